What follows belongs to an exercise in optimizing a design on an open flow for small area, a short achievable clock period and few clock cycles per item; a production flow would make more cautious choices.
At most, simulation tests tie the RTL to the original design; equivalence was not proved.
The runs stand in the order in which they began. Some may have run side by side, so a run need not build on the results above it, and the first need not be the original design.
The series may have gaps, and a smaller design here may also do less where the tests do not look.
For runs 3, 4, 6, 8, 9 and 11, only the layout was checked, not whether the RTL still works.

--- flow/design.v ---
`timescale 1ns / 1ps
package esc_pkg;
	localparam int QUEUE_DEPTH_DEF = 4;
	localparam int IN_DATA_W       = 56;
	localparam int OUT_DATA_W      = 80;
	localparam int CFG_IDX_W       = 3;
	localparam int CFG_DATA_W      = 48;
	typedef enum logic [CFG_IDX_W-1:0] {
		REG_TEMP_CALIB  = 3'd0,
		REG_PRESS_1_3   = 3'd1,
		REG_PRESS_4_6   = 3'd2,
		REG_PRESS_7_9   = 3'd3,
		REG_HUM_1_3     = 3'd4,
		REG_HUM_4_6     = 3'd5
	} reg_idx_t;
	typedef struct packed {
		logic [47:0] temp;
		logic [47:0] p13;
		logic [47:0] p46;
		logic [47:0] p79;
		logic [31:0] h13;
		logic [31:0] h46;
	} calib_t;
	typedef struct packed {
		logic signed [31:0] tfine;
		logic [23:0]        temperature;
		logic [16:0]        humidity;
		logic [19:0]        raw_press;
	} front_res_t;
endpackage
`timescale 1ns / 1ps
module esc_queue #(
	parameter int DEPTH = esc_pkg::QUEUE_DEPTH_DEF
) (
	input  logic                clk,
	input  logic                arst_n,
	input  logic                push,
	input  esc_pkg::front_res_t wdata,
	input  logic                pop,
	output esc_pkg::front_res_t rdata,
	output logic                full,
	output logic                empty
);
	localparam int PW = (DEPTH > 1) ? $clog2(DEPTH) : 1;
	localparam int CW = $clog2(DEPTH + 1);
	logic [$bits(wdata)-1:0]  entry_q [DEPTH];
	logic [PW-1:0]       wr_ptr_q, rd_ptr_q;
	logic [CW-1:0]       cnt_q;
	assign full  = (cnt_q == CW'(DEPTH));
	assign empty = (cnt_q == '0);
	assign rdata = entry_q[rd_ptr_q];
	always_ff @(posedge clk or negedge arst_n) begin
		if (!arst_n) begin
			wr_ptr_q <= '0;
			rd_ptr_q <= '0;
			cnt_q    <= '0;
		end else begin
			if (push)
				wr_ptr_q <= (wr_ptr_q == PW'(DEPTH - 1)) ? '0 : wr_ptr_q + 1'b1;
			if (pop)
				rd_ptr_q <= (rd_ptr_q == PW'(DEPTH - 1)) ? '0 : rd_ptr_q + 1'b1;
			if (push && !pop)      cnt_q <= cnt_q + 1'b1;
			else if (pop && !push) cnt_q <= cnt_q - 1'b1;
		end
	end
	always_ff @(posedge clk) begin
		if (push) entry_q[wr_ptr_q] <= wdata;
	end
endmodule
`timescale 1ns / 1ps
module esc_front (
	input  logic                          clk,
	input  logic                          arst_n,
	input  logic                          s_tvalid,
	output logic                          s_tready,
	input  logic [esc_pkg::IN_DATA_W-1:0] s_tdata,
	input  esc_pkg::calib_t               calib,
	input  logic                          q_full,
	output logic                          q_push,
	output esc_pkg::front_res_t           q_data
);
	logic signed [31:0] t2, t3, h1, h2, h3, h4, h5, h6;
	always_comb begin
		t2 = 32'($signed(calib.temp[31:16]));
		t3 = 32'($signed(calib.temp[47:32]));
		h1 = {24'b0, calib.h13[7:0]};
		h2 = 32'($signed(calib.h13[23:8]));
		h3 = {24'b0, calib.h13[31:24]};
		h4 = 32'($signed(calib.h46[11:0]));
		h5 = 32'($signed(calib.h46[23:12]));
		h6 = 32'($signed(calib.h46[31:24]));
	end
	logic en;
	logic vld_s1, vld_s2, vld_s3, vld_s4, vld_s5, vld_s6, vld_s7, vld_s8, vld_s9;
	assign en       = !vld_s9 || !q_full;
	assign s_tready = en;
	assign q_push   = vld_s9 && !q_full;
	always_ff @(posedge clk or negedge arst_n) begin
		if (!arst_n) begin
			vld_s1 <= 1'b0; vld_s2 <= 1'b0; vld_s3 <= 1'b0;
			vld_s4 <= 1'b0; vld_s5 <= 1'b0; vld_s6 <= 1'b0;
			vld_s7 <= 1'b0; vld_s8 <= 1'b0; vld_s9 <= 1'b0;
		end else if (en) begin
			vld_s1 <= s_tvalid;
			vld_s2 <= vld_s1; vld_s3 <= vld_s2; vld_s4 <= vld_s3;
			vld_s5 <= vld_s4; vld_s6 <= vld_s5; vld_s7 <= vld_s6;
			vld_s8 <= vld_s7; vld_s9 <= vld_s8;
		end
	end
	logic signed [31:0] m1_s1, dd_s1, v1_s2, m2_s2, tfine_s3;
	logic signed [31:0] pa_s4, pb_s4, pc_s4, x_s5, y0_s5, x_s6, y1_s6;
	logic signed [31:0] vv_s7, vv_s8, ss_s8, vv_s9, w_s9, sv;
	logic signed [31:0] tfine_s4, tfine_s5, tfine_s6, tfine_s7, tfine_s8, tfine_s9;
	logic [23:0]        temp_s4, temp_s5, temp_s6, temp_s7, temp_s8, temp_s9;
	logic [15:0]        hum_s1, hum_s2, hum_s3, hum_s4;
	logic [19:0]        rp_s1, rp_s2, rp_s3, rp_s4, rp_s5, rp_s6, rp_s7, rp_s8, rp_s9;
	logic [19:0]        raw_press, raw_temp;
	logic [15:0]        raw_hum;
	logic signed [31:0] e1, dt;
	always_comb begin
		raw_press = s_tdata[19:0];
		raw_temp  = s_tdata[39:20];
		raw_hum   = s_tdata[55:40];
		e1 = $signed({15'b0, raw_temp[19:3]}) - $signed({15'b0, calib.temp[15:0], 1'b0});
		dt = $signed({16'b0, raw_temp[19:4]}) - $signed({16'b0, calib.temp[15:0]});
	end
	logic signed [31:0] tt, hv_base;
	logic [23:0]        temp_sat;
	always_comb begin
		tt = ((tfine_s3 <<< 2) + tfine_s3 + 32'sd128) >>> 8;
		if (tt > 32'sd8388607)       temp_sat = 24'h7FFFFF;
		else if (tt < -32'sd8388608) temp_sat = 24'h800000;
		else                         temp_sat = tt[23:0];
		hv_base = tfine_s3 - 32'sd76800;
	end
	assign sv = vv_s7 >>> 15;
	always_ff @(posedge clk) begin
		if (en) begin
			m1_s1  <= e1 * t2;
			dd_s1  <= dt * dt;
			hum_s1 <= raw_hum;
			rp_s1  <= raw_press;
			v1_s2  <= m1_s1 >>> 11;
			m2_s2  <= (dd_s1 >>> 12) * t3;
			hum_s2 <= hum_s1;
			rp_s2  <= rp_s1;
			tfine_s3 <= v1_s2 + (m2_s2 >>> 14);
			hum_s3   <= hum_s2;
			rp_s3    <= rp_s2;
			pa_s4    <= h5 * hv_base;
			pb_s4    <= hv_base * h6;
			pc_s4    <= hv_base * h3;
			temp_s4  <= temp_sat;
			tfine_s4 <= tfine_s3;
			hum_s4   <= hum_s3;
			rp_s4    <= rp_s3;
			x_s5     <= ($signed({2'b0, hum_s4, 14'b0}) - (h4 <<< 20) - pa_s4
				+ 32'sd16384) >>> 15;
			y0_s5    <= (pb_s4 >>> 10) * ((pc_s4 >>> 11) + 32'sd32768);
			temp_s5  <= temp_s4;
			tfine_s5 <= tfine_s4;
			rp_s5    <= rp_s4;
			y1_s6    <= ((y0_s5 >>> 10) + 32'sd2097152) * h2 + 32'sd8192;
			x_s6     <= x_s5;
			temp_s6  <= temp_s5;
			tfine_s6 <= tfine_s5;
			rp_s6    <= rp_s5;
			vv_s7    <= x_s6 * (y1_s6 >>> 14);
			temp_s7  <= temp_s6;
			tfine_s7 <= tfine_s6;
			rp_s7    <= rp_s6;
			ss_s8    <= sv * sv;
			vv_s8    <= vv_s7;
			temp_s8  <= temp_s7;
			tfine_s8 <= tfine_s7;
			rp_s8    <= rp_s7;
			w_s9     <= (ss_s8 >>> 7) * h1;
			vv_s9    <= vv_s8;
			temp_s9  <= temp_s8;
			tfine_s9 <= tfine_s8;
			rp_s9    <= rp_s8;
		end
	end
	logic signed [31:0] hv;
	logic [31:0]        hc;
	always_comb begin
		hv = vv_s9 - (w_s9 >>> 4);
		if (hv[31])                   hc = 32'd0;
		else if (hv > 32'sd419430400) hc = 32'd419430400;
		else                          hc = hv;
		q_data.tfine       = tfine_s9;
		q_data.temperature = temp_s9;
		q_data.humidity    = hc[28:12];
		q_data.raw_press   = rp_s9;
	end
endmodule
`timescale 1ns / 1ps
module esc_back (
	input  logic                           clk,
	input  logic                           arst_n,
	input  esc_pkg::calib_t                calib,
	input  logic                           q_empty,
	input  esc_pkg::front_res_t            q_data,
	output logic                           q_pop,
	output logic                           m_tvalid,
	input  logic                           m_tready,
	output logic [esc_pkg::OUT_DATA_W-1:0] m_tdata
);
	typedef enum logic [3:0] {
		ST_IDLE = 4'b0001,
		ST_MUL  = 4'b0010,
		ST_DIV  = 4'b0100,
		ST_FIN  = 4'b1000
	} state_t;
	typedef enum logic [3:0] {
		OP_AA  = 4'd0,
		OP_B6  = 4'd1,
		OP_B5  = 4'd2,
		OP_C3  = 4'd3,
		OP_C2  = 4'd4,
		OP_X1  = 4'd5,
		OP_NUM = 4'd6,
		OP_Q9  = 4'd7,
		OP_QQ  = 4'd8,
		OP_P8  = 4'd9
	} op_t;
	state_t state_q;
	logic [3:0] op_q;
	logic [1:0]  ph_q;
	logic [5:0]  cnt_q;
	logic        na_q, nb_q, pv_q, ov_q;
	logic [63:0] a_q, aa_q, b_q, c_q, x_q, pq_q, acc_q, pp_q, dvd_q, dvs_q, rem_q;
	logic [23:0] temp_q, o_temp_q;
	logic [16:0] hum_q, o_hum_q;
	logic [19:0] rp_q;
	logic [31:0] o_pres_q;
	logic        o_pv_q;
	logic [63:0] p1, p2, p3, p4, p5, p6, p7, p8, p9;
	always_comb begin
		p1 = {48'b0, calib.p13[15:0]};
		p2 = 64'($signed(calib.p13[31:16]));
		p3 = 64'($signed(calib.p13[47:32]));
		p4 = 64'($signed(calib.p46[15:0]));
		p5 = 64'($signed(calib.p46[31:16]));
		p6 = 64'($signed(calib.p46[47:32]));
		p7 = 64'($signed(calib.p79[15:0]));
		p8 = 64'($signed(calib.p79[31:16]));
		p9 = 64'($signed(calib.p79[47:32]));
	end
	logic [63:0] opa, opb, num_base, qv;
	always_comb begin
		num_base = ((64'd1048576 - {44'b0, rp_q}) << 31) - b_q;
		qv       = 64'($signed(pq_q) >>> 13);
		case (op_q)
			OP_AA:   begin opa = a_q;      opb = a_q;       end
			OP_B6:   begin opa = aa_q;     opb = p6;        end
			OP_B5:   begin opa = a_q;      opb = p5;        end
			OP_C3:   begin opa = aa_q;     opb = p3;        end
			OP_C2:   begin opa = a_q;      opb = p2;        end
			OP_X1:   begin opa = c_q;      opb = p1;        end
			OP_NUM:  begin opa = num_base; opb = 64'd3125;  end
			OP_Q9:   begin opa = p9;       opb = qv;        end
			OP_QQ:   begin opa = c_q;      opb = qv;        end
			OP_P8:   begin opa = p8;       opb = pq_q;      end
			default: begin opa = '0;       opb = '0;        end
		endcase
	end
	logic [31:0] mx, my;
	logic [63:0] mp, prod;
	always_comb begin
		mx   = (ph_q == 2'd2) ? opa[63:32] : opa[31:0];
		my   = (ph_q == 2'd1) ? opb[63:32] : opb[31:0];
		mp   = {32'b0, mx} * {32'b0, my};
		prod = acc_q + {pp_q[31:0], 32'b0};
	end
	logic [64:0] dr, dr_sub;
	logic        dge;
	logic [63:0] quo;
	always_comb begin
		dr     = {rem_q, dvd_q[63]};
		dr_sub = dr - {1'b0, dvs_q};
		dge    = !dr_sub[64];
		quo    = {dvd_q[62:0], dge};
	end
	logic [63:0] pr;
	logic [31:0] pres_sat;
	always_comb begin
		pr = 64'($signed(c_q) >>> 8) + (p7 << 4);
		if (pr[63])             pres_sat = 32'd0;
		else if (|pr[63:32])    pres_sat = 32'hFFFFFFFF;
		else                    pres_sat = pr[31:0];
	end
	logic out_load;
	assign q_pop    = (state_q == ST_IDLE) && !q_empty;
	assign out_load = (state_q == ST_FIN) && (!ov_q || m_tready);
	assign m_tvalid = ov_q;
	assign m_tdata  = {6'b0, o_hum_q, o_pv_q, o_pres_q, o_temp_q};
	always_ff @(posedge clk or negedge arst_n) begin
		if (!arst_n) begin
			state_q <= ST_IDLE;
			op_q    <= OP_AA;
			ph_q    <= 2'd0;
			cnt_q   <= '0;
			ov_q    <= 1'b0;
		end else begin
			if (out_load)              ov_q <= 1'b1;
			else if (ov_q && m_tready) ov_q <= 1'b0;
			case (state_q)
				ST_IDLE: begin
					if (q_pop) begin
						a_q     <= 64'($signed(q_data.tfine)) - 64'd128000;
						temp_q  <= q_data.temperature;
						hum_q   <= q_data.humidity;
						rp_q    <= q_data.raw_press;
						op_q    <= OP_AA;
						ph_q    <= 2'd0;
						state_q <= ST_MUL;
					end
				end
				ST_MUL: begin
					ph_q <= ph_q + 2'd1;
					case (ph_q)
						2'd0: pp_q <= mp;
						2'd1: begin acc_q <= pp_q; pp_q <= mp; end
						2'd2: begin acc_q <= acc_q + {pp_q[31:0], 32'b0}; pp_q <= mp; end
						default: begin
							op_q <= op_q + 4'd1;
							case (op_q)
								OP_AA: aa_q <= prod;
								OP_B6: b_q  <= prod;
								OP_B5: b_q  <= b_q + (prod << 17) + (p4 << 35);
								OP_C3: c_q  <= 64'($signed(prod) >>> 8);
								OP_C2: c_q  <= c_q + (prod << 12) + (64'd1 << 47);
								OP_X1: x_q  <= 64'($signed(prod) >>> 33);
								OP_NUM: begin
									if (x_q == '0) begin
										pv_q    <= 1'b0;
										state_q <= ST_FIN;
									end else begin
										pv_q    <= 1'b1;
										na_q    <= prod[63];
										nb_q    <= x_q[63];
										dvd_q   <= prod[63] ? -prod : prod;
										dvs_q   <= x_q[63] ? -x_q : x_q;
										rem_q   <= '0;
										cnt_q   <= '0;
										state_q <= ST_DIV;
									end
								end
								OP_Q9: c_q <= prod;
								OP_QQ: c_q <= 64'($signed(prod) >>> 25);
								OP_P8: begin
									c_q     <= pq_q + c_q + 64'($signed(prod) >>> 19);
									state_q <= ST_FIN;
								end
								default: state_q <= ST_IDLE;
							endcase
						end
					endcase
				end
				ST_DIV: begin
					rem_q <= dge ? dr_sub[63:0] : dr[63:0];
					dvd_q <= quo;
					cnt_q <= cnt_q + 6'd1;
					if (cnt_q == 6'd63) begin
						pq_q    <= (na_q ^ nb_q) ? -quo : quo;
						op_q    <= OP_Q9;
						ph_q    <= 2'd0;
						state_q <= ST_MUL;
					end
				end
				ST_FIN: begin
					if (out_load) begin
						o_temp_q <= temp_q;
						o_hum_q  <= hum_q;
						o_pv_q   <= pv_q;
						o_pres_q <= pv_q ? pres_sat : 32'd0;
						state_q  <= ST_IDLE;
					end
				end
				default: state_q <= ST_IDLE;
			endcase
		end
	end
endmodule
`timescale 1ns / 1ps
module env_sensor_compensation_unit #(
	parameter int QUEUE_DEPTH = esc_pkg::QUEUE_DEPTH_DEF
) (
	input  logic                           clk,
	input  logic                           arst_n,
	input  logic                           s_tvalid,
	output logic                           s_tready,
	input  logic [esc_pkg::IN_DATA_W-1:0]  s_tdata,
	output logic                           m_tvalid,
	input  logic                           m_tready,
	output logic [esc_pkg::OUT_DATA_W-1:0] m_tdata,
	input  logic                           cfg_we,
	input  logic [esc_pkg::CFG_IDX_W-1:0]  cfg_index,
	input  logic [esc_pkg::CFG_DATA_W-1:0] cfg_wdata
);
	esc_pkg::calib_t     calib_q;
	esc_pkg::front_res_t f_data, q_rdata;
	logic                f_push, q_full, q_empty, q_pop;
	always_ff @(posedge clk or negedge arst_n) begin
		if (!arst_n) begin
			calib_q <= '0;
		end else if (cfg_we) begin
			case (cfg_index)
				esc_pkg::REG_TEMP_CALIB: calib_q.temp <= cfg_wdata;
				esc_pkg::REG_PRESS_1_3:  calib_q.p13  <= cfg_wdata;
				esc_pkg::REG_PRESS_4_6:  calib_q.p46  <= cfg_wdata;
				esc_pkg::REG_PRESS_7_9:  calib_q.p79  <= cfg_wdata;
				esc_pkg::REG_HUM_1_3:    calib_q.h13  <= cfg_wdata[31:0];
				esc_pkg::REG_HUM_4_6:    calib_q.h46  <= cfg_wdata[31:0];
				default: ;
			endcase
		end
	end
	esc_front u_front (
		.clk      (clk),
		.arst_n   (arst_n),
		.s_tvalid (s_tvalid),
		.s_tready (s_tready),
		.s_tdata  (s_tdata),
		.calib    (calib_q),
		.q_full   (q_full),
		.q_push   (f_push),
		.q_data   (f_data)
	);
	esc_queue #(
		.DEPTH (QUEUE_DEPTH)
	) u_queue (
		.clk    (clk),
		.arst_n (arst_n),
		.push   (f_push),
		.wdata  (f_data),
		.pop    (q_pop),
		.rdata  (q_rdata),
		.full   (q_full),
		.empty  (q_empty)
	);
	esc_back u_back (
		.clk      (clk),
		.arst_n   (arst_n),
		.calib    (calib_q),
		.q_empty  (q_empty),
		.q_data   (q_rdata),
		.q_pop    (q_pop),
		.m_tvalid (m_tvalid),
		.m_tready (m_tready),
		.m_tdata  (m_tdata)
	);
endmodule
--- flow/run.sh ---
#!/bin/bash
# synth_recipe.tcl (not shown) runs the flow's synth.tcl, then flattens the netlist and writes it again
# the make line also repeats each setting of config.mk as NAME=value (left out here)
make -C /OpenROAD-flow-scripts/flow DESIGN_CONFIG=/design/flow/config.mk WORK_HOME=/design/flow/orfs CLKGATE_MAP_FILE= SYNTH_SCRIPT=/design/flow/synth_recipe.tcl finish
--- flow/config.mk ---
export PLATFORM = sky130hd
export DESIGN_NAME = env_sensor_compensation_unit
export DESIGN_NICKNAME = env_sensor_compensation_unit
export VERILOG_FILES = /design/flow/design.v
export SDC_FILE = /design/flow/constraint.sdc
export NUM_CORES = 8
export LEC_CHECK = 0
export CAP_MARGIN = 20
export CORE_MARGIN = 2
export CORE_UTILIZATION = 25
export SLEW_MARGIN = 20
--- flow/constraint.sdc ---
create_clock -name core_clock -period 12.5 [get_ports {clk}]
set_input_delay 2.5000 -clock core_clock [delete_from_list [all_inputs] [get_ports {clk}]]
set_output_delay 2.5000 -clock core_clock [all_outputs]
set_load 0.01 [all_outputs]
==> results.sh, run 1 <==
export IMPL_min_path_cells=0
export IMPL_fin_area_um2=275700
export IMPL_grt_pass1_wl_mm=1150
export IMPL_synth_cells=23547
export IMPL_ys_ff_latch=2319
export IMPL_hp_start="u_front.tfine_s8[17]"
export IMPL_grt_usage_pct=15.26
export IMPL_area_delta_synth_final_pct=12.37
export IMPL_avgRoutedWirePerCell_um=20.79
export IMPL_slew_viol_final=0
export IMPL_grt_max_degree=178
export IMPL_skew_ns=0.1112
export IMPL_dieWidth_um=994.7
export IMPL_fp_coreArea_um2=977400
export IMPL_numClockSinks=2319
export IMPL_reg2reg_depth=37
export IMPL_cts_tree="done"
export IMPL_synth_fa_ha_area_share_pct=38.88
export IMPL_antenna_left=0
export IMPL_worstPathArrival_ns=12.73
export IMPL_cp_start_kind="register"
export IMPL_ff_latch_area_um2=68200
export IMPL_vias_per_cell=4.665
export IMPL_final_period_utilization_pct=96.17
export IMPL_io_buffers=184
export IMPL_clk_pin_slew_ns=0.07
export IMPL_worst_slew_pin_slew_ns=1.247
export IMPL_first_iter_violations=15776
export IMPL_initial_core_util_pct=25.10
export IMPL_syn_area_um2=245400
export IMPL_post_synth_xor_area_fraction_pct=3.680
export IMPL_critPathKind="reg -> reg"
export IMPL_firstDrtPassIters=9
export IMPL_cts_root_buf="clkbuf_16"
export IMPL_grt_pass1_vias=178900
export IMPL_avgSynthCellArea_um2=10.42
export IMPL_hold_path_end="u_front.tfine_s9[17]"
export IMPL_fin_crit_ns=12.02
export IMPL_cp_common_cell="fa_1"
export IMPL_layout_nets=29296
export IMPL_io_pins=194
export IMPL_fin_util_pct=28.21
export IMPL_r2r_start="u_back.op_q[3]"
export IMPL_yosys_most_used_dff="edfxtp_1"
export IMPL_cts_buffer_depth=4
export IMPL_synth_comb_area_leader="adder cells"
export IMPL_synth_simple_area_share_pct=12.15
export IMPL_fill_cells=101611
export IMPL_fp_dieH_um=994.7
export IMPL_clk_latency_ns=0.97
export IMPL_slew_headroom_pct=16.42
export IMPL_finalHoldViolations=0
export IMPL_min_path_type="reg -> reg"
export IMPL_grt_remaining_overflow=0
export IMPL_crit_slowest_cell="dfrtp_1"
export IMPL_final_cell_mix="4519 x inv_1, 3693 x fa_1, 2544 x nand2_1, 2030 x edfxtp_1, 1710 x ha_1"
export IMPL_layout_commonest_cell="inv_1"
export IMPL_multi_input_area_um2=157400
export IMPL_max_freq_mhz=83.18
export IMPL_drt_total_wl_mm=769.9
export IMPL_drive_above_1_share_pct=7.087
export IMPL_postCtsResizedCells=0
export IMPL_ctsHoldBuffers=0
export IMPL_dp_cells=36465
export IMPL_async_reset_ff_share_pct=12.46
export IMPL_seq_area_frac_synth_pct=27.79
export IMPL_muxShareOfSynthArea_pct=2.148
export IMPL_final_cells=37041
export IMPL_die_area_um2=989300
export IMPL_maxCapViolCount=0
export IMPL_synthDistinctLibCells=119
export IMPL_dpl_instance_area_um2=266400
export IMPL_vias=172786
export IMPL_rows=363
export IMPL_cts_buffers=264
export IMPL_post_cts_buffers=0
export IMPL_worstPathMaxFanout=25
export IMPL_htreeDepth=5
export IMPL_status="timing/DRC/antenna clean"
export IMPL_cp_required_ns=13.21
export IMPL_r2r_setup_slack_ns=0.48
export IMPL_drc_errors=0
export IMPL_finalSetupViolations=0
export IMPL_gp_congestion=0.9789
export IMPL_synth_compound_area_share_pct=6.935
export IMPL_yosys_warnings=4
export IMPL_antenna_found_initial=110
export IMPL_slowest_delay_ns=0.83
export IMPL_dp_hpwl_mm=600.6
export IMPL_worstSetupEndpointType="register"
export IMPL_reg2reg_to="u_back.pp_q[60]"
export IMPL_synth_edf_count=2030
-- synth_stat cells, drive strengths merged, types with 113 or more instances --
library cell / n / area (um^2)
a21oi: 797 / 3989
inv: 4523 / 16980
clkbuf: 839 / 3151
and2: 1217 / 7614
fa: 3694 / 73950
a21o: 284 / 2132
mux2: 279 / 3142
edfxtp: 2030 / 60960
nand2b: 276 / 1727
ha: 1712 / 21420
buf: 113 / 519.2
nand3: 178 / 895.9
o21a: 130 / 975.9
xnor2: 746 / 6541
nor2: 1299 / 4878
nand2: 2550 / 9577
nor2b: 185 / 1157
xor2: 284 / 2487
nor3: 198 / 1012
o21ai: 489 / 2451
dfrtp: 288 / 7207
-- flip-flops by register name, indices dropped and copies added (netlist names), 26 cells and up --
name	cells
u_front.vv_s7	32
u_back.dvs_q	64
u_front.w_s9	28
u_back.b_q	64
u_back.pq_q	64
u_queue.entry_q	332
u_back.c_q	64
u_front.vv_s8	31
calib_q	256
u_back.x_q	31
u_back.o_pres_q	32
u_back.pp_q	64
u_back.acc_q	64
u_back.a_q	33
u_front.pa_s4	32
u_back.aa_q	64
u_back.rem_q	64
u_back.dvd_q	64
u_front.vv_s9	32
u_front.ss_s8	26
-- metrics by stage --
stage | setup TNS [ns] | setup slack, ns | hold WS [ns]
floorplan | -2433.86 | -2.645 | 0.4003
global placement | 0 | 0.2835 | 0.4005
detailed placement | 0 | 0.2963 | 0.4045
CTS | 0 | 0.2724 | 0.3799
global route | -0.03258 | -0.03258 | 0.3901
finish | 0 | 0.4782 | 0.3496
-- worst max-delay path by stage --
stage	to	slack, ns	from	cells past startpoint
floorplan	u_front.dd_s1[12]	-2.64	u_queue.cnt_q[0]	4
global placement	u_back.pp_q[60]	0.28	u_back.rp_q[5]	45
detailed placement	u_back.pp_q[60]	0.30	u_back.rp_q[5]	49
CTS	u_back.pp_q[60]	0.27	u_back.rp_q[5]	46
global route	u_back.pp_q[60]	-0.03	u_back.rp_q[0]	51
finish	u_back.pp_q[60]	0.48	u_back.op_q[3]	37
-- routing by layer --
metal,global-route usage (%),share of wire [%],vias up
li1,-,-,75388
met1,20.49,42,89063
met2,23.49,44,6899
met3,3.714,9.4,1406
met4,6.465,5.0,30
met5,0,0.028,-
-- area by class of cell --
type	count	share of cell area (%)
tap	12957	5.880
antenna	95	0.08623
inverter	4525	6.162
timing repair buffer	883	2.803
sequential	2319	24.74
multi-input combinational	15785	57.09
clock inverter	163	0.7370
clock buffer	314	2.509
-- worst max-delay path, delay by kind of cell, from the launching register on --
family                   cells  cell delay (ns)
AO/OA/AOI/OAI               16             3.48
XOR/XNOR                     1             0.16
adder cells (fa/ha/maj)      9             4.36
buffers and inverters        5             0.99
flip-flops                   1             0.83
AND/OR/NAND/NOR              6             1.89
-- cells by family after synthesis --
group | after synthesis
DFF | 2319
muxes | 388
AOI/OAI and AO/OA | 2597
and+or+nand+nor | 6328
buffers and inverters | 5477
adders and majority gates | 5407
other | 1
xor gates and xnor gates | 1030
Testbench counts, summed over its fixed seeds: cycles 81,496, items 768.
Power of run 1 is left out: the tool's default activity adds up to more than one toggle a clock period on the data nets, which glitch-free logic cannot reach.
==> inputs of run 2 (changes only) <==
==> flow/design.v (replaced) <==
`timescale 1ns / 1ps
package esc_pkg;
	localparam int QUEUE_DEPTH_DEF = 4;
	localparam int IN_DATA_W       = 56;
	localparam int OUT_DATA_W      = 80;
	localparam int CFG_IDX_W       = 3;
	localparam int CFG_DATA_W      = 48;
	typedef enum logic [CFG_IDX_W-1:0] {
		REG_TEMP_CALIB  = 3'd0,
		REG_PRESS_1_3   = 3'd1,
		REG_PRESS_4_6   = 3'd2,
		REG_PRESS_7_9   = 3'd3,
		REG_HUM_1_3     = 3'd4,
		REG_HUM_4_6     = 3'd5
	} reg_idx_t;
	typedef struct packed {
		logic [47:0] temp;
		logic [47:0] p13;
		logic [47:0] p46;
		logic [47:0] p79;
		logic [31:0] h13;
		logic [31:0] h46;
	} calib_t;
	typedef struct packed {
		logic signed [31:0] tfine;
		logic [23:0]        temperature;
		logic [16:0]        humidity;
		logic [19:0]        raw_press;
	} front_res_t;
endpackage
`timescale 1ns / 1ps
`timescale 1ns / 1ps
module esc_mul (
	input  logic [32:0] a,
	input  logic [17:0] b,
	output logic [63:0] s,
	output logic [63:0] c
);
	logic [33:0] ax;
	assign ax = {a[32], a};
	logic neg0, one0, two0;
	assign neg0 = b[1];
	assign one0 = b[0] ^ 1'b0;
	assign two0 = (b[1] & ~b[0] & ~1'b0) | (~b[1] & b[0] & 1'b0);
	logic [33:0] pp0;
	assign pp0 = (({34{one0}} & ax) | ({34{two0}} & {ax[32:0], 1'b0})) ^ {34{neg0}};
	logic neg1, one1, two1;
	assign neg1 = b[3];
	assign one1 = b[2] ^ b[1];
	assign two1 = (b[3] & ~b[2] & ~b[1]) | (~b[3] & b[2] & b[1]);
	logic [33:0] pp1;
	assign pp1 = (({34{one1}} & ax) | ({34{two1}} & {ax[32:0], 1'b0})) ^ {34{neg1}};
	logic neg2, one2, two2;
	assign neg2 = b[5];
	assign one2 = b[4] ^ b[3];
	assign two2 = (b[5] & ~b[4] & ~b[3]) | (~b[5] & b[4] & b[3]);
	logic [33:0] pp2;
	assign pp2 = (({34{one2}} & ax) | ({34{two2}} & {ax[32:0], 1'b0})) ^ {34{neg2}};
	logic neg3, one3, two3;
	assign neg3 = b[7];
	assign one3 = b[6] ^ b[5];
	assign two3 = (b[7] & ~b[6] & ~b[5]) | (~b[7] & b[6] & b[5]);
	logic [33:0] pp3;
	assign pp3 = (({34{one3}} & ax) | ({34{two3}} & {ax[32:0], 1'b0})) ^ {34{neg3}};
	logic neg4, one4, two4;
	assign neg4 = b[9];
	assign one4 = b[8] ^ b[7];
	assign two4 = (b[9] & ~b[8] & ~b[7]) | (~b[9] & b[8] & b[7]);
	logic [33:0] pp4;
	assign pp4 = (({34{one4}} & ax) | ({34{two4}} & {ax[32:0], 1'b0})) ^ {34{neg4}};
	logic neg5, one5, two5;
	assign neg5 = b[11];
	assign one5 = b[10] ^ b[9];
	assign two5 = (b[11] & ~b[10] & ~b[9]) | (~b[11] & b[10] & b[9]);
	logic [33:0] pp5;
	assign pp5 = (({34{one5}} & ax) | ({34{two5}} & {ax[32:0], 1'b0})) ^ {34{neg5}};
	logic neg6, one6, two6;
	assign neg6 = b[13];
	assign one6 = b[12] ^ b[11];
	assign two6 = (b[13] & ~b[12] & ~b[11]) | (~b[13] & b[12] & b[11]);
	logic [33:0] pp6;
	assign pp6 = (({34{one6}} & ax) | ({34{two6}} & {ax[32:0], 1'b0})) ^ {34{neg6}};
	logic neg7, one7, two7;
	assign neg7 = b[15];
	assign one7 = b[14] ^ b[13];
	assign two7 = (b[15] & ~b[14] & ~b[13]) | (~b[15] & b[14] & b[13]);
	logic [33:0] pp7;
	assign pp7 = (({34{one7}} & ax) | ({34{two7}} & {ax[32:0], 1'b0})) ^ {34{neg7}};
	logic neg8, one8, two8;
	assign neg8 = b[17];
	assign one8 = b[16] ^ b[15];
	assign two8 = (b[17] & ~b[16] & ~b[15]) | (~b[17] & b[16] & b[15]);
	logic [33:0] pp8;
	assign pp8 = (({34{one8}} & ax) | ({34{two8}} & {ax[32:0], 1'b0})) ^ {34{neg8}};
	logic t1;
	logic t2;
	assign t1 = pp0[16] ^ pp1[14];
	assign t2 = pp0[16] & pp1[14];
	logic t3;
	logic t4;
	assign t3 = pp0[17] ^ pp1[15];
	assign t4 = pp0[17] & pp1[15];
	logic t5;
	logic t6;
	assign t5 = pp0[18] ^ pp1[16];
	assign t6 = pp0[18] & pp1[16];
	logic t7;
	logic t8;
	assign t7 = pp0[19] ^ pp1[17];
	assign t8 = pp0[19] & pp1[17];
	logic t9;
	logic t10;
	assign t9 = pp0[20] ^ pp1[18];
	assign t10 = pp0[20] & pp1[18];
	logic t11;
	logic t12;
	assign t11 = pp0[21] ^ pp1[19];
	assign t12 = pp0[21] & pp1[19];
	logic t13;
	logic t14;
	assign t13 = pp0[22] ^ pp1[20];
	assign t14 = pp0[22] & pp1[20];
	logic t15;
	logic t16;
	assign t15 = pp0[23] ^ pp1[21];
	assign t16 = pp0[23] & pp1[21];
	logic t17;
	logic t18;
	assign t17 = pp0[24] ^ pp1[22];
	assign t18 = pp0[24] & pp1[22];
	logic t19;
	logic t20;
	assign t19 = pp0[25] ^ pp1[23];
	assign t20 = pp0[25] & pp1[23];
	logic t21;
	logic t22;
	assign t21 = pp0[26] ^ pp1[24];
	assign t22 = pp0[26] & pp1[24];
	logic t23;
	logic t24;
	assign t23 = pp0[27] ^ pp1[25];
	assign t24 = pp0[27] & pp1[25];
	logic t25;
	logic t26;
	assign t25 = pp0[28] ^ pp1[26];
	assign t26 = pp0[28] & pp1[26];
	logic t27;
	logic t28;
	assign t27 = pp0[29] ^ pp1[27];
	assign t28 = pp0[29] & pp1[27];
	logic t29;
	logic t30;
	assign t29 = pp0[30] ^ pp1[28];
	assign t30 = pp0[30] & pp1[28];
	logic t31;
	logic t32;
	assign t31 = pp0[31] ^ pp1[29];
	assign t32 = pp0[31] & pp1[29];
	logic t33;
	logic t34;
	assign t33 = pp0[32] ^ pp1[30];
	assign t34 = pp0[32] & pp1[30];
	logic t35;
	logic t36;
	assign t35 = ~pp0[33] ^ pp1[31] ^ pp2[29];
	assign t36 = (~pp0[33] & pp1[31]) | (~pp0[33] & pp2[29]) | (pp1[31] & pp2[29]);
	logic t37;
	logic t38;
	assign t37 = pp1[32] ^ pp2[30];
	assign t38 = pp1[32] & pp2[30];
	logic t39;
	logic t40;
	assign t39 = pp0[10] ^ pp1[8];
	assign t40 = pp0[10] & pp1[8];
	logic t41;
	logic t42;
	assign t41 = pp0[11] ^ pp1[9];
	assign t42 = pp0[11] & pp1[9];
	logic t43;
	logic t44;
	assign t43 = pp0[12] ^ pp1[10] ^ pp2[8];
	assign t44 = (pp0[12] & pp1[10]) | (pp0[12] & pp2[8]) | (pp1[10] & pp2[8]);
	logic t45;
	logic t46;
	assign t45 = pp3[6] ^ pp4[4];
	assign t46 = pp3[6] & pp4[4];
	logic t47;
	logic t48;
	assign t47 = pp0[13] ^ pp1[11] ^ pp2[9];
	assign t48 = (pp0[13] & pp1[11]) | (pp0[13] & pp2[9]) | (pp1[11] & pp2[9]);
	logic t49;
	logic t50;
	assign t49 = pp3[7] ^ pp4[5];
	assign t50 = pp3[7] & pp4[5];
	logic t51;
	logic t52;
	assign t51 = pp0[14] ^ pp1[12] ^ pp2[10];
	assign t52 = (pp0[14] & pp1[12]) | (pp0[14] & pp2[10]) | (pp1[12] & pp2[10]);
	logic t53;
	logic t54;
	assign t53 = pp3[8] ^ pp4[6] ^ pp5[4];
	assign t54 = (pp3[8] & pp4[6]) | (pp3[8] & pp5[4]) | (pp4[6] & pp5[4]);
	logic t55;
	logic t56;
	assign t55 = pp6[2] ^ pp7[0];
	assign t56 = pp6[2] & pp7[0];
	logic t57;
	logic t58;
	assign t57 = pp0[15] ^ pp1[13] ^ pp2[11];
	assign t58 = (pp0[15] & pp1[13]) | (pp0[15] & pp2[11]) | (pp1[13] & pp2[11]);
	logic t59;
	logic t60;
	assign t59 = pp3[9] ^ pp4[7] ^ pp5[5];
	assign t60 = (pp3[9] & pp4[7]) | (pp3[9] & pp5[5]) | (pp4[7] & pp5[5]);
	logic t61;
	logic t62;
	assign t61 = pp6[3] ^ pp7[1];
	assign t62 = pp6[3] & pp7[1];
	logic t63;
	logic t64;
	assign t63 = pp2[12] ^ pp3[10] ^ pp4[8];
	assign t64 = (pp2[12] & pp3[10]) | (pp2[12] & pp4[8]) | (pp3[10] & pp4[8]);
	logic t65;
	logic t66;
	assign t65 = pp5[6] ^ pp6[4] ^ pp7[2];
	assign t66 = (pp5[6] & pp6[4]) | (pp5[6] & pp7[2]) | (pp6[4] & pp7[2]);
	logic t67;
	logic t68;
	assign t67 = pp8[0] ^ neg8 ^ t1;
	assign t68 = (pp8[0] & neg8) | (pp8[0] & t1) | (neg8 & t1);
	logic t69;
	logic t70;
	assign t69 = pp2[13] ^ pp3[11] ^ pp4[9];
	assign t70 = (pp2[13] & pp3[11]) | (pp2[13] & pp4[9]) | (pp3[11] & pp4[9]);
	logic t71;
	logic t72;
	assign t71 = pp5[7] ^ pp6[5] ^ pp7[3];
	assign t72 = (pp5[7] & pp6[5]) | (pp5[7] & pp7[3]) | (pp6[5] & pp7[3]);
	logic t73;
	logic t74;
	assign t73 = pp8[1] ^ t3 ^ t2;
	assign t74 = (pp8[1] & t3) | (pp8[1] & t2) | (t3 & t2);
	logic t75;
	logic t76;
	assign t75 = pp2[14] ^ pp3[12] ^ pp4[10];
	assign t76 = (pp2[14] & pp3[12]) | (pp2[14] & pp4[10]) | (pp3[12] & pp4[10]);
	logic t77;
	logic t78;
	assign t77 = pp5[8] ^ pp6[6] ^ pp7[4];
	assign t78 = (pp5[8] & pp6[6]) | (pp5[8] & pp7[4]) | (pp6[6] & pp7[4]);
	logic t79;
	logic t80;
	assign t79 = pp8[2] ^ t5 ^ t4;
	assign t80 = (pp8[2] & t5) | (pp8[2] & t4) | (t5 & t4);
	logic t81;
	logic t82;
	assign t81 = pp2[15] ^ pp3[13] ^ pp4[11];
	assign t82 = (pp2[15] & pp3[13]) | (pp2[15] & pp4[11]) | (pp3[13] & pp4[11]);
	logic t83;
	logic t84;
	assign t83 = pp5[9] ^ pp6[7] ^ pp7[5];
	assign t84 = (pp5[9] & pp6[7]) | (pp5[9] & pp7[5]) | (pp6[7] & pp7[5]);
	logic t85;
	logic t86;
	assign t85 = pp8[3] ^ t7 ^ t6;
	assign t86 = (pp8[3] & t7) | (pp8[3] & t6) | (t7 & t6);
	logic t87;
	logic t88;
	assign t87 = pp2[16] ^ pp3[14] ^ pp4[12];
	assign t88 = (pp2[16] & pp3[14]) | (pp2[16] & pp4[12]) | (pp3[14] & pp4[12]);
	logic t89;
	logic t90;
	assign t89 = pp5[10] ^ pp6[8] ^ pp7[6];
	assign t90 = (pp5[10] & pp6[8]) | (pp5[10] & pp7[6]) | (pp6[8] & pp7[6]);
	logic t91;
	logic t92;
	assign t91 = pp8[4] ^ t9 ^ t8;
	assign t92 = (pp8[4] & t9) | (pp8[4] & t8) | (t9 & t8);
	logic t93;
	logic t94;
	assign t93 = pp2[17] ^ pp3[15] ^ pp4[13];
	assign t94 = (pp2[17] & pp3[15]) | (pp2[17] & pp4[13]) | (pp3[15] & pp4[13]);
	logic t95;
	logic t96;
	assign t95 = pp5[11] ^ pp6[9] ^ pp7[7];
	assign t96 = (pp5[11] & pp6[9]) | (pp5[11] & pp7[7]) | (pp6[9] & pp7[7]);
	logic t97;
	logic t98;
	assign t97 = pp8[5] ^ t11 ^ t10;
	assign t98 = (pp8[5] & t11) | (pp8[5] & t10) | (t11 & t10);
	logic t99;
	logic t100;
	assign t99 = pp2[18] ^ pp3[16] ^ pp4[14];
	assign t100 = (pp2[18] & pp3[16]) | (pp2[18] & pp4[14]) | (pp3[16] & pp4[14]);
	logic t101;
	logic t102;
	assign t101 = pp5[12] ^ pp6[10] ^ pp7[8];
	assign t102 = (pp5[12] & pp6[10]) | (pp5[12] & pp7[8]) | (pp6[10] & pp7[8]);
	logic t103;
	logic t104;
	assign t103 = pp8[6] ^ t13 ^ t12;
	assign t104 = (pp8[6] & t13) | (pp8[6] & t12) | (t13 & t12);
	logic t105;
	logic t106;
	assign t105 = pp2[19] ^ pp3[17] ^ pp4[15];
	assign t106 = (pp2[19] & pp3[17]) | (pp2[19] & pp4[15]) | (pp3[17] & pp4[15]);
	logic t107;
	logic t108;
	assign t107 = pp5[13] ^ pp6[11] ^ pp7[9];
	assign t108 = (pp5[13] & pp6[11]) | (pp5[13] & pp7[9]) | (pp6[11] & pp7[9]);
	logic t109;
	logic t110;
	assign t109 = pp8[7] ^ t15 ^ t14;
	assign t110 = (pp8[7] & t15) | (pp8[7] & t14) | (t15 & t14);
	logic t111;
	logic t112;
	assign t111 = pp2[20] ^ pp3[18] ^ pp4[16];
	assign t112 = (pp2[20] & pp3[18]) | (pp2[20] & pp4[16]) | (pp3[18] & pp4[16]);
	logic t113;
	logic t114;
	assign t113 = pp5[14] ^ pp6[12] ^ pp7[10];
	assign t114 = (pp5[14] & pp6[12]) | (pp5[14] & pp7[10]) | (pp6[12] & pp7[10]);
	logic t115;
	logic t116;
	assign t115 = pp8[8] ^ t17 ^ t16;
	assign t116 = (pp8[8] & t17) | (pp8[8] & t16) | (t17 & t16);
	logic t117;
	logic t118;
	assign t117 = pp2[21] ^ pp3[19] ^ pp4[17];
	assign t118 = (pp2[21] & pp3[19]) | (pp2[21] & pp4[17]) | (pp3[19] & pp4[17]);
	logic t119;
	logic t120;
	assign t119 = pp5[15] ^ pp6[13] ^ pp7[11];
	assign t120 = (pp5[15] & pp6[13]) | (pp5[15] & pp7[11]) | (pp6[13] & pp7[11]);
	logic t121;
	logic t122;
	assign t121 = pp8[9] ^ t19 ^ t18;
	assign t122 = (pp8[9] & t19) | (pp8[9] & t18) | (t19 & t18);
	logic t123;
	logic t124;
	assign t123 = pp2[22] ^ pp3[20] ^ pp4[18];
	assign t124 = (pp2[22] & pp3[20]) | (pp2[22] & pp4[18]) | (pp3[20] & pp4[18]);
	logic t125;
	logic t126;
	assign t125 = pp5[16] ^ pp6[14] ^ pp7[12];
	assign t126 = (pp5[16] & pp6[14]) | (pp5[16] & pp7[12]) | (pp6[14] & pp7[12]);
	logic t127;
	logic t128;
	assign t127 = pp8[10] ^ t21 ^ t20;
	assign t128 = (pp8[10] & t21) | (pp8[10] & t20) | (t21 & t20);
	logic t129;
	logic t130;
	assign t129 = pp2[23] ^ pp3[21] ^ pp4[19];
	assign t130 = (pp2[23] & pp3[21]) | (pp2[23] & pp4[19]) | (pp3[21] & pp4[19]);
	logic t131;
	logic t132;
	assign t131 = pp5[17] ^ pp6[15] ^ pp7[13];
	assign t132 = (pp5[17] & pp6[15]) | (pp5[17] & pp7[13]) | (pp6[15] & pp7[13]);
	logic t133;
	logic t134;
	assign t133 = pp8[11] ^ t23 ^ t22;
	assign t134 = (pp8[11] & t23) | (pp8[11] & t22) | (t23 & t22);
	logic t135;
	logic t136;
	assign t135 = pp2[24] ^ pp3[22] ^ pp4[20];
	assign t136 = (pp2[24] & pp3[22]) | (pp2[24] & pp4[20]) | (pp3[22] & pp4[20]);
	logic t137;
	logic t138;
	assign t137 = pp5[18] ^ pp6[16] ^ pp7[14];
	assign t138 = (pp5[18] & pp6[16]) | (pp5[18] & pp7[14]) | (pp6[16] & pp7[14]);
	logic t139;
	logic t140;
	assign t139 = pp8[12] ^ t25 ^ t24;
	assign t140 = (pp8[12] & t25) | (pp8[12] & t24) | (t25 & t24);
	logic t141;
	logic t142;
	assign t141 = pp2[25] ^ pp3[23] ^ pp4[21];
	assign t142 = (pp2[25] & pp3[23]) | (pp2[25] & pp4[21]) | (pp3[23] & pp4[21]);
	logic t143;
	logic t144;
	assign t143 = pp5[19] ^ pp6[17] ^ pp7[15];
	assign t144 = (pp5[19] & pp6[17]) | (pp5[19] & pp7[15]) | (pp6[17] & pp7[15]);
	logic t145;
	logic t146;
	assign t145 = pp8[13] ^ t27 ^ t26;
	assign t146 = (pp8[13] & t27) | (pp8[13] & t26) | (t27 & t26);
	logic t147;
	logic t148;
	assign t147 = pp2[26] ^ pp3[24] ^ pp4[22];
	assign t148 = (pp2[26] & pp3[24]) | (pp2[26] & pp4[22]) | (pp3[24] & pp4[22]);
	logic t149;
	logic t150;
	assign t149 = pp5[20] ^ pp6[18] ^ pp7[16];
	assign t150 = (pp5[20] & pp6[18]) | (pp5[20] & pp7[16]) | (pp6[18] & pp7[16]);
	logic t151;
	logic t152;
	assign t151 = pp8[14] ^ t29 ^ t28;
	assign t152 = (pp8[14] & t29) | (pp8[14] & t28) | (t29 & t28);
	logic t153;
	logic t154;
	assign t153 = pp2[27] ^ pp3[25] ^ pp4[23];
	assign t154 = (pp2[27] & pp3[25]) | (pp2[27] & pp4[23]) | (pp3[25] & pp4[23]);
	logic t155;
	logic t156;
	assign t155 = pp5[21] ^ pp6[19] ^ pp7[17];
	assign t156 = (pp5[21] & pp6[19]) | (pp5[21] & pp7[17]) | (pp6[19] & pp7[17]);
	logic t157;
	logic t158;
	assign t157 = pp8[15] ^ t31 ^ t30;
	assign t158 = (pp8[15] & t31) | (pp8[15] & t30) | (t31 & t30);
	logic t159;
	logic t160;
	assign t159 = pp2[28] ^ pp3[26] ^ pp4[24];
	assign t160 = (pp2[28] & pp3[26]) | (pp2[28] & pp4[24]) | (pp3[26] & pp4[24]);
	logic t161;
	logic t162;
	assign t161 = pp5[22] ^ pp6[20] ^ pp7[18];
	assign t162 = (pp5[22] & pp6[20]) | (pp5[22] & pp7[18]) | (pp6[20] & pp7[18]);
	logic t163;
	logic t164;
	assign t163 = pp8[16] ^ t33 ^ t32;
	assign t164 = (pp8[16] & t33) | (pp8[16] & t32) | (t33 & t32);
	logic t165;
	logic t166;
	assign t165 = pp3[27] ^ pp4[25] ^ pp5[23];
	assign t166 = (pp3[27] & pp4[25]) | (pp3[27] & pp5[23]) | (pp4[25] & pp5[23]);
	logic t167;
	logic t168;
	assign t167 = pp6[21] ^ pp7[19] ^ pp8[17];
	assign t168 = (pp6[21] & pp7[19]) | (pp6[21] & pp8[17]) | (pp7[19] & pp8[17]);
	logic t169;
	logic t170;
	assign t169 = 1'b1 ^ t35 ^ t34;
	assign t170 = (1'b1 & t35) | (1'b1 & t34) | (t35 & t34);
	logic t171;
	logic t172;
	assign t171 = pp3[28] ^ pp4[26] ^ pp5[24];
	assign t172 = (pp3[28] & pp4[26]) | (pp3[28] & pp5[24]) | (pp4[26] & pp5[24]);
	logic t173;
	logic t174;
	assign t173 = pp6[22] ^ pp7[20] ^ pp8[18];
	assign t174 = (pp6[22] & pp7[20]) | (pp6[22] & pp8[18]) | (pp7[20] & pp8[18]);
	logic t175;
	logic t176;
	assign t175 = 1'b1 ^ t37 ^ t36;
	assign t176 = (1'b1 & t37) | (1'b1 & t36) | (t37 & t36);
	logic t177;
	logic t178;
	assign t177 = ~pp1[33] ^ pp2[31] ^ pp3[29];
	assign t178 = (~pp1[33] & pp2[31]) | (~pp1[33] & pp3[29]) | (pp2[31] & pp3[29]);
	logic t179;
	logic t180;
	assign t179 = pp4[27] ^ pp5[25] ^ pp6[23];
	assign t180 = (pp4[27] & pp5[25]) | (pp4[27] & pp6[23]) | (pp5[25] & pp6[23]);
	logic t181;
	logic t182;
	assign t181 = pp7[21] ^ pp8[19] ^ t38;
	assign t182 = (pp7[21] & pp8[19]) | (pp7[21] & t38) | (pp8[19] & t38);
	logic t183;
	logic t184;
	assign t183 = pp2[32] ^ pp3[30] ^ pp4[28];
	assign t184 = (pp2[32] & pp3[30]) | (pp2[32] & pp4[28]) | (pp3[30] & pp4[28]);
	logic t185;
	logic t186;
	assign t185 = pp5[26] ^ pp6[24] ^ pp7[22];
	assign t186 = (pp5[26] & pp6[24]) | (pp5[26] & pp7[22]) | (pp6[24] & pp7[22]);
	logic t187;
	logic t188;
	assign t187 = pp8[20] ^ 1'b1;
	assign t188 = pp8[20] & 1'b1;
	logic t189;
	logic t190;
	assign t189 = ~pp2[33] ^ pp3[31] ^ pp4[29];
	assign t190 = (~pp2[33] & pp3[31]) | (~pp2[33] & pp4[29]) | (pp3[31] & pp4[29]);
	logic t191;
	logic t192;
	assign t191 = pp5[27] ^ pp6[25] ^ pp7[23];
	assign t192 = (pp5[27] & pp6[25]) | (pp5[27] & pp7[23]) | (pp6[25] & pp7[23]);
	logic t193;
	logic t194;
	assign t193 = pp3[32] ^ pp4[30] ^ pp5[28];
	assign t194 = (pp3[32] & pp4[30]) | (pp3[32] & pp5[28]) | (pp4[30] & pp5[28]);
	logic t195;
	logic t196;
	assign t195 = pp6[26] ^ pp7[24];
	assign t196 = pp6[26] & pp7[24];
	logic t197;
	logic t198;
	assign t197 = ~pp3[33] ^ pp4[31] ^ pp5[29];
	assign t198 = (~pp3[33] & pp4[31]) | (~pp3[33] & pp5[29]) | (pp4[31] & pp5[29]);
	logic t199;
	logic t200;
	assign t199 = pp4[32] ^ pp5[30];
	assign t200 = pp4[32] & pp5[30];
	logic t201;
	logic t202;
	assign t201 = pp0[6] ^ pp1[4];
	assign t202 = pp0[6] & pp1[4];
	logic t203;
	logic t204;
	assign t203 = pp0[7] ^ pp1[5];
	assign t204 = pp0[7] & pp1[5];
	logic t205;
	logic t206;
	assign t205 = pp0[8] ^ pp1[6] ^ pp2[4];
	assign t206 = (pp0[8] & pp1[6]) | (pp0[8] & pp2[4]) | (pp1[6] & pp2[4]);
	logic t207;
	logic t208;
	assign t207 = pp3[2] ^ pp4[0];
	assign t208 = pp3[2] & pp4[0];
	logic t209;
	logic t210;
	assign t209 = pp0[9] ^ pp1[7] ^ pp2[5];
	assign t210 = (pp0[9] & pp1[7]) | (pp0[9] & pp2[5]) | (pp1[7] & pp2[5]);
	logic t211;
	logic t212;
	assign t211 = pp3[3] ^ pp4[1];
	assign t212 = pp3[3] & pp4[1];
	logic t213;
	logic t214;
	assign t213 = pp2[6] ^ pp3[4] ^ pp4[2];
	assign t214 = (pp2[6] & pp3[4]) | (pp2[6] & pp4[2]) | (pp3[4] & pp4[2]);
	logic t215;
	logic t216;
	assign t215 = pp5[0] ^ neg5 ^ t39;
	assign t216 = (pp5[0] & neg5) | (pp5[0] & t39) | (neg5 & t39);
	logic t217;
	logic t218;
	assign t217 = pp2[7] ^ pp3[5] ^ pp4[3];
	assign t218 = (pp2[7] & pp3[5]) | (pp2[7] & pp4[3]) | (pp3[5] & pp4[3]);
	logic t219;
	logic t220;
	assign t219 = pp5[1] ^ t41 ^ t40;
	assign t220 = (pp5[1] & t41) | (pp5[1] & t40) | (t41 & t40);
	logic t221;
	logic t222;
	assign t221 = pp5[2] ^ pp6[0] ^ neg6;
	assign t222 = (pp5[2] & pp6[0]) | (pp5[2] & neg6) | (pp6[0] & neg6);
	logic t223;
	logic t224;
	assign t223 = t43 ^ t45 ^ t42;
	assign t224 = (t43 & t45) | (t43 & t42) | (t45 & t42);
	logic t225;
	logic t226;
	assign t225 = pp5[3] ^ pp6[1] ^ t47;
	assign t226 = (pp5[3] & pp6[1]) | (pp5[3] & t47) | (pp6[1] & t47);
	logic t227;
	logic t228;
	assign t227 = t49 ^ t44 ^ t46;
	assign t228 = (t49 & t44) | (t49 & t46) | (t44 & t46);
	logic t229;
	logic t230;
	assign t229 = neg7 ^ t51 ^ t53;
	assign t230 = (neg7 & t51) | (neg7 & t53) | (t51 & t53);
	logic t231;
	logic t232;
	assign t231 = t55 ^ t48 ^ t50;
	assign t232 = (t55 & t48) | (t55 & t50) | (t48 & t50);
	logic t233;
	logic t234;
	assign t233 = t57 ^ t59 ^ t61;
	assign t234 = (t57 & t59) | (t57 & t61) | (t59 & t61);
	logic t235;
	logic t236;
	assign t235 = t52 ^ t54 ^ t56;
	assign t236 = (t52 & t54) | (t52 & t56) | (t54 & t56);
	logic t237;
	logic t238;
	assign t237 = t63 ^ t65 ^ t67;
	assign t238 = (t63 & t65) | (t63 & t67) | (t65 & t67);
	logic t239;
	logic t240;
	assign t239 = t58 ^ t60 ^ t62;
	assign t240 = (t58 & t60) | (t58 & t62) | (t60 & t62);
	logic t241;
	logic t242;
	assign t241 = t69 ^ t71 ^ t73;
	assign t242 = (t69 & t71) | (t69 & t73) | (t71 & t73);
	logic t243;
	logic t244;
	assign t243 = t64 ^ t66 ^ t68;
	assign t244 = (t64 & t66) | (t64 & t68) | (t66 & t68);
	logic t245;
	logic t246;
	assign t245 = t75 ^ t77 ^ t79;
	assign t246 = (t75 & t77) | (t75 & t79) | (t77 & t79);
	logic t247;
	logic t248;
	assign t247 = t70 ^ t72 ^ t74;
	assign t248 = (t70 & t72) | (t70 & t74) | (t72 & t74);
	logic t249;
	logic t250;
	assign t249 = t81 ^ t83 ^ t85;
	assign t250 = (t81 & t83) | (t81 & t85) | (t83 & t85);
	logic t251;
	logic t252;
	assign t251 = t76 ^ t78 ^ t80;
	assign t252 = (t76 & t78) | (t76 & t80) | (t78 & t80);
	logic t253;
	logic t254;
	assign t253 = t87 ^ t89 ^ t91;
	assign t254 = (t87 & t89) | (t87 & t91) | (t89 & t91);
	logic t255;
	logic t256;
	assign t255 = t82 ^ t84 ^ t86;
	assign t256 = (t82 & t84) | (t82 & t86) | (t84 & t86);
	logic t257;
	logic t258;
	assign t257 = t93 ^ t95 ^ t97;
	assign t258 = (t93 & t95) | (t93 & t97) | (t95 & t97);
	logic t259;
	logic t260;
	assign t259 = t88 ^ t90 ^ t92;
	assign t260 = (t88 & t90) | (t88 & t92) | (t90 & t92);
	logic t261;
	logic t262;
	assign t261 = t99 ^ t101 ^ t103;
	assign t262 = (t99 & t101) | (t99 & t103) | (t101 & t103);
	logic t263;
	logic t264;
	assign t263 = t94 ^ t96 ^ t98;
	assign t264 = (t94 & t96) | (t94 & t98) | (t96 & t98);
	logic t265;
	logic t266;
	assign t265 = t105 ^ t107 ^ t109;
	assign t266 = (t105 & t107) | (t105 & t109) | (t107 & t109);
	logic t267;
	logic t268;
	assign t267 = t100 ^ t102 ^ t104;
	assign t268 = (t100 & t102) | (t100 & t104) | (t102 & t104);
	logic t269;
	logic t270;
	assign t269 = t111 ^ t113 ^ t115;
	assign t270 = (t111 & t113) | (t111 & t115) | (t113 & t115);
	logic t271;
	logic t272;
	assign t271 = t106 ^ t108 ^ t110;
	assign t272 = (t106 & t108) | (t106 & t110) | (t108 & t110);
	logic t273;
	logic t274;
	assign t273 = t117 ^ t119 ^ t121;
	assign t274 = (t117 & t119) | (t117 & t121) | (t119 & t121);
	logic t275;
	logic t276;
	assign t275 = t112 ^ t114 ^ t116;
	assign t276 = (t112 & t114) | (t112 & t116) | (t114 & t116);
	logic t277;
	logic t278;
	assign t277 = t123 ^ t125 ^ t127;
	assign t278 = (t123 & t125) | (t123 & t127) | (t125 & t127);
	logic t279;
	logic t280;
	assign t279 = t118 ^ t120 ^ t122;
	assign t280 = (t118 & t120) | (t118 & t122) | (t120 & t122);
	logic t281;
	logic t282;
	assign t281 = t129 ^ t131 ^ t133;
	assign t282 = (t129 & t131) | (t129 & t133) | (t131 & t133);
	logic t283;
	logic t284;
	assign t283 = t124 ^ t126 ^ t128;
	assign t284 = (t124 & t126) | (t124 & t128) | (t126 & t128);
	logic t285;
	logic t286;
	assign t285 = t135 ^ t137 ^ t139;
	assign t286 = (t135 & t137) | (t135 & t139) | (t137 & t139);
	logic t287;
	logic t288;
	assign t287 = t130 ^ t132 ^ t134;
	assign t288 = (t130 & t132) | (t130 & t134) | (t132 & t134);
	logic t289;
	logic t290;
	assign t289 = t141 ^ t143 ^ t145;
	assign t290 = (t141 & t143) | (t141 & t145) | (t143 & t145);
	logic t291;
	logic t292;
	assign t291 = t136 ^ t138 ^ t140;
	assign t292 = (t136 & t138) | (t136 & t140) | (t138 & t140);
	logic t293;
	logic t294;
	assign t293 = t147 ^ t149 ^ t151;
	assign t294 = (t147 & t149) | (t147 & t151) | (t149 & t151);
	logic t295;
	logic t296;
	assign t295 = t142 ^ t144 ^ t146;
	assign t296 = (t142 & t144) | (t142 & t146) | (t144 & t146);
	logic t297;
	logic t298;
	assign t297 = t153 ^ t155 ^ t157;
	assign t298 = (t153 & t155) | (t153 & t157) | (t155 & t157);
	logic t299;
	logic t300;
	assign t299 = t148 ^ t150 ^ t152;
	assign t300 = (t148 & t150) | (t148 & t152) | (t150 & t152);
	logic t301;
	logic t302;
	assign t301 = t159 ^ t161 ^ t163;
	assign t302 = (t159 & t161) | (t159 & t163) | (t161 & t163);
	logic t303;
	logic t304;
	assign t303 = t154 ^ t156 ^ t158;
	assign t304 = (t154 & t156) | (t154 & t158) | (t156 & t158);
	logic t305;
	logic t306;
	assign t305 = t165 ^ t167 ^ t169;
	assign t306 = (t165 & t167) | (t165 & t169) | (t167 & t169);
	logic t307;
	logic t308;
	assign t307 = t160 ^ t162 ^ t164;
	assign t308 = (t160 & t162) | (t160 & t164) | (t162 & t164);
	logic t309;
	logic t310;
	assign t309 = t171 ^ t173 ^ t175;
	assign t310 = (t171 & t173) | (t171 & t175) | (t173 & t175);
	logic t311;
	logic t312;
	assign t311 = t166 ^ t168 ^ t170;
	assign t312 = (t166 & t168) | (t166 & t170) | (t168 & t170);
	logic t313;
	logic t314;
	assign t313 = t177 ^ t179 ^ t181;
	assign t314 = (t177 & t179) | (t177 & t181) | (t179 & t181);
	logic t315;
	logic t316;
	assign t315 = t172 ^ t174 ^ t176;
	assign t316 = (t172 & t174) | (t172 & t176) | (t174 & t176);
	logic t317;
	logic t318;
	assign t317 = t183 ^ t185 ^ t187;
	assign t318 = (t183 & t185) | (t183 & t187) | (t185 & t187);
	logic t319;
	logic t320;
	assign t319 = t178 ^ t180 ^ t182;
	assign t320 = (t178 & t180) | (t178 & t182) | (t180 & t182);
	logic t321;
	logic t322;
	assign t321 = pp8[21] ^ t189 ^ t191;
	assign t322 = (pp8[21] & t189) | (pp8[21] & t191) | (t189 & t191);
	logic t323;
	logic t324;
	assign t323 = t184 ^ t186 ^ t188;
	assign t324 = (t184 & t186) | (t184 & t188) | (t186 & t188);
	logic t325;
	logic t326;
	assign t325 = pp8[22] ^ 1'b1 ^ t193;
	assign t326 = (pp8[22] & 1'b1) | (pp8[22] & t193) | (1'b1 & t193);
	logic t327;
	logic t328;
	assign t327 = t195 ^ t190 ^ t192;
	assign t328 = (t195 & t190) | (t195 & t192) | (t190 & t192);
	logic t329;
	logic t330;
	assign t329 = pp6[27] ^ pp7[25] ^ pp8[23];
	assign t330 = (pp6[27] & pp7[25]) | (pp6[27] & pp8[23]) | (pp7[25] & pp8[23]);
	logic t331;
	logic t332;
	assign t331 = t197 ^ t194 ^ t196;
	assign t332 = (t197 & t194) | (t197 & t196) | (t194 & t196);
	logic t333;
	logic t334;
	assign t333 = pp6[28] ^ pp7[26] ^ pp8[24];
	assign t334 = (pp6[28] & pp7[26]) | (pp6[28] & pp8[24]) | (pp7[26] & pp8[24]);
	logic t335;
	logic t336;
	assign t335 = 1'b1 ^ t199 ^ t198;
	assign t336 = (1'b1 & t199) | (1'b1 & t198) | (t199 & t198);
	logic t337;
	logic t338;
	assign t337 = ~pp4[33] ^ pp5[31] ^ pp6[29];
	assign t338 = (~pp4[33] & pp5[31]) | (~pp4[33] & pp6[29]) | (pp5[31] & pp6[29]);
	logic t339;
	logic t340;
	assign t339 = pp7[27] ^ pp8[25] ^ t200;
	assign t340 = (pp7[27] & pp8[25]) | (pp7[27] & t200) | (pp8[25] & t200);
	logic t341;
	logic t342;
	assign t341 = pp5[32] ^ pp6[30] ^ pp7[28];
	assign t342 = (pp5[32] & pp6[30]) | (pp5[32] & pp7[28]) | (pp6[30] & pp7[28]);
	logic t343;
	logic t344;
	assign t343 = pp8[26] ^ 1'b1;
	assign t344 = pp8[26] & 1'b1;
	logic t345;
	logic t346;
	assign t345 = ~pp5[33] ^ pp6[31] ^ pp7[29];
	assign t346 = (~pp5[33] & pp6[31]) | (~pp5[33] & pp7[29]) | (pp6[31] & pp7[29]);
	logic t347;
	logic t348;
	assign t347 = pp6[32] ^ pp7[30];
	assign t348 = pp6[32] & pp7[30];
	logic t349;
	logic t350;
	assign t349 = pp0[4] ^ pp1[2];
	assign t350 = pp0[4] & pp1[2];
	logic t351;
	logic t352;
	assign t351 = pp0[5] ^ pp1[3];
	assign t352 = pp0[5] & pp1[3];
	logic t353;
	logic t354;
	assign t353 = pp2[2] ^ pp3[0] ^ neg3;
	assign t354 = (pp2[2] & pp3[0]) | (pp2[2] & neg3) | (pp3[0] & neg3);
	logic t355;
	logic t356;
	assign t355 = pp2[3] ^ pp3[1] ^ t203;
	assign t356 = (pp2[3] & pp3[1]) | (pp2[3] & t203) | (pp3[1] & t203);
	logic t357;
	logic t358;
	assign t357 = neg4 ^ t205 ^ t207;
	assign t358 = (neg4 & t205) | (neg4 & t207) | (t205 & t207);
	logic t359;
	logic t360;
	assign t359 = t209 ^ t211 ^ t206;
	assign t360 = (t209 & t211) | (t209 & t206) | (t211 & t206);
	logic t361;
	logic t362;
	assign t361 = t213 ^ t215 ^ t210;
	assign t362 = (t213 & t215) | (t213 & t210) | (t215 & t210);
	logic t363;
	logic t364;
	assign t363 = t217 ^ t219 ^ t214;
	assign t364 = (t217 & t219) | (t217 & t214) | (t219 & t214);
	logic t365;
	logic t366;
	assign t365 = t221 ^ t223 ^ t218;
	assign t366 = (t221 & t223) | (t221 & t218) | (t223 & t218);
	logic t367;
	logic t368;
	assign t367 = t225 ^ t227 ^ t222;
	assign t368 = (t225 & t227) | (t225 & t222) | (t227 & t222);
	logic t369;
	logic t370;
	assign t369 = t229 ^ t231 ^ t226;
	assign t370 = (t229 & t231) | (t229 & t226) | (t231 & t226);
	logic t371;
	logic t372;
	assign t371 = t233 ^ t235 ^ t230;
	assign t372 = (t233 & t235) | (t233 & t230) | (t235 & t230);
	logic t373;
	logic t374;
	assign t373 = t237 ^ t239 ^ t234;
	assign t374 = (t237 & t239) | (t237 & t234) | (t239 & t234);
	logic t375;
	logic t376;
	assign t375 = t241 ^ t243 ^ t238;
	assign t376 = (t241 & t243) | (t241 & t238) | (t243 & t238);
	logic t377;
	logic t378;
	assign t377 = t245 ^ t247 ^ t242;
	assign t378 = (t245 & t247) | (t245 & t242) | (t247 & t242);
	logic t379;
	logic t380;
	assign t379 = t249 ^ t251 ^ t246;
	assign t380 = (t249 & t251) | (t249 & t246) | (t251 & t246);
	logic t381;
	logic t382;
	assign t381 = t253 ^ t255 ^ t250;
	assign t382 = (t253 & t255) | (t253 & t250) | (t255 & t250);
	logic t383;
	logic t384;
	assign t383 = t257 ^ t259 ^ t254;
	assign t384 = (t257 & t259) | (t257 & t254) | (t259 & t254);
	logic t385;
	logic t386;
	assign t385 = t261 ^ t263 ^ t258;
	assign t386 = (t261 & t263) | (t261 & t258) | (t263 & t258);
	logic t387;
	logic t388;
	assign t387 = t265 ^ t267 ^ t262;
	assign t388 = (t265 & t267) | (t265 & t262) | (t267 & t262);
	logic t389;
	logic t390;
	assign t389 = t269 ^ t271 ^ t266;
	assign t390 = (t269 & t271) | (t269 & t266) | (t271 & t266);
	logic t391;
	logic t392;
	assign t391 = t273 ^ t275 ^ t270;
	assign t392 = (t273 & t275) | (t273 & t270) | (t275 & t270);
	logic t393;
	logic t394;
	assign t393 = t277 ^ t279 ^ t274;
	assign t394 = (t277 & t279) | (t277 & t274) | (t279 & t274);
	logic t395;
	logic t396;
	assign t395 = t281 ^ t283 ^ t278;
	assign t396 = (t281 & t283) | (t281 & t278) | (t283 & t278);
	logic t397;
	logic t398;
	assign t397 = t285 ^ t287 ^ t282;
	assign t398 = (t285 & t287) | (t285 & t282) | (t287 & t282);
	logic t399;
	logic t400;
	assign t399 = t289 ^ t291 ^ t286;
	assign t400 = (t289 & t291) | (t289 & t286) | (t291 & t286);
	logic t401;
	logic t402;
	assign t401 = t293 ^ t295 ^ t290;
	assign t402 = (t293 & t295) | (t293 & t290) | (t295 & t290);
	logic t403;
	logic t404;
	assign t403 = t297 ^ t299 ^ t294;
	assign t404 = (t297 & t299) | (t297 & t294) | (t299 & t294);
	logic t405;
	logic t406;
	assign t405 = t301 ^ t303 ^ t298;
	assign t406 = (t301 & t303) | (t301 & t298) | (t303 & t298);
	logic t407;
	logic t408;
	assign t407 = t305 ^ t307 ^ t302;
	assign t408 = (t305 & t307) | (t305 & t302) | (t307 & t302);
	logic t409;
	logic t410;
	assign t409 = t309 ^ t311 ^ t306;
	assign t410 = (t309 & t311) | (t309 & t306) | (t311 & t306);
	logic t411;
	logic t412;
	assign t411 = t313 ^ t315 ^ t310;
	assign t412 = (t313 & t315) | (t313 & t310) | (t315 & t310);
	logic t413;
	logic t414;
	assign t413 = t317 ^ t319 ^ t314;
	assign t414 = (t317 & t319) | (t317 & t314) | (t319 & t314);
	logic t415;
	logic t416;
	assign t415 = t321 ^ t323 ^ t318;
	assign t416 = (t321 & t323) | (t321 & t318) | (t323 & t318);
	logic t417;
	logic t418;
	assign t417 = t325 ^ t327 ^ t322;
	assign t418 = (t325 & t327) | (t325 & t322) | (t327 & t322);
	logic t419;
	logic t420;
	assign t419 = t329 ^ t331 ^ t326;
	assign t420 = (t329 & t331) | (t329 & t326) | (t331 & t326);
	logic t421;
	logic t422;
	assign t421 = t333 ^ t335 ^ t330;
	assign t422 = (t333 & t335) | (t333 & t330) | (t335 & t330);
	logic t423;
	logic t424;
	assign t423 = t337 ^ t339 ^ t334;
	assign t424 = (t337 & t339) | (t337 & t334) | (t339 & t334);
	logic t425;
	logic t426;
	assign t425 = t341 ^ t343 ^ t338;
	assign t426 = (t341 & t343) | (t341 & t338) | (t343 & t338);
	logic t427;
	logic t428;
	assign t427 = pp8[27] ^ t345 ^ t342;
	assign t428 = (pp8[27] & t345) | (pp8[27] & t342) | (t345 & t342);
	logic t429;
	logic t430;
	assign t429 = pp8[28] ^ 1'b1 ^ t347;
	assign t430 = (pp8[28] & 1'b1) | (pp8[28] & t347) | (1'b1 & t347);
	logic t431;
	logic t432;
	assign t431 = ~pp6[33] ^ pp7[31] ^ pp8[29];
	assign t432 = (~pp6[33] & pp7[31]) | (~pp6[33] & pp8[29]) | (pp7[31] & pp8[29]);
	logic t433;
	logic t434;
	assign t433 = pp7[32] ^ pp8[30];
	assign t434 = pp7[32] & pp8[30];
	logic t435;
	logic t436;
	assign t435 = pp0[2] ^ pp1[0];
	assign t436 = pp0[2] & pp1[0];
	logic t437;
	logic t438;
	assign t437 = pp0[3] ^ pp1[1];
	assign t438 = pp0[3] & pp1[1];
	logic t439;
	logic t440;
	assign t439 = pp2[0] ^ neg2 ^ t349;
	assign t440 = (pp2[0] & neg2) | (pp2[0] & t349) | (neg2 & t349);
	logic t441;
	logic t442;
	assign t441 = pp2[1] ^ t351 ^ t350;
	assign t442 = (pp2[1] & t351) | (pp2[1] & t350) | (t351 & t350);
	logic t443;
	logic t444;
	assign t443 = t201 ^ t353 ^ t352;
	assign t444 = (t201 & t353) | (t201 & t352) | (t353 & t352);
	logic t445;
	logic t446;
	assign t445 = t202 ^ t355 ^ t354;
	assign t446 = (t202 & t355) | (t202 & t354) | (t355 & t354);
	logic t447;
	logic t448;
	assign t447 = t204 ^ t357 ^ t356;
	assign t448 = (t204 & t357) | (t204 & t356) | (t357 & t356);
	logic t449;
	logic t450;
	assign t449 = t208 ^ t359 ^ t358;
	assign t450 = (t208 & t359) | (t208 & t358) | (t359 & t358);
	logic t451;
	logic t452;
	assign t451 = t212 ^ t361 ^ t360;
	assign t452 = (t212 & t361) | (t212 & t360) | (t361 & t360);
	logic t453;
	logic t454;
	assign t453 = t216 ^ t363 ^ t362;
	assign t454 = (t216 & t363) | (t216 & t362) | (t363 & t362);
	logic t455;
	logic t456;
	assign t455 = t220 ^ t365 ^ t364;
	assign t456 = (t220 & t365) | (t220 & t364) | (t365 & t364);
	logic t457;
	logic t458;
	assign t457 = t224 ^ t367 ^ t366;
	assign t458 = (t224 & t367) | (t224 & t366) | (t367 & t366);
	logic t459;
	logic t460;
	assign t459 = t228 ^ t369 ^ t368;
	assign t460 = (t228 & t369) | (t228 & t368) | (t369 & t368);
	logic t461;
	logic t462;
	assign t461 = t232 ^ t371 ^ t370;
	assign t462 = (t232 & t371) | (t232 & t370) | (t371 & t370);
	logic t463;
	logic t464;
	assign t463 = t236 ^ t373 ^ t372;
	assign t464 = (t236 & t373) | (t236 & t372) | (t373 & t372);
	logic t465;
	logic t466;
	assign t465 = t240 ^ t375 ^ t374;
	assign t466 = (t240 & t375) | (t240 & t374) | (t375 & t374);
	logic t467;
	logic t468;
	assign t467 = t244 ^ t377 ^ t376;
	assign t468 = (t244 & t377) | (t244 & t376) | (t377 & t376);
	logic t469;
	logic t470;
	assign t469 = t248 ^ t379 ^ t378;
	assign t470 = (t248 & t379) | (t248 & t378) | (t379 & t378);
	logic t471;
	logic t472;
	assign t471 = t252 ^ t381 ^ t380;
	assign t472 = (t252 & t381) | (t252 & t380) | (t381 & t380);
	logic t473;
	logic t474;
	assign t473 = t256 ^ t383 ^ t382;
	assign t474 = (t256 & t383) | (t256 & t382) | (t383 & t382);
	logic t475;
	logic t476;
	assign t475 = t260 ^ t385 ^ t384;
	assign t476 = (t260 & t385) | (t260 & t384) | (t385 & t384);
	logic t477;
	logic t478;
	assign t477 = t264 ^ t387 ^ t386;
	assign t478 = (t264 & t387) | (t264 & t386) | (t387 & t386);
	logic t479;
	logic t480;
	assign t479 = t268 ^ t389 ^ t388;
	assign t480 = (t268 & t389) | (t268 & t388) | (t389 & t388);
	logic t481;
	logic t482;
	assign t481 = t272 ^ t391 ^ t390;
	assign t482 = (t272 & t391) | (t272 & t390) | (t391 & t390);
	logic t483;
	logic t484;
	assign t483 = t276 ^ t393 ^ t392;
	assign t484 = (t276 & t393) | (t276 & t392) | (t393 & t392);
	logic t485;
	logic t486;
	assign t485 = t280 ^ t395 ^ t394;
	assign t486 = (t280 & t395) | (t280 & t394) | (t395 & t394);
	logic t487;
	logic t488;
	assign t487 = t284 ^ t397 ^ t396;
	assign t488 = (t284 & t397) | (t284 & t396) | (t397 & t396);
	logic t489;
	logic t490;
	assign t489 = t288 ^ t399 ^ t398;
	assign t490 = (t288 & t399) | (t288 & t398) | (t399 & t398);
	logic t491;
	logic t492;
	assign t491 = t292 ^ t401 ^ t400;
	assign t492 = (t292 & t401) | (t292 & t400) | (t401 & t400);
	logic t493;
	logic t494;
	assign t493 = t296 ^ t403 ^ t402;
	assign t494 = (t296 & t403) | (t296 & t402) | (t403 & t402);
	logic t495;
	logic t496;
	assign t495 = t300 ^ t405 ^ t404;
	assign t496 = (t300 & t405) | (t300 & t404) | (t405 & t404);
	logic t497;
	logic t498;
	assign t497 = t304 ^ t407 ^ t406;
	assign t498 = (t304 & t407) | (t304 & t406) | (t407 & t406);
	logic t499;
	logic t500;
	assign t499 = t308 ^ t409 ^ t408;
	assign t500 = (t308 & t409) | (t308 & t408) | (t409 & t408);
	logic t501;
	logic t502;
	assign t501 = t312 ^ t411 ^ t410;
	assign t502 = (t312 & t411) | (t312 & t410) | (t411 & t410);
	logic t503;
	logic t504;
	assign t503 = t316 ^ t413 ^ t412;
	assign t504 = (t316 & t413) | (t316 & t412) | (t413 & t412);
	logic t505;
	logic t506;
	assign t505 = t320 ^ t415 ^ t414;
	assign t506 = (t320 & t415) | (t320 & t414) | (t415 & t414);
	logic t507;
	logic t508;
	assign t507 = t324 ^ t417 ^ t416;
	assign t508 = (t324 & t417) | (t324 & t416) | (t417 & t416);
	logic t509;
	logic t510;
	assign t509 = t328 ^ t419 ^ t418;
	assign t510 = (t328 & t419) | (t328 & t418) | (t419 & t418);
	logic t511;
	logic t512;
	assign t511 = t332 ^ t421 ^ t420;
	assign t512 = (t332 & t421) | (t332 & t420) | (t421 & t420);
	logic t513;
	logic t514;
	assign t513 = t336 ^ t423 ^ t422;
	assign t514 = (t336 & t423) | (t336 & t422) | (t423 & t422);
	logic t515;
	logic t516;
	assign t515 = t340 ^ t425 ^ t424;
	assign t516 = (t340 & t425) | (t340 & t424) | (t425 & t424);
	logic t517;
	logic t518;
	assign t517 = t344 ^ t427 ^ t426;
	assign t518 = (t344 & t427) | (t344 & t426) | (t427 & t426);
	logic t519;
	logic t520;
	assign t519 = t346 ^ t429 ^ t428;
	assign t520 = (t346 & t429) | (t346 & t428) | (t429 & t428);
	logic t521;
	logic t522;
	assign t521 = t348 ^ t431 ^ t430;
	assign t522 = (t348 & t431) | (t348 & t430) | (t431 & t430);
	logic t523;
	logic t524;
	assign t523 = 1'b1 ^ t433 ^ t432;
	assign t524 = (1'b1 & t433) | (1'b1 & t432) | (t433 & t432);
	logic t525;
	logic t526;
	assign t525 = ~pp7[33] ^ pp8[31] ^ t434;
	assign t526 = (~pp7[33] & pp8[31]) | (~pp7[33] & t434) | (pp8[31] & t434);
	logic t527;
	logic t528;
	assign t527 = pp8[32] ^ 1'b1;
	assign t528 = pp8[32] & 1'b1;
	assign s[0] = pp0[0];
	assign c[0] = neg0;
	assign s[1] = pp0[1];
	assign c[1] = 1'b0;
	assign s[2] = neg1;
	assign c[2] = t435;
	assign s[3] = t437;
	assign c[3] = t436;
	assign s[4] = t439;
	assign c[4] = t438;
	assign s[5] = t441;
	assign c[5] = t440;
	assign s[6] = t443;
	assign c[6] = t442;
	assign s[7] = t445;
	assign c[7] = t444;
	assign s[8] = t447;
	assign c[8] = t446;
	assign s[9] = t449;
	assign c[9] = t448;
	assign s[10] = t451;
	assign c[10] = t450;
	assign s[11] = t453;
	assign c[11] = t452;
	assign s[12] = t455;
	assign c[12] = t454;
	assign s[13] = t457;
	assign c[13] = t456;
	assign s[14] = t459;
	assign c[14] = t458;
	assign s[15] = t461;
	assign c[15] = t460;
	assign s[16] = t463;
	assign c[16] = t462;
	assign s[17] = t465;
	assign c[17] = t464;
	assign s[18] = t467;
	assign c[18] = t466;
	assign s[19] = t469;
	assign c[19] = t468;
	assign s[20] = t471;
	assign c[20] = t470;
	assign s[21] = t473;
	assign c[21] = t472;
	assign s[22] = t475;
	assign c[22] = t474;
	assign s[23] = t477;
	assign c[23] = t476;
	assign s[24] = t479;
	assign c[24] = t478;
	assign s[25] = t481;
	assign c[25] = t480;
	assign s[26] = t483;
	assign c[26] = t482;
	assign s[27] = t485;
	assign c[27] = t484;
	assign s[28] = t487;
	assign c[28] = t486;
	assign s[29] = t489;
	assign c[29] = t488;
	assign s[30] = t491;
	assign c[30] = t490;
	assign s[31] = t493;
	assign c[31] = t492;
	assign s[32] = t495;
	assign c[32] = t494;
	assign s[33] = t497;
	assign c[33] = t496;
	assign s[34] = t499;
	assign c[34] = t498;
	assign s[35] = t501;
	assign c[35] = t500;
	assign s[36] = t503;
	assign c[36] = t502;
	assign s[37] = t505;
	assign c[37] = t504;
	assign s[38] = t507;
	assign c[38] = t506;
	assign s[39] = t509;
	assign c[39] = t508;
	assign s[40] = t511;
	assign c[40] = t510;
	assign s[41] = t513;
	assign c[41] = t512;
	assign s[42] = t515;
	assign c[42] = t514;
	assign s[43] = t517;
	assign c[43] = t516;
	assign s[44] = t519;
	assign c[44] = t518;
	assign s[45] = t521;
	assign c[45] = t520;
	assign s[46] = t523;
	assign c[46] = t522;
	assign s[47] = t525;
	assign c[47] = t524;
	assign s[48] = t527;
	assign c[48] = t526;
	assign s[49] = ~pp8[33];
	assign c[49] = t528;
	assign s[50] = 1'b1;
	assign c[50] = 1'b0;
	assign s[51] = 1'b1;
	assign c[51] = 1'b0;
	assign s[52] = 1'b1;
	assign c[52] = 1'b0;
	assign s[53] = 1'b1;
	assign c[53] = 1'b0;
	assign s[54] = 1'b1;
	assign c[54] = 1'b0;
	assign s[55] = 1'b1;
	assign c[55] = 1'b0;
	assign s[56] = 1'b1;
	assign c[56] = 1'b0;
	assign s[57] = 1'b1;
	assign c[57] = 1'b0;
	assign s[58] = 1'b1;
	assign c[58] = 1'b0;
	assign s[59] = 1'b1;
	assign c[59] = 1'b0;
	assign s[60] = 1'b1;
	assign c[60] = 1'b0;
	assign s[61] = 1'b1;
	assign c[61] = 1'b0;
	assign s[62] = 1'b1;
	assign c[62] = 1'b0;
	assign s[63] = 1'b1;
	assign c[63] = 1'b0;
endmodule
`timescale 1ns / 1ps
module esc_div (
	input  logic        clk,
	input  logic        arst_n,
	input  logic        load,
	input  logic [63:0] num,
	input  logic [30:0] x1,
	output logic        done,
	output logic [63:0] zq,
	output logic        zsgn,
	output logic        qcin,
	output logic        pv
);
	logic [63:0] z_q;
	logic [30:0] r_q, d_q;
	logic        sn_q, sx_q;
	logic [6:0]  cnt_q;
	logic [31:0] dadd;
	logic        dcin;
	assign dadd = {~sx_q ^ d_q[30], d_q ^ {31{~sx_q}}};
	assign dcin = ~sx_q;
	logic [31:0] v1, t1, v2, t2, u16;
	logic [30:0] r1, r2;
	logic        q1, q2, skip;
	always_comb begin
		v1 = {r_q, z_q[63]};
		t1 = v1 + dadd + {31'b0, dcin};
		q1 = ~t1[31];
		r1 = q1 ? t1[30:0] : v1[30:0];
		v2 = {r1, z_q[62]};
		t2 = v2 + dadd + {31'b0, dcin};
		q2 = ~t2[31];
		r2 = q2 ? t2[30:0] : v2[30:0];
		u16 = {1'b0, r_q[14:0], z_q[63:48]} + dadd + {31'b0, dcin};
		skip = (r_q[30:15] == 16'd0) && u16[31] && (cnt_q >= 7'd16);
	end
	always_ff @(posedge clk or negedge arst_n) begin
		if (!arst_n) begin
			cnt_q <= '0;
		end else if (load) begin
			cnt_q <= 7'd64;
		end else if (cnt_q != 7'd0) begin
			cnt_q <= skip ? cnt_q - 7'd16 : cnt_q - 7'd2;
		end
	end
	always_ff @(posedge clk) begin
		if (load) begin
			z_q  <= num ^ {64{num[63]}};
			r_q  <= '0;
			d_q  <= x1;
			sn_q <= num[63];
			sx_q <= x1[30];
		end else if (cnt_q != 7'd0) begin
			if (skip) begin
				r_q <= {r_q[14:0], z_q[63:48]};
				z_q <= {z_q[47:0], 16'b0};
			end else begin
				r_q <= r2;
				z_q <= {z_q[61:0], q1, q2};
			end
		end
	end
	logic inc;
	assign inc  = sn_q && (sx_q ? (r_q == ~d_q) : (r_q + 31'd1 == d_q));
	assign done = (cnt_q == 7'd0);
	assign zq   = z_q;
	assign zsgn = sn_q ^ sx_q;
	assign qcin = zsgn ? ~inc : inc;
	assign pv   = (d_q != 31'd0);
endmodule
`timescale 1ns / 1ps
module env_sensor_compensation_unit #(
	parameter int QUEUE_DEPTH = esc_pkg::QUEUE_DEPTH_DEF
) (
	input  logic                           clk,
	input  logic                           arst_n,
	input  logic                           s_tvalid,
	output logic                           s_tready,
	input  logic [esc_pkg::IN_DATA_W-1:0]  s_tdata,
	output logic                           m_tvalid,
	input  logic                           m_tready,
	output logic [esc_pkg::OUT_DATA_W-1:0] m_tdata,
	input  logic                           cfg_we,
	input  logic [esc_pkg::CFG_IDX_W-1:0]  cfg_index,
	input  logic [esc_pkg::CFG_DATA_W-1:0] cfg_wdata
);
	logic [47:0] cal_t, cal_p13, cal_p46, cal_p79;
	logic [31:0] cal_h13, cal_h46;
	always_ff @(posedge clk or negedge arst_n) begin
		if (!arst_n) begin
			cal_t <= '0; cal_p13 <= '0; cal_p46 <= '0; cal_p79 <= '0; cal_h13 <= '0; cal_h46 <= '0;
		end else if (cfg_we) begin
			case (cfg_index)
				3'd0: cal_t   <= cfg_wdata;
				3'd1: cal_p13 <= cfg_wdata;
				3'd2: cal_p46 <= cfg_wdata;
				3'd3: cal_p79 <= cfg_wdata;
				3'd4: cal_h13 <= cfg_wdata[31:0];
				3'd5: cal_h46 <= cfg_wdata[31:0];
				default: ;
			endcase
		end
	end
	logic [15:0] t1, p1;
	logic signed [15:0] t2, t3, p2, p3, p4, p5, p6, p7, p8, p9, h2;
	logic [7:0] h1, h3;
	logic signed [11:0] h4, h5;
	logic signed [7:0] h6;
	assign t1 = cal_t[15:0];    assign t2 = cal_t[31:16];   assign t3 = cal_t[47:32];
	assign p1 = cal_p13[15:0];  assign p2 = cal_p13[31:16]; assign p3 = cal_p13[47:32];
	assign p4 = cal_p46[15:0];  assign p5 = cal_p46[31:16]; assign p6 = cal_p46[47:32];
	assign p7 = cal_p79[15:0];  assign p8 = cal_p79[31:16]; assign p9 = cal_p79[47:32];
	assign h1 = cal_h13[7:0];   assign h2 = cal_h13[23:8];  assign h3 = cal_h13[31:24];
	assign h4 = cal_h46[11:0];  assign h5 = cal_h46[23:12]; assign h6 = cal_h46[31:24];
	logic [5:0] step_q, step_n;
	logic idle_q, rdy_q, stall, adv;
	logic [2:0] vq;
	logic tv_q;    
	logic div_done;
	logic u_v, u_accwe, u_sub, u_divld, u_qn, u_tfw, u_th, u_hh, u_prw;
	logic [4:0] u_asel;
	logic [4:0] u_bsel;
	logic [1:0] u_ssel, u_csel, u_sh;
	logic [2:0] u_xsel;
	logic [2:0] u_dest;
	logic [1:0] u_qnoff, u_prwoff;
	logic [2:0] u_sk1, u_sk2;
	always_comb begin
		u_v = 1'b0; u_accwe = 1'b0; u_sub = 1'b0; u_divld = 1'b0; u_qn = 1'b0;
		u_tfw = 1'b0; u_th = 1'b0; u_hh = 1'b0; u_prw = 1'b0;
		u_asel = '0; u_bsel = '0; u_ssel = '0; u_csel = '0; u_sh = '0; u_xsel = '0; u_dest = '0;
		u_qnoff = '0; u_prwoff = '0; u_sk1 = '0; u_sk2 = '0;
		case (step_q)
			6'd0: begin u_v = 1; u_asel = 6; u_bsel = 9; u_dest = 6; u_qnoff = 1; u_sk1 = 4; end  
			6'd1: begin u_v = 1; u_asel = 19; u_bsel = 23; u_sh = 3; u_xsel = 3; u_accwe = 1; u_dest = 4; u_qnoff = 2; end  
			6'd2: begin u_v = 1; u_asel = 1; u_bsel = 1; u_dest = 2; end  
			6'd3: begin u_v = 1; u_dest = 5; end  
			6'd4: begin u_v = 1; u_ssel = 2; u_csel = 2; u_xsel = 7; u_dest = 1; u_qnoff = 2; end  
			6'd5: begin u_v = 1; u_asel = 2; u_bsel = 2; u_dest = 2; end  
			6'd6: begin u_v = 1; u_asel = 7; u_bsel = 10; u_dest = 7; u_qnoff = 1; end  
			6'd7: begin u_prw = 1; u_prwoff = 2; end
			6'd8: begin  end
			6'd9: begin u_v = 1; u_asel = 8; u_bsel = 11; u_dest = 7; u_qnoff = 1; u_tfw = 1; u_th = 1; u_sk2 = 2; end  
			6'd10: begin u_v = 1; u_asel = 9; u_bsel = 12; u_accwe = 1; u_dest = 3; u_sk1 = 2; end  
			6'd11: begin u_v = 1; u_asel = 9; u_bsel = 13; u_sh = 1; u_xsel = 3; u_accwe = 1; u_dest = 3; end  
			6'd12: begin u_v = 1; u_asel = 3; u_bsel = 4; u_dest = 5; end  
			6'd13: begin u_v = 1; u_asel = 3; u_bsel = 5; u_xsel = 2; u_dest = 4; u_hh = 1; end  
			6'd14: begin u_v = 1; u_asel = 3; u_bsel = 3; u_sub = 1; u_xsel = 1; u_dest = 6; end  
			6'd15: begin u_v = 1; u_asel = 10; u_bsel = 16; u_xsel = 6; u_accwe = 1; u_dest = 1; u_sk2 = 3; end  
			6'd16: begin u_v = 1; u_asel = 13; u_bsel = 17; u_sh = 1; u_xsel = 3; u_accwe = 1; u_dest = 1; u_sk1 = 3; end  
			6'd17: begin u_v = 1; u_asel = 12; u_bsel = 16; u_sh = 2; u_xsel = 3; u_accwe = 1; u_dest = 1; end  
			6'd18: begin u_v = 1; u_asel = 10; u_bsel = 14; u_sub = 1; u_xsel = 5; u_accwe = 1; u_dest = 2; u_sk2 = 3; end  
			6'd19: begin u_v = 1; u_asel = 11; u_bsel = 15; u_sh = 1; u_sub = 1; u_xsel = 3; u_accwe = 1; u_dest = 2; u_sk1 = 3; end  
			6'd20: begin u_v = 1; u_asel = 12; u_bsel = 14; u_sh = 2; u_sub = 1; u_xsel = 3; u_accwe = 1; u_dest = 2; end  
			6'd21: begin u_v = 1; u_asel = 14; u_bsel = 18; u_accwe = 1; u_dest = 3; end  
			6'd22: begin u_v = 1; u_asel = 15; u_bsel = 18; u_sh = 2; u_xsel = 3; u_accwe = 1; u_dest = 3; end  
			6'd23: begin u_v = 1; u_ssel = 1; u_csel = 1; u_dest = 1; u_qn = 1; u_qnoff = 1; end  
			6'd24: begin u_v = 1; u_asel = 16; u_bsel = 19; u_accwe = 1; end  
			6'd25: begin u_v = 1; u_asel = 17; u_bsel = 19; u_sh = 2; u_xsel = 3; u_accwe = 1; u_divld = 1; u_sk2 = 1; end  
			6'd26: begin u_v = 1; u_asel = 4; u_bsel = 6; u_accwe = 1; u_dest = 7; u_sk1 = 1; end  
			6'd27: begin u_v = 1; u_asel = 4; u_bsel = 7; u_sh = 1; u_xsel = 3; u_accwe = 1; u_dest = 7; u_sk2 = 4; end  
			6'd28: begin u_v = 1; u_asel = 18; u_bsel = 20; u_accwe = 1; u_dest = 2; u_qnoff = 1; u_sk1 = 4; end  
			6'd29: begin u_v = 1; u_asel = 19; u_bsel = 20; u_sh = 2; u_xsel = 3; u_accwe = 1; u_dest = 2; u_qnoff = 1; end  
			6'd30: begin u_v = 1; u_asel = 20; u_bsel = 21; u_accwe = 1; u_dest = 3; u_qnoff = 1; end  
			6'd31: begin u_v = 1; u_asel = 21; u_bsel = 21; u_sh = 2; u_xsel = 3; u_accwe = 1; u_dest = 3; u_qnoff = 1; end  
			6'd32: begin u_v = 1; u_asel = 5; u_bsel = 8; u_xsel = 4; u_dest = 5; end  
			6'd33: begin u_v = 1; u_asel = 18; u_bsel = 22; u_accwe = 1; u_dest = 4; u_qnoff = 1; end  
			6'd34: begin u_v = 1; u_asel = 18; u_bsel = 23; u_sh = 1; u_xsel = 3; u_accwe = 1; u_dest = 4; u_qnoff = 1; u_sk2 = 5; end  
			6'd35: begin u_v = 1; u_asel = 18; u_bsel = 24; u_sh = 2; u_xsel = 3; u_accwe = 1; u_dest = 4; u_qnoff = 1; u_sk1 = 5; u_sk2 = 4; end  
			6'd36: begin u_v = 1; u_asel = 18; u_bsel = 25; u_sh = 3; u_xsel = 3; u_accwe = 1; u_dest = 4; u_qnoff = 1; u_sk1 = 4; end  
			6'd37: begin u_v = 1; u_asel = 19; u_bsel = 22; u_sh = 2; u_xsel = 3; u_accwe = 1; u_dest = 4; u_qnoff = 1; end  
			default: ;
		endcase
	end
	logic c_pb17, c_a18, c_aa32, c_qv33, c_c948;
	logic [4:0] cv;
	assign cv = {c_c948, c_qv33, c_aa32, c_a18, c_pb17};
	logic sk1, sk2;
	assign sk1 = (u_sk1 != 3'd0) && cv[u_sk1 - 3'd1];
	assign sk2 = (u_sk2 != 3'd0) && cv[u_sk2 - 3'd1];
	always_comb begin
		if (sk1 && sk2) step_n = step_q + 6'd3;
		else if (sk1)   step_n = step_q + 6'd2;
		else            step_n = step_q + 6'd1;
	end
	logic body_end;
	assign body_end = (7'(step_n) >= 7'd38);
	assign stall = idle_q
		|| (u_qn && vq[u_qnoff] && !div_done)
		|| (u_prw && vq[u_prwoff] && tv_q);
	assign adv = !stall;
	always_ff @(posedge clk or negedge arst_n) begin
		if (!arst_n) begin
			step_q <= '0;
			idle_q <= 1'b1;
			rdy_q  <= 1'b0;
			vq     <= '0;
		end else begin
			if (rdy_q && s_tvalid) rdy_q <= 1'b0;
			if (idle_q) begin
				if (s_tvalid) begin
					idle_q <= 1'b0;
					rdy_q  <= 1'b1;
					vq     <= {vq[1:0], 1'b1};
				end
			end else if (adv) begin
				if (body_end) begin
					step_q <= '0;
					vq     <= {vq[1:0], s_tvalid};
					if (!s_tvalid && vq[1:0] == '0) idle_q <= 1'b1;
					else rdy_q <= s_tvalid;
				end else begin
					step_q <= step_n;
				end
			end
		end
	end
	assign s_tready = rdy_q;
	logic [16:0] in_t;
	logic [15:0] in_h;
	logic [19:0] in_p;
	always_ff @(posedge clk) begin
		if (rdy_q && s_tvalid) begin
			in_p <= s_tdata[19:0];
			in_t <= s_tdata[39:23];
			in_h <= s_tdata[55:40];
		end
	end
	logic [63:0] g0_q;
	logic [63:0] g1_q;
	logic [63:0] g2_q;
	logic [63:0] g3_q;
	logic [31:0] g4_q;
	logic [31:0] g5_q;
	logic [31:0] g6_q;
	logic [63:0] r_alu, acc_q;
	logic signed [21:0] tf_q;
	logic signed [17:0] e1;
	logic signed [16:0] dt;
	logic signed [22:0] hvb, av;
	logic [31:0] kx;
	logic [63:0] nbi;
	assign e1  = $signed({1'b0, in_t}) - $signed({1'b0, t1, 1'b0});
	assign dt  = $signed({1'b0, in_t[16:1]}) - $signed({1'b0, t1});
	assign hvb = 23'(tf_q) - 23'sd76800;
	assign av  = 23'(tf_q) - 23'sd128000;
	assign kx  = {in_h + 17'd1, 14'b0} - {h4, 20'b0};
	logic signed [22:0] nbk;
	assign nbk = $signed({3'b001, 20'b0}) - $signed({3'b0, in_p}) - $signed({p4, 4'b0});
	assign nbi = 64'($signed(nbk)) <<< 31;
	assign c_a18  = (av[22:17] == {6{av[17]}});
	assign c_pb17 = (g4_q[31:26] == {6{g4_q[26]}});
	assign c_aa32 = (g2_q[45:32] == 14'd0);
	assign c_qv33 = (g0_q[63:45] == {19{g0_q[45]}});
	assign c_c948 = (g1_q[63:47] == {17{g1_q[47]}});
	logic [32:0] opa;
	logic [17:0] opb;
	always_comb begin
		case (u_asel)
			5'd0: opa = 33'($signed(e1));  
			5'd1: opa = 33'($signed(dt));  
			5'd2: opa = 33'($signed(g1_q[31:12]));  
			5'd3: opa = 33'($signed(hvb));  
			5'd4: opa = 33'($signed(g3_q[31:11]));  
			5'd5: opa = {11'b0, ~g6_q[31], g6_q[30:10]};  
			5'd6: opa = 33'($signed(g4_q[31:14]));  
			5'd7: opa = 33'($signed(g5_q[31:15]));  
			5'd8: opa = 33'($signed(g6_q[31:7]));  
			5'd9: opa = 33'($signed(av));  
			5'd10: opa = {1'b0, g2_q[31:0]};  
			5'd11: opa = 33'($signed({av, 1'b0}));  
			5'd12: opa = {19'b0, g2_q[45:32]};  
			5'd13: opa = 33'($signed({av, 4'b0}));  
			5'd14: opa = {1'b0, g0_q[39:8]};  
			5'd15: opa = 33'($signed(g0_q[63:40]));  
			5'd16: opa = {1'b0, g1_q[31:0]};  
			5'd17: opa = 33'($signed(g1_q[63:32]));  
			5'd18: opa = {c_qv33 & g0_q[45], g0_q[44:13]};  
			5'd19: opa = {14'b0, g0_q[63:45]};  
			5'd20: opa = {1'b0, g0_q[31:0]};  
			5'd21: opa = {1'b0, g0_q[63:32]};  
			default: opa = '0;
		endcase
		case (u_bsel)
			5'd0: opb = 18'($signed(t2));  
			5'd1: opb = 18'($signed(dt));  
			5'd2: opb = 18'($signed(t3));  
			5'd3: opb = 18'($signed(h5));  
			5'd4: opb = 18'($signed(h6));  
			5'd5: opb = {10'b0, h3};  
			5'd6: opb = {{2{c_pb17 & g4_q[26]}}, g4_q[25:10]};  
			5'd7: opb = 18'($signed(g4_q[31:26]));  
			5'd8: opb = 18'($signed(h2));  
			5'd9: opb = 18'($signed(g5_q[31:15]));  
			5'd10: opb = 18'($signed(g5_q[31:15]));  
			5'd11: opb = {10'b0, h1};  
			5'd12: opb = {c_a18 ? av[17:16] : 2'b00, av[15:0]};  
			5'd13: opb = 18'($signed(av[22:16]));  
			5'd14: opb = 18'($signed(p6));  
			5'd15: opb = 18'($signed(p5));  
			5'd16: opb = 18'($signed(p3));  
			5'd17: opb = 18'($signed(p2));  
			5'd18: opb = {2'b0, p1};  
			5'd19: opb = 18'd3125;  
			5'd20: opb = 18'($signed(p9));  
			5'd21: opb = 18'($signed(p8));  
			5'd22: opb = {2'b0, g1_q[15:0]};  
			5'd23: opb = {2'b0, g1_q[31:16]};  
			5'd24: opb = {{2{c_c948 & g1_q[47]}}, g1_q[47:32]};  
			5'd25: opb = {2'b0, g1_q[63:48]};  
			default: opb = '0;
		endcase
	end
	logic [32:0] a_q;
	logic [17:0] b_q;
	logic [63:0] s_q, c_q, mul_s, mul_c;
	logic v1_q, accwe1_q, sub1_q, divld1_q, qn1_q;
	logic [1:0] ssel1_q, csel1_q, sh1_q;
	logic [2:0] xsel1_q, xsel2_q;
	logic [2:0] dest1_q, dest2_q;
	logic v2_q, accwe2_q, sub2_q, divld2_q, cin2_q;
	logic [1:0] sh2_q;
	logic qcin;
	always_ff @(posedge clk or negedge arst_n) begin
		if (!arst_n) begin
			v1_q <= 1'b0; v2_q <= 1'b0;
		end else begin
			v1_q <= u_v && adv;
			v2_q <= v1_q;
		end
	end
	always_ff @(posedge clk) begin
		a_q <= opa; b_q <= opb;
		accwe1_q <= u_accwe; sub1_q <= u_sub; divld1_q <= u_divld; qn1_q <= u_qn;
		ssel1_q <= u_ssel; csel1_q <= u_csel; sh1_q <= u_sh; xsel1_q <= u_xsel; dest1_q <= u_dest;
		accwe2_q <= accwe1_q; sub2_q <= sub1_q; divld2_q <= divld1_q; sh2_q <= sh1_q;
		xsel2_q <= xsel1_q; dest2_q <= dest1_q;
		cin2_q <= sub1_q | (qn1_q & qcin);
	end
	esc_mul u_mul (.a(a_q), .b(b_q), .s(mul_s), .c(mul_c));
	logic [63:0] zq;
	logic zsgn;
	always_ff @(posedge clk) begin
		case (ssel1_q)
			2'd1:    s_q <= zq ^ {64{zsgn}};
			2'd2:    s_q <= 64'($signed(g2_q) >>> 19);
			default: s_q <= mul_s;
		endcase
		case (csel1_q)
			2'd1:    c_q <= '0;
			2'd2:    c_q <= 64'($signed(g3_q) >>> 25);
			default: c_q <= mul_c;
		endcase
	end
	logic [63:0] ys, yc, xv, csa_s, csa_c;
	always_comb begin
		case (sh2_q)
			2'd1:    begin ys = {s_q[47:0], 16'b0}; yc = {c_q[47:0], 16'b0}; end
			2'd2:    begin ys = {s_q[31:0], 32'b0}; yc = {c_q[31:0], 32'b0}; end
			2'd3:    begin ys = {s_q[15:0], 48'b0}; yc = {c_q[15:0], 48'b0}; end
			default: begin ys = s_q; yc = c_q; end
		endcase
		if (sub2_q) begin ys = ~ys; yc = ~yc; end
		case (xsel2_q)
			3'd0: xv = 64'd0;  
			3'd1: xv = 64'(kx);  
			3'd2: xv = 64'd1 << 26;  
			3'd3: xv = acc_q;  
			3'd4: xv = 64'd1 << 13;  
			3'd5: xv = nbi;  
			3'd6: xv = 64'd1 << 55;  
			3'd7: xv = g0_q;  
			default: xv = '0;
		endcase
		csa_s = xv ^ ys ^ yc;
		csa_c = (xv & ys) | (xv & yc) | (ys & yc);
		r_alu = csa_s + {csa_c[62:0], sub2_q} + {63'b0, cin2_q};
	end
	always_ff @(posedge clk) begin
		if (v2_q && accwe2_q) acc_q <= r_alu;
		if (v2_q && dest2_q == 3'd1) g0_q <= r_alu[63:0];
		if (v2_q && dest2_q == 3'd2) g1_q <= r_alu[63:0];
		if (v2_q && dest2_q == 3'd3) g2_q <= r_alu[63:0];
		if (v2_q && dest2_q == 3'd4) g3_q <= r_alu[63:0];
		if (v2_q && dest2_q == 3'd5) g4_q <= r_alu[31:0];
		if (v2_q && dest2_q == 3'd6) g5_q <= r_alu[31:0];
		if (v2_q && dest2_q == 3'd7) g6_q <= r_alu[31:0];
		if (adv && u_tfw) tf_q <= 22'($signed(g4_q[31:11])) + 22'($signed(g1_q[31:14]));
	end
	logic pvk_q, dpv;
	esc_div u_div (
		.clk    (clk),
		.arst_n (arst_n),
		.load   (v2_q && divld2_q),
		.num    (r_alu),
		.x1     (g2_q[63:33]),
		.done   (div_done),
		.zq     (zq),
		.zsgn   (zsgn),
		.qcin   (qcin),
		.pv     (dpv)
	);
	always_ff @(posedge clk) begin
		if (v1_q && qn1_q) pvk_q <= dpv;
	end
	logic [23:0] o_temp, th_q;
	logic [16:0] hh_q;
	logic [16:0] o_hum;
	logic [31:0] o_pres;
	logic        o_pv;
	logic signed [24:0] tt;
	logic [23:0] temp_sat;
	assign tt = (25'($signed(tf_q)) * 25'sd5 + 25'sd128) >>> 8;
	assign temp_sat = tt[23:0];
	logic [31:0] hv;
	logic [16:0] hum_c;
	assign hv = g5_q[31:0] - 32'($signed(g6_q[31:4]));
	always_comb begin
		if (hv[31])                   hum_c = 17'd0;
		else if (hv > 32'd419430400)  hum_c = 17'd102400;
		else                          hum_c = hv[28:12];
	end
	logic [56:0] pr;
	logic [31:0] pres_sat;
	assign pr = 57'($signed(g0_q[63:8])) + 57'($signed({p7, 4'b0}));
	always_comb begin
		if (pr[56])             pres_sat = 32'd0;
		else if (|pr[55:32])    pres_sat = 32'hFFFFFFFF;
		else                    pres_sat = pr[31:0];
	end
	always_ff @(posedge clk) begin
		if (adv && u_th) th_q <= temp_sat;
		if (adv && u_hh) hh_q <= hum_c;
		if (adv && u_prw && vq[u_prwoff]) begin
			o_temp <= th_q;
			o_hum  <= hh_q;
			o_pres <= pvk_q ? pres_sat : 32'd0;
			o_pv   <= pvk_q;
		end
	end
	always_ff @(posedge clk or negedge arst_n) begin
		if (!arst_n) tv_q <= 1'b0;
		else if (adv && u_prw && vq[u_prwoff]) tv_q <= 1'b1;
		else if (m_tready) tv_q <= 1'b0;
	end
	assign m_tvalid = tv_q;
	assign m_tdata  = {6'b0, o_hum, o_pv, o_pres, o_temp};
endmodule
--- a/flow/config.mk
+++ b/flow/config.mk
@@ -6,4 +6,5 @@
 export NUM_CORES = 8
 export LEC_CHECK = 0
+export ABC_AREA = 1
 export CAP_MARGIN = 20
 export CORE_MARGIN = 2
==> run 2 against run 1 <==
  * Critical path type unchanged
  * Global-route usage grew 8.2 points
  * Critical endpoint is now u_div.z_q[11]
  * Die area decreased by 65%
  * Wire length decreased by 45%
  * Register-to-register slack gained 2.1 ns
  * Synthesized cell count decreased by 56%
  * Sequential cell count decreased by 1157
  * Final cell count down 59%
  * Non-clock buffer count shrank 526
==> results.sh, run 2 <==
export IMPL_fin_crit_ns=9.964
export IMPL_status="timing/DRC/antenna clean"
export IMPL_yosys_most_used_dff="edfxtp_1"
export IMPL_synth_compound_area_share_pct=16.39
export IMPL_synthDistinctLibCells=87
export IMPL_antenna_left=0
export IMPL_async_reset_ff_share_pct=23.75
export IMPL_slew_viol_final=0
export IMPL_synth_comb_area_leader="simple AND/OR/NAND/NOR gates"
export IMPL_cts_buffers=148
export IMPL_timing_final_ws_setup_ns=2.536
export IMPL_rows=215
export IMPL_drc_errors=0
export IMPL_final_period_utilization_pct=79.71
export IMPL_first_iter_violations=12314
export IMPL_muxShareOfSynthArea_pct=0.01165
export IMPL_r2r_setup_slack_ns=2.54
export IMPL_postCtsResizedCells=0
export IMPL_ys_ff_latch=1162
export IMPL_rsz0062_at_grt="no"
export IMPL_finalSetupViolations=0
export IMPL_drt_total_wl_mm=424.1
export IMPL_dieWidth_um=590.2
export IMPL_synth_edf_count=664
export IMPL_post_synth_xor_area_fraction_pct=7.899
export IMPL_vias=80958
export IMPL_cp_required_ns=13.03
export IMPL_synthTopCellsByCount="2115 x nand2_1, 1378 x inv_1, 715 x o21ai_0"
export IMPL_grt_max_degree=97
export IMPL_slew_headroom_pct=13.15
export IMPL_max_freq_mhz=100.4
export IMPL_synth_fa_ha_area_share_pct=12.98
export IMPL_synth_area_leaders="edfxtp_1 23%, nand2_1 9.2%, dfrtp_1 8.0%, fa_1 6.8%, ha_1 6.2%"
export IMPL_worstSetupEndpointType="register"
export IMPL_grt_pass1_vias=74115
export IMPL_finalHoldViolations=0
export IMPL_post_cts_buffers=0
export IMPL_synth_top_area_share_pct=23.21
export IMPL_layout_nets=11352
export IMPL_min_path_type="reg -> reg"
export IMPL_worstPathArrival_ns=10.49
export IMPL_io_buffers=184
export IMPL_cts_buffer_depth=4
export IMPL_drive_above_1_share_pct=6.197
export IMPL_synth_cells=10458
export IMPL_fin_tns_setup_ns=0
export IMPL_crit_slowest_cell="nand2_2"
export IMPL_vias_per_cell=5.315
export IMPL_cts_tree="done"
export IMPL_numClockSinks=1162
export IMPL_dp_hpwl_mm=326.5
export IMPL_clk_latency_ns=0.88
export IMPL_fp_coreArea_um2=342400
export IMPL_htreeDepth=4
export IMPL_grt_usage_pct=23.44
export IMPL_critPathKind="reg -> reg"
export IMPL_worst_slew_pin_slew_ns=1.302
export IMPL_grt_remaining_overflow=0
export IMPL_avgSynthCellArea_um2=8.215
export IMPL_gp_congestion=1.062
export IMPL_clk_pin_slew_ns=0.06
export IMPL_area_delta_synth_final_pct=14.59
export IMPL_cts_root_buf="clkbuf_16"
export IMPL_synth_simple_area_share_pct=17.61
export IMPL_seq_area_frac_synth_pct=36.42
export IMPL_firstDrtPassIters=7
export IMPL_layout_commonest_cell="nand2_1"
export IMPL_ctsHoldBuffers=0
export IMPL_skew_ns=0.1151
export IMPL_antenna_found_initial=76
export IMPL_final_cell_mix="2106 x nand2_1, 1373 x inv_1, 713 x o21ai_0, 664 x edfxtp_1, 588 x xor2_1"
export IMPL_synth_top_cell_by_area="edfxtp_1"
export IMPL_initial_core_util_pct=25.09
export IMPL_maxCapViolCount=0
export IMPL_fp_dieH_um=590.2
export IMPL_syn_area_um2=85920
export IMPL_io_pins=194
export IMPL_cp_start_kind="register"
export IMPL_grt_pass1_wl_mm=582.0
export IMPL_yosys_warnings=2
export IMPL_place_ws_ns=2.940
export IMPL_worstPathMaxFanout=41
export IMPL_avgRoutedWirePerCell_um=27.84
export IMPL_slowest_delay_ns=0.85
export IMPL_yosysMostFrequentCell="nand2_1"
export IMPL_die_area_um2=348400
run 2: cell type report:
| class | count | area (um^2) |
|---|---|---|
| Inverter | 1477 | 5550 |
| Clock inverter | 69 | 803.3 |
| Multi-Input combinational cell | 7377 | 47680 |
| Clock buffer | 192 | 4115 |
| Tap cell | 4557 | 5702 |
| Antenna cell | 42 | 105.1 |
| Timing Repair Buffer | 357 | 3194 |
| Fill cell | 36840 | 244000 |
| Sequential cell | 1162 | 31300 |
run 2: cell families (layout without fill, tap and decap cells):
logic type,count (synthesis),in the layout
simple gates,3587,3587
compound gates,2292,2292
buf+inv,1924,2095
flops,1162,1162
xor+xnor,774,774
fa+ha+maj,717,717
other cells,1,48
mux,1,1
run 2: stage by stage:
| step | utilization [%] | cells | hold slack [ns] | cell area [um^2] |
|---|---|---|---|---|
| floorplan | - | 10463 | 0.3096 | 85940 |
| global placement | 27.24 | 14927 | 0.3103 | 93290 |
| detailed placement | 27.27 | 14929 | 0.3121 | 93380 |
| CTS | 28.70 | 15190 | 0.3263 | 98300 |
| global route | 28.73 | 15212 | 0.3292 | 98400 |
| finish | 28.75 | 15233 | 0.3267 | 98450 |
run 2: final timing paths:
path                       cells after the start            end  startpoint
max                                           38  u_div.z_q[11]     in_p[0]
min reg2reg                                    0     dest2_q[0]  dest1_q[0]
max reg2reg                                   38  u_div.z_q[11]     in_p[0]
min in group asynchronous                      1     cal_p46[7]      arst_n
max in group asynchronous                      4    cal_p79[16]      arst_n
min                                            0     dest2_q[0]  dest1_q[0]
run 2: worst max-delay path, delay by kind of cell, from the launching register on:
kind | cells | cell delay, ns
and+or+nand+nor | 23 | 4.57
AOI/OAI and AO/OA | 5 | 1.87
adders and majority gates | 3 | 1.27
buffers and inverters | 6 | 1.22
DFF | 1 | 0.51
xor gates and xnor gates | 1 | 0.12
run 2: layer usage:
metal	routed length [um]	GRT usage (%)
met1	175000	31.83
met5	211	0
met4	23910	11.49
met3	55330	8.006
met2	169600	32.84
Testbench counts for the RTL of run 2, summed over its fixed seeds: cycles 24,444, items 768.
Power of run 2 is left out for the same reason.
==> run 3: too many edits to list; what changed since run 2 <==
flow/design.v: 1727 -> 1892 lines; modules unchanged: 0
  esc_mul: edited, 1247 -> 1375 lines, shown in part
  esc_div: edited, 69 -> 85 lines
  env_sensor_compensation_unit: edited, 377 -> 398 lines
==> module esc_mul, changes in run 3, first 48 of 1910 lines <==
@@ -1,64 +1,64 @@
 module esc_mul (
-	input  logic [32:0] a,
+	input  logic [36:0] a,
 	input  logic [17:0] b,
 	output logic [63:0] s,
 	output logic [63:0] c
 );
-	logic [33:0] ax;
-	assign ax = {a[32], a};
+	logic [37:0] ax;
+	assign ax = {a[36], a};
 	logic neg0, one0, two0;
 	assign neg0 = b[1];
 	assign one0 = b[0] ^ 1'b0;
 	assign two0 = (b[1] & ~b[0] & ~1'b0) | (~b[1] & b[0] & 1'b0);
-	logic [33:0] pp0;
-	assign pp0 = (({34{one0}} & ax) | ({34{two0}} & {ax[32:0], 1'b0})) ^ {34{neg0}};
+	logic [37:0] pp0;
+	assign pp0 = (({38{one0}} & ax) | ({38{two0}} & {ax[36:0], 1'b0})) ^ {38{neg0}};
 	logic neg1, one1, two1;
 	assign neg1 = b[3];
 	assign one1 = b[2] ^ b[1];
 	assign two1 = (b[3] & ~b[2] & ~b[1]) | (~b[3] & b[2] & b[1]);
-	logic [33:0] pp1;
-	assign pp1 = (({34{one1}} & ax) | ({34{two1}} & {ax[32:0], 1'b0})) ^ {34{neg1}};
+	logic [37:0] pp1;
+	assign pp1 = (({38{one1}} & ax) | ({38{two1}} & {ax[36:0], 1'b0})) ^ {38{neg1}};
 	logic neg2, one2, two2;
 	assign neg2 = b[5];
 	assign one2 = b[4] ^ b[3];
 	assign two2 = (b[5] & ~b[4] & ~b[3]) | (~b[5] & b[4] & b[3]);
-	logic [33:0] pp2;
-	assign pp2 = (({34{one2}} & ax) | ({34{two2}} & {ax[32:0], 1'b0})) ^ {34{neg2}};
+	logic [37:0] pp2;
+	assign pp2 = (({38{one2}} & ax) | ({38{two2}} & {ax[36:0], 1'b0})) ^ {38{neg2}};
 	logic neg3, one3, two3;
 	assign neg3 = b[7];
 	assign one3 = b[6] ^ b[5];
 	assign two3 = (b[7] & ~b[6] & ~b[5]) | (~b[7] & b[6] & b[5]);
-	logic [33:0] pp3;
-	assign pp3 = (({34{one3}} & ax) | ({34{two3}} & {ax[32:0], 1'b0})) ^ {34{neg3}};
+	logic [37:0] pp3;
+	assign pp3 = (({38{one3}} & ax) | ({38{two3}} & {ax[36:0], 1'b0})) ^ {38{neg3}};
 	logic neg4, one4, two4;
 	assign neg4 = b[9];
 	assign one4 = b[8] ^ b[7];
 	assign two4 = (b[9] & ~b[8] & ~b[7]) | (~b[9] & b[8] & b[7]);
==> module esc_div as of run 3 <==
module esc_div (
	input  logic        clk,
	input  logic        arst_n,
	input  logic        load,
	input  logic [63:0] num,
	input  logic [30:0] x1,
	output logic        done,
	output logic [63:0] zq,
	output logic        qcin,
	output logic        pv
);
	logic [63:0] z_q;
	logic [29:0] r_q;
	logic [30:0] d_q;      
	logic        sn_q, sx_q;
	logic [6:0]  cnt_q;
	logic [30:0] dmag;
	assign dmag = x1[30] ? 31'(-x1) : x1;
	logic [15:0] zt;       
	logic [31:0] v;
	logic [32:0] t1, t2, t3;
	logic [29:0] rn;
	logic [1:0]  qd;
	logic        sk16, sk8;
	always_comb begin
		zt = z_q[63:48] ^ {16{sn_q}};
		v  = {r_q, zt[15:14]};
		t1 = {1'b0, v} - {2'b0, d_q};
		t2 = {1'b0, v} - {1'b0, d_q, 1'b0};
		t3 = {1'b0, v} - {2'b0, d_q} - {1'b0, d_q, 1'b0};
		if (!t3[32])      begin qd = 2'd3; rn = t3[29:0]; end
		else if (!t2[32]) begin qd = 2'd2; rn = t2[29:0]; end
		else if (!t1[32]) begin qd = 2'd1; rn = t1[29:0]; end
		else              begin qd = 2'd0; rn = v[29:0];  end
		sk16 = (r_q[29:14] == 16'd0) && ({1'b0, r_q[13:0], zt} < d_q) && (cnt_q >= 7'd16);
		sk8  = (r_q[29:22] == 8'd0) && ({1'b0, r_q[21:0], zt[15:8]} < d_q) && (cnt_q >= 7'd8);
	end
	always_ff @(posedge clk or negedge arst_n) begin
		if (!arst_n) begin
			cnt_q <= '0;
		end else if (load) begin
			cnt_q <= 7'd64;
		end else if (cnt_q != 7'd0) begin
			if (sk16)     cnt_q <= cnt_q - 7'd16;
			else if (sk8) cnt_q <= cnt_q - 7'd8;
			else          cnt_q <= cnt_q - 7'd2;
		end
	end
	always_ff @(posedge clk) begin
		if (load) begin
			z_q  <= num;
			r_q  <= '0;
			d_q  <= dmag;
			sn_q <= num[63];
			sx_q <= x1[30];
		end else if (cnt_q != 7'd0) begin
			if (sk16) begin
				r_q <= {r_q[13:0], zt};
				z_q <= {z_q[47:0], {16{sn_q}}};
			end else if (sk8) begin
				r_q <= {r_q[21:0], zt[15:8]};
				z_q <= {z_q[55:0], {8{sn_q}}};
			end else begin
				r_q <= rn;
				z_q <= {z_q[61:0], qd ^ {2{sn_q}}};
			end
		end
	end
	logic [30:0] ra, cy;
	logic        inc_eq;
	always_comb begin
		ra = {1'b0, r_q};
		cy[0] = 1'b0;
		cy[1] = ra[0];
		for (int i = 2; i < 31; i++) cy[i] = ra[i-1] & ~d_q[i-1];
		inc_eq = (d_q[0] == ~ra[0]);
		for (int i = 1; i < 31; i++) inc_eq = inc_eq & ((ra[i] ^ d_q[i]) == cy[i]);
	end
	logic inc;
	assign inc  = sn_q && inc_eq;
	assign done = (cnt_q == 7'd0);
	assign zq   = z_q ^ {64{sx_q}};
	assign qcin = (sn_q ^ sx_q) ? ~inc : inc;
	assign pv   = (d_q != 31'd0);
endmodule
==> module env_sensor_compensation_unit as of run 3 <==
module env_sensor_compensation_unit #(
	parameter int QUEUE_DEPTH = esc_pkg::QUEUE_DEPTH_DEF
) (
	input  logic                           clk,
	input  logic                           arst_n,
	input  logic                           s_tvalid,
	output logic                           s_tready,
	input  logic [esc_pkg::IN_DATA_W-1:0]  s_tdata,
	output logic                           m_tvalid,
	input  logic                           m_tready,
	output logic [esc_pkg::OUT_DATA_W-1:0] m_tdata,
	input  logic                           cfg_we,
	input  logic [esc_pkg::CFG_IDX_W-1:0]  cfg_index,
	input  logic [esc_pkg::CFG_DATA_W-1:0] cfg_wdata
);
	logic [47:0] cw_t, cw_p13, cw_p46, cw_p79;
	logic [31:0] cw_h13, cw_h46;
	logic [5:0]  cal_v;
	always_ff @(posedge clk) begin
		if (cfg_we) begin
			case (cfg_index)
				3'd0: cw_t   <= cfg_wdata;
				3'd1: cw_p13 <= cfg_wdata;
				3'd2: cw_p46 <= cfg_wdata;
				3'd3: cw_p79 <= cfg_wdata;
				3'd4: cw_h13 <= cfg_wdata[31:0];
				3'd5: cw_h46 <= cfg_wdata[31:0];
				default: ;
			endcase
		end
	end
	always_ff @(posedge clk or negedge arst_n) begin
		if (!arst_n) cal_v <= '0;
		else if (cfg_we && cfg_index < 3'd6) cal_v[cfg_index] <= 1'b1;
	end
	logic [47:0] cal_t, cal_p13, cal_p46, cal_p79;
	logic [31:0] cal_h13, cal_h46;
	assign cal_t   = cw_t   & {48{cal_v[0]}};
	assign cal_p13 = cw_p13 & {48{cal_v[1]}};
	assign cal_p46 = cw_p46 & {48{cal_v[2]}};
	assign cal_p79 = cw_p79 & {48{cal_v[3]}};
	assign cal_h13 = cw_h13 & {32{cal_v[4]}};
	assign cal_h46 = cw_h46 & {32{cal_v[5]}};
	logic [15:0] t1, p1;
	logic signed [15:0] t2, t3, p2, p3, p4, p5, p6, p7, p8, p9, h2;
	logic [7:0] h1, h3;
	logic signed [11:0] h4, h5;
	logic signed [7:0] h6;
	assign t1 = cal_t[15:0];    assign t2 = cal_t[31:16];   assign t3 = cal_t[47:32];
	assign p1 = cal_p13[15:0];  assign p2 = cal_p13[31:16]; assign p3 = cal_p13[47:32];
	assign p4 = cal_p46[15:0];  assign p5 = cal_p46[31:16]; assign p6 = cal_p46[47:32];
	assign p7 = cal_p79[15:0];  assign p8 = cal_p79[31:16]; assign p9 = cal_p79[47:32];
	assign h1 = cal_h13[7:0];   assign h2 = cal_h13[23:8];  assign h3 = cal_h13[31:24];
	assign h4 = cal_h46[11:0];  assign h5 = cal_h46[23:12]; assign h6 = cal_h46[31:24];
	logic [5:0] step_q, step_n;
	logic idle_q, rdy_q, stall, adv;
	logic [2:0] vq;
	logic tv_q;    
	logic div_done;
	logic u_v, u_accwe, u_sub, u_divld, u_qn, u_tfw, u_th, u_th2, u_hh, u_prw;
	logic [4:0] u_asel;
	logic [4:0] u_bsel;
	logic [1:0] u_ssel, u_csel, u_sh;
	logic [2:0] u_xsel;
	logic [2:0] u_dest;
	logic [1:0] u_qnoff, u_prwoff;
	logic [2:0] u_sk1, u_sk2, u_sk3, u_sk4;
	always_comb begin
		u_v = 1'b0; u_accwe = 1'b0; u_sub = 1'b0; u_divld = 1'b0; u_qn = 1'b0;
		u_tfw = 1'b0; u_th = 1'b0; u_th2 = 1'b0; u_hh = 1'b0; u_prw = 1'b0;
		u_asel = '0; u_bsel = '0; u_ssel = '0; u_csel = '0; u_sh = '0; u_xsel = '0; u_dest = '0;
		u_qnoff = '0; u_prwoff = '0; u_sk1 = '0; u_sk2 = '0; u_sk3 = '0; u_sk4 = '0;
		case (step_q)
			6'd0: begin u_v = 1; u_asel = 5; u_bsel = 8; u_xsel = 4; u_dest = 5; u_qnoff = 1; end  
			6'd1: begin u_v = 1; u_asel = 1; u_bsel = 1; u_dest = 1; end  
			6'd2: begin u_v = 1; u_dest = 6; end  
			6'd3: begin u_v = 1; u_asel = 6; u_bsel = 9; u_dest = 5; u_qnoff = 1; end  
			6'd4: begin u_v = 1; u_asel = 2; u_bsel = 2; u_dest = 7; end  
			6'd5: begin  end
			6'd6: begin u_v = 1; u_ssel = 2; u_csel = 2; u_xsel = 7; u_dest = 1; u_qnoff = 2; u_sk4 = 2; end  
			6'd7: begin u_v = 1; u_asel = 7; u_bsel = 10; u_dest = 2; u_qnoff = 1; u_tfw = 1; u_sk3 = 2; end  
			6'd8: begin u_v = 1; u_asel = 3; u_bsel = 4; u_dest = 4; u_sk2 = 2; end  
			6'd9: begin u_v = 1; u_asel = 9; u_bsel = 12; u_accwe = 1; u_dest = 3; u_prw = 1; u_prwoff = 2; u_sk1 = 2; end  
			6'd10: begin u_v = 1; u_asel = 9; u_bsel = 13; u_sh = 1; u_xsel = 3; u_accwe = 1; u_dest = 3; end  
			6'd11: begin u_v = 1; u_asel = 3; u_bsel = 5; u_xsel = 2; u_dest = 6; u_th = 1; u_th2 = 1; u_sk4 = 3; end  
			6'd12: begin u_v = 1; u_asel = 8; u_bsel = 11; u_dest = 1; u_qnoff = 1; u_sk3 = 3; end  
			6'd13: begin u_v = 1; u_asel = 10; u_bsel = 16; u_xsel = 6; u_accwe = 1; u_dest = 2; u_sk2 = 3; end  
			6'd14: begin u_v = 1; u_asel = 13; u_bsel = 17; u_sh = 1; u_xsel = 3; u_accwe = 1; u_dest = 2; u_sk1 = 3; u_sk4 = 3; end  
			6'd15: begin u_v = 1; u_asel = 12; u_bsel = 16; u_sh = 2; u_xsel = 3; u_accwe = 1; u_dest = 2; u_sk3 = 3; end  
			6'd16: begin u_v = 1; u_asel = 10; u_bsel = 14; u_sub = 1; u_xsel = 5; u_accwe = 1; u_dest = 1; u_hh = 1; u_sk2 = 3; end  
			6'd17: begin u_v = 1; u_asel = 11; u_bsel = 15; u_sh = 1; u_sub = 1; u_xsel = 3; u_accwe = 1; u_dest = 1; u_sk1 = 3; end  
			6'd18: begin u_v = 1; u_asel = 12; u_bsel = 14; u_sh = 2; u_sub = 1; u_xsel = 3; u_accwe = 1; u_dest = 1; end  
			6'd19: begin u_v = 1; u_asel = 14; u_bsel = 18; u_accwe = 1; u_dest = 3; end  
			6'd20: begin u_v = 1; u_asel = 15; u_bsel = 18; u_sh = 2; u_xsel = 3; u_accwe = 1; u_dest = 3; end  
			6'd21: begin u_v = 1; u_ssel = 1; u_csel = 1; u_dest = 2; u_qn = 1; u_qnoff = 1; u_sk4 = 4; end  
			6'd22: begin u_v = 1; u_asel = 16; u_bsel = 19; u_accwe = 1; u_sk3 = 4; end  
			6'd23: begin u_v = 1; u_asel = 17; u_bsel = 19; u_sh = 2; u_xsel = 3; u_accwe = 1; u_divld = 1; u_sk2 = 4; u_sk4 = 7; end  
			6'd24: begin u_v = 1; u_asel = 18; u_bsel = 20; u_accwe = 1; u_dest = 1; u_qnoff = 1; u_sk1 = 4; u_sk3 = 7; end  
			6'd25: begin u_v = 1; u_asel = 19; u_bsel = 20; u_sh = 2; u_xsel = 3; u_accwe = 1; u_dest = 1; u_qnoff = 1; u_sk2 = 7; end  
			6'd26: begin u_v = 1; u_asel = 20; u_bsel = 21; u_accwe = 1; u_dest = 3; u_qnoff = 1; u_sk1 = 7; u_sk4 = 1; end  
			6'd27: begin u_v = 1; u_asel = 21; u_bsel = 21; u_sh = 2; u_xsel = 3; u_accwe = 1; u_dest = 3; u_qnoff = 1; u_sk3 = 1; end  
			6'd28: begin u_v = 1; u_asel = 3; u_bsel = 3; u_sub = 1; u_xsel = 1; u_dest = 7; u_sk2 = 1; end  
			6'd29: begin u_v = 1; u_asel = 4; u_bsel = 6; u_accwe = 1; u_dest = 5; u_sk1 = 1; u_sk4 = 5; end  
			6'd30: begin u_v = 1; u_asel = 4; u_bsel = 7; u_sh = 1; u_xsel = 3; u_accwe = 1; u_dest = 5; u_sk3 = 5; u_sk4 = 5; end  
			6'd31: begin u_v = 1; u_asel = 22; u_bsel = 22; u_accwe = 1; u_dest = 4; u_qnoff = 1; u_sk2 = 5; u_sk3 = 5; u_sk4 = 6; end  
			6'd32: begin u_v = 1; u_asel = 22; u_bsel = 23; u_sh = 1; u_xsel = 3; u_accwe = 1; u_dest = 4; u_qnoff = 1; u_sk1 = 5; u_sk2 = 5; u_sk3 = 6; u_sk4 = 6; end  
			6'd33: begin u_v = 1; u_asel = 22; u_bsel = 24; u_sh = 2; u_xsel = 3; u_accwe = 1; u_dest = 4; u_qnoff = 1; u_sk1 = 5; u_sk2 = 6; u_sk3 = 6; end  
			6'd34: begin u_v = 1; u_asel = 22; u_bsel = 25; u_sh = 3; u_xsel = 3; u_accwe = 1; u_dest = 4; u_qnoff = 1; u_sk1 = 6; u_sk2 = 6; end  
			6'd35: begin u_v = 1; u_asel = 23; u_bsel = 22; u_sh = 2; u_xsel = 3; u_accwe = 1; u_dest = 4; u_qnoff = 1; u_sk1 = 6; end  
			6'd36: begin u_v = 1; u_asel = 23; u_bsel = 23; u_sh = 3; u_xsel = 3; u_accwe = 1; u_dest = 4; u_qnoff = 1; end  
			default: ;
		endcase
	end
	logic c_pb17, c_a18, c_aa37, c_qv37, c_qv32, c_c937, c_pq37;
	logic [7:0] cv;
	assign cv = {c_pq37, c_c937, c_qv32, c_qv37, c_aa37, c_a18, c_pb17, 1'b0};
	logic sk1, sk2, sk3, sk4;
	assign sk1 = cv[u_sk1];
	assign sk2 = cv[u_sk2];
	assign sk3 = cv[u_sk3];
	assign sk4 = cv[u_sk4];
	always_comb begin
		if (sk1 && sk2 && sk3 && sk4) step_n = step_q + 6'd5;
		else if (sk1 && sk2 && sk3) step_n = step_q + 6'd4;
		else if (sk1 && sk2) step_n = step_q + 6'd3;
		else if (sk1)        step_n = step_q + 6'd2;
		else                 step_n = step_q + 6'd1;
	end
	logic body_end;
	assign body_end = (7'(step_n) >= 7'd37);
	assign stall = idle_q
		|| (u_qn && vq[u_qnoff] && !div_done)
		|| (u_prw && vq[u_prwoff] && (tv_q || prw_q));
	assign adv = !stall;
	always_ff @(posedge clk or negedge arst_n) begin
		if (!arst_n) begin
			step_q <= '0;
			idle_q <= 1'b1;
			rdy_q  <= 1'b0;
			vq     <= '0;
		end else begin
			if (rdy_q && s_tvalid) rdy_q <= 1'b0;
			if (idle_q) begin
				if (s_tvalid) begin
					idle_q <= 1'b0;
					rdy_q  <= 1'b1;
					vq     <= {vq[1:0], 1'b1};
				end
			end else if (adv) begin
				if (body_end) begin
					step_q <= '0;
					vq     <= {vq[1:0], s_tvalid};
					if (!s_tvalid && vq[1:0] == '0) idle_q <= 1'b1;
					else rdy_q <= s_tvalid;
				end else begin
					step_q <= step_n;
				end
			end
		end
	end
	assign s_tready = rdy_q;
	logic [16:0] in_t;
	logic [17:0] kx_q, kx_c;       
	logic signed [22:0] nbk_q, nbk_c;   
	assign kx_c  = 18'(1) - 18'({h4, 6'b0});
	assign nbk_c = 23'sd1048576 - 23'($signed({p4, 4'b0}));
	always_ff @(posedge clk) begin
		if (rdy_q && s_tvalid) begin
			in_t  <= s_tdata[39:23];
			kx_q  <= {2'b0, s_tdata[55:40]} + kx_c;
			nbk_q <= nbk_c - $signed({3'b0, s_tdata[19:0]});
		end
	end
	logic [63:0] g0_q;    
	logic [63:0] g1_q;    
	logic [63:0] g2_q;    
	logic [53:0] g3_q;    
	logic [31:0] g4_q;    
	logic [20:0] g5_q;    
	logic [17:0] g6_q;    
	logic [63:0] r_alu, acc_q;
	logic signed [21:0] tf_q;
	logic signed [17:0] e1;
	logic signed [16:0] dt;
	logic signed [22:0] hvb, av;
	logic [63:0] nbi;
	assign e1  = $signed({1'b0, in_t}) - $signed({1'b0, t1, 1'b0});
	assign dt  = $signed({1'b0, in_t[16:1]}) - $signed({1'b0, t1});
	assign hvb = 23'(tf_q) - 23'sd76800;
	assign av  = 23'(tf_q) - 23'sd128000;
	assign nbi = 64'($signed(nbk_q)) <<< 31;
	assign c_a18  = (av[22:17] == {6{av[17]}});
	assign c_pb17 = (g3_q[21:16] == {6{g3_q[16:16]}});
	assign c_aa37 = (g2_q[45:36] == 10'd0);
	assign c_qv37 = (g1_q[63:49] == {15{g1_q[49:49]}});
	assign c_qv32 = (g1_q[63:44] == {20{g1_q[44:44]}});
	assign c_pq37 = (g1_q[63:36] == {28{g1_q[36:36]}});
	assign c_c937 = (g0_q[63:36] == {28{g0_q[36:36]}});
	logic [36:0] opa;
	logic [17:0] opb;
	always_comb begin
		case (u_asel)
			5'd0: opa = 37'($signed(e1));  
			5'd1: opa = 37'($signed(dt));  
			5'd2: opa = 37'($signed(g0_q[31:12]));  
			5'd3: opa = 37'($signed(hvb));  
			5'd4: opa = 37'($signed(g5_q[20:0]));  
			5'd5: opa = {15'b0, ~g4_q[31:31], g4_q[30:10]};  
			5'd6: opa = 37'($signed(g4_q[31:14]));  
			5'd7: opa = 37'($signed(g4_q[31:15]));  
			5'd8: opa = 37'($signed(g1_q[31:7]));  
			5'd9: opa = 37'($signed(av));  
			5'd10: opa = (c_aa37 ? g2_q[36:0] : {5'b0, g2_q[31:0]});  
			5'd11: opa = 37'($signed({av, 1'b0}));  
			5'd12: opa = {23'b0, g2_q[45:32]};  
			5'd13: opa = 37'($signed({av, 4'b0}));  
			5'd14: opa = {5'b0, g1_q[39:8]};  
			5'd15: opa = 37'($signed(g1_q[63:40]));  
			5'd16: opa = {5'b0, g0_q[31:0]};  
			5'd17: opa = 37'($signed(g0_q[63:32]));  
			5'd18: opa = (c_qv37 ? g1_q[49:13] : {5'b0, g1_q[44:13]});  
			5'd19: opa = {18'b0, g1_q[63:45]};  
			5'd20: opa = (c_pq37 ? g1_q[36:0] : {5'b0, g1_q[31:0]});  
			5'd21: opa = {5'b0, g1_q[63:32]};  
			5'd22: opa = (c_c937 ? g0_q[36:0] : {5'b0, g0_q[31:0]});  
			5'd23: opa = {5'b0, g0_q[63:32]};  
			default: opa = '0;
		endcase
		case (u_bsel)
			5'd0: opb = 18'($signed(t2));  
			5'd1: opb = 18'($signed(dt));  
			5'd2: opb = 18'($signed(t3));  
			5'd3: opb = 18'($signed(h5));  
			5'd4: opb = 18'($signed(h6));  
			5'd5: opb = {10'b0, h3};  
			5'd6: opb = {{2{c_pb17 & g3_q[16:16]}}, g3_q[15:0]};  
			5'd7: opb = 18'($signed(g3_q[21:16]));  
			5'd8: opb = 18'($signed(h2));  
			5'd9: opb = 18'($signed(g6_q[17:1]));  
			5'd10: opb = 18'($signed(g4_q[31:15]));  
			5'd11: opb = {10'b0, h1};  
			5'd12: opb = {c_a18 ? av[17:16] : 2'b00, av[15:0]};  
			5'd13: opb = 18'($signed(av[22:16]));  
			5'd14: opb = 18'($signed(p6));  
			5'd15: opb = 18'($signed(p5));  
			5'd16: opb = 18'($signed(p3));  
			5'd17: opb = 18'($signed(p2));  
			5'd18: opb = {2'b0, p1};  
			5'd19: opb = 18'd3125;  
			5'd20: opb = 18'($signed(p9));  
			5'd21: opb = 18'($signed(p8));  
			5'd22: opb = {2'b0, g1_q[28:13]};  
			5'd23: opb = {{2{c_qv32 & g1_q[44:44]}}, g1_q[44:29]};  
			5'd24: opb = {2'b0, g1_q[60:45]};  
			5'd25: opb = {2'b0, {13{g1_q[63:63]}}, g1_q[63:61]};  
			default: opb = '0;
		endcase
	end
	logic [36:0] a_q;
	logic [17:0] b_q;
	logic [63:0] s_q, c_q, mul_s, mul_c;
	logic v1_q, accwe1_q, sub1_q, divld1_q, qn1_q;
	logic [1:0] ssel1_q, csel1_q, sh1_q;
	logic [2:0] xsel1_q, xsel2_q;
	logic [2:0] dest1_q, dest2_q;
	logic v2_q, accwe2_q, sub2_q, divld2_q, cin2_q;
	logic [1:0] sh2_q;
	logic qcin;
	always_ff @(posedge clk or negedge arst_n) begin
		if (!arst_n) begin
			v1_q <= 1'b0; v2_q <= 1'b0;
		end else begin
			v1_q <= u_v && adv;
			v2_q <= v1_q;
		end
	end
	always_ff @(posedge clk) begin
		a_q <= opa; b_q <= opb;
		accwe1_q <= u_accwe; sub1_q <= u_sub; divld1_q <= u_divld; qn1_q <= u_qn;
		ssel1_q <= u_ssel; csel1_q <= u_csel; sh1_q <= u_sh; xsel1_q <= u_xsel; dest1_q <= u_dest;
		accwe2_q <= accwe1_q; sub2_q <= sub1_q; divld2_q <= divld1_q; sh2_q <= sh1_q;
		xsel2_q <= xsel1_q; dest2_q <= dest1_q;
		cin2_q <= sub1_q | (qn1_q & qcin);
	end
	esc_mul u_mul (.a(a_q), .b(b_q), .s(mul_s), .c(mul_c));
	logic [63:0] zq;
	always_ff @(posedge clk) begin
		case (ssel1_q)
			2'd1:    s_q <= zq;
			2'd2:    s_q <= 64'($signed(g2_q[63:19]));
			default: s_q <= mul_s;
		endcase
		case (csel1_q)
			2'd1:    c_q <= '0;
			2'd2:    c_q <= 64'($signed(g3_q[53:15]));
			default: c_q <= mul_c;
		endcase
	end
	logic [63:0] ys, yc, xv, csa_s, csa_c;
	always_comb begin
		case (sh2_q)
			2'd1:    begin ys = {s_q[47:0], 16'b0}; yc = {c_q[47:0], 16'b0}; end
			2'd2:    begin ys = {s_q[31:0], 32'b0}; yc = {c_q[31:0], 32'b0}; end
			2'd3:    begin ys = {s_q[15:0], 48'b0}; yc = {c_q[15:0], 48'b0}; end
			default: begin ys = s_q; yc = c_q; end
		endcase
		if (sub2_q) begin ys = ~ys; yc = ~yc; end
		case (xsel2_q)
			3'd0: xv = 64'd0;  
			3'd1: xv = {32'b0, kx_q, 14'b0};  
			3'd2: xv = 64'd1 << 26;  
			3'd3: xv = acc_q;  
			3'd4: xv = 64'd1 << 13;  
			3'd5: xv = nbi;  
			3'd6: xv = 64'd1 << 55;  
			3'd7: xv = g1_q[63:0];  
			default: xv = '0;
		endcase
		csa_s = xv ^ ys ^ yc;
		csa_c = (xv & ys) | (xv & yc) | (ys & yc);
		r_alu = csa_s + {csa_c[62:0], sub2_q} + {63'b0, cin2_q};
	end
	always_ff @(posedge clk) begin
		if (v2_q && accwe2_q) acc_q <= r_alu;
		if (v2_q && dest2_q == 3'd1) g0_q <= r_alu[63:0];
		if (v2_q && dest2_q == 3'd2) g1_q <= r_alu[63:0];
		if (v2_q && dest2_q == 3'd3) g2_q <= r_alu[63:0];
		if (v2_q && dest2_q == 3'd4) g3_q <= r_alu[63:10];
		if (v2_q && dest2_q == 3'd5) g4_q <= r_alu[31:0];
		if (v2_q && dest2_q == 3'd6) g5_q <= r_alu[31:11];
		if (v2_q && dest2_q == 3'd7) g6_q <= r_alu[31:14];
		if (adv && u_tfw) tf_q <= 22'($signed(g5_q[20:0])) + 22'($signed(g6_q[17:0]));
	end
	logic pvk_q, dpv;
	esc_div u_div (
		.clk    (clk),
		.arst_n (arst_n),
		.load   (v2_q && divld2_q),
		.num    (r_alu),
		.x1     (g2_q[63:33]),
		.done   (div_done),
		.zq     (zq),
		.qcin   (qcin),
		.pv     (dpv)
	);
	always_ff @(posedge clk) begin
		if (v1_q && qn1_q) pvk_q <= dpv;
	end
	logic [23:0] o_temp, th_q, th1_q;
	logic        prw_q;    
	logic [16:0] hh_q;
	logic [16:0] o_hum;
	logic [31:0] o_pres;
	logic        o_pv;
	logic signed [24:0] tt;
	logic [23:0] temp_sat;
	assign tt = (25'($signed(tf_q)) * 25'sd5 + 25'sd128) >>> 8;
	assign temp_sat = tt[23:0];
	logic [31:0] hv;
	logic [16:0] hum_c;
	assign hv = g4_q[31:0] - 32'($signed(g0_q[31:4]));
	always_comb begin
		if (hv[31])                   hum_c = 17'd0;
		else if (hv > 32'd419430400)  hum_c = 17'd102400;
		else                          hum_c = hv[28:12];
	end
	logic [56:0] pr;
	logic [31:0] pres_sat;
	assign pr = 57'($signed(g0_q[63:8])) + 57'($signed({p7, 4'b0}));
	always_comb begin
		if (pr[56])             pres_sat = 32'd0;
		else if (|pr[55:32])    pres_sat = 32'hFFFFFFFF;
		else                    pres_sat = pr[31:0];
	end
	always_ff @(posedge clk) begin
		if (adv && u_th) th1_q <= temp_sat;
		if (adv && u_th2) th_q <= th1_q;
		if (adv && u_hh) hh_q <= hum_c;
		if (prw_q) begin
			o_temp <= th_q;
			o_hum  <= hh_q;
			o_pres <= pvk_q ? pres_sat : 32'd0;
			o_pv   <= pvk_q;
		end
	end
	always_ff @(posedge clk or negedge arst_n) begin
		if (!arst_n) begin
			tv_q  <= 1'b0;
			prw_q <= 1'b0;
		end else begin
			prw_q <= adv && u_prw && vq[u_prwoff];
			if (prw_q) tv_q <= 1'b1;
			else if (m_tready) tv_q <= 1'b0;
		end
	end
	assign m_tvalid = tv_q;
	assign m_tdata  = {6'b0, o_hum, o_pv, o_pres, o_temp};
endmodule
==> run 3 against run 2 <==
  * Die area up 3.2%
  * Hold slack worse by 0.014 ns
  * Non-clock buffer count down 2
  * Sequential cell count up 27
  * Fmax up 37%
  * Critical path depth down 19
  * Worst setup slack better by 2.7 ns
  * Clock skew down 0.060 ns
  * Core utilization about the same
  * Sequential share of layout area up 1.1 points
  * First-iteration DRC count up 1.7%
  * Count of clock-buffer cells in the layout down 26
==> results.sh, run 3 <==
export IMPL_cp_required_ns=13.15
export IMPL_final_cell_mix="1881 x nand2_1, 1217 x inv_1, 933 x edfxtp_1, 678 x xor2_1, 576 x a21oi_1"
export IMPL_worstSetupEndpointType="register"
export IMPL_initial_core_util_pct=25.13
export IMPL_cts_buffer_depth=3
export IMPL_avgSynthCellArea_um2=8.712
export IMPL_async_reset_ff_share_pct=2.271
export IMPL_synth_cells=10181
export IMPL_first_iter_violations=12525
export IMPL_finalSetupViolations=0
export IMPL_firstDrtPassIters=7
export IMPL_synth_edf_count=933
export IMPL_yosysMostFrequentCell="nand2_1"
export IMPL_cp_start_kind="register"
export IMPL_vias=81877
export IMPL_met1Wirelength_mm=164.7
export IMPL_fp_dieH_um=599.6
export IMPL_gp_congestion=1.051
export IMPL_grt_usage_pct=22.53
export IMPL_status="timing/DRC/antenna clean"
export IMPL_met2_length_mm=174.5
export IMPL_min_path_type="reg -> reg"
export IMPL_avgRoutedWirePerCell_um=27.62
export IMPL_worstPathMaxFanout=57
export IMPL_seq_area_frac_synth_pct=37.52
export IMPL_post_cts_buffers=0
export IMPL_vias_per_cell=5.393
export IMPL_dieWidth_um=599.6
export IMPL_cts_root_buf="clkbuf_16"
export IMPL_worst_slew_pin_slew_ns=1.377
export IMPL_slew_headroom_pct=8.114
export IMPL_fp_coreArea_um2=353000
export IMPL_io_pins=194
export IMPL_cts_tree="done"
export IMPL_layout_commonest_cell="nand2_1"
export IMPL_antenna_left=0
export IMPL_synth_top_cell_by_area="edfxtp_1"
export IMPL_synth_area_leaders="edfxtp_1 32%, ha_1 8.1%, nand2_1 8.0%, fa_1 7.2%, xor2_1 6.9%"
export IMPL_clk_pin_slew_ns=0.07
export IMPL_io_buffers=184
export IMPL_fin_tns_setup_ns=0
export IMPL_critPathKind="reg -> reg"
export IMPL_die_area_um2=359600
export IMPL_routed_top_layer="met5"
export IMPL_max_freq_mhz=137.5
export IMPL_synthDistinctLibCells=79
export IMPL_numClockSinks=1189
export IMPL_met3_length_mm=52.97
export IMPL_antenna_found_initial=66
export IMPL_syn_area_um2=88690
export IMPL_grt_pass1_vias=75286
export IMPL_drive_above_1_share_pct=5.886
export IMPL_synth_top_area_share_pct=31.59
export IMPL_area_delta_synth_final_pct=14.22
export IMPL_ctsHoldBuffers=0
export IMPL_cts_buffers=136
export IMPL_postCtsResizedCells=0
export IMPL_drc_errors=0
export IMPL_worstPathArrival_ns=7.92
export IMPL_clk_latency_ns=0.84
export IMPL_slew_viol_final=0
export IMPL_drt_total_wl_mm=419.4
export IMPL_final_period_utilization_pct=58.17
export IMPL_layout_nets=11269
export IMPL_finalHoldViolations=0
export IMPL_grt_pass1_wl_mm=579.3
export IMPL_r2r_setup_slack_ns=5.23
export IMPL_grt_remaining_overflow=0
export IMPL_yosys_most_used_dff="edfxtp_1"
export IMPL_fin_crit_ns=7.271
export IMPL_ys_ff_latch=1189
export IMPL_fill_cells=37849
export IMPL_htreeDepth=4
export IMPL_grt_max_degree=83
export IMPL_maxCapViolCount=0
export IMPL_dp_hpwl_mm=320.1
export IMPL_yosys_warnings=2
export IMPL_synthTopCellsByCount="1885 x nand2_1, 1225 x inv_1, 933 x edfxtp_1"
export IMPL_rows=218
export IMPL_skew_ns=0.05528
export IMPL_rsz0062_at_grt="no"
## run 3: path summary, 6_finish.rpt
path	depth (start not counted)	from	to
setup / recovery	19	sh2_q[1]	u_div.z_q[59]
hold / removal	0	xsel1_q[0]	xsel2_q[0]
setup reg to reg	19	sh2_q[1]	u_div.z_q[59]
hold reg to reg	0	xsel1_q[0]	xsel2_q[0]
max in group asynchronous	2	arst_n	prw_q
min in group asynchronous	2	arst_n	rdy_q
## run 3: per-stage QoR
step	hold slack (ns)	setup slack, ns	std cells	area [um^2]	util (%)
global placement	0.3130	5.622	14858	96510	27.34
finish	0.3132	5.229	15182	101300	28.70
detailed placement	0.3121	5.562	14859	96540	27.35
CTS	0.3128	5.548	15111	101100	28.64
floorplan	0.3096	5.901	10186	88710	-
global route	0.3344	5.015	15138	101200	28.67
## run 3: cell type report
| class | count | area [um^2] | share of cell area, % |
|---|---|---|---|
| diodes | 71 | 177.7 | 0.1754 |
| repair buffers | 355 | 3124 | 3.084 |
| clock buffers | 166 | 3650 | 3.603 |
| inverters | 1315 | 4945 | 4.881 |
| clock inverters | 86 | 909.6 | 0.8979 |
| well taps | 4730 | 5918 | 5.842 |
| multi-input cells | 7270 | 49290 | 48.66 |
| flip-flops and latches | 1189 | 33290 | 32.86 |
## run 3: routing by layer
metal / vias to the layer above / track usage, %
met5: - / 0
met4: 26 / 12.28
met3: 1091 / 7.251
met2: 5485 / 32.89
met1: 39793 / 29.34
li1: 35482 / -
## run 3: critical path: stages, from the launching register on
cell      delay, ns
dfxtp_1        0.48
inv_1          0.21
nor2_1         0.67
inv_1          0.10
buf_4          0.36
o221ai_1       0.37
xor2_1         0.59
fa_1           0.55
ha_1           0.37
a21oi_1        0.08
inv_1          0.09
a31oi_1        0.14
o21ai_0        0.69
a21oi_1        0.12
o21ai_0        0.58
a31oi_1        0.08
o21ai_0        0.37
xor2_2         0.94
nand2_1        0.12
o211ai_1       0.15
## run 3: cell families (layout without fill, tap and decap cells)
| kind of cell | Yosys count | count (layout) | share of synthesized area [%] |
|---|---|---|---|
| and+or+nand+nor | 3233 | 3233 | 15.34 |
| AOI/OAI and AO/OA | 2305 | 2305 | 16.13 |
| buffers and inverters | 1727 | 1922 | 7.509 |
| DFF | 1189 | 1189 | 37.52 |
| adders and majority gates | 890 | 890 | 15.24 |
| xor gates and xnor gates | 835 | 835 | 8.246 |
| other | 1 | 77 | 0.004228 |
| muxes | 1 | 1 | 0.01129 |
Power of run 3 is left out for the same reason.
==> inputs of run 4 (changes only) <==
--- a/flow/design.v
+++ b/flow/design.v
@@ -33,5 +33,7 @@
 module esc_mul (
 	input  logic [36:0] a,
-	input  logic [17:0] b,
+	input  logic [8:0] bneg,
+	input  logic [8:0] bone,
+	input  logic [8:0] btwo,
 	output logic [63:0] s,
 	output logic [63:0] c
@@ -40,55 +42,55 @@
 	assign ax = {a[36], a};
 	logic neg0, one0, two0;
-	assign neg0 = b[1];
-	assign one0 = b[0] ^ 1'b0;
-	assign two0 = (b[1] & ~b[0] & ~1'b0) | (~b[1] & b[0] & 1'b0);
+	assign neg0 = bneg[0];
+	assign one0 = bone[0];
+	assign two0 = btwo[0];
 	logic [37:0] pp0;
 	assign pp0 = (({38{one0}} & ax) | ({38{two0}} & {ax[36:0], 1'b0})) ^ {38{neg0}};
 	logic neg1, one1, two1;
-	assign neg1 = b[3];
-	assign one1 = b[2] ^ b[1];
-	assign two1 = (b[3] & ~b[2] & ~b[1]) | (~b[3] & b[2] & b[1]);
+	assign neg1 = bneg[1];
+	assign one1 = bone[1];
+	assign two1 = btwo[1];
 	logic [37:0] pp1;
 	assign pp1 = (({38{one1}} & ax) | ({38{two1}} & {ax[36:0], 1'b0})) ^ {38{neg1}};
 	logic neg2, one2, two2;
-	assign neg2 = b[5];
-	assign one2 = b[4] ^ b[3];
-	assign two2 = (b[5] & ~b[4] & ~b[3]) | (~b[5] & b[4] & b[3]);
+	assign neg2 = bneg[2];
+	assign one2 = bone[2];
+	assign two2 = btwo[2];
 	logic [37:0] pp2;
 	assign pp2 = (({38{one2}} & ax) | ({38{two2}} & {ax[36:0], 1'b0})) ^ {38{neg2}};
 	logic neg3, one3, two3;
-	assign neg3 = b[7];
-	assign one3 = b[6] ^ b[5];
-	assign two3 = (b[7] & ~b[6] & ~b[5]) | (~b[7] & b[6] & b[5]);
+	assign neg3 = bneg[3];
+	assign one3 = bone[3];
+	assign two3 = btwo[3];
 	logic [37:0] pp3;
 	assign pp3 = (({38{one3}} & ax) | ({38{two3}} & {ax[36:0], 1'b0})) ^ {38{neg3}};
 	logic neg4, one4, two4;
-	assign neg4 = b[9];
-	assign one4 = b[8] ^ b[7];
-	assign two4 = (b[9] & ~b[8] & ~b[7]) | (~b[9] & b[8] & b[7]);
+	assign neg4 = bneg[4];
+	assign one4 = bone[4];
+	assign two4 = btwo[4];
 	logic [37:0] pp4;
 	assign pp4 = (({38{one4}} & ax) | ({38{two4}} & {ax[36:0], 1'b0})) ^ {38{neg4}};
 	logic neg5, one5, two5;
-	assign neg5 = b[11];
-	assign one5 = b[10] ^ b[9];
-	assign two5 = (b[11] & ~b[10] & ~b[9]) | (~b[11] & b[10] & b[9]);
+	assign neg5 = bneg[5];
+	assign one5 = bone[5];
+	assign two5 = btwo[5];
 	logic [37:0] pp5;
 	assign pp5 = (({38{one5}} & ax) | ({38{two5}} & {ax[36:0], 1'b0})) ^ {38{neg5}};
 	logic neg6, one6, two6;
-	assign neg6 = b[13];
-	assign one6 = b[12] ^ b[11];
-	assign two6 = (b[13] & ~b[12] & ~b[11]) | (~b[13] & b[12] & b[11]);
+	assign neg6 = bneg[6];
+	assign one6 = bone[6];
+	assign two6 = btwo[6];
 	logic [37:0] pp6;
 	assign pp6 = (({38{one6}} & ax) | ({38{two6}} & {ax[36:0], 1'b0})) ^ {38{neg6}};
 	logic neg7, one7, two7;
-	assign neg7 = b[15];
-	assign one7 = b[14] ^ b[13];
-	assign two7 = (b[15] & ~b[14] & ~b[13]) | (~b[15] & b[14] & b[13]);
+	assign neg7 = bneg[7];
+	assign one7 = bone[7];
+	assign two7 = btwo[7];
 	logic [37:0] pp7;
 	assign pp7 = (({38{one7}} & ax) | ({38{two7}} & {ax[36:0], 1'b0})) ^ {38{neg7}};
 	logic neg8, one8, two8;
-	assign neg8 = b[17];
-	assign one8 = b[16] ^ b[15];
-	assign two8 = (b[17] & ~b[16] & ~b[15]) | (~b[17] & b[16] & b[15]);
+	assign neg8 = bneg[8];
+	assign one8 = bone[8];
+	assign two8 = btwo[8];
 	logic [37:0] pp8;
 	assign pp8 = (({38{one8}} & ax) | ({38{two8}} & {ax[36:0], 1'b0})) ^ {38{neg8}};
@@ -1420,27 +1422,38 @@
 	logic [63:0] z_q;
 	logic [29:0] r_q;
-	logic [30:0] d_q;      
+	logic [30:0] dx_q;
+	logic [29:0] msk_q;    
 	logic        sn_q, sx_q;
 	logic [6:0]  cnt_q;
-	logic [30:0] dmag;
-	assign dmag = x1[30] ? 31'(-x1) : x1;
+	logic [30:0] dxl;
+	logic [29:0] dmsk;
+	always_comb begin
+		dxl = x1 ^ {31{x1[30]}};
+		dmsk[29] = ~dxl[30];
+		for (int i = 28; i >= 0; i--) dmsk[i] = dmsk[i+1] & ~dxl[i+1];
+	end
 	logic [15:0] zt;       
-	logic [31:0] v;
+	logic [32:0] v, nd1, nd2, cs_s, cs_c;
 	logic [32:0] t1, t2, t3;
 	logic [29:0] rn;
 	logic [1:0]  qd;
-	logic        sk16, sk8;
+	logic        sk16, sk8, ci;
 	always_comb begin
-		zt = z_q[63:48] ^ {16{sn_q}};
-		v  = {r_q, zt[15:14]};
-		t1 = {1'b0, v} - {2'b0, d_q};
-		t2 = {1'b0, v} - {1'b0, d_q, 1'b0};
-		t3 = {1'b0, v} - {2'b0, d_q} - {1'b0, d_q, 1'b0};
+		ci  = ~sx_q;
+		zt  = z_q[63:48] ^ {16{sn_q}};
+		v   = {1'b0, r_q, zt[15:14]};
+		nd1 = ~{2'b0, dx_q};             
+		nd2 = ~{1'b0, dx_q, sx_q};       
+		t1  = v + nd1 + {32'b0, ci};
+		t2  = v + nd2 + {32'b0, ci};
+		cs_s = v ^ nd1 ^ nd2;
+		cs_c = (v & nd1) | (v & nd2) | (nd1 & nd2);
+		t3  = cs_s + {cs_c[31:0], ci} + {32'b0, ci};
 		if (!t3[32])      begin qd = 2'd3; rn = t3[29:0]; end
 		else if (!t2[32]) begin qd = 2'd2; rn = t2[29:0]; end
 		else if (!t1[32]) begin qd = 2'd1; rn = t1[29:0]; end
 		else              begin qd = 2'd0; rn = v[29:0];  end
-		sk16 = (r_q[29:14] == 16'd0) && ({1'b0, r_q[13:0], zt} < d_q) && (cnt_q >= 7'd16);
-		sk8  = (r_q[29:22] == 8'd0) && ({1'b0, r_q[21:0], zt[15:8]} < d_q) && (cnt_q >= 7'd8);
+		sk16 = (r_q[29:14] == 16'd0) && (({r_q[13:0], zt} & msk_q) == 30'd0) && (cnt_q >= 7'd16);
+		sk8  = (r_q[29:22] == 8'd0) && (({r_q[21:0], zt[15:8]} & msk_q) == 30'd0) && (cnt_q >= 7'd8);
 	end
 	always_ff @(posedge clk or negedge arst_n) begin
@@ -1459,5 +1472,6 @@
 			z_q  <= num;
 			r_q  <= '0;
-			d_q  <= dmag;
+			dx_q <= x1 ^ {31{x1[30]}};
+			msk_q <= dmsk;
 			sn_q <= num[63];
 			sx_q <= x1[30];
@@ -1476,19 +1490,18 @@
 	end
 	logic [30:0] ra, cy;
-	logic        inc_eq;
+	logic        eq1, inc;
 	always_comb begin
 		ra = {1'b0, r_q};
 		cy[0] = 1'b0;
 		cy[1] = ra[0];
-		for (int i = 2; i < 31; i++) cy[i] = ra[i-1] & ~d_q[i-1];
-		inc_eq = (d_q[0] == ~ra[0]);
-		for (int i = 1; i < 31; i++) inc_eq = inc_eq & ((ra[i] ^ d_q[i]) == cy[i]);
+		for (int i = 2; i < 31; i++) cy[i] = ra[i-1] & ~dx_q[i-1];
+		eq1 = (dx_q[0] == ~ra[0]);
+		for (int i = 1; i < 31; i++) eq1 = eq1 & ((ra[i] ^ dx_q[i]) == cy[i]);
+		inc = sn_q && (sx_q ? (ra == dx_q) : eq1);
 	end
-	logic inc;
-	assign inc  = sn_q && inc_eq;
 	assign done = (cnt_q == 7'd0);
 	assign zq   = z_q ^ {64{sx_q}};
 	assign qcin = (sn_q ^ sx_q) ? ~inc : inc;
-	assign pv   = (d_q != 31'd0);
+	assign pv   = sx_q || (dx_q != 31'd0);
 endmodule
 `timescale 1ns / 1ps
@@ -1560,50 +1573,67 @@
 	logic [1:0] u_qnoff, u_prwoff;
 	logic [2:0] u_sk1, u_sk2, u_sk3, u_sk4;
+	logic [5:0] rom_addr;
+	logic r_v, r_accwe, r_sub, r_divld, r_qn, r_tfw, r_th, r_th2, r_hh, r_prw;
+	logic [4:0] r_asel;
+	logic [4:0] r_bsel;
+	logic [1:0] r_ssel, r_csel, r_sh;
+	logic [2:0] r_xsel;
+	logic [2:0] r_dest;
+	logic [1:0] r_qnoff, r_prwoff;
+	logic [2:0] r_sk1, r_sk2, r_sk3, r_sk4;
 	always_comb begin
-		u_v = 1'b0; u_accwe = 1'b0; u_sub = 1'b0; u_divld = 1'b0; u_qn = 1'b0;
-		u_tfw = 1'b0; u_th = 1'b0; u_th2 = 1'b0; u_hh = 1'b0; u_prw = 1'b0;
-		u_asel = '0; u_bsel = '0; u_ssel = '0; u_csel = '0; u_sh = '0; u_xsel = '0; u_dest = '0;
-		u_qnoff = '0; u_prwoff = '0; u_sk1 = '0; u_sk2 = '0; u_sk3 = '0; u_sk4 = '0;
-		case (step_q)
-			6'd0: begin u_v = 1; u_asel = 5; u_bsel = 8; u_xsel = 4; u_dest = 5; u_qnoff = 1; end  
-			6'd1: begin u_v = 1; u_asel = 1; u_bsel = 1; u_dest = 1; end  
-			6'd2: begin u_v = 1; u_dest = 6; end  
-			6'd3: begin u_v = 1; u_asel = 6; u_bsel = 9; u_dest = 5; u_qnoff = 1; end  
-			6'd4: begin u_v = 1; u_asel = 2; u_bsel = 2; u_dest = 7; end  
-			6'd5: begin  end
-			6'd6: begin u_v = 1; u_ssel = 2; u_csel = 2; u_xsel = 7; u_dest = 1; u_qnoff = 2; u_sk4 = 2; end  
-			6'd7: begin u_v = 1; u_asel = 7; u_bsel = 10; u_dest = 2; u_qnoff = 1; u_tfw = 1; u_sk3 = 2; end  
-			6'd8: begin u_v = 1; u_asel = 3; u_bsel = 4; u_dest = 4; u_sk2 = 2; end  
-			6'd9: begin u_v = 1; u_asel = 9; u_bsel = 12; u_accwe = 1; u_dest = 3; u_prw = 1; u_prwoff = 2; u_sk1 = 2; end  
-			6'd10: begin u_v = 1; u_asel = 9; u_bsel = 13; u_sh = 1; u_xsel = 3; u_accwe = 1; u_dest = 3; end  
-			6'd11: begin u_v = 1; u_asel = 3; u_bsel = 5; u_xsel = 2; u_dest = 6; u_th = 1; u_th2 = 1; u_sk4 = 3; end  
-			6'd12: begin u_v = 1; u_asel = 8; u_bsel = 11; u_dest = 1; u_qnoff = 1; u_sk3 = 3; end  
-			6'd13: begin u_v = 1; u_asel = 10; u_bsel = 16; u_xsel = 6; u_accwe = 1; u_dest = 2; u_sk2 = 3; end  
-			6'd14: begin u_v = 1; u_asel = 13; u_bsel = 17; u_sh = 1; u_xsel = 3; u_accwe = 1; u_dest = 2; u_sk1 = 3; u_sk4 = 3; end  
-			6'd15: begin u_v = 1; u_asel = 12; u_bsel = 16; u_sh = 2; u_xsel = 3; u_accwe = 1; u_dest = 2; u_sk3 = 3; end  
-			6'd16: begin u_v = 1; u_asel = 10; u_bsel = 14; u_sub = 1; u_xsel = 5; u_accwe = 1; u_dest = 1; u_hh = 1; u_sk2 = 3; end  
-			6'd17: begin u_v = 1; u_asel = 11; u_bsel = 15; u_sh = 1; u_sub = 1; u_xsel = 3; u_accwe = 1; u_dest = 1; u_sk1 = 3; end  
-			6'd18: begin u_v = 1; u_asel = 12; u_bsel = 14; u_sh = 2; u_sub = 1; u_xsel = 3; u_accwe = 1; u_dest = 1; end  
-			6'd19: begin u_v = 1; u_asel = 14; u_bsel = 18; u_accwe = 1; u_dest = 3; end  
-			6'd20: begin u_v = 1; u_asel = 15; u_bsel = 18; u_sh = 2; u_xsel = 3; u_accwe = 1; u_dest = 3; end  
-			6'd21: begin u_v = 1; u_ssel = 1; u_csel = 1; u_dest = 2; u_qn = 1; u_qnoff = 1; u_sk4 = 4; end  
-			6'd22: begin u_v = 1; u_asel = 16; u_bsel = 19; u_accwe = 1; u_sk3 = 4; end  
-			6'd23: begin u_v = 1; u_asel = 17; u_bsel = 19; u_sh = 2; u_xsel = 3; u_accwe = 1; u_divld = 1; u_sk2 = 4; u_sk4 = 7; end  
-			6'd24: begin u_v = 1; u_asel = 18; u_bsel = 20; u_accwe = 1; u_dest = 1; u_qnoff = 1; u_sk1 = 4; u_sk3 = 7; end  
-			6'd25: begin u_v = 1; u_asel = 19; u_bsel = 20; u_sh = 2; u_xsel = 3; u_accwe = 1; u_dest = 1; u_qnoff = 1; u_sk2 = 7; end  
-			6'd26: begin u_v = 1; u_asel = 20; u_bsel = 21; u_accwe = 1; u_dest = 3; u_qnoff = 1; u_sk1 = 7; u_sk4 = 1; end  
-			6'd27: begin u_v = 1; u_asel = 21; u_bsel = 21; u_sh = 2; u_xsel = 3; u_accwe = 1; u_dest = 3; u_qnoff = 1; u_sk3 = 1; end  
-			6'd28: begin u_v = 1; u_asel = 3; u_bsel = 3; u_sub = 1; u_xsel = 1; u_dest = 7; u_sk2 = 1; end  
-			6'd29: begin u_v = 1; u_asel = 4; u_bsel = 6; u_accwe = 1; u_dest = 5; u_sk1 = 1; u_sk4 = 5; end  
-			6'd30: begin u_v = 1; u_asel = 4; u_bsel = 7; u_sh = 1; u_xsel = 3; u_accwe = 1; u_dest = 5; u_sk3 = 5; u_sk4 = 5; end  
-			6'd31: begin u_v = 1; u_asel = 22; u_bsel = 22; u_accwe = 1; u_dest = 4; u_qnoff = 1; u_sk2 = 5; u_sk3 = 5; u_sk4 = 6; end  
-			6'd32: begin u_v = 1; u_asel = 22; u_bsel = 23; u_sh = 1; u_xsel = 3; u_accwe = 1; u_dest = 4; u_qnoff = 1; u_sk1 = 5; u_sk2 = 5; u_sk3 = 6; u_sk4 = 6; end  
-			6'd33: begin u_v = 1; u_asel = 22; u_bsel = 24; u_sh = 2; u_xsel = 3; u_accwe = 1; u_dest = 4; u_qnoff = 1; u_sk1 = 5; u_sk2 = 6; u_sk3 = 6; end  
-			6'd34: begin u_v = 1; u_asel = 22; u_bsel = 25; u_sh = 3; u_xsel = 3; u_accwe = 1; u_dest = 4; u_qnoff = 1; u_sk1 = 6; u_sk2 = 6; end  
-			6'd35: begin u_v = 1; u_asel = 23; u_bsel = 22; u_sh = 2; u_xsel = 3; u_accwe = 1; u_dest = 4; u_qnoff = 1; u_sk1 = 6; end  
-			6'd36: begin u_v = 1; u_asel = 23; u_bsel = 23; u_sh = 3; u_xsel = 3; u_accwe = 1; u_dest = 4; u_qnoff = 1; end  
+		r_v = 1'b0; r_accwe = 1'b0; r_sub = 1'b0; r_divld = 1'b0; r_qn = 1'b0;
+		r_tfw = 1'b0; r_th = 1'b0; r_th2 = 1'b0; r_hh = 1'b0; r_prw = 1'b0;
+		r_asel = '0; r_bsel = '0; r_ssel = '0; r_csel = '0; r_sh = '0; r_xsel = '0; r_dest = '0;
+		r_qnoff = '0; r_prwoff = '0; r_sk1 = '0; r_sk2 = '0; r_sk3 = '0; r_sk4 = '0;
+		case (rom_addr)
+			6'd0: begin r_v = 1; r_asel = 6; r_bsel = 9; r_dest = 2; r_qnoff = 1; end  
+			6'd1: begin r_v = 1; r_asel = 1; r_bsel = 1; r_dest = 5; end  
+			6'd2: begin r_v = 1; r_dest = 7; end  
+			6'd3: begin r_v = 1; r_asel = 7; r_bsel = 10; r_dest = 6; r_qnoff = 1; end  
+			6'd4: begin r_v = 1; r_asel = 2; r_bsel = 2; r_dest = 5; end  
+			6'd5: begin r_v = 1; r_ssel = 2; r_csel = 2; r_xsel = 7; r_dest = 1; r_qnoff = 2; r_sk4 = 2; end  
+			6'd6: begin r_v = 1; r_asel = 8; r_bsel = 11; r_dest = 6; r_qnoff = 1; r_sk3 = 2; end  
+			6'd7: begin r_tfw = 1; r_sk2 = 2; end
+			6'd8: begin r_v = 1; r_asel = 9; r_bsel = 12; r_accwe = 1; r_dest = 1; r_prw = 1; r_prwoff = 2; r_sk1 = 2; end  
+			6'd9: begin r_v = 1; r_asel = 9; r_bsel = 13; r_sh = 1; r_xsel = 3; r_accwe = 1; r_dest = 1; end  
+			6'd10: begin r_v = 1; r_asel = 3; r_bsel = 4; r_dest = 5; r_th = 1; r_th2 = 1; end  
+			6'd11: begin r_v = 1; r_asel = 3; r_bsel = 5; r_xsel = 2; r_dest = 2; r_hh = 1; r_sk4 = 3; end  
+			6'd12: begin r_v = 1; r_asel = 3; r_bsel = 3; r_sub = 1; r_xsel = 1; r_dest = 7; r_sk3 = 3; end  
+			6'd13: begin r_v = 1; r_asel = 10; r_bsel = 16; r_xsel = 6; r_accwe = 1; r_dest = 3; r_sk2 = 3; r_sk4 = 1; end  
+			6'd14: begin r_v = 1; r_asel = 13; r_bsel = 17; r_sh = 1; r_xsel = 3; r_accwe = 1; r_dest = 3; r_sk1 = 3; r_sk3 = 1; end  
+			6'd15: begin r_v = 1; r_asel = 12; r_bsel = 16; r_sh = 2; r_xsel = 3; r_accwe = 1; r_dest = 3; r_sk2 = 1; end  
+			6'd16: begin r_v = 1; r_asel = 4; r_bsel = 6; r_accwe = 1; r_dest = 6; r_sk1 = 1; r_sk4 = 3; end  
+			6'd17: begin r_v = 1; r_asel = 4; r_bsel = 7; r_sh = 1; r_xsel = 3; r_accwe = 1; r_dest = 6; r_sk3 = 3; end  
+			6'd18: begin r_v = 1; r_asel = 10; r_bsel = 14; r_sub = 1; r_xsel = 5; r_accwe = 1; r_dest = 2; r_sk2 = 3; end  
+			6'd19: begin r_v = 1; r_asel = 11; r_bsel = 15; r_sh = 1; r_sub = 1; r_xsel = 3; r_accwe = 1; r_dest = 2; r_sk1 = 3; end  
+			6'd20: begin r_v = 1; r_asel = 12; r_bsel = 14; r_sh = 2; r_sub = 1; r_xsel = 3; r_accwe = 1; r_dest = 2; end  
+			6'd21: begin r_v = 1; r_asel = 14; r_bsel = 18; r_accwe = 1; r_dest = 4; end  
+			6'd22: begin r_v = 1; r_asel = 15; r_bsel = 18; r_sh = 2; r_xsel = 3; r_accwe = 1; r_dest = 4; end  
+			6'd23: begin r_v = 1; r_ssel = 1; r_csel = 1; r_dest = 1; r_qn = 1; r_qnoff = 1; r_sk4 = 4; end  
+			6'd24: begin r_v = 1; r_asel = 16; r_bsel = 19; r_accwe = 1; r_sk3 = 4; end  
+			6'd25: begin r_v = 1; r_asel = 17; r_bsel = 19; r_sh = 2; r_xsel = 3; r_accwe = 1; r_divld = 1; r_sk2 = 4; r_sk4 = 7; end  
+			6'd26: begin r_v = 1; r_asel = 18; r_bsel = 20; r_accwe = 1; r_dest = 2; r_qnoff = 1; r_sk1 = 4; r_sk3 = 7; end  
+			6'd27: begin r_v = 1; r_asel = 19; r_bsel = 20; r_sh = 2; r_xsel = 3; r_accwe = 1; r_dest = 2; r_qnoff = 1; r_sk2 = 7; end  
+			6'd28: begin r_v = 1; r_asel = 20; r_bsel = 21; r_accwe = 1; r_dest = 3; r_qnoff = 1; r_sk1 = 7; end  
+			6'd29: begin r_v = 1; r_asel = 21; r_bsel = 21; r_sh = 2; r_xsel = 3; r_accwe = 1; r_dest = 3; r_qnoff = 1; r_sk4 = 5; end  
+			6'd30: begin r_v = 1; r_asel = 5; r_bsel = 8; r_xsel = 4; r_dest = 5; r_sk3 = 5; r_sk4 = 5; end  
+			6'd31: begin r_v = 1; r_asel = 22; r_bsel = 22; r_accwe = 1; r_dest = 4; r_qnoff = 1; r_sk2 = 5; r_sk3 = 5; r_sk4 = 6; end  
+			6'd32: begin r_v = 1; r_asel = 22; r_bsel = 23; r_sh = 1; r_xsel = 3; r_accwe = 1; r_dest = 4; r_qnoff = 1; r_sk1 = 5; r_sk2 = 5; r_sk3 = 6; r_sk4 = 6; end  
+			6'd33: begin r_v = 1; r_asel = 22; r_bsel = 24; r_sh = 2; r_xsel = 3; r_accwe = 1; r_dest = 4; r_qnoff = 1; r_sk1 = 5; r_sk2 = 6; r_sk3 = 6; end  
+			6'd34: begin r_v = 1; r_asel = 22; r_bsel = 25; r_sh = 3; r_xsel = 3; r_accwe = 1; r_dest = 4; r_qnoff = 1; r_sk1 = 6; r_sk2 = 6; end  
+			6'd35: begin r_v = 1; r_asel = 23; r_bsel = 22; r_sh = 2; r_xsel = 3; r_accwe = 1; r_dest = 4; r_qnoff = 1; r_sk1 = 6; end  
+			6'd36: begin r_v = 1; r_asel = 23; r_bsel = 23; r_sh = 3; r_xsel = 3; r_accwe = 1; r_dest = 4; r_qnoff = 1; end  
 			default: ;
 		endcase
 	end
+	assign rom_addr = (!adv) ? step_q : body_end ? '0 : step_n;
+	always_ff @(posedge clk) begin
+		u_v <= r_v; u_accwe <= r_accwe; u_sub <= r_sub; u_divld <= r_divld; u_qn <= r_qn;
+		u_tfw <= r_tfw; u_th <= r_th; u_th2 <= r_th2; u_hh <= r_hh; u_prw <= r_prw;
+		u_asel <= r_asel; u_bsel <= r_bsel; u_ssel <= r_ssel; u_csel <= r_csel; u_sh <= r_sh;
+		u_xsel <= r_xsel; u_dest <= r_dest; u_qnoff <= r_qnoff; u_prwoff <= r_prwoff;
+		u_sk1 <= r_sk1; u_sk2 <= r_sk2; u_sk3 <= r_sk3; u_sk4 <= r_sk4;
+	end
 	logic c_pb17, c_a18, c_aa37, c_qv37, c_qv32, c_c937, c_pq37;
 	logic [7:0] cv;
@@ -1668,9 +1698,9 @@
 	logic [63:0] g0_q;    
 	logic [63:0] g1_q;    
-	logic [63:0] g2_q;    
-	logic [53:0] g3_q;    
-	logic [31:0] g4_q;    
-	logic [20:0] g5_q;    
-	logic [17:0] g6_q;    
+	logic [55:0] g2_q;    
+	logic [38:0] g3_q;    
+	logic [21:0] g4_q;    
+	logic [27:0] g5_q;    
+	logic [20:0] g6_q;    
 	logic [63:0] r_alu, acc_q;
 	logic signed [21:0] tf_q;
@@ -1685,10 +1715,10 @@
 	assign nbi = 64'($signed(nbk_q)) <<< 31;
 	assign c_a18  = (av[22:17] == {6{av[17]}});
-	assign c_pb17 = (g3_q[21:16] == {6{g3_q[16:16]}});
-	assign c_aa37 = (g2_q[45:36] == 10'd0);
-	assign c_qv37 = (g1_q[63:49] == {15{g1_q[49:49]}});
-	assign c_qv32 = (g1_q[63:44] == {20{g1_q[44:44]}});
-	assign c_pq37 = (g1_q[63:36] == {28{g1_q[36:36]}});
-	assign c_c937 = (g0_q[63:36] == {28{g0_q[36:36]}});
+	assign c_pb17 = (g4_q[21:16] == {6{g4_q[16:16]}});
+	assign c_aa37 = (g0_q[45:36] == 10'd0);
+	assign c_qv37 = (g0_q[63:49] == {15{g0_q[49:49]}});
+	assign c_qv32 = (g0_q[63:44] == {20{g0_q[44:44]}});
+	assign c_pq37 = (g0_q[63:36] == {28{g0_q[36:36]}});
+	assign c_c937 = (g1_q[63:36] == {28{g1_q[36:36]}});
 	logic [36:0] opa;
 	logic [17:0] opb;
@@ -1697,26 +1727,26 @@
 			5'd0: opa = 37'($signed(e1));  
 			5'd1: opa = 37'($signed(dt));  
-			5'd2: opa = 37'($signed(g0_q[31:12]));  
+			5'd2: opa = 37'($signed(g4_q[21:2]));  
 			5'd3: opa = 37'($signed(hvb));  
-			5'd4: opa = 37'($signed(g5_q[20:0]));  
-			5'd5: opa = {15'b0, ~g4_q[31:31], g4_q[30:10]};  
-			5'd6: opa = 37'($signed(g4_q[31:14]));  
-			5'd7: opa = 37'($signed(g4_q[31:15]));  
-			5'd8: opa = 37'($signed(g1_q[31:7]));  
+			5'd4: opa = 37'($signed(g1_q[31:11]));  
+			5'd5: opa = {15'b0, ~g5_q[27:27], g5_q[26:6]};  
+			5'd6: opa = 37'($signed(g4_q[21:4]));  
+			5'd7: opa = 37'($signed(g1_q[31:15]));  
+			5'd8: opa = 37'($signed(g5_q[27:3]));  
 			5'd9: opa = 37'($signed(av));  
-			5'd10: opa = (c_aa37 ? g2_q[36:0] : {5'b0, g2_q[31:0]});  
+			5'd10: opa = (c_aa37 ? g0_q[36:0] : {5'b0, g0_q[31:0]});  
 			5'd11: opa = 37'($signed({av, 1'b0}));  
-			5'd12: opa = {23'b0, g2_q[45:32]};  
+			5'd12: opa = {23'b0, g0_q[45:32]};  
 			5'd13: opa = 37'($signed({av, 4'b0}));  
-			5'd14: opa = {5'b0, g1_q[39:8]};  
-			5'd15: opa = 37'($signed(g1_q[63:40]));  
-			5'd16: opa = {5'b0, g0_q[31:0]};  
-			5'd17: opa = 37'($signed(g0_q[63:32]));  
-			5'd18: opa = (c_qv37 ? g1_q[49:13] : {5'b0, g1_q[44:13]});  
-			5'd19: opa = {18'b0, g1_q[63:45]};  
-			5'd20: opa = (c_pq37 ? g1_q[36:0] : {5'b0, g1_q[31:0]});  
-			5'd21: opa = {5'b0, g1_q[63:32]};  
-			5'd22: opa = (c_c937 ? g0_q[36:0] : {5'b0, g0_q[31:0]});  
-			5'd23: opa = {5'b0, g0_q[63:32]};  
+			5'd14: opa = {5'b0, g2_q[31:0]};  
+			5'd15: opa = 37'($signed(g2_q[55:32]));  
+			5'd16: opa = {5'b0, g1_q[31:0]};  
+			5'd17: opa = 37'($signed(g1_q[63:32]));  
+			5'd18: opa = (c_qv37 ? g0_q[49:13] : {5'b0, g0_q[44:13]});  
+			5'd19: opa = {18'b0, g0_q[63:45]};  
+			5'd20: opa = (c_pq37 ? g0_q[36:0] : {5'b0, g0_q[31:0]});  
+			5'd21: opa = {5'b0, g0_q[63:32]};  
+			5'd22: opa = (c_c937 ? g1_q[36:0] : {5'b0, g1_q[31:0]});  
+			5'd23: opa = {5'b0, g1_q[63:32]};  
 			default: opa = '0;
 		endcase
@@ -1728,9 +1758,9 @@
 			5'd4: opb = 18'($signed(h6));  
 			5'd5: opb = {10'b0, h3};  
-			5'd6: opb = {{2{c_pb17 & g3_q[16:16]}}, g3_q[15:0]};  
-			5'd7: opb = 18'($signed(g3_q[21:16]));  
+			5'd6: opb = {{2{c_pb17 & g4_q[16:16]}}, g4_q[15:0]};  
+			5'd7: opb = 18'($signed(g4_q[21:16]));  
 			5'd8: opb = 18'($signed(h2));  
-			5'd9: opb = 18'($signed(g6_q[17:1]));  
-			5'd10: opb = 18'($signed(g4_q[31:15]));  
+			5'd9: opb = 18'($signed(g6_q[20:4]));  
+			5'd10: opb = 18'($signed(g1_q[31:15]));  
 			5'd11: opb = {10'b0, h1};  
 			5'd12: opb = {c_a18 ? av[17:16] : 2'b00, av[15:0]};  
@@ -1744,13 +1774,13 @@
 			5'd20: opb = 18'($signed(p9));  
 			5'd21: opb = 18'($signed(p8));  
-			5'd22: opb = {2'b0, g1_q[28:13]};  
-			5'd23: opb = {{2{c_qv32 & g1_q[44:44]}}, g1_q[44:29]};  
-			5'd24: opb = {2'b0, g1_q[60:45]};  
-			5'd25: opb = {2'b0, {13{g1_q[63:63]}}, g1_q[63:61]};  
+			5'd22: opb = {2'b0, g0_q[28:13]};  
+			5'd23: opb = {{2{c_qv32 & g0_q[44:44]}}, g0_q[44:29]};  
+			5'd24: opb = {2'b0, g0_q[60:45]};  
+			5'd25: opb = {2'b0, {13{g0_q[63:63]}}, g0_q[63:61]};  
 			default: opb = '0;
 		endcase
 	end
 	logic [36:0] a_q;
-	logic [17:0] b_q;
+	logic [8:0]  bneg_q, bone_q, btwo_q;    
 	logic [63:0] s_q, c_q, mul_s, mul_c;
 	logic v1_q, accwe1_q, sub1_q, divld1_q, qn1_q;
@@ -1759,5 +1789,4 @@
 	logic [2:0] dest1_q, dest2_q;
 	logic v2_q, accwe2_q, sub2_q, divld2_q, cin2_q;
-	logic [1:0] sh2_q;
 	logic qcin;
 	always_ff @(posedge clk or negedge arst_n) begin
@@ -1770,34 +1799,45 @@
 	end
 	always_ff @(posedge clk) begin
-		a_q <= opa; b_q <= opb;
+		a_q <= opa;
+		for (int i = 0; i < 9; i++) begin
+			bneg_q[i] <= opb[2*i+1];
+			bone_q[i] <= opb[2*i] ^ ((i == 0) ? 1'b0 : opb[2*i-1]);
+			btwo_q[i] <= (opb[2*i+1] & ~opb[2*i] & ~((i == 0) ? 1'b0 : opb[2*i-1]))
+				| (~opb[2*i+1] & opb[2*i] & ((i == 0) ? 1'b0 : opb[2*i-1]));
+		end
 		accwe1_q <= u_accwe; sub1_q <= u_sub; divld1_q <= u_divld; qn1_q <= u_qn;
 		ssel1_q <= u_ssel; csel1_q <= u_csel; sh1_q <= u_sh; xsel1_q <= u_xsel; dest1_q <= u_dest;
-		accwe2_q <= accwe1_q; sub2_q <= sub1_q; divld2_q <= divld1_q; sh2_q <= sh1_q;
+		accwe2_q <= accwe1_q; sub2_q <= sub1_q; divld2_q <= divld1_q;
 		xsel2_q <= xsel1_q; dest2_q <= dest1_q;
 		cin2_q <= sub1_q | (qn1_q & qcin);
 	end
-	esc_mul u_mul (.a(a_q), .b(b_q), .s(mul_s), .c(mul_c));
-	logic [63:0] zq;
-	always_ff @(posedge clk) begin
+	logic [63:0] s1, c1, ys, yc;
+	always_comb begin
 		case (ssel1_q)
-			2'd1:    s_q <= zq;
-			2'd2:    s_q <= 64'($signed(g2_q[63:19]));
-			default: s_q <= mul_s;
+			2'd1:    s1 = zq;
+			2'd2:    s1 = 64'($signed(g2_q[55:11]));
+			default: s1 = mul_s;
 		endcase
 		case (csel1_q)
-			2'd1:    c_q <= '0;
-			2'd2:    c_q <= 64'($signed(g3_q[53:15]));
-			default: c_q <= mul_c;
+			2'd1:    c1 = '0;
+			2'd2:    c1 = 64'($signed(g3_q[38:0]));
+			default: c1 = mul_c;
+		endcase
+		case (sh1_q)
+			2'd1:    begin ys = {s1[47:0], 16'b0}; yc = {c1[47:0], 16'b0}; end
+			2'd2:    begin ys = {s1[31:0], 32'b0}; yc = {c1[31:0], 32'b0}; end
+			2'd3:    begin ys = {s1[15:0], 48'b0}; yc = {c1[15:0], 48'b0}; end
+			default: begin ys = s1; yc = c1; end
 		endcase
+		if (sub1_q) begin ys = ~ys; yc = ~yc; end
+	end
+	esc_mul u_mul (.a(a_q), .bneg(bneg_q), .bone(bone_q), .btwo(btwo_q), .s(mul_s), .c(mul_c));
+	logic [63:0] zq;
+	always_ff @(posedge clk) begin
+		s_q <= ys;
+		c_q <= yc;
 	end
-	logic [63:0] ys, yc, xv, csa_s, csa_c;
+	logic [63:0] xv, csa_s, csa_c;
 	always_comb begin
-		case (sh2_q)
-			2'd1:    begin ys = {s_q[47:0], 16'b0}; yc = {c_q[47:0], 16'b0}; end
-			2'd2:    begin ys = {s_q[31:0], 32'b0}; yc = {c_q[31:0], 32'b0}; end
-			2'd3:    begin ys = {s_q[15:0], 48'b0}; yc = {c_q[15:0], 48'b0}; end
-			default: begin ys = s_q; yc = c_q; end
-		endcase
-		if (sub2_q) begin ys = ~ys; yc = ~yc; end
 		case (xsel2_q)
 			3'd0: xv = 64'd0;  
@@ -1808,9 +1848,9 @@
 			3'd5: xv = nbi;  
 			3'd6: xv = 64'd1 << 55;  
-			3'd7: xv = g1_q[63:0];  
+			3'd7: xv = g0_q[63:0];  
 			default: xv = '0;
 		endcase
-		csa_s = xv ^ ys ^ yc;
-		csa_c = (xv & ys) | (xv & yc) | (ys & yc);
+		csa_s = xv ^ s_q ^ c_q;
+		csa_c = (xv & s_q) | (xv & c_q) | (s_q & c_q);
 		r_alu = csa_s + {csa_c[62:0], sub2_q} + {63'b0, cin2_q};
 	end
@@ -1819,10 +1859,10 @@
 		if (v2_q && dest2_q == 3'd1) g0_q <= r_alu[63:0];
 		if (v2_q && dest2_q == 3'd2) g1_q <= r_alu[63:0];
-		if (v2_q && dest2_q == 3'd3) g2_q <= r_alu[63:0];
-		if (v2_q && dest2_q == 3'd4) g3_q <= r_alu[63:10];
-		if (v2_q && dest2_q == 3'd5) g4_q <= r_alu[31:0];
-		if (v2_q && dest2_q == 3'd6) g5_q <= r_alu[31:11];
-		if (v2_q && dest2_q == 3'd7) g6_q <= r_alu[31:14];
-		if (adv && u_tfw) tf_q <= 22'($signed(g5_q[20:0])) + 22'($signed(g6_q[17:0]));
+		if (v2_q && dest2_q == 3'd3) g2_q <= r_alu[63:8];
+		if (v2_q && dest2_q == 3'd4) g3_q <= r_alu[63:25];
+		if (v2_q && dest2_q == 3'd5) g4_q <= r_alu[31:10];
+		if (v2_q && dest2_q == 3'd6) g5_q <= r_alu[31:4];
+		if (v2_q && dest2_q == 3'd7) g6_q <= r_alu[31:11];
+		if (adv && u_tfw) tf_q <= 22'($signed(g6_q[20:0])) + 22'($signed(g4_q[21:4]));
 	end
 	logic pvk_q, dpv;
@@ -1832,5 +1872,5 @@
 		.load   (v2_q && divld2_q),
 		.num    (r_alu),
-		.x1     (g2_q[63:33]),
+		.x1     (g3_q[38:8]),
 		.done   (div_done),
 		.zq     (zq),
@@ -1853,5 +1893,5 @@
 	logic [31:0] hv;
 	logic [16:0] hum_c;
-	assign hv = g4_q[31:0] - 32'($signed(g0_q[31:4]));
+	assign hv = g1_q[31:0] - 32'($signed(g5_q[27:0]));
 	always_comb begin
 		if (hv[31])                   hum_c = 17'd0;
==> run 4 against run 3 <==
  * Critical path type unchanged
  * Highest routed layer unchanged
  * Hold slack better by 0.013 ns
  * Largest cell class unchanged
  * First-iteration DRC count hardly changed
  * Register-to-register slack worse by 0.37 ns
==> results.sh, run 4 <==
export IMPL_synth_compound_area_share_pct=15.79
export IMPL_ctsHoldBuffers=0
export IMPL_antenna_left=0
export IMPL_worstPathMaxFanout=22
export IMPL_vias_per_cell=5.336
export IMPL_cp_start_kind="register"
export IMPL_die_area_um2=362400
export IMPL_fp_coreArea_um2=355900
export IMPL_worstSetupEndpointType="register"
export IMPL_synth_cells=10082
export IMPL_drc_errors=0
export IMPL_avgSynthCellArea_um2=8.866
export IMPL_antenna_found_initial=50
export IMPL_clk_latency_ns=0.86
export IMPL_cts_tree="done"
export IMPL_drt_total_wl_mm=421.6
export IMPL_skew_ns=0.08810
export IMPL_finalHoldViolations=0
export IMPL_synth_comb_area_leader="compound AO/OA/AOI/OAI gates"
export IMPL_grt_usage_pct=22.49
export IMPL_dp_hpwl_mm=323.9
export IMPL_clk_pin_slew_ns=0.07
export IMPL_max_freq_mhz=130.8
export IMPL_yosys_warnings=2
export IMPL_fp_dieH_um=602.0
export IMPL_avgRoutedWirePerCell_um=27.91
export IMPL_yosysMostFrequentCell="nand2_1"
export IMPL_async_reset_ff_share_pct=2.158
export IMPL_rows=219
export IMPL_synth_edf_count=938
export IMPL_post_cts_buffers=0
export IMPL_grt_max_degree=89
export IMPL_slew_headroom_pct=11.46
export IMPL_worst_slew_pin_slew_ns=1.322
export IMPL_maxCapViolCount=0
export IMPL_critPathKind="reg -> reg"
export IMPL_synth_top_cell_by_area="edfxtp_1"
export IMPL_fin_crit_ns=7.646
export IMPL_layout_nets=11180
export IMPL_synth_simple_area_share_pct=14.31
export IMPL_fill_cells=37809
export IMPL_muxShareOfSynthArea_pct=0.03499
export IMPL_seq_area_frac_synth_pct=38.67
export IMPL_finalSetupViolations=0
export IMPL_min_path_type="reg -> reg"
export IMPL_post_synth_xor_area_fraction_pct=8.103
export IMPL_vias=80622
export IMPL_worstPathArrival_ns=8.24
export IMPL_fin_tns_setup_ns=0
export IMPL_final_cell_mix="1704 x nand2_1, 1381 x inv_1, 938 x edfxtp_1, 694 x xor2_1, 544 x a21oi_1"
export IMPL_dieWidth_um=602.0
export IMPL_area_delta_synth_final_pct=14.50
export IMPL_initial_core_util_pct=25.11
export IMPL_multi_input_area_um2=48020
export IMPL_gp_congestion=1.105
export IMPL_grt_remaining_overflow=0
export IMPL_firstDrtPassIters=8
export IMPL_cts_buffers=144
export IMPL_ff_latch_area_um2=34580
export IMPL_status="timing/DRC/antenna clean"
export IMPL_grt_pass1_wl_mm=582.3
export IMPL_synth_area_leaders="edfxtp_1 32%, fa_1 7.8%, ha_1 7.2%, nand2_1 7.2%, xor2_1 7.0%"
export IMPL_final_period_utilization_pct=61.17
export IMPL_synth_fa_ha_area_share_pct=14.97
export IMPL_synthTopCellsByCount="1704 x nand2_1, 1390 x inv_1, 938 x edfxtp_1"
export IMPL_io_buffers=184
export IMPL_slew_viol_final=0
export IMPL_slowest_delay_ns=0.53
export IMPL_numClockSinks=1251
export IMPL_htreeDepth=4
export IMPL_cp_common_cell="nand2_1"
export IMPL_synth_top_area_share_pct=31.51
export IMPL_r2r_setup_slack_ns=4.85
export IMPL_synthDistinctLibCells=88
export IMPL_first_iter_violations=12517
export IMPL_crit_slowest_cell="fa_1"
export IMPL_drive_above_1_share_pct=6.206
export IMPL_rsz0062_at_grt="no"
export IMPL_grt_pass1_vias=74635
export IMPL_ys_ff_latch=1251
export IMPL_reg2reg_depth=28
export IMPL_layout_commonest_cell="nand2_1"
export IMPL_io_pins=194
export IMPL_cp_required_ns=13.09
export IMPL_postCtsResizedCells=0
export IMPL_cts_buffer_depth=3
export IMPL_syn_area_um2=89390
export IMPL_min_path_cells=0
export IMPL_cts_root_buf="clkbuf_16"
export IMPL_yosys_most_used_dff="edfxtp_1"
==> run 4: cell types whose count changed in the layout (fill, tap and decap cells not counted), sizes merged, moves of 34 or more <==
cell / change
nand2: -172
inv: +158
o211ai: -100
ha: -60
dfxtp: +57
o221ai: +51
diode: -43
nand4: -37
o22ai: -34
==> run 4: cell type report <==
type	count	share of cell area, %
sequential	1251	33.79
multi-input combinational	6942	46.92
timing repair buffer	379	3.232
inverter	1489	5.471
clock buffer	176	3.697
tap	4751	5.808
antenna	28	0.06846
clock inverter	92	1.010
==> run 4: kinds of logic (layout without fill, tap and decap cells) <==
group,Yosys count,count (layout)
AOI/OAI and AO/OA,2256,2256
xor gates and xnor gates,824,824
adders and majority gates,861,861
buffers and inverters,1894,2136
DFF,1251,1251
muxes,3,3
other,1,34
and+or+nand+nor,2992,2992
==> run 4: per-layer routing <==
layer	vias to the layer above	part of all wire, %	GRT usage, %
met5	-	0.076	0
li1	34943	-	-
met1	39530	40	29.95
met3	1059	12	6.387
met2	5050	42	33.11
met4	40	6.0	11.25
==> run 4: through the flow <==
step	cell area [um^2]	hold WS [ns]	setup slack [ns]	cells	util, %
2_1_floorplan	89410	0.3096	7.215	10087	-
5_1_grt	102300	0.3284	4.595	15085	28.74
3_3_place_gp	97400	0.3100	5.166	14810	27.37
4_1_cts	102200	0.3243	5.144	15078	28.72
3_5_place_dp	97400	0.3121	5.173	14810	27.37
6_report	102300	0.3258	4.854	15108	28.75
==> run 4: worst max-delay path, delay by kind of cell, from the launching register on <==
kind | cells | cell delay (ns)
AOI/OAI and AO/OA | 10 | 3.05
adders and majority gates | 3 | 1.44
buffers and inverters | 3 | 0.62
DFF | 1 | 0.49
and+or+nand+nor | 12 | 1.71
==> run 4: final timing paths <==
check,endpoint,from
setup / recovery,u_div.z_q[56],xsel2_q[2]
hold / removal,accwe1_q,u_accwe
setup reg to reg,u_div.z_q[56],xsel2_q[2]
hold reg to reg,accwe1_q,u_accwe
max in group asynchronous,prw_q,arst_n
min in group asynchronous,cal_v[5],arst_n
Power of run 4 is left out for the same reason.
==> inputs of run 5 (changes only) <==
--- a/flow/design.v
+++ b/flow/design.v
@@ -1709,5 +1709,5 @@
 	logic signed [22:0] hvb, av;
 	logic [63:0] nbi;
-	assign e1  = $signed({1'b0, in_t}) - $signed({1'b0, t1, 1'b0});
+	assign e1  = {dt, in_t[0]};    
 	assign dt  = $signed({1'b0, in_t[16:1]}) - $signed({1'b0, t1});
 	assign hvb = 23'(tf_q) - 23'sd76800;
--- a/flow/config.mk
+++ b/flow/config.mk
@@ -10,3 +10,5 @@
 export CORE_MARGIN = 2
 export CORE_UTILIZATION = 25
+export GPL_TIMING_DRIVEN = 1
+export SETUP_SLACK_MARGIN = 5
 export SLEW_MARGIN = 20
==> run 5 against run 4 <==
  * Non-clock buffer count did not move
  * Final cell count decreased by 0.44%
  * Via count increased by 0.47%
  * Fmax is 1.7% higher
  * Synthesized cell count shrank 0.81%
  * Count of clock-buffer cells in the layout grew 2
  * Wire length up 2.0%
  * Hold slack worse by 0.018 ns
  * Die area is 0.12% lower
==> results.sh, run 5 <==
export IMPL_synth_top_cell_by_area="edfxtp_1"
export IMPL_drt_total_wl_mm=429.9
export IMPL_cts_buffers=144
export IMPL_ctsHoldBuffers=0
export IMPL_cts_root_buf="clkbuf_16"
export IMPL_fp_dieH_um=601.6
export IMPL_yosysMostFrequentCell="nand2_1"
export IMPL_cp_required_ns=12.94
export IMPL_yosys_most_used_dff="edfxtp_1"
export IMPL_met2_length_mm=172.0
export IMPL_worstPathMaxFanout=11
export IMPL_met1Wirelength_mm=171.5
export IMPL_routed_top_layer="met5"
export IMPL_fin_tns_setup_ns=0
export IMPL_rsz0062_at_grt="yes"
export IMPL_async_reset_ff_share_pct=2.158
export IMPL_synthDistinctLibCells=89
export IMPL_syn_area_um2=89280
export IMPL_fin_crit_ns=7.515
export IMPL_slew_headroom_pct=8.737
export IMPL_critPathKind="reg -> reg"
export IMPL_cp_start_kind="register"
export IMPL_firstDrtPassIters=8
export IMPL_drc_errors=0
export IMPL_rows=219
export IMPL_worstSetupEndpointType="register"
export IMPL_first_iter_violations=12088
export IMPL_grt_usage_pct=22.79
export IMPL_htreeDepth=4
export IMPL_initial_core_util_pct=25.10
export IMPL_clk_latency_ns=0.86
export IMPL_clk_pin_slew_ns=0.07
export IMPL_worst_slew_pin_slew_ns=1.355
export IMPL_slew_viol_final=0
export IMPL_avgRoutedWirePerCell_um=28.58
export IMPL_dp_hpwl_mm=331.0
export IMPL_ys_ff_latch=1251
export IMPL_numClockSinks=1251
export IMPL_final_cell_mix="1552 x nand2_1, 1371 x inv_1, 938 x edfxtp_1, 690 x xor2_1, 558 x nor2_1"
export IMPL_vias_per_cell=5.385
export IMPL_gp_congestion=1.113
export IMPL_grt_pass1_wl_mm=587.6
export IMPL_cts_buffer_depth=3
export IMPL_synth_top_area_share_pct=31.55
export IMPL_grt_pass1_vias=74467
export IMPL_skew_ns=0.06895
export IMPL_seq_area_frac_synth_pct=38.72
export IMPL_muxShareOfSynthArea_pct=0.01261
export IMPL_antenna_found_initial=51
export IMPL_synth_edf_count=938
export IMPL_synth_fa_ha_area_share_pct=14.99
export IMPL_grt_remaining_overflow=0
export IMPL_die_area_um2=361900
export IMPL_maxCapViolCount=0
export IMPL_area_delta_synth_final_pct=14.88
export IMPL_yosys_warnings=2
export IMPL_status="timing/DRC/antenna clean"
export IMPL_synth_cells=10000
export IMPL_max_freq_mhz=133.1
export IMPL_io_pins=194
export IMPL_antenna_left=0
export IMPL_worstPathArrival_ns=7.96
export IMPL_finalSetupViolations=0
export IMPL_avgSynthCellArea_um2=8.928
export IMPL_layout_commonest_cell="nand2_1"
export IMPL_final_period_utilization_pct=60.12
export IMPL_layout_nets=11108
export IMPL_synthTopCellsByCount="1553 x nand2_1, 1375 x inv_1, 938 x edfxtp_1"
export IMPL_synth_compound_area_share_pct=16.52
export IMPL_fp_coreArea_um2=355700
export IMPL_synth_area_leaders="edfxtp_1 32%, fa_1 7.8%, ha_1 7.2%, xor2_1 7.0%, nand2_1 6.5%"
export IMPL_grt_max_degree=106
export IMPL_r2r_setup_slack_ns=4.98
export IMPL_synth_comb_area_leader="compound AO/OA/AOI/OAI gates"
export IMPL_met3_length_mm=56.14
export IMPL_dieWidth_um=601.6
export IMPL_finalHoldViolations=0
export IMPL_vias=80998
export IMPL_drive_above_1_share_pct=6.633
export IMPL_post_synth_xor_area_fraction_pct=8.189
export IMPL_cts_tree="done"
export IMPL_min_path_type="reg -> reg"
export IMPL_synth_simple_area_share_pct=13.48
export IMPL_io_buffers=184
[run 5: changes by cell type in the layout (fill, tap and decap cells not counted), sizes merged, moves of 12 or more]
cell / change
a31oi: +27
nand2: -140
nand3: -28
nor2: +12
o211ai: +16
o21ai: +54
[run 5: metrics by stage]
| stage | setup WS (ns) | instance area (um^2) | hold slack, ns | util (%) | std cells |
|---|---|---|---|---|---|
| CTS | 5.030 | 102300 | 0.3233 | 28.76 | 14997 |
| global route | 4.888 | 102500 | 0.3165 | 28.82 | 15020 |
| global placement | 4.897 | 97370 | 0.3119 | 27.38 | 14732 |
| detailed placement | 4.844 | 97380 | 0.3143 | 27.38 | 14733 |
| floorplan | 7.215 | 89300 | 0.3096 | - | 10005 |
| finish | 4.985 | 102600 | 0.3082 | 28.84 | 15042 |
[run 5: critical path, cell delays in order, from the launching register on]
cell	delay, ns
dfxtp_1	0.47
nand2_1	0.34
nor2_4	0.52
a22oi_1	0.44
fa_1	0.60
inv_1	0.05
fa_1	0.41
fa_1	0.47
nand3_1	0.08
nand3_1	0.13
a21oi_1	0.26
o21ai_1	0.15
a21boi_1	0.45
o21ai_2	0.32
nand3_1	0.14
nand2_1	0.12
a21oi_1	0.45
o21ai_0	0.39
nand3_1	0.16
nand2_1	0.14
xor2_2	1.00
[run 5: kinds of logic after synthesis]
kind of cell             Yosys count
AND/OR/NAND/NOR                 2816
AO/OA/AOI/OAI                   2358
buffers and inverters           1879
flip-flops                      1251
adder cells (fa/ha/maj)          861
XOR/XNOR                         833
other                              1
multiplexers                       1
[run 5: final timing paths]
path	from	endpoint	cells after the start
setup / recovery	xsel2_q[1]	g0_q[40]	20
hold / removal	u_accwe	accwe1_q	0
setup reg to reg	xsel2_q[1]	g0_q[40]	20
hold reg to reg	u_accwe	accwe1_q	0
max in group asynchronous	arst_n	prw_q	1
min in group asynchronous	arst_n	cal_v[5]	1
[run 5: cell type report]
cell class	instances	area [um^2]
fillers	38092	253100
multi-input cells	6876	48140
flip-flops and latches	1251	34580
well taps	4751	5944
inverters	1483	5578
clock buffers	178	3832
repair buffers	379	3343
clock inverters	85	1041
diodes	39	97.59
[run 5: what timing repair did]
action	in CTS	in global routing
gates resized for setup	2	5
pin swaps	1	0
setup endpoints to repair	6	88
setup buffers	0	2
gates cloned	1	0
[run 5: metal layers]
layer,track usage (%),vias up
met5,0,-
met4,13.26,32
met3,8.038,1112
met2,31.93,5364
met1,30.01,39666
li1,-,34824
Testbench counts for the RTL of run 5, summed over its fixed seeds: cycles 21,236, items 768.
Power of run 5 is left out for the same reason.
==> inputs of run 6 (changes only) <==
--- a/flow/design.v
+++ b/flow/design.v
@@ -1588,41 +1588,42 @@
 		r_qnoff = '0; r_prwoff = '0; r_sk1 = '0; r_sk2 = '0; r_sk3 = '0; r_sk4 = '0;
 		case (rom_addr)
-			6'd0: begin r_v = 1; r_asel = 6; r_bsel = 9; r_dest = 2; r_qnoff = 1; end  
-			6'd1: begin r_v = 1; r_asel = 1; r_bsel = 1; r_dest = 5; end  
-			6'd2: begin r_v = 1; r_dest = 7; end  
-			6'd3: begin r_v = 1; r_asel = 7; r_bsel = 10; r_dest = 6; r_qnoff = 1; end  
-			6'd4: begin r_v = 1; r_asel = 2; r_bsel = 2; r_dest = 5; end  
-			6'd5: begin r_v = 1; r_ssel = 2; r_csel = 2; r_xsel = 7; r_dest = 1; r_qnoff = 2; r_sk4 = 2; end  
-			6'd6: begin r_v = 1; r_asel = 8; r_bsel = 11; r_dest = 6; r_qnoff = 1; r_sk3 = 2; end  
-			6'd7: begin r_tfw = 1; r_sk2 = 2; end
-			6'd8: begin r_v = 1; r_asel = 9; r_bsel = 12; r_accwe = 1; r_dest = 1; r_prw = 1; r_prwoff = 2; r_sk1 = 2; end  
-			6'd9: begin r_v = 1; r_asel = 9; r_bsel = 13; r_sh = 1; r_xsel = 3; r_accwe = 1; r_dest = 1; end  
-			6'd10: begin r_v = 1; r_asel = 3; r_bsel = 4; r_dest = 5; r_th = 1; r_th2 = 1; end  
-			6'd11: begin r_v = 1; r_asel = 3; r_bsel = 5; r_xsel = 2; r_dest = 2; r_hh = 1; r_sk4 = 3; end  
-			6'd12: begin r_v = 1; r_asel = 3; r_bsel = 3; r_sub = 1; r_xsel = 1; r_dest = 7; r_sk3 = 3; end  
-			6'd13: begin r_v = 1; r_asel = 10; r_bsel = 16; r_xsel = 6; r_accwe = 1; r_dest = 3; r_sk2 = 3; r_sk4 = 1; end  
-			6'd14: begin r_v = 1; r_asel = 13; r_bsel = 17; r_sh = 1; r_xsel = 3; r_accwe = 1; r_dest = 3; r_sk1 = 3; r_sk3 = 1; end  
-			6'd15: begin r_v = 1; r_asel = 12; r_bsel = 16; r_sh = 2; r_xsel = 3; r_accwe = 1; r_dest = 3; r_sk2 = 1; end  
-			6'd16: begin r_v = 1; r_asel = 4; r_bsel = 6; r_accwe = 1; r_dest = 6; r_sk1 = 1; r_sk4 = 3; end  
-			6'd17: begin r_v = 1; r_asel = 4; r_bsel = 7; r_sh = 1; r_xsel = 3; r_accwe = 1; r_dest = 6; r_sk3 = 3; end  
-			6'd18: begin r_v = 1; r_asel = 10; r_bsel = 14; r_sub = 1; r_xsel = 5; r_accwe = 1; r_dest = 2; r_sk2 = 3; end  
-			6'd19: begin r_v = 1; r_asel = 11; r_bsel = 15; r_sh = 1; r_sub = 1; r_xsel = 3; r_accwe = 1; r_dest = 2; r_sk1 = 3; end  
-			6'd20: begin r_v = 1; r_asel = 12; r_bsel = 14; r_sh = 2; r_sub = 1; r_xsel = 3; r_accwe = 1; r_dest = 2; end  
-			6'd21: begin r_v = 1; r_asel = 14; r_bsel = 18; r_accwe = 1; r_dest = 4; end  
-			6'd22: begin r_v = 1; r_asel = 15; r_bsel = 18; r_sh = 2; r_xsel = 3; r_accwe = 1; r_dest = 4; end  
-			6'd23: begin r_v = 1; r_ssel = 1; r_csel = 1; r_dest = 1; r_qn = 1; r_qnoff = 1; r_sk4 = 4; end  
-			6'd24: begin r_v = 1; r_asel = 16; r_bsel = 19; r_accwe = 1; r_sk3 = 4; end  
-			6'd25: begin r_v = 1; r_asel = 17; r_bsel = 19; r_sh = 2; r_xsel = 3; r_accwe = 1; r_divld = 1; r_sk2 = 4; r_sk4 = 7; end  
-			6'd26: begin r_v = 1; r_asel = 18; r_bsel = 20; r_accwe = 1; r_dest = 2; r_qnoff = 1; r_sk1 = 4; r_sk3 = 7; end  
-			6'd27: begin r_v = 1; r_asel = 19; r_bsel = 20; r_sh = 2; r_xsel = 3; r_accwe = 1; r_dest = 2; r_qnoff = 1; r_sk2 = 7; end  
-			6'd28: begin r_v = 1; r_asel = 20; r_bsel = 21; r_accwe = 1; r_dest = 3; r_qnoff = 1; r_sk1 = 7; end  
-			6'd29: begin r_v = 1; r_asel = 21; r_bsel = 21; r_sh = 2; r_xsel = 3; r_accwe = 1; r_dest = 3; r_qnoff = 1; r_sk4 = 5; end  
-			6'd30: begin r_v = 1; r_asel = 5; r_bsel = 8; r_xsel = 4; r_dest = 5; r_sk3 = 5; r_sk4 = 5; end  
-			6'd31: begin r_v = 1; r_asel = 22; r_bsel = 22; r_accwe = 1; r_dest = 4; r_qnoff = 1; r_sk2 = 5; r_sk3 = 5; r_sk4 = 6; end  
-			6'd32: begin r_v = 1; r_asel = 22; r_bsel = 23; r_sh = 1; r_xsel = 3; r_accwe = 1; r_dest = 4; r_qnoff = 1; r_sk1 = 5; r_sk2 = 5; r_sk3 = 6; r_sk4 = 6; end  
-			6'd33: begin r_v = 1; r_asel = 22; r_bsel = 24; r_sh = 2; r_xsel = 3; r_accwe = 1; r_dest = 4; r_qnoff = 1; r_sk1 = 5; r_sk2 = 6; r_sk3 = 6; end  
-			6'd34: begin r_v = 1; r_asel = 22; r_bsel = 25; r_sh = 3; r_xsel = 3; r_accwe = 1; r_dest = 4; r_qnoff = 1; r_sk1 = 6; r_sk2 = 6; end  
-			6'd35: begin r_v = 1; r_asel = 23; r_bsel = 22; r_sh = 2; r_xsel = 3; r_accwe = 1; r_dest = 4; r_qnoff = 1; r_sk1 = 6; end  
-			6'd36: begin r_v = 1; r_asel = 23; r_bsel = 23; r_sh = 3; r_xsel = 3; r_accwe = 1; r_dest = 4; r_qnoff = 1; end  
+			6'd0: begin r_v = 1; r_asel = 20; r_bsel = 21; r_dest = 3; r_qnoff = 2; r_sk1 = 7; end  
+			6'd1: begin r_v = 1; r_asel = 21; r_bsel = 21; r_sh = 2; r_xsel = 3; r_accwe = 1; r_dest = 3; r_qnoff = 2; end  
+			6'd2: begin r_v = 1; r_asel = 1; r_bsel = 1; r_dest = 7; r_sk4 = 5; end  
+			6'd3: begin r_v = 1; r_dest = 6; r_sk3 = 5; r_sk4 = 5; end  
+			6'd4: begin r_v = 1; r_asel = 22; r_bsel = 22; r_dest = 4; r_qnoff = 2; r_sk2 = 5; r_sk3 = 5; r_sk4 = 6; end  
+			6'd5: begin r_v = 1; r_asel = 22; r_bsel = 23; r_sh = 1; r_xsel = 3; r_accwe = 1; r_dest = 4; r_qnoff = 2; r_sk1 = 5; r_sk2 = 5; r_sk3 = 6; r_sk4 = 6; end  
+			6'd6: begin r_v = 1; r_asel = 22; r_bsel = 24; r_sh = 2; r_xsel = 3; r_accwe = 1; r_dest = 4; r_qnoff = 2; r_sk1 = 5; r_sk2 = 6; r_sk3 = 6; end  
+			6'd7: begin r_v = 1; r_asel = 22; r_bsel = 25; r_sh = 3; r_xsel = 3; r_accwe = 1; r_dest = 4; r_qnoff = 2; r_sk1 = 6; r_sk2 = 6; end  
+			6'd8: begin r_v = 1; r_asel = 23; r_bsel = 22; r_sh = 2; r_xsel = 3; r_accwe = 1; r_dest = 4; r_qnoff = 2; r_sk1 = 6; end  
+			6'd9: begin r_v = 1; r_asel = 23; r_bsel = 23; r_sh = 3; r_xsel = 3; r_accwe = 1; r_dest = 4; r_qnoff = 2; end  
+			6'd10: begin r_v = 1; r_asel = 2; r_bsel = 2; r_dest = 7; end  
+			6'd11: begin r_v = 1; r_asel = 7; r_bsel = 10; r_dest = 2; r_qnoff = 1; end  
+			6'd12: begin r_v = 1; r_ssel = 2; r_csel = 2; r_xsel = 7; r_dest = 1; r_qnoff = 2; end  
+			6'd13: begin r_sk4 = 2; end
+			6'd14: begin r_sk3 = 2; end
+			6'd15: begin r_v = 1; r_asel = 8; r_bsel = 11; r_dest = 3; r_qnoff = 1; r_tfw = 1; r_sk2 = 2; end  
+			6'd16: begin r_v = 1; r_asel = 9; r_bsel = 12; r_dest = 1; r_prw = 1; r_prwoff = 2; r_sk1 = 2; end  
+			6'd17: begin r_v = 1; r_asel = 9; r_bsel = 13; r_sh = 1; r_xsel = 3; r_accwe = 1; r_dest = 1; end  
+			6'd18: begin r_v = 1; r_asel = 3; r_bsel = 5; r_xsel = 2; r_dest = 6; r_th = 1; r_th2 = 1; end  
+			6'd19: begin r_v = 1; r_asel = 3; r_bsel = 4; r_dest = 2; r_sk4 = 3; end  
+			6'd20: begin r_v = 1; r_asel = 3; r_bsel = 3; r_sub = 1; r_xsel = 1; r_dest = 5; r_hh = 1; r_sk3 = 3; end  
+			6'd21: begin r_v = 1; r_asel = 10; r_bsel = 16; r_xsel = 6; r_dest = 3; r_sk2 = 3; r_sk4 = 1; end  
+			6'd22: begin r_v = 1; r_asel = 13; r_bsel = 17; r_sh = 1; r_xsel = 3; r_accwe = 1; r_dest = 3; r_sk1 = 3; r_sk3 = 1; end  
+			6'd23: begin r_v = 1; r_asel = 12; r_bsel = 16; r_sh = 2; r_xsel = 3; r_accwe = 1; r_dest = 3; r_sk2 = 1; end  
+			6'd24: begin r_v = 1; r_asel = 4; r_bsel = 6; r_dest = 7; r_sk1 = 1; r_sk4 = 3; end  
+			6'd25: begin r_v = 1; r_asel = 4; r_bsel = 7; r_sh = 1; r_xsel = 3; r_accwe = 1; r_dest = 7; r_sk3 = 3; end  
+			6'd26: begin r_v = 1; r_asel = 10; r_bsel = 14; r_sub = 1; r_xsel = 5; r_dest = 2; r_sk2 = 3; end  
+			6'd27: begin r_v = 1; r_asel = 11; r_bsel = 15; r_sh = 1; r_sub = 1; r_xsel = 3; r_accwe = 1; r_dest = 2; r_sk1 = 3; end  
+			6'd28: begin r_v = 1; r_asel = 12; r_bsel = 14; r_sh = 2; r_sub = 1; r_xsel = 3; r_accwe = 1; r_dest = 2; end  
+			6'd29: begin r_v = 1; r_asel = 14; r_bsel = 18; r_dest = 4; end  
+			6'd30: begin r_v = 1; r_asel = 15; r_bsel = 18; r_sh = 2; r_xsel = 3; r_accwe = 1; r_dest = 4; end  
+			6'd31: begin r_v = 1; r_asel = 5; r_bsel = 8; r_xsel = 4; r_dest = 3; end  
+			6'd32: begin r_v = 1; r_ssel = 1; r_csel = 1; r_dest = 1; r_qn = 1; r_qnoff = 1; end  
+			6'd33: begin r_v = 1; r_asel = 16; r_bsel = 19; r_sk4 = 4; end  
+			6'd34: begin r_v = 1; r_asel = 17; r_bsel = 19; r_sh = 2; r_xsel = 3; r_accwe = 1; r_divld = 1; r_sk3 = 4; end  
+			6'd35: begin r_v = 1; r_asel = 6; r_bsel = 9; r_dest = 5; r_sk2 = 4; end  
+			6'd36: begin r_v = 1; r_asel = 18; r_bsel = 20; r_dest = 2; r_qnoff = 1; r_sk1 = 4; end  
+			6'd37: begin r_v = 1; r_asel = 19; r_bsel = 20; r_sh = 2; r_xsel = 3; r_accwe = 1; r_dest = 2; r_qnoff = 1; end  
 			default: ;
 		endcase
@@ -1652,5 +1653,5 @@
 	end
 	logic body_end;
-	assign body_end = (7'(step_n) >= 7'd37);
+	assign body_end = (7'(step_n) >= 7'd38);
 	assign stall = idle_q
 		|| (u_qn && vq[u_qnoff] && !div_done)
@@ -1698,10 +1699,10 @@
 	logic [63:0] g0_q;    
 	logic [63:0] g1_q;    
-	logic [55:0] g2_q;    
+	logic [59:0] g2_q;    
 	logic [38:0] g3_q;    
-	logic [21:0] g4_q;    
-	logic [27:0] g5_q;    
-	logic [20:0] g6_q;    
-	logic [63:0] r_alu, acc_q;
+	logic [31:0] g4_q;    
+	logic [20:0] g5_q;    
+	logic [21:0] g6_q;    
+	logic [63:0] r_alu;
 	logic signed [21:0] tf_q;
 	logic signed [17:0] e1;
@@ -1715,5 +1716,5 @@
 	assign nbi = 64'($signed(nbk_q)) <<< 31;
 	assign c_a18  = (av[22:17] == {6{av[17]}});
-	assign c_pb17 = (g4_q[21:16] == {6{g4_q[16:16]}});
+	assign c_pb17 = (g1_q[31:26] == {6{g1_q[26:26]}});
 	assign c_aa37 = (g0_q[45:36] == 10'd0);
 	assign c_qv37 = (g0_q[63:49] == {15{g0_q[49:49]}});
@@ -1727,11 +1728,11 @@
 			5'd0: opa = 37'($signed(e1));  
 			5'd1: opa = 37'($signed(dt));  
-			5'd2: opa = 37'($signed(g4_q[21:2]));  
+			5'd2: opa = 37'($signed(g6_q[21:2]));  
 			5'd3: opa = 37'($signed(hvb));  
-			5'd4: opa = 37'($signed(g1_q[31:11]));  
-			5'd5: opa = {15'b0, ~g5_q[27:27], g5_q[26:6]};  
-			5'd6: opa = 37'($signed(g4_q[21:4]));  
-			5'd7: opa = 37'($signed(g1_q[31:15]));  
-			5'd8: opa = 37'($signed(g5_q[27:3]));  
+			5'd4: opa = 37'($signed(g5_q[20:0]));  
+			5'd5: opa = {15'b0, ~g6_q[21:21], g6_q[20:0]};  
+			5'd6: opa = 37'($signed(g2_q[27:10]));  
+			5'd7: opa = 37'($signed(g4_q[31:15]));  
+			5'd8: opa = 37'($signed(g1_q[31:7]));  
 			5'd9: opa = 37'($signed(av));  
 			5'd10: opa = (c_aa37 ? g0_q[36:0] : {5'b0, g0_q[31:0]});  
@@ -1739,6 +1740,6 @@
 			5'd12: opa = {23'b0, g0_q[45:32]};  
 			5'd13: opa = 37'($signed({av, 4'b0}));  
-			5'd14: opa = {5'b0, g2_q[31:0]};  
-			5'd15: opa = 37'($signed(g2_q[55:32]));  
+			5'd14: opa = {5'b0, g2_q[35:4]};  
+			5'd15: opa = 37'($signed(g2_q[59:36]));  
 			5'd16: opa = {5'b0, g1_q[31:0]};  
 			5'd17: opa = 37'($signed(g1_q[63:32]));  
@@ -1758,9 +1759,9 @@
 			5'd4: opb = 18'($signed(h6));  
 			5'd5: opb = {10'b0, h3};  
-			5'd6: opb = {{2{c_pb17 & g4_q[16:16]}}, g4_q[15:0]};  
-			5'd7: opb = 18'($signed(g4_q[21:16]));  
+			5'd6: opb = {{2{c_pb17 & g1_q[26:26]}}, g1_q[25:10]};  
+			5'd7: opb = 18'($signed(g1_q[31:26]));  
 			5'd8: opb = 18'($signed(h2));  
-			5'd9: opb = 18'($signed(g6_q[20:4]));  
-			5'd10: opb = 18'($signed(g1_q[31:15]));  
+			5'd9: opb = 18'($signed(g4_q[31:15]));  
+			5'd10: opb = 18'($signed(g4_q[31:15]));  
 			5'd11: opb = {10'b0, h1};  
 			5'd12: opb = {c_a18 ? av[17:16] : 2'b00, av[15:0]};  
@@ -1783,17 +1784,18 @@
 	logic [36:0] a_q;
 	logic [8:0]  bneg_q, bone_q, btwo_q;    
-	logic [63:0] s_q, c_q, mul_s, mul_c;
-	logic v1_q, accwe1_q, sub1_q, divld1_q, qn1_q;
-	logic [1:0] ssel1_q, csel1_q, sh1_q;
+	logic [63:0] s_q, c_q, mul_s, mul_c, s2_q, c2_q;
+	logic v1_q, acc1_q, sub1_q, divld1_q, qn1_q;
+	logic [1:0] ssel1_q, csel1_q, sh1_q, sh2_q;
 	logic [2:0] xsel1_q, xsel2_q;
-	logic [2:0] dest1_q, dest2_q;
-	logic v2_q, accwe2_q, sub2_q, divld2_q, cin2_q;
+	logic [2:0] dest1_q, dest2_q, dest3_q;
+	logic v2_q, acc2_q, sub2_q, divld2_q, cin2_q, v3_q, divld3_q;
 	logic qcin;
 	always_ff @(posedge clk or negedge arst_n) begin
 		if (!arst_n) begin
-			v1_q <= 1'b0; v2_q <= 1'b0;
+			v1_q <= 1'b0; v2_q <= 1'b0; v3_q <= 1'b0;
 		end else begin
 			v1_q <= u_v && adv;
 			v2_q <= v1_q;
+			v3_q <= v2_q;
 		end
 	end
@@ -1806,43 +1808,39 @@
 				| (~opb[2*i+1] & opb[2*i] & ((i == 0) ? 1'b0 : opb[2*i-1]));
 		end
-		accwe1_q <= u_accwe; sub1_q <= u_sub; divld1_q <= u_divld; qn1_q <= u_qn;
+		acc1_q <= u_accwe; sub1_q <= u_sub; divld1_q <= u_divld; qn1_q <= u_qn;
 		ssel1_q <= u_ssel; csel1_q <= u_csel; sh1_q <= u_sh; xsel1_q <= u_xsel; dest1_q <= u_dest;
-		accwe2_q <= accwe1_q; sub2_q <= sub1_q; divld2_q <= divld1_q;
+		acc2_q <= acc1_q; sub2_q <= sub1_q; divld2_q <= divld1_q; sh2_q <= sh1_q;
 		xsel2_q <= xsel1_q; dest2_q <= dest1_q;
-		cin2_q <= sub1_q | (qn1_q & qcin);
+		cin2_q <= qn1_q & qcin;
+		divld3_q <= divld2_q; dest3_q <= dest2_q;
 	end
-	logic [63:0] s1, c1, ys, yc;
-	always_comb begin
+	esc_mul u_mul (.a(a_q), .bneg(bneg_q), .bone(bone_q), .btwo(btwo_q), .s(mul_s), .c(mul_c));
+	logic [63:0] zq;
+	always_ff @(posedge clk) begin
 		case (ssel1_q)
-			2'd1:    s1 = zq;
-			2'd2:    s1 = 64'($signed(g2_q[55:11]));
-			default: s1 = mul_s;
+			2'd1:    s_q <= zq;
+			2'd2:    s_q <= 64'($signed(g2_q[59:15]));
+			default: s_q <= mul_s;
 		endcase
 		case (csel1_q)
-			2'd1:    c1 = '0;
-			2'd2:    c1 = 64'($signed(g3_q[38:0]));
-			default: c1 = mul_c;
-		endcase
-		case (sh1_q)
-			2'd1:    begin ys = {s1[47:0], 16'b0}; yc = {c1[47:0], 16'b0}; end
-			2'd2:    begin ys = {s1[31:0], 32'b0}; yc = {c1[31:0], 32'b0}; end
-			2'd3:    begin ys = {s1[15:0], 48'b0}; yc = {c1[15:0], 48'b0}; end
-			default: begin ys = s1; yc = c1; end
+			2'd1:    c_q <= '0;
+			2'd2:    c_q <= 64'($signed(g3_q[38:0]));
+			default: c_q <= mul_c;
 		endcase
-		if (sub1_q) begin ys = ~ys; yc = ~yc; end
 	end
-	esc_mul u_mul (.a(a_q), .bneg(bneg_q), .bone(bone_q), .btwo(btwo_q), .s(mul_s), .c(mul_c));
-	logic [63:0] zq;
-	always_ff @(posedge clk) begin
-		s_q <= ys;
-		c_q <= yc;
-	end
-	logic [63:0] xv, csa_s, csa_c;
+	logic [63:0] ys, yc, xv, xs, xc, k_s, k_c;
 	always_comb begin
+		case (sh2_q)
+			2'd1:    begin ys = {s_q[47:0], 16'b0}; yc = {c_q[47:0], 16'b0}; end
+			2'd2:    begin ys = {s_q[31:0], 32'b0}; yc = {c_q[31:0], 32'b0}; end
+			2'd3:    begin ys = {s_q[15:0], 48'b0}; yc = {c_q[15:0], 48'b0}; end
+			default: begin ys = s_q; yc = c_q; end
+		endcase
+		if (sub2_q) begin ys = ~ys; yc = ~yc; end
 		case (xsel2_q)
 			3'd0: xv = 64'd0;  
 			3'd1: xv = {32'b0, kx_q, 14'b0};  
 			3'd2: xv = 64'd1 << 26;  
-			3'd3: xv = acc_q;  
+			3'd3: xv = '0;  
 			3'd4: xv = 64'd1 << 13;  
 			3'd5: xv = nbi;  
@@ -1851,18 +1849,26 @@
 			default: xv = '0;
 		endcase
-		csa_s = xv ^ s_q ^ c_q;
-		csa_c = (xv & s_q) | (xv & c_q) | (s_q & c_q);
-		r_alu = csa_s + {csa_c[62:0], sub2_q} + {63'b0, cin2_q};
+		xs = acc2_q ? s2_q : xv;
+		xc = acc2_q ? c2_q : 64'd0;
+		k_s = ys ^ yc ^ xs;
+		k_c = (ys & yc) | (ys & xs) | (yc & xs);
+	end
+	logic [63:0] k_c1, m_c;
+	assign k_c1 = {k_c[62:0], sub2_q};
+	assign m_c  = (k_s & k_c1) | (k_s & xc) | (k_c1 & xc);
+	always_ff @(posedge clk) begin
+		s2_q <= k_s ^ k_c1 ^ xc;
+		c2_q <= {m_c[62:0], sub2_q | cin2_q};
 	end
+	assign r_alu = s2_q + c2_q;
 	always_ff @(posedge clk) begin
-		if (v2_q && accwe2_q) acc_q <= r_alu;
-		if (v2_q && dest2_q == 3'd1) g0_q <= r_alu[63:0];
-		if (v2_q && dest2_q == 3'd2) g1_q <= r_alu[63:0];
-		if (v2_q && dest2_q == 3'd3) g2_q <= r_alu[63:8];
-		if (v2_q && dest2_q == 3'd4) g3_q <= r_alu[63:25];
-		if (v2_q && dest2_q == 3'd5) g4_q <= r_alu[31:10];
-		if (v2_q && dest2_q == 3'd6) g5_q <= r_alu[31:4];
-		if (v2_q && dest2_q == 3'd7) g6_q <= r_alu[31:11];
-		if (adv && u_tfw) tf_q <= 22'($signed(g6_q[20:0])) + 22'($signed(g4_q[21:4]));
+		if (v3_q && dest3_q == 3'd1) g0_q <= r_alu[63:0];
+		if (v3_q && dest3_q == 3'd2) g1_q <= r_alu[63:0];
+		if (v3_q && dest3_q == 3'd3) g2_q <= r_alu[63:4];
+		if (v3_q && dest3_q == 3'd4) g3_q <= r_alu[63:25];
+		if (v3_q && dest3_q == 3'd5) g4_q <= r_alu[31:0];
+		if (v3_q && dest3_q == 3'd6) g5_q <= r_alu[31:11];
+		if (v3_q && dest3_q == 3'd7) g6_q <= r_alu[31:10];
+		if (adv && u_tfw) tf_q <= 22'($signed(g5_q[20:0])) + 22'($signed(g6_q[21:4]));
 	end
 	logic pvk_q, dpv;
@@ -1870,5 +1876,5 @@
 		.clk    (clk),
 		.arst_n (arst_n),
-		.load   (v2_q && divld2_q),
+		.load   (v3_q && divld3_q),
 		.num    (r_alu),
 		.x1     (g3_q[38:8]),
@@ -1893,5 +1899,5 @@
 	logic [31:0] hv;
 	logic [16:0] hum_c;
-	assign hv = g1_q[31:0] - 32'($signed(g5_q[27:0]));
+	assign hv = g4_q[31:0] - 32'($signed(g2_q[27:0]));
 	always_comb begin
 		if (hv[31])                   hum_c = 17'd0;
--- a/flow/config.mk
+++ b/flow/config.mk
@@ -6,9 +6,9 @@
 export NUM_CORES = 8
 export LEC_CHECK = 0
-export ABC_AREA = 1
+export ABC_AREA = 0
+export ABC_CLOCK_PERIOD_IN_PS = 4000
 export CAP_MARGIN = 20
 export CORE_MARGIN = 2
 export CORE_UTILIZATION = 25
-export GPL_TIMING_DRIVEN = 1
 export SETUP_SLACK_MARGIN = 5
 export SLEW_MARGIN = 20
==> run 6 against run 5 <==
  * Sequential share of layout area increased by 0.39 points
  * Sequential cell count increased by 71
  * Critical path depth decreased by 5
  * Hold slack got worse by 0.015 ns
  * Synthesized cell count decreased by 9.7%
  * Die area increased by 1.8%
  * Count of clock-buffer cells in the layout increased by 5
  * First-iteration DRC count decreased by 5.9%
  * Final cell count decreased by 6.9%
  * Synthesized area increased by 1.8%
  * Non-clock buffer count increased by 24
  * Wire length decreased by 9.3%
==> results.sh, run 6 <==
export IMPL_status="timing/DRC/antenna clean"
export IMPL_postCtsResizedCells=0
export IMPL_ctsHoldBuffers=0
export IMPL_synth_top_cell_by_area="edfxtp_1"
export IMPL_fin_util_pct=28.71
export IMPL_vias_per_cell=5.461
export IMPL_yosys_most_used_dff="edfxtp_1"
export IMPL_antenna_left=0
export IMPL_worstSetupEndpointType="register"
export IMPL_syn_area_um2=90880
export IMPL_synth_edf_count=882
export IMPL_final_period_utilization_pct=56.74
export IMPL_rows=221
export IMPL_synth_cells=9030
export IMPL_final_cell_mix="882 x edfxtp_1, 803 x nand2_1, 565 x inv_1, 516 x ha_1, 485 x a22oi_1"
export IMPL_holdWs_ns=0.2927
export IMPL_io_buffers=184
export IMPL_synthDistinctLibCells=105
export IMPL_yosys_warnings=2
export IMPL_finalSetupViolations=0
export IMPL_worstPathArrival_ns=7.88
export IMPL_seq_area_frac_synth_pct=38.99
export IMPL_dp_hpwl_mm=287.0
export IMPL_cp_required_ns=13.29
export IMPL_multi_input_area_um2=51650
export IMPL_area_delta_synth_final_pct=14.43
export IMPL_max_freq_mhz=141.0
export IMPL_cp_start_kind="register"
export IMPL_endpoint="u_bsel[0]"
export IMPL_drt_total_wl_mm=389.9
export IMPL_cts_tree="done"
export IMPL_antenna_found_initial=47
export IMPL_yosysMostFrequentCell="edfxtp_1"
export IMPL_reg2reg_depth=15
export IMPL_finalHoldViolations=0
export IMPL_maxCapViolCount=0
export IMPL_synth_area_leaders="edfxtp_1 29%, dfxtp_1 9.1%, fa_1 9.0%, ha_1 7.1%, xnor2_1 4.3%"
export IMPL_cts_root_buf="clkbuf_16"
export IMPL_avgRoutedWirePerCell_um=27.84
export IMPL_grt_usage_pct=20.47
export IMPL_htreeDepth=4
export IMPL_avgSynthCellArea_um2=10.06
export IMPL_grt_pass1_wl_mm=542.6
export IMPL_worstPathMaxFanout=11
export IMPL_reg2reg_to="u_bsel[0]"
export IMPL_cp_startpoint="g0_q[50]"
export IMPL_fin_tns_setup_ns=0
export IMPL_critPathKind="reg -> reg"
export IMPL_skew_ns=0.06221
export IMPL_synth_top_area_share_pct=29.14
export IMPL_layout_commonest_cell="edfxtp_1"
export IMPL_clk_latency_ns=0.85
export IMPL_rsz0062_at_grt="no"
export IMPL_cts_buffer_depth=3
export IMPL_grt_remaining_overflow=0
export IMPL_min_path_type="reg -> reg"
export IMPL_fp_dieH_um=606.9
export IMPL_async_reset_ff_share_pct=2.118
export IMPL_io_pins=194
export IMPL_fill_cells=37828
export IMPL_synthTopCellsByCount="882 x edfxtp_1, 803 x nand2_1, 566 x inv_1"
export IMPL_gp_congestion=1.061
export IMPL_r2r_start="g0_q[50]"
export IMPL_dieWidth_um=606.9
export IMPL_fp_coreArea_um2=362200
export IMPL_r2r_setup_slack_ns=5.41
export IMPL_ff_latch_area_um2=35460
export IMPL_drc_errors=0
export IMPL_initial_core_util_pct=25.09
export IMPL_grt_pass1_vias=71517
export IMPL_firstDrtPassIters=9
export IMPL_first_iter_violations=11374
export IMPL_post_cts_buffers=0
export IMPL_worst_slew_pin_slew_ns=1.346
export IMPL_grt_max_degree=148
export IMPL_numClockSinks=1322
export IMPL_slew_viol_final=0
export IMPL_cts_buffers=150
export IMPL_vias=76479
export IMPL_slew_headroom_pct=9.621
export IMPL_layout_nets=10062
export IMPL_clk_pin_slew_ns=0.07
export IMPL_fin_crit_ns=7.093
export IMPL_die_area_um2=368300
export IMPL_ys_ff_latch=1322
export IMPL_drive_above_1_share_pct=7.235
-- run 6: through the flow --
step | cells | cell area, um^2 | worst slack, ns
after detailed placement | 13663 | 98690 | 5.570
after global placement | 13663 | 98670 | 5.598
final | 14005 | 104000 | 5.407
after CTS | 13943 | 103800 | 5.529
after floorplan | 9035 | 90900 | 7.074
after global routing | 13981 | 103900 | 5.208
-- run 6: worst min-delay path by stage --
stage               startpoint         end  slack [ns]  cells after the start
finish              dest2_q[2]  dest3_q[2]        0.29                      0
global route        dest2_q[2]  dest3_q[2]        0.29                      0
CTS                 dest2_q[2]  dest3_q[2]        0.29                      0
detailed placement  dest1_q[1]  dest2_q[1]        0.31                      0
global placement    dest1_q[2]  dest2_q[2]        0.31                      0
floorplan              u_accwe      acc1_q        0.31                      0
-- run 6: critical path: stages (launching register included) --
cell       delay, ns
edfxtp_1        0.78
nand4_1         0.37
nor4_1          0.78
o21ai_1         0.46
o221ai_1        0.33
a2bb2oi_2       0.30
and2_1          0.37
a311oi_1        0.15
a211o_1         0.40
xor2_2          0.21
o31a_1          0.41
nor2_1          0.67
ha_1            0.57
nand2_1         0.29
nor3_1          0.70
or3_1           0.22
-- run 6: kinds of logic after synthesis --
family / after synthesis / share of synthesized area, %
AOI/OAI and AO/OA: 2442 / 18.42
xor gates and xnor gates: 881 / 8.499
adders and majority gates: 928 / 16.16
buffers and inverters: 1139 / 4.812
DFF: 1322 / 38.99
muxes: 180 / 1.999
other: 1 / 0.004126
and+or+nand+nor: 2137 / 11.11
-- run 6: layout make-up --
cell class,count,share of cell area [%]
diodes,61,0.1468
clock buffers,183,3.868
multi-input cells,6574,49.67
flip-flops and latches,1322,34.10
repair buffers,403,3.379
clock inverters,97,0.9999
inverters,571,2.066
well taps,4794,5.768
-- run 6: layer usage --
layer | part of all wire (%) | vias up | track usage (%)
met5 | 0.027 | - | 0
met4 | 6.8 | 16 | 11.90
met3 | 13 | 1012 | 7.024
met2 | 41 | 4879 | 29.39
met1 | 39 | 37752 | 26.50
li1 | - | 32820 | -
Power of run 6 is left out for the same reason.
==> inputs of run 7 (changes only) <==
==> flow/design.v: back to that of run 5 <==
==> run 7 against run 6 <==
  * Critical endpoint is now u_div.z_q[62]
  * Via count is 1.9% lower
  * Still clean on timing, DRC and antenna
  * Largest cell class unchanged
  * Non-clock buffer count is 20 higher
  * Register-to-register slack worse by 0.18 ns
  * Critical path depth is 8 higher
  * Core utilization is 0.053 points lower
  * Global-route usage is 0.52 points higher
  * Synthesized area is 3.0% lower
  * Sequential share of layout area is 0.21 points higher
  * Sequential cell count is 71 lower
  * Synthesized cell count is 2.1% lower
==> results.sh, run 7 <==
export IMPL_status="timing/DRC/antenna clean"
export IMPL_final_cells=13639
export IMPL_rsz0062_at_grt="no"
export IMPL_reg2reg_depth=23
export IMPL_cts_buffer_depth=3
export IMPL_fin_util_pct=28.65
export IMPL_hp_start="u_accwe"
export IMPL_avgSynthCellArea_um2=9.970
export IMPL_vias=75019
export IMPL_drc_errors=0
export IMPL_async_reset_ff_share_pct=2.158
export IMPL_io_pins=194
export IMPL_worstSetupEndpointType="register"
export IMPL_grt_usage_pct=20.99
export IMPL_grt_pass1_vias=69660
export IMPL_dp_hpwl_mm=285.8
export IMPL_fp_dieH_um=597.8
export IMPL_r2r_start="xsel2_q[0]"
export IMPL_synth_edf_count=938
export IMPL_crit_buf_inv=3
export IMPL_synth_area_leaders="edfxtp_1 32%, fa_1 7.9%, ha_1 7.3%, dfxtp_1 6.5%, xor2_1 5.1%"
export IMPL_avgRoutedWirePerCell_um=28.49
export IMPL_grt_pass1_wl_mm=538.8
export IMPL_firstDrtPassIters=10
export IMPL_critPathKind="reg -> reg"
export IMPL_ctsHoldBuffers=0
export IMPL_cts_tree="done"
export IMPL_clk_pin_slew_ns=0.07
export IMPL_antenna_found_initial=43
export IMPL_gp_congestion=1.040
export IMPL_antenna_left=0
export IMPL_layout_nets=9843
export IMPL_fin_crit_ns=7.276
export IMPL_cp_top_family="compound AO/OA/AOI/OAI gates"
export IMPL_min_path_type="reg -> reg"
export IMPL_synth_cells=8841
export IMPL_ys_ff_latch=1251
export IMPL_hold_path_end="accwe1_q"
export IMPL_fill_cells=36674
export IMPL_crit_slowest_cell="fa_1"
export IMPL_clk_latency_ns=0.85
export IMPL_vias_per_cell=5.500
export IMPL_worst_slew_pin_slew_ns=1.318
export IMPL_numClockSinks=1251
export IMPL_cp_start_kind="register"
export IMPL_htreeDepth=4
export IMPL_min_path_cells=0
export IMPL_fin_tns_setup_ns=0
export IMPL_slowest_delay_ns=0.51
export IMPL_r2r_setup_slack_ns=5.22
export IMPL_ff_latch_area_um2=34600
export IMPL_max_freq_mhz=137.4
export IMPL_layout_commonest_cell="edfxtp_1"
export IMPL_yosys_warnings=2
export IMPL_synth_top_area_share_pct=31.96
export IMPL_synthTopCellsByCount="938 x edfxtp_1, 737 x inv_1, 721 x nand2_1"
export IMPL_maxCapViolCount=0
export IMPL_yosysMostFrequentCell="edfxtp_1"
export IMPL_dieWidth_um=597.8
export IMPL_dp_cells=13338
export IMPL_synthDistinctLibCells=104
export IMPL_holdWs_ns=0.3244
export IMPL_final_period_utilization_pct=58.20
export IMPL_drt_total_wl_mm=388.5
export IMPL_grt_remaining_overflow=0
export IMPL_finalHoldViolations=0
export IMPL_cp_required_ns=13.17
export IMPL_worstPathMaxFanout=36
export IMPL_drive_above_1_share_pct=7.508
export IMPL_fp_coreArea_um2=351900
export IMPL_cts_root_buf="clkbuf_16"
export IMPL_slew_headroom_pct=11.50
export IMPL_crit_chain="buf_4, and2_2, nand2_1, fa_1, inv_1, fa_1, fa_1, a21o_1, a21oi_1, o21bai_1, a21o_1, a21oi_1, o211ai_1, nand3_1, a21o_1, a21oi_1, o41ai_4, buf_4, o21ai_0, a221oi_1, o21bai_1, xor2_2, mux2_2"
export IMPL_reg2reg_to="u_div.z_q[62]"
export IMPL_area_delta_synth_final_pct=14.38
export IMPL_rows=218
export IMPL_final_cell_mix="938 x edfxtp_1, 735 x inv_1, 721 x nand2_1, 511 x ha_1, 504 x xor2_1"
export IMPL_synth_top_cell_by_area="edfxtp_1"
export IMPL_yosys_most_used_dff="edfxtp_1"
export IMPL_multi_input_area_um2=49250
export IMPL_die_area_um2=357300
export IMPL_skew_ns=0.06442
export IMPL_worstPathArrival_ns=7.95
export IMPL_finalSetupViolations=0
export IMPL_syn_area_um2=88150
export IMPL_cts_buffers=143
export IMPL_io_buffers=184
export IMPL_slew_viol_final=0
export IMPL_seq_area_frac_synth_pct=39.22
export IMPL_initial_core_util_pct=25.05
export IMPL_first_iter_violations=11374
export IMPL_grt_max_degree=81
-- run 7: logic make-up after synthesis --
family,count (synthesis),synth area share (%)
other,1,0.004254
adders and majority gates,861,15.19
xor gates and xnor gates,887,8.813
muxes,150,1.796
AOI/OAI and AO/OA,2456,19.14
and+or+nand+nor,1949,10.24
buffers and inverters,1286,5.607
DFF,1251,39.22
-- run 7: area by class of cell --
| cell class | count | share of cell area [%] |
|---|---|---|
| Clock buffer | 178 | 3.824 |
| Inverter | 742 | 2.767 |
| Tap cell | 4620 | 5.733 |
| Antenna cell | 29 | 0.07198 |
| Clock inverter | 87 | 0.8290 |
| Sequential cell | 1251 | 34.31 |
| Multi-Input combinational cell | 6309 | 48.85 |
| Timing Repair Buffer | 423 | 3.609 |
-- run 7: how the worst max path moves through the flow --
stage                                to  cells after the start       start  slack [ns]
after CTS                 u_div.z_q[62]                     22  xsel2_q[0]        5.08
after detailed placement  u_div.z_q[62]                     22  xsel2_q[0]        4.38
final                     u_div.z_q[62]                     23  xsel2_q[0]        5.22
after floorplan            u_div.z_q[1]                     21  u_div.sx_q        6.55
after global placement    u_div.z_q[62]                     22  xsel2_q[0]        4.48
after global routing          u_bsel[3]                     19    tf_q[12]        4.99
-- run 7: stage by stage --
stage	cell area [um^2]	worst slack [ns]
after floorplan	88160	6.549
after global placement	95860	4.484
after detailed placement	95880	4.381
after CTS	100600	5.080
after global routing	100800	4.993
final	100800	5.224
-- run 7: repair_timing --
action / in CTS / in global routing
endpoints found under the hold margin: 0 / 0
gates resized for setup: 7 / 11
setup buffers: 0 / 6
endpoints found under the setup margin: 52 / 90
pin swaps: 0 / 1
-- run 7: routing by layer --
layer  track usage (%)  up-vias  share of wire, %  routed length, um
met3             6.466     1121                12              47430
met2             29.97     5050                41             159500
li1                  -    32128                 -                  -
met1             27.31    36706                39             151900
met4             13.48       14               7.6              29630
met5                 0        -             0.023                 88
Testbench counts for the RTL of run 7, summed over its fixed seeds: cycles 21,236, items 768.
Power of run 7 is left out for the same reason.
==> run 8: too many edits to list; what changed since run 7 <==
flow/design.v: 1932 -> 2886 lines; modules unchanged: 2
  esc_mulf: new, 829 lines, shown in part
  env_sensor_compensation_unit: edited, 425 -> 550 lines, not shown
==> module esc_mulf as of run 8, first 58 of 829 lines <==
module esc_mulf (
	input  logic [24:0] a,
	input  logic [8:0] bneg,
	input  logic [8:0] bone,
	input  logic [8:0] btwo,
	output logic [31:0] s,
	output logic [31:0] c
);
	logic [25:0] ax;
	assign ax = {a[24], a};
	logic neg0, one0, two0;
	assign neg0 = bneg[0];
	assign one0 = bone[0];
	assign two0 = btwo[0];
	logic [25:0] pp0;
	assign pp0 = (({26{one0}} & ax) | ({26{two0}} & {ax[24:0], 1'b0})) ^ {26{neg0}};
	logic neg1, one1, two1;
	assign neg1 = bneg[1];
	assign one1 = bone[1];
	assign two1 = btwo[1];
	logic [25:0] pp1;
	assign pp1 = (({26{one1}} & ax) | ({26{two1}} & {ax[24:0], 1'b0})) ^ {26{neg1}};
	logic neg2, one2, two2;
	assign neg2 = bneg[2];
	assign one2 = bone[2];
	assign two2 = btwo[2];
	logic [25:0] pp2;
	assign pp2 = (({26{one2}} & ax) | ({26{two2}} & {ax[24:0], 1'b0})) ^ {26{neg2}};
	logic neg3, one3, two3;
	assign neg3 = bneg[3];
	assign one3 = bone[3];
	assign two3 = btwo[3];
	logic [25:0] pp3;
	assign pp3 = (({26{one3}} & ax) | ({26{two3}} & {ax[24:0], 1'b0})) ^ {26{neg3}};
	logic neg4, one4, two4;
	assign neg4 = bneg[4];
	assign one4 = bone[4];
	assign two4 = btwo[4];
	logic [25:0] pp4;
	assign pp4 = (({26{one4}} & ax) | ({26{two4}} & {ax[24:0], 1'b0})) ^ {26{neg4}};
	logic neg5, one5, two5;
	assign neg5 = bneg[5];
	assign one5 = bone[5];
	assign two5 = btwo[5];
	logic [25:0] pp5;
	assign pp5 = (({26{one5}} & ax) | ({26{two5}} & {ax[24:0], 1'b0})) ^ {26{neg5}};
	logic neg6, one6, two6;
	assign neg6 = bneg[6];
	assign one6 = bone[6];
	assign two6 = btwo[6];
	logic [25:0] pp6;
	assign pp6 = (({26{one6}} & ax) | ({26{two6}} & {ax[24:0], 1'b0})) ^ {26{neg6}};
	logic neg7, one7, two7;
	assign neg7 = bneg[7];
	assign one7 = bone[7];
	assign two7 = btwo[7];
	logic [25:0] pp7;
	assign pp7 = (({26{one7}} & ax) | ({26{two7}} & {ax[24:0], 1'b0})) ^ {26{neg7}};
==> run 8 against run 7 <==
  * Count of clock-buffer cells in the layout grew 86
  * First-iteration DRC count grew 24%
  * Still clean
  * Synthesized area grew 44%
  * Synthesized cell count grew 42%
  * Global-route usage shrank 1.9 points
  * Fmax grew 2.5%
  * Critical path depth shrank 4
  * Core utilization shrank 0.19 points
  * Wire length grew 31%
==> results.sh, run 8 <==
export IMPL_area_delta_synth_final_pct=13.66
export IMPL_vias=102801
export IMPL_worst_slew_pin_slew_ns=1.236
export IMPL_avgSynthCellArea_um2=10.14
export IMPL_skew_ns=0.1378
export IMPL_layout_commonest_cell="edfxtp_1"
export IMPL_synth_compound_area_share_pct=17.58
export IMPL_synth_cells=12543
export IMPL_vias_per_cell=5.302
export IMPL_clk_latency_ns=0.98
export IMPL_layout_nets=13832
export IMPL_finalSetupViolations=0
export IMPL_clk_pin_slew_ns=0.06
export IMPL_fill_cells=52967
export IMPL_ys_ff_latch=1878
export IMPL_synth_comb_area_leader="compound AO/OA/AOI/OAI gates"
export IMPL_syn_area_um2=127200
export IMPL_fp_coreArea_um2=508100
export IMPL_grt_remaining_overflow=0
export IMPL_cts_buffers=217
export IMPL_ff_latch_area_um2=49940
export IMPL_drt_total_wl_mm=509.5
export IMPL_worstPathMaxFanout=34
export IMPL_gp_congestion=0.9761
export IMPL_io_pins=194
export IMPL_synth_top_cell_by_area="edfxtp_1"
export IMPL_status="timing/DRC/antenna clean"
export IMPL_die_area_um2=514600
export IMPL_synth_edf_count=1209
export IMPL_avgRoutedWirePerCell_um=26.28
export IMPL_yosys_most_used_dff="edfxtp_1"
export IMPL_yosysMostFrequentCell="edfxtp_1"
export IMPL_numClockSinks=1878
export IMPL_yosys_warnings=2
export IMPL_maxCapViolCount=0
export IMPL_final_cell_mix="1209 x edfxtp_1, 1106 x nand2_1, 867 x inv_1, 789 x xnor2_1, 737 x a22oi_1"
export IMPL_critPathKind="reg -> reg"
export IMPL_fin_tns_setup_ns=0
export IMPL_min_path_type="reg -> reg"
export IMPL_synth_area_leaders="edfxtp_1 29%, dfxtp_1 9.9%, fa_1 9.6%, ha_1 6.8%, xnor2_1 5.5%"
export IMPL_slew_headroom_pct=17.32
export IMPL_synthDistinctLibCells=111
export IMPL_r2r_start="u_div1.sn_q"
export IMPL_rsz0062_at_grt="no"
export IMPL_synth_top_area_share_pct=28.53
export IMPL_antenna_found_initial=65
export IMPL_cts_buffer_depth=4
export IMPL_hp_start="pdest1_q[1]"
export IMPL_dp_hpwl_mm=374.6
export IMPL_post_cts_buffers=0
export IMPL_io_buffers=184
export IMPL_cp_start_kind="register"
export IMPL_muxShareOfSynthArea_pct=2.076
export IMPL_worstPathArrival_ns=7.68
export IMPL_grt_max_degree=111
export IMPL_grt_usage_pct=19.10
export IMPL_htreeDepth=4
export IMPL_cts_tree="done"
export IMPL_initial_core_util_pct=25.04
export IMPL_slew_viol_final=0
export IMPL_firstDrtPassIters=8
export IMPL_drive_above_1_share_pct=6.649
export IMPL_dieWidth_um=717.4
export IMPL_fp_dieH_um=717.4
export IMPL_finalHoldViolations=0
export IMPL_cp_startpoint="u_div1.sn_q"
export IMPL_seq_area_frac_synth_pct=39.21
export IMPL_cts_root_buf="clkbuf_16"
export IMPL_synthTopCellsByCount="1209 x edfxtp_1, 1107 x nand2_1, 871 x inv_1"
export IMPL_rows=262
export IMPL_multi_input_area_um2=71400
export IMPL_antenna_left=0
export IMPL_cp_required_ns=13.08
export IMPL_post_synth_xor_area_fraction_pct=9.658
export IMPL_first_iter_violations=14055
export IMPL_synth_fa_ha_area_share_pct=16.46
export IMPL_fin_crit_ns=7.096
export IMPL_grt_pass1_vias=97883
export IMPL_synth_simple_area_share_pct=9.980
export IMPL_final_period_utilization_pct=56.77
export IMPL_max_freq_mhz=140.9
export IMPL_async_reset_ff_share_pct=2.023
export IMPL_worstSetupEndpointType="register"
export IMPL_grt_pass1_wl_mm=723.0
export IMPL_drc_errors=0
run 8: changes by cell type in the layout (fill, tap and decap cells not counted), moves of 95 or more:
cell	change
xnor2_1	+444
nand2_1	+385
dfxtp_1	+341
o21ai_0	+280
edfxtp_1	+271
fa_1	+263
a22oi_1	+257
ha_1	+183
inv_1	+132
mux2i_1	+126
xor2_1	+95
run 8: worst paths after layout:
path | to | slack (ns) | depth (start not counted)
max in group asynchronous | prw_q | 9.70 | 2
max | u_div1.z_q[0] | 5.40 | 19
max reg2reg | u_div1.z_q[0] | 5.40 | 19
min | pdest2_q[1] | 0.23 | 0
min in group asynchronous | u_div1.cnt_q[4] | 1.55 | 1
min reg2reg | pdest2_q[1] | 0.23 | 0
run 8: logic make-up after synthesis:
logic type | Yosys count
compound gates | 3308
simple gates | 2707
flops | 1878
buf+inv | 1684
xor+xnor | 1403
fa+ha+maj | 1307
mux | 255
other cells | 1
run 8: per-layer routing:
metal | global-route usage, % | vias up | part of all wire, % | wire (um)
met1 | 24.49 | 50950 | 39 | 199300
met5 | 0 | - | 0.027 | 137
li1 | - | 44857 | - | -
met2 | 30.42 | 5714 | 45 | 231000
met3 | 3.715 | 1262 | 9.3 | 47310
met4 | 10.06 | 18 | 6.2 | 31800
run 8: final cells by class:
class                      count  area share, %
multi-input combinational   8986          49.37
sequential                  1878          34.53
tap                         6732          5.824
clock buffer                 264          4.090
timing repair buffer         451          2.619
inverter                     879          2.285
clock inverter               145          1.184
antenna                       53        0.09171
run 8: per-stage QoR:
step	hold WS, ns	setup slack [ns]	cells	util (%)	instance area, um^2
floorplan	0.3096	6.998	12548	-	127200
global placement	0.3100	5.616	18924	26.93	136800
detailed placement	0.3121	5.539	18924	26.93	136800
CTS	0.2292	5.488	19333	28.43	144400
global route	0.2300	5.082	19364	28.45	144600
finish	0.2307	5.404	19388	28.46	144600
run 8: worst max-delay path, cell delays in order, from the launching register on:
cell and delay (ns):
edfxtp_1 0.33, buf_4 0.46, xor2_1 0.64, inv_1 0.23, fa_1 0.53, inv_1 0.07, fa_1 0.42, a21oi_1 0.28
o221a_2 0.29, a21boi_1 0.11, a221oi_1 0.50, o31ai_1 0.22, a211oi_1 0.44, o221ai_1 0.27, a21o_1 0.27, o21a_1 0.20
buf_4 0.20, o21ai_0 0.31, xor2_1 0.77, o21ai_0 0.20
run 8: what timing repair did:
action | in CTS | in global routing
resized for setup | 0 | 1
hold buffers | 0 | 0
setup endpoints to repair | 0 | 1
Power of run 8 is left out for the same reason.
--- run 9: outline of the changes from run 8 ---
flow/design.v: 2886 -> 3364 lines; modules unchanged: 2
  esc_mul: edited, 1377 -> 1853 lines, shown in part
  env_sensor_compensation_unit: edited, 550 -> 552 lines, not shown
==> module esc_mul, changes in run 9, first 52 of 2466 lines <==
@@ -1,4 +1,4 @@
 module esc_mul (
-	input  logic [36:0] a,
+	input  logic [52:0] a,
 	input  logic [8:0] bneg,
 	input  logic [8:0] bone,
@@ -7,60 +7,60 @@
 	output logic [63:0] c
 );
-	logic [37:0] ax;
-	assign ax = {a[36], a};
+	logic [53:0] ax;
+	assign ax = {a[52], a};
 	logic neg0, one0, two0;
 	assign neg0 = bneg[0];
 	assign one0 = bone[0];
 	assign two0 = btwo[0];
-	logic [37:0] pp0;
-	assign pp0 = (({38{one0}} & ax) | ({38{two0}} & {ax[36:0], 1'b0})) ^ {38{neg0}};
+	logic [53:0] pp0;
+	assign pp0 = (({54{one0}} & ax) | ({54{two0}} & {ax[52:0], 1'b0})) ^ {54{neg0}};
 	logic neg1, one1, two1;
 	assign neg1 = bneg[1];
 	assign one1 = bone[1];
 	assign two1 = btwo[1];
-	logic [37:0] pp1;
-	assign pp1 = (({38{one1}} & ax) | ({38{two1}} & {ax[36:0], 1'b0})) ^ {38{neg1}};
+	logic [53:0] pp1;
+	assign pp1 = (({54{one1}} & ax) | ({54{two1}} & {ax[52:0], 1'b0})) ^ {54{neg1}};
 	logic neg2, one2, two2;
 	assign neg2 = bneg[2];
 	assign one2 = bone[2];
 	assign two2 = btwo[2];
-	logic [37:0] pp2;
-	assign pp2 = (({38{one2}} & ax) | ({38{two2}} & {ax[36:0], 1'b0})) ^ {38{neg2}};
+	logic [53:0] pp2;
+	assign pp2 = (({54{one2}} & ax) | ({54{two2}} & {ax[52:0], 1'b0})) ^ {54{neg2}};
 	logic neg3, one3, two3;
 	assign neg3 = bneg[3];
 	assign one3 = bone[3];
 	assign two3 = btwo[3];
-	logic [37:0] pp3;
-	assign pp3 = (({38{one3}} & ax) | ({38{two3}} & {ax[36:0], 1'b0})) ^ {38{neg3}};
+	logic [53:0] pp3;
+	assign pp3 = (({54{one3}} & ax) | ({54{two3}} & {ax[52:0], 1'b0})) ^ {54{neg3}};
 	logic neg4, one4, two4;
 	assign neg4 = bneg[4];
 	assign one4 = bone[4];
 	assign two4 = btwo[4];
-	logic [37:0] pp4;
-	assign pp4 = (({38{one4}} & ax) | ({38{two4}} & {ax[36:0], 1'b0})) ^ {38{neg4}};
+	logic [53:0] pp4;
==> run 9 against run 8 <==
  * Sequential share of layout area shrank 0.45 points
  * Global-route usage is 0.16 points higher
  * Hold slack better by 0.041 ns
  * Critical path depth is the same
  * Still clean
  * First-iteration DRC count increased by 14%
  * Non-clock buffer count grew 15
  * Die area grew 6.9%
  * Final area rose by 6.4%
  * Highest routed layer unchanged
==> results.sh, run 9 <==
export IMPL_status="timing/DRC/antenna clean"
export IMPL_numClockSinks=1968
export IMPL_gp_congestion=0.9926
export IMPL_htreeDepth=4
export IMPL_dp_hpwl_mm=402.9
export IMPL_holdWs_ns=0.2718
export IMPL_drt_total_wl_mm=551.6
export IMPL_cts_root_buf="clkbuf_16"
export IMPL_antenna_left=0
export IMPL_post_cts_buffers=0
export IMPL_synthTopCellsByCount="1272 x edfxtp_1, 1053 x nand2_1, 953 x inv_1"
export IMPL_die_area_um2=550400
export IMPL_vias_per_cell=5.346
export IMPL_grt_max_degree=99
export IMPL_cp_start_kind="register"
export IMPL_layout_nets=14686
export IMPL_fp_coreArea_um2=543500
export IMPL_rows=271
export IMPL_fin_crit_ns=6.652
export IMPL_rsz0062_at_grt="no"
export IMPL_dieWidth_um=741.9
export IMPL_final_period_utilization_pct=53.21
export IMPL_r2r_setup_slack_ns=5.85
export IMPL_cts_buffer_depth=4
export IMPL_skew_ns=0.1226
export IMPL_synth_top_cell_by_area="edfxtp_1"
export IMPL_worst_slew_pin_slew_ns=1.316
export IMPL_slew_viol_final=0
export IMPL_yosysMostFrequentCell="edfxtp_1"
export IMPL_ys_ff_latch=1968
export IMPL_final_cell_mix="1272 x edfxtp_1, 1053 x nand2_1, 948 x inv_1, 897 x a22oi_1, 781 x xnor2_1"
export IMPL_syn_area_um2=136100
export IMPL_clk_pin_slew_ns=0.07
export IMPL_postCtsResizedCells=0
export IMPL_max_freq_mhz=150.3
export IMPL_drive_above_1_share_pct=6.424
export IMPL_worstPathArrival_ns=7.33
export IMPL_first_iter_violations=15979
export IMPL_antenna_found_initial=99
export IMPL_layout_commonest_cell="edfxtp_1"
export IMPL_worstSetupEndpointType="register"
export IMPL_critPathKind="reg -> reg"
export IMPL_reg2reg_depth=19
export IMPL_hold_path_end="pxsel1_q[1]"
export IMPL_avgRoutedWirePerCell_um=26.74
export IMPL_async_reset_ff_share_pct=1.982
export IMPL_synth_edf_count=1272
export IMPL_r2r_start="fsh2_q[0]"
export IMPL_cp_startpoint="fsh2_q[0]"
export IMPL_grt_usage_pct=19.26
export IMPL_hp_start="u_pxsel[1]"
export IMPL_grt_pass1_wl_mm=780.1
export IMPL_finalHoldViolations=0
export IMPL_min_path_cells=0
export IMPL_vias=110270
export IMPL_slew_headroom_pct=12.23
export IMPL_synth_top_area_share_pct=28.06
export IMPL_cts_buffers=214
export IMPL_ctsHoldBuffers=0
export IMPL_seq_area_frac_synth_pct=38.44
export IMPL_firstDrtPassIters=13
export IMPL_reg2reg_to="c_pb17"
export IMPL_maxCapViolCount=0
export IMPL_worstPathMaxFanout=54
export IMPL_avgSynthCellArea_um2=10.17
export IMPL_io_pins=194
export IMPL_final_cells=20626
export IMPL_synth_cells=13383
export IMPL_cts_tree="done"
export IMPL_cp_required_ns=13.17
export IMPL_yosys_warnings=2
export IMPL_dp_cells=20174
export IMPL_clk_latency_ns=0.97
export IMPL_grt_remaining_overflow=0
export IMPL_area_delta_synth_final_pct=13.02
export IMPL_fin_tns_setup_ns=0
export IMPL_drc_errors=0
export IMPL_min_path_type="reg -> reg"
export IMPL_io_buffers=184
export IMPL_fp_dieH_um=741.9
export IMPL_synthDistinctLibCells=101
export IMPL_synth_area_leaders="edfxtp_1 28%, fa_1 11%, dfxtp_1 9.7%, ha_1 6.4%, xnor2_1 5.1%"
export IMPL_finalSetupViolations=0
export IMPL_initial_core_util_pct=25.04
export IMPL_grt_pass1_vias=104648
export IMPL_yosys_most_used_dff="edfxtp_1"
## run 9: area by class of cell
class	count	area, um^2
Fill cell	56241	389700
Multi-Input combinational cell	9549	77270
Sequential cell	1968	52430
Tap cell	7234	9051
Clock buffer	271	5916
Timing Repair Buffer	466	3971
Inverter	959	3605
Clock inverter	128	1468
Antenna cell	51	127.6
## run 9: how the worst max path moves through the flow
| stage | end | cells after the start | slack (ns) |
|---|---|---|---|
| global placement | c_pb17 | 19 | 6.15 |
| global route | c_pb17 | 19 | 5.52 |
| finish | c_pb17 | 19 | 5.85 |
| floorplan | nbk_q[22] | 15 | 7.01 |
| CTS | c_pb17 | 19 | 5.99 |
| detailed placement | u_div1.r_q[4] | 18 | 6.15 |
## run 9: logic make-up (layout without fill, tap and decap cells)
kind of cell | Yosys count | after routing | synth area share, %
AO/OA/AOI/OAI | 3634 | 3634 | 18.12
adder cells (fa/ha/maj) | 1416 | 1416 | 16.97
XOR/XNOR | 1544 | 1544 | 9.941
other | 1 | 57 | 0.002755
AND/OR/NAND/NOR | 2700 | 2700 | 9.378
flip-flops | 1968 | 1968 | 38.44
buffers and inverters | 1871 | 1824 | 5.230
multiplexers | 249 | 249 | 1.919
## run 9: routing by layer
metal	GRT usage, %	wire [um]	part of all wire, %	vias to the layer above
met5	0	173	0.031	-
met1	25.03	213500	39	54417
met3	5.024	63400	11	1404
met4	10.65	36740	6.7	22
met2	29.06	237800	43	6811
li1	-	-	-	47616
## run 9: worst max-delay path, cell delays in order, from the launching register on
cell       delay, ns
dfxtp_4         0.66
buf_4           0.58
nand2b_1        0.21
xnor2_1         0.14
fa_1            0.46
ha_1            0.38
nand3_1         0.09
a2111oi_0       0.68
nor4_1          0.16
o31ai_1         0.48
o2bb2ai_1       0.24
o21ai_0         0.15
o21ai_0         0.36
and4_1          0.29
o22ai_1         0.14
o21bai_1        0.14
a21oi_1         0.10
xnor2_1         0.48
buf_4           0.28
mux2i_1         0.27
## run 9: metrics by stage
step | util, % | area, um^2 | setup WS, ns
floorplan | - | 136100 | 7.012
global placement | 26.90 | 146200 | 6.155
detailed placement | 26.91 | 146300 | 6.149
CTS | 28.27 | 153600 | 5.986
global route | 28.29 | 153700 | 5.519
finish | 28.30 | 153800 | 5.848
Power of run 9 is left out for the same reason.
==> inputs of run 10 (changes only) <==
--- a/flow/design.v
+++ b/flow/design.v
@@ -2729,5 +2729,6 @@
 	logic [30:0] dx_q;
 	logic [29:0] msk_q;    
-	logic        sn_q, sx_q;
+	logic [32:0] n3_q;     
+	logic        sn_q, sx_q, fix_q;
 	logic [6:0]  cnt_q;
 	logic [30:0] dxl;
@@ -2739,5 +2740,5 @@
 	end
 	logic [15:0] zt;       
-	logic [32:0] v, nd1, nd2, cs_s, cs_c;
+	logic [32:0] v, nd1, nd2;
 	logic [32:0] t1, t2, t3;
 	logic [29:0] rn;
@@ -2746,5 +2747,5 @@
 	always_comb begin
 		ci  = ~sx_q;
-		zt  = z_q[63:48] ^ {16{sn_q}};
+		zt  = z_q[63:48];
 		v   = {1'b0, r_q, zt[15:14]};
 		nd1 = ~{2'b0, dx_q};             
@@ -2752,7 +2753,5 @@
 		t1  = v + nd1 + {32'b0, ci};
 		t2  = v + nd2 + {32'b0, ci};
-		cs_s = v ^ nd1 ^ nd2;
-		cs_c = (v & nd1) | (v & nd2) | (nd1 & nd2);
-		t3  = cs_s + {cs_c[31:0], ci} + {32'b0, ci};
+		t3  = v + n3_q;
 		if (!t3[32])      begin qd = 2'd3; rn = t3[29:0]; end
 		else if (!t2[32]) begin qd = 2'd2; rn = t2[29:0]; end
@@ -2765,6 +2764,10 @@
 		if (!arst_n) begin
 			cnt_q <= '0;
+			fix_q <= 1'b0;
 		end else if (load) begin
 			cnt_q <= 7'd64;
+			fix_q <= 1'b1;
+		end else if (fix_q) begin
+			fix_q <= 1'b0;
 		end else if (cnt_q != 7'd0) begin
 			if (sk16)     cnt_q <= cnt_q - 7'd16;
@@ -2775,20 +2778,23 @@
 	always_ff @(posedge clk) begin
 		if (load) begin
-			z_q  <= num;
-			r_q  <= '0;
-			dx_q <= x1 ^ {31{x1[30]}};
+			z_q   <= num;
+			r_q   <= '0;
+			dx_q  <= dxl;
 			msk_q <= dmsk;
-			sn_q <= num[63];
-			sx_q <= x1[30];
+			n3_q  <= ~{2'b0, dxl} + ~{1'b0, dxl, x1[30]} + {31'b0, ~x1[30], 1'b0};
+			sn_q  <= num[63];
+			sx_q  <= x1[30];
+		end else if (fix_q) begin
+			z_q <= z_q ^ {64{sn_q}};
 		end else if (cnt_q != 7'd0) begin
 			if (sk16) begin
 				r_q <= {r_q[13:0], zt};
-				z_q <= {z_q[47:0], {16{sn_q}}};
+				z_q <= {z_q[47:0], 16'b0};
 			end else if (sk8) begin
 				r_q <= {r_q[21:0], zt[15:8]};
-				z_q <= {z_q[55:0], {8{sn_q}}};
+				z_q <= {z_q[55:0], 8'b0};
 			end else begin
 				r_q <= rn;
-				z_q <= {z_q[61:0], qd ^ {2{sn_q}}};
+				z_q <= {z_q[61:0], qd};
 			end
 		end
@@ -2805,6 +2811,6 @@
 		inc = sn_q && (sx_q ? (ra == dx_q) : eq1);
 	end
-	assign done = (cnt_q == 7'd0);
-	assign zq   = z_q ^ {64{sx_q}};
+	assign done = (cnt_q == 7'd0) && !fix_q;
+	assign zq   = z_q ^ {64{sn_q ^ sx_q}};
 	assign qcin = (sn_q ^ sx_q) ? ~inc : inc;
 	assign pv   = sx_q || (dx_q != 31'd0);
@@ -2913,30 +2919,34 @@
 	logic [2:0] u_sk3, r_sk3;
 	logic [2:0] u_sk4, r_sk4;
+	logic [2:0] u_skoff1, r_skoff1;
+	logic [2:0] u_skoff2, r_skoff2;
+	logic [2:0] u_skoff3, r_skoff3;
+	logic [2:0] u_skoff4, r_skoff4;
 	logic [4:0] rom_addr;
 	always_comb begin
-		r_fv = '0; r_fasel = '0; r_fbsel = '0; r_fsh = '0; r_fsub = '0; r_fxsel = '0; r_facc = '0; r_fdest = '0; r_pv = '0; r_pasel = '0; r_pbsel = '0; r_psh = '0; r_psub = '0; r_pxsel = '0; r_pacc = '0; r_pdest = '0; r_pssel = '0; r_pcsel = '0; r_divld = '0; r_divpar = '0; r_wpb = '0; r_wcc = '0; r_wnb = '0; r_wpq = '0; r_wc9 = '0; r_qn = '0; r_qnoff = '0; r_qnpar = '0; r_tfw = '0; r_prw = '0; r_prwoff = '0; r_prwpar = '0; r_th0 = '0; r_th1 = '0; r_th2 = '0; r_th3 = '0; r_hh0 = '0; r_hh1 = '0; r_hh2 = '0; r_sk1 = '0; r_sk2 = '0; r_sk3 = '0; r_sk4 = '0;
+		r_fv = '0; r_fasel = '0; r_fbsel = '0; r_fsh = '0; r_fsub = '0; r_fxsel = '0; r_facc = '0; r_fdest = '0; r_pv = '0; r_pasel = '0; r_pbsel = '0; r_psh = '0; r_psub = '0; r_pxsel = '0; r_pacc = '0; r_pdest = '0; r_pssel = '0; r_pcsel = '0; r_divld = '0; r_divpar = '0; r_wpb = '0; r_wcc = '0; r_wnb = '0; r_wpq = '0; r_wc9 = '0; r_qn = '0; r_qnoff = '0; r_qnpar = '0; r_tfw = '0; r_prw = '0; r_prwoff = '0; r_prwpar = '0; r_th0 = '0; r_th1 = '0; r_th2 = '0; r_th3 = '0; r_hh0 = '0; r_hh1 = '0; r_hh2 = '0; r_sk1 = '0; r_sk2 = '0; r_sk3 = '0; r_sk4 = '0; r_skoff1 = '0; r_skoff2 = '0; r_skoff3 = '0; r_skoff4 = '0;
 		case (rom_addr)
-			5'd0: begin r_fv = 1; r_fasel = 7; r_fbsel = 10; r_fdest = 2; r_pv = 1; r_pasel = 8; r_pbsel = 8; r_pdest = 2; r_wc9 = 1; r_sk4 = 7; end
-			5'd1: begin r_fv = 1; r_fasel = 1; r_fbsel = 1; r_fdest = 5; r_pv = 1; r_pasel = 1; r_pbsel = 4; r_pxsel = 3; r_pdest = 6; r_wcc = 1; r_prw = 1; r_prwoff = 5; r_prwpar = 1; r_sk3 = 7; end
-			5'd2: begin r_fv = 1; r_fdest = 4; r_pv = 1; r_pasel = 3; r_pbsel = 5; r_psh = 1; r_pxsel = 1; r_pacc = 1; r_pdest = 6; r_wcc = 1; r_sk2 = 7; end
-			5'd3: begin r_fv = 1; r_fasel = 8; r_fbsel = 11; r_fdest = 2; r_pv = 1; r_pasel = 9; r_pbsel = 9; r_pdest = 3; r_sk1 = 7; r_sk4 = 5; end
-			5'd4: begin r_pv = 1; r_pasel = 10; r_pbsel = 9; r_psh = 2; r_pxsel = 1; r_pacc = 1; r_pdest = 3; r_sk3 = 5; r_sk4 = 5; end
-			5'd5: begin r_fv = 1; r_fasel = 2; r_fbsel = 2; r_fdest = 5; r_pv = 1; r_pasel = 11; r_pbsel = 10; r_pdest = 5; r_sk2 = 5; r_sk3 = 5; r_sk4 = 6; end
-			5'd6: begin r_fv = 1; r_fasel = 5; r_fbsel = 8; r_fxsel = 4; r_fdest = 3; r_pv = 1; r_pasel = 11; r_pbsel = 11; r_psh = 1; r_pxsel = 1; r_pacc = 1; r_pdest = 5; r_sk1 = 5; r_sk2 = 5; r_sk3 = 6; r_sk4 = 6; end
-			5'd7: begin r_pv = 1; r_pasel = 11; r_pbsel = 12; r_psh = 2; r_pxsel = 1; r_pacc = 1; r_pdest = 5; r_sk1 = 5; r_sk2 = 6; r_sk3 = 6; end
-			5'd8: begin r_pv = 1; r_pasel = 11; r_pbsel = 13; r_psh = 3; r_pxsel = 1; r_pacc = 1; r_pdest = 5; r_sk1 = 6; r_sk2 = 6; r_sk4 = 3; end
-			5'd9: begin r_pv = 1; r_pasel = 12; r_pbsel = 10; r_psh = 2; r_pxsel = 1; r_pacc = 1; r_pdest = 5; r_sk1 = 6; r_sk3 = 3; end
-			5'd10: begin r_pv = 1; r_pasel = 12; r_pbsel = 11; r_psh = 3; r_pxsel = 1; r_pacc = 1; r_pdest = 5; r_sk2 = 3; end
-			5'd11: begin r_pv = 1; r_pasel = 4; r_pbsel = 6; r_pdest = 2; r_hh0 = 1; r_hh1 = 1; r_hh2 = 1; r_sk1 = 3; r_sk4 = 2; end
-			5'd12: begin r_pv = 1; r_pasel = 5; r_pbsel = 6; r_psh = 2; r_pxsel = 1; r_pacc = 1; r_pdest = 2; r_sk3 = 2; end
-			5'd13: begin r_tfw = 1; r_th0 = 1; r_th1 = 1; r_th2 = 1; r_th3 = 1; r_sk2 = 2; end
-			5'd14: begin r_fv = 1; r_fasel = 3; r_fbsel = 4; r_fdest = 2; r_wpb = 1; r_pv = 1; r_pdest = 6; r_sk1 = 2; end
-			5'd15: begin r_pv = 1; r_pbsel = 1; r_psh = 1; r_pxsel = 1; r_pacc = 1; r_pdest = 6; r_sk4 = 4; end
-			5'd16: begin r_fv = 1; r_fasel = 3; r_fbsel = 5; r_fxsel = 2; r_fdest = 4; r_pv = 1; r_pxsel = 4; r_pdest = 3; r_pssel = 2; r_pcsel = 2; r_sk3 = 4; end
-			5'd17: begin r_fv = 1; r_fasel = 6; r_fbsel = 9; r_fdest = 1; r_pv = 1; r_pdest = 4; r_wpq = 1; r_pssel = 1; r_pcsel = 1; r_qn = 1; r_qnoff = 3; r_qnpar = 1; r_sk2 = 4; end
-			5'd18: begin r_pv = 1; r_pasel = 6; r_pbsel = 7; r_divld = 1; r_divpar = 1; r_sk1 = 4; r_sk4 = 1; end
+			5'd0: begin r_fv = 1; r_fasel = 7; r_fbsel = 10; r_fdest = 2; r_pv = 1; r_pasel = 8; r_pbsel = 8; r_pdest = 1; r_wc9 = 1; end
+			5'd1: begin r_fv = 1; r_fasel = 1; r_fbsel = 1; r_fdest = 5; r_pv = 1; r_pasel = 1; r_pbsel = 4; r_pxsel = 3; r_pdest = 3; r_wcc = 1; r_prw = 1; r_prwoff = 5; r_prwpar = 1; r_skoff4 = 4; r_sk4 = 7; end
+			5'd2: begin r_fv = 1; r_fdest = 4; r_pv = 1; r_pasel = 3; r_pbsel = 5; r_psh = 1; r_pxsel = 1; r_pacc = 1; r_pdest = 3; r_wcc = 1; r_skoff3 = 4; r_sk3 = 7; end
+			5'd3: begin r_fv = 1; r_fasel = 8; r_fbsel = 11; r_fdest = 2; r_skoff2 = 4; r_sk2 = 7; end
+			5'd4: begin r_fv = 1; r_fasel = 2; r_fbsel = 2; r_fdest = 5; r_pv = 1; r_pasel = 9; r_pbsel = 9; r_pdest = 5; r_skoff1 = 4; r_sk1 = 7; r_skoff4 = 4; r_sk4 = 5; end
+			5'd5: begin r_pv = 1; r_pasel = 10; r_pbsel = 9; r_psh = 2; r_pxsel = 1; r_pacc = 1; r_pdest = 5; r_skoff3 = 4; r_sk3 = 5; r_skoff4 = 4; r_sk4 = 5; end
+			5'd6: begin r_pv = 1; r_pasel = 11; r_pbsel = 10; r_pdest = 6; r_skoff2 = 4; r_sk2 = 5; r_skoff3 = 4; r_sk3 = 5; r_skoff4 = 4; r_sk4 = 6; end
+			5'd7: begin r_fv = 1; r_fasel = 5; r_fbsel = 8; r_fxsel = 4; r_fdest = 1; r_pv = 1; r_pasel = 11; r_pbsel = 11; r_psh = 1; r_pxsel = 1; r_pacc = 1; r_pdest = 6; r_hh0 = 1; r_hh1 = 1; r_hh2 = 1; r_skoff1 = 4; r_sk1 = 5; r_skoff2 = 4; r_sk2 = 5; r_skoff3 = 4; r_sk3 = 6; r_skoff4 = 4; r_sk4 = 6; end
+			5'd8: begin r_pv = 1; r_pasel = 11; r_pbsel = 12; r_psh = 2; r_pxsel = 1; r_pacc = 1; r_pdest = 6; r_skoff1 = 4; r_sk1 = 5; r_skoff2 = 4; r_sk2 = 6; r_skoff3 = 4; r_sk3 = 6; end
+			5'd9: begin r_pv = 1; r_pasel = 11; r_pbsel = 13; r_psh = 3; r_pxsel = 1; r_pacc = 1; r_pdest = 6; r_skoff1 = 4; r_sk1 = 6; r_skoff2 = 4; r_sk2 = 6; r_skoff4 = 1; r_sk4 = 3; end
+			5'd10: begin r_pv = 1; r_pasel = 12; r_pbsel = 10; r_psh = 2; r_pxsel = 1; r_pacc = 1; r_pdest = 6; r_skoff1 = 4; r_sk1 = 6; r_skoff3 = 1; r_sk3 = 3; end
+			5'd11: begin r_pv = 1; r_pasel = 12; r_pbsel = 11; r_psh = 3; r_pxsel = 1; r_pacc = 1; r_pdest = 6; r_skoff2 = 1; r_sk2 = 3; r_sk4 = 2; end
+			5'd12: begin r_pv = 1; r_pasel = 4; r_pbsel = 6; r_pdest = 1; r_tfw = 1; r_th0 = 1; r_th1 = 1; r_th2 = 1; r_th3 = 1; r_skoff1 = 1; r_sk1 = 3; r_sk3 = 2; end
+			5'd13: begin r_pv = 1; r_pasel = 5; r_pbsel = 6; r_psh = 2; r_pxsel = 1; r_pacc = 1; r_pdest = 1; r_sk2 = 2; end
+			5'd14: begin r_fv = 1; r_fasel = 3; r_fbsel = 5; r_fxsel = 2; r_fdest = 4; r_pv = 1; r_pdest = 3; r_sk1 = 2; end
+			5'd15: begin r_pv = 1; r_pbsel = 1; r_psh = 1; r_pxsel = 1; r_pacc = 1; r_pdest = 3; r_skoff4 = 1; r_sk4 = 4; end
+			5'd16: begin r_fv = 1; r_fasel = 3; r_fbsel = 4; r_fdest = 2; r_wpb = 1; r_pv = 1; r_pxsel = 4; r_pdest = 5; r_pssel = 2; r_pcsel = 2; r_skoff3 = 1; r_sk3 = 4; end
+			5'd17: begin r_fv = 1; r_fasel = 6; r_fbsel = 9; r_fdest = 1; r_pv = 1; r_pdest = 2; r_wpq = 1; r_pssel = 1; r_pcsel = 1; r_qn = 1; r_qnoff = 3; r_qnpar = 1; r_skoff2 = 1; r_sk2 = 4; end
+			5'd18: begin r_pv = 1; r_pasel = 6; r_pbsel = 7; r_divld = 1; r_divpar = 1; r_skoff1 = 1; r_sk1 = 4; r_sk4 = 1; end
 			5'd19: begin r_pv = 1; r_pasel = 7; r_pbsel = 7; r_psh = 2; r_pxsel = 1; r_pacc = 1; r_divld = 1; r_divpar = 1; r_sk3 = 1; end
-			5'd20: begin r_fv = 1; r_fasel = 3; r_fbsel = 3; r_fsub = 1; r_fxsel = 1; r_fdest = 6; r_pv = 1; r_pasel = 1; r_pbsel = 2; r_psub = 1; r_pxsel = 2; r_pdest = 1; r_wnb = 1; r_sk2 = 1; end
-			5'd21: begin r_fv = 1; r_fasel = 4; r_fbsel = 6; r_fdest = 3; r_pv = 1; r_pasel = 2; r_pbsel = 3; r_psh = 1; r_psub = 1; r_pxsel = 1; r_pacc = 1; r_pdest = 1; r_wnb = 1; r_sk1 = 1; end
+			5'd20: begin r_fv = 1; r_fasel = 3; r_fbsel = 3; r_fsub = 1; r_fxsel = 1; r_fdest = 6; r_pv = 1; r_pasel = 1; r_pbsel = 2; r_psub = 1; r_pxsel = 2; r_pdest = 4; r_wnb = 1; r_sk2 = 1; end
+			5'd21: begin r_fv = 1; r_fasel = 4; r_fbsel = 6; r_fdest = 3; r_pv = 1; r_pasel = 2; r_pbsel = 3; r_psh = 1; r_psub = 1; r_pxsel = 1; r_pacc = 1; r_pdest = 4; r_wnb = 1; r_sk1 = 1; end
 			5'd22: begin r_fv = 1; r_fasel = 4; r_fbsel = 7; r_fsh = 1; r_fxsel = 3; r_facc = 1; r_fdest = 3; end
 			default: ;
@@ -2944,5 +2954,5 @@
 	end
 	always_ff @(posedge clk) begin
-		u_fv <= r_fv; u_fasel <= r_fasel; u_fbsel <= r_fbsel; u_fsh <= r_fsh; u_fsub <= r_fsub; u_fxsel <= r_fxsel; u_facc <= r_facc; u_fdest <= r_fdest; u_pv <= r_pv; u_pasel <= r_pasel; u_pbsel <= r_pbsel; u_psh <= r_psh; u_psub <= r_psub; u_pxsel <= r_pxsel; u_pacc <= r_pacc; u_pdest <= r_pdest; u_pssel <= r_pssel; u_pcsel <= r_pcsel; u_divld <= r_divld; u_divpar <= r_divpar; u_wpb <= r_wpb; u_wcc <= r_wcc; u_wnb <= r_wnb; u_wpq <= r_wpq; u_wc9 <= r_wc9; u_qn <= r_qn; u_qnoff <= r_qnoff; u_qnpar <= r_qnpar; u_tfw <= r_tfw; u_prw <= r_prw; u_prwoff <= r_prwoff; u_prwpar <= r_prwpar; u_th0 <= r_th0; u_th1 <= r_th1; u_th2 <= r_th2; u_th3 <= r_th3; u_hh0 <= r_hh0; u_hh1 <= r_hh1; u_hh2 <= r_hh2; u_sk1 <= r_sk1; u_sk2 <= r_sk2; u_sk3 <= r_sk3; u_sk4 <= r_sk4;
+		u_fv <= r_fv; u_fasel <= r_fasel; u_fbsel <= r_fbsel; u_fsh <= r_fsh; u_fsub <= r_fsub; u_fxsel <= r_fxsel; u_facc <= r_facc; u_fdest <= r_fdest; u_pv <= r_pv; u_pasel <= r_pasel; u_pbsel <= r_pbsel; u_psh <= r_psh; u_psub <= r_psub; u_pxsel <= r_pxsel; u_pacc <= r_pacc; u_pdest <= r_pdest; u_pssel <= r_pssel; u_pcsel <= r_pcsel; u_divld <= r_divld; u_divpar <= r_divpar; u_wpb <= r_wpb; u_wcc <= r_wcc; u_wnb <= r_wnb; u_wpq <= r_wpq; u_wc9 <= r_wc9; u_qn <= r_qn; u_qnoff <= r_qnoff; u_qnpar <= r_qnpar; u_tfw <= r_tfw; u_prw <= r_prw; u_prwoff <= r_prwoff; u_prwpar <= r_prwpar; u_th0 <= r_th0; u_th1 <= r_th1; u_th2 <= r_th2; u_th3 <= r_th3; u_hh0 <= r_hh0; u_hh1 <= r_hh1; u_hh2 <= r_hh2; u_sk1 <= r_sk1; u_sk2 <= r_sk2; u_sk3 <= r_sk3; u_sk4 <= r_sk4; u_skoff1 <= r_skoff1; u_skoff2 <= r_skoff2; u_skoff3 <= r_skoff3; u_skoff4 <= r_skoff4;
 	end
 	logic c_pb17, c_a18, c_c53, c_nb53, c_qv32, c_c953, c_pq53;
@@ -2950,5 +2960,8 @@
 	assign cv = {c_pq53, c_c953, c_qv32, c_nb53, c_c53, c_a18, c_pb17, 1'b0};
 	logic sk1, sk2, sk3, sk4;
-	assign sk1 = cv[u_sk1]; assign sk2 = cv[u_sk2]; assign sk3 = cv[u_sk3]; assign sk4 = cv[u_sk4];
+	assign sk1 = (u_sk1 != 3'd0) && (cv[u_sk1] || !vq[u_skoff1]);
+	assign sk2 = (u_sk2 != 3'd0) && (cv[u_sk2] || !vq[u_skoff2]);
+	assign sk3 = (u_sk3 != 3'd0) && (cv[u_sk3] || !vq[u_skoff3]);
+	assign sk4 = (u_sk4 != 3'd0) && (cv[u_sk4] || !vq[u_skoff4]);
 	always_comb begin
 		if (sk1 && sk2 && sk3 && sk4) step_n = step_q + 5'd5;
@@ -2999,11 +3012,11 @@
 	logic [17:0] kx_q, kx_c;       
 	logic signed [22:0] nbk_q, nbk_c;   
-	assign kx_c  = ~{h4, 6'b0};
-	assign nbk_c = ~(23'($signed({p4, 4'b0})));
+	assign kx_c  = ~{h4, 6'b0} + 18'd2;
+	assign nbk_c = ~(23'($signed({p4, 4'b0}))) + 23'd1048578;
 	always_ff @(posedge clk) begin
 		if (rdy_q && s_tvalid) begin
 			in_t  <= s_tdata[39:23];
-			kx_q  <= {2'b0, s_tdata[55:40]} + kx_c + 18'd2;
-			nbk_q <= nbk_c + {3'b111, ~s_tdata[19:0]} + 23'd1048578;
+			kx_q  <= {2'b0, s_tdata[55:40]} + kx_c;
+			nbk_q <= nbk_c + {3'b111, ~s_tdata[19:0]};
 		end
 	end
@@ -3016,8 +3029,8 @@
 	logic [63:0] gP0_q;    
 	logic [63:0] gP1_q;    
-	logic [55:0] gP2_q;    
+	logic [63:0] gP2_q;    
 	logic [63:0] gP3_q;    
-	logic [38:0] gP4_q;    
-	logic [63:0] gP5_q;    
+	logic [55:0] gP4_q;    
+	logic [38:0] gP5_q;    
 	logic signed [21:0] tf_q;
 	logic signed [17:0] e1;
@@ -3043,5 +3056,5 @@
 			4'd4: fopa = 25'($signed(gF3_q[20:0]));  
 			4'd5: fopa = {3'b0, ~gF2_q[21:21], gF2_q[20:0]};  
-			4'd6: fopa = 25'($signed(gF2_q[21:4]));  
+			4'd6: fopa = 25'($signed(gF0_q[31:14]));  
 			4'd7: fopa = 25'($signed(gF0_q[31:15]));  
 			4'd8: fopa = gF1_q[27:3];  
@@ -3091,16 +3104,20 @@
 		fxsel2_q <= fxsel1_q; fdest2_q <= fdest1_q; fdest3_q <= fdest2_q;
 	end
+	logic [31:0] fys1, fyc1;
+	always_comb begin
+		case (fsh1_q)
+			2'd1:    begin fys1 = {fmul_s[15:0], 16'b0}; fyc1 = {fmul_c[15:0], 16'b0}; end
+			default: begin fys1 = fmul_s; fyc1 = fmul_c; end
+		endcase
+		if (fsub1_q) begin fys1 = ~fys1; fyc1 = ~fyc1; end
+	end
 	esc_mulf u_mulf (.a(fa_q), .bneg(fbneg_q), .bone(fbone_q), .btwo(fbtwo_q), .s(fmul_s), .c(fmul_c));
 	always_ff @(posedge clk) begin
-		fs_q <= fmul_s;
-		fc_q <= fmul_c;
+		fs_q <= fys1;
+		fc_q <= fyc1;
 	end
 	logic [31:0] fys, fyc, fxv, fxs, fxc, fk_s, fk_c, fk_c1, fm_c;
 	always_comb begin
-		case (fsh2_q)
-			default: begin fys = fs_q; fyc = fc_q; end
-			2'd1: begin fys = {fs_q[15:0], 16'b0}; fyc = {fc_q[15:0], 16'b0}; end
-		endcase
-		if (fsub2_q) begin fys = ~fys; fyc = ~fyc; end
+		fys = fs_q; fyc = fc_q;
 		case (fxsel2_q)
 			3'd0: fxv = 32'(32'd0);  
@@ -3136,16 +3153,16 @@
 		case (u_pasel)
 			4'd0: popa = 53'($signed(av));  
-			4'd1: popa = {7'b0, gP5_q[45:0]};  
+			4'd1: popa = {7'b0, gP2_q[45:0]};  
 			4'd2: popa = 53'($signed({av, 1'b0}));  
 			4'd3: popa = 53'($signed({av, 4'b0}));  
-			4'd4: popa = (c_c53 ? gP5_q[60:8] : {21'b0, gP5_q[39:8]});  
-			4'd5: popa = 53'($signed(gP5_q[63:40]));  
-			4'd6: popa = (c_nb53 ? gP0_q[52:0] : {21'b0, gP0_q[31:0]});  
-			4'd7: popa = 53'($signed(gP0_q[63:32]));  
-			4'd8: popa = 53'($signed(gP3_q[63:13]));  
-			4'd9: popa = (c_pq53 ? gP3_q[52:0] : {21'b0, gP3_q[31:0]});  
-			4'd10: popa = {21'b0, gP3_q[63:32]};  
-			4'd11: popa = (c_c953 ? gP1_q[52:0] : {21'b0, gP1_q[31:0]});  
-			4'd12: popa = {21'b0, gP1_q[63:32]};  
+			4'd4: popa = (c_c53 ? gP2_q[60:8] : {21'b0, gP2_q[39:8]});  
+			4'd5: popa = 53'($signed(gP2_q[63:40]));  
+			4'd6: popa = (c_nb53 ? gP3_q[52:0] : {21'b0, gP3_q[31:0]});  
+			4'd7: popa = 53'($signed(gP3_q[63:32]));  
+			4'd8: popa = 53'($signed(gP1_q[63:13]));  
+			4'd9: popa = (c_pq53 ? gP1_q[52:0] : {21'b0, gP1_q[31:0]});  
+			4'd10: popa = {21'b0, gP1_q[63:32]};  
+			4'd11: popa = (c_c953 ? gP0_q[52:0] : {21'b0, gP0_q[31:0]});  
+			4'd12: popa = {21'b0, gP0_q[63:32]};  
 			default: popa = '0;
 		endcase
@@ -3161,8 +3178,8 @@
 			4'd8: popb = 18'($signed(p9));  
 			4'd9: popb = 18'($signed(p8));  
-			4'd10: popb = {2'b0, gP3_q[28:13]};  
-			4'd11: popb = {{2{c_qv32 & gP3_q[44:44]}}, gP3_q[44:29]};  
-			4'd12: popb = {2'b0, gP3_q[60:45]};  
-			4'd13: popb = {2'b0, {13{gP3_q[63:63]}}, gP3_q[63:61]};  
+			4'd10: popb = {2'b0, gP1_q[28:13]};  
+			4'd11: popb = {{2{c_qv32 & gP1_q[44:44]}}, gP1_q[44:29]};  
+			4'd12: popb = {2'b0, gP1_q[60:45]};  
+			4'd13: popb = {2'b0, {13{gP1_q[63:63]}}, gP1_q[63:61]};  
 			default: popb = '0;
 		endcase
@@ -3205,10 +3222,10 @@
 		case (pssel1_q)
 			2'd1:    ps_q <= zq;
-			2'd2:    ps_q <= 64'($signed(gP2_q[55:11]));
+			2'd2:    ps_q <= 64'($signed(gP4_q[55:11]));
 			default: ps_q <= pmul_s;
 		endcase
 		case (pcsel1_q)
 			2'd1:    pc_q <= '0;
-			2'd2:    pc_q <= 64'($signed(gP4_q[38:0]));
+			2'd2:    pc_q <= 64'($signed(gP5_q[38:0]));
 			default: pc_q <= pmul_c;
 		endcase
@@ -3228,5 +3245,5 @@
 			3'd2: pxv = 64'(nbi);  
 			3'd3: pxv = 64'(64'd1 << 55);  
-			3'd4: pxv = 64'(gP3_q[63:0]);  
+			3'd4: pxv = 64'(gP1_q[63:0]);  
 			default: pxv = '0;
 		endcase
@@ -3246,11 +3263,14 @@
 		if (pv3_q && pdest3_q == 3'd1) gP0_q <= pr[63:0];
 		if (pv3_q && pdest3_q == 3'd2) gP1_q <= pr[63:0];
-		if (pv3_q && pdest3_q == 3'd3) gP2_q <= pr[63:8];
+		if (pv3_q && pdest3_q == 3'd3) gP2_q <= pr[63:0];
 		if (pv3_q && pdest3_q == 3'd4) gP3_q <= pr[63:0];
-		if (pv3_q && pdest3_q == 3'd5) gP4_q <= pr[63:25];
-		if (pv3_q && pdest3_q == 3'd6) gP5_q <= pr[63:0];
+		if (pv3_q && pdest3_q == 3'd5) gP4_q <= pr[63:8];
+		if (pv3_q && pdest3_q == 3'd6) gP5_q <= pr[63:25];
 	end
 	logic signed [21:0] tf_n;
 	logic signed [22:0] av_n;
+	always_ff @(posedge clk) begin
+		c_pb17 <= (gF1_q[27:22] == {6{gF1_q[22:22]}});    
+	end
 	assign tf_n = 22'($signed(gF3_q[20:0])) + 22'($signed(gF4_q[19:2]));
 	assign av_n = 23'(tf_n) - 23'sd128000;
@@ -3266,5 +3286,4 @@
 		pwpq1_q <= u_wpq[0]; pwpq2_q <= pwpq1_q; pwpq3_q <= pwpq2_q;
 		pwc91_q <= u_wc9[0]; pwc92_q <= pwc91_q; pwc93_q <= pwc92_q;
-		if (fv2_q && fwpb2_q) c_pb17 <= (fr[31:26] == {6{fr[26]}});
 		if (pv3_q && pwcc3_q) c_c53 <= (pr[63:60] == {4{pr[60]}});
 		if (pv3_q && pwnb3_q) c_nb53 <= (pr[63:52] == {12{pr[52]}});
@@ -3281,5 +3300,5 @@
 		.load   (pv3_q && divld3_q && divp3_q == 1'b0),
 		.num    (pr),
-		.x1     (gP1_q[63:33]),
+		.x1     (gP0_q[63:33]),
 		.done   (div_done[0]),
 		.zq     (zq0),
@@ -3292,5 +3311,5 @@
 		.load   (pv3_q && divld3_q && divp3_q == 1'b1),
 		.num    (pr),
-		.x1     (gP1_q[63:33]),
+		.x1     (gP0_q[63:33]),
 		.done   (div_done[1]),
 		.zq     (zq1),
@@ -3328,5 +3347,5 @@
 	logic [56:0] pres_r;
 	logic [31:0] pres_sat;
-	assign pres_r = 57'($signed(gP2_q[55:0])) + 57'($signed({p7, 4'b0}));
+	assign pres_r = 57'($signed(gP4_q[55:0])) + 57'($signed({p7, 4'b0}));
 	always_comb begin
 		if (pres_r[56])             pres_sat = 32'd0;
==> run 10 against run 9 <==
  * Still clean on timing, DRC and antenna
  * Non-clock buffer count increased by 30
  * Critical path depth down 1
  * Via count grew 4.1%
  * Global-route usage grew 0.23 points
  * Hold slack about the same
  * Critical endpoint is now o_pres[28]
==> results.sh, run 10 <==
export IMPL_vias_per_cell=5.335
export IMPL_critPathKind="reg -> reg"
export IMPL_ys_ff_latch=2041
export IMPL_crit_slowest_cell="a2111oi_2"
export IMPL_cp_start_kind="register"
export IMPL_layout_nets=15309
export IMPL_cts_buffer_depth=4
export IMPL_cp_required_ns=13.06
export IMPL_dp_hpwl_mm=418.7
export IMPL_vias=114749
export IMPL_avgSynthCellArea_um2=10.04
export IMPL_worstSetupEndpointType="register"
export IMPL_ctsHoldBuffers=0
export IMPL_rsz0062_at_grt="no"
export IMPL_grt_pass1_vias=108133
export IMPL_multi_input_area_um2=79310
export IMPL_synth_area_leaders="edfxtp_1 29%, dfxtp_1 9.5%, fa_1 9.4%, ha_1 6.8%, xnor2_1 5.5%"
export IMPL_crit_chain="buf_4, and2_1, ha_1, inv_1, fa_1, nor2b_1, o31a_1, o21ai_1, a2111oi_2, o211ai_1, a21oi_1, mux2i_1, nor4_1, nand4_1, nor4b_1, nand2_1, nor2_4, a21oi_1"
export IMPL_antenna_left=0
export IMPL_final_period_utilization_pct=50.65
export IMPL_yosys_most_used_dff="edfxtp_1"
export IMPL_grt_max_degree=108
export IMPL_final_cell_mix="1337 x edfxtp_1, 1268 x nand2_1, 968 x inv_1, 870 x a22oi_1, 855 x xnor2_1"
export IMPL_initial_core_util_pct=25.07
export IMPL_synth_top_area_share_pct=28.59
export IMPL_skew_ns=0.1226
export IMPL_layout_commonest_cell="edfxtp_1"
export IMPL_yosysMostFrequentCell="edfxtp_1"
export IMPL_grt_remaining_overflow=0
export IMPL_min_path_type="reg -> reg"
export IMPL_synth_cells=13985
export IMPL_clk_latency_ns=0.98
export IMPL_synthDistinctLibCells=113
export IMPL_io_pins=194
export IMPL_slowest_delay_ns=0.83
export IMPL_synth_edf_count=1337
export IMPL_numClockSinks=2041
export IMPL_fp_dieH_um=753.4
export IMPL_drc_errors=0
export IMPL_worstPathArrival_ns=6.90
export IMPL_grt_usage_pct=19.48
export IMPL_slew_headroom_pct=14.06
export IMPL_drive_above_1_share_pct=6.614
export IMPL_rows=275
export IMPL_fill_cells=58583
export IMPL_synth_top_cell_by_area="edfxtp_1"
export IMPL_cts_root_buf="clkbuf_16"
export IMPL_avgRoutedWirePerCell_um=26.96
export IMPL_r2r_start="cal_v[3]"
export IMPL_io_buffers=184
export IMPL_dieWidth_um=753.4
export IMPL_max_freq_mhz=157.9
export IMPL_fin_crit_ns=6.331
export IMPL_die_area_um2=567700
export IMPL_firstDrtPassIters=12
export IMPL_antenna_found_initial=85
export IMPL_postCtsResizedCells=0
export IMPL_ff_latch_area_um2=54560
export IMPL_hp_start="pdest2_q[0]"
export IMPL_crit_buf_inv=2
export IMPL_drt_total_wl_mm=579.9
export IMPL_cp_common_cell="a21oi_1"
export IMPL_seq_area_frac_synth_pct=38.78
export IMPL_worst_slew_pin_slew_ns=1.280
export IMPL_synthTopCellsByCount="1337 x edfxtp_1, 1273 x nand2_1, 971 x inv_1"
export IMPL_htreeDepth=4
export IMPL_slew_viol_final=0
export IMPL_clk_pin_slew_ns=0.06
export IMPL_async_reset_ff_share_pct=2.009
export IMPL_area_delta_synth_final_pct=13.12
export IMPL_fp_coreArea_um2=560200
export IMPL_maxCapViolCount=0
export IMPL_yosys_warnings=2
export IMPL_cp_startpoint="cal_v[3]"
export IMPL_finalSetupViolations=0
export IMPL_syn_area_um2=140400
export IMPL_finalHoldViolations=0
export IMPL_worstPathMaxFanout=27
export IMPL_cts_tree="done"
export IMPL_cts_buffers=221
export IMPL_fin_tns_setup_ns=0
export IMPL_first_iter_violations=16266
export IMPL_status="timing/DRC/antenna clean"
export IMPL_post_cts_buffers=0
export IMPL_cp_top_family="simple AND/OR/NAND/NOR gates"
export IMPL_grt_pass1_wl_mm=814.5
export IMPL_gp_congestion=0.9766
==> run 10: metrics by stage <==
step | util [%] | setup slack (ns) | instance area [um^2] | cells | hold slack (ns)
2_1_floorplan | - | 7.085 | 140400 | 13990 | 0.3096
6_report | 28.36 | 6.169 | 158800 | 21507 | 0.2715
5_1_grt | 28.34 | 5.921 | 158700 | 21462 | 0.2936
3_3_place_gp | 26.96 | 6.337 | 151000 | 21028 | 0.3098
4_1_cts | 28.32 | 6.327 | 158700 | 21446 | 0.2937
3_5_place_dp | 26.97 | 6.308 | 151100 | 21030 | 0.3121
==> run 10: path summary, 6_finish.rpt <==
check	endpoint	slack [ns]	cells after the start
setup / recovery	o_pres[28]	6.17	18
hold / removal	pdest3_q[0]	0.27	0
setup reg to reg	o_pres[28]	6.17	18
hold reg to reg	pdest3_q[0]	0.27	0
max in group asynchronous	prw_q	9.97	2
min in group asynchronous	tv_q	1.74	2
==> run 10: cell families after synthesis <==
kind of cell    count (synthesis)  share of synthesized area [%]
flops                        2041                          38.78
buf+inv                      1911                          5.193
mux                           198                          1.500
compound gates               3654                          17.84
simple gates                 3105                          10.18
fa+ha+maj                    1420                          16.17
other cells                     1                       0.002671
xor+xnor                     1655                          10.34
==> run 10: worst register-to-register path, delay by kind of cell (launching register included) <==
kind | cells | cell delay, ns
adder cells (fa/ha/maj) | 2 | 0.61
flip-flops | 1 | 0.34
buffers and inverters | 2 | 0.31
AND/OR/NAND/NOR | 7 | 2.28
AO/OA/AOI/OAI | 6 | 2.28
multiplexers | 1 | 0.12
==> run 10: final cells by class <==
| type | instances | area share (%) |
|---|---|---|
| inverter | 979 | 2.321 |
| multi-input combinational | 10038 | 49.93 |
| sequential | 2041 | 34.35 |
| timing repair buffer | 496 | 2.637 |
| tap | 7479 | 5.891 |
| clock inverter | 127 | 0.8586 |
| clock buffer | 289 | 3.923 |
| antenna | 58 | 0.09138 |
==> run 10: routing by layer <==
metal  wire length (um)  track usage (%)  vias to the layer above
met2             253100            29.94                     6907
li1                   -                -                    49703
met1             225900            25.26                    56758
met4              40480            11.23                       18
met5                123                0                        -
met3              60360            4.193                     1363
Testbench counts for the RTL of run 10, summed over its fixed seeds: cycles 11,375, items 768.
Power of run 10 is left out for the same reason.
==> inputs of run 11 (changes only) <==
--- a/flow/design.v
+++ b/flow/design.v
@@ -2954,5 +2954,7 @@
 	end
 	always_ff @(posedge clk) begin
-		u_fv <= r_fv; u_fasel <= r_fasel; u_fbsel <= r_fbsel; u_fsh <= r_fsh; u_fsub <= r_fsub; u_fxsel <= r_fxsel; u_facc <= r_facc; u_fdest <= r_fdest; u_pv <= r_pv; u_pasel <= r_pasel; u_pbsel <= r_pbsel; u_psh <= r_psh; u_psub <= r_psub; u_pxsel <= r_pxsel; u_pacc <= r_pacc; u_pdest <= r_pdest; u_pssel <= r_pssel; u_pcsel <= r_pcsel; u_divld <= r_divld; u_divpar <= r_divpar; u_wpb <= r_wpb; u_wcc <= r_wcc; u_wnb <= r_wnb; u_wpq <= r_wpq; u_wc9 <= r_wc9; u_qn <= r_qn; u_qnoff <= r_qnoff; u_qnpar <= r_qnpar; u_tfw <= r_tfw; u_prw <= r_prw; u_prwoff <= r_prwoff; u_prwpar <= r_prwpar; u_th0 <= r_th0; u_th1 <= r_th1; u_th2 <= r_th2; u_th3 <= r_th3; u_hh0 <= r_hh0; u_hh1 <= r_hh1; u_hh2 <= r_hh2; u_sk1 <= r_sk1; u_sk2 <= r_sk2; u_sk3 <= r_sk3; u_sk4 <= r_sk4; u_skoff1 <= r_skoff1; u_skoff2 <= r_skoff2; u_skoff3 <= r_skoff3; u_skoff4 <= r_skoff4;
+		if (adv || idle_q) begin
+			u_fv <= r_fv; u_fasel <= r_fasel; u_fbsel <= r_fbsel; u_fsh <= r_fsh; u_fsub <= r_fsub; u_fxsel <= r_fxsel; u_facc <= r_facc; u_fdest <= r_fdest; u_pv <= r_pv; u_pasel <= r_pasel; u_pbsel <= r_pbsel; u_psh <= r_psh; u_psub <= r_psub; u_pxsel <= r_pxsel; u_pacc <= r_pacc; u_pdest <= r_pdest; u_pssel <= r_pssel; u_pcsel <= r_pcsel; u_divld <= r_divld; u_divpar <= r_divpar; u_wpb <= r_wpb; u_wcc <= r_wcc; u_wnb <= r_wnb; u_wpq <= r_wpq; u_wc9 <= r_wc9; u_qn <= r_qn; u_qnoff <= r_qnoff; u_qnpar <= r_qnpar; u_tfw <= r_tfw; u_prw <= r_prw; u_prwoff <= r_prwoff; u_prwpar <= r_prwpar; u_th0 <= r_th0; u_th1 <= r_th1; u_th2 <= r_th2; u_th3 <= r_th3; u_hh0 <= r_hh0; u_hh1 <= r_hh1; u_hh2 <= r_hh2; u_sk1 <= r_sk1; u_sk2 <= r_sk2; u_sk3 <= r_sk3; u_sk4 <= r_sk4; u_skoff1 <= r_skoff1; u_skoff2 <= r_skoff2; u_skoff3 <= r_skoff3; u_skoff4 <= r_skoff4;
+		end
 	end
 	logic c_pb17, c_a18, c_c53, c_nb53, c_qv32, c_c953, c_pq53;
@@ -2973,5 +2975,5 @@
 	logic body_end;
 	assign body_end = (6'(step_n) >= 6'd23);
-	assign rom_addr = (!adv) ? step_q : body_end ? '0 : step_n;
+	assign rom_addr = (idle_q || body_end) ? '0 : step_n;
 	logic qn_div, prw_sel;
 	assign qn_div = par_q ^ u_qnpar;
@@ -3272,4 +3274,5 @@
 	always_ff @(posedge clk) begin
 		c_pb17 <= (gF1_q[27:22] == {6{gF1_q[22:22]}});    
+		c_qv32 <= (gP1_q[63:44] == {20{gP1_q[44:44]}});    
 	end
 	assign tf_n = 22'($signed(gF3_q[20:0])) + 22'($signed(gF4_q[19:2]));
@@ -3289,5 +3292,4 @@
 		if (pv3_q && pwnb3_q) c_nb53 <= (pr[63:52] == {12{pr[52]}});
 		if (pv3_q && pwpq3_q) begin
-			c_qv32 <= (pr[63:44] == {20{pr[44]}});
 			c_pq53 <= (pr[63:52] == {12{pr[52]}});
 		end
@@ -3346,10 +3348,17 @@
 	end
 	logic [56:0] pres_r;
-	logic [31:0] pres_sat;
+	logic [31:0] pres_lo_q;
+	logic        pres_neg_q, pres_ovf_q;
 	assign pres_r = 57'($signed(gP4_q[55:0])) + 57'($signed({p7, 4'b0}));
+	always_ff @(posedge clk) begin
+		pres_lo_q  <= pres_r[31:0];
+		pres_neg_q <= pres_r[56];
+		pres_ovf_q <= |pres_r[55:32];
+	end
+	logic [31:0] pres_sat;
 	always_comb begin
-		if (pres_r[56])             pres_sat = 32'd0;
-		else if (|pres_r[55:32])    pres_sat = 32'hFFFFFFFF;
-		else                        pres_sat = pres_r[31:0];
+		if (pres_neg_q)       pres_sat = 32'd0;
+		else if (pres_ovf_q)  pres_sat = 32'hFFFFFFFF;
+		else                  pres_sat = pres_lo_q;
 	end
 	always_ff @(posedge clk) begin
--- a/flow/config.mk
+++ b/flow/config.mk
@@ -8,5 +8,5 @@
 export ABC_AREA = 0
 export ABC_CLOCK_PERIOD_IN_PS = 4000
-export CAP_MARGIN = 20
+export CAP_MARGIN = 30
 export CORE_MARGIN = 2
 export CORE_UTILIZATION = 25
==> run 11 against run 10 <==
  * Wire length grew 0.83%
  * Synthesized area grew 0.45%
  * Worst setup slack gained 0.18 ns
  * Sequential share of layout area grew 0.56 points
  * Via count is essentially flat
  * Fmax grew 2.9%
  * Die area grew 0.45%
  * Hold slack gained 0.018 ns
  * Non-clock buffer count grew 27
  * Clock skew shrank 0.0040 ns
  * Critical endpoint is now gF4_q[18]
  * Largest cell class unchanged
  * Highest routed layer unchanged
==> results.sh, run 11 <==
export IMPL_io_buffers=184
export IMPL_synth_area_leaders="edfxtp_1 30%, fa_1 9.3%, dfxtp_1 9.0%, ha_1 6.8%, xnor2_1 5.2%"
export IMPL_cp_startpoint="facc2_q"
export IMPL_final_period_utilization_pct=49.20
export IMPL_ff_latch_area_um2=55850
export IMPL_grt_pass1_vias=108007
export IMPL_vias=114674
export IMPL_cts_root_buf="clkbuf_16"
export IMPL_grt_max_degree=140
export IMPL_multi_input_area_um2=78990
export IMPL_antenna_found_initial=81
export IMPL_gp_congestion=0.9877
export IMPL_slew_viol_final=0
export IMPL_layout_commonest_cell="edfxtp_1"
export IMPL_avgRoutedWirePerCell_um=27.36
export IMPL_area_delta_synth_final_pct=13.43
export IMPL_max_freq_mhz=162.6
export IMPL_cts_buffer_depth=4
export IMPL_antenna_left=0
export IMPL_post_synth_xor_area_fraction_pct=10.23
export IMPL_r2r_setup_slack_ns=6.35
export IMPL_synth_simple_area_share_pct=9.865
export IMPL_worstPathMaxFanout=35
export IMPL_rsz0062_at_grt="no"
export IMPL_synth_top_area_share_pct=29.74
export IMPL_fp_dieH_um=755.1
export IMPL_fin_crit_ns=6.151
export IMPL_yosysMostFrequentCell="edfxtp_1"
export IMPL_synth_cells=13815
export IMPL_synth_compound_area_share_pct=17.54
export IMPL_drc_errors=0
export IMPL_reg2reg_to="gF4_q[18]"
export IMPL_critPathKind="reg -> reg"
export IMPL_drt_total_wl_mm=584.8
export IMPL_r2r_start="facc2_q"
export IMPL_cp_required_ns=13.13
export IMPL_worstPathArrival_ns=6.78
export IMPL_numClockSinks=2075
export IMPL_fill_cells=58384
export IMPL_fin_area_um2=160000
export IMPL_min_path_cells=0
export IMPL_worstSetupEndpointType="register"
export IMPL_finalSetupViolations=0
export IMPL_htreeDepth=4
export IMPL_fp_coreArea_um2=561500
export IMPL_yosys_most_used_dff="edfxtp_1"
export IMPL_dieWidth_um=755.1
export IMPL_cts_buffers=217
export IMPL_finalHoldViolations=0
export IMPL_fin_util_pct=28.49
export IMPL_syn_area_um2=141000
export IMPL_layout_nets=15168
export IMPL_post_cts_buffers=0
export IMPL_maxCapViolCount=0
export IMPL_synth_top_cell_by_area="edfxtp_1"
export IMPL_postCtsResizedCells=0
export IMPL_initial_core_util_pct=25.12
export IMPL_cp_start_kind="register"
export IMPL_firstDrtPassIters=11
export IMPL_grt_pass1_wl_mm=822.0
export IMPL_ys_ff_latch=2075
export IMPL_place_ws_ns=6.013
export IMPL_first_iter_violations=17203
export IMPL_synth_fa_ha_area_share_pct=16.09
export IMPL_fin_tns_setup_ns=0
export IMPL_clk_pin_slew_ns=0.07
export IMPL_slew_headroom_pct=14.63
export IMPL_die_area_um2=570200
export IMPL_skew_ns=0.1187
export IMPL_vias_per_cell=5.365
export IMPL_synth_comb_area_leader="compound AO/OA/AOI/OAI gates"
export IMPL_yosys_warnings=2
export IMPL_seq_area_frac_synth_pct=39.51
export IMPL_grt_usage_pct=19.65
export IMPL_clk_latency_ns=0.97
export IMPL_hp_start="divp1_q"
export IMPL_grt_remaining_overflow=0
export IMPL_synthDistinctLibCells=108
export IMPL_io_pins=194
export IMPL_hold_path_end="divp2_q"
export IMPL_synth_edf_count=1397
export IMPL_muxShareOfSynthArea_pct=1.717
export IMPL_synthTopCellsByCount="1397 x edfxtp_1, 1115 x nand2_1, 942 x inv_1"
export IMPL_rows=275
export IMPL_final_cell_mix="1397 x edfxtp_1, 1110 x nand2_1, 941 x inv_1, 873 x a22oi_1, 822 x xnor2_1"
export IMPL_reg2reg_depth=19
export IMPL_dpl_instance_area_um2=152200
export IMPL_async_reset_ff_share_pct=1.976
export IMPL_dp_hpwl_mm=419.0
export IMPL_timing_final_ws_setup_ns=6.349
export IMPL_status="timing/DRC/antenna clean"
export IMPL_ctsHoldBuffers=0
export IMPL_min_path_type="reg -> reg"
export IMPL_worst_slew_pin_slew_ns=1.281
export IMPL_cts_tree="done"
export IMPL_avgSynthCellArea_um2=10.21
export IMPL_drive_above_1_share_pct=6.966
run 11: cell count changes after synthesis, sizes merged, moves of 37 or more:
cell | before | now
a211oi | 112 | 149
a31oi | 100 | 57
edfxtp | 1337 | 1397
nand2 | 1275 | 1117
run 11: metal layers:
metal / track usage, % / vias up / routed length [um]
met5: 0 / - / 68
met2: 30.24 / 7308 / 255600
met1: 25.34 / 56581 / 224000
li1: - / 49321 / -
met4: 11.23 / 10 / 40980
met3: 4.454 / 1454 / 64130
run 11: worst max path at each step:
stage | to | slack, ns
after floorplan | nbk_q[22] | 7.00
after global placement | nbk_q[22] | 5.94
after detailed placement | nbk_q[22] | 6.01
after CTS | gF0_q[30] | 6.44
after global routing | gF1_q[26] | 6.01
final | gF4_q[18] | 6.35
run 11: final cells by class:
cell class | instances | area share (%)
sequential | 2075 | 34.91
multi-input combinational | 9871 | 49.37
timing repair buffer | 523 | 2.966
clock inverter | 143 | 0.8196
tap | 7479 | 5.849
inverter | 949 | 2.233
antenna | 73 | 0.1142
clock buffer | 263 | 3.742
run 11: kinds of logic (layout without fill, tap and decap cells):
logic type      count (synthesis)  in the layout
buf+inv                      1874           1878
xor+xnor                     1646           1646
compound gates               3606           3606
other cells                     1             79
mux                           228            228
fa+ha+maj                    1419           1419
flops                        2075           2075
simple gates                 2966           2966
run 11: stage by stage:
step	instances	hold slack [ns]
finish	21376	0.2894
CTS	21283	0.3025
detailed placement	20877	0.3118
floorplan	13820	0.3096
global route	21331	0.3235
global placement	20840	0.3099
run 11: worst max-delay path, stage by stage (launching register included):
cell       delay (ns)
dfxtp_2          0.86
and2_1           0.26
fa_1             0.47
inv_1            0.09
ha_1             0.15
or2_2            0.12
fa_1             0.20
a21o_1           0.13
a21oi_1          0.08
nand2b_1         0.17
a21oi_1          0.21
a41oi_1          0.23
a2111o_1         0.43
a31oi_1          0.26
o2111ai_1        0.17
a311oi_1         0.59
o21a_1           0.23
o21ai_0          0.13
a311oi_1         0.35
xor2_1           0.68
Power of run 11 is left out for the same reason.
==> inputs of run 12 (changes only) <==
--- a/flow/design.v
+++ b/flow/design.v
@@ -2722,4 +2722,5 @@
 	output logic        done,
 	output logic [63:0] zq,
+	output logic        zsgn,
 	output logic        qcin,
 	output logic        pv
@@ -2728,14 +2729,13 @@
 	logic [29:0] r_q;
 	logic [30:0] dx_q;
-	logic [29:0] msk_q;    
+	logic [29:0] msk;      
 	logic [32:0] n3_q;     
 	logic        sn_q, sx_q, fix_q;
 	logic [6:0]  cnt_q;
 	logic [30:0] dxl;
-	logic [29:0] dmsk;
+	assign dxl = x1 ^ {31{x1[30]}};
 	always_comb begin
-		dxl = x1 ^ {31{x1[30]}};
-		dmsk[29] = ~dxl[30];
-		for (int i = 28; i >= 0; i--) dmsk[i] = dmsk[i+1] & ~dxl[i+1];
+		msk[29] = ~dx_q[30];
+		for (int i = 28; i >= 0; i--) msk[i] = msk[i+1] & ~dx_q[i+1];
 	end
 	logic [15:0] zt;       
@@ -2758,6 +2758,6 @@
 		else if (!t1[32]) begin qd = 2'd1; rn = t1[29:0]; end
 		else              begin qd = 2'd0; rn = v[29:0];  end
-		sk16 = (r_q[29:14] == 16'd0) && (({r_q[13:0], zt} & msk_q) == 30'd0) && (cnt_q >= 7'd16);
-		sk8  = (r_q[29:22] == 8'd0) && (({r_q[21:0], zt[15:8]} & msk_q) == 30'd0) && (cnt_q >= 7'd8);
+		sk16 = (r_q[29:14] == 16'd0) && (({r_q[13:0], zt} & msk) == 30'd0) && (cnt_q >= 7'd16);
+		sk8  = (r_q[29:22] == 8'd0) && (({r_q[21:0], zt[15:8]} & msk) == 30'd0) && (cnt_q >= 7'd8);
 	end
 	always_ff @(posedge clk or negedge arst_n) begin
@@ -2781,5 +2781,4 @@
 			r_q   <= '0;
 			dx_q  <= dxl;
-			msk_q <= dmsk;
 			n3_q  <= ~{2'b0, dxl} + ~{1'b0, dxl, x1[30]} + {31'b0, ~x1[30], 1'b0};
 			sn_q  <= num[63];
@@ -2812,5 +2811,6 @@
 	end
 	assign done = (cnt_q == 7'd0) && !fix_q;
-	assign zq   = z_q ^ {64{sn_q ^ sx_q}};
+	assign zq   = z_q;
+	assign zsgn = sn_q ^ sx_q;
 	assign qcin = (sn_q ^ sx_q) ? ~inc : inc;
 	assign pv   = sx_q || (dx_q != 31'd0);
@@ -3046,5 +3046,5 @@
 	assign nbi = 64'($signed(nbk_q)) <<< 31;
 	logic [63:0] zq, zq0, zq1;
-	logic qcin, qcin0, qcin1, dpv0, dpv1;
+	logic qcin, qcin0, qcin1, dpv0, dpv1, zsgn, zsgn0, zsgn1;
 	logic [24:0] fopa, fa_q;
 	logic [17:0] fopb;
@@ -3193,5 +3193,5 @@
 	logic [2:0] pdest1_q, pdest2_q, pdest3_q;
 	logic [1:0] pssel1_q, pcsel1_q;
-	logic divld1_q, divld2_q, divld3_q, divp1_q, divp2_q, divp3_q, qn1_q, qnp1_q, cin2_q;
+	logic divld1_q, divld2_q, divld3_q, divp1_q, divp2_q, divp3_q, qn1_q, qn2_q, qnp1_q, cin2_q;
 	always_ff @(posedge clk or negedge arst_n) begin
 		if (!arst_n) begin
@@ -3213,5 +3213,5 @@
 		pacc1_q <= u_pacc[0]; psub1_q <= u_psub[0]; psh1_q <= u_psh;
 		pxsel1_q <= u_pxsel; pdest1_q <= u_pdest;
-		pacc2_q <= pacc1_q; psub2_q <= psub1_q; psh2_q <= psh1_q;
+		pacc2_q <= pacc1_q; psub2_q <= qn1_q ? zsgn : psub1_q; psh2_q <= psh1_q; qn2_q <= qn1_q;
 		pxsel2_q <= pxsel1_q; pdest2_q <= pdest1_q; pdest3_q <= pdest2_q;
 		pssel1_q <= u_pssel; pcsel1_q <= u_pcsel; qn1_q <= u_qn[0]; qnp1_q <= par_q ^ u_qnpar[0];
@@ -3259,5 +3259,5 @@
 	always_ff @(posedge clk) begin
 		ps2_q <= pk_s ^ pk_c1 ^ pxc;
-		pc2_q <= {pm_c[62:0], psub2_q | cin2_q};
+		pc2_q <= {pm_c[62:0], (qn2_q ? cin2_q : psub2_q)};
 	end
 	assign pr = ps2_q + pc2_q;
@@ -3305,4 +3305,5 @@
 		.done   (div_done[0]),
 		.zq     (zq0),
+		.zsgn   (zsgn0),
 		.qcin   (qcin0),
 		.pv     (dpv0)
@@ -3316,4 +3317,5 @@
 		.done   (div_done[1]),
 		.zq     (zq1),
+		.zsgn   (zsgn1),
 		.qcin   (qcin1),
 		.pv     (dpv1)
@@ -3321,4 +3323,5 @@
 	assign zq   = qnp1_q ? zq1 : zq0;
 	assign qcin = qnp1_q ? qcin1 : qcin0;
+	assign zsgn = qnp1_q ? zsgn1 : zsgn0;
 	always_ff @(posedge clk) begin
 		if (pv1_q && qn1_q) pvk_q[qnp1_q] <= qnp1_q ? dpv1 : dpv0;
==> run 12 against run 11 <==
  * Still clean
  * First-iteration DRC count fell by 9.2%
  * Synthesized cell count is 2.4% lower
  * Critical path depth grew 2
  * Via count decreased by 3.4%
  * Critical path type unchanged
  * Highest routed layer unchanged
==> results.sh, run 12 <==
export IMPL_drt_total_wl_mm=550.4
export IMPL_async_reset_ff_share_pct=2.032
export IMPL_final_period_utilization_pct=50.52
export IMPL_avgSynthCellArea_um2=10.24
export IMPL_worst_slew_pin_slew_ns=1.261
export IMPL_skew_ns=0.09159
export IMPL_min_path_type="reg -> reg"
export IMPL_rsz0062_at_grt="no"
export IMPL_area_delta_synth_final_pct=13.09
export IMPL_clk_latency_ns=0.94
export IMPL_reg2reg_to="gF3_q[19]"
export IMPL_crit_chain="buf_4, and2_1, fa_1, inv_1, ha_1, or2_2, fa_1, a21o_1, a21oi_1, o21ai_0, a21boi_0, nand2b_1, o22ai_1, nor4_1, or3_1, a31oi_1, a41oi_1, o311ai_0, a31o_2, a21oi_1, xnor2_1"
export IMPL_layout_commonest_cell="edfxtp_1"
export IMPL_synth_area_leaders="edfxtp_1 29%, fa_1 9.5%, dfxtp_1 9.3%, ha_1 6.9%, xnor2_1 4.9%"
export IMPL_cts_root_buf="clkbuf_16"
export IMPL_cp_start_kind="register"
export IMPL_r2r_start="facc2_q"
export IMPL_min_path_cells=0
export IMPL_grt_remaining_overflow=0
export IMPL_ctsHoldBuffers=0
export IMPL_final_cell_mix="1339 x edfxtp_1, 1029 x inv_1, 922 x nand2_1, 797 x a22oi_1, 763 x xnor2_1"
export IMPL_numClockSinks=2018
export IMPL_r2r_setup_slack_ns=6.18
export IMPL_htreeDepth=4
export IMPL_yosysMostFrequentCell="edfxtp_1"
export IMPL_vias=110802
export IMPL_synthDistinctLibCells=103
export IMPL_grt_max_degree=148
export IMPL_cp_top_family="compound AO/OA/AOI/OAI gates"
export IMPL_firstDrtPassIters=14
export IMPL_synth_top_area_share_pct=29.13
export IMPL_worstPathMaxFanout=35
export IMPL_clk_pin_slew_ns=0.06
export IMPL_slew_headroom_pct=15.95
export IMPL_grt_pass1_vias=104931
export IMPL_drc_errors=0
export IMPL_fin_tns_setup_ns=0
export IMPL_finalHoldViolations=0
export IMPL_reg2reg_depth=21
export IMPL_grt_usage_pct=18.82
export IMPL_holdWs_ns=0.3262
export IMPL_io_pins=194
export IMPL_fin_crit_ns=6.315
export IMPL_first_iter_violations=15622
export IMPL_fill_cells=57038
export IMPL_layout_nets=14846
export IMPL_synthTopCellsByCount="1339 x edfxtp_1, 1032 x inv_1, 924 x nand2_1"
export IMPL_maxCapViolCount=0
export IMPL_fin_util_pct=28.42
export IMPL_dieWidth_um=747.1
export IMPL_cts_buffers=209
export IMPL_finalSetupViolations=0
export IMPL_cp_required_ns=13.09
export IMPL_postCtsResizedCells=0
export IMPL_fp_coreArea_um2=549300
export IMPL_seq_area_frac_synth_pct=39.12
export IMPL_worstSetupEndpointType="register"
export IMPL_antenna_found_initial=99
export IMPL_syn_area_um2=138100
export IMPL_critPathKind="reg -> reg"
export IMPL_post_cts_buffers=0
export IMPL_yosys_warnings=2
export IMPL_cts_tree="done"
export IMPL_io_buffers=184
export IMPL_drive_above_1_share_pct=6.992
export IMPL_worstPathArrival_ns=6.90
export IMPL_gp_congestion=0.9915
export IMPL_synth_edf_count=1339
export IMPL_grt_pass1_wl_mm=775.4
export IMPL_max_freq_mhz=158.4
export IMPL_rows=272
export IMPL_cts_buffer_depth=4
export IMPL_die_area_um2=558200
export IMPL_fp_dieH_um=747.1
export IMPL_crit_slowest_cell="o311ai_0"
export IMPL_initial_core_util_pct=25.13
export IMPL_slew_viol_final=0
export IMPL_synth_cells=13485
export IMPL_antenna_left=0
export IMPL_slowest_delay_ns=0.78
export IMPL_status="timing/DRC/antenna clean"
export IMPL_crit_buf_inv=2
export IMPL_avgRoutedWirePerCell_um=26.49
export IMPL_yosys_most_used_dff="edfxtp_1"
export IMPL_synth_top_cell_by_area="edfxtp_1"
export IMPL_dp_hpwl_mm=402.5
export IMPL_vias_per_cell=5.332
export IMPL_hold_path_end="pdest3_q[2]"
export IMPL_ys_ff_latch=2018
export IMPL_hp_start="pdest2_q[2]"
==> run 12: cell types whose count changed in the layout (fill, tap and decap cells not counted), sizes merged, moves of 58 or more <==
cell and delta:
o21ai -90, nand2 -193, inv +83, edfxtp -58
xnor2 -68, mux2 +60, a21oi +89, a22oi -76
==> run 12: per-layer routing <==
layer,vias up,share of wire (%),GRT usage [%]
li1,48068,-,-
met1,54655,38,24.01
met2,6598,43,28.53
met3,1427,12,5.661
met4,54,6.5,10.01
met5,-,0.065,0.1105
==> run 12: final cells by class <==
cell class,count,area (um^2),share of cell area [%]
multi-input combinational,9551,77290,49.51
clock inverter,95,969.7,0.6211
inverter,1037,3897,2.496
sequential,2018,54090,34.65
clock buffer,288,6108,3.912
timing repair buffer,497,4597,2.944
antenna,32,80.08,0.05129
tap,7261,9085,5.819
==> run 12: cells by family after synthesis <==
group	Yosys count	synth area share, %
multiplexers	340	2.621
AO/OA/AOI/OAI	3578	17.68
other	1	0.002716
adder cells (fa/ha/maj)	1420	16.45
buffers and inverters	1921	5.277
AND/OR/NAND/NOR	2686	9.202
flip-flops	2018	39.12
XOR/XNOR	1521	9.649
==> run 12: how the worst max path moves through the flow <==
stage	slack, ns	to	cells after the start	startpoint
finish	6.18	gF3_q[19]	21	facc2_q
CTS	6.42	gF3_q[19]	21	facc2_q
detailed placement	6.04	nbk_q[22]	17	s_tdata[0]
floorplan	6.27	c_a18	4	prw_q
global route	5.85	gF3_q[19]	21	facc2_q
global placement	5.80	nbk_q[22]	17	s_tdata[0]
==> run 12: per-stage QoR <==
| stage | instance area [um^2] | setup slack (ns) | cells |
|---|---|---|---|
| floorplan | 138100 | 6.272 | 13490 |
| global placement | 148100 | 5.796 | 20307 |
| detailed placement | 148700 | 6.035 | 20345 |
| CTS | 155800 | 6.425 | 20728 |
| global route | 156100 | 5.850 | 20755 |
| finish | 156100 | 6.185 | 20779 |
Testbench counts for the RTL of run 12, summed over its fixed seeds: cycles 11,375, items 768.
Power of run 12 is left out for the same reason.
==> inputs of run 13 (changes only) <==
--- a/flow/design.v
+++ b/flow/design.v
@@ -2781,9 +2781,9 @@
 			r_q   <= '0;
 			dx_q  <= dxl;
-			n3_q  <= ~{2'b0, dxl} + ~{1'b0, dxl, x1[30]} + {31'b0, ~x1[30], 1'b0};
 			sn_q  <= num[63];
 			sx_q  <= x1[30];
 		end else if (fix_q) begin
-			z_q <= z_q ^ {64{sn_q}};
+			z_q  <= z_q ^ {64{sn_q}};
+			n3_q <= ~{2'b0, dx_q} + ~{1'b0, dx_q, sx_q} + {31'b0, ~sx_q, 1'b0};
 		end else if (cnt_q != 7'd0) begin
 			if (sk16) begin
@@ -2896,9 +2896,4 @@
 	logic [0:0] u_divld, r_divld;
 	logic [0:0] u_divpar, r_divpar;
-	logic [0:0] u_wpb, r_wpb;
-	logic [0:0] u_wcc, r_wcc;
-	logic [0:0] u_wnb, r_wnb;
-	logic [0:0] u_wpq, r_wpq;
-	logic [0:0] u_wc9, r_wc9;
 	logic [0:0] u_qn, r_qn;
 	logic [2:0] u_qnoff, r_qnoff;
@@ -2925,28 +2920,28 @@
 	logic [4:0] rom_addr;
 	always_comb begin
-		r_fv = '0; r_fasel = '0; r_fbsel = '0; r_fsh = '0; r_fsub = '0; r_fxsel = '0; r_facc = '0; r_fdest = '0; r_pv = '0; r_pasel = '0; r_pbsel = '0; r_psh = '0; r_psub = '0; r_pxsel = '0; r_pacc = '0; r_pdest = '0; r_pssel = '0; r_pcsel = '0; r_divld = '0; r_divpar = '0; r_wpb = '0; r_wcc = '0; r_wnb = '0; r_wpq = '0; r_wc9 = '0; r_qn = '0; r_qnoff = '0; r_qnpar = '0; r_tfw = '0; r_prw = '0; r_prwoff = '0; r_prwpar = '0; r_th0 = '0; r_th1 = '0; r_th2 = '0; r_th3 = '0; r_hh0 = '0; r_hh1 = '0; r_hh2 = '0; r_sk1 = '0; r_sk2 = '0; r_sk3 = '0; r_sk4 = '0; r_skoff1 = '0; r_skoff2 = '0; r_skoff3 = '0; r_skoff4 = '0;
+		r_fv = '0; r_fasel = '0; r_fbsel = '0; r_fsh = '0; r_fsub = '0; r_fxsel = '0; r_facc = '0; r_fdest = '0; r_pv = '0; r_pasel = '0; r_pbsel = '0; r_psh = '0; r_psub = '0; r_pxsel = '0; r_pacc = '0; r_pdest = '0; r_pssel = '0; r_pcsel = '0; r_divld = '0; r_divpar = '0; r_qn = '0; r_qnoff = '0; r_qnpar = '0; r_tfw = '0; r_prw = '0; r_prwoff = '0; r_prwpar = '0; r_th0 = '0; r_th1 = '0; r_th2 = '0; r_th3 = '0; r_hh0 = '0; r_hh1 = '0; r_hh2 = '0; r_sk1 = '0; r_sk2 = '0; r_sk3 = '0; r_sk4 = '0; r_skoff1 = '0; r_skoff2 = '0; r_skoff3 = '0; r_skoff4 = '0;
 		case (rom_addr)
-			5'd0: begin r_fv = 1; r_fasel = 7; r_fbsel = 10; r_fdest = 2; r_pv = 1; r_pasel = 8; r_pbsel = 8; r_pdest = 1; r_wc9 = 1; end
-			5'd1: begin r_fv = 1; r_fasel = 1; r_fbsel = 1; r_fdest = 5; r_pv = 1; r_pasel = 1; r_pbsel = 4; r_pxsel = 3; r_pdest = 3; r_wcc = 1; r_prw = 1; r_prwoff = 5; r_prwpar = 1; r_skoff4 = 4; r_sk4 = 7; end
-			5'd2: begin r_fv = 1; r_fdest = 4; r_pv = 1; r_pasel = 3; r_pbsel = 5; r_psh = 1; r_pxsel = 1; r_pacc = 1; r_pdest = 3; r_wcc = 1; r_skoff3 = 4; r_sk3 = 7; end
+			5'd0: begin r_fv = 1; r_fasel = 7; r_fbsel = 10; r_fdest = 2; r_pv = 1; r_pasel = 8; r_pbsel = 8; r_pdest = 2; end
+			5'd1: begin r_fv = 1; r_fasel = 1; r_fbsel = 1; r_fdest = 5; r_pv = 1; r_pasel = 1; r_pbsel = 4; r_pxsel = 3; r_pdest = 6; r_prw = 1; r_prwoff = 5; r_prwpar = 1; r_skoff4 = 4; r_sk4 = 7; end
+			5'd2: begin r_fv = 1; r_fdest = 4; r_pv = 1; r_pasel = 3; r_pbsel = 5; r_psh = 1; r_pxsel = 1; r_pacc = 1; r_pdest = 6; r_skoff3 = 4; r_sk3 = 7; end
 			5'd3: begin r_fv = 1; r_fasel = 8; r_fbsel = 11; r_fdest = 2; r_skoff2 = 4; r_sk2 = 7; end
-			5'd4: begin r_fv = 1; r_fasel = 2; r_fbsel = 2; r_fdest = 5; r_pv = 1; r_pasel = 9; r_pbsel = 9; r_pdest = 5; r_skoff1 = 4; r_sk1 = 7; r_skoff4 = 4; r_sk4 = 5; end
-			5'd5: begin r_pv = 1; r_pasel = 10; r_pbsel = 9; r_psh = 2; r_pxsel = 1; r_pacc = 1; r_pdest = 5; r_skoff3 = 4; r_sk3 = 5; r_skoff4 = 4; r_sk4 = 5; end
-			5'd6: begin r_pv = 1; r_pasel = 11; r_pbsel = 10; r_pdest = 6; r_skoff2 = 4; r_sk2 = 5; r_skoff3 = 4; r_sk3 = 5; r_skoff4 = 4; r_sk4 = 6; end
-			5'd7: begin r_fv = 1; r_fasel = 5; r_fbsel = 8; r_fxsel = 4; r_fdest = 1; r_pv = 1; r_pasel = 11; r_pbsel = 11; r_psh = 1; r_pxsel = 1; r_pacc = 1; r_pdest = 6; r_hh0 = 1; r_hh1 = 1; r_hh2 = 1; r_skoff1 = 4; r_sk1 = 5; r_skoff2 = 4; r_sk2 = 5; r_skoff3 = 4; r_sk3 = 6; r_skoff4 = 4; r_sk4 = 6; end
-			5'd8: begin r_pv = 1; r_pasel = 11; r_pbsel = 12; r_psh = 2; r_pxsel = 1; r_pacc = 1; r_pdest = 6; r_skoff1 = 4; r_sk1 = 5; r_skoff2 = 4; r_sk2 = 6; r_skoff3 = 4; r_sk3 = 6; end
-			5'd9: begin r_pv = 1; r_pasel = 11; r_pbsel = 13; r_psh = 3; r_pxsel = 1; r_pacc = 1; r_pdest = 6; r_skoff1 = 4; r_sk1 = 6; r_skoff2 = 4; r_sk2 = 6; r_skoff4 = 1; r_sk4 = 3; end
-			5'd10: begin r_pv = 1; r_pasel = 12; r_pbsel = 10; r_psh = 2; r_pxsel = 1; r_pacc = 1; r_pdest = 6; r_skoff1 = 4; r_sk1 = 6; r_skoff3 = 1; r_sk3 = 3; end
-			5'd11: begin r_pv = 1; r_pasel = 12; r_pbsel = 11; r_psh = 3; r_pxsel = 1; r_pacc = 1; r_pdest = 6; r_skoff2 = 1; r_sk2 = 3; r_sk4 = 2; end
-			5'd12: begin r_pv = 1; r_pasel = 4; r_pbsel = 6; r_pdest = 1; r_tfw = 1; r_th0 = 1; r_th1 = 1; r_th2 = 1; r_th3 = 1; r_skoff1 = 1; r_sk1 = 3; r_sk3 = 2; end
-			5'd13: begin r_pv = 1; r_pasel = 5; r_pbsel = 6; r_psh = 2; r_pxsel = 1; r_pacc = 1; r_pdest = 1; r_sk2 = 2; end
-			5'd14: begin r_fv = 1; r_fasel = 3; r_fbsel = 5; r_fxsel = 2; r_fdest = 4; r_pv = 1; r_pdest = 3; r_sk1 = 2; end
-			5'd15: begin r_pv = 1; r_pbsel = 1; r_psh = 1; r_pxsel = 1; r_pacc = 1; r_pdest = 3; r_skoff4 = 1; r_sk4 = 4; end
-			5'd16: begin r_fv = 1; r_fasel = 3; r_fbsel = 4; r_fdest = 2; r_wpb = 1; r_pv = 1; r_pxsel = 4; r_pdest = 5; r_pssel = 2; r_pcsel = 2; r_skoff3 = 1; r_sk3 = 4; end
-			5'd17: begin r_fv = 1; r_fasel = 6; r_fbsel = 9; r_fdest = 1; r_pv = 1; r_pdest = 2; r_wpq = 1; r_pssel = 1; r_pcsel = 1; r_qn = 1; r_qnoff = 3; r_qnpar = 1; r_skoff2 = 1; r_sk2 = 4; end
-			5'd18: begin r_pv = 1; r_pasel = 6; r_pbsel = 7; r_divld = 1; r_divpar = 1; r_skoff1 = 1; r_sk1 = 4; r_sk4 = 1; end
+			5'd4: begin r_fv = 1; r_fasel = 2; r_fbsel = 2; r_fdest = 5; r_pv = 1; r_pasel = 9; r_pbsel = 9; r_pdest = 3; r_skoff1 = 4; r_sk1 = 7; r_skoff4 = 4; r_sk4 = 5; end
+			5'd5: begin r_pv = 1; r_pasel = 10; r_pbsel = 9; r_psh = 2; r_pxsel = 1; r_pacc = 1; r_pdest = 3; r_skoff3 = 4; r_sk3 = 5; r_skoff4 = 4; r_sk4 = 5; end
+			5'd6: begin r_fv = 1; r_fasel = 5; r_fbsel = 8; r_fxsel = 4; r_fdest = 3; r_pv = 1; r_pasel = 11; r_pbsel = 10; r_pdest = 5; r_skoff2 = 4; r_sk2 = 5; r_skoff3 = 4; r_sk3 = 5; r_skoff4 = 4; r_sk4 = 6; end
+			5'd7: begin r_pv = 1; r_pasel = 11; r_pbsel = 11; r_psh = 1; r_pxsel = 1; r_pacc = 1; r_pdest = 5; r_hh0 = 1; r_hh1 = 1; r_hh2 = 1; r_skoff1 = 4; r_sk1 = 5; r_skoff2 = 4; r_sk2 = 5; r_skoff3 = 4; r_sk3 = 6; r_skoff4 = 4; r_sk4 = 6; end
+			5'd8: begin r_pv = 1; r_pasel = 11; r_pbsel = 12; r_psh = 2; r_pxsel = 1; r_pacc = 1; r_pdest = 5; r_skoff1 = 4; r_sk1 = 5; r_skoff2 = 4; r_sk2 = 6; r_skoff3 = 4; r_sk3 = 6; end
+			5'd9: begin r_pv = 1; r_pasel = 11; r_pbsel = 13; r_psh = 3; r_pxsel = 1; r_pacc = 1; r_pdest = 5; r_skoff1 = 4; r_sk1 = 6; r_skoff2 = 4; r_sk2 = 6; r_skoff4 = 1; r_sk4 = 3; end
+			5'd10: begin r_pv = 1; r_pasel = 12; r_pbsel = 10; r_psh = 2; r_pxsel = 1; r_pacc = 1; r_pdest = 5; r_skoff1 = 4; r_sk1 = 6; r_skoff3 = 1; r_sk3 = 3; end
+			5'd11: begin r_pv = 1; r_pasel = 12; r_pbsel = 11; r_psh = 3; r_pxsel = 1; r_pacc = 1; r_pdest = 5; r_skoff2 = 1; r_sk2 = 3; r_sk4 = 2; end
+			5'd12: begin r_pv = 1; r_pasel = 4; r_pbsel = 6; r_pdest = 2; r_tfw = 1; r_th0 = 1; r_th1 = 1; r_th2 = 1; r_th3 = 1; r_skoff1 = 1; r_sk1 = 3; r_sk3 = 2; end
+			5'd13: begin r_pv = 1; r_pasel = 5; r_pbsel = 6; r_psh = 2; r_pxsel = 1; r_pacc = 1; r_pdest = 2; r_sk2 = 2; end
+			5'd14: begin r_fv = 1; r_fasel = 3; r_fbsel = 4; r_fdest = 2; r_pv = 1; r_pdest = 6; r_sk1 = 2; end
+			5'd15: begin r_pv = 1; r_pbsel = 1; r_psh = 1; r_pxsel = 1; r_pacc = 1; r_pdest = 6; r_skoff4 = 1; r_sk4 = 4; end
+			5'd16: begin r_fv = 1; r_fasel = 3; r_fbsel = 5; r_fxsel = 2; r_fdest = 4; r_pv = 1; r_pxsel = 4; r_pdest = 3; r_pssel = 2; r_pcsel = 2; r_skoff3 = 1; r_sk3 = 4; end
+			5'd17: begin r_fv = 1; r_fasel = 6; r_fbsel = 9; r_fdest = 1; r_pv = 1; r_pdest = 4; r_pssel = 1; r_pcsel = 1; r_qn = 1; r_qnoff = 3; r_qnpar = 1; r_skoff2 = 1; r_sk2 = 4; end
+			5'd18: begin r_fv = 1; r_fasel = 3; r_fbsel = 3; r_fsub = 1; r_fxsel = 1; r_fdest = 6; r_pv = 1; r_pasel = 6; r_pbsel = 7; r_divld = 1; r_divpar = 1; r_skoff1 = 1; r_sk1 = 4; r_sk4 = 1; end
 			5'd19: begin r_pv = 1; r_pasel = 7; r_pbsel = 7; r_psh = 2; r_pxsel = 1; r_pacc = 1; r_divld = 1; r_divpar = 1; r_sk3 = 1; end
-			5'd20: begin r_fv = 1; r_fasel = 3; r_fbsel = 3; r_fsub = 1; r_fxsel = 1; r_fdest = 6; r_pv = 1; r_pasel = 1; r_pbsel = 2; r_psub = 1; r_pxsel = 2; r_pdest = 4; r_wnb = 1; r_sk2 = 1; end
-			5'd21: begin r_fv = 1; r_fasel = 4; r_fbsel = 6; r_fdest = 3; r_pv = 1; r_pasel = 2; r_pbsel = 3; r_psh = 1; r_psub = 1; r_pxsel = 1; r_pacc = 1; r_pdest = 4; r_wnb = 1; r_sk1 = 1; end
+			5'd20: begin r_pv = 1; r_pasel = 1; r_pbsel = 2; r_psub = 1; r_pxsel = 2; r_pdest = 1; r_sk2 = 1; end
+			5'd21: begin r_fv = 1; r_fasel = 4; r_fbsel = 6; r_fdest = 3; r_pv = 1; r_pasel = 2; r_pbsel = 3; r_psh = 1; r_psub = 1; r_pxsel = 1; r_pacc = 1; r_pdest = 1; r_sk1 = 1; end
 			5'd22: begin r_fv = 1; r_fasel = 4; r_fbsel = 7; r_fsh = 1; r_fxsel = 3; r_facc = 1; r_fdest = 3; end
 			default: ;
@@ -2955,5 +2950,5 @@
 	always_ff @(posedge clk) begin
 		if (adv || idle_q) begin
-			u_fv <= r_fv; u_fasel <= r_fasel; u_fbsel <= r_fbsel; u_fsh <= r_fsh; u_fsub <= r_fsub; u_fxsel <= r_fxsel; u_facc <= r_facc; u_fdest <= r_fdest; u_pv <= r_pv; u_pasel <= r_pasel; u_pbsel <= r_pbsel; u_psh <= r_psh; u_psub <= r_psub; u_pxsel <= r_pxsel; u_pacc <= r_pacc; u_pdest <= r_pdest; u_pssel <= r_pssel; u_pcsel <= r_pcsel; u_divld <= r_divld; u_divpar <= r_divpar; u_wpb <= r_wpb; u_wcc <= r_wcc; u_wnb <= r_wnb; u_wpq <= r_wpq; u_wc9 <= r_wc9; u_qn <= r_qn; u_qnoff <= r_qnoff; u_qnpar <= r_qnpar; u_tfw <= r_tfw; u_prw <= r_prw; u_prwoff <= r_prwoff; u_prwpar <= r_prwpar; u_th0 <= r_th0; u_th1 <= r_th1; u_th2 <= r_th2; u_th3 <= r_th3; u_hh0 <= r_hh0; u_hh1 <= r_hh1; u_hh2 <= r_hh2; u_sk1 <= r_sk1; u_sk2 <= r_sk2; u_sk3 <= r_sk3; u_sk4 <= r_sk4; u_skoff1 <= r_skoff1; u_skoff2 <= r_skoff2; u_skoff3 <= r_skoff3; u_skoff4 <= r_skoff4;
+			u_fv <= r_fv; u_fasel <= r_fasel; u_fbsel <= r_fbsel; u_fsh <= r_fsh; u_fsub <= r_fsub; u_fxsel <= r_fxsel; u_facc <= r_facc; u_fdest <= r_fdest; u_pv <= r_pv; u_pasel <= r_pasel; u_pbsel <= r_pbsel; u_psh <= r_psh; u_psub <= r_psub; u_pxsel <= r_pxsel; u_pacc <= r_pacc; u_pdest <= r_pdest; u_pssel <= r_pssel; u_pcsel <= r_pcsel; u_divld <= r_divld; u_divpar <= r_divpar; u_qn <= r_qn; u_qnoff <= r_qnoff; u_qnpar <= r_qnpar; u_tfw <= r_tfw; u_prw <= r_prw; u_prwoff <= r_prwoff; u_prwpar <= r_prwpar; u_th0 <= r_th0; u_th1 <= r_th1; u_th2 <= r_th2; u_th3 <= r_th3; u_hh0 <= r_hh0; u_hh1 <= r_hh1; u_hh2 <= r_hh2; u_sk1 <= r_sk1; u_sk2 <= r_sk2; u_sk3 <= r_sk3; u_sk4 <= r_sk4; u_skoff1 <= r_skoff1; u_skoff2 <= r_skoff2; u_skoff3 <= r_skoff3; u_skoff4 <= r_skoff4;
 		end
 	end
@@ -3031,8 +3026,8 @@
 	logic [63:0] gP0_q;    
 	logic [63:0] gP1_q;    
-	logic [63:0] gP2_q;    
+	logic [55:0] gP2_q;    
 	logic [63:0] gP3_q;    
-	logic [55:0] gP4_q;    
-	logic [38:0] gP5_q;    
+	logic [38:0] gP4_q;    
+	logic [63:0] gP5_q;    
 	logic signed [21:0] tf_q;
 	logic signed [17:0] e1;
@@ -3058,5 +3053,5 @@
 			4'd4: fopa = 25'($signed(gF3_q[20:0]));  
 			4'd5: fopa = {3'b0, ~gF2_q[21:21], gF2_q[20:0]};  
-			4'd6: fopa = 25'($signed(gF0_q[31:14]));  
+			4'd6: fopa = 25'($signed(gF2_q[21:4]));  
 			4'd7: fopa = 25'($signed(gF0_q[31:15]));  
 			4'd8: fopa = gF1_q[27:3];  
@@ -3114,20 +3109,25 @@
 		if (fsub1_q) begin fys1 = ~fys1; fyc1 = ~fyc1; end
 	end
+	logic [31:0] fxv1, fmaj1;
+	always_comb begin
+		case (fxsel1_q)
+			3'd0: fxv1 = 32'(32'd0);  
+			3'd1: fxv1 = 32'({kx_q, 14'b0});  
+			3'd2: fxv1 = 32'(32'd1 << 26);  
+			3'd3: fxv1 = 32'(32'd0);  
+			3'd4: fxv1 = 32'(32'd1 << 13);  
+			default: fxv1 = '0;
+		endcase
+		fmaj1 = (fys1 & fyc1) | (fys1 & fxv1) | (fyc1 & fxv1);
+	end
 	esc_mulf u_mulf (.a(fa_q), .bneg(fbneg_q), .bone(fbone_q), .btwo(fbtwo_q), .s(fmul_s), .c(fmul_c));
 	always_ff @(posedge clk) begin
-		fs_q <= fys1;
-		fc_q <= fyc1;
+		fs_q <= fys1 ^ fyc1 ^ fxv1;
+		fc_q <= {fmaj1[30:0], fsub1_q};
 	end
 	logic [31:0] fys, fyc, fxv, fxs, fxc, fk_s, fk_c, fk_c1, fm_c;
 	always_comb begin
 		fys = fs_q; fyc = fc_q;
-		case (fxsel2_q)
-			3'd0: fxv = 32'(32'd0);  
-			3'd1: fxv = 32'({kx_q, 14'b0});  
-			3'd2: fxv = 32'(32'd1 << 26);  
-			3'd3: fxv = 32'(32'd0);  
-			3'd4: fxv = 32'(32'd1 << 13);  
-			default: fxv = '0;
-		endcase
+		fxv = '0;
 		fxs = facc2_q ? facc_q : fxv;
 		fxc = '0;
@@ -3137,5 +3137,5 @@
 		fm_c = (fk_s & fk_c1) | (fk_s & fxc) | (fk_c1 & fxc);
 	end
-	assign fr = fk_s + fk_c1 + 32'(fsub2_q);
+	assign fr = fk_s + fk_c1;
 	always_ff @(posedge clk) begin
 		facc_q <= fr;
@@ -3155,16 +3155,16 @@
 		case (u_pasel)
 			4'd0: popa = 53'($signed(av));  
-			4'd1: popa = {7'b0, gP2_q[45:0]};  
+			4'd1: popa = {7'b0, gP5_q[45:0]};  
 			4'd2: popa = 53'($signed({av, 1'b0}));  
 			4'd3: popa = 53'($signed({av, 4'b0}));  
-			4'd4: popa = (c_c53 ? gP2_q[60:8] : {21'b0, gP2_q[39:8]});  
-			4'd5: popa = 53'($signed(gP2_q[63:40]));  
-			4'd6: popa = (c_nb53 ? gP3_q[52:0] : {21'b0, gP3_q[31:0]});  
-			4'd7: popa = 53'($signed(gP3_q[63:32]));  
-			4'd8: popa = 53'($signed(gP1_q[63:13]));  
-			4'd9: popa = (c_pq53 ? gP1_q[52:0] : {21'b0, gP1_q[31:0]});  
-			4'd10: popa = {21'b0, gP1_q[63:32]};  
-			4'd11: popa = (c_c953 ? gP0_q[52:0] : {21'b0, gP0_q[31:0]});  
-			4'd12: popa = {21'b0, gP0_q[63:32]};  
+			4'd4: popa = (c_c53 ? gP5_q[60:8] : {21'b0, gP5_q[39:8]});  
+			4'd5: popa = 53'($signed(gP5_q[63:40]));  
+			4'd6: popa = (c_nb53 ? gP0_q[52:0] : {21'b0, gP0_q[31:0]});  
+			4'd7: popa = 53'($signed(gP0_q[63:32]));  
+			4'd8: popa = 53'($signed(gP3_q[63:13]));  
+			4'd9: popa = (c_pq53 ? gP3_q[52:0] : {21'b0, gP3_q[31:0]});  
+			4'd10: popa = {21'b0, gP3_q[63:32]};  
+			4'd11: popa = (c_c953 ? gP1_q[52:0] : {21'b0, gP1_q[31:0]});  
+			4'd12: popa = {21'b0, gP1_q[63:32]};  
 			default: popa = '0;
 		endcase
@@ -3180,8 +3180,8 @@
 			4'd8: popb = 18'($signed(p9));  
 			4'd9: popb = 18'($signed(p8));  
-			4'd10: popb = {2'b0, gP1_q[28:13]};  
-			4'd11: popb = {{2{c_qv32 & gP1_q[44:44]}}, gP1_q[44:29]};  
-			4'd12: popb = {2'b0, gP1_q[60:45]};  
-			4'd13: popb = {2'b0, {13{gP1_q[63:63]}}, gP1_q[63:61]};  
+			4'd10: popb = {2'b0, gP3_q[28:13]};  
+			4'd11: popb = {{2{c_qv32 & gP3_q[44:44]}}, gP3_q[44:29]};  
+			4'd12: popb = {2'b0, gP3_q[60:45]};  
+			4'd13: popb = {2'b0, {13{gP3_q[63:63]}}, gP3_q[63:61]};  
 			default: popb = '0;
 		endcase
@@ -3224,10 +3224,10 @@
 		case (pssel1_q)
 			2'd1:    ps_q <= zq;
-			2'd2:    ps_q <= 64'($signed(gP4_q[55:11]));
+			2'd2:    ps_q <= 64'($signed(gP2_q[55:11]));
 			default: ps_q <= pmul_s;
 		endcase
 		case (pcsel1_q)
 			2'd1:    pc_q <= '0;
-			2'd2:    pc_q <= 64'($signed(gP5_q[38:0]));
+			2'd2:    pc_q <= 64'($signed(gP4_q[38:0]));
 			default: pc_q <= pmul_c;
 		endcase
@@ -3247,5 +3247,5 @@
 			3'd2: pxv = 64'(nbi);  
 			3'd3: pxv = 64'(64'd1 << 55);  
-			3'd4: pxv = 64'(gP1_q[63:0]);  
+			3'd4: pxv = 64'(gP3_q[63:0]);  
 			default: pxv = '0;
 		endcase
@@ -3265,18 +3265,21 @@
 		if (pv3_q && pdest3_q == 3'd1) gP0_q <= pr[63:0];
 		if (pv3_q && pdest3_q == 3'd2) gP1_q <= pr[63:0];
-		if (pv3_q && pdest3_q == 3'd3) gP2_q <= pr[63:0];
+		if (pv3_q && pdest3_q == 3'd3) gP2_q <= pr[63:8];
 		if (pv3_q && pdest3_q == 3'd4) gP3_q <= pr[63:0];
-		if (pv3_q && pdest3_q == 3'd5) gP4_q <= pr[63:8];
-		if (pv3_q && pdest3_q == 3'd6) gP5_q <= pr[63:25];
+		if (pv3_q && pdest3_q == 3'd5) gP4_q <= pr[63:25];
+		if (pv3_q && pdest3_q == 3'd6) gP5_q <= pr[63:0];
 	end
 	logic signed [21:0] tf_n;
-	logic signed [22:0] av_n;
 	always_ff @(posedge clk) begin
 		c_pb17 <= (gF1_q[27:22] == {6{gF1_q[22:22]}});    
-		c_qv32 <= (gP1_q[63:44] == {20{gP1_q[44:44]}});    
+		c_qv32 <= (gP3_q[63:44] == {20{gP3_q[44:44]}});    
+		c_pq53 <= (gP3_q[63:52] == {12{gP3_q[52:52]}});
+		c_c53  <= (gP5_q[63:60] == {4{gP5_q[60:60]}});
+		c_nb53 <= (gP0_q[63:52] == {12{gP0_q[52:52]}});
+		c_c953 <= (gP1_q[63:52] == {12{gP1_q[52:52]}});
 	end
 	assign tf_n = 22'($signed(gF3_q[20:0])) + 22'($signed(gF4_q[19:2]));
+	logic signed [22:0] av_n;
 	assign av_n = 23'(tf_n) - 23'sd128000;
-	logic fwpb1_q, fwpb2_q, pwcc1_q, pwcc2_q, pwcc3_q, pwnb1_q, pwnb2_q, pwnb3_q, pwpq1_q, pwpq2_q, pwpq3_q, pwc91_q, pwc92_q, pwc93_q;
 	always_ff @(posedge clk) begin
 		if (adv && u_tfw[0]) begin
@@ -3284,15 +3287,4 @@
 			c_a18 <= (av_n[22:17] == {6{av_n[17]}});
 		end
-		fwpb1_q <= u_wpb[0]; fwpb2_q <= fwpb1_q;
-		pwcc1_q <= u_wcc[0]; pwcc2_q <= pwcc1_q; pwcc3_q <= pwcc2_q;
-		pwnb1_q <= u_wnb[0]; pwnb2_q <= pwnb1_q; pwnb3_q <= pwnb2_q;
-		pwpq1_q <= u_wpq[0]; pwpq2_q <= pwpq1_q; pwpq3_q <= pwpq2_q;
-		pwc91_q <= u_wc9[0]; pwc92_q <= pwc91_q; pwc93_q <= pwc92_q;
-		if (pv3_q && pwcc3_q) c_c53 <= (pr[63:60] == {4{pr[60]}});
-		if (pv3_q && pwnb3_q) c_nb53 <= (pr[63:52] == {12{pr[52]}});
-		if (pv3_q && pwpq3_q) begin
-			c_pq53 <= (pr[63:52] == {12{pr[52]}});
-		end
-		if (pv3_q && pwc93_q) c_c953 <= (pr[63:52] == {12{pr[52]}});
 	end
 	logic [1:0] pvk_q;
@@ -3302,5 +3294,5 @@
 		.load   (pv3_q && divld3_q && divp3_q == 1'b0),
 		.num    (pr),
-		.x1     (gP0_q[63:33]),
+		.x1     (gP1_q[63:33]),
 		.done   (div_done[0]),
 		.zq     (zq0),
@@ -3314,5 +3306,5 @@
 		.load   (pv3_q && divld3_q && divp3_q == 1'b1),
 		.num    (pr),
-		.x1     (gP0_q[63:33]),
+		.x1     (gP1_q[63:33]),
 		.done   (div_done[1]),
 		.zq     (zq1),
@@ -3353,5 +3345,5 @@
 	logic [31:0] pres_lo_q;
 	logic        pres_neg_q, pres_ovf_q;
-	assign pres_r = 57'($signed(gP4_q[55:0])) + 57'($signed({p7, 4'b0}));
+	assign pres_r = 57'($signed(gP2_q[55:0])) + 57'($signed({p7, 4'b0}));
 	always_ff @(posedge clk) begin
 		pres_lo_q  <= pres_r[31:0];
==> run 13 against run 12 <==
  * Fmax is 1.5% lower
  * Final cell count rose by 2.2%
  * Synthesized cell count is 1.6% higher
  * Synthesized area up 1.4%
  * Critical path depth decreased by 6
  * Final area rose by 1.8%
  * Global-route usage about the same
  * Clock skew shrank 0.027 ns
  * Wire length up 1.5%
  * Register-to-register slack lost 0.099 ns
  * Critical path type unchanged
==> results.sh, run 13 <==
export IMPL_status="timing/DRC/antenna clean"
export IMPL_rsz0062_at_grt="no"
export IMPL_reg2reg_depth=15
export IMPL_post_cts_buffers=0
export IMPL_cp_start_kind="register"
export IMPL_async_reset_ff_share_pct=2.046
export IMPL_hp_start="pacc1_q"
export IMPL_syn_area_um2=140000
export IMPL_multi_input_area_um2=80020
export IMPL_slew_viol_final=0
export IMPL_htreeDepth=4
export IMPL_cts_buffer_depth=4
export IMPL_gp_congestion=0.9953
export IMPL_slowest_delay_ns=0.72
export IMPL_finalHoldViolations=0
export IMPL_synth_area_leaders="edfxtp_1 29%, fa_1 9.7%, dfxtp_1 9.0%, ha_1 7.4%, xnor2_1 4.9%"
export IMPL_crit_chain="ha_1, a2111oi_0, o21ai_0, a211oi_1, nor4_1, o211ai_1, o31ai_1, buf_4, a21oi_1, o211ai_1, a41oi_1, o21ai_0, a21o_1, xnor2_1, inv_1"
export IMPL_first_iter_violations=16175
export IMPL_numClockSinks=2004
export IMPL_area_delta_synth_final_pct=13.52
export IMPL_maxCapViolCount=0
export IMPL_firstDrtPassIters=13
export IMPL_io_pins=194
export IMPL_ctsHoldBuffers=0
export IMPL_cts_tree="done"
export IMPL_fp_dieH_um=752.2
export IMPL_final_period_utilization_pct=51.31
export IMPL_r2r_setup_slack_ns=6.09
export IMPL_layout_commonest_cell="edfxtp_1"
export IMPL_worst_slew_pin_slew_ns=1.234
export IMPL_grt_remaining_overflow=0
export IMPL_antenna_left=0
export IMPL_worstSetupEndpointType="register"
export IMPL_avgSynthCellArea_um2=10.22
export IMPL_drc_errors=0
export IMPL_cts_root_buf="clkbuf_16"
export IMPL_grt_usage_pct=18.83
export IMPL_synthDistinctLibCells=110
export IMPL_dp_hpwl_mm=411.4
export IMPL_fin_tns_setup_ns=0
export IMPL_min_path_cells=0
export IMPL_cts_buffers=217
export IMPL_reg2reg_to="gP4_q[32]"
export IMPL_final_cell_mix="1334 x edfxtp_1, 960 x nand2_1, 897 x inv_1, 828 x ha_1, 796 x a22oi_1"
export IMPL_die_area_um2=565900
export IMPL_synth_edf_count=1334
export IMPL_cp_required_ns=12.99
export IMPL_yosysMostFrequentCell="edfxtp_1"
export IMPL_crit_slowest_cell="xnor2_1"
export IMPL_worstPathArrival_ns=6.90
export IMPL_grt_pass1_wl_mm=790.9
export IMPL_layout_nets=15185
export IMPL_avgRoutedWirePerCell_um=26.32
export IMPL_grt_pass1_vias=106950
export IMPL_fp_coreArea_um2=557100
export IMPL_r2r_start="ps2_q[10]"
export IMPL_synth_top_area_share_pct=28.62
export IMPL_synth_cells=13697
export IMPL_vias=113005
export IMPL_io_buffers=184
export IMPL_vias_per_cell=5.321
export IMPL_critPathKind="reg -> reg"
export IMPL_yosys_most_used_dff="edfxtp_1"
export IMPL_antenna_found_initial=74
export IMPL_fin_crit_ns=6.414
export IMPL_ff_latch_area_um2=53800
export IMPL_hold_path_end="pacc2_q"
export IMPL_clk_latency_ns=0.94
export IMPL_clk_pin_slew_ns=0.07
export IMPL_ys_ff_latch=2004
export IMPL_seq_area_frac_synth_pct=38.35
export IMPL_drt_total_wl_mm=558.9
export IMPL_slew_headroom_pct=17.30
export IMPL_initial_core_util_pct=25.12
export IMPL_finalSetupViolations=0
export IMPL_fill_cells=57784
export IMPL_postCtsResizedCells=0
export IMPL_grt_max_degree=99
export IMPL_max_freq_mhz=155.9
export IMPL_skew_ns=0.06445
export IMPL_dieWidth_um=752.2
export IMPL_synthTopCellsByCount="1334 x edfxtp_1, 963 x nand2_1, 899 x inv_1"
export IMPL_holdWs_ns=0.3243
export IMPL_drive_above_1_share_pct=6.865
export IMPL_rows=274
export IMPL_worstPathMaxFanout=7
export IMPL_synth_top_cell_by_area="edfxtp_1"
export IMPL_yosys_warnings=2
export IMPL_min_path_type="reg -> reg"
==> run 13: logic make-up (layout without fill, tap and decap cells) <==
kind of cell	after synthesis	after routing	synth area share, %
AO/OA/AOI/OAI	3585	3585	17.58
XOR/XNOR	1552	1552	9.712
adder cells (fa/ha/maj)	1509	1509	17.13
buffers and inverters	1781	1830	4.852
flip-flops	2004	2004	38.35
multiplexers	337	337	2.519
other	1	39	0.002679
AND/OR/NAND/NOR	2928	2928	9.855
==> run 13: worst max path at each step <==
stage / from / cells after the start / slack (ns) / end
floorplan: prw_q / 4 / 6.25 / c_a18
global placement: s_tdata[5] / 17 / 6.15 / nbk_q[21]
detailed placement: s_tdata[5] / 17 / 6.15 / nbk_q[21]
CTS: ps2_q[10] / 15 / 6.31 / gP2_q[49]
global route: ps2_q[10] / 15 / 6.05 / gP2_q[49]
finish: ps2_q[10] / 15 / 6.09 / gP4_q[32]
==> run 13: layer usage <==
| layer | vias to the layer above | share of wire (%) | global-route usage [%] |
|---|---|---|---|
| met4 | 36 | 5.8 | 9.104 |
| met5 | - | 0.055 | 0.1094 |
| met1 | 55886 | 40 | 24.74 |
| met3 | 1244 | 11 | 4.989 |
| li1 | 49195 | - | - |
| met2 | 6644 | 43 | 28.65 |
==> run 13: area by class of cell <==
type,instances,area share (%)
clock inverter,126,1.001
tap,7452,5.868
inverter,902,2.136
timing repair buffer,522,2.982
clock buffer,280,3.734
sequential,2004,33.86
antenna,33,0.05198
multi-input combinational,9917,50.37
==> run 13: per-stage QoR <==
stage                     cells  util, %  instance area, um^2  worst slack (ns)
after floorplan           13702        -               140000             6.253
after global placement    20737    27.00               150400             6.148
after detailed placement  20775    27.09               150900             6.151
after CTS                 21181    28.44               158400             6.306
after global routing      21206    28.51               158800             6.055
final                     21236    28.52               158900             6.086
==> run 13: worst max-delay path: cells and delay by family (launching register included) <==
kind,cells,cell delay (ns)
flops,1,0.33
fa+ha+maj,1,0.39
buf+inv,2,0.77
xor+xnor,1,0.72
compound gates,10,3.48
simple gates,1,0.25
Testbench counts for the RTL of run 13, summed over its fixed seeds: cycles 11,375, items 768.
Power of run 13 is left out for the same reason.
==> inputs of run 14 (changes only) <==
--- a/flow/config.mk
+++ b/flow/config.mk
@@ -6,6 +6,5 @@
 export NUM_CORES = 8
 export LEC_CHECK = 0
-export ABC_AREA = 0
-export ABC_CLOCK_PERIOD_IN_PS = 4000
+export ABC_AREA = 1
 export CAP_MARGIN = 30
 export CORE_MARGIN = 2
==> run 14 against run 13 <==
  * Sequential share of layout area shrank 0.83 points
  * Global-route usage grew 2.3 points
  * Register-to-register slack lost 0.13 ns
  * Critical endpoint is now u_div1.r_q[24]
==> results.sh, run 14 <==
export IMPL_numClockSinks=2004
export IMPL_fin_crit_ns=6.546
export IMPL_vias=127515
export IMPL_worstPathArrival_ns=7.35
export IMPL_cts_buffer_depth=4
export IMPL_dp_hpwl_mm=477.4
export IMPL_yosys_most_used_dff="edfxtp_1"
export IMPL_rows=277
export IMPL_drt_total_wl_mm=641.0
export IMPL_htreeDepth=4
export IMPL_vias_per_cell=5.283
export IMPL_crit_buf_inv=3
export IMPL_antenna_left=0
export IMPL_drive_above_1_share_pct=5.555
export IMPL_grt_usage_pct=21.14
export IMPL_fin_tns_setup_ns=0
export IMPL_max_freq_mhz=152.8
export IMPL_synth_top_area_share_pct=28.00
export IMPL_finalHoldViolations=0
export IMPL_grt_pass1_vias=119486
export IMPL_maxCapViolCount=0
export IMPL_cts_buffers=226
export IMPL_die_area_um2=578400
export IMPL_area_delta_synth_final_pct=13.64
export IMPL_synth_edf_count=1334
export IMPL_rsz0062_at_grt="no"
export IMPL_skew_ns=0.07565
export IMPL_worstPathMaxFanout=70
export IMPL_grt_remaining_overflow=0
export IMPL_seq_area_frac_synth_pct=37.52
export IMPL_fill_cells=60306
export IMPL_ys_ff_latch=2004
export IMPL_ctsHoldBuffers=0
export IMPL_critPathKind="reg -> reg"
export IMPL_antenna_found_initial=85
export IMPL_cts_tree="done"
export IMPL_fp_dieH_um=760.5
export IMPL_cp_top_family="simple AND/OR/NAND/NOR gates"
export IMPL_cts_root_buf="clkbuf_16"
export IMPL_final_period_utilization_pct=52.37
export IMPL_synth_top_cell_by_area="edfxtp_1"
export IMPL_drc_errors=0
export IMPL_first_iter_violations=18530
export IMPL_synth_area_leaders="edfxtp_1 28%, fa_1 9.5%, dfxtp_1 8.8%, nand2_1 7.4%, xor2_1 7.3%"
export IMPL_crit_slowest_cell="inv_1"
export IMPL_cp_start_kind="register"
export IMPL_synth_cells=16327
export IMPL_avgRoutedWirePerCell_um=26.56
export IMPL_crit_chain="inv_1, ha_1, nand3_1, nor2_2, nand4_1, nor2_2, nand4_1, nor2_1, nand4_1, nor2_2, nand4_2, nor2_4, nand4_2, nand3_2, buf_4, nand2_1, inv_1, nand3_1, nand3b_1, nand2_1"
export IMPL_status="timing/DRC/antenna clean"
export IMPL_slowest_delay_ns=0.78
export IMPL_async_reset_ff_share_pct=2.046
export IMPL_io_buffers=184
export IMPL_cp_required_ns=13.30
export IMPL_clk_pin_slew_ns=0.06
export IMPL_yosys_warnings=2
export IMPL_final_cell_mix="2809 x nand2_1, 2028 x inv_1, 1334 x edfxtp_1, 1186 x xor2_1, 1044 x nor2_1"
export IMPL_yosysMostFrequentCell="nand2_1"
export IMPL_grt_pass1_wl_mm=894.0
export IMPL_io_pins=194
export IMPL_post_cts_buffers=0
export IMPL_initial_core_util_pct=25.13
export IMPL_avgSynthCellArea_um2=8.763
export IMPL_synthDistinctLibCells=75
export IMPL_firstDrtPassIters=7
export IMPL_gp_congestion=1.057
export IMPL_worst_slew_pin_slew_ns=1.313
export IMPL_min_path_type="reg -> reg"
export IMPL_postCtsResizedCells=0
export IMPL_layout_commonest_cell="nand2_1"
export IMPL_slew_headroom_pct=12.47
export IMPL_finalSetupViolations=0
export IMPL_worstSetupEndpointType="register"
export IMPL_syn_area_um2=143100
export IMPL_clk_latency_ns=0.97
export IMPL_fp_coreArea_um2=569400
export IMPL_grt_max_degree=95
export IMPL_slew_viol_final=0
export IMPL_synthTopCellsByCount="2813 x nand2_1, 2040 x inv_1, 1334 x edfxtp_1"
export IMPL_layout_nets=17969
export IMPL_dieWidth_um=760.5
==> run 14: cell count changes after synthesis, moves of 354 or more <==
cell | before | now
a22oi_1 | 796 | 12
inv_1 | 899 | 2040
o22ai_1 | 26 | 810
nor2_1 | 720 | 1074
xor2_1 | 766 | 1198
xnor2_1 | 786 | 207
nand2_1 | 963 | 2813
==> run 14: kinds of logic (layout without fill, tap and decap cells) <==
family | Yosys count | after routing | share of synthesized area [%]
flip-flops | 2004 | 2004 | 37.52
other | 1 | 67 | 0.002621
AO/OA/AOI/OAI | 3614 | 3614 | 15.21
buffers and inverters | 2873 | 3086 | 7.658
XOR/XNOR | 1405 | 1405 | 8.601
AND/OR/NAND/NOR | 4913 | 4913 | 14.19
multiplexers | 8 | 8 | 0.06121
adder cells (fa/ha/maj) | 1509 | 1509 | 16.76
==> run 14: worst register-to-register path, stage by stage, from the launching register on <==
cell	delay [ns]
edfxtp_1	0.50
inv_1	0.33
ha_1	0.41
nand3_1	0.18
nor2_2	0.20
nand4_1	0.18
nor2_2	0.22
nand4_1	0.10
nor2_1	0.15
nand4_1	0.15
nor2_2	0.21
nand4_2	0.15
nor2_4	0.21
nand4_2	0.77
nand3_2	0.25
buf_4	0.66
nand2_1	0.59
inv_1	0.78
nand3_1	0.20
nand3b_1	0.14
nand2_1	0.06
==> run 14: worst paths after layout <==
check	from	endpoint	slack (ns)	cells past startpoint
max in group asynchronous	arst_n	prw_q	9.75	2
max	u_div1.dx_q[29]	u_div1.r_q[24]	5.95	20
min in group asynchronous	arst_n	u_div1.cnt_q[2]	1.50	1
max reg2reg	u_div1.dx_q[29]	u_div1.r_q[24]	5.95	20
min reg2reg	pxsel1_q[1]	pxsel2_q[1]	0.30	0
min	pxsel1_q[1]	pxsel2_q[1]	0.30	0
==> run 14: area by class of cell <==
type	instances	area [um^2]	share of cell area, %
antenna	61	152.6	0.09389
clock buffer	283	6191	3.808
clock inverter	142	1592	0.9789
inverter	2147	8063	4.959
multi-input combinational	11455	78880	48.52
sequential	2004	53700	33.03
tap	7533	9425	5.797
timing repair buffer	514	4586	2.820
==> run 14: per-layer routing <==
layer | part of all wire (%) | up-vias | track usage, %
met5 | 0.074 | - | 0
met4 | 6.4 | 66 | 11.27
met3 | 13 | 1569 | 7.600
met2 | 41 | 8367 | 30.56
met1 | 39 | 61820 | 27.41
li1 | - | 55693 | -
==> run 14: through the flow <==
stage | util [%] | worst slack, ns | hold WS (ns) | area [um^2] | cells
finish | 28.55 | 5.954 | 0.3039 | 162600 | 24139
global route | 28.53 | 5.728 | 0.3177 | 162500 | 24086
CTS | 28.48 | 6.152 | 0.3194 | 162200 | 24055
detailed placement | 27.11 | 6.179 | 0.3118 | 154400 | 23630
global placement | 27.03 | 6.114 | 0.3102 | 153900 | 23595
floorplan | - | 6.263 | 0.3096 | 143100 | 16332
Power of run 14 is left out for the same reason.
==> inputs of run 15 (changes only) <==
--- a/flow/design.v
+++ b/flow/design.v
@@ -3109,25 +3109,20 @@
 		if (fsub1_q) begin fys1 = ~fys1; fyc1 = ~fyc1; end
 	end
-	logic [31:0] fxv1, fmaj1;
-	always_comb begin
-		case (fxsel1_q)
-			3'd0: fxv1 = 32'(32'd0);  
-			3'd1: fxv1 = 32'({kx_q, 14'b0});  
-			3'd2: fxv1 = 32'(32'd1 << 26);  
-			3'd3: fxv1 = 32'(32'd0);  
-			3'd4: fxv1 = 32'(32'd1 << 13);  
-			default: fxv1 = '0;
-		endcase
-		fmaj1 = (fys1 & fyc1) | (fys1 & fxv1) | (fyc1 & fxv1);
-	end
 	esc_mulf u_mulf (.a(fa_q), .bneg(fbneg_q), .bone(fbone_q), .btwo(fbtwo_q), .s(fmul_s), .c(fmul_c));
 	always_ff @(posedge clk) begin
-		fs_q <= fys1 ^ fyc1 ^ fxv1;
-		fc_q <= {fmaj1[30:0], fsub1_q};
+		fs_q <= fys1;
+		fc_q <= fyc1;
 	end
 	logic [31:0] fys, fyc, fxv, fxs, fxc, fk_s, fk_c, fk_c1, fm_c;
 	always_comb begin
 		fys = fs_q; fyc = fc_q;
-		fxv = '0;
+		case (fxsel2_q)
+			3'd0: fxv = 32'(32'd0);  
+			3'd1: fxv = 32'({kx_q, 14'b0});  
+			3'd2: fxv = 32'(32'd1 << 26);  
+			3'd3: fxv = 32'(32'd0);  
+			3'd4: fxv = 32'(32'd1 << 13);  
+			default: fxv = '0;
+		endcase
 		fxs = facc2_q ? facc_q : fxv;
 		fxc = '0;
@@ -3137,5 +3132,5 @@
 		fm_c = (fk_s & fk_c1) | (fk_s & fxc) | (fk_c1 & fxc);
 	end
-	assign fr = fk_s + fk_c1;
+	assign fr = fk_s + fk_c1 + 32'(fsub2_q);
 	always_ff @(posedge clk) begin
 		facc_q <= fr;
--- a/flow/config.mk
+++ b/flow/config.mk
@@ -6,5 +6,6 @@
 export NUM_CORES = 8
 export LEC_CHECK = 0
-export ABC_AREA = 1
+export ABC_AREA = 0
+export ABC_CLOCK_PERIOD_IN_PS = 4000
 export CAP_MARGIN = 30
 export CORE_MARGIN = 2
==> run 15 against run 14 <==
  * First-iteration DRC count shrank 15%
  * Core utilization decreased by 0.089 points
  * Highest routed layer unchanged
  * Still clean
  * Sequential share of layout area is 0.91 points higher
  * Final area is 2.4% lower
  * Register-to-register slack gained 0.59 ns
  * Hold slack better by 0.0077 ns
==> results.sh, run 15 <==
export IMPL_syn_area_um2=140100
export IMPL_die_area_um2=566400
export IMPL_cts_buffers=220
export IMPL_slowest_delay_ns=0.66
export IMPL_layout_nets=15163
export IMPL_rsz0062_at_grt="no"
export IMPL_cp_required_ns=13.03
export IMPL_cts_root_buf="clkbuf_16"
export IMPL_post_cts_buffers=0
export IMPL_grt_max_degree=94
export IMPL_skew_ns=0.1519
export IMPL_fin_tns_setup_ns=0
export IMPL_cts_buffer_depth=4
export IMPL_fp_coreArea_um2=557400
export IMPL_finalHoldViolations=0
export IMPL_io_buffers=184
export IMPL_fin_crit_ns=5.959
export IMPL_clk_pin_slew_ns=0.07
export IMPL_hp_start="u_fdest[1]"
export IMPL_met3_usage_pct=5.400
export IMPL_grt_remaining_overflow=0
export IMPL_worst_slew_pin_slew_ns=1.262
export IMPL_cp_top_family="compound AO/OA/AOI/OAI gates"
export IMPL_seq_area_frac_synth_pct=38.37
export IMPL_crit_chain="ha_1, inv_1, fa_1, nor2b_1, o2111ai_1, a21oi_1, o21ai_0, o31a_1, o21ai_0, a221oi_1, o2111ai_1, and3_1, o2111ai_1, o21ba_2, xnor2_1, inv_1"
export IMPL_critPathKind="reg -> reg"
export IMPL_reg2reg_to="gP1_q[58]"
export IMPL_cp_common_cell="o2111ai_1"
export IMPL_synth_area_leaders="edfxtp_1 29%, fa_1 9.4%, dfxtp_1 9.0%, ha_1 7.3%, xnor2_1 5.4%"
export IMPL_avgRoutedWirePerCell_um=26.28
export IMPL_r2r_start="ps2_q[0]"
export IMPL_drc_errors=0
export IMPL_crit_slowest_cell="xnor2_1"
export IMPL_synthTopCellsByCount="1334 x edfxtp_1, 1018 x inv_1, 928 x nand2_1"
export IMPL_postCtsResizedCells=0
export IMPL_min_path_type="reg -> reg"
export IMPL_synthDistinctLibCells=118
export IMPL_grtUsageMet1_pct=23.80
export IMPL_avgSynthCellArea_um2=10.19
export IMPL_first_iter_violations=15821
export IMPL_ys_ff_latch=2008
export IMPL_antenna_left=0
export IMPL_vias_per_cell=5.326
export IMPL_gp_congestion=1.008
export IMPL_yosys_warnings=2
export IMPL_vias=113273
export IMPL_ctsHoldBuffers=0
export IMPL_layout_commonest_cell="edfxtp_1"
export IMPL_yosys_most_used_dff="edfxtp_1"
export IMPL_synth_cells=13755
export IMPL_synth_top_cell_by_area="edfxtp_1"
export IMPL_dp_cells=20775
export IMPL_multi_input_area_um2=79410
export IMPL_grt_busiest_layer="met2"
export IMPL_final_cell_mix="1334 x edfxtp_1, 1017 x inv_1, 926 x nand2_1, 865 x xnor2_1, 815 x ha_1"
export IMPL_grt_use_met2_pct=29.34
export IMPL_slew_headroom_pct=15.84
export IMPL_drive_above_1_share_pct=6.982
export IMPL_worstSetupEndpointType="register"
export IMPL_numClockSinks=2008
export IMPL_hold_path_end="fdest1_q[1]"
export IMPL_cp_start_kind="register"
export IMPL_worstPathMaxFanout=6
export IMPL_r2r_setup_slack_ns=6.54
export IMPL_clk_latency_ns=1.01
export IMPL_htreeDepth=4
export IMPL_initial_core_util_pct=25.13
export IMPL_area_delta_synth_final_pct=13.24
export IMPL_slew_viol_final=0
export IMPL_dp_hpwl_mm=409.4
export IMPL_fill_cells=58102
export IMPL_yosysMostFrequentCell="edfxtp_1"
export IMPL_synth_top_area_share_pct=28.59
export IMPL_max_freq_mhz=167.8
export IMPL_dieWidth_um=752.6
export IMPL_maxCapViolCount=0
export IMPL_min_path_cells=0
export IMPL_grt_usage_pct=18.81
export IMPL_finalSetupViolations=0
export IMPL_async_reset_ff_share_pct=2.042
export IMPL_final_period_utilization_pct=47.67
export IMPL_reg2reg_depth=16
export IMPL_final_cells=21267
export IMPL_cts_tree="done"
export IMPL_grt_pass1_vias=107432
export IMPL_synth_edf_count=1334
export IMPL_io_pins=194
export IMPL_status="timing/DRC/antenna clean"
export IMPL_antenna_found_initial=82
export IMPL_ff_latch_area_um2=53840
export IMPL_firstDrtPassIters=9
export IMPL_dpl_instance_area_um2=150500
export IMPL_holdWs_ns=0.3116
export IMPL_fp_dieH_um=752.6
export IMPL_grt_pass1_wl_mm=790.9
export IMPL_fin_area_um2=158700
export IMPL_crit_buf_inv=2
export IMPL_worstPathArrival_ns=6.49
export IMPL_rows=274
export IMPL_drt_total_wl_mm=558.9
==> run 15: cell count changes after synthesis, sizes merged, moves of 149 or more <==
cell,previous run,this run
xor2,1198,696
inv,2066,1024
o22ai,810,15
a21oi,972,804
and2,2,151
xnor2,207,872
a22oi,12,811
mux2i,2,226
nor2,1083,672
nand2,2822,931
o21ai,941,634
nand3,550,193
==> run 15: logic make-up after synthesis <==
kind of cell	count (synthesis)	synth area share (%)
flops	2008	38.37
compound gates	3711	18.12
xor+xnor	1568	9.812
fa+ha+maj	1478	16.74
mux	314	2.386
simple gates	2762	9.353
buf+inv	1913	5.216
other cells	1	0.002676
==> run 15: worst reg2reg max path, cell delays in order, from the launching register on <==
cell and delay (ns):
dfxtp_1 0.34, ha_1 0.21, inv_1 0.07, fa_1 0.40, nor2b_1 0.18, o2111ai_1 0.18, a21oi_1 0.23, o21ai_0 0.21
o31a_1 0.35, o21ai_0 0.55, a221oi_1 0.32, o2111ai_1 0.39, and3_1 0.29, o2111ai_1 0.22, o21ba_2 0.28, xnor2_1 0.66
inv_1 0.63
==> run 15: cell type report <==
class | count | share of cell area (%)
Antenna cell | 52 | 0.08201
Tap cell | 7452 | 5.877
Clock buffer | 299 | 3.994
Clock inverter | 113 | 0.7815
Sequential cell | 2008 | 33.94
Timing Repair Buffer | 477 | 2.853
Inverter | 1027 | 2.430
Multi-Input combinational cell | 9839 | 50.05
==> run 15: routing by layer <==
| layer | vias up | wire [um] |
|---|---|---|
| met5 | - | 299 |
| met4 | 46 | 34030 |
| met3 | 1424 | 65820 |
| met2 | 6781 | 245700 |
| met1 | 55794 | 213100 |
| li1 | 49228 | - |
==> run 15: how the worst max path moves through the flow <==
| stage | cells after the start | startpoint | to |
|---|---|---|---|
| after floorplan | 15 | s_tdata[5] | nbk_q[22] |
| after global placement | 16 | s_tdata[5] | nbk_q[22] |
| after detailed placement | 16 | s_tdata[4] | nbk_q[22] |
| after CTS | 16 | ps2_q[0] | gP1_q[58] |
| after global routing | 16 | ps2_q[0] | gP1_q[58] |
| final | 16 | ps2_q[0] | gP1_q[58] |
==> run 15: through the flow <==
step	worst slack, ns	utilization [%]
global placement	5.763	26.91
CTS	6.839	28.37
global route	6.481	28.44
floorplan	6.695	-
finish	6.541	28.46
detailed placement	5.840	27.01
Testbench counts for the RTL of run 15, summed over its fixed seeds: cycles 11,375, items 768.
Power of run 15 is left out for the same reason.
==> inputs of run 16 (changes only) <==
--- a/flow/design.v
+++ b/flow/design.v
@@ -3109,20 +3109,25 @@
 		if (fsub1_q) begin fys1 = ~fys1; fyc1 = ~fyc1; end
 	end
+	logic [31:0] fxv1, fmaj1;
+	always_comb begin
+		case (fxsel1_q)
+			3'd0: fxv1 = 32'(32'd0);  
+			3'd1: fxv1 = 32'({kx_q, 14'b0});  
+			3'd2: fxv1 = 32'(32'd1 << 26);  
+			3'd3: fxv1 = 32'(32'd0);  
+			3'd4: fxv1 = 32'(32'd1 << 13);  
+			default: fxv1 = '0;
+		endcase
+		fmaj1 = (fys1 & fyc1) | (fys1 & fxv1) | (fyc1 & fxv1);
+	end
 	esc_mulf u_mulf (.a(fa_q), .bneg(fbneg_q), .bone(fbone_q), .btwo(fbtwo_q), .s(fmul_s), .c(fmul_c));
 	always_ff @(posedge clk) begin
-		fs_q <= fys1;
-		fc_q <= fyc1;
+		fs_q <= fys1 ^ fyc1 ^ fxv1;
+		fc_q <= {fmaj1[30:0], fsub1_q};
 	end
 	logic [31:0] fys, fyc, fxv, fxs, fxc, fk_s, fk_c, fk_c1, fm_c;
 	always_comb begin
 		fys = fs_q; fyc = fc_q;
-		case (fxsel2_q)
-			3'd0: fxv = 32'(32'd0);  
-			3'd1: fxv = 32'({kx_q, 14'b0});  
-			3'd2: fxv = 32'(32'd1 << 26);  
-			3'd3: fxv = 32'(32'd0);  
-			3'd4: fxv = 32'(32'd1 << 13);  
-			default: fxv = '0;
-		endcase
+		fxv = '0;
 		fxs = facc2_q ? facc_q : fxv;
 		fxc = '0;
@@ -3132,5 +3137,5 @@
 		fm_c = (fk_s & fk_c1) | (fk_s & fxc) | (fk_c1 & fxc);
 	end
-	assign fr = fk_s + fk_c1 + 32'(fsub2_q);
+	assign fr = fk_s + fk_c1;
 	always_ff @(posedge clk) begin
 		facc_q <= fr;
--- a/flow/config.mk
+++ b/flow/config.mk
@@ -7,5 +7,5 @@
 export LEC_CHECK = 0
 export ABC_AREA = 0
-export ABC_CLOCK_PERIOD_IN_PS = 4000
+export ABC_CLOCK_PERIOD_IN_PS = 3000
 export CAP_MARGIN = 30
 export CORE_MARGIN = 2
==> run 16 against run 15 <==
  * Non-clock buffer count grew 45
  * Wire length is essentially flat
  * Final area grew 0.14%
  * Critical path depth shrank 1
  * Count of clock-buffer cells in the layout shrank 19
  * Synthesized area shrank 0.11%
  * Via count shrank 0.24%
  * Sequential share of layout area shrank 0.074 points
  * Core utilization grew 0.057 points
  * Worst setup slack lost 0.46 ns
  * Clock skew shrank 0.087 ns
  * Hold slack gained 0.013 ns
==> results.sh, run 16 <==
export IMPL_synth_simple_area_share_pct=9.855
export IMPL_slew_headroom_pct=17.30
export IMPL_status="timing/DRC/antenna clean"
export IMPL_yosys_warnings=2
export IMPL_grt_pass1_wl_mm=790.9
export IMPL_gp_congestion=0.9953
export IMPL_initial_core_util_pct=25.12
export IMPL_dp_cells=20775
export IMPL_synth_comb_area_leader="compound AO/OA/AOI/OAI gates"
export IMPL_layout_nets=15185
export IMPL_synth_area_leaders="edfxtp_1 29%, fa_1 9.7%, dfxtp_1 9.0%, ha_1 7.4%, xnor2_1 4.9%"
export IMPL_firstDrtPassIters=13
export IMPL_ys_ff_latch=2004
export IMPL_clk_latency_ns=0.94
export IMPL_max_freq_mhz=155.9
export IMPL_final_cell_mix="1334 x edfxtp_1, 960 x nand2_1, 897 x inv_1, 828 x ha_1, 796 x a22oi_1"
export IMPL_avgRoutedWirePerCell_um=26.32
export IMPL_numClockSinks=2004
export IMPL_antenna_left=0
export IMPL_synth_fa_ha_area_share_pct=17.13
export IMPL_dp_hpwl_mm=411.4
export IMPL_vias_per_cell=5.321
export IMPL_worstPathArrival_ns=6.90
export IMPL_crit_slowest_cell="xnor2_1"
export IMPL_drt_total_wl_mm=558.9
export IMPL_final_cells=21236
export IMPL_htreeDepth=4
export IMPL_rsz0062_at_grt="no"
export IMPL_r2r_setup_slack_ns=6.09
export IMPL_ctsHoldBuffers=0
export IMPL_maxCapViolCount=0
export IMPL_grt_usage_pct=18.83
export IMPL_io_buffers=184
export IMPL_area_delta_synth_final_pct=13.52
export IMPL_skew_ns=0.06445
export IMPL_cp_start_kind="register"
export IMPL_dieWidth_um=752.2
export IMPL_crit_chain="ha_1, a2111oi_0, o21ai_0, a211oi_1, nor4_1, o211ai_1, o31ai_1, buf_4, a21oi_1, o211ai_1, a41oi_1, o21ai_0, a21o_1, xnor2_1, inv_1"
export IMPL_avgSynthCellArea_um2=10.22
export IMPL_min_path_type="reg -> reg"
export IMPL_fin_tns_setup_ns=0
export IMPL_slowest_delay_ns=0.72
export IMPL_drc_errors=0
export IMPL_first_iter_violations=16175
export IMPL_synth_top_cell_by_area="edfxtp_1"
export IMPL_fp_dieH_um=752.2
export IMPL_fin_util_pct=28.52
export IMPL_yosys_most_used_dff="edfxtp_1"
export IMPL_yosysMostFrequentCell="edfxtp_1"
export IMPL_finalSetupViolations=0
export IMPL_seq_area_frac_synth_pct=38.35
export IMPL_cts_root_buf="clkbuf_16"
export IMPL_synthTopCellsByCount="1334 x edfxtp_1, 963 x nand2_1, 899 x inv_1"
export IMPL_clk_pin_slew_ns=0.07
export IMPL_rows=274
export IMPL_post_cts_buffers=0
export IMPL_synth_edf_count=1334
export IMPL_async_reset_ff_share_pct=2.046
export IMPL_cts_buffers=217
export IMPL_worstSetupEndpointType="register"
export IMPL_vias=113005
export IMPL_cts_buffer_depth=4
export IMPL_grt_max_degree=99
export IMPL_cts_tree="done"
export IMPL_muxShareOfSynthArea_pct=2.519
export IMPL_grt_remaining_overflow=0
export IMPL_slew_viol_final=0
export IMPL_layout_commonest_cell="edfxtp_1"
export IMPL_io_pins=194
export IMPL_postCtsResizedCells=0
export IMPL_syn_area_um2=140000
export IMPL_antenna_found_initial=74
export IMPL_fin_crit_ns=6.414
export IMPL_grt_pass1_vias=106950
export IMPL_fp_coreArea_um2=557100
export IMPL_synthDistinctLibCells=110
export IMPL_die_area_um2=565900
export IMPL_drive_above_1_share_pct=6.865
export IMPL_finalHoldViolations=0
export IMPL_synth_cells=13697
export IMPL_synth_compound_area_share_pct=17.58
export IMPL_final_period_utilization_pct=51.31
export IMPL_worstPathMaxFanout=7
export IMPL_critPathKind="reg -> reg"
export IMPL_post_synth_xor_area_fraction_pct=9.712
export IMPL_worst_slew_pin_slew_ns=1.234
export IMPL_cp_required_ns=12.99
export IMPL_synth_top_area_share_pct=28.62
export IMPL_fill_cells=57784
run 16: changes by cell type after synthesis, sizes merged, moves of 70 or more:
cell    previous run  this run
xor2             696       766
o211ai           169        94
a211oi           107       214
a21oi            804       718
xnor2            872       786
inv             1024       901
run 16: worst paths after layout:
kind                                 from              end  depth (start not counted)
worst max-delay path            ps2_q[10]        gP4_q[32]                         15
worst min-delay path              pacc1_q          pacc2_q                          0
worst max register to register  ps2_q[10]        gP4_q[32]                         15
worst min register to register    pacc1_q          pacc2_q                          0
max in group asynchronous          arst_n            prw_q                          2
min in group asynchronous          arst_n  u_div0.cnt_q[3]                          2
run 16: cells by family after synthesis:
family,Yosys count
compound gates,3585
other cells,1
mux,337
flops,2004
simple gates,2928
xor+xnor,1552
buf+inv,1781
fa+ha+maj,1509
run 16: worst max-delay path, delay by kind of cell (launching register included):
kind,cells,cell delay (ns)
DFF,1,0.33
and+or+nand+nor,1,0.25
buffers and inverters,2,0.77
xor gates and xnor gates,1,0.72
AOI/OAI and AO/OA,10,3.48
adders and majority gates,1,0.39
run 16: through the flow:
| stage | hold WS [ns] | cell area [um^2] | setup WS, ns |
|---|---|---|---|
| finish | 0.3243 | 158900 | 6.086 |
| detailed placement | 0.3121 | 150900 | 6.151 |
| CTS | 0.3259 | 158400 | 6.306 |
| global placement | 0.3127 | 150400 | 6.148 |
| floorplan | 0.3096 | 140000 | 6.253 |
| global route | 0.3273 | 158800 | 6.055 |
run 16: metal layers:
metal / GRT usage (%) / vias up / share of wire [%] / wire, um
li1: - / 49195 / - / -
met1: 24.74 / 55886 / 40 / 220900
met2: 28.65 / 6644 / 43 / 241600
met3: 4.989 / 1244 / 11 / 63840
met4: 9.104 / 36 / 5.8 / 32310
met5: 0.1094 / - / 0.055 / 307
run 16: area by class of cell:
| cell class | instances | area (um^2) | area share (%) |
|---|---|---|---|
| clock buffer | 280 | 5933 | 3.734 |
| clock inverter | 126 | 1590 | 1.001 |
| multi-input combinational | 9917 | 80020 | 50.37 |
| timing repair buffer | 522 | 4738 | 2.982 |
| inverter | 902 | 3393 | 2.136 |
| sequential | 2004 | 53800 | 33.86 |
| antenna | 33 | 82.58 | 0.05198 |
| tap | 7452 | 9324 | 5.868 |
Testbench counts for the RTL of run 16, summed over its fixed seeds: cycles 11,375, items 768.
Power of run 16 is left out for the same reason.
==> inputs of run 17 (changes only) <==
--- a/flow/design.v
+++ b/flow/design.v
@@ -3109,25 +3109,20 @@
 		if (fsub1_q) begin fys1 = ~fys1; fyc1 = ~fyc1; end
 	end
-	logic [31:0] fxv1, fmaj1;
-	always_comb begin
-		case (fxsel1_q)
-			3'd0: fxv1 = 32'(32'd0);  
-			3'd1: fxv1 = 32'({kx_q, 14'b0});  
-			3'd2: fxv1 = 32'(32'd1 << 26);  
-			3'd3: fxv1 = 32'(32'd0);  
-			3'd4: fxv1 = 32'(32'd1 << 13);  
-			default: fxv1 = '0;
-		endcase
-		fmaj1 = (fys1 & fyc1) | (fys1 & fxv1) | (fyc1 & fxv1);
-	end
 	esc_mulf u_mulf (.a(fa_q), .bneg(fbneg_q), .bone(fbone_q), .btwo(fbtwo_q), .s(fmul_s), .c(fmul_c));
 	always_ff @(posedge clk) begin
-		fs_q <= fys1 ^ fyc1 ^ fxv1;
-		fc_q <= {fmaj1[30:0], fsub1_q};
+		fs_q <= fys1;
+		fc_q <= fyc1;
 	end
 	logic [31:0] fys, fyc, fxv, fxs, fxc, fk_s, fk_c, fk_c1, fm_c;
 	always_comb begin
 		fys = fs_q; fyc = fc_q;
-		fxv = '0;
+		case (fxsel2_q)
+			3'd0: fxv = 32'(32'd0);  
+			3'd1: fxv = 32'({kx_q, 14'b0});  
+			3'd2: fxv = 32'(32'd1 << 26);  
+			3'd3: fxv = 32'(32'd0);  
+			3'd4: fxv = 32'(32'd1 << 13);  
+			default: fxv = '0;
+		endcase
 		fxs = facc2_q ? facc_q : fxv;
 		fxc = '0;
@@ -3137,5 +3132,5 @@
 		fm_c = (fk_s & fk_c1) | (fk_s & fxc) | (fk_c1 & fxc);
 	end
-	assign fr = fk_s + fk_c1;
+	assign fr = fk_s + fk_c1 + 32'(fsub2_q);
 	always_ff @(posedge clk) begin
 		facc_q <= fr;
--- a/flow/config.mk
+++ b/flow/config.mk
@@ -7,8 +7,8 @@
 export LEC_CHECK = 0
 export ABC_AREA = 0
-export ABC_CLOCK_PERIOD_IN_PS = 3000
+export ABC_CLOCK_PERIOD_IN_PS = 4000
 export CAP_MARGIN = 30
 export CORE_MARGIN = 2
-export CORE_UTILIZATION = 25
+export CORE_UTILIZATION = 35
 export SETUP_SLACK_MARGIN = 5
 export SLEW_MARGIN = 20
==> run 17 against run 16 <==
  * Still clean
  * Final area decreased by 1.8%
  * Final cell count fell by 10%
  * Register-to-register slack improved by 0.45 ns
  * Count of clock-buffer cells in the layout increased by 30
==> results.sh, run 17 <==
export IMPL_yosysMostFrequentCell="edfxtp_1"
export IMPL_grt_remaining_overflow=0
export IMPL_fill_cells=39167
export IMPL_grt_max_degree=185
export IMPL_numClockSinks=2008
export IMPL_initial_core_util_pct=35.13
export IMPL_fp_coreArea_um2=398800
export IMPL_slew_viol_final=0
export IMPL_synthTopCellsByCount="1334 x edfxtp_1, 1018 x inv_1, 928 x nand2_1"
export IMPL_crit_buf_inv=2
export IMPL_dieWidth_um=636.7
export IMPL_area_delta_synth_final_pct=11.37
export IMPL_max_freq_mhz=167.7
export IMPL_worstPathMaxFanout=7
export IMPL_rows=232
export IMPL_status="timing/DRC/antenna clean"
export IMPL_synth_cells=13755
export IMPL_cp_start_kind="register"
export IMPL_fp_dieH_um=636.7
export IMPL_final_cell_mix="1334 x edfxtp_1, 1017 x inv_1, 926 x nand2_1, 864 x xnor2_1, 815 x ha_1"
export IMPL_cts_buffers=228
export IMPL_cp_top_family="compound AO/OA/AOI/OAI gates"
export IMPL_synth_edf_count=1334
export IMPL_yosys_warnings=2
export IMPL_critPathKind="reg -> reg"
export IMPL_worst_slew_pin_slew_ns=1.421
export IMPL_antenna_left=0
export IMPL_fin_area_um2=156000
export IMPL_skew_ns=0.09945
export IMPL_cts_buffer_depth=4
export IMPL_synth_area_leaders="edfxtp_1 29%, fa_1 9.4%, dfxtp_1 9.0%, ha_1 7.3%, xnor2_1 5.4%"
export IMPL_synth_top_area_share_pct=28.59
export IMPL_finalHoldViolations=0
export IMPL_io_pins=194
export IMPL_maxCapViolCount=0
export IMPL_cp_required_ns=12.99
export IMPL_crit_chain="ha_1, inv_1, fa_1, nor2b_1, o2111ai_1, a21oi_1, o21ai_0, o31a_1, o21ai_0, a221oi_1, o2111ai_1, and3_1, o2111ai_1, o21ba_2, xnor2_1, inv_1"
export IMPL_clk_latency_ns=0.99
export IMPL_grt_usage_pct=26.93
export IMPL_vias=112891
export IMPL_first_iter_violations=15096
export IMPL_crit_slowest_cell="xnor2_1"
export IMPL_io_buffers=184
export IMPL_cts_root_buf="clkbuf_16"
export IMPL_fin_tns_setup_ns=0
export IMPL_htreeDepth=4
export IMPL_cts_tree="done"
export IMPL_min_path_type="reg -> reg"
export IMPL_avgRoutedWirePerCell_um=29.60
export IMPL_slew_headroom_pct=5.276
export IMPL_layout_commonest_cell="edfxtp_1"
export IMPL_rsz0062_at_grt="no"
export IMPL_fin_crit_ns=5.961
export IMPL_async_reset_ff_share_pct=2.042
export IMPL_slowest_delay_ns=0.73
export IMPL_yosys_most_used_dff="edfxtp_1"
export IMPL_r2r_setup_slack_ns=6.54
export IMPL_worstPathArrival_ns=6.45
export IMPL_drive_above_1_share_pct=7.194
export IMPL_avgSynthCellArea_um2=10.19
export IMPL_grt_pass1_wl_mm=796.9
export IMPL_synth_top_cell_by_area="edfxtp_1"
export IMPL_syn_area_um2=140100
export IMPL_clk_pin_slew_ns=0.07
export IMPL_final_period_utilization_pct=47.69
export IMPL_drt_total_wl_mm=565.4
export IMPL_gp_congestion=1.009
export IMPL_grt_pass1_vias=107528
export IMPL_cp_common_cell="o2111ai_1"
export IMPL_antenna_found_initial=72
export IMPL_finalSetupViolations=0
export IMPL_seq_area_frac_synth_pct=38.37
export IMPL_ys_ff_latch=2008
export IMPL_post_cts_buffers=0
export IMPL_dpl_instance_area_um2=147800
export IMPL_layout_nets=15182
export IMPL_ctsHoldBuffers=0
export IMPL_vias_per_cell=5.911
export IMPL_postCtsResizedCells=0
export IMPL_dp_hpwl_mm=410.2
export IMPL_worstSetupEndpointType="register"
export IMPL_drc_errors=0
export IMPL_die_area_um2=405400
export IMPL_firstDrtPassIters=14
export IMPL_synthDistinctLibCells=118
run 17: kinds of logic (layout without fill, tap and decap cells):
| kind of cell | after synthesis | after routing | synth area share (%) |
|---|---|---|---|
| fa+ha+maj | 1478 | 1478 | 16.74 |
| xor+xnor | 1568 | 1568 | 9.812 |
| simple gates | 2762 | 2762 | 9.353 |
| other cells | 1 | 51 | 0.002676 |
| mux | 314 | 314 | 2.386 |
| buf+inv | 1913 | 1943 | 5.216 |
| compound gates | 3711 | 3711 | 18.12 |
| flops | 2008 | 2008 | 38.37 |
run 17: final timing paths:
path | from | end | cells past startpoint
worst min-delay path | fdest1_q[2] | fdest2_q[2] | 0
worst min register to register | fdest1_q[2] | fdest2_q[2] | 0
worst max register to register | ps2_q[0] | gP1_q[58] | 16
worst max-delay path | ps2_q[0] | gP1_q[58] | 16
max in group asynchronous | arst_n | prw_q | 2
min in group asynchronous | arst_n | u_div0.fix_q | 1
run 17: cell type report:
type	count	area (um^2)	share of cell area [%]
clock inverters	118	1257	0.8058
inverters	1027	3856	2.471
repair buffers	488	4479	2.871
diodes	45	112.6	0.07216
well taps	5265	6588	4.222
flip-flops and latches	2008	53830	34.50
clock buffers	310	6460	4.140
multi-input cells	9839	79460	50.92
run 17: per-layer routing:
metal / part of all wire (%) / vias to the layer above / wire length [um] / GRT usage [%]
li1: - / 49253 / - / -
met1: 37 / 55521 / 209100 / 32.77
met2: 45 / 6535 / 252100 / 42.05
met3: 10 / 1558 / 58330 / 6.942
met4: 8.0 / 24 / 45450 / 17.98
met5: 0.073 / - / 413 / 0
run 17: metrics by stage:
step | hold slack [ns] | utilization, % | std cells | setup slack [ns]
global route | 0.3303 | 39.10 | 19058 | 6.226
detailed placement | 0.3121 | 37.06 | 18598 | 5.838
CTS | 0.3246 | 38.99 | 19026 | 6.572
finish | 0.3211 | 39.12 | 19100 | 6.539
global placement | 0.3112 | 36.95 | 18568 | 5.849
floorplan | 0.3096 | - | 13760 | 6.695
Testbench counts for the RTL of run 17, summed over its fixed seeds: cycles 11,375, items 768.
Power of run 17 is left out for the same reason.
==> inputs of run 18 (changes only) <==
--- a/flow/config.mk
+++ b/flow/config.mk
@@ -10,5 +10,7 @@
 export CAP_MARGIN = 30
 export CORE_MARGIN = 2
-export CORE_UTILIZATION = 35
+export CORE_UTILIZATION = 25
+export CTS_CLUSTER_DIAMETER = 60
+export CTS_CLUSTER_SIZE = 30
 export SETUP_SLACK_MARGIN = 5
 export SLEW_MARGIN = 20
==> run 18 against run 17 <==
  * Register-to-register slack worse by 0.04 ns
  * Synthesized area unchanged
  * Wire length down 1.4%
  * Sequential cell count unchanged
  * Worst setup slack worse by 0.038 ns
  * Critical path depth unchanged
  * Clock skew up 0.056 ns
  * Global-route usage down 8.1 points
  * Core utilization down 11 points
  * Critical endpoint is now gP2_q[50]
==> results.sh, run 18 <==
export IMPL_dp_cells=20775
export IMPL_avgSynthCellArea_um2=10.19
export IMPL_vias=113196
export IMPL_die_area_um2=566400
export IMPL_synth_top_cell_by_area="edfxtp_1"
export IMPL_rows=274
export IMPL_grt_remaining_overflow=0
export IMPL_drt_total_wl_mm=557.7
export IMPL_synthTopCellsByCount="1334 x edfxtp_1, 1018 x inv_1, 928 x nand2_1"
export IMPL_clk_pin_slew_ns=0.08
export IMPL_ctsHoldBuffers=0
export IMPL_fin_tns_setup_ns=0
export IMPL_slowest_delay_ns=0.65
export IMPL_final_period_utilization_pct=48.00
export IMPL_synthDistinctLibCells=118
export IMPL_synth_cells=13755
export IMPL_yosys_most_used_dff="edfxtp_1"
export IMPL_fill_cells=58034
export IMPL_finalHoldViolations=0
export IMPL_gp_congestion=1.008
export IMPL_grt_pass1_vias=107264
export IMPL_synth_top_area_share_pct=28.59
export IMPL_yosysMostFrequentCell="edfxtp_1"
export IMPL_drive_above_1_share_pct=7.177
export IMPL_antenna_found_initial=76
export IMPL_layout_commonest_cell="edfxtp_1"
export IMPL_critPathKind="reg -> reg"
export IMPL_htreeDepth=4
export IMPL_area_delta_synth_final_pct=13.37
export IMPL_async_reset_ff_share_pct=2.042
export IMPL_drc_errors=0
export IMPL_multi_input_area_um2=79410
export IMPL_clk_latency_ns=1.03
export IMPL_cts_tree="done"
export IMPL_fp_dieH_um=752.6
export IMPL_skew_ns=0.1551
export IMPL_max_freq_mhz=166.7
export IMPL_min_path_type="reg -> reg"
export IMPL_seq_area_frac_synth_pct=38.37
export IMPL_yosys_warnings=2
export IMPL_vias_per_cell=5.331
export IMPL_rsz0062_at_grt="no"
export IMPL_r2r_setup_slack_ns=6.50
export IMPL_avgRoutedWirePerCell_um=26.26
export IMPL_firstDrtPassIters=14
export IMPL_ff_latch_area_um2=53840
export IMPL_cp_required_ns=13.04
export IMPL_worst_slew_pin_slew_ns=1.313
export IMPL_final_cell_mix="1334 x edfxtp_1, 1017 x inv_1, 926 x nand2_1, 864 x xnor2_1, 815 x ha_1"
export IMPL_antenna_left=0
export IMPL_cts_root_buf="clkbuf_16"
export IMPL_grt_max_degree=94
export IMPL_io_buffers=184
export IMPL_crit_chain="ha_1, inv_1, fa_1, nor2b_1, o2111ai_1, a21oi_1, o21ai_0, o31a_1, o21ai_0, a221oi_1, o2111ai_1, and3_1, o2111ai_1, o21ba_2, xnor2_1, inv_1"
export IMPL_finalSetupViolations=0
export IMPL_syn_area_um2=140100
export IMPL_worstPathArrival_ns=6.54
export IMPL_cts_buffers=206
export IMPL_slew_viol_final=0
export IMPL_fin_util_pct=28.49
export IMPL_final_cells=21234
export IMPL_layout_nets=15149
export IMPL_first_iter_violations=15998
export IMPL_cts_buffer_depth=4
export IMPL_ys_ff_latch=2008
export IMPL_fin_crit_ns=6.000
export IMPL_synth_edf_count=1334
export IMPL_crit_slowest_cell="xnor2_1"
export IMPL_numClockSinks=2008
export IMPL_initial_core_util_pct=25.13
export IMPL_status="timing/DRC/antenna clean"
export IMPL_synth_area_leaders="edfxtp_1 29%, fa_1 9.4%, dfxtp_1 9.0%, ha_1 7.3%, xnor2_1 5.4%"
export IMPL_dp_hpwl_mm=409.4
export IMPL_cp_common_cell="o2111ai_1"
export IMPL_io_pins=194
export IMPL_dieWidth_um=752.6
export IMPL_maxCapViolCount=0
export IMPL_grt_pass1_wl_mm=790.2
export IMPL_fp_coreArea_um2=557400
export IMPL_postCtsResizedCells=0
export IMPL_worstSetupEndpointType="register"
export IMPL_cp_start_kind="register"
export IMPL_grt_usage_pct=18.80
export IMPL_post_cts_buffers=0
export IMPL_worstPathMaxFanout=6
export IMPL_slew_headroom_pct=12.46
run 18: worst paths after layout:
path                              from              end  depth (start not counted)
setup / recovery              ps2_q[0]        gP2_q[50]                         16
hold / removal             pxsel1_q[1]      pxsel2_q[1]                          0
setup reg to reg              ps2_q[0]        gP2_q[50]                         16
hold reg to reg            pxsel1_q[1]      pxsel2_q[1]                          0
max in group asynchronous       arst_n     u_div1.fix_q                          1
min in group asynchronous       arst_n  u_div0.cnt_q[4]                          1
run 18: area by class of cell:
cell class | instances | area share (%)
multi-input cells | 9839 | 49.99
flip-flops and latches | 2008 | 33.90
well taps | 7452 | 5.870
clock buffers | 220 | 3.351
repair buffers | 477 | 2.855
inverters | 1027 | 2.428
clock inverters | 167 | 1.536
diodes | 44 | 0.06932
run 18: through the flow:
step	area, um^2	hold WS, ns	setup slack, ns
global placement	150000	0.3113	5.763
floorplan	140100	0.3096	6.695
CTS	158300	0.3264	6.790
global route	158700	0.3313	6.424
detailed placement	150500	0.3121	5.840
finish	158800	0.3278	6.500
run 18: cells by family (layout without fill, tap and decap cells):
group | after synthesis | count (layout) | synth area share [%]
AO/OA/AOI/OAI | 3711 | 3711 | 18.12
XOR/XNOR | 1568 | 1568 | 9.812
adder cells (fa/ha/maj) | 1478 | 1478 | 16.74
buffers and inverters | 1913 | 1891 | 5.216
flip-flops | 2008 | 2008 | 38.37
multiplexers | 314 | 314 | 2.386
other | 1 | 50 | 0.002676
AND/OR/NAND/NOR | 2762 | 2762 | 9.353
run 18: critical path: cells and delay by family (launching register included):
kind / cells / cell delay (ns)
flops: 1 / 0.34
fa+ha+maj: 2 / 0.61
buf+inv: 2 / 0.68
compound gates: 9 / 2.79
xor+xnor: 1 / 0.65
simple gates: 2 / 0.46
run 18: metal layers:
metal	vias to the layer above	global-route usage, %	share of wire [%]
li1	49182	-	-
met3	1357	5.479	12
met1	55818	23.75	38
met5	-	0	0.045
met2	6801	29.29	44
met4	38	9.267	6.1
Power of run 18 is left out for the same reason.
==> inputs of run 19 (changes only) <==
--- a/flow/config.mk
+++ b/flow/config.mk
@@ -11,6 +11,5 @@
 export CORE_MARGIN = 2
 export CORE_UTILIZATION = 25
-export CTS_CLUSTER_DIAMETER = 60
-export CTS_CLUSTER_SIZE = 30
+export GPL_TIMING_DRIVEN = 1
 export SETUP_SLACK_MARGIN = 5
 export SLEW_MARGIN = 20
==> run 19 against run 18 <==
  * First-iteration DRC count down 1.1%
  * Die area unchanged
  * Wire length up 0.22%
  * Non-clock buffer count unchanged
  * Largest cell class unchanged
  * Critical path type unchanged
  * Worst setup slack better by 0.041 ns
  * Still clean on timing, DRC and antenna
  * Sequential share of layout area about the same
  * Fmax up 0.69%
  * Sequential cell count unchanged
==> results.sh, run 19 <==
export IMPL_cp_common_cell="o2111ai_1"
export IMPL_crit_slowest_cell="xnor2_1"
export IMPL_antenna_left=0
export IMPL_cp_num_cells=16
export IMPL_hp_start="u_fdest[1]"
export IMPL_yosys_warnings=2
export IMPL_htreeDepth=4
export IMPL_synth_top_area_share_pct=28.59
export IMPL_vias_per_cell=5.326
export IMPL_gp_congestion=1.008
export IMPL_ctsHoldBuffers=0
export IMPL_synth_area_leaders="edfxtp_1 29%, fa_1 9.4%, dfxtp_1 9.0%, ha_1 7.3%, xnor2_1 5.4%"
export IMPL_cts_root_buf="clkbuf_16"
export IMPL_r2r_setup_slack_ns=6.54
export IMPL_dp_hpwl_mm=409.4
export IMPL_initial_core_util_pct=25.13
export IMPL_worstPathMaxFanout=6
export IMPL_drive_above_1_share_pct=6.982
export IMPL_synth_cells=13755
export IMPL_cp_required_ns=13.03
export IMPL_cts_buffer_depth=4
export IMPL_status="timing/DRC/antenna clean"
export IMPL_fp_dieH_um=752.6
export IMPL_min_path_type="reg -> reg"
export IMPL_synthDistinctLibCells=118
export IMPL_post_cts_buffers=0
export IMPL_io_buffers=184
export IMPL_rows=274
export IMPL_layout_nets=15163
export IMPL_skew_ns=0.1519
export IMPL_finalHoldViolations=0
export IMPL_async_reset_ff_share_pct=2.042
export IMPL_cp_top_family="compound AO/OA/AOI/OAI gates"
export IMPL_critPathKind="reg -> reg"
export IMPL_synthTopCellsByCount="1334 x edfxtp_1, 1018 x inv_1, 928 x nand2_1"
export IMPL_endpoint="gP1_q[58]"
export IMPL_layout_commonest_cell="edfxtp_1"
export IMPL_fp_coreArea_um2=557400
export IMPL_clk_pin_slew_ns=0.07
export IMPL_vias=113273
export IMPL_avgSynthCellArea_um2=10.19
export IMPL_max_freq_mhz=167.8
export IMPL_fin_tns_setup_ns=0
export IMPL_drc_errors=0
export IMPL_first_iter_violations=15821
export IMPL_synth_edf_count=1334
export IMPL_worstSetupEndpointType="register"
export IMPL_grt_usage_pct=18.81
export IMPL_worst_slew_pin_slew_ns=1.262
export IMPL_final_cell_mix="1334 x edfxtp_1, 1017 x inv_1, 926 x nand2_1, 865 x xnor2_1, 815 x ha_1"
export IMPL_final_period_utilization_pct=47.67
export IMPL_avgRoutedWirePerCell_um=26.28
export IMPL_grt_remaining_overflow=0
export IMPL_area_delta_synth_final_pct=13.24
export IMPL_seq_area_frac_synth_pct=38.37
export IMPL_crit_chain="ha_1, inv_1, fa_1, nor2b_1, o2111ai_1, a21oi_1, o21ai_0, o31a_1, o21ai_0, a221oi_1, o2111ai_1, and3_1, o2111ai_1, o21ba_2, xnor2_1, inv_1"
export IMPL_grt_pass1_vias=107432
export IMPL_yosys_most_used_dff="edfxtp_1"
export IMPL_yosysMostFrequentCell="edfxtp_1"
export IMPL_crit_buf_inv=2
export IMPL_cp_start_kind="register"
export IMPL_worstPathArrival_ns=6.49
export IMPL_rsz0062_at_grt="no"
export IMPL_antenna_found_initial=82
export IMPL_cp_startpoint="ps2_q[0]"
export IMPL_fin_crit_ns=5.959
export IMPL_clk_latency_ns=1.01
export IMPL_cts_tree="done"
export IMPL_cts_buffers=220
export IMPL_finalSetupViolations=0
export IMPL_slew_headroom_pct=15.84
export IMPL_numClockSinks=2008
export IMPL_ys_ff_latch=2008
export IMPL_slowest_delay_ns=0.66
export IMPL_r2r_start="ps2_q[0]"
export IMPL_maxCapViolCount=0
export IMPL_reg2reg_depth=16
export IMPL_slew_viol_final=0
export IMPL_die_area_um2=566400
export IMPL_syn_area_um2=140100
export IMPL_reg2reg_to="gP1_q[58]"
export IMPL_drt_total_wl_mm=558.9
export IMPL_grt_max_degree=94
export IMPL_io_pins=194
export IMPL_grt_pass1_wl_mm=790.9
export IMPL_postCtsResizedCells=0
export IMPL_synth_top_cell_by_area="edfxtp_1"
export IMPL_dieWidth_um=752.6
export IMPL_firstDrtPassIters=9
run 19: cell type report:
| cell class | count | area, um^2 |
|---|---|---|
| fill | 58102 | 398800 |
| multi-input combinational | 9839 | 79410 |
| sequential | 2008 | 53840 |
| tap | 7452 | 9324 |
| clock buffer | 299 | 6337 |
| timing repair buffer | 477 | 4527 |
| inverter | 1027 | 3856 |
| clock inverter | 113 | 1240 |
| antenna | 52 | 130.1 |
run 19: how the worst min path moves through the flow:
stage                        to  slack, ns  depth (start not counted)
global placement    pdest3_q[2]       0.31                          0
CTS                 fxsel2_q[0]       0.32                          0
detailed placement      divp2_q       0.31                          0
floorplan              divld2_q       0.31                          0
finish              fdest1_q[1]       0.31                          0
global route            pacc2_q       0.33                          0
run 19: worst register-to-register path: stages, from the launching register on:
cell and delay, ns:
dfxtp_1 0.34, ha_1 0.21, inv_1 0.07, fa_1 0.40, nor2b_1 0.18, o2111ai_1 0.18, a21oi_1 0.23, o21ai_0 0.21
o31a_1 0.35, o21ai_0 0.55, a221oi_1 0.32, o2111ai_1 0.39, and3_1 0.29, o2111ai_1 0.22, o21ba_2 0.28, xnor2_1 0.66
inv_1 0.63
run 19: cells by family (layout without fill, tap and decap cells):
logic type / Yosys count / count (layout) / synth area share, %
other: 1 / 58 / 0.002676
buffers and inverters: 1913 / 1916 / 5.216
AND/OR/NAND/NOR: 2762 / 2762 / 9.353
AO/OA/AOI/OAI: 3711 / 3711 / 18.12
adder cells (fa/ha/maj): 1478 / 1478 / 16.74
multiplexers: 314 / 314 / 2.386
XOR/XNOR: 1568 / 1568 / 9.812
flip-flops: 2008 / 2008 / 38.37
run 19: layer usage:
metal | global-route usage (%) | wire [um] | vias to the layer above
met5 | 0 | 299 | -
met4 | 9.285 | 34030 | 46
met3 | 5.400 | 65820 | 1424
met2 | 29.34 | 245700 | 6781
met1 | 23.80 | 213100 | 55794
li1 | - | - | 49228
run 19: metrics by stage:
stage	setup WS [ns]	hold slack, ns	area, um^2	util (%)	instances
floorplan	6.695	0.3096	140100	-	13760
CTS	6.839	0.3166	158100	28.37	21187
global placement	5.763	0.3113	150000	26.91	20741
detailed placement	5.840	0.3121	150500	27.01	20775
global route	6.481	0.3288	158500	28.44	21220
finish	6.541	0.3116	158700	28.46	21267
Power of run 19 is left out for the same reason.
==> inputs of run 20 (changes only) <==
--- a/flow/design.v
+++ b/flow/design.v
@@ -2730,5 +2730,4 @@
 	logic [30:0] dx_q;
 	logic [29:0] msk;      
-	logic [32:0] n3_q;     
 	logic        sn_q, sx_q, fix_q;
 	logic [6:0]  cnt_q;
@@ -2740,5 +2739,5 @@
 	end
 	logic [15:0] zt;       
-	logic [32:0] v, nd1, nd2;
+	logic [32:0] v, nd1, nd2, cs_s, cs_c;
 	logic [32:0] t1, t2, t3;
 	logic [29:0] rn;
@@ -2753,5 +2752,7 @@
 		t1  = v + nd1 + {32'b0, ci};
 		t2  = v + nd2 + {32'b0, ci};
-		t3  = v + n3_q;
+		cs_s = v ^ nd1 ^ nd2;
+		cs_c = (v & nd1) | (v & nd2) | (nd1 & nd2);
+		t3  = cs_s + {cs_c[31:0], ci} + {32'b0, ci};
 		if (!t3[32])      begin qd = 2'd3; rn = t3[29:0]; end
 		else if (!t2[32]) begin qd = 2'd2; rn = t2[29:0]; end
@@ -2785,5 +2786,4 @@
 		end else if (fix_q) begin
 			z_q  <= z_q ^ {64{sn_q}};
-			n3_q <= ~{2'b0, dx_q} + ~{1'b0, dx_q, sx_q} + {31'b0, ~sx_q, 1'b0};
 		end else if (cnt_q != 7'd0) begin
 			if (sk16) begin
--- a/flow/config.mk
+++ b/flow/config.mk
@@ -11,5 +11,4 @@
 export CORE_MARGIN = 2
 export CORE_UTILIZATION = 25
-export GPL_TIMING_DRIVEN = 1
 export SETUP_SLACK_MARGIN = 5
 export SLEW_MARGIN = 20
==> run 20 against run 19 <==
  * Still clean
  * Core utilization shrank 0.12 points
  * First-iteration DRC count is essentially flat
  * Clock skew shrank 0.031 ns
  * Critical endpoint is now gP2_q[54]
  * Largest cell class unchanged
==> results.sh, run 20 <==
export IMPL_grt_pass1_vias=104983
export IMPL_dieWidth_um=742.5
export IMPL_seq_area_frac_synth_pct=37.97
export IMPL_synth_comb_area_leader="compound AO/OA/AOI/OAI gates"
export IMPL_met3_length_mm=65.91
export IMPL_vias=110863
export IMPL_finalHoldViolations=0
export IMPL_die_area_um2=551400
export IMPL_final_cells=20665
export IMPL_post_cts_buffers=0
export IMPL_fin_tns_setup_ns=0
export IMPL_postCtsResizedCells=0
export IMPL_io_buffers=184
export IMPL_synth_top_cell_by_area="edfxtp_1"
export IMPL_avgSynthCellArea_um2=10.16
export IMPL_synthDistinctLibCells=107
export IMPL_fin_area_um2=154200
export IMPL_fin_crit_ns=5.999
export IMPL_met2_length_mm=243.3
export IMPL_io_pins=194
export IMPL_synth_cells=13425
export IMPL_status="timing/DRC/antenna clean"
export IMPL_clk_latency_ns=0.99
export IMPL_holdWs_ns=0.3147
export IMPL_synth_edf_count=1268
export IMPL_drt_total_wl_mm=551.0
export IMPL_final_period_utilization_pct=48.00
export IMPL_synth_area_leaders="edfxtp_1 28%, fa_1 11%, dfxtp_1 9.3%, ha_1 6.5%, xnor2_1 5.1%"
export IMPL_fp_coreArea_um2=543900
export IMPL_synthTopCellsByCount="1268 x edfxtp_1, 1028 x nand2_1, 948 x inv_1"
export IMPL_antenna_found_initial=76
export IMPL_final_cell_mix="1268 x edfxtp_1, 1026 x nand2_1, 946 x inv_1, 783 x a22oi_1, 778 x xnor2_1"
export IMPL_synth_simple_area_share_pct=9.417
export IMPL_slew_viol_final=0
export IMPL_slew_headroom_pct=20.10
export IMPL_syn_area_um2=136400
export IMPL_muxShareOfSynthArea_pct=2.572
export IMPL_fill_cells=56629
export IMPL_synth_top_area_share_pct=27.92
export IMPL_synth_fa_ha_area_share_pct=16.99
export IMPL_cts_root_buf="clkbuf_16"
export IMPL_skew_ns=0.1207
export IMPL_worstPathArrival_ns=6.45
export IMPL_routed_top_layer="met5"
export IMPL_post_synth_xor_area_fraction_pct=9.588
export IMPL_firstDrtPassIters=10
export IMPL_worstPathMaxFanout=7
export IMPL_max_freq_mhz=166.7
export IMPL_grt_usage_pct=19.10
export IMPL_layout_commonest_cell="edfxtp_1"
export IMPL_dp_hpwl_mm=402.0
export IMPL_cts_tree="done"
export IMPL_cts_buffers=212
export IMPL_area_delta_synth_final_pct=13.07
export IMPL_first_iter_violations=15820
export IMPL_ys_ff_latch=1942
export IMPL_grt_max_degree=152
export IMPL_met1Wirelength_mm=211.8
export IMPL_async_reset_ff_share_pct=2.111
export IMPL_cp_start_kind="register"
export IMPL_fp_dieH_um=742.5
export IMPL_yosys_most_used_dff="edfxtp_1"
export IMPL_numClockSinks=1942
export IMPL_synth_compound_area_share_pct=18.30
export IMPL_clk_pin_slew_ns=0.07
export IMPL_drive_above_1_share_pct=6.587
export IMPL_dp_cells=20211
export IMPL_worst_slew_pin_slew_ns=1.193
export IMPL_rsz0062_at_grt="no"
export IMPL_yosysMostFrequentCell="edfxtp_1"
export IMPL_avgRoutedWirePerCell_um=26.67
export IMPL_worstSetupEndpointType="register"
export IMPL_drc_errors=0
export IMPL_layout_nets=14747
export IMPL_ctsHoldBuffers=0
export IMPL_cts_buffer_depth=4
export IMPL_grt_pass1_wl_mm=777.4
export IMPL_rows=271
export IMPL_vias_per_cell=5.365
export IMPL_maxCapViolCount=0
export IMPL_initial_core_util_pct=25.07
export IMPL_gp_congestion=0.9914
export IMPL_finalSetupViolations=0
export IMPL_antenna_left=0
export IMPL_htreeDepth=4
export IMPL_cp_required_ns=12.95
export IMPL_min_path_type="reg -> reg"
export IMPL_dpl_instance_area_um2=146400
export IMPL_yosys_warnings=2
export IMPL_critPathKind="reg -> reg"
export IMPL_grt_remaining_overflow=0
-- run 20: cell count changes after synthesis, sizes merged, moves of 69 or more --
| cell | change |
|---|---|
| o21ai | +69 |
| a21oi | -108 |
| xnor2 | -81 |
| ha | -112 |
| inv | -74 |
| nand2 | +99 |
-- run 20: critical path: stages, from the launching register on --
cell and delay, ns:
dfxtp_1 0.34, ha_1 0.23, inv_1 0.07, fa_1 0.20, nor2b_1 0.07, o31a_1 0.29
o22ai_1 0.37, o21a_1 0.35, o211ai_1 0.22, a31oi_1 0.76, o21ai_0 0.25, buf_4 0.22
a21oi_1 0.31, o21ai_0 0.24, a311oi_1 0.37, xor2_1 0.58, inv_1 0.63
-- run 20: worst paths after layout --
path | to | slack [ns] | from | depth (start not counted)
max in group asynchronous | prw_q | 10.06 | arst_n | 2
min | divld3_q | 0.31 | divld2_q | 0
min reg2reg | divld3_q | 0.31 | divld2_q | 0
max reg2reg | gP2_q[54] | 6.50 | pc2_q[0] | 16
min in group asynchronous | u_div1.fix_q | 1.42 | arst_n | 1
max | gP2_q[54] | 6.50 | pc2_q[0] | 16
-- run 20: layout make-up --
type                            instances  area, um^2  share of cell area, %
Sequential cell                      1942       51860                  33.64
Clock inverter                        120        1375                 0.8919
Clock buffer                          272        5984                  3.882
Inverter                              954        3586                  2.326
Multi-Input combinational cell       9642       78000                  50.59
Timing Repair Buffer                  461        4214                  2.733
Tap cell                             7234        9051                  5.871
Antenna cell                           40       100.1                0.06492
-- run 20: through the flow --
step                      setup WS (ns)  util [%]
after detailed placement          6.087     26.92
after CTS                         6.452     28.27
final                             6.501     28.35
after global placement            6.072     26.86
after global routing              6.358     28.33
after floorplan                   6.956         -
-- run 20: cell families after synthesis --
| logic type | after synthesis |
|---|---|
| AOI/OAI and AO/OA | 3646 |
| xor gates and xnor gates | 1492 |
| adders and majority gates | 1422 |
| buffers and inverters | 1846 |
| DFF | 1942 |
| muxes | 334 |
| other | 1 |
| and+or+nand+nor | 2742 |
-- run 20: layer usage --
layer	vias to the layer above	global-route usage, %
li1	47953	-
met1	54961	24.54
met2	6628	29.86
met3	1283	5.335
met4	38	8.494
met5	-	0
Testbench counts for the RTL of run 20, summed over its fixed seeds: cycles 11,375, items 768.
Power of run 20 is left out for the same reason.
==> inputs of run 21 (changes only) <==
--- a/flow/config.mk
+++ b/flow/config.mk
@@ -10,5 +10,5 @@
 export CAP_MARGIN = 30
 export CORE_MARGIN = 2
-export CORE_UTILIZATION = 25
+export CORE_UTILIZATION = 20
 export SETUP_SLACK_MARGIN = 5
 export SLEW_MARGIN = 20
==> run 21 against run 20 <==
  * Non-clock buffer count decreased by 1
  * Critical path depth rose by 3
  * Wire length increased by 0.71%
==> results.sh, run 21 <==
export IMPL_r2r_start="facc2_q"
export IMPL_slowest_delay_ns=0.50
export IMPL_rsz0062_at_grt="no"
export IMPL_cp_start_kind="register"
export IMPL_worstPathMaxFanout=35
export IMPL_synth_top_cell_by_area="edfxtp_1"
export IMPL_async_reset_ff_share_pct=2.111
export IMPL_synth_cells=13425
export IMPL_cts_buffer_depth=4
export IMPL_yosys_warnings=2
export IMPL_synthDistinctLibCells=107
export IMPL_synthTopCellsByCount="1268 x edfxtp_1, 1028 x nand2_1, 948 x inv_1"
export IMPL_worstSetupEndpointType="register"
export IMPL_fin_crit_ns=6.185
export IMPL_crit_slowest_cell="fa_1"
export IMPL_clk_latency_ns=0.94
export IMPL_synth_area_leaders="edfxtp_1 28%, fa_1 11%, dfxtp_1 9.3%, ha_1 6.5%, xnor2_1 5.1%"
export IMPL_ctsHoldBuffers=0
export IMPL_layout_commonest_cell="edfxtp_1"
export IMPL_htreeDepth=4
export IMPL_slew_headroom_pct=21.88
export IMPL_dp_cells=21976
export IMPL_post_cts_buffers=0
export IMPL_crit_buf_inv=2
export IMPL_critPathKind="reg -> reg"
export IMPL_cp_required_ns=13.10
export IMPL_postCtsResizedCells=0
export IMPL_dieWidth_um=829.7
export IMPL_fin_tns_setup_ns=0
export IMPL_grt_pass1_vias=105685
export IMPL_fp_dieH_um=829.7
export IMPL_layout_nets=14744
export IMPL_reg2reg_to="gF4_q[18]"
export IMPL_first_iter_violations=16662
export IMPL_antenna_found_initial=95
export IMPL_numClockSinks=1942
export IMPL_drive_above_1_share_pct=6.353
export IMPL_ys_ff_latch=1942
export IMPL_io_pins=194
export IMPL_synth_top_area_share_pct=27.92
export IMPL_cts_root_buf="clkbuf_16"
export IMPL_clk_pin_slew_ns=0.06
export IMPL_hp_start="pacc1_q"
export IMPL_vias=111691
export IMPL_hold_path_end="pacc2_q"
export IMPL_gp_congestion=0.9863
export IMPL_max_freq_mhz=161.7
export IMPL_final_cell_mix="1268 x edfxtp_1, 1026 x nand2_1, 945 x inv_1, 783 x a22oi_1, 779 x xnor2_1"
export IMPL_firstDrtPassIters=11
export IMPL_crit_chain="buf_4, and2_1, fa_1, inv_1, ha_1, or2_2, fa_1, a21o_1, a21oi_1, o21bai_1, a21oi_1, o21ai_1, a41o_1, o41ai_1, o21ai_0, or4_1, a31o_2, a21oi_1, xnor2_1"
export IMPL_drt_total_wl_mm=555.0
export IMPL_status="timing/DRC/antenna clean"
export IMPL_min_path_cells=0
export IMPL_slew_viol_final=0
export IMPL_skew_ns=0.08430
export IMPL_r2r_setup_slack_ns=6.32
export IMPL_reg2reg_depth=19
export IMPL_maxCapViolCount=0
export IMPL_synth_edf_count=1268
export IMPL_final_cells=22424
export IMPL_avgRoutedWirePerCell_um=24.75
export IMPL_fp_coreArea_um2=680100
export IMPL_syn_area_um2=136400
export IMPL_grt_remaining_overflow=0
export IMPL_final_period_utilization_pct=49.48
export IMPL_die_area_um2=688400
export IMPL_avgSynthCellArea_um2=10.16
export IMPL_cts_buffers=210
export IMPL_cts_tree="done"
export IMPL_dp_hpwl_mm=407.8
export IMPL_initial_core_util_pct=20.05
export IMPL_io_buffers=184
export IMPL_finalHoldViolations=0
export IMPL_seq_area_frac_synth_pct=37.97
export IMPL_min_path_type="reg -> reg"
export IMPL_yosys_most_used_dff="edfxtp_1"
export IMPL_rows=303
export IMPL_worstPathArrival_ns=6.79
export IMPL_drc_errors=0
export IMPL_yosysMostFrequentCell="edfxtp_1"
export IMPL_antenna_left=0
export IMPL_worst_slew_pin_slew_ns=1.168
export IMPL_grt_pass1_wl_mm=781.0
export IMPL_grt_max_degree=182
export IMPL_area_delta_synth_final_pct=14.32
export IMPL_grt_usage_pct=15.26
export IMPL_vias_per_cell=4.981
export IMPL_cp_top_family="compound AO/OA/AOI/OAI gates"
export IMPL_finalSetupViolations=0
export IMPL_cp_common_cell="a21oi_1"
[run 21: cell types whose count changed in the layout (fill, tap and decap cells not counted), sizes merged]
cell / previous run / this run
buf: 276 / 277
bufinv: 19 / 8
clkbuf: 274 / 275
clkinv: 64 / 76
clkinvlp: 13 / 10
diode: 40 / 47
inv: 978 / 967
[run 21: area by class of cell]
type	instances	area, um^2
diodes	47	117.6
clock buffers	275	5802
clock inverters	107	843.3
fillers	73002	524200
inverters	954	3586
multi-input cells	9642	78060
flip-flops and latches	1942	51860
well taps	8997	11260
repair buffers	460	4355
[run 21: cells by family after synthesis]
| kind of cell | synth area share (%) |
|---|---|
| multiplexers | 2.572 |
| AND/OR/NAND/NOR | 9.417 |
| flip-flops | 37.97 |
| XOR/XNOR | 9.588 |
| buffers and inverters | 5.154 |
| AO/OA/AOI/OAI | 18.30 |
| adder cells (fa/ha/maj) | 17.00 |
| other | 0.002750 |
[run 21: worst max path at each step]
stage / startpoint / endpoint / slack [ns] / depth (start not counted)
6_report: facc2_q / gF4_q[18] / 6.32 / 19
2_1_floorplan: s_tdata[5] / nbk_q[21] / 6.96 / 15
5_1_grt: facc2_q / gF4_q[18] / 6.13 / 19
3_5_place_dp: s_tdata[1] / nbk_q[21] / 5.91 / 16
3_3_place_gp: s_tdata[1] / nbk_q[21] / 5.84 / 16
4_1_cts: facc2_q / gF5_q[15] / 6.39 / 19
[run 21: through the flow]
step	cell area, um^2	hold slack (ns)	util (%)	worst slack [ns]
floorplan	136400	0.3096	-	6.956
global placement	148300	0.3122	21.80	5.843
detailed placement	148800	0.3143	21.88	5.914
CTS	155500	0.3263	22.86	6.391
global route	155800	0.3322	22.90	6.127
finish	155900	0.3261	22.92	6.315
[run 21: routing by layer]
| layer | global-route usage (%) | up-vias | part of all wire, % |
|---|---|---|---|
| li1 | - | 47976 | - |
| met1 | 19.79 | 55400 | 39 |
| met2 | 23.66 | 6937 | 44 |
| met3 | 4.252 | 1326 | 12 |
| met4 | 6.781 | 52 | 5.5 |
| met5 | 0 | - | 0.061 |
Power of run 21 is left out for the same reason.
==> inputs of run 22 (changes only) <==
--- a/flow/config.mk
+++ b/flow/config.mk
@@ -8,7 +8,7 @@
 export ABC_AREA = 0
 export ABC_CLOCK_PERIOD_IN_PS = 4000
-export CAP_MARGIN = 30
+export CAP_MARGIN = 70
 export CORE_MARGIN = 2
-export CORE_UTILIZATION = 20
+export CORE_UTILIZATION = 25
 export SETUP_SLACK_MARGIN = 5
-export SLEW_MARGIN = 20
+export SLEW_MARGIN = 80
==> run 22 against run 21 <==
  * Via count grew 4.2%
  * Die area shrank 20%
  * Final cell count shrank 2.9%
  * Hold slack got worse by 0.0031 ns
  * Count of clock-buffer cells in the layout shrank 1
  * Sequential cell count did not move
  * Critical path depth up 6
  * Final area is 11% higher
  * Fmax shrank 15%
==> results.sh, run 22 <==
export IMPL_grt_pass1_vias=110579
export IMPL_async_reset_ff_share_pct=2.111
export IMPL_avgRoutedWirePerCell_um=25.87
export IMPL_ys_ff_latch=1942
export IMPL_dieWidth_um=742.5
export IMPL_synthTopCellsByCount="1268 x edfxtp_1, 1028 x nand2_1, 948 x inv_1"
export IMPL_slew_viol_final=0
export IMPL_cts_tree="done"
export IMPL_gp_congestion=0.9914
export IMPL_synth_comb_area_leader="compound AO/OA/AOI/OAI gates"
export IMPL_synth_area_leaders="edfxtp_1 28%, fa_1 11%, dfxtp_1 9.3%, ha_1 6.5%, xnor2_1 5.1%"
export IMPL_vias_per_cell=5.344
export IMPL_finalSetupViolations=0
export IMPL_clk_pin_slew_ns=0.07
export IMPL_drive_above_1_share_pct=20.27
export IMPL_layout_nets=15845
export IMPL_firstDrtPassIters=13
export IMPL_die_area_um2=551400
export IMPL_first_iter_violations=15719
export IMPL_layout_commonest_cell="edfxtp_1"
export IMPL_muxShareOfSynthArea_pct=2.572
export IMPL_min_path_cells=0
export IMPL_finalHoldViolations=0
export IMPL_vias=116392
export IMPL_synth_cells=13425
export IMPL_final_cell_mix="1268 x edfxtp_1, 968 x nand2_1, 844 x inv_1, 768 x a22oi_1, 707 x fa_1"
export IMPL_hold_path_end="fdest2_q[0]"
export IMPL_grt_usage_pct=19.54
export IMPL_worstPathArrival_ns=7.96
export IMPL_io_buffers=184
export IMPL_clk_latency_ns=1.01
export IMPL_fp_dieH_um=742.5
export IMPL_yosys_warnings=2
export IMPL_r2r_setup_slack_ns=5.22
export IMPL_hp_start="fdest1_q[0]"
export IMPL_grt_max_degree=57
export IMPL_fin_crit_ns=7.283
export IMPL_fill_cells=54850
export IMPL_cts_buffer_depth=4
export IMPL_cp_start_kind="register"
export IMPL_status="timing/DRC/antenna clean"
export IMPL_grt_pass1_wl_mm=800.0
export IMPL_r2r_start="facc2_q"
export IMPL_drt_total_wl_mm=563.4
export IMPL_synth_simple_area_share_pct=9.417
export IMPL_fp_coreArea_um2=543900
export IMPL_drc_errors=0
export IMPL_cp_required_ns=13.18
export IMPL_cts_buffers=213
export IMPL_htreeDepth=4
export IMPL_rsz0062_at_grt="no"
export IMPL_cts_root_buf="clkbuf_16"
export IMPL_worstSetupEndpointType="register"
export IMPL_antenna_found_initial=74
export IMPL_syn_area_um2=136400
export IMPL_synth_top_area_share_pct=27.92
export IMPL_synthDistinctLibCells=107
export IMPL_antenna_left=0
export IMPL_io_pins=194
export IMPL_avgSynthCellArea_um2=10.16
export IMPL_post_synth_xor_area_fraction_pct=9.588
export IMPL_yosys_most_used_dff="edfxtp_1"
export IMPL_synth_fa_ha_area_share_pct=16.99
export IMPL_worstPathMaxFanout=18
export IMPL_yosysMostFrequentCell="edfxtp_1"
export IMPL_numClockSinks=1942
export IMPL_seq_area_frac_synth_pct=37.97
export IMPL_ff_latch_area_um2=52280
export IMPL_fin_tns_setup_ns=0
export IMPL_multi_input_area_um2=84750
export IMPL_grt_remaining_overflow=0
export IMPL_reg2reg_to="gF3_q[19]"
export IMPL_min_path_type="reg -> reg"
export IMPL_critPathKind="reg -> reg"
export IMPL_synth_compound_area_share_pct=18.30
export IMPL_max_freq_mhz=137.3
export IMPL_synth_top_cell_by_area="edfxtp_1"
export IMPL_dp_hpwl_mm=435.5
export IMPL_final_period_utilization_pct=58.27
export IMPL_synth_edf_count=1268
export IMPL_reg2reg_depth=25
export IMPL_maxCapViolCount=0
export IMPL_area_delta_synth_final_pct=26.77
export IMPL_skew_ns=0.1485
export IMPL_rows=271
export IMPL_initial_core_util_pct=25.07
==> run 22: cell count changes in the layout (fill, tap and decap cells not counted), sizes merged, moves of 24 or more <==
cell,change
clkdlybuf4s15,+34
buf,+846
bufinv,+24
clkdlybuf4s50,+60
clkdlybuf4s18,+89
clkbuf,+55
==> run 22: layer usage <==
metal  global-route usage, %  vias up  share of wire (%)
li1                        -    50221                  -
met4                   9.219       38                5.9
met5                       0        -              0.056
met1                   24.79    57520                 38
met2                   30.74     7121                 45
met3                   5.388     1492                 12
==> run 22: critical path: stages, from the launching register on <==
cell             delay, ns
dfxtp_4               0.37
buf_12                0.15
and2_1                0.15
fa_1                  0.48
ha_4                  0.29
a21o_1                0.19
a2111oi_2             0.34
buf_2                 0.15
clkdlybuf4s50_1       0.50
clkdlybuf4s50_1       0.49
clkdlybuf4s50_1       0.52
clkdlybuf4s50_1       0.51
clkdlybuf4s50_1       0.50
nor3_1                0.06
a211oi_1              0.26
o21ai_2               0.10
a41o_1                0.22
o41ai_2               0.20
buf_2                 0.16
o21ai_1               0.10
or4_4                 0.43
a31o_2                0.26
a21oi_2               0.17
xnor2_2               0.10
buf_2                 0.17
buf_2                 0.16
==> run 22: logic make-up (layout without fill, tap and decap cells) <==
group                    Yosys count  after routing
flip-flops                      1942           1942
multiplexers                     334            334
adder cells (fa/ha/maj)         1422           1422
other                              1             55
AND/OR/NAND/NOR                 2742           2742
AO/OA/AOI/OAI                   3646           3646
buffers and inverters           1846           2911
XOR/XNOR                        1492           1492
==> run 22: what timing repair did <==
item | in CTS | in global routing
hold buffers | 0 | 0
resized for setup | 10 | 6
gates cloned | 1 | 0
setup buffers | 2 | 1
pin swaps | 2 | 2
endpoints found under the setup margin | 23 | 10
==> run 22: cell type report <==
type | instances | share of cell area, %
clock inverters | 125 | 0.9583
repair buffers | 1558 | 8.918
multi-input cells | 9642 | 49.03
inverters | 954 | 2.153
clock buffers | 274 | 3.395
flip-flops and latches | 1942 | 30.24
well taps | 7234 | 5.236
diodes | 49 | 0.07093
==> run 22: through the flow <==
step	instance area [um^2]	util, %	cells	hold slack (ns)	setup slack (ns)
floorplan	136400	-	13430	0.3096	6.956
global placement	146100	26.86	20189	0.3136	6.072
detailed placement	162800	29.93	21225	0.3121	3.971
CTS	170400	31.33	21627	0.3270	5.008
global route	172700	31.76	21734	0.3304	5.014
finish	172900	31.78	21778	0.3230	5.217
==> run 22: how the worst max path moves through the flow <==
stage,startpoint,to,slack (ns),cells past startpoint
floorplan,s_tdata[5],nbk_q[21],6.96,15
global placement,s_tdata[0],nbk_q[21],6.07,16
detailed placement,facc2_q,gF3_q[19],3.97,25
CTS,facc2_q,gF3_q[19],5.01,25
global route,facc2_q,gF3_q[19],5.01,25
finish,facc2_q,gF3_q[19],5.22,25
Power of run 22 is left out for the same reason.
==> inputs of run 23 (changes only) <==
--- a/flow/config.mk
+++ b/flow/config.mk
@@ -8,7 +8,7 @@
 export ABC_AREA = 0
 export ABC_CLOCK_PERIOD_IN_PS = 4000
-export CAP_MARGIN = 70
+export CAP_MARGIN = 50
 export CORE_MARGIN = 2
 export CORE_UTILIZATION = 25
 export SETUP_SLACK_MARGIN = 5
-export SLEW_MARGIN = 80
+export SLEW_MARGIN = 60
==> run 23 against run 22 <==
  * Largest cell class unchanged
  * Sequential cell count stayed put
  * First-iteration DRC count is 1.0% lower
  * Die area unchanged
  * Wire length is 1.9% lower
  * Non-clock buffer count down 1014
  * Count of clock-buffer cells in the layout rose by 9
  * Global-route usage decreased by 0.40 points
  * Hold slack lost 0.0091 ns
  * Still clean on timing, DRC and antenna
==> results.sh, run 23 <==
export IMPL_slew_viol_final=0
export IMPL_clk_pin_slew_ns=0.06
export IMPL_slew_headroom_pct=52.22
export IMPL_worstPathMaxFanout=35
export IMPL_yosysMostFrequentCell="edfxtp_1"
export IMPL_synthDistinctLibCells=107
export IMPL_yosys_warnings=2
export IMPL_area_delta_synth_final_pct=14.77
export IMPL_fp_coreArea_um2=543900
export IMPL_finalHoldViolations=0
export IMPL_synth_edf_count=1268
export IMPL_antenna_left=0
export IMPL_fin_crit_ns=5.955
export IMPL_hp_start="gP2_q[0]"
export IMPL_numClockSinks=1942
export IMPL_critPathKind="reg -> reg"
export IMPL_die_area_um2=551400
export IMPL_htreeDepth=4
export IMPL_initial_core_util_pct=25.07
export IMPL_cp_start_kind="register"
export IMPL_drt_total_wl_mm=552.8
export IMPL_skew_ns=0.1313
export IMPL_cts_buffers=216
export IMPL_reg2reg_depth=19
export IMPL_cts_buffer_depth=4
export IMPL_yosys_most_used_dff="edfxtp_1"
export IMPL_vias=111612
export IMPL_synthTopCellsByCount="1268 x edfxtp_1, 1028 x nand2_1, 948 x inv_1"
export IMPL_cp_required_ns=13.14
export IMPL_dp_cells=20292
export IMPL_avgRoutedWirePerCell_um=26.61
export IMPL_rows=271
export IMPL_final_cells=20774
export IMPL_antenna_found_initial=89
export IMPL_fp_dieH_um=742.5
export IMPL_r2r_start="facc2_q"
export IMPL_syn_area_um2=136400
export IMPL_layout_commonest_cell="edfxtp_1"
export IMPL_ys_ff_latch=1942
export IMPL_maxCapViolCount=0
export IMPL_vias_per_cell=5.373
export IMPL_finalSetupViolations=0
export IMPL_gp_congestion=0.9914
export IMPL_cts_root_buf="clkbuf_16"
export IMPL_avgSynthCellArea_um2=10.16
export IMPL_grt_usage_pct=19.14
export IMPL_async_reset_ff_share_pct=2.111
export IMPL_max_freq_mhz=167.9
export IMPL_worstSetupEndpointType="register"
export IMPL_min_path_type="reg -> reg"
export IMPL_dp_hpwl_mm=405.6
export IMPL_clk_latency_ns=1.00
export IMPL_ctsHoldBuffers=0
export IMPL_grt_pass1_wl_mm=779.2
export IMPL_seq_area_frac_synth_pct=37.97
export IMPL_grt_max_degree=89
export IMPL_synth_top_cell_by_area="edfxtp_1"
export IMPL_cts_tree="done"
export IMPL_status="timing/DRC/antenna clean"
export IMPL_postCtsResizedCells=0
export IMPL_grt_remaining_overflow=0
export IMPL_synth_area_leaders="edfxtp_1 28%, fa_1 11%, dfxtp_1 9.3%, ha_1 6.5%, xnor2_1 5.1%"
export IMPL_cp_startpoint="facc2_q"
export IMPL_layout_nets=14834
export IMPL_synth_top_area_share_pct=27.92
export IMPL_final_period_utilization_pct=47.64
export IMPL_final_cell_mix="1268 x edfxtp_1, 1024 x nand2_1, 922 x inv_1, 783 x a22oi_1, 739 x xnor2_1"
export IMPL_worst_slew_pin_slew_ns=0.6968
export IMPL_grt_pass1_vias=105355
export IMPL_first_iter_violations=15554
export IMPL_post_cts_buffers=0
export IMPL_min_path_cells=0
export IMPL_synth_cells=13425
export IMPL_dieWidth_um=742.5
export IMPL_firstDrtPassIters=10
export IMPL_fin_tns_setup_ns=0
export IMPL_io_pins=194
export IMPL_io_buffers=184
export IMPL_drc_errors=0
export IMPL_fill_cells=56429
export IMPL_drive_above_1_share_pct=8.807
export IMPL_rsz0062_at_grt="no"
export IMPL_worstPathArrival_ns=6.59
## run 23: worst paths after layout
kind	end	slack, ns
max in group asynchronous	idle_q	10.36
worst min-delay path	pres_lo_q[0]	0.31
min in group asynchronous	u_div1.cnt_q[1]	1.43
worst max-delay path	gF4_q[18]	6.55
worst min register to register	pres_lo_q[0]	0.31
worst max register to register	gF4_q[18]	6.55
## run 23: worst max-delay path, stage by stage (launching register included)
cell and delay, ns:
dfxtp_1 0.29, buf_4 0.23, and2_1 0.22, fa_1 0.50
inv_1 0.05, ha_1 0.18, or2_2 0.31, fa_1 0.46
a21o_1 0.17, a21oi_1 0.23, o21bai_1 0.12, a21oi_1 0.46
o21ai_1 0.30, a41o_1 0.34, o41ai_1 0.38, o21ai_0 0.20
or4_1 0.46, a31o_2 0.25, a21oi_1 0.22, xnor2_2 0.28
## run 23: stage by stage
stage	area [um^2]	hold slack (ns)	setup WS [ns]	util [%]
after floorplan	136400	0.3096	6.956	-
after global placement	146100	0.3136	6.072	26.86
after detailed placement	148400	0.3121	6.099	27.29
after CTS	155800	0.3159	6.508	28.65
after global routing	156400	0.3172	6.248	28.75
final	156500	0.3139	6.545	28.78
## run 23: layout make-up
type / count / area, um^2 / area share (%)
diodes: 51 / 127.6 / 0.08154
clock buffers: 283 / 6072 / 3.880
clock inverters: 124 / 1297 / 0.8290
inverters: 954 / 3605 / 2.303
multi-input cells: 9642 / 79040 / 50.50
flip-flops and latches: 1942 / 51960 / 33.20
well taps: 7234 / 9051 / 5.783
repair buffers: 544 / 5356 / 3.423
## run 23: cells by family after synthesis
family,after synthesis,share of synthesized area (%)
compound gates,3646,18.30
xor+xnor,1492,9.588
fa+ha+maj,1422,17.00
buf+inv,1846,5.154
flops,1942,37.97
mux,334,2.572
other cells,1,0.002750
simple gates,2742,9.417
## run 23: routing by layer
metal	vias to the layer above	GRT usage [%]	part of all wire [%]	routed length (um)
li1	48150	-	-	-
met1	55187	24.38	38	210800
met2	6898	29.98	44	245400
met3	1331	5.581	12	66710
met4	46	8.519	5.3	29510
met5	-	0	0.056	312
Power of run 23 is left out for the same reason.
==> inputs of run 24 (changes only) <==
--- a/flow/config.mk
+++ b/flow/config.mk
@@ -8,7 +8,7 @@
 export ABC_AREA = 0
 export ABC_CLOCK_PERIOD_IN_PS = 4000
-export CAP_MARGIN = 50
+export CAP_MARGIN = 40
 export CORE_MARGIN = 2
 export CORE_UTILIZATION = 25
 export SETUP_SLACK_MARGIN = 5
-export SLEW_MARGIN = 60
+export SLEW_MARGIN = 45
==> run 24 against run 23 <==
  * Still clean
  * Non-clock buffer count decreased by 100
  * Clock skew increased by 0.0080 ns
  * Global-route usage shrank 0.052 points
  * Critical path depth stayed put
  * Final area fell by 1.4%
  * Register-to-register slack is essentially flat
  * Sequential share of layout area up 0.45 points
  * Final cell count down 0.54%
  * Sequential cell count unchanged
  * Hold slack worse by 0.0035 ns
  * Wire length fell by 0.38%
  * Via count fell by 0.55%
  * Largest cell class unchanged
==> results.sh, run 24 <==
export IMPL_status="timing/DRC/antenna clean"
export IMPL_synth_top_area_share_pct=27.92
export IMPL_antenna_found_initial=83
export IMPL_hold_path_end="pres_lo_q[1]"
export IMPL_max_freq_mhz=167.7
export IMPL_reg2reg_to="gF1_q[26]"
export IMPL_gp_congestion=0.9914
export IMPL_cts_buffers=211
export IMPL_final_cell_mix="1268 x edfxtp_1, 1026 x nand2_1, 934 x inv_1, 783 x a22oi_1, 762 x xnor2_1"
export IMPL_finalHoldViolations=0
export IMPL_fp_dieH_um=742.5
export IMPL_reg2reg_depth=19
export IMPL_layout_nets=14729
export IMPL_fin_crit_ns=5.963
export IMPL_grt_remaining_overflow=0
export IMPL_synth_area_leaders="edfxtp_1 28%, fa_1 11%, dfxtp_1 9.3%, ha_1 6.5%, xnor2_1 5.1%"
export IMPL_yosys_warnings=2
export IMPL_cts_root_buf="clkbuf_16"
export IMPL_grt_max_degree=152
export IMPL_place_ws_ns=6.102
export IMPL_cp_top_family="compound AO/OA/AOI/OAI gates"
export IMPL_synthDistinctLibCells=107
export IMPL_rsz0062_at_grt="no"
export IMPL_grt_busiest_layer="met2"
export IMPL_rows=271
export IMPL_cts_buffer_depth=4
export IMPL_drc_errors=0
export IMPL_post_cts_buffers=0
export IMPL_fp_coreArea_um2=543900
export IMPL_clk_pin_slew_ns=0.06
export IMPL_r2r_setup_slack_ns=6.54
export IMPL_timing_final_ws_setup_ns=6.537
export IMPL_slew_headroom_pct=37.96
export IMPL_synthTopCellsByCount="1268 x edfxtp_1, 1028 x nand2_1, 948 x inv_1"
export IMPL_dp_hpwl_mm=402.0
export IMPL_first_iter_violations=15826
export IMPL_critPathKind="reg -> reg"
export IMPL_grt_pass1_vias=105276
export IMPL_worstPathArrival_ns=6.60
export IMPL_antenna_left=0
export IMPL_yosysMostFrequentCell="edfxtp_1"
export IMPL_avgSynthCellArea_um2=10.16
export IMPL_crit_slowest_cell="fa_1"
export IMPL_ys_ff_latch=1942
export IMPL_syn_area_um2=136400
export IMPL_layout_commonest_cell="edfxtp_1"
export IMPL_hp_start="gP2_q[1]"
export IMPL_cp_start_kind="register"
export IMPL_ctsHoldBuffers=0
export IMPL_synth_top_cell_by_area="edfxtp_1"
export IMPL_avgRoutedWirePerCell_um=26.65
export IMPL_grt_pass1_wl_mm=777.8
export IMPL_vias=110999
export IMPL_cts_tree="done"
export IMPL_dieWidth_um=742.5
export IMPL_cp_startpoint="facc2_q"
export IMPL_fin_tns_setup_ns=0
export IMPL_async_reset_ff_share_pct=2.111
export IMPL_postCtsResizedCells=0
export IMPL_final_period_utilization_pct=47.70
export IMPL_grt_usage_pct=19.09
export IMPL_synth_cells=13425
export IMPL_drive_above_1_share_pct=7.236
export IMPL_crit_buf_inv=2
export IMPL_met3_usage_pct=5.620
export IMPL_drt_total_wl_mm=550.6
export IMPL_skew_ns=0.1393
export IMPL_min_path_type="reg -> reg"
export IMPL_seq_area_frac_synth_pct=37.97
export IMPL_grt_use_met2_pct=29.74
export IMPL_vias_per_cell=5.372
export IMPL_crit_chain="buf_4, and2_1, fa_1, inv_1, ha_1, or2_2, fa_1, a21o_1, a21oi_1, o21bai_1, a21oi_1, o21ai_1, a41o_1, o41ai_1, o21ai_0, or4_1, a31o_2, a21oi_1, xnor2_2"
export IMPL_grtUsageMet1_pct=24.33
export IMPL_numClockSinks=1942
export IMPL_maxCapViolCount=0
export IMPL_worst_slew_pin_slew_ns=0.9307
export IMPL_min_path_cells=0
export IMPL_cp_required_ns=13.14
export IMPL_slowest_delay_ns=0.52
export IMPL_htreeDepth=4
export IMPL_synth_edf_count=1268
export IMPL_io_buffers=184
export IMPL_worstPathMaxFanout=35
export IMPL_initial_core_util_pct=25.07
export IMPL_firstDrtPassIters=13
export IMPL_r2r_start="facc2_q"
export IMPL_cp_common_cell="a21oi_1"
export IMPL_area_delta_synth_final_pct=13.15
export IMPL_yosys_most_used_dff="edfxtp_1"
export IMPL_slew_viol_final=0
export IMPL_die_area_um2=551400
export IMPL_finalSetupViolations=0
export IMPL_io_pins=194
export IMPL_worstSetupEndpointType="register"
export IMPL_clk_latency_ns=0.99
[run 24: worst max path at each step]
stage | endpoint | slack, ns | cells past startpoint
final | gF1_q[26] | 6.54 | 19
after global routing | gF1_q[26] | 6.29 | 19
after CTS | gF1_q[26] | 6.58 | 19
after detailed placement | nbk_q[21] | 6.10 | 16
after global placement | nbk_q[21] | 6.07 | 16
after floorplan | nbk_q[21] | 6.96 | 15
[run 24: layer usage]
metal  wire length (um)  vias up
met5                478        -
met2             243800     6827
met4              29920       42
met1             210600    54899
met3              65820     1285
li1                   -    47946
[run 24: kinds of logic after synthesis]
group,count (synthesis),synth area share (%)
AO/OA/AOI/OAI,3646,18.30
AND/OR/NAND/NOR,2742,9.417
flip-flops,1942,37.97
buffers and inverters,1846,5.154
XOR/XNOR,1492,9.588
adder cells (fa/ha/maj),1422,17.00
multiplexers,334,2.572
other,1,0.002750
[run 24: through the flow]
stage | util [%] | hold slack, ns | cells | instance area, um^2
2_1_floorplan | - | 0.3096 | 13430 | 136400
3_3_place_gp | 26.86 | 0.3136 | 20189 | 146100
3_5_place_dp | 26.98 | 0.3118 | 20208 | 146700
4_1_cts | 28.30 | 0.3146 | 20604 | 153900
5_1_grt | 28.35 | 0.3200 | 20617 | 154200
6_report | 28.37 | 0.3104 | 20662 | 154300
[run 24: cell type report]
cell class | count | area, um^2
Fill cell | 56706 | 389600
Multi-Input combinational cell | 9642 | 78380
Sequential cell | 1942 | 51920
Tap cell | 7234 | 9051
Clock buffer | 294 | 6046
Timing Repair Buffer | 444 | 4036
Inverter | 954 | 3590
Clock inverter | 102 | 1141
Antenna cell | 50 | 125.1
Power of run 24 is left out for the same reason.

separate check: timing with driven ports:
Ports are ideal in the flow. The routed layouts listed here were re-timed in OpenROAD.
Step 1 (the two cells are an assumption about what drives the block):
set clk [get_ports {clk}]
set_driving_cell -lib_cell sky130_fd_sc_hd__clkbuf_16 $clk
set_driving_cell -lib_cell sky130_fd_sc_hd__buf_2 [delete_from_list [all_inputs] $clk]
Step 2 times the ports against the registers' clock, not the clock port: input delays grow and output delays shrink by t, the midpoint of the rising clock arrivals with the driver on.
Three values: ideal, step 1, step 2; two values: the first two.
run	t, ns	setup slack, ns	worst data-port slew with drivers (ns)	cell pins on the clock port's net
run 1	1.011	0.478 / 0.478 / 0.263	0.42	1
run 2	0.928	2.536 / 2.536 / 2.536	0.06	1
run 3	0.892	5.229 / 5.229 / 5.229	0.19	1
run 4	0.902	4.854 / 4.854 / 4.854	0.07	1
run 5	0.934	4.985 / 4.985 / 4.985	0.22	1
run 6	0.899	5.407 / 5.407 / 5.407	0.10	1
run 7	0.925	5.224 / 5.224 / 5.224	0.12	1
run 8	1.016	5.404 / 5.404 / 5.404	0.21	1
run 9	1.010	5.848 / 5.848 / 5.848	0.26	1
run 10	1.006	6.169 / 6.169 / 6.169	0.29	1
run 11	0.985	6.349 / 6.349 / 5.976	0.29	1
run 12	1.002	6.185 / 6.185 / 6.007	0.20	1
run 13	1.000	6.086 / 6.086 / 6.086	0.20	1
run 14	1.055	5.954 / 5.954 / 5.954	0.21	1
run 15	1.047	6.541 / 6.541 / 5.863	0.21	1
run 16	1.000	6.086 / 6.086 / 6.086	0.20	1
run 17	1.060	6.539 / 6.539 / 5.839	0.16	1
run 18	1.069	6.500 / 6.500 / 5.871	0.20	1
run 19	1.047	6.541 / 6.541 / 5.863	0.21	1
run 20	1.034	6.501 / 6.501 / 6.125	0.22	1
run 21	1.019	6.315 / 6.315 / 5.891	0.30	1
run 22	1.040	5.217 / 5.217 / 5.217	0.22	1
run 23	1.028	6.545 / 6.545 / 6.112	0.22	1
run 24	1.022	6.537 / 6.537 / 6.170	0.21	1
After both steps setup and hold are still met in every run listed. The setup slack of run 17, which loses most, moves by 0.000 ns with the drivers and by -0.700 ns with both steps.
